This design comes from an exercise in tuning for small area and a short achievable clock period on the open sky130 flow, not from production work. Where RTL was checked, it was by simulation tests only, not by an equivalence proof against the original. Order is by start time. A run may have started before the one above it ended, and the first run may already hold edits. The series may have gaps, and a smaller design here may also do less where the tests do not look. The RTL of runs 11 to 16, 30, 36 and 37 was laid out without a check of its function. No activity file was given, so power comes from the tool's default toggle rates.

$ cat flow/design.v
package seq_pkg;
  typedef logic [$clog2(8)-1:0] vid_t;
  typedef logic [$clog2(32)-1:0] vreg_t;
  typedef logic [8-1:0] vmask_t;
  typedef enum logic [3:0] {
    VADD,
    VSUB,
    VAND,
    VMUL,
    VMACC,
    VLE,
    VSE
  } op_e;
  typedef enum logic [1:0] {
    UNIT_ALU   = 2'd0,
    UNIT_MUL   = 2'd1,
    UNIT_LOAD  = 2'd2,
    UNIT_STORE = 2'd3
  } unit_e;
  typedef enum logic {
    IDLE,
    WAIT
  } seq_state_e;
  typedef struct packed {
    op_e   op;
    vreg_t vd;
    vreg_t vs1;
    vreg_t vs2;
    logic  use_vd;
    logic  use_vs1;
    logic  use_vs2;
    logic  vm;
  } seq_req_t;
  typedef struct packed {
    vid_t   id;
    op_e    op;
    unit_e  unit;
    vreg_t  vd;
    vreg_t  vs1;
    vreg_t  vs2;
    logic   vm;
    vmask_t hazard;
  } unit_req_t;
  typedef struct packed {
    logic error;
  } seq_resp_t;
  typedef struct packed {
    vmask_t store;
    vmask_t load;
    vmask_t mul;
    vmask_t alu;
  } unit_done_t;
  function automatic unit_e unit_of(op_e op);
    case (op)
      4'd3, 4'd4: unit_of = unit_e'(2'd1);
      4'd5:       unit_of = unit_e'(2'd2);
      4'd6:       unit_of = unit_e'(2'd3);
      default:    unit_of = unit_e'(2'd0);
    endcase
  endfunction
endpackage
module insn_tracker (
  input  logic                clk_i,
  input  logic                rst_ni,
  input  logic                issue_i,
  input  seq_pkg::unit_req_t  issue_req_i,
  input  seq_pkg::unit_done_t unit_done_i,
  output seq_pkg::vmask_t     running_o,
  output seq_pkg::vid_t       next_id_o,
  output logic                full_o,
  output logic                idle_o
);
  logic [3:0][8-1:0] rows_q, rows_d;
  logic [3:0][8-1:0] done_rows;
  assign done_rows = unit_done_i;
  always_comb begin
    rows_d = rows_q & ~done_rows;
    if (issue_i) begin
      rows_d[issue_req_i.unit][issue_req_i.id] = 1'b1;
    end
  end
  always_ff @(posedge clk_i or negedge rst_ni) begin
    if (!rst_ni) begin
      rows_q <= '0;
    end else begin
      rows_q <= rows_d;
    end
  end
  assign running_o = rows_q[0] | rows_q[1] | rows_q[2] | rows_q[3];
  assign full_o    = &running_o;
  assign idle_o    = ~|running_o;
  always_comb begin
    next_id_o = '0;
    for (int i = 8 - 1; i >= 0; i--) begin
      if (!running_o[i]) begin
        next_id_o = seq_pkg::vid_t'(i);
      end
    end
  end
endmodule
module hazard_scoreboard (
  input  logic              clk_i,
  input  logic              rst_ni,
  input  seq_pkg::seq_req_t req_i,
  input  seq_pkg::vmask_t   running_i,
  input  logic              issue_i,
  input  seq_pkg::vid_t     next_id_i,
  output seq_pkg::vmask_t   hazard_o
);
  localparam seq_pkg::vreg_t VMASK = 0;
  seq_pkg::vid_t [32-1:0] wr_vid_q, wr_vid_d;
  seq_pkg::vid_t [32-1:0] rd_vid_q, rd_vid_d;
  logic          [32-1:0] wr_vld_q, wr_vld_d;
  logic          [32-1:0] rd_vld_q, rd_vld_d;
  logic          [32-1:0] wr_live, rd_live;
  always_comb begin
    for (int v = 0; v < 32; v++) begin
      wr_live[v] = wr_vld_q[v] & running_i[wr_vid_q[v]];
      rd_live[v] = rd_vld_q[v] & running_i[rd_vid_q[v]];
    end
  end
  always_comb begin
    hazard_o = '0;
    if (req_i.use_vs1 && wr_live[req_i.vs1]) begin
      hazard_o[wr_vid_q[req_i.vs1]] = 1'b1;
    end
    if (req_i.use_vs2 && wr_live[req_i.vs2]) begin
      hazard_o[wr_vid_q[req_i.vs2]] = 1'b1;
    end
    if (!req_i.vm && wr_live[VMASK]) begin
      hazard_o[wr_vid_q[VMASK]] = 1'b1;
    end
    if (req_i.use_vd) begin
      if (wr_live[req_i.vd]) begin
        hazard_o[wr_vid_q[req_i.vd]] = 1'b1;
      end
      if (rd_live[req_i.vd]) begin
        hazard_o[rd_vid_q[req_i.vd]] = 1'b1;
      end
    end
  end
  always_comb begin
    wr_vid_d = wr_vid_q;
    rd_vid_d = rd_vid_q;
    wr_vld_d = wr_live;
    rd_vld_d = rd_live;
    if (issue_i) begin
      if (req_i.use_vd) begin
        wr_vid_d[req_i.vd] = next_id_i;
        wr_vld_d[req_i.vd] = 1'b1;
      end
      if (req_i.use_vs1) begin
        rd_vid_d[req_i.vs1] = next_id_i;
        rd_vld_d[req_i.vs1] = 1'b1;
      end
      if (req_i.use_vs2) begin
        rd_vid_d[req_i.vs2] = next_id_i;
        rd_vld_d[req_i.vs2] = 1'b1;
      end
      if (!req_i.vm) begin
        rd_vid_d[VMASK] = next_id_i;
        rd_vld_d[VMASK] = 1'b1;
      end
    end
  end
  always_ff @(posedge clk_i or negedge rst_ni) begin
    if (!rst_ni) begin
      wr_vid_q <= '0;
      rd_vid_q <= '0;
      wr_vld_q <= '0;
      rd_vld_q <= '0;
    end else begin
      wr_vid_q <= wr_vid_d;
      rd_vid_q <= rd_vid_d;
      wr_vld_q <= wr_vld_d;
      rd_vld_q <= rd_vld_d;
    end
  end
endmodule
module unit_queue_counters (
  input  logic                clk_i,
  input  logic                rst_ni,
  input  logic                issue_i,
  input  seq_pkg::unit_e      issue_unit_i,
  input  seq_pkg::unit_done_t unit_done_i,
  output logic [3:0]          unit_ready_o
);
  localparam int unsigned DEPTH_0 = 4;
  localparam int unsigned DEPTH_1 = 4;
  localparam int unsigned DEPTH_2 = 2;
  localparam int unsigned DEPTH_3 = 2;
  localparam int unsigned MAX_01 = (DEPTH_0 > DEPTH_1) ? DEPTH_0 : DEPTH_1;
  localparam int unsigned MAX_23 = (DEPTH_2 > DEPTH_3) ? DEPTH_2 : DEPTH_3;
  localparam int unsigned MAX_DEPTH = (MAX_01 > MAX_23) ? MAX_01 : MAX_23;
  localparam int unsigned CNT_W = $clog2(MAX_DEPTH + 1);
  logic [3:0][8-1:0] done_rows;
  assign done_rows = unit_done_i;
  for (genvar u = 0; u < 4; u++) begin : gen_cnt
    logic [CNT_W-1:0] cnt_q;
    logic             up;
    logic             down;
    assign up   = issue_i && (issue_unit_i == u);
    assign down = |done_rows[u];
    always_ff @(posedge clk_i or negedge rst_ni) begin
      if (!rst_ni) begin
        cnt_q <= '0;
      end else if (up && !down) begin
        cnt_q <= cnt_q + 1'b1;
      end else if (down && !up) begin
        cnt_q <= cnt_q - 1'b1;
      end
    end
    localparam int unsigned DEPTH_U = (u == 0) ? DEPTH_0 :
                                      (u == 1) ? DEPTH_1 :
                                      (u == 2) ? DEPTH_2 : DEPTH_3;
    assign unit_ready_o[u] = cnt_q < DEPTH_U;
  end
endmodule
module issue_fsm (
  input  logic               clk_i,
  input  logic               rst_ni,
  input  seq_pkg::seq_req_t  req_i,
  input  logic               req_valid_i,
  output logic               req_ready_o,
  input  seq_pkg::vmask_t    running_i,
  input  seq_pkg::vid_t      next_id_i,
  input  logic               full_i,
  input  seq_pkg::vmask_t    hazard_i,
  input  logic [3:0]         unit_ready_i,
  input  logic               unit_req_ready_i,
  output seq_pkg::unit_req_t unit_req_o,
  output logic               unit_req_valid_o,
  output logic               issue_o,
  output seq_pkg::unit_req_t issue_req_o,
  input  logic               addrgen_ack_i,
  input  logic               addrgen_error_i,
  output seq_pkg::seq_resp_t resp_o,
  output logic               resp_valid_o
);
  seq_pkg::seq_state_e state_q, state_d;
  seq_pkg::unit_e      unit;
  logic                is_mem;
  logic                held;
  assign unit   = seq_pkg::unit_of(req_i.op);
  assign is_mem = (unit == seq_pkg::UNIT_LOAD) || (unit == seq_pkg::UNIT_STORE);
  assign held   = unit_req_valid_o && !unit_req_ready_i;
  assign issue_o = (state_q == seq_pkg::IDLE) && req_valid_i && !held &&
                   !full_i && unit_ready_i[unit];
  always_comb begin
    issue_req_o        = '0;
    issue_req_o.id     = next_id_i;
    issue_req_o.op     = req_i.op;
    issue_req_o.unit   = unit;
    issue_req_o.vd     = req_i.vd;
    issue_req_o.vs1    = req_i.vs1;
    issue_req_o.vs2    = req_i.vs2;
    issue_req_o.vm     = req_i.vm;
    issue_req_o.hazard = hazard_i;
  end
  always_comb begin
    state_d      = state_q;
    req_ready_o  = 1'b0;
    resp_o       = '0;
    resp_valid_o = 1'b0;
    unique case (state_q)
      seq_pkg::IDLE: begin
        if (held) begin
          req_ready_o = 1'b0;
        end else if (req_valid_i) begin
          req_ready_o = issue_o && !is_mem;
          if (issue_o && is_mem) begin
            state_d = seq_pkg::WAIT;
          end
        end else begin
          req_ready_o = 1'b1;
        end
      end
      seq_pkg::WAIT: begin
        if (addrgen_ack_i) begin
          req_ready_o  = 1'b1;
          resp_valid_o = 1'b1;
          resp_o.error = addrgen_error_i;
          state_d      = seq_pkg::IDLE;
        end
      end
      default: state_d = seq_pkg::IDLE;
    endcase
  end
  always_ff @(posedge clk_i or negedge rst_ni) begin
    if (!rst_ni) begin
      state_q          <= seq_pkg::IDLE;
      unit_req_valid_o <= 1'b0;
    end else begin
      state_q          <= state_d;
      unit_req_valid_o <= issue_o || held;
    end
  end
  always_ff @(posedge clk_i) begin
    if (issue_o) begin
      unit_req_o <= issue_req_o;
    end
  end
endmodule
module vector_sequencer (
  input  logic                clk_i,
  input  logic                rst_ni,
  input  logic [22:0]         req_i,
  input  logic                req_valid_i,
  output logic                req_ready_o,
  output logic                resp_o,
  output logic                resp_valid_o,
  output logic                idle_o,
  output logic [32:0]         unit_req_o,
  output logic                unit_req_valid_o,
  input  logic                unit_req_ready_i,
  input  logic [31:0]         unit_done_i,
  input  logic                addrgen_ack_i,
  input  logic                addrgen_error_i
);
  seq_pkg::seq_req_t   req;
  seq_pkg::seq_resp_t  resp;
  seq_pkg::unit_req_t  unit_req;
  seq_pkg::unit_done_t unit_done;
  assign req        = req_i;
  assign unit_done  = unit_done_i;
  assign resp_o     = resp.error;
  assign unit_req_o = unit_req;
  seq_pkg::vmask_t    running;
  seq_pkg::vid_t      next_id;
  logic               full;
  seq_pkg::vmask_t    hazard;
  logic [3:0]         unit_ready;
  logic               issue;
  seq_pkg::unit_req_t issue_req;
  insn_tracker i_tracker (
    .clk_i       (clk_i),
    .rst_ni      (rst_ni),
    .issue_i     (issue),
    .issue_req_i (issue_req),
    .unit_done_i (unit_done),
    .running_o   (running),
    .next_id_o   (next_id),
    .full_o      (full),
    .idle_o      (idle_o)
  );
  hazard_scoreboard i_scoreboard (
    .clk_i     (clk_i),
    .rst_ni    (rst_ni),
    .req_i     (req),
    .running_i (running),
    .issue_i   (issue),
    .next_id_i (next_id),
    .hazard_o  (hazard)
  );
  unit_queue_counters i_counters (
    .clk_i        (clk_i),
    .rst_ni       (rst_ni),
    .issue_i      (issue),
    .issue_unit_i (seq_pkg::unit_of(req.op)),
    .unit_done_i  (unit_done),
    .unit_ready_o (unit_ready)
  );
  issue_fsm i_fsm (
    .clk_i            (clk_i),
    .rst_ni           (rst_ni),
    .req_i            (req),
    .req_valid_i      (req_valid_i),
    .req_ready_o      (req_ready_o),
    .running_i        (running),
    .next_id_i        (next_id),
    .full_i           (full),
    .hazard_i         (hazard),
    .unit_ready_i     (unit_ready),
    .unit_req_ready_i (unit_req_ready_i),
    .unit_req_o       (unit_req),
    .unit_req_valid_o (unit_req_valid_o),
    .issue_o          (issue),
    .issue_req_o      (issue_req),
    .addrgen_ack_i    (addrgen_ack_i),
    .addrgen_error_i  (addrgen_error_i),
    .resp_o           (resp),
    .resp_valid_o     (resp_valid_o)
  );
endmodule
$ cat flow/run.sh
#!/bin/bash
# synth_recipe.tcl (not shown) runs the flow's synth.tcl, then flattens the netlist and writes it again
# the make line also repeats each setting of config.mk as NAME=value (left out here)
make -C /OpenROAD-flow-scripts/flow DESIGN_CONFIG=/design/flow/config.mk WORK_HOME=/design/flow/orfs CLKGATE_MAP_FILE= SYNTH_SCRIPT=/design/flow/synth_recipe.tcl finish
$ cat flow/config.mk
export PLATFORM = sky130hd
export DESIGN_NAME = vector_sequencer
export DESIGN_NICKNAME = vector_sequencer
export VERILOG_FILES = /design/flow/design.v
export SDC_FILE = /design/flow/constraint.sdc
export NUM_CORES = 4
export LEC_CHECK = 0
export CAP_MARGIN = 20
export CORE_MARGIN = 2
export CORE_UTILIZATION = 40
export SLEW_MARGIN = 20
$ cat flow/constraint.sdc
create_clock -name core_clock -period 5.0 [get_ports {clk_i}]
set_input_delay 1.0000 -clock core_clock [delete_from_list [all_inputs] [get_ports {clk_i}]]
set_output_delay 1.0000 -clock core_clock [all_outputs]
set_load 0.01 [all_outputs]
==> results of run 1 <==
==> area by class of cell <==
type                    count  area (sq um)  area share, %
diodes                      1         2.502       0.008647
clock buffers              61          1182          4.086
clock inverters            12         107.6         0.3718
inverters                  92         345.3          1.193
multi-input cells        2076         15130          52.28
flip-flops and latches    335          8548          29.54
well taps                 790         988.4          3.415
repair buffers            288          2635          9.105
==> state kept, by name, summed over array words and instances (netlist names) <==
name                      count
i_counters.gen_cnt.cnt_q     12
i_fsm.state_q                 1
i_fsm.unit_req_o             33
i_fsm.unit_req_valid_o        1
i_scoreboard.rd_vid_q        96
i_scoreboard.rd_vld_q        32
i_scoreboard.wr_vid_q        96
i_scoreboard.wr_vld_q        32
i_tracker.rows_q             32
==> worst reg2reg max path, stage by stage, from the launching register on <==
cell	delay, ns
sky130_fd_sc_hd__dfrtp_1	0.41
sky130_fd_sc_hd__or4_2	1.04
sky130_fd_sc_hd__buf_12	0.31
sky130_fd_sc_hd__mux2i_1	0.17
sky130_fd_sc_hd__nor4b_1	0.08
sky130_fd_sc_hd__nor4_2	0.33
sky130_fd_sc_hd__mux2i_1	0.14
sky130_fd_sc_hd__o311ai_1	0.44
sky130_fd_sc_hd__nor4_1	0.23
sky130_fd_sc_hd__a211oi_4	0.41
sky130_fd_sc_hd__o32ai_1	0.16
sky130_fd_sc_hd__or4b_1	0.57
==> routing by layer <==
| layer | part of all wire [%] | track usage (%) | vias to the layer above |
|---|---|---|---|
| met5 | 0.032 | 0 | - |
| met4 | 5.6 | 17.70 | 6 |
| met3 | 12 | 9.406 | 392 |
| met2 | 43 | 52.90 | 1867 |
| met1 | 39 | 48.17 | 12560 |
| li1 | - | - | 10490 |
==> layout by cell type, fill, tap and decap left out, types with 31 or more instances in the layout <==
| master | n |
|---|---|
| sky130_fd_sc_hd__nand3_1 | 107 |
| sky130_fd_sc_hd__buf_4 | 171 |
| sky130_fd_sc_hd__ha_1 | 31 |
| sky130_fd_sc_hd__dfrtp_1 | 302 |
| sky130_fd_sc_hd__a2111oi_0 | 38 |
| sky130_fd_sc_hd__a22oi_1 | 43 |
| sky130_fd_sc_hd__a21oi_1 | 81 |
| sky130_fd_sc_hd__nand2b_1 | 38 |
| sky130_fd_sc_hd__nor2_1 | 213 |
| sky130_fd_sc_hd__edfxtp_1 | 33 |
| sky130_fd_sc_hd__mux4_2 | 126 |
| sky130_fd_sc_hd__nand2_1 | 369 |
| sky130_fd_sc_hd__o21ai_0 | 206 |
| sky130_fd_sc_hd__nor3_1 | 46 |
| sky130_fd_sc_hd__clkdlybuf4s50_1 | 91 |
| sky130_fd_sc_hd__o22ai_1 | 84 |
| sky130_fd_sc_hd__inv_1 | 83 |
| sky130_fd_sc_hd__mux2i_1 | 114 |
| sky130_fd_sc_hd__mux2_2 | 75 |
| sky130_fd_sc_hd__a211oi_1 | 36 |
| sky130_fd_sc_hd__clkbuf_16 | 42 |
==> worst max path at each step <==
| stage | startpoint | endpoint | cells after the start |
|---|---|---|---|
| final | i_tracker.rows_q[29]$_DFF_PN0_ | req_ready_o | 8 |
| after global routing | req_i[21] | req_ready_o | 9 |
| after CTS | req_i[21] | req_ready_o | 9 |
| after detailed placement | req_i[14] | i_fsm.unit_req_o[2]$_DFFE_PP_ | 11 |
| after global placement | req_i[5] | i_fsm.unit_req_o[4]$_DFFE_PP_ | 11 |
| after floorplan | req_i[14] | i_fsm.unit_req_o[4]$_DFFE_PP_ | 15 |
==> synth_stat cells, types with 7 or more instances <==
cell,n,area share (%)
sky130_fd_sc_hd__a2111oi_0,38,1.3
sky130_fd_sc_hd__a211oi_1,36,1.1
sky130_fd_sc_hd__a21oi_1,81,1.6
sky130_fd_sc_hd__a22o_1,22,0.78
sky130_fd_sc_hd__a22oi_1,43,1.3
sky130_fd_sc_hd__a31oi_1,28,0.71
sky130_fd_sc_hd__a32o_1,9,0.36
sky130_fd_sc_hd__a32oi_1,23,0.81
sky130_fd_sc_hd__and2_1,10,0.25
sky130_fd_sc_hd__and3_1,21,0.53
sky130_fd_sc_hd__buf_1,29,0.44
sky130_fd_sc_hd__buf_2,35,0.71
sky130_fd_sc_hd__clkbuf_1,143,2.2
sky130_fd_sc_hd__dfrtp_1,302,30
sky130_fd_sc_hd__edfxtp_1,33,4.0
sky130_fd_sc_hd__ha_1,31,1.6
sky130_fd_sc_hd__inv_1,84,1.3
sky130_fd_sc_hd__mux2_2,75,3.4
sky130_fd_sc_hd__mux2i_1,114,4.6
sky130_fd_sc_hd__mux4_2,126,11
sky130_fd_sc_hd__nand2_1,369,5.6
sky130_fd_sc_hd__nand2b_1,38,0.96
sky130_fd_sc_hd__nand3_1,107,2.2
sky130_fd_sc_hd__nand3b_1,28,0.85
sky130_fd_sc_hd__nand4_1,24,0.61
sky130_fd_sc_hd__nor2_1,213,3.2
sky130_fd_sc_hd__nor2b_1,25,0.63
sky130_fd_sc_hd__nor3_1,46,0.93
sky130_fd_sc_hd__nor3b_1,19,0.58
sky130_fd_sc_hd__nor4_1,21,0.53
sky130_fd_sc_hd__nor4b_1,13,0.46
sky130_fd_sc_hd__o2111ai_1,8,0.28
sky130_fd_sc_hd__o211ai_1,21,0.64
sky130_fd_sc_hd__o21ai_0,206,4.2
sky130_fd_sc_hd__o221ai_1,8,0.28
sky130_fd_sc_hd__o22ai_1,84,2.1
sky130_fd_sc_hd__o31ai_1,9,0.27
sky130_fd_sc_hd__or2_2,11,0.28
sky130_fd_sc_hd__or3_1,8,0.20
sky130_fd_sc_hd__or3b_2,7,0.25
sky130_fd_sc_hd__or4_1,22,0.67
sky130_fd_sc_hd__xnor2_1,19,0.67
sky130_fd_sc_hd__xor2_1,14,0.49
==> power by group through the flow <==
| stage | logic [mW] | registers [mW] | clock network [mW] |
|---|---|---|---|
| 3_5_place_dp | 2.25 | 3.47 | 0 |
| 2_1_floorplan | 1.44 | 3.26 | 0 |
| 6_report | 2.31 | 3.43 | 2.95 |
| 3_3_place_gp | 2.20 | 3.45 | 0 |
| 4_1_cts | 2.26 | 3.42 | 2.98 |
| 5_1_grt | 2.46 | 3.46 | 3.08 |
==> kinds of logic after synthesis <==
logic type	after synthesis	share of synthesized area [%]
multiplexers	315	19.45
AND/OR/NAND/NOR	1007	19.71
XOR/XNOR	33	1.166
adder cells (fa/ha/maj)	35	1.887
flip-flops	335	34.47
AO/OA/AOI/OAI	686	18.46
buffers and inverters	303	4.859
==> run_summary.xml, run 1 <==
<?xml version="1.0" encoding="UTF-8"?>
<metrics>
  <group name="power">
    <metric name="p_sw_share" unit="%">34.92</metric>
    <metric name="power_dens_cells" unit="nW/um^2">300.2</metric>
    <metric name="post-layout-total-power" unit="mW">8.687</metric>
    <metric name="power.leakage" unit="nW">11.15</metric>
    <metric name="largest_voltage_drop_on_the_vdd_net" unit="V">0.0002945</metric>
    <metric name="power.clock.fraction" unit="%">33.9</metric>
    <metric name="power_report.internal_total" unit="mW">5.654</metric>
    <metric name="power_frac_seq" unit="%">39.4</metric>
    <metric name="net-switching-power" unit="mW">3.034</metric>
    <metric name="combinationalPowerShare" unit="%">26.6</metric>
  </group>
  <group name="worst_setup_path">
    <metric name="cpLargestDelayFamily" unit="">simple AND/OR/NAND/NOR gates</metric>
    <metric name="worst_path_required_time" unit="ns">4.00</metric>
    <metric name="crit_path_max_incr_delay" unit="ns">0.92</metric>
    <metric name="worstPathMaxFanout" unit="">8</metric>
    <metric name="timing.setup.critical_path_class" unit="">flip-flop to output pin</metric>
    <metric name="timing.critical_path.to_type" unit="">output pin</metric>
    <metric name="slowest_stage" unit="">sky130_fd_sc_hd__or4_1</metric>
    <metric name="rrSetupSlack" unit="ns">0.42</metric>
    <metric name="crit_path_frequent_cell" unit="">sky130_fd_sc_hd__buf_4</metric>
    <metric name="critical_path_buf_inv_count" unit="">3</metric>
    <metric name="rr_endpoint" unit="">i_fsm.unit_req_o[2]$_DFFE_PP_</metric>
    <metric name="crit_arrival" unit="ns">3.69</metric>
    <metric name="cp_cell_sequence" unit="">or4_1, buf_4, nand4_1, buf_4, o2111ai_4, o21ai_0, a21o_1, clkdlybuf4s50_1</metric>
    <metric name="worstSetupStartpointType" unit="">flip-flop</metric>
    <metric name="r2r-start" unit="">i_tracker.rows_q[24]$_DFF_PN0_</metric>
    <metric name="reg2regPathDepth" unit="">11</metric>
  </group>
  <group name="clocking">
    <metric name="total_number_of_h_tree_levels" unit="">2</metric>
    <metric name="numClockSinks" unit="">335</metric>
    <metric name="clk-insertion-delay-late" unit="ns">0.59</metric>
    <metric name="clock_transition_at_the_register_clock_pins_on_the_worst_setup_and_hold_paths_after_cts" unit="ns">0.06</metric>
    <metric name="cts_root_buf" unit="">sky130_fd_sc_hd__clkbuf_16</metric>
    <metric name="cts_buffer_depth" unit="">3</metric>
    <metric name="numCtsBuffers" unit="">42</metric>
    <metric name="ctsHoldBuffers" unit="">0</metric>
    <metric name="cts_post_setup_buffers_inserted" unit="">0</metric>
    <metric name="tritoncts" unit="">done</metric>
    <metric name="cts_resizes" unit="">0</metric>
  </group>
  <group name="place">
    <metric name="gp_congestion" unit="">1.048</metric>
    <metric name="place.port_buffers" unit="">98</metric>
    <metric name="post-place-ws" unit="ns">0.2504</metric>
    <metric name="placed_cells_incl_taps" unit="">3581</metric>
    <metric name="detailedPlacementHpwl" unit="um">82250</metric>
    <metric name="placement.cell_area" unit="sq um">27650</metric>
  </group>
  <group name="finish">
    <metric name="share_of_post_route_cells_with_drive_strength_above_1" unit="%">17.91</metric>
    <metric name="final_core_util" unit="%">47.07</metric>
    <metric name="final_cell_area" unit="sq um">28940</metric>
    <metric name="nFillCells" unit="">5830</metric>
    <metric name="final_cells" unit="">3655</metric>
    <metric name="layout.nets" unit="">2931</metric>
    <metric name="area.growth.synth_to_final" unit="%">16.70</metric>
  </group>
  <group name="job">
    <metric name="timing.max_cap.violations" unit="">0</metric>
  </group>
  <group name="drt">
    <metric name="via_per_inst" unit="">6.925</metric>
    <metric name="route.detailed.drc" unit="">0</metric>
    <metric name="via_count" unit="">25310</metric>
    <metric name="routed_wl" unit="um">114800</metric>
    <metric name="residual_antenna_violating_net_count_after_detailed_routing" unit="">0</metric>
    <metric name="per_cell_routed_wire_length" unit="um">31.41</metric>
    <metric name="dr.pass1.iters" unit="">6</metric>
    <metric name="initialDrtViolationCount" unit="">3419</metric>
  </group>
  <group name="sta">
    <metric name="timing.fmax" unit="GHz">0.2131</metric>
    <metric name="worst_slack_setup_final" unit="ns">0.3066</metric>
    <metric name="slew_headroom" unit="%">33.42</metric>
    <metric name="setup-violations-final" unit="">0</metric>
    <metric name="hold_slack" unit="ns">0.4645</metric>
    <metric name="hold_viol_final" unit="">0</metric>
    <metric name="rsz0062_at_grt" unit="">false</metric>
    <metric name="worst_margin_slew" unit="ns">0.9988</metric>
    <metric name="post-route-period-util" unit="%">93.87</metric>
    <metric name="tns" unit="ns">0</metric>
    <metric name="report.final.slew_viol_count" unit="">0</metric>
    <metric name="clock-skew-final" unit="ns">0.01831</metric>
    <metric name="final_period_minus_worst_setup_slack" unit="ns">4.693</metric>
  </group>
  <group name="floorplanning">
    <metric name="chipWidth" unit="um">253.0</metric>
    <metric name="overall_die_area" unit="sq um">64000</metric>
    <metric name="rows" unit="">91</metric>
    <metric name="io-pin-count" unit="">99</metric>
    <metric name="fp.coreArea" unit="sq um">61480</metric>
    <metric name="start_util" unit="%">40.33</metric>
    <metric name="die_height" unit="um">253.0</metric>
  </group>
  <group name="synthesis">
    <metric name="asr_flop_ratio_synth" unit="%">90.15</metric>
    <metric name="synth-seq-area-share" unit="%">34.47</metric>
    <metric name="synth-seq-cells" unit="">335</metric>
    <metric name="syn_area" unit="sq um">24800</metric>
    <metric name="syn-num-nets" unit="">2810</metric>
    <metric name="ys.warnings.count" unit="">5</metric>
    <metric name="synth_top_flop_cell" unit="">sky130_fd_sc_hd__dfrtp_1</metric>
    <metric name="post_synthesis_instance_total" unit="">2714</metric>
    <metric name="synth.lib_cells_used.distinct" unit="">89</metric>
    <metric name="synth.avg_cell_area" unit="sq um">9.137</metric>
    <metric name="synth_edf_count" unit="">33</metric>
  </group>
  <group name="global_routing">
    <metric name="grt_pass1_vias" unit="">24340</metric>
    <metric name="grt_remaining_overflow" unit="">0</metric>
    <metric name="wire_length_of_the_first_global_routing_pass" unit="um">167200</metric>
    <metric name="grtUsageTotal" unit="%">35.68</metric>
    <metric name="grt_antenna_before_repair" unit="">3</metric>
    <metric name="grt_max_degree" unit="">121</metric>
  </group>
  <group name="hold_path">
    <metric name="min-delay-path-class" unit="">input port to asynchronous set/reset pin</metric>
  </group>
  <group name="status">
    <metric name="outcome" unit="">no timing/DRC/antenna violations</metric>
  </group>
</metrics>
==> inputs of run 2 (changes only) <==
==> flow/design.v (replaced) <==
package seq_pkg;
  typedef logic [$clog2(8)-1:0] vid_t;
  typedef logic [$clog2(32)-1:0] vreg_t;
  typedef logic [8-1:0] vmask_t;
  typedef enum logic [3:0] {
    VADD,
    VSUB,
    VAND,
    VMUL,
    VMACC,
    VLE,
    VSE
  } op_e;
  typedef enum logic [1:0] {
    UNIT_ALU   = 2'd0,
    UNIT_MUL   = 2'd1,
    UNIT_LOAD  = 2'd2,
    UNIT_STORE = 2'd3
  } unit_e;
  typedef enum logic {
    IDLE,
    WAIT
  } seq_state_e;
  typedef struct packed {
    op_e   op;
    vreg_t vd;
    vreg_t vs1;
    vreg_t vs2;
    logic  use_vd;
    logic  use_vs1;
    logic  use_vs2;
    logic  vm;
  } seq_req_t;
  typedef struct packed {
    vid_t   id;
    op_e    op;
    unit_e  unit;
    vreg_t  vd;
    vreg_t  vs1;
    vreg_t  vs2;
    logic   vm;
    vmask_t hazard;
  } unit_req_t;
  typedef struct packed {
    logic error;
  } seq_resp_t;
  typedef struct packed {
    vmask_t store;
    vmask_t load;
    vmask_t mul;
    vmask_t alu;
  } unit_done_t;
  function automatic unit_e unit_of(op_e op);
    case (op)
      4'd3, 4'd4: unit_of = unit_e'(2'd1);
      4'd5:       unit_of = unit_e'(2'd2);
      4'd6:       unit_of = unit_e'(2'd3);
      default:    unit_of = unit_e'(2'd0);
    endcase
  endfunction
endpackage
module vector_sequencer (
  input  logic                clk_i,
  input  logic                rst_ni,
  input  logic [22:0]         req_i,
  input  logic                req_valid_i,
  output logic                req_ready_o,
  output logic                resp_o,
  output logic                resp_valid_o,
  output logic                idle_o,
  output logic [32:0]         unit_req_o,
  output logic                unit_req_valid_o,
  input  logic                unit_req_ready_i,
  input  logic [31:0]         unit_done_i,
  input  logic                addrgen_ack_i,
  input  logic                addrgen_error_i
);
  localparam int N = 8;
  logic [3:0] op;
  logic [4:0] vd, vs1, vs2;
  logic       use_vd, use_vs1, use_vs2, vm;
  assign op      = req_i[22:19];
  assign vd      = req_i[18:14];
  assign vs1     = req_i[13:9];
  assign vs2     = req_i[8:4];
  assign use_vd  = req_i[3];
  assign use_vs1 = req_i[2];
  assign use_vs2 = req_i[1];
  assign vm      = req_i[0];
  function automatic logic [1:0] unit_of(logic [2:0] o);
    unit_of[1] = o[2] & (o[1] | o[0]);
    unit_of[0] = (~o[2] & o[1] & o[0]) | (o[2] & ~o[0]);
  endfunction
  logic [1:0] unit;
  logic       is_mem;
  assign unit   = unit_of(op[2:0]);
  assign is_mem = unit[1];
  logic [N-1:0] running_q;
  logic [N-1:0] done_any;
  logic [N-1:0] free_oh;
  logic [2:0]   next_id;
  logic         full;
  assign done_any = unit_done_i[7:0] | unit_done_i[15:8] |
                    unit_done_i[23:16] | unit_done_i[31:24];
  always_comb begin
    for (int i = 0; i < N; i++) begin
      free_oh[i] = ~running_q[i];
      for (int j = 0; j < i; j++) free_oh[i] = free_oh[i] & running_q[j];
    end
  end
  assign next_id[0] = free_oh[1] | free_oh[3] | free_oh[5] | free_oh[7];
  assign next_id[1] = free_oh[2] | free_oh[3] | free_oh[6] | free_oh[7];
  assign next_id[2] = free_oh[4] | free_oh[5] | free_oh[6] | free_oh[7];
  assign full       = &running_q;
  assign idle_o     = ~|running_q;
  logic [2:0] cnt0_q, cnt1_q;
  logic [1:0] cnt2_q, cnt3_q;
  logic [3:0] unit_ready;
  logic [3:0] down;
  assign unit_ready = {~cnt3_q[1], ~cnt2_q[1], ~cnt1_q[2], ~cnt0_q[2]};
  assign down[0] = |unit_done_i[7:0];
  assign down[1] = |unit_done_i[15:8];
  assign down[2] = |unit_done_i[23:16];
  assign down[3] = |unit_done_i[31:24];
  logic wait_q;
  logic held;
  logic issue;
  logic [3:0] up;
  assign held  = unit_req_valid_o & ~unit_req_ready_i;
  assign issue = ~wait_q & req_valid_i & ~held & ~full & unit_ready[unit];
  assign up    = {4{issue}} & (4'b0001 << unit);
  assign req_ready_o  = wait_q ? addrgen_ack_i
                               : ~held & (~req_valid_i | (issue & ~is_mem));
  assign resp_valid_o = wait_q & addrgen_ack_i;
  assign resp_o       = addrgen_error_i;
  always_ff @(posedge clk_i or negedge rst_ni) begin
    if (!rst_ni) begin
      running_q        <= '0;
      wait_q           <= 1'b0;
      unit_req_valid_o <= 1'b0;
      cnt0_q           <= '0;
      cnt1_q           <= '0;
      cnt2_q           <= '0;
      cnt3_q           <= '0;
    end else begin
      running_q        <= (running_q & ~done_any) | ({N{issue}} & free_oh);
      wait_q           <= wait_q ? ~addrgen_ack_i : (issue & is_mem);
      unit_req_valid_o <= issue | held;
      if (up[0] != down[0]) cnt0_q <= up[0] ? cnt0_q + 3'd1 : cnt0_q - 3'd1;
      if (up[1] != down[1]) cnt1_q <= up[1] ? cnt1_q + 3'd1 : cnt1_q - 3'd1;
      if (up[2] != down[2]) cnt2_q <= up[2] ? cnt2_q + 2'd1 : cnt2_q - 2'd1;
      if (up[3] != down[3]) cnt3_q <= up[3] ? cnt3_q + 2'd1 : cnt3_q - 2'd1;
    end
  end
  logic [N-1:0][4:0] wreg_q, rreg1_q, rreg2_q;
  logic [N-1:0]      wflag_q, rflag1_q, rflag2_q, rflag0_q;
  logic [N-1:0]      hazard;
  logic vs1_z, vs2_z, vd_z, rd_v0;
  assign vs1_z = (vs1 == 5'd0);
  assign vs2_z = (vs2 == 5'd0);
  assign vd_z  = (vd == 5'd0);
  assign rd_v0 = (use_vs1 & vs1_z) | (use_vs2 & vs2_z) | ~vm;
  for (genvar i = 0; i < N; i++) begin : gen_id
    logic w_vs1, w_vs2, w_vd, w_z;
    logic r1_vs1, r1_vs2, r1_vd, r1_z;
    logic r2_vs1, r2_vs2, r2_vd, r2_z;
    logic w_hit, r_hit;
    logic w_kill, r1_kill, r2_kill, r0_kill;
    assign w_vs1  = (wreg_q[i] == vs1);
    assign w_vs2  = (wreg_q[i] == vs2);
    assign w_vd   = (wreg_q[i] == vd);
    assign w_z    = (wreg_q[i] == 5'd0);
    assign r1_vs1 = (rreg1_q[i] == vs1);
    assign r1_vs2 = (rreg1_q[i] == vs2);
    assign r1_vd  = (rreg1_q[i] == vd);
    assign r1_z   = (rreg1_q[i] == 5'd0);
    assign r2_vs1 = (rreg2_q[i] == vs1);
    assign r2_vs2 = (rreg2_q[i] == vs2);
    assign r2_vd  = (rreg2_q[i] == vd);
    assign r2_z   = (rreg2_q[i] == 5'd0);
    assign w_hit = wflag_q[i] & ((use_vs1 & w_vs1) | (use_vs2 & w_vs2) |
                                 (~vm & w_z) | (use_vd & w_vd));
    assign r_hit = use_vd & ((rflag1_q[i] & r1_vd) | (rflag2_q[i] & r2_vd) |
                             (rflag0_q[i] & vd_z));
    assign hazard[i] = running_q[i] & (w_hit | r_hit);
    assign w_kill  = issue & use_vd & w_vd;
    assign r1_kill = issue & ((use_vs1 & r1_vs1) | (use_vs2 & r1_vs2) | (~vm & r1_z));
    assign r2_kill = issue & ((use_vs1 & r2_vs1) | (use_vs2 & r2_vs2) | (~vm & r2_z));
    assign r0_kill = issue & rd_v0;
    always_ff @(posedge clk_i) begin
      if (!running_q[i]) begin
        wreg_q[i]   <= vd;
        rreg1_q[i]  <= vs1;
        rreg2_q[i]  <= vs2;
        wflag_q[i]  <= use_vd;
        rflag1_q[i] <= use_vs1;
        rflag2_q[i] <= use_vs2;
        rflag0_q[i] <= ~vm;
      end else begin
        wflag_q[i]  <= wflag_q[i] & ~w_kill;
        rflag1_q[i] <= rflag1_q[i] & ~r1_kill;
        rflag2_q[i] <= rflag2_q[i] & ~r2_kill;
        rflag0_q[i] <= rflag0_q[i] & ~r0_kill;
      end
    end
  end
  logic [2:0]  id_q;
  logic [2:0]  op_q;
  logic [15:0] regs_q;
  logic [7:0]  hazard_q;
  always_ff @(posedge clk_i) begin
    if (!held) begin
      id_q     <= next_id;
      op_q     <= op[2:0];
      regs_q   <= {vd, vs1, vs2, vm};
      hazard_q <= hazard;
    end
  end
  assign unit_req_o = {id_q, 1'b0, op_q, unit_of(op_q), regs_q, hazard_q};
endmodule
==> run 2 against run 1 <==
Net effect: non-clock buffer count down 169; largest cell class unchanged; register-to-register slack better by 2.0 ns; still clean on timing, DRC and antenna; maximum frequency is 11% higher; clock skew down 0.0037 ns; combinational power down 58%.
==> run_summary.xml, run 2 <==
<?xml version="1.0" encoding="UTF-8"?>
<metrics>
  <group name="status">
    <metric name="outcome" unit="">no timing/DRC/antenna violations</metric>
  </group>
  <group name="global_routing">
    <metric name="grt_antenna_before_repair" unit="">2</metric>
    <metric name="grt_remaining_overflow" unit="">0</metric>
    <metric name="grtUsageTotal" unit="%">22.04</metric>
    <metric name="grt_pass1_vias" unit="">8717</metric>
    <metric name="grt_max_degree" unit="">35</metric>
    <metric name="wire_length_of_the_first_global_routing_pass" unit="um">52070</metric>
  </group>
  <group name="worst_setup_path">
    <metric name="reg2regPathDepth" unit="">6</metric>
    <metric name="worstPathMaxFanout" unit="">13</metric>
    <metric name="r2r-start" unit="">running_q[3]$_DFF_PN0_</metric>
    <metric name="crit_arrival" unit="ns">3.21</metric>
    <metric name="worst_path_required_time" unit="ns">4.00</metric>
    <metric name="worstSetupStartpointType" unit="">input port</metric>
    <metric name="rrSetupSlack" unit="ns">2.38</metric>
    <metric name="rr_endpoint" unit="">cnt1_q[1]$_DFFE_PN0P_</metric>
    <metric name="timing.setup.critical_path_class" unit="">input port to output pin</metric>
    <metric name="timing.critical_path.to_type" unit="">output pin</metric>
  </group>
  <group name="synthesis">
    <metric name="synth_edf_count" unit="">150</metric>
    <metric name="synth.lib_cells_used.distinct" unit="">52</metric>
    <metric name="synthMostInstantiatedCell" unit="">sky130_fd_sc_hd__xor2_1</metric>
    <metric name="synth-seq-cells" unit="">202</metric>
    <metric name="asr_flop_ratio_synth" unit="%">9.901</metric>
    <metric name="proportion_of_netlist_area_held_by_the_largest_area_contributor" unit="%">38.07</metric>
    <metric name="synth-seq-area-share" unit="%">47.72</metric>
    <metric name="ys_top_cells_by_count" unit="">245 x sky130_fd_sc_hd__xor2_1, 150 x sky130_fd_sc_hd__edfxtp_1, 126 x sky130_fd_sc_hd__xnor2_1</metric>
    <metric name="ys_top_cells_by_area" unit="">sky130_fd_sc_hd__edfxtp_1 38%, sky130_fd_sc_hd__xor2_1 18%, sky130_fd_sc_hd__xnor2_1 9.3%</metric>
    <metric name="syn-num-nets" unit="">1134</metric>
    <metric name="syn_area" unit="sq um">11830</metric>
    <metric name="synth.avg_cell_area" unit="sq um">11.05</metric>
    <metric name="synth_top_flop_cell" unit="">sky130_fd_sc_hd__edfxtp_1</metric>
    <metric name="post_synthesis_instance_total" unit="">1071</metric>
    <metric name="synth_largest_area_cell" unit="">sky130_fd_sc_hd__edfxtp_1</metric>
    <metric name="ys.warnings.count" unit="">1</metric>
  </group>
  <group name="finish">
    <metric name="n_diodes" unit="">0</metric>
    <metric name="most_frequent_cells_in_the_layout" unit="">245 x sky130_fd_sc_hd__xor2_1, 150 x sky130_fd_sc_hd__edfxtp_1, 126 x sky130_fd_sc_hd__xnor2_1</metric>
    <metric name="final_cells" unit="">1547</metric>
    <metric name="share_of_post_route_cells_with_drive_strength_above_1" unit="%">7.137</metric>
    <metric name="area.growth.synth_to_final" unit="%">16.98</metric>
    <metric name="layout.nets" unit="">1208</metric>
    <metric name="leading_registers_by_flop_count" unit="">rreg1_q x40, rreg2_q x40, wreg_q x40</metric>
    <metric name="mostFrequentLayoutCell" unit="">sky130_fd_sc_hd__xor2_1</metric>
    <metric name="nFillCells" unit="">2634</metric>
  </group>
  <group name="drt">
    <metric name="route.detailed.drc" unit="">0</metric>
    <metric name="via_count" unit="">8748</metric>
    <metric name="initialDrtViolationCount" unit="">746</metric>
    <metric name="routed_wl" unit="um">34240</metric>
    <metric name="per_cell_routed_wire_length" unit="um">22.14</metric>
    <metric name="dr.pass1.iters" unit="">5</metric>
    <metric name="via_per_inst" unit="">5.655</metric>
    <metric name="residual_antenna_violating_net_count_after_detailed_routing" unit="">0</metric>
  </group>
  <group name="floorplanning">
    <metric name="start_util" unit="%">40.89</metric>
    <metric name="io-pin-count" unit="">99</metric>
    <metric name="overall_die_area" unit="sq um">30970</metric>
    <metric name="fp.coreArea" unit="sq um">28940</metric>
    <metric name="die_height" unit="um">176.0</metric>
    <metric name="rows" unit="">62</metric>
    <metric name="chipWidth" unit="um">176.0</metric>
  </group>
  <group name="sta">
    <metric name="slew_headroom" unit="%">34.34</metric>
    <metric name="post-route-period-util" unit="%">84.26</metric>
    <metric name="rsz0062_at_grt" unit="">false</metric>
    <metric name="final_period_minus_worst_setup_slack" unit="ns">4.213</metric>
    <metric name="timing.fmax" unit="GHz">0.2374</metric>
    <metric name="clock-skew-final" unit="ns">0.01456</metric>
    <metric name="report.final.slew_viol_count" unit="">0</metric>
    <metric name="worst_margin_slew" unit="ns">0.9819</metric>
    <metric name="tns" unit="ns">0</metric>
    <metric name="hold_viol_final" unit="">0</metric>
    <metric name="setup-violations-final" unit="">0</metric>
  </group>
  <group name="clocking">
    <metric name="cts_buffer_depth" unit="">3</metric>
    <metric name="total_number_of_h_tree_levels" unit="">1</metric>
    <metric name="ctsHoldBuffers" unit="">0</metric>
    <metric name="tritoncts" unit="">done</metric>
    <metric name="cts_post_setup_buffers_inserted" unit="">0</metric>
    <metric name="cts_resizes" unit="">0</metric>
    <metric name="cts_root_buf" unit="">sky130_fd_sc_hd__clkbuf_16</metric>
    <metric name="clk-insertion-delay-late" unit="ns">0.52</metric>
    <metric name="numClockSinks" unit="">202</metric>
    <metric name="numCtsBuffers" unit="">24</metric>
    <metric name="clock_transition_at_the_register_clock_pins_on_the_worst_setup_and_hold_paths_after_cts" unit="ns">0.06</metric>
  </group>
  <group name="place">
    <metric name="gp_congestion" unit="">0.8589</metric>
    <metric name="placed_cells_incl_taps" unit="">1503</metric>
    <metric name="place.port_buffers" unit="">94</metric>
    <metric name="detailedPlacementHpwl" unit="um">21480</metric>
  </group>
  <group name="power">
    <metric name="power_dens_cells" unit="nW/um^2">360.8</metric>
    <metric name="largest_voltage_drop_on_the_vdd_net" unit="V">0.0002429</metric>
    <metric name="power.leakage" unit="nW">4.887</metric>
  </group>
  <group name="hold_path">
    <metric name="worst_hold_startpoint" unit="">rflag2_q[6]$_DFF_P_</metric>
    <metric name="whs_path_depth" unit="">2</metric>
    <metric name="hold_end" unit="">rflag2_q[6]$_DFF_P_</metric>
    <metric name="min-delay-path-class" unit="">flip-flop to flip-flop</metric>
  </group>
  <group name="job">
    <metric name="timing.max_cap.violations" unit="">0</metric>
  </group>
</metrics>
==> run 2: changes by cell type in the layout (fill, tap and decap cells not counted), moves of 75 or more <==
cell / change
sky130_fd_sc_hd__nand2_1: -317
sky130_fd_sc_hd__buf_4: -146
sky130_fd_sc_hd__edfxtp_1: +117
sky130_fd_sc_hd__nand3_1: -82
sky130_fd_sc_hd__xor2_1: +231
sky130_fd_sc_hd__mux4_2: -126
sky130_fd_sc_hd__o21ai_0: -201
sky130_fd_sc_hd__mux2i_1: -108
sky130_fd_sc_hd__nor2_1: -195
sky130_fd_sc_hd__xnor2_1: +107
sky130_fd_sc_hd__dfrtp_1: -282
sky130_fd_sc_hd__mux2_2: -75
==> run 2: kinds of logic after synthesis <==
kind of cell,Yosys count,synth area share [%]
xor+xnor,371,27.46
simple gates,268,12.68
flops,202,47.72
compound gates,133,7.836
buf+inv,86,3.236
mux,8,0.6980
fa+ha+maj,2,0.3384
other cells,1,0.03170
==> run 2: cell type report <==
class | instances | area, sq um | area share (%)
Multi-Input combinational cell | 783 | 5806 | 41.95
Timing Repair Buffer | 119 | 1054 | 7.612
Tap cell | 384 | 480.5 | 3.471
Clock inverter | 10 | 120.1 | 0.8678
Sequential cell | 202 | 5645 | 40.79
Clock buffer | 34 | 679.4 | 4.909
Inverter | 15 | 56.30 | 0.4068
==> run 2: critical path, cell delays in order <==
cell and delay, ns:
sky130_fd_sc_hd__clkdlybuf4s50_1 0.70, sky130_fd_sc_hd__and4b_2 0.29, sky130_fd_sc_hd__a211oi_2 0.31, sky130_fd_sc_hd__o211ai_1 0.14
sky130_fd_sc_hd__nand2_1 0.09, sky130_fd_sc_hd__a31o_2 0.15, sky130_fd_sc_hd__clkdlybuf4s50_1 0.53
==> run 2: worst max-delay path by stage <==
stage                          start          end  cells past startpoint
finish                     req_i[21]  req_ready_o                      7
global placement           req_i[21]  req_ready_o                      7
floorplan           unit_req_ready_i  req_ready_o                      5
global route               req_i[21]  req_ready_o                      7
CTS                        req_i[21]  req_ready_o                      7
detailed placement         req_i[21]  req_ready_o                      7
==> run 2: through the flow <==
step | worst slack, ns | area (sq um) | hold WS [ns] | power (mW) | utilization, %
floorplan | 1.484 | 11830 | 0.4394 | 2.854 | -
global placement | 0.7956 | 13040 | 0.4491 | 3.221 | 45.07
detailed placement | 0.7981 | 13040 | 0.4533 | 3.247 | 45.07
CTS | 0.7841 | 13840 | 0.4627 | 5.026 | 47.83
global route | 0.6799 | 13840 | 0.4790 | 5.213 | 47.83
finish | 0.7870 | 13840 | 0.4602 | 4.994 | 47.83
==> run 2: power by group <==
| part | internal [mW] | switching [mW] | leakage (nW) | total, mW |
|---|---|---|---|---|
| logic | 0.457 | 0.518 | 2.38 | 0.975 |
| clock network | 1.09 | 0.688 | 0.391 | 1.78 |
| registers | 2.03 | 0.205 | 2.11 | 2.24 |
==> run 2: layer usage <==
layer  GRT usage, %  wire, um  vias to the layer above
li1               -         -                     4042
met1          30.88     15510                     4358
met2          36.65     16050                      282
met3          2.003      1820                       66
met4          6.198       864                        0
met5              0         0                        -
==> inputs of run 3 (changes only) <==
--- a/flow/config.mk
+++ b/flow/config.mk
@@ -8,4 +8,5 @@
 export CAP_MARGIN = 20
 export CORE_MARGIN = 2
 export CORE_UTILIZATION = 40
+export SETUP_SLACK_MARGIN = 1.5
 export SLEW_MARGIN = 20
==> run 3 against run 2 <==
Net effect: clock skew increased by 0.0055 ns; worst setup slack better by 0.78 ns; hold slack improved by 0.0040 ns; clock power fell by 7%; via count rose by 0.65%; cell area increased by 0.31%; register-to-register slack improved by 0.17 ns; global-route usage is 0.17 points lower; cell count grew 0.45%; non-clock buffer count up 7; critical path type unchanged; critical endpoint unchanged.
==> run_summary.xml, run 3 <==
<?xml version="1.0" encoding="UTF-8"?>
<metrics>
  <group name="drt">
    <metric name="dr.pass1.iters" unit="">7</metric>
    <metric name="residual_antenna_violating_net_count_after_detailed_routing" unit="">0</metric>
    <metric name="initialDrtViolationCount" unit="">746</metric>
    <metric name="route.detailed.drc" unit="">0</metric>
    <metric name="via_per_inst" unit="">5.666</metric>
    <metric name="routed_wl" unit="um">34080</metric>
    <metric name="via_count" unit="">8805</metric>
    <metric name="per_cell_routed_wire_length" unit="um">21.93</metric>
  </group>
  <group name="place">
    <metric name="placed_cells_incl_taps" unit="">1501</metric>
    <metric name="gp_congestion" unit="">0.8156</metric>
    <metric name="place.port_buffers" unit="">94</metric>
    <metric name="detailedPlacementHpwl" unit="um">21250</metric>
  </group>
  <group name="sta">
    <metric name="rsz0062_at_grt" unit="">false</metric>
    <metric name="tns" unit="ns">0</metric>
    <metric name="hold_viol_final" unit="">0</metric>
    <metric name="setup-violations-final" unit="">0</metric>
    <metric name="worst_margin_slew" unit="ns">0.9513</metric>
    <metric name="clock-skew-final" unit="ns">0.02008</metric>
    <metric name="hold_slack" unit="ns">0.4641</metric>
    <metric name="slew_headroom" unit="%">36.38</metric>
    <metric name="final_period_minus_worst_setup_slack" unit="ns">3.429</metric>
    <metric name="timing.fmax" unit="GHz">0.2916</metric>
    <metric name="post-route-period-util" unit="%">68.59</metric>
    <metric name="report.final.slew_viol_count" unit="">0</metric>
  </group>
  <group name="global_routing">
    <metric name="grt_use_met2" unit="%">35.47</metric>
    <metric name="grt_max_degree" unit="">35</metric>
    <metric name="gr-max-usage-layer" unit="">met2</metric>
    <metric name="grtUsageTotal" unit="%">21.88</metric>
    <metric name="grt_remaining_overflow" unit="">0</metric>
    <metric name="grt_pass1_vias" unit="">8635</metric>
    <metric name="global_route.usage.met3" unit="%">2.541</metric>
    <metric name="wire_length_of_the_first_global_routing_pass" unit="um">52050</metric>
    <metric name="grt_antenna_before_repair" unit="">1</metric>
    <metric name="grtUsageMet1" unit="%">30.92</metric>
  </group>
  <group name="synthesis">
    <metric name="synth-seq-cells" unit="">202</metric>
    <metric name="synth_edf_count" unit="">150</metric>
    <metric name="synth-seq-area-share" unit="%">47.72</metric>
    <metric name="syn-num-nets" unit="">1134</metric>
    <metric name="ys_top_cells_by_area" unit="">sky130_fd_sc_hd__edfxtp_1 38%, sky130_fd_sc_hd__xor2_1 18%, sky130_fd_sc_hd__xnor2_1 9.3%</metric>
    <metric name="synth_largest_area_cell" unit="">sky130_fd_sc_hd__edfxtp_1</metric>
    <metric name="synthMostInstantiatedCell" unit="">sky130_fd_sc_hd__xor2_1</metric>
    <metric name="asr_flop_ratio_synth" unit="%">9.901</metric>
    <metric name="proportion_of_netlist_area_held_by_the_largest_area_contributor" unit="%">38.07</metric>
    <metric name="synth_top_flop_cell" unit="">sky130_fd_sc_hd__edfxtp_1</metric>
    <metric name="syn_area" unit="sq um">11830</metric>
    <metric name="ys_top_cells_by_count" unit="">245 x sky130_fd_sc_hd__xor2_1, 150 x sky130_fd_sc_hd__edfxtp_1, 126 x sky130_fd_sc_hd__xnor2_1</metric>
    <metric name="ys.warnings.count" unit="">1</metric>
    <metric name="synth.lib_cells_used.distinct" unit="">52</metric>
    <metric name="synth.avg_cell_area" unit="sq um">11.05</metric>
    <metric name="post_synthesis_instance_total" unit="">1071</metric>
  </group>
  <group name="floorplanning">
    <metric name="io-pin-count" unit="">99</metric>
    <metric name="start_util" unit="%">40.89</metric>
    <metric name="fp.coreArea" unit="sq um">28940</metric>
    <metric name="rows" unit="">62</metric>
    <metric name="die_height" unit="um">176.0</metric>
    <metric name="overall_die_area" unit="sq um">30970</metric>
    <metric name="chipWidth" unit="um">176.0</metric>
  </group>
  <group name="worst_setup_path">
    <metric name="timing.critical_path.to_type" unit="">output pin</metric>
    <metric name="timing.setup.critical_path_class" unit="">input port to output pin</metric>
    <metric name="rrSetupSlack" unit="ns">2.55</metric>
    <metric name="worstSetupStartpointType" unit="">input port</metric>
    <metric name="crit_arrival" unit="ns">2.43</metric>
    <metric name="worstPathMaxFanout" unit="">2</metric>
    <metric name="worst_path_required_time" unit="ns">4.00</metric>
  </group>
  <group name="job">
    <metric name="timing.max_cap.violations" unit="">0</metric>
  </group>
  <group name="clocking">
    <metric name="cts_root_buf" unit="">sky130_fd_sc_hd__clkbuf_16</metric>
    <metric name="numClockSinks" unit="">202</metric>
    <metric name="total_number_of_h_tree_levels" unit="">1</metric>
    <metric name="cts_buffer_depth" unit="">3</metric>
    <metric name="clk-insertion-delay-late" unit="ns">0.53</metric>
    <metric name="numCtsBuffers" unit="">24</metric>
    <metric name="clock_transition_at_the_register_clock_pins_on_the_worst_setup_and_hold_paths_after_cts" unit="ns">0.06</metric>
    <metric name="tritoncts" unit="">done</metric>
  </group>
  <group name="power">
    <metric name="largest_voltage_drop_on_the_vdd_net" unit="V">0.0002016</metric>
    <metric name="post-layout-total-power" unit="mW">4.877</metric>
    <metric name="power_dens_cells" unit="nW/um^2">351.3</metric>
    <metric name="power.leakage" unit="nW">4.887</metric>
  </group>
  <group name="finish">
    <metric name="share_of_post_route_cells_with_drive_strength_above_1" unit="%">9.487</metric>
    <metric name="final_core_util" unit="%">47.98</metric>
    <metric name="mostFrequentLayoutCell" unit="">sky130_fd_sc_hd__xor2_1</metric>
    <metric name="n_diodes" unit="">0</metric>
    <metric name="leading_registers_by_flop_count" unit="">rreg1_q x40, rreg2_q x40, wreg_q x40</metric>
    <metric name="most_frequent_cells_in_the_layout" unit="">245 x sky130_fd_sc_hd__xor2_1, 150 x sky130_fd_sc_hd__edfxtp_1, 126 x sky130_fd_sc_hd__xnor2_1</metric>
    <metric name="layout.nets" unit="">1215</metric>
    <metric name="area.growth.synth_to_final" unit="%">17.34</metric>
    <metric name="final_cells" unit="">1554</metric>
  </group>
  <group name="status">
    <metric name="outcome" unit="">no timing/DRC/antenna violations</metric>
  </group>
  <group name="hold_path">
    <metric name="min-delay-path-class" unit="">flip-flop to flip-flop</metric>
  </group>
</metrics>
run 3: cell families (layout without fill, tap and decap cells):
kind of cell / Yosys count / after routing / synth area share, %
AO/OA/AOI/OAI: 133 / 133 / 7.836
XOR/XNOR: 371 / 371 / 27.46
multiplexers: 8 / 8 / 0.6980
other: 1 / 1 / 0.03170
adder cells (fa/ha/maj): 2 / 2 / 0.3384
AND/OR/NAND/NOR: 268 / 268 / 12.68
flip-flops: 202 / 202 / 47.72
buffers and inverters: 86 / 185 / 3.236
run 3: path summary, 6_finish.rpt:
kind,startpoint,endpoint,cells past startpoint
setup / recovery,req_valid_i,req_ready_o,7
hold / removal,rflag1_q[1]$_DFF_P_,rflag1_q[1]$_DFF_P_,2
setup reg to reg,running_q[1]$_DFF_PN0_,rflag0_q[7]$_DFF_P_,6
hold reg to reg,rflag1_q[1]$_DFF_P_,rflag1_q[1]$_DFF_P_,2
max in group asynchronous,rst_ni,running_q[4]$_DFF_PN0_,1
min in group asynchronous,rst_ni,cnt2_q[0]$_DFFE_PN0P_,1
run 3: through the flow:
stage          cell area, sq um  setup WS [ns]
2_1_floorplan             11830          1.834
3_3_place_gp              13030         0.7888
3_5_place_dp              13030         0.7633
4_1_cts                   13840          1.507
5_1_grt                   13880          1.518
6_report                  13880          1.571
run 3: worst max-delay path: stages:
cell and delay (ns):
sky130_fd_sc_hd__clkdlybuf4s50_1 0.42, sky130_fd_sc_hd__nor2b_2 0.17, sky130_fd_sc_hd__o211a_1 0.15, sky130_fd_sc_hd__o211ai_1 0.11
sky130_fd_sc_hd__nand2_1 0.08, sky130_fd_sc_hd__a31o_2 0.23, sky130_fd_sc_hd__dlygate4sd2_1 0.28
run 3: final cells by class:
cell class / instances / area, sq um
clock buffers: 30 / 643.1
clock inverters: 14 / 110.1
fillers: 2629 / 15050
inverters: 15 / 78.83
multi-input cells: 783 / 5821
flip-flops and latches: 202 / 5654
well taps: 384 / 480.5
repair buffers: 126 / 1096
run 3: layer usage:
layer / up-vias / share of wire, %
li1: 4060 / -
met1: 4363 / 45
met2: 312 / 46
met3: 70 / 6.0
met4: 0 / 2.8
met5: - / 0
run 3: power breakdown:
| part | leakage, nW | switching, mW | internal (mW) |
|---|---|---|---|
| clock network | 0.364 | 0.693 | 0.964 |
| registers | 2.10 | 0.209 | 2.03 |
| logic | 2.42 | 0.516 | 0.463 |
| total | 4.89 | 1.42 | 3.46 |
run 3: repair_timing:
| action | 4_1_cts | 5_1_grt |
|---|---|---|
| hold buffers | 0 | 0 |
| setup endpoints to repair | 2 | 2 |
| resized for setup | 29 | 1 |
| pin swaps | 4 | 0 |
| setup buffers | 4 | 5 |
| cloned | 0 | 0 |
==> inputs of run 4 (changes only) <==
--- a/flow/config.mk
+++ b/flow/config.mk
@@ -8,5 +8,5 @@
 export CAP_MARGIN = 20
 export CORE_MARGIN = 2
 export CORE_UTILIZATION = 40
-export SETUP_SLACK_MARGIN = 1.5
+export SETUP_SLACK_MARGIN = 2.5
 export SLEW_MARGIN = 20
==> run 4 against run 3 <==
Net effect: cell count grew 2.4%; synthesized area unchanged; clock-buffer cell count up 5; hold slack improved by 0.0010 ns; utilization grew 1.9 points; still clean; register-to-register slack improved by 0.15 ns; sequential power hardly changed; combinational power increased by about 10%; critical path depth unchanged; die area is the same.
==> run_summary.xml, run 4 <==
<?xml version="1.0" encoding="UTF-8"?>
<metrics>
  <group name="clocking">
    <metric name="clk-insertion-delay-late" unit="ns">0.51</metric>
    <metric name="total_number_of_h_tree_levels" unit="">1</metric>
    <metric name="cts_buffer_depth" unit="">3</metric>
    <metric name="numCtsBuffers" unit="">23</metric>
    <metric name="ctsHoldBuffers" unit="">0</metric>
    <metric name="tritoncts" unit="">done</metric>
    <metric name="clock_transition_at_the_register_clock_pins_on_the_worst_setup_and_hold_paths_after_cts" unit="ns">0.06</metric>
    <metric name="numClockSinks" unit="">202</metric>
    <metric name="cts_root_buf" unit="">sky130_fd_sc_hd__clkbuf_16</metric>
  </group>
  <group name="floorplanning">
    <metric name="chipWidth" unit="um">176.0</metric>
    <metric name="rows" unit="">62</metric>
    <metric name="die_height" unit="um">176.0</metric>
    <metric name="io-pin-count" unit="">99</metric>
    <metric name="overall_die_area" unit="sq um">30970</metric>
    <metric name="fp.coreArea" unit="sq um">28940</metric>
    <metric name="start_util" unit="%">40.89</metric>
  </group>
  <group name="global_routing">
    <metric name="wire_length_of_the_first_global_routing_pass" unit="um">51900</metric>
    <metric name="grt_max_degree" unit="">35</metric>
    <metric name="grt_antenna_before_repair" unit="">0</metric>
    <metric name="grt_remaining_overflow" unit="">0</metric>
    <metric name="grtUsageTotal" unit="%">21.74</metric>
    <metric name="grt_pass1_vias" unit="">8797</metric>
  </group>
  <group name="worst_setup_path">
    <metric name="crit_arrival" unit="ns">2.04</metric>
    <metric name="reg2regPathDepth" unit="">7</metric>
    <metric name="timing.setup.critical_path_class" unit="">input port to output pin</metric>
    <metric name="timing.critical_path.to_type" unit="">output pin</metric>
    <metric name="worst_path_required_time" unit="ns">4.00</metric>
    <metric name="worstSetupStartpointType" unit="">input port</metric>
    <metric name="worstPathMaxFanout" unit="">5</metric>
  </group>
  <group name="synthesis">
    <metric name="syn-num-nets" unit="">1134</metric>
    <metric name="synth_largest_area_cell" unit="">sky130_fd_sc_hd__edfxtp_1</metric>
    <metric name="synth_top_flop_cell" unit="">sky130_fd_sc_hd__edfxtp_1</metric>
    <metric name="synth.lib_cells_used.distinct" unit="">52</metric>
    <metric name="synth-seq-area-share" unit="%">47.72</metric>
    <metric name="asr_flop_ratio_synth" unit="%">9.901</metric>
    <metric name="synth_edf_count" unit="">150</metric>
    <metric name="post_synthesis_instance_total" unit="">1071</metric>
    <metric name="synth-seq-cells" unit="">202</metric>
    <metric name="synth.avg_cell_area" unit="sq um">11.05</metric>
    <metric name="ys_top_cells_by_count" unit="">245 x sky130_fd_sc_hd__xor2_1, 150 x sky130_fd_sc_hd__edfxtp_1, 126 x sky130_fd_sc_hd__xnor2_1</metric>
    <metric name="proportion_of_netlist_area_held_by_the_largest_area_contributor" unit="%">38.07</metric>
    <metric name="ys_top_cells_by_area" unit="">sky130_fd_sc_hd__edfxtp_1 38%, sky130_fd_sc_hd__xor2_1 18%, sky130_fd_sc_hd__xnor2_1 9.3%</metric>
    <metric name="synthMostInstantiatedCell" unit="">sky130_fd_sc_hd__xor2_1</metric>
    <metric name="syn_area" unit="sq um">11830</metric>
    <metric name="ys.warnings.count" unit="">1</metric>
  </group>
  <group name="hold_path">
    <metric name="min-delay-path-class" unit="">flip-flop to flip-flop</metric>
    <metric name="whs_path_depth" unit="">2</metric>
  </group>
  <group name="drt">
    <metric name="route.detailed.drc" unit="">0</metric>
    <metric name="topRoutingLayerUsed" unit="">met4</metric>
    <metric name="routedLengthMet1" unit="um">15140</metric>
    <metric name="routed_wl" unit="um">34300</metric>
    <metric name="initialDrtViolationCount" unit="">635</metric>
    <metric name="route.met2.wl" unit="um">16340</metric>
    <metric name="dr.pass1.iters" unit="">6</metric>
    <metric name="via_count" unit="">8870</metric>
    <metric name="residual_antenna_violating_net_count_after_detailed_routing" unit="">0</metric>
    <metric name="per_cell_routed_wire_length" unit="um">21.56</metric>
    <metric name="via_per_inst" unit="">5.575</metric>
    <metric name="met3_wirelength" unit="um">1852</metric>
  </group>
  <group name="sta">
    <metric name="final_period_minus_worst_setup_slack" unit="ns">3.039</metric>
    <metric name="rsz0062_at_grt" unit="">true</metric>
    <metric name="hold_viol_final" unit="">0</metric>
    <metric name="tns" unit="ns">0</metric>
    <metric name="clock-skew-final" unit="ns">0.01412</metric>
    <metric name="report.final.slew_viol_count" unit="">0</metric>
    <metric name="post-route-period-util" unit="%">60.77</metric>
    <metric name="timing.fmax" unit="GHz">0.3291</metric>
    <metric name="slew_headroom" unit="%">36.81</metric>
    <metric name="worst_slack_setup_final" unit="ns">1.961</metric>
    <metric name="worst_margin_slew" unit="ns">0.9448</metric>
    <metric name="setup-violations-final" unit="">0</metric>
  </group>
  <group name="finish">
    <metric name="layout.nets" unit="">1254</metric>
    <metric name="area.sequential" unit="sq um">5654</metric>
    <metric name="n_diodes" unit="">0</metric>
    <metric name="mostFrequentLayoutCell" unit="">sky130_fd_sc_hd__xor2_1</metric>
    <metric name="most_frequent_cells_in_the_layout" unit="">245 x sky130_fd_sc_hd__xor2_1, 150 x sky130_fd_sc_hd__edfxtp_1, 126 x sky130_fd_sc_hd__xnor2_1</metric>
    <metric name="share_of_post_route_cells_with_drive_strength_above_1" unit="%">13.50</metric>
    <metric name="leading_registers_by_flop_count" unit="">rreg1_q x40, rreg2_q x40, wreg_q x40</metric>
    <metric name="nFillCells" unit="">2587</metric>
    <metric name="area.growth.synth_to_final" unit="%">21.99</metric>
    <metric name="multi_input_gate_area" unit="sq um">5894</metric>
  </group>
  <group name="place">
    <metric name="gp_congestion" unit="">0.8153</metric>
    <metric name="detailedPlacementHpwl" unit="um">20700</metric>
    <metric name="place.port_buffers" unit="">94</metric>
    <metric name="post-place-ws" unit="ns">0.8008</metric>
  </group>
  <group name="status">
    <metric name="outcome" unit="">no timing/DRC/antenna violations</metric>
  </group>
  <group name="power">
    <metric name="power_dens_cells" unit="nW/um^2">341.5</metric>
    <metric name="power.leakage" unit="nW">5.190</metric>
    <metric name="largest_voltage_drop_on_the_vdd_net" unit="V">0.0002128</metric>
  </group>
  <group name="job">
    <metric name="timing.max_cap.violations" unit="">0</metric>
  </group>
</metrics>
[run 4: cell counts after synthesis]
No cell type changed its count.
[run 4: worst paths after layout]
| kind | slack (ns) | end | from |
|---|---|---|---|
| min in group asynchronous | 1.02 | cnt2_q[1]$_DFFE_PN0P_ | rst_ni |
| worst max-delay path | 1.96 | req_ready_o | req_i[19] |
| max in group asynchronous | 3.33 | running_q[5]$_DFF_PN0_ | rst_ni |
| worst min register to register | 0.47 | rflag1_q[1]$_DFF_P_ | rflag1_q[1]$_DFF_P_ |
| worst min-delay path | 0.47 | rflag1_q[1]$_DFF_P_ | rflag1_q[1]$_DFF_P_ |
| worst max register to register | 2.70 | wflag_q[6]$_DFF_P_ | cnt1_q[2]$_DFFE_PN0P_ |
[run 4: worst max-delay path, stage by stage]
cell,delay (ns)
sky130_fd_sc_hd__buf_12,0.11
sky130_fd_sc_hd__and4b_2,0.26
sky130_fd_sc_hd__a211oi_4,0.22
sky130_fd_sc_hd__o211ai_1,0.12
sky130_fd_sc_hd__nand2_1,0.10
sky130_fd_sc_hd__a31o_4,0.14
sky130_fd_sc_hd__buf_6,0.09
[run 4: final cells by class]
type / count / share of cell area (%)
clock buffers: 35 / 4.794
clock inverters: 6 / 0.2167
inverters: 15 / 0.5722
multi-input cells: 783 / 40.84
flip-flops and latches: 202 / 39.18
well taps: 384 / 3.329
repair buffers: 166 / 11.07
[run 4: cells by family (layout without fill, tap and decap cells)]
kind of cell / Yosys count / after routing / share of synthesized area (%)
AO/OA/AOI/OAI: 133 / 133 / 7.836
XOR/XNOR: 371 / 371 / 27.46
adder cells (fa/ha/maj): 2 / 2 / 0.3384
buffers and inverters: 86 / 222 / 3.236
flip-flops: 202 / 202 / 47.72
multiplexers: 8 / 8 / 0.6980
other: 1 / 1 / 0.03170
AND/OR/NAND/NOR: 268 / 268 / 12.68
[run 4: through the flow]
stage / hold slack (ns) / total power, mW / utilization (%) / instance area [sq um] / std cells
2_1_floorplan: 0.4394 / 2.868 / - / 11860 / 1071
3_3_place_gp: 0.4486 / 3.227 / 45.12 / 13060 / 1503
3_5_place_dp: 0.4557 / 3.253 / 45.12 / 13060 / 1503
4_1_cts: 0.4623 / 4.939 / 49.18 / 14230 / 1579
5_1_grt: 0.4805 / 5.153 / 49.88 / 14430 / 1591
6_report: 0.4652 / 4.929 / 49.88 / 14430 / 1591
[run 4: power breakdown]
part / total, mW / internal (mW) / leakage, nW / switching (mW)
combinational: 1.08 / 0.525 / 2.74 / 0.551
clock: 1.63 / 0.949 / 0.348 / 0.676
sequential: 2.23 / 2.03 / 2.10 / 0.197
[run 4: metal layers]
layer	global-route usage, %	vias to the layer above
met1	29.15	4393
met3	3.144	72
li1	-	4139
met2	36.56	266
met5	0	-
met4	6.577	0
[run 4: timing repair]
item / 4_1_cts / 5_1_grt
setup buffers: 35 / 11
endpoints found under the hold margin: 0 / 0
setup endpoints to repair: 65 / 26
pin swaps: 11 / 10
gates resized for setup: 98 / 28
cloned: 0 / 1
==> inputs of run 5 (changes only) <==
--- a/flow/design.v
+++ b/flow/design.v
@@ -112,7 +112,6 @@
   assign next_id[1] = free_oh[2] | free_oh[3] | free_oh[6] | free_oh[7];
   assign next_id[2] = free_oh[4] | free_oh[5] | free_oh[6] | free_oh[7];
   assign full       = &running_q;
-  assign idle_o     = ~|running_q;
   logic [2:0] cnt0_q, cnt1_q;
   logic [1:0] cnt2_q, cnt3_q;
   logic [3:0] unit_ready;
@@ -129,13 +128,19 @@
   assign held  = unit_req_valid_o & ~unit_req_ready_i;
   assign issue = ~wait_q & req_valid_i & ~held & ~full & unit_ready[unit];
   assign up    = {4{issue}} & (4'b0001 << unit);
-  assign req_ready_o  = wait_q ? addrgen_ack_i
-                               : ~held & (~req_valid_i | (issue & ~is_mem));
+  logic ok_alu, ok_mul, ok_op;
+  assign ok_alu = ~wait_q & ~full & unit_ready[0];
+  assign ok_mul = ~wait_q & ~full & unit_ready[1];
+  assign ok_op  = op[2] ? (~op[1] & ~op[0] & ok_mul)
+                        : ((op[1] & op[0]) ? ok_mul : ok_alu);
+  assign req_ready_o  = (wait_q & addrgen_ack_i) |
+                        (~held & (req_valid_i ? ok_op : ~wait_q));
   assign resp_valid_o = wait_q & addrgen_ack_i;
   assign resp_o       = addrgen_error_i;
   always_ff @(posedge clk_i or negedge rst_ni) begin
     if (!rst_ni) begin
       running_q        <= '0;
+      idle_o           <= 1'b1;
       wait_q           <= 1'b0;
       unit_req_valid_o <= 1'b0;
       cnt0_q           <= '0;
@@ -144,6 +149,7 @@
       cnt3_q           <= '0;
     end else begin
       running_q        <= (running_q & ~done_any) | ({N{issue}} & free_oh);
+      idle_o           <= ~issue & ~|(running_q & ~done_any);
       wait_q           <= wait_q ? ~addrgen_ack_i : (issue & is_mem);
       unit_req_valid_o <= issue | held;
       if (up[0] != down[0]) cnt0_q <= up[0] ? cnt0_q + 3'd1 : cnt0_q - 3'd1;
@@ -206,15 +212,17 @@
   end
   logic [2:0]  id_q;
   logic [2:0]  op_q;
+  logic [1:0]  unit_q;
   logic [15:0] regs_q;
   logic [7:0]  hazard_q;
   always_ff @(posedge clk_i) begin
     if (!held) begin
       id_q     <= next_id;
       op_q     <= op[2:0];
+      unit_q   <= unit;
       regs_q   <= {vd, vs1, vs2, vm};
       hazard_q <= hazard;
     end
   end
-  assign unit_req_o = {id_q, 1'b0, op_q, unit_of(op_q), regs_q, hazard_q};
+  assign unit_req_o = {id_q, 1'b0, op_q, unit_q, regs_q, hazard_q};
 endmodule
--- a/flow/config.mk
+++ b/flow/config.mk
@@ -8,5 +8,5 @@
 export CAP_MARGIN = 20
 export CORE_MARGIN = 2
 export CORE_UTILIZATION = 40
-export SETUP_SLACK_MARGIN = 2.5
+export SETUP_SLACK_MARGIN = 3.5
 export SLEW_MARGIN = 20
==> run 5 against run 4 <==
Net effect: combinational power is 21% higher; die area increased by 1.1%; critical path depth fell by 2; non-clock buffer count rose by 32.
==> run_summary.xml, run 5 <==
<?xml version="1.0" encoding="UTF-8"?>
<metrics>
  <group name="status">
    <metric name="outcome" unit="">no timing/DRC/antenna violations</metric>
  </group>
  <group name="sta">
    <metric name="tns" unit="ns">0</metric>
    <metric name="final_period_minus_worst_setup_slack" unit="ns">2.904</metric>
    <metric name="report.final.slew_viol_count" unit="">0</metric>
    <metric name="setup-violations-final" unit="">0</metric>
    <metric name="clock-skew-final" unit="ns">0.008547</metric>
    <metric name="hold_slack" unit="ns">0.4374</metric>
    <metric name="timing.fmax" unit="GHz">0.3443</metric>
    <metric name="rsz0062_at_grt" unit="">true</metric>
    <metric name="hold_viol_final" unit="">0</metric>
    <metric name="worst_margin_slew" unit="ns">0.8838</metric>
    <metric name="slew_headroom" unit="%">41.02</metric>
    <metric name="post-route-period-util" unit="%">58.08</metric>
  </group>
  <group name="worst_setup_path">
    <metric name="r2r-start" unit="">running_q[7]$_DFF_PN0_</metric>
    <metric name="worstPathMaxFanout" unit="">13</metric>
    <metric name="rrSetupSlack" unit="ns">2.60</metric>
    <metric name="timing.setup.critical_path_class" unit="">flip-flop to output pin</metric>
    <metric name="reg2regPathDepth" unit="">9</metric>
    <metric name="worst_path_required_time" unit="ns">4.00</metric>
    <metric name="cp_cell_sequence" unit="">nand4_1, nor2_1, o21ai_1, a31o_2, buf_2</metric>
    <metric name="slowest_stage" unit="">sky130_fd_sc_hd__dfrtp_2</metric>
    <metric name="cpLargestDelayFamily" unit="">flip-flops</metric>
    <metric name="crit_arrival" unit="ns">1.90</metric>
    <metric name="rr_endpoint" unit="">cnt1_q[2]$_DFFE_PN0P_</metric>
    <metric name="timing.critical_path.to_type" unit="">output pin</metric>
    <metric name="critical_path_buf_inv_count" unit="">1</metric>
    <metric name="crit_path_max_incr_delay" unit="ns">0.55</metric>
    <metric name="worstSetupStartpointType" unit="">flip-flop</metric>
  </group>
  <group name="finish">
    <metric name="n_diodes" unit="">0</metric>
    <metric name="final_cells" unit="">1623</metric>
    <metric name="area.sequential" unit="sq um">5736</metric>
    <metric name="nFillCells" unit="">2582</metric>
    <metric name="most_frequent_cells_in_the_layout" unit="">274 x sky130_fd_sc_hd__xor2_1, 152 x sky130_fd_sc_hd__edfxtp_1, 94 x sky130_fd_sc_hd__xnor2_1</metric>
    <metric name="multi_input_gate_area" unit="sq um">6327</metric>
    <metric name="final_core_util" unit="%">52.58</metric>
    <metric name="mostFrequentLayoutCell" unit="">sky130_fd_sc_hd__xor2_1</metric>
    <metric name="share_of_post_route_cells_with_drive_strength_above_1" unit="%">23.44</metric>
    <metric name="area.growth.synth_to_final" unit="%">29.92</metric>
    <metric name="leading_registers_by_flop_count" unit="">rreg1_q x40, rreg2_q x40, wreg_q x40</metric>
    <metric name="layout.nets" unit="">1276</metric>
  </group>
  <group name="power">
    <metric name="power_dens_cells" unit="nW/um^2">347.9</metric>
    <metric name="largest_voltage_drop_on_the_vdd_net" unit="V">0.0002396</metric>
    <metric name="post-layout-total-power" unit="mW">5.408</metric>
    <metric name="power.leakage" unit="nW">5.776</metric>
  </group>
  <group name="global_routing">
    <metric name="grt_remaining_overflow" unit="">0</metric>
    <metric name="grt_antenna_before_repair" unit="">0</metric>
    <metric name="grt_max_degree" unit="">35</metric>
    <metric name="grtUsageTotal" unit="%">22.91</metric>
    <metric name="wire_length_of_the_first_global_routing_pass" unit="um">54990</metric>
    <metric name="grt_pass1_vias" unit="">9158</metric>
  </group>
  <group name="synthesis">
    <metric name="ys_top_cells_by_count" unit="">274 x sky130_fd_sc_hd__xor2_1, 152 x sky130_fd_sc_hd__edfxtp_1, 96 x sky130_fd_sc_hd__xnor2_1</metric>
    <metric name="synth_largest_area_cell" unit="">sky130_fd_sc_hd__edfxtp_1</metric>
    <metric name="syn_area" unit="sq um">11960</metric>
    <metric name="synth_edf_count" unit="">152</metric>
    <metric name="ys_top_cells_by_area" unit="">sky130_fd_sc_hd__edfxtp_1 38%, sky130_fd_sc_hd__xor2_1 20%, sky130_fd_sc_hd__xnor2_1 7.0%</metric>
    <metric name="synth.avg_cell_area" unit="sq um">11.31</metric>
    <metric name="asr_flop_ratio_synth" unit="%">10.24</metric>
    <metric name="syn-num-nets" unit="">1121</metric>
    <metric name="synth-seq-area-share" unit="%">47.91</metric>
    <metric name="synth_top_flop_cell" unit="">sky130_fd_sc_hd__edfxtp_1</metric>
    <metric name="post_synthesis_instance_total" unit="">1058</metric>
    <metric name="ys.warnings.count" unit="">1</metric>
    <metric name="synth.lib_cells_used.distinct" unit="">58</metric>
    <metric name="synthMostInstantiatedCell" unit="">sky130_fd_sc_hd__xor2_1</metric>
    <metric name="proportion_of_netlist_area_held_by_the_largest_area_contributor" unit="%">38.15</metric>
    <metric name="synth-seq-cells" unit="">205</metric>
  </group>
  <group name="job">
    <metric name="timing.max_cap.violations" unit="">0</metric>
  </group>
  <group name="floorplanning">
    <metric name="chipWidth" unit="um">176.9</metric>
    <metric name="start_util" unit="%">40.47</metric>
    <metric name="overall_die_area" unit="sq um">31310</metric>
    <metric name="fp.coreArea" unit="sq um">29560</metric>
    <metric name="io-pin-count" unit="">99</metric>
    <metric name="die_height" unit="um">176.9</metric>
    <metric name="rows" unit="">63</metric>
  </group>
  <group name="drt">
    <metric name="routed_wl" unit="um">36300</metric>
    <metric name="per_cell_routed_wire_length" unit="um">22.36</metric>
    <metric name="via_count" unit="">9157</metric>
    <metric name="dr.pass1.iters" unit="">5</metric>
    <metric name="route.detailed.drc" unit="">0</metric>
    <metric name="residual_antenna_violating_net_count_after_detailed_routing" unit="">0</metric>
    <metric name="via_per_inst" unit="">5.642</metric>
    <metric name="initialDrtViolationCount" unit="">637</metric>
  </group>
  <group name="clocking">
    <metric name="cts_root_buf" unit="">sky130_fd_sc_hd__clkbuf_16</metric>
    <metric name="cts_buffer_depth" unit="">3</metric>
    <metric name="ctsHoldBuffers" unit="">0</metric>
    <metric name="numClockSinks" unit="">205</metric>
    <metric name="clk-insertion-delay-late" unit="ns">0.53</metric>
    <metric name="clock_transition_at_the_register_clock_pins_on_the_worst_setup_and_hold_paths_after_cts" unit="ns">0.06</metric>
    <metric name="total_number_of_h_tree_levels" unit="">1</metric>
    <metric name="tritoncts" unit="">done</metric>
    <metric name="numCtsBuffers" unit="">26</metric>
  </group>
  <group name="place">
    <metric name="detailedPlacementHpwl" unit="um">21060</metric>
    <metric name="placed_cells_incl_taps" unit="">1499</metric>
    <metric name="gp_congestion" unit="">0.8097</metric>
    <metric name="place.port_buffers" unit="">94</metric>
  </group>
  <group name="hold_path">
    <metric name="min-delay-path-class" unit="">input port to asynchronous set/reset pin</metric>
  </group>
</metrics>
## run 5: changes by cell type after synthesis, moves of 11 or more
cell and delta:
sky130_fd_sc_hd__a21oi_1 -14, sky130_fd_sc_hd__nand3_1 +18, sky130_fd_sc_hd__o22ai_1 -13, sky130_fd_sc_hd__xnor2_1 -30
sky130_fd_sc_hd__mux2i_1 +11, sky130_fd_sc_hd__xor2_1 +29, sky130_fd_sc_hd__o311ai_0 +16, sky130_fd_sc_hd__nand2_1 -15
## run 5: routing by layer
metal / wire [um] / GRT usage [%] / vias to the layer above
met4: 990 / 7.025 / 0
met5: 0 / 0 / -
met3: 1904 / 2.771 / 65
met2: 17560 / 39.23 / 281
li1: - / - / 4211
met1: 15840 / 30.28 / 4600
## run 5: stage by stage
step | instance area, sq um | worst slack (ns)
finish | 15540 | 2.096
global placement | 13290 | 1.053
CTS | 15160 | 2.130
detailed placement | 13290 | 1.013
floorplan | 12130 | 2.011
global route | 15540 | 2.035
## run 5: worst max-delay path by stage
| stage | from | endpoint | slack [ns] | cells after the start |
|---|---|---|---|---|
| finish | running_q[4]$_DFF_PN0_ | req_ready_o | 2.10 | 5 |
| global route | running_q[6]$_DFF_PN0_ | req_ready_o | 2.03 | 6 |
| detailed placement | req_i[19] | req_ready_o | 1.01 | 7 |
| CTS | running_q[1]$_DFF_PN0_ | req_ready_o | 2.13 | 5 |
| floorplan | req_i[19] | cnt1_q[2]$_DFFE_PN0P_ | 2.01 | 8 |
| global placement | req_i[19] | req_ready_o | 1.05 | 7 |
## run 5: power by group
group | total (mW) | switching [mW] | internal [mW]
registers | 2.28 | 0.218 | 2.06
logic | 1.31 | 0.625 | 0.690
clock network | 1.81 | 0.725 | 1.09
total | 5.41 | 1.57 | 3.84
## run 5: cell families after synthesis
group | count (synthesis) | share of synthesized area, %
adder cells (fa/ha/maj) | 2 | 0.3347
AO/OA/AOI/OAI | 118 | 7.436
other | 1 | 0.03134
flip-flops | 205 | 47.91
XOR/XNOR | 370 | 27.09
multiplexers | 19 | 1.611
AND/OR/NAND/NOR | 257 | 12.43
buffers and inverters | 86 | 3.158
## run 5: what timing repair did
item	in CTS	in global routing
endpoints found under the setup margin	291	221
setup buffers	57	14
resized for setup	332	52
cloned	5	0
pin swaps	28	27
## run 5: worst register-to-register path, cell delays in order, from the launching register on
cell	delay [ns]
sky130_fd_sc_hd__dfrtp_1	0.35
sky130_fd_sc_hd__buf_4	0.20
sky130_fd_sc_hd__nand4_1	0.22
sky130_fd_sc_hd__buf_4	0.19
sky130_fd_sc_hd__o2111ai_4	0.14
sky130_fd_sc_hd__nor4_4	0.29
sky130_fd_sc_hd__inv_1	0.11
sky130_fd_sc_hd__fa_2	0.35
sky130_fd_sc_hd__or3_4	0.37
sky130_fd_sc_hd__a21oi_2	0.11
## run 5: layout make-up
type                            instances  area share [%]
Tap cell                              390           3.139
Timing Repair Buffer                  198           13.45
Multi-Input combinational cell        767           40.71
Inverter                               15          0.4830
Sequential cell                       205           36.90
Clock inverter                         10          0.5152
Clock buffer                           38           4.806
==> inputs of run 6 (changes only) <==
--- a/flow/config.mk
+++ b/flow/config.mk
@@ -8,5 +8,5 @@
 export CAP_MARGIN = 20
 export CORE_MARGIN = 2
 export CORE_UTILIZATION = 40
-export SETUP_SLACK_MARGIN = 3.5
+export SETUP_SLACK_MARGIN = 2.5
 export SLEW_MARGIN = 20
==> run 6 against run 5 <==
Net effect: utilization shrank 3.9 points; critical path type is now input port to output pin; largest power group unchanged; clock-buffer cell count shrank 7; first-iteration DRC count grew 6.3%; largest cell class unchanged.
==> run_summary.xml, run 6 <==
<?xml version="1.0" encoding="UTF-8"?>
<metrics>
  <group name="status">
    <metric name="outcome" unit="">no timing/DRC/antenna violations</metric>
  </group>
  <group name="finish">
    <metric name="most_frequent_cells_in_the_layout" unit="">274 x sky130_fd_sc_hd__xor2_1, 152 x sky130_fd_sc_hd__edfxtp_1, 95 x sky130_fd_sc_hd__xnor2_1</metric>
    <metric name="layout.nets" unit="">1226</metric>
    <metric name="mostFrequentLayoutCell" unit="">sky130_fd_sc_hd__xor2_1</metric>
    <metric name="leading_registers_by_flop_count" unit="">rreg1_q x40, rreg2_q x40, wreg_q x40</metric>
    <metric name="area.growth.synth_to_final" unit="%">20.35</metric>
    <metric name="n_diodes" unit="">0</metric>
    <metric name="share_of_post_route_cells_with_drive_strength_above_1" unit="%">12.89</metric>
  </group>
  <group name="synthesis">
    <metric name="proportion_of_netlist_area_held_by_the_largest_area_contributor" unit="%">38.15</metric>
    <metric name="syn-num-nets" unit="">1121</metric>
    <metric name="post_synthesis_instance_total" unit="">1058</metric>
    <metric name="synth-seq-cells" unit="">205</metric>
    <metric name="asr_flop_ratio_synth" unit="%">10.24</metric>
    <metric name="synthMostInstantiatedCell" unit="">sky130_fd_sc_hd__xor2_1</metric>
    <metric name="synth.lib_cells_used.distinct" unit="">58</metric>
    <metric name="ys_top_cells_by_count" unit="">274 x sky130_fd_sc_hd__xor2_1, 152 x sky130_fd_sc_hd__edfxtp_1, 96 x sky130_fd_sc_hd__xnor2_1</metric>
    <metric name="ys.warnings.count" unit="">1</metric>
    <metric name="syn_area" unit="sq um">11960</metric>
    <metric name="ys_top_cells_by_area" unit="">sky130_fd_sc_hd__edfxtp_1 38%, sky130_fd_sc_hd__xor2_1 20%, sky130_fd_sc_hd__xnor2_1 7.0%</metric>
    <metric name="synth-seq-area-share" unit="%">47.91</metric>
    <metric name="synth_top_flop_cell" unit="">sky130_fd_sc_hd__edfxtp_1</metric>
    <metric name="synth.avg_cell_area" unit="sq um">11.31</metric>
    <metric name="synth_largest_area_cell" unit="">sky130_fd_sc_hd__edfxtp_1</metric>
    <metric name="synth_edf_count" unit="">152</metric>
  </group>
  <group name="place">
    <metric name="detailedPlacementHpwl" unit="um">21950</metric>
    <metric name="gp_congestion" unit="">0.7877</metric>
    <metric name="place.port_buffers" unit="">94</metric>
  </group>
  <group name="drt">
    <metric name="via_per_inst" unit="">5.673</metric>
    <metric name="via_count" unit="">8901</metric>
    <metric name="initialDrtViolationCount" unit="">677</metric>
    <metric name="routed_wl" unit="um">34820</metric>
    <metric name="per_cell_routed_wire_length" unit="um">22.19</metric>
    <metric name="residual_antenna_violating_net_count_after_detailed_routing" unit="">0</metric>
    <metric name="route.detailed.drc" unit="">0</metric>
    <metric name="dr.pass1.iters" unit="">5</metric>
  </group>
  <group name="worst_setup_path">
    <metric name="crit_path_max_incr_delay" unit="ns">0.23</metric>
    <metric name="slowest_stage" unit="">sky130_fd_sc_hd__a22oi_2</metric>
    <metric name="critical_path_buf_inv_count" unit="">2</metric>
    <metric name="worst_path_required_time" unit="ns">4.00</metric>
    <metric name="timing.setup.critical_path_class" unit="">input port to output pin</metric>
    <metric name="r2r-start" unit="">unit_req_valid_o$_DFF_PN0_</metric>
    <metric name="cpLargestDelayFamily" unit="">compound AO/OA/AOI/OAI gates</metric>
    <metric name="timing.critical_path.to_type" unit="">output pin</metric>
    <metric name="rr_endpoint" unit="">cnt1_q[2]$_DFFE_PN0P_</metric>
    <metric name="crit_arrival" unit="ns">1.88</metric>
    <metric name="worstPathMaxFanout" unit="">5</metric>
    <metric name="rrSetupSlack" unit="ns">2.64</metric>
    <metric name="cp_cell_sequence" unit="">buf_12, nand2_4, o22ai_2, a22oi_2, o21ai_2, a31o_4, buf_6</metric>
    <metric name="worstSetupStartpointType" unit="">input port</metric>
    <metric name="reg2regPathDepth" unit="">9</metric>
  </group>
  <group name="clocking">
    <metric name="cts_buffer_depth" unit="">3</metric>
    <metric name="cts_root_buf" unit="">sky130_fd_sc_hd__clkbuf_16</metric>
    <metric name="clk-insertion-delay-late" unit="ns">0.52</metric>
    <metric name="tritoncts" unit="">done</metric>
    <metric name="ctsHoldBuffers" unit="">0</metric>
    <metric name="numCtsBuffers" unit="">25</metric>
    <metric name="total_number_of_h_tree_levels" unit="">1</metric>
    <metric name="numClockSinks" unit="">205</metric>
    <metric name="clock_transition_at_the_register_clock_pins_on_the_worst_setup_and_hold_paths_after_cts" unit="ns">0.06</metric>
  </group>
  <group name="sta">
    <metric name="report.final.slew_viol_count" unit="">0</metric>
    <metric name="clock-skew-final" unit="ns">0.009929</metric>
    <metric name="slew_headroom" unit="%">45.18</metric>
    <metric name="timing.fmax" unit="GHz">0.3477</metric>
    <metric name="tns" unit="ns">0</metric>
    <metric name="worst_margin_slew" unit="ns">0.8222</metric>
    <metric name="setup-violations-final" unit="">0</metric>
    <metric name="final_period_minus_worst_setup_slack" unit="ns">2.876</metric>
    <metric name="hold_viol_final" unit="">0</metric>
    <metric name="rsz0062_at_grt" unit="">true</metric>
    <metric name="post-route-period-util" unit="%">57.52</metric>
  </group>
  <group name="floorplanning">
    <metric name="io-pin-count" unit="">99</metric>
    <metric name="fp.coreArea" unit="sq um">29560</metric>
    <metric name="overall_die_area" unit="sq um">31310</metric>
    <metric name="rows" unit="">63</metric>
    <metric name="chipWidth" unit="um">176.9</metric>
    <metric name="start_util" unit="%">40.47</metric>
    <metric name="die_height" unit="um">176.9</metric>
  </group>
  <group name="global_routing">
    <metric name="grt_max_degree" unit="">34</metric>
    <metric name="grt_pass1_vias" unit="">8711</metric>
    <metric name="wire_length_of_the_first_global_routing_pass" unit="um">52310</metric>
    <metric name="grt_remaining_overflow" unit="">0</metric>
    <metric name="grt_antenna_before_repair" unit="">1</metric>
    <metric name="grtUsageTotal" unit="%">21.96</metric>
  </group>
  <group name="power">
    <metric name="largest_voltage_drop_on_the_vdd_net" unit="V">0.0001973</metric>
    <metric name="power.leakage" unit="nW">5.209</metric>
    <metric name="post-layout-total-power" unit="mW">4.988</metric>
    <metric name="power_dens_cells" unit="nW/um^2">346.4</metric>
  </group>
  <group name="hold_path">
    <metric name="min-delay-path-class" unit="">input port to asynchronous set/reset pin</metric>
  </group>
  <group name="job">
    <metric name="timing.max_cap.violations" unit="">0</metric>
  </group>
</metrics>
-- run 6: cell counts after synthesis --
No cell type changed its count.
-- run 6: final cells by class --
cell class / count / area [sq um]
Sequential cell: 205 / 5741
Clock buffer: 31 / 648.1
Inverter: 15 / 56.30
Fill cell: 2634 / 15160
Tap cell: 390 / 488.0
Multi-Input combinational cell: 767 / 6006
Timing Repair Buffer: 149 / 1383
Clock inverter: 12 / 77.57
-- run 6: logic make-up after synthesis --
kind of cell | after synthesis | share of synthesized area (%)
AOI/OAI and AO/OA | 118 | 7.436
buffers and inverters | 86 | 3.158
DFF | 205 | 47.91
other | 1 | 0.03134
muxes | 19 | 1.611
adders and majority gates | 2 | 0.3347
xor gates and xnor gates | 370 | 27.09
and+or+nand+nor | 257 | 12.43
-- run 6: routing by layer --
layer	wire length, um	track usage, %
met5	0	0
met4	831	6.267
met3	2271	3.436
met2	15910	35.42
met1	15810	30.55
-- run 6: power by group --
part	internal (mW)	switching (mW)	total, mW
clock	0.959	0.688	1.65
combinational	0.519	0.542	1.06
sequential	2.07	0.215	2.28
-- run 6: stage by stage --
stage                     setup WS, ns  util, %  hold slack [ns]  instances  area (sq um)
after floorplan                  2.011        -           0.4446       1058         12020
after global placement           1.019    44.91           0.4551       1503         13270
after detailed placement        0.9836    44.91           0.4633       1503         13270
after CTS                        2.119    48.36           0.4695       1563         14300
after global routing             2.108    48.71           0.4764       1569         14400
final                            2.124    48.71           0.4522       1569         14400
-- run 6: worst max path at each step --
| stage | from | to | cells after the start |
|---|---|---|---|
| CTS | req_i[19] | req_ready_o | 7 |
| global route | req_i[19] | req_ready_o | 7 |
| floorplan | req_i[19] | cnt1_q[2]$_DFFE_PN0P_ | 8 |
| finish | req_i[19] | req_ready_o | 7 |
| detailed placement | req_i[19] | req_ready_o | 7 |
| global placement | req_i[19] | req_ready_o | 7 |
-- run 6: what timing repair did --
| action | in CTS | in global routing |
|---|---|---|
| resized for setup | 79 | 19 |
| pin swaps | 10 | 7 |
| setup endpoints to repair | 58 | 30 |
| setup buffers | 17 | 6 |
-- run 6: worst reg2reg max path, cell delays in order (launching register included) --
cell and delay (ns):
sky130_fd_sc_hd__dfrtp_1 0.40, sky130_fd_sc_hd__buf_4 0.15, sky130_fd_sc_hd__nand2b_4 0.11, sky130_fd_sc_hd__buf_12 0.18, sky130_fd_sc_hd__o2111ai_4 0.21, sky130_fd_sc_hd__nor4_4 0.28, sky130_fd_sc_hd__inv_1 0.09, sky130_fd_sc_hd__fa_2 0.36
sky130_fd_sc_hd__or3_1 0.38, sky130_fd_sc_hd__a21oi_1 0.12
==> inputs of run 7 (changes only) <==
--- a/flow/config.mk
+++ b/flow/config.mk
@@ -7,6 +7,6 @@
 export LEC_CHECK = 0
 export CAP_MARGIN = 20
 export CORE_MARGIN = 2
-export CORE_UTILIZATION = 40
+export CORE_UTILIZATION = 65
 export SETUP_SLACK_MARGIN = 2.5
 export SLEW_MARGIN = 20
==> run 7 against run 6 <==
Net effect: cell area decreased by 2.3%; clock power about the same; clock-buffer cell count increased by 1; clock skew about the same; sequential power about the same; utilization increased by 29 points; cell count decreased by 11%; hold slack improved by 0.021 ns; via count increased by 1.8%; largest power group unchanged; worst setup slack improved by 0.0058 ns; still clean on timing, DRC and antenna.
==> run_summary.xml, run 7 <==
<?xml version="1.0" encoding="UTF-8"?>
<metrics>
  <group name="status">
    <metric name="outcome" unit="">no timing/DRC/antenna violations</metric>
  </group>
  <group name="global_routing">
    <metric name="wire_length_of_the_first_global_routing_pass" unit="um">50470</metric>
    <metric name="grt_remaining_overflow" unit="">0</metric>
    <metric name="grtUsageTotal" unit="%">33.07</metric>
    <metric name="grt_max_degree" unit="">35</metric>
    <metric name="grt_antenna_before_repair" unit="">0</metric>
    <metric name="grt_pass1_vias" unit="">9073</metric>
  </group>
  <group name="synthesis">
    <metric name="synth.lib_cells_used.distinct" unit="">58</metric>
    <metric name="synth_edf_count" unit="">152</metric>
    <metric name="synth-seq-cells" unit="">205</metric>
    <metric name="synthMostInstantiatedCell" unit="">sky130_fd_sc_hd__xor2_1</metric>
    <metric name="ys.warnings.count" unit="">1</metric>
    <metric name="synth.avg_cell_area" unit="sq um">11.31</metric>
    <metric name="synth-seq-area-share" unit="%">47.91</metric>
    <metric name="syn-num-nets" unit="">1121</metric>
    <metric name="ys_top_cells_by_area" unit="">sky130_fd_sc_hd__edfxtp_1 38%, sky130_fd_sc_hd__xor2_1 20%, sky130_fd_sc_hd__xnor2_1 7.0%</metric>
    <metric name="post_synthesis_instance_total" unit="">1058</metric>
    <metric name="synth_top_flop_cell" unit="">sky130_fd_sc_hd__edfxtp_1</metric>
    <metric name="proportion_of_netlist_area_held_by_the_largest_area_contributor" unit="%">38.15</metric>
    <metric name="synth_largest_area_cell" unit="">sky130_fd_sc_hd__edfxtp_1</metric>
    <metric name="asr_flop_ratio_synth" unit="%">10.24</metric>
    <metric name="syn_area" unit="sq um">11960</metric>
    <metric name="ys_top_cells_by_count" unit="">274 x sky130_fd_sc_hd__xor2_1, 152 x sky130_fd_sc_hd__edfxtp_1, 96 x sky130_fd_sc_hd__xnor2_1</metric>
  </group>
  <group name="worst_setup_path">
    <metric name="worst_path_required_time" unit="ns">4.00</metric>
    <metric name="worstPathMaxFanout" unit="">7</metric>
    <metric name="cp_cell_sequence" unit="">buf_4, nand2_2, o22ai_1, a22oi_1, o21ai_1, a31o_2, buf_6</metric>
    <metric name="slowest_stage" unit="">sky130_fd_sc_hd__a31o_2</metric>
    <metric name="timing.setup.critical_path_class" unit="">input port to output pin</metric>
    <metric name="timing.critical_path.to_type" unit="">output pin</metric>
    <metric name="worstSetupStartpointType" unit="">input port</metric>
    <metric name="crit_path_max_incr_delay" unit="ns">0.21</metric>
    <metric name="crit_arrival" unit="ns">1.87</metric>
  </group>
  <group name="place">
    <metric name="gp_congestion" unit="">0.8820</metric>
    <metric name="place.port_buffers" unit="">94</metric>
    <metric name="detailedPlacementHpwl" unit="um">19860</metric>
    <metric name="post-place-ws" unit="ns">1.030</metric>
    <metric name="placed_cells_incl_taps" unit="">1336</metric>
  </group>
  <group name="sta">
    <metric name="tns" unit="ns">0</metric>
    <metric name="slew_headroom" unit="%">35.69</metric>
    <metric name="post-route-period-util" unit="%">57.41</metric>
    <metric name="worst_slack_setup_final" unit="ns">2.130</metric>
    <metric name="setup-violations-final" unit="">0</metric>
    <metric name="final_period_minus_worst_setup_slack" unit="ns">2.870</metric>
    <metric name="timing.fmax" unit="GHz">0.3484</metric>
    <metric name="rsz0062_at_grt" unit="">true</metric>
    <metric name="worst_margin_slew" unit="ns">0.9617</metric>
    <metric name="clock-skew-final" unit="ns">0.01011</metric>
    <metric name="hold_viol_final" unit="">0</metric>
    <metric name="report.final.slew_viol_count" unit="">0</metric>
  </group>
  <group name="clocking">
    <metric name="clock_transition_at_the_register_clock_pins_on_the_worst_setup_and_hold_paths_after_cts" unit="ns">0.06</metric>
    <metric name="clk-insertion-delay-late" unit="ns">0.50</metric>
    <metric name="total_number_of_h_tree_levels" unit="">1</metric>
    <metric name="numCtsBuffers" unit="">23</metric>
    <metric name="cts_root_buf" unit="">sky130_fd_sc_hd__clkbuf_16</metric>
    <metric name="tritoncts" unit="">done</metric>
    <metric name="numClockSinks" unit="">205</metric>
    <metric name="cts_buffer_depth" unit="">3</metric>
  </group>
  <group name="floorplanning">
    <metric name="rows" unit="">49</metric>
    <metric name="overall_die_area" unit="sq um">19510</metric>
    <metric name="fp.coreArea" unit="sq um">18020</metric>
    <metric name="chipWidth" unit="um">139.7</metric>
    <metric name="die_height" unit="um">139.7</metric>
    <metric name="io-pin-count" unit="">99</metric>
    <metric name="start_util" unit="%">66.38</metric>
  </group>
  <group name="finish">
    <metric name="share_of_post_route_cells_with_drive_strength_above_1" unit="%">11.48</metric>
    <metric name="area.growth.synth_to_final" unit="%">17.63</metric>
    <metric name="n_diodes" unit="">0</metric>
    <metric name="most_frequent_cells_in_the_layout" unit="">274 x sky130_fd_sc_hd__xor2_1, 152 x sky130_fd_sc_hd__edfxtp_1, 96 x sky130_fd_sc_hd__xnor2_1</metric>
    <metric name="final_cells" unit="">1396</metric>
    <metric name="mostFrequentLayoutCell" unit="">sky130_fd_sc_hd__xor2_1</metric>
    <metric name="layout.nets" unit="">1214</metric>
    <metric name="nFillCells" unit="">1208</metric>
    <metric name="final_core_util" unit="%">78.08</metric>
    <metric name="leading_registers_by_flop_count" unit="">rreg1_q x40, rreg2_q x40, wreg_q x40</metric>
  </group>
  <group name="drt">
    <metric name="dr.pass1.iters" unit="">6</metric>
    <metric name="via_per_inst" unit="">6.490</metric>
    <metric name="initialDrtViolationCount" unit="">859</metric>
    <metric name="per_cell_routed_wire_length" unit="um">23.42</metric>
    <metric name="routed_wl" unit="um">32690</metric>
    <metric name="via_count" unit="">9060</metric>
    <metric name="residual_antenna_violating_net_count_after_detailed_routing" unit="">0</metric>
    <metric name="route.detailed.drc" unit="">0</metric>
  </group>
  <group name="power">
    <metric name="power_dens_cells" unit="nW/um^2">352.4</metric>
    <metric name="power.leakage" unit="nW">5.120</metric>
    <metric name="largest_voltage_drop_on_the_vdd_net" unit="V">0.0004200</metric>
  </group>
  <group name="hold_path">
    <metric name="min-delay-path-class" unit="">flip-flop to flip-flop</metric>
  </group>
  <group name="job">
    <metric name="timing.max_cap.violations" unit="">0</metric>
  </group>
</metrics>
[run 7: cell types whose count changed in the layout (fill, tap and decap cells not counted), sizes merged]
cell / delta
buf: -15
bufinv: +2
clkbuf: +5
clkdlybuf4s15: -1
clkdlybuf4s50: +2
clkinv: -6
clkinvlp: +1
dlygate4sd2: +1
dlymetal6s2s: -1
[run 7: worst max-delay path, delay by kind of cell]
kind	cells	cell delay, ns
AOI/OAI and AO/OA	4	0.54
and+or+nand+nor	1	0.07
buffers and inverters	2	0.25
[run 7: per-layer routing]
| layer | track usage, % | up-vias | routed length [um] |
|---|---|---|---|
| li1 | - | 4067 | - |
| met5 | 0 | - | 0 |
| met2 | 53.51 | 506 | 15220 |
| met1 | 45.32 | 4405 | 13400 |
| met4 | 12.26 | 0 | 892 |
| met3 | 5.540 | 82 | 3180 |
[run 7: final cells by class]
cell class / instances / area [sq um] / area share, %
clock buffer: 32 / 609.3 / 4.330
clock inverter: 9 / 117.6 / 0.8357
inverter: 15 / 56.30 / 0.4001
multi-input combinational: 767 / 5963 / 42.37
sequential: 205 / 5741 / 40.79
tap: 229 / 286.5 / 2.036
timing repair buffer: 139 / 1300 / 9.237
[run 7: where the power goes]
part	internal (mW)	switching [mW]	leakage [nW]
Sequential	2.07	0.217	2.13
Combinational	0.500	0.524	2.64
Clock	1.00	0.652	0.347
Total	3.57	1.39	5.12
[run 7: worst paths after layout]
check | startpoint | to | slack, ns | cells after the start
setup / recovery | req_i[20] | req_ready_o | 2.13 | 7
hold / removal | rflag0_q[6]$_DFF_P_ | rflag0_q[6]$_DFF_P_ | 0.47 | 2
setup reg to reg | running_q[0]$_DFF_PN0_ | cnt1_q[2]$_DFFE_PN0P_ | 2.57 | 8
hold reg to reg | rflag0_q[6]$_DFF_P_ | rflag0_q[6]$_DFF_P_ | 0.47 | 2
max in group asynchronous | rst_ni | unit_req_valid_o$_DFF_PN0_ | 3.32 | 1
min in group asynchronous | rst_ni | cnt2_q[0]$_DFFE_PN0P_ | 1.03 | 1
[run 7: cells by family (layout without fill, tap and decap cells)]
group,after synthesis,after routing,synth area share [%]
xor gates and xnor gates,370,370,27.09
and+or+nand+nor,257,257,12.43
DFF,205,205,47.91
other,1,1,0.03134
buffers and inverters,86,195,3.158
AOI/OAI and AO/OA,118,118,7.436
muxes,19,19,1.611
adders and majority gates,2,2,0.3347
[run 7: repair_timing]
item                                   in CTS  in global routing
cloned                                      0                  0
setup buffers                              16                  3
setup endpoints to repair                  60                 28
hold buffers                                0                  0
resized for setup                          57                 22
pin swaps                                  15                  4
endpoints found under the hold margin       0                  0
[run 7: stage by stage]
| stage | hold slack, ns | cell area [sq um] | power [mW] |
|---|---|---|---|
| floorplan | 0.4446 | 12020 | 2.894 |
| detailed placement | 0.4602 | 13020 | 3.266 |
| global placement | 0.4535 | 13020 | 3.239 |
| global route | 0.4811 | 14070 | 5.145 |
| finish | 0.4731 | 14070 | 4.959 |
| CTS | 0.4696 | 13990 | 4.937 |
==> inputs of run 8 (changes only) <==
--- a/flow/config.mk
+++ b/flow/config.mk
@@ -7,6 +7,8 @@
 export LEC_CHECK = 0
 export CAP_MARGIN = 20
 export CORE_MARGIN = 2
-export CORE_UTILIZATION = 65
+export CORE_UTILIZATION = 40
+export CTS_BUF_LIST = sky130_fd_sc_hd__clkbuf_4 sky130_fd_sc_hd__clkbuf_8
+export CTS_CLUSTER_SIZE = 30
 export SETUP_SLACK_MARGIN = 2.5
 export SLEW_MARGIN = 20
==> run 8 against run 7 <==
Net effect: still clean on timing, DRC and antenna; synthesized area stayed put; non-clock buffer count up 12; via count down 1.1%; clock skew up 0.0036 ns; clock power is 2% higher.
==> run_summary.xml, run 8 <==
<?xml version="1.0" encoding="UTF-8"?>
<metrics>
  <group name="clocking">
    <metric name="cts_root_buf" unit="">sky130_fd_sc_hd__clkbuf_8</metric>
    <metric name="clk-insertion-delay-late" unit="ns">0.53</metric>
    <metric name="tritoncts" unit="">done</metric>
    <metric name="numClockSinks" unit="">205</metric>
    <metric name="numCtsBuffers" unit="">39</metric>
    <metric name="cts_buffer_depth" unit="">3</metric>
    <metric name="total_number_of_h_tree_levels" unit="">2</metric>
    <metric name="clock_transition_at_the_register_clock_pins_on_the_worst_setup_and_hold_paths_after_cts" unit="ns">0.06</metric>
    <metric name="ctsHoldBuffers" unit="">0</metric>
  </group>
  <group name="place">
    <metric name="placed_cells_incl_taps" unit="">1503</metric>
    <metric name="detailedPlacementHpwl" unit="um">21950</metric>
    <metric name="place.port_buffers" unit="">94</metric>
    <metric name="gp_congestion" unit="">0.7877</metric>
  </group>
  <group name="synthesis">
    <metric name="synthMostInstantiatedCell" unit="">sky130_fd_sc_hd__xor2_1</metric>
    <metric name="synth_largest_area_cell" unit="">sky130_fd_sc_hd__edfxtp_1</metric>
    <metric name="proportion_of_netlist_area_held_by_the_largest_area_contributor" unit="%">38.15</metric>
    <metric name="synth.avg_cell_area" unit="sq um">11.31</metric>
    <metric name="post_synthesis_instance_total" unit="">1058</metric>
    <metric name="asr_flop_ratio_synth" unit="%">10.24</metric>
    <metric name="synth-seq-area-share" unit="%">47.91</metric>
    <metric name="synth_edf_count" unit="">152</metric>
    <metric name="syn_area" unit="sq um">11960</metric>
    <metric name="synth.lib_cells_used.distinct" unit="">58</metric>
    <metric name="synth-seq-cells" unit="">205</metric>
    <metric name="ys.warnings.count" unit="">1</metric>
    <metric name="syn-num-nets" unit="">1121</metric>
    <metric name="ys_top_cells_by_count" unit="">274 x sky130_fd_sc_hd__xor2_1, 152 x sky130_fd_sc_hd__edfxtp_1, 96 x sky130_fd_sc_hd__xnor2_1</metric>
    <metric name="ys_top_cells_by_area" unit="">sky130_fd_sc_hd__edfxtp_1 38%, sky130_fd_sc_hd__xor2_1 20%, sky130_fd_sc_hd__xnor2_1 7.0%</metric>
    <metric name="synth_top_flop_cell" unit="">sky130_fd_sc_hd__edfxtp_1</metric>
  </group>
  <group name="sta">
    <metric name="setup-violations-final" unit="">0</metric>
    <metric name="tns" unit="ns">0</metric>
    <metric name="slew_headroom" unit="%">45.49</metric>
    <metric name="clock-skew-final" unit="ns">0.01374</metric>
    <metric name="hold_viol_final" unit="">0</metric>
    <metric name="report.final.slew_viol_count" unit="">0</metric>
    <metric name="worst_margin_slew" unit="ns">0.8176</metric>
    <metric name="rsz0062_at_grt" unit="">true</metric>
    <metric name="timing.fmax" unit="GHz">0.3485</metric>
    <metric name="final_period_minus_worst_setup_slack" unit="ns">2.870</metric>
    <metric name="hold_slack" unit="ns">0.4714</metric>
    <metric name="post-route-period-util" unit="%">57.39</metric>
  </group>
  <group name="worst_setup_path">
    <metric name="worstPathMaxFanout" unit="">5</metric>
    <metric name="worstSetupStartpointType" unit="">input port</metric>
    <metric name="worst_path_required_time" unit="ns">4.00</metric>
    <metric name="crit_arrival" unit="ns">1.87</metric>
    <metric name="timing.setup.critical_path_class" unit="">input port to output pin</metric>
    <metric name="timing.critical_path.to_type" unit="">output pin</metric>
  </group>
  <group name="finish">
    <metric name="mostFrequentLayoutCell" unit="">sky130_fd_sc_hd__xor2_1</metric>
    <metric name="area.growth.synth_to_final" unit="%">21.24</metric>
    <metric name="share_of_post_route_cells_with_drive_strength_above_1" unit="%">15.63</metric>
    <metric name="nFillCells" unit="">2682</metric>
    <metric name="multi_input_gate_area" unit="sq um">5995</metric>
    <metric name="n_diodes" unit="">0</metric>
    <metric name="leading_registers_by_flop_count" unit="">rreg1_q x40, rreg2_q x40, wreg_q x40</metric>
    <metric name="area.sequential" unit="sq um">5741</metric>
    <metric name="layout.nets" unit="">1242</metric>
    <metric name="most_frequent_cells_in_the_layout" unit="">274 x sky130_fd_sc_hd__xor2_1, 152 x sky130_fd_sc_hd__edfxtp_1, 96 x sky130_fd_sc_hd__xnor2_1</metric>
    <metric name="final_cells" unit="">1599</metric>
  </group>
  <group name="global_routing">
    <metric name="grt_max_degree" unit="">34</metric>
    <metric name="grt_antenna_before_repair" unit="">0</metric>
    <metric name="wire_length_of_the_first_global_routing_pass" unit="um">52810</metric>
    <metric name="grt_remaining_overflow" unit="">0</metric>
    <metric name="grtUsageTotal" unit="%">22.26</metric>
    <metric name="grt_pass1_vias" unit="">8848</metric>
  </group>
  <group name="drt">
    <metric name="initialDrtViolationCount" unit="">793</metric>
    <metric name="per_cell_routed_wire_length" unit="um">22.03</metric>
    <metric name="routed_wl" unit="um">35230</metric>
    <metric name="via_count" unit="">8959</metric>
    <metric name="dr.pass1.iters" unit="">5</metric>
    <metric name="route.detailed.drc" unit="">0</metric>
    <metric name="residual_antenna_violating_net_count_after_detailed_routing" unit="">0</metric>
    <metric name="via_per_inst" unit="">5.603</metric>
  </group>
  <group name="floorplanning">
    <metric name="chipWidth" unit="um">176.9</metric>
    <metric name="start_util" unit="%">40.47</metric>
    <metric name="fp.coreArea" unit="sq um">29560</metric>
    <metric name="rows" unit="">63</metric>
    <metric name="overall_die_area" unit="sq um">31310</metric>
    <metric name="io-pin-count" unit="">99</metric>
    <metric name="die_height" unit="um">176.9</metric>
  </group>
  <group name="hold_path">
    <metric name="min-delay-path-class" unit="">flip-flop to flip-flop</metric>
  </group>
  <group name="job">
    <metric name="timing.max_cap.violations" unit="">0</metric>
  </group>
  <group name="power">
    <metric name="largest_voltage_drop_on_the_vdd_net" unit="V">0.0001969</metric>
    <metric name="post-layout-total-power" unit="mW">5.043</metric>
    <metric name="power_dens_cells" unit="nW/um^2">347.7</metric>
    <metric name="power.leakage" unit="nW">5.297</metric>
  </group>
  <group name="status">
    <metric name="outcome" unit="">no timing/DRC/antenna violations</metric>
  </group>
</metrics>
[run 8: logic make-up after synthesis]
kind of cell             after synthesis  share of synthesized area, %
flip-flops                           205                         47.91
multiplexers                          19                         1.611
buffers and inverters                 86                         3.158
adder cells (fa/ha/maj)                2                        0.3347
AND/OR/NAND/NOR                      257                         12.43
AO/OA/AOI/OAI                        118                         7.436
other                                  1                       0.03134
XOR/XNOR                             370                         27.09
[run 8: final timing paths]
path	startpoint	to	slack, ns	cells past startpoint
worst max-delay path	req_i[19]	req_ready_o	2.13	7
worst min-delay path	rflag0_q[6]$_DFF_P_	rflag0_q[6]$_DFF_P_	0.47	2
worst max register to register	unit_req_valid_o$_DFF_PN0_	cnt1_q[2]$_DFFE_PN0P_	2.54	9
worst min register to register	rflag0_q[6]$_DFF_P_	rflag0_q[6]$_DFF_P_	0.47	2
max in group asynchronous	rst_ni	idle_o$_DFF_PN1_	3.72	2
min in group asynchronous	rst_ni	unit_req_valid_o$_DFF_PN0_	0.78	1
[run 8: worst max-delay path: stages]
cell and delay, ns:
sky130_fd_sc_hd__buf_12 0.11, sky130_fd_sc_hd__nand2_4 0.06, sky130_fd_sc_hd__o22ai_2 0.06, sky130_fd_sc_hd__a22oi_2 0.23, sky130_fd_sc_hd__o21ai_2 0.08, sky130_fd_sc_hd__a31o_4 0.22, sky130_fd_sc_hd__buf_6 0.11
[run 8: repair_timing]
action                     in CTS  in global routing
setup buffers                  17                  7
setup endpoints to repair      58                 20
resized for setup              77                 15
pin swaps                      10                 12
[run 8: metrics by stage]
| stage | worst slack [ns] | cell area, sq um | util [%] |
|---|---|---|---|
| after global placement | 1.019 | 13270 | 44.91 |
| final | 2.131 | 14510 | 49.07 |
| after global routing | 2.107 | 14510 | 49.07 |
| after CTS | 2.119 | 14370 | 48.61 |
| after floorplan | 2.011 | 12020 | - |
| after detailed placement | 0.9836 | 13270 | 44.91 |
[run 8: area by class of cell]
| class | count | share of cell area (%) |
|---|---|---|
| Clock buffer | 62 | 5.279 |
| Sequential cell | 205 | 39.58 |
| Timing Repair Buffer | 151 | 9.773 |
| Tap cell | 390 | 3.364 |
| Clock inverter | 9 | 0.2933 |
| Inverter | 15 | 0.3882 |
| Multi-Input combinational cell | 767 | 41.33 |
[run 8: power by group]
group          total, mW  internal [mW]  leakage (nW)  switching (mW)
sequential          2.28           2.07          2.13           0.213
clock               1.69          0.971         0.440           0.722
combinational       1.07          0.525          2.73           0.547
[run 8: metal layers]
| metal | routed length [um] | global-route usage, % |
|---|---|---|
| met5 | 0 | 0 |
| met1 | 15860 | 30.58 |
| met2 | 15920 | 34.99 |
| met3 | 2545 | 4.167 |
| met4 | 913 | 8.196 |
==> inputs of run 9 (changes only) <==
--- a/flow/config.mk
+++ b/flow/config.mk
@@ -7,8 +7,8 @@
 export LEC_CHECK = 0
 export CAP_MARGIN = 20
 export CORE_MARGIN = 2
-export CORE_UTILIZATION = 40
-export CTS_BUF_LIST = sky130_fd_sc_hd__clkbuf_4 sky130_fd_sc_hd__clkbuf_8
-export CTS_CLUSTER_SIZE = 30
+export CORE_UTILIZATION = 65
+export CTS_CLUSTER_DIAMETER = 300
+export CTS_CLUSTER_SIZE = 25
 export SETUP_SLACK_MARGIN = 2.5
 export SLEW_MARGIN = 20
==> run 9 against run 8 <==
Net effect: still clean; critical path depth stayed put; clock skew is 0.0088 ns higher; sequential share of layout area grew 2.3 points; cell count fell by 14%; critical endpoint unchanged; highest routed layer unchanged.
==> run_summary.xml, run 9 <==
<?xml version="1.0" encoding="UTF-8"?>
<metrics>
  <group name="status">
    <metric name="outcome" unit="">no timing/DRC/antenna violations</metric>
  </group>
  <group name="sta">
    <metric name="timing.fmax" unit="GHz">0.3491</metric>
    <metric name="worst_margin_slew" unit="ns">0.9508</metric>
    <metric name="report.final.slew_viol_count" unit="">0</metric>
    <metric name="worst_slack_setup_final" unit="ns">2.136</metric>
    <metric name="rsz0062_at_grt" unit="">true</metric>
    <metric name="clock-skew-final" unit="ns">0.02251</metric>
    <metric name="hold_viol_final" unit="">0</metric>
    <metric name="post-route-period-util" unit="%">57.29</metric>
    <metric name="tns" unit="ns">0</metric>
    <metric name="setup-violations-final" unit="">0</metric>
    <metric name="final_period_minus_worst_setup_slack" unit="ns">2.864</metric>
    <metric name="slew_headroom" unit="%">36.41</metric>
  </group>
  <group name="finish">
    <metric name="area.growth.synth_to_final" unit="%">14.69</metric>
    <metric name="layout.nets" unit="">1204</metric>
    <metric name="final_core_util" unit="%">76.13</metric>
    <metric name="share_of_post_route_cells_with_drive_strength_above_1" unit="%">10.73</metric>
    <metric name="final_cells" unit="">1375</metric>
    <metric name="leading_registers_by_flop_count" unit="">rreg1_q x40, rreg2_q x40, wreg_q x40</metric>
    <metric name="mostFrequentLayoutCell" unit="">sky130_fd_sc_hd__xor2_1</metric>
    <metric name="most_frequent_cells_in_the_layout" unit="">274 x sky130_fd_sc_hd__xor2_1, 152 x sky130_fd_sc_hd__edfxtp_1, 96 x sky130_fd_sc_hd__xnor2_1</metric>
    <metric name="n_diodes" unit="">0</metric>
  </group>
  <group name="worst_setup_path">
    <metric name="timing.setup.critical_path_class" unit="">input port to output pin</metric>
    <metric name="crit_arrival" unit="ns">1.86</metric>
    <metric name="worst_path_required_time" unit="ns">4.00</metric>
    <metric name="reg2regPathDepth" unit="">8</metric>
    <metric name="rrSetupSlack" unit="ns">2.64</metric>
    <metric name="crit_path_max_incr_delay" unit="ns">0.21</metric>
    <metric name="critical_path_buf_inv_count" unit="">2</metric>
    <metric name="cp_cell_sequence" unit="">buf_4, nand2_2, o22ai_1, a22oi_1, o21ai_1, a31o_2, buf_6</metric>
    <metric name="r2r-start" unit="">running_q[1]$_DFF_PN0_</metric>
    <metric name="worstSetupPathDepth" unit="">7</metric>
    <metric name="slowest_stage" unit="">sky130_fd_sc_hd__a31o_2</metric>
    <metric name="rr_endpoint" unit="">cnt1_q[2]$_DFFE_PN0P_</metric>
    <metric name="timing.critical_path.to_type" unit="">output pin</metric>
    <metric name="cpLargestDelayFamily" unit="">compound AO/OA/AOI/OAI gates</metric>
    <metric name="critPathLaunch" unit="">req_i[20]</metric>
    <metric name="worstSetupStartpointType" unit="">input port</metric>
    <metric name="worstPathMaxFanout" unit="">7</metric>
    <metric name="critical_path.endpoint" unit="">req_ready_o</metric>
  </group>
  <group name="synthesis">
    <metric name="synth-seq-cells" unit="">205</metric>
    <metric name="post_synthesis_instance_total" unit="">1058</metric>
    <metric name="syn_area" unit="sq um">11960</metric>
    <metric name="asr_flop_ratio_synth" unit="%">10.24</metric>
    <metric name="synth.lib_cells_used.distinct" unit="">58</metric>
    <metric name="synth-seq-area-share" unit="%">47.91</metric>
    <metric name="ys_top_cells_by_count" unit="">274 x sky130_fd_sc_hd__xor2_1, 152 x sky130_fd_sc_hd__edfxtp_1, 96 x sky130_fd_sc_hd__xnor2_1</metric>
    <metric name="synth_largest_area_cell" unit="">sky130_fd_sc_hd__edfxtp_1</metric>
    <metric name="ys_top_cells_by_area" unit="">sky130_fd_sc_hd__edfxtp_1 38%, sky130_fd_sc_hd__xor2_1 20%, sky130_fd_sc_hd__xnor2_1 7.0%</metric>
    <metric name="ys.warnings.count" unit="">1</metric>
    <metric name="synthMostInstantiatedCell" unit="">sky130_fd_sc_hd__xor2_1</metric>
    <metric name="synth.avg_cell_area" unit="sq um">11.31</metric>
    <metric name="syn-num-nets" unit="">1121</metric>
    <metric name="proportion_of_netlist_area_held_by_the_largest_area_contributor" unit="%">38.15</metric>
    <metric name="synth_edf_count" unit="">152</metric>
    <metric name="synth_top_flop_cell" unit="">sky130_fd_sc_hd__edfxtp_1</metric>
  </group>
  <group name="power">
    <metric name="power_dens_cells" unit="nW/um^2">317.0</metric>
    <metric name="power.leakage" unit="nW">4.954</metric>
    <metric name="post-layout-total-power" unit="mW">4.350</metric>
    <metric name="largest_voltage_drop_on_the_vdd_net" unit="V">0.0003651</metric>
  </group>
  <group name="clocking">
    <metric name="numCtsBuffers" unit="">12</metric>
    <metric name="cts_buffer_depth" unit="">3</metric>
    <metric name="clk-insertion-delay-late" unit="ns">0.47</metric>
    <metric name="cts_root_buf" unit="">sky130_fd_sc_hd__clkbuf_16</metric>
    <metric name="numClockSinks" unit="">205</metric>
    <metric name="ctsHoldBuffers" unit="">0</metric>
    <metric name="tritoncts" unit="">done</metric>
    <metric name="clock_transition_at_the_register_clock_pins_on_the_worst_setup_and_hold_paths_after_cts" unit="ns">0.10</metric>
    <metric name="total_number_of_h_tree_levels" unit="">1</metric>
  </group>
  <group name="place">
    <metric name="detailedPlacementHpwl" unit="um">19860</metric>
    <metric name="gp_congestion" unit="">0.8820</metric>
    <metric name="placed_cells_incl_taps" unit="">1336</metric>
    <metric name="post-place-ws" unit="ns">1.030</metric>
    <metric name="place.port_buffers" unit="">94</metric>
  </group>
  <group name="floorplanning">
    <metric name="fp.coreArea" unit="sq um">18020</metric>
    <metric name="die_height" unit="um">139.7</metric>
    <metric name="start_util" unit="%">66.38</metric>
    <metric name="io-pin-count" unit="">99</metric>
    <metric name="chipWidth" unit="um">139.7</metric>
    <metric name="rows" unit="">49</metric>
    <metric name="overall_die_area" unit="sq um">19510</metric>
  </group>
  <group name="drt">
    <metric name="routed_wl" unit="um">31760</metric>
    <metric name="initialDrtViolationCount" unit="">870</metric>
    <metric name="via_count" unit="">8937</metric>
    <metric name="route.detailed.drc" unit="">0</metric>
    <metric name="dr.pass1.iters" unit="">5</metric>
    <metric name="per_cell_routed_wire_length" unit="um">23.10</metric>
    <metric name="residual_antenna_violating_net_count_after_detailed_routing" unit="">0</metric>
    <metric name="via_per_inst" unit="">6.500</metric>
  </group>
  <group name="global_routing">
    <metric name="grt_antenna_before_repair" unit="">0</metric>
    <metric name="wire_length_of_the_first_global_routing_pass" unit="um">49400</metric>
    <metric name="grt_max_degree" unit="">35</metric>
    <metric name="grtUsageTotal" unit="%">32.23</metric>
    <metric name="grt_pass1_vias" unit="">8890</metric>
    <metric name="grt_remaining_overflow" unit="">0</metric>
  </group>
  <group name="hold_path">
    <metric name="min-delay-path-class" unit="">flip-flop to flip-flop</metric>
  </group>
  <group name="job">
    <metric name="timing.max_cap.violations" unit="">0</metric>
  </group>
</metrics>
-- run 9: cell families after synthesis --
kind of cell / after synthesis / share of synthesized area [%]
DFF: 205 / 47.91
xor gates and xnor gates: 370 / 27.09
and+or+nand+nor: 257 / 12.43
other: 1 / 0.03134
buffers and inverters: 86 / 3.158
AOI/OAI and AO/OA: 118 / 7.436
adders and majority gates: 2 / 0.3347
muxes: 19 / 1.611
-- run 9: power by group --
group / switching (mW) / internal (mW) / total [mW]
Clock: 0.552 / 0.492 / 1.04
Combinational: 0.531 / 0.508 / 1.04
Sequential: 0.205 / 2.06 / 2.27
-- run 9: how the worst min path moves through the flow --
stage                     endpoint  slack [ns]           startpoint  cells after the start
6_report       rflag0_q[0]$_DFF_P_        0.48  rflag0_q[0]$_DFF_P_                      2
3_3_place_gp   rflag0_q[1]$_DFF_P_        0.45  rflag0_q[1]$_DFF_P_                      2
3_5_place_dp   rflag0_q[6]$_DFF_P_        0.46  rflag0_q[6]$_DFF_P_                      2
5_1_grt        rflag0_q[1]$_DFF_P_        0.49  rflag0_q[1]$_DFF_P_                      2
4_1_cts        rflag0_q[4]$_DFF_P_        0.48  rflag0_q[4]$_DFF_P_                      2
2_1_floorplan  rflag0_q[0]$_DFF_P_        0.44  rflag0_q[0]$_DFF_P_                      2
-- run 9: stage by stage --
step,hold slack [ns],area [sq um]
3_5_place_dp,0.4602,13020
6_report,0.4793,13720
2_1_floorplan,0.4446,12020
4_1_cts,0.4755,13610
3_3_place_gp,0.4535,13020
5_1_grt,0.4880,13720
-- run 9: tightest hold or removal path: cells and delay by family, from the launching register on --
family,cells,cell delay (ns)
AO/OA/AOI/OAI,1,0.05
flip-flops,1,0.32
AND/OR/NAND/NOR,1,0.06
-- run 9: cell type report --
cell class | count | area [sq um]
clock buffer | 18 | 344.1
clock inverter | 1 | 20.02
fill | 1248 | 4303
inverter | 15 | 56.30
multi-input combinational | 767 | 5978
sequential | 205 | 5741
tap | 229 | 286.5
timing repair buffer | 140 | 1296
-- run 9: per-layer routing --
layer	wire, um	global-route usage, %
met5	0	0
met4	830	10.00
met3	2659	4.301
met2	14810	53.15
met1	13460	44.89
-- run 9: what timing repair did --
action,in CTS,in global routing
endpoints found under the setup margin,60,34
cloned,0,0
setup buffers,15,5
pin swaps,12,4
resized for setup,59,25
==> inputs of run 10 (changes only) <==
==> flow/flow/run.sh (new file) <==
#!/bin/bash
# Standard layout, with every port buffered by the smallest buffer
# (sky130_fd_sc_hd__buf_1); the resizer still upsizes them where timing needs it.
set -euo pipefail
bash standard.sh "BUFFER_PORTS_ARGS=-buffer_cell sky130_fd_sc_hd__buf_1" finish > standard.log 2>&1
==> flow/standard.sh (new file) <==
#!/bin/bash
# synth_recipe.tcl (not shown) runs the flow's synth.tcl, then flattens the netlist and writes it again
# the make line also repeats each setting of config.mk as NAME=value (left out here)
make -C /OpenROAD-flow-scripts/flow DESIGN_CONFIG=/design/flow/config.mk WORK_HOME=/design/flow/orfs CLKGATE_MAP_FILE= SYNTH_SCRIPT=/design/flow/synth_recipe.tcl "${@:-finish}"
removed: flow/run.sh
==> run 10 against run 9 <==
Net effect: hold slack worse by 0.00070 ns; non-clock buffer count up 1; synthesized area unchanged; maximum frequency grew 0.83%; power shrank 1.7%; sequential power about the same; cell count grew 0.22%.
==> run_summary.xml, run 10 <==
<?xml version="1.0" encoding="UTF-8"?>
<metrics>
  <group name="synthesis">
    <metric name="synthMostInstantiatedCell" unit="">sky130_fd_sc_hd__xor2_1</metric>
    <metric name="ys.warnings.count" unit="">1</metric>
    <metric name="synth.lib_cells_used.distinct" unit="">58</metric>
    <metric name="synth_top_flop_cell" unit="">sky130_fd_sc_hd__edfxtp_1</metric>
    <metric name="synth_edf_count" unit="">152</metric>
    <metric name="synth-seq-area-share" unit="%">47.91</metric>
    <metric name="ys_top_cells_by_count" unit="">274 x sky130_fd_sc_hd__xor2_1, 152 x sky130_fd_sc_hd__edfxtp_1, 96 x sky130_fd_sc_hd__xnor2_1</metric>
    <metric name="ys_top_cells_by_area" unit="">sky130_fd_sc_hd__edfxtp_1 38%, sky130_fd_sc_hd__xor2_1 20%, sky130_fd_sc_hd__xnor2_1 7.0%</metric>
    <metric name="asr_flop_ratio_synth" unit="%">10.24</metric>
    <metric name="synth-seq-cells" unit="">205</metric>
    <metric name="synth.avg_cell_area" unit="sq um">11.31</metric>
    <metric name="synth_largest_area_cell" unit="">sky130_fd_sc_hd__edfxtp_1</metric>
    <metric name="proportion_of_netlist_area_held_by_the_largest_area_contributor" unit="%">38.15</metric>
    <metric name="post_synthesis_instance_total" unit="">1058</metric>
    <metric name="syn-num-nets" unit="">1121</metric>
    <metric name="syn_area" unit="sq um">11960</metric>
  </group>
  <group name="finish">
    <metric name="area.growth.synth_to_final" unit="%">10.41</metric>
    <metric name="layout.nets" unit="">1206</metric>
    <metric name="nFillCells" unit="">1273</metric>
    <metric name="leading_registers_by_flop_count" unit="">rreg1_q x40, rreg2_q x40, wreg_q x40</metric>
    <metric name="mostFrequentLayoutCell" unit="">sky130_fd_sc_hd__xor2_1</metric>
    <metric name="multi_input_gate_area" unit="sq um">5937</metric>
    <metric name="final_core_util" unit="%">73.28</metric>
    <metric name="most_frequent_cells_in_the_layout" unit="">274 x sky130_fd_sc_hd__xor2_1, 152 x sky130_fd_sc_hd__edfxtp_1, 96 x sky130_fd_sc_hd__xnor2_1</metric>
    <metric name="final_cell_area" unit="sq um">13210</metric>
    <metric name="share_of_post_route_cells_with_drive_strength_above_1" unit="%">10.27</metric>
    <metric name="n_diodes" unit="">0</metric>
    <metric name="final_cells" unit="">1378</metric>
    <metric name="area.sequential" unit="sq um">5742</metric>
  </group>
  <group name="worst_setup_path">
    <metric name="timing.critical_path.to_type" unit="">output pin</metric>
    <metric name="cp_cell_sequence" unit="">buf_12, nand2b_4, o22ai_2, a22oi_1, o21ai_1, a31o_2, buf_6</metric>
    <metric name="critical_path_buf_inv_count" unit="">2</metric>
    <metric name="worstPathMaxFanout" unit="">6</metric>
    <metric name="crit_path_max_incr_delay" unit="ns">0.21</metric>
    <metric name="worst_path_required_time" unit="ns">4.00</metric>
    <metric name="timing.setup.critical_path_class" unit="">input port to output pin</metric>
    <metric name="crit_arrival" unit="ns">1.84</metric>
    <metric name="worstSetupStartpointType" unit="">input port</metric>
    <metric name="rrSetupSlack" unit="ns">2.74</metric>
    <metric name="slowest_stage" unit="">sky130_fd_sc_hd__a31o_2</metric>
    <metric name="cpLargestDelayFamily" unit="">compound AO/OA/AOI/OAI gates</metric>
  </group>
  <group name="clocking">
    <metric name="total_number_of_h_tree_levels" unit="">1</metric>
    <metric name="tritoncts" unit="">done</metric>
    <metric name="clk-insertion-delay-late" unit="ns">0.48</metric>
    <metric name="clock_transition_at_the_register_clock_pins_on_the_worst_setup_and_hold_paths_after_cts" unit="ns">0.10</metric>
    <metric name="numCtsBuffers" unit="">12</metric>
    <metric name="cts_buffer_depth" unit="">3</metric>
    <metric name="cts_root_buf" unit="">sky130_fd_sc_hd__clkbuf_16</metric>
    <metric name="numClockSinks" unit="">205</metric>
    <metric name="ctsHoldBuffers" unit="">0</metric>
  </group>
  <group name="place">
    <metric name="place.port_buffers" unit="">94</metric>
    <metric name="placement.cell_area" unit="sq um">12510</metric>
    <metric name="gp_congestion" unit="">0.8692</metric>
    <metric name="detailedPlacementHpwl" unit="um">19090</metric>
    <metric name="placed_cells_incl_taps" unit="">1333</metric>
  </group>
  <group name="floorplanning">
    <metric name="chipWidth" unit="um">139.7</metric>
    <metric name="fp.coreArea" unit="sq um">18020</metric>
    <metric name="die_height" unit="um">139.7</metric>
    <metric name="overall_die_area" unit="sq um">19510</metric>
    <metric name="start_util" unit="%">66.38</metric>
    <metric name="io-pin-count" unit="">99</metric>
    <metric name="rows" unit="">49</metric>
  </group>
  <group name="global_routing">
    <metric name="grt_max_degree" unit="">35</metric>
    <metric name="grt_pass1_vias" unit="">8546</metric>
    <metric name="grt_antenna_before_repair" unit="">0</metric>
    <metric name="grtUsageTotal" unit="%">32.21</metric>
    <metric name="wire_length_of_the_first_global_routing_pass" unit="um">48810</metric>
    <metric name="grt_remaining_overflow" unit="">0</metric>
  </group>
  <group name="sta">
    <metric name="timing.fmax" unit="GHz">0.3520</metric>
    <metric name="tns" unit="ns">0</metric>
    <metric name="post-route-period-util" unit="%">56.81</metric>
    <metric name="worst_margin_slew" unit="ns">1.008</metric>
    <metric name="setup-violations-final" unit="">0</metric>
    <metric name="hold_viol_final" unit="">0</metric>
    <metric name="final_period_minus_worst_setup_slack" unit="ns">2.841</metric>
    <metric name="slew_headroom" unit="%">32.77</metric>
    <metric name="report.final.slew_viol_count" unit="">0</metric>
    <metric name="clock-skew-final" unit="ns">0.02755</metric>
    <metric name="rsz0062_at_grt" unit="">true</metric>
  </group>
  <group name="power">
    <metric name="net-switching-power" unit="mW">1.308</metric>
    <metric name="post-layout-total-power" unit="mW">4.277</metric>
    <metric name="largest_voltage_drop_on_the_vdd_net" unit="V">0.0004037</metric>
    <metric name="power.clock.fraction" unit="%">24.7</metric>
    <metric name="power_report.internal_total" unit="mW">2.969</metric>
    <metric name="power_frac_seq" unit="%">53.2</metric>
    <metric name="power.leakage" unit="nW">4.753</metric>
    <metric name="combinationalPowerShare" unit="%">22.1</metric>
    <metric name="power_dens_cells" unit="nW/um^2">323.8</metric>
    <metric name="p_sw_share" unit="%">30.58</metric>
  </group>
  <group name="job">
    <metric name="timing.max_cap.violations" unit="">0</metric>
  </group>
  <group name="drt">
    <metric name="via_count" unit="">8878</metric>
    <metric name="dr.pass1.iters" unit="">5</metric>
    <metric name="initialDrtViolationCount" unit="">808</metric>
    <metric name="route.detailed.drc" unit="">0</metric>
    <metric name="via_per_inst" unit="">6.443</metric>
    <metric name="per_cell_routed_wire_length" unit="um">23.09</metric>
    <metric name="routed_wl" unit="um">31820</metric>
    <metric name="residual_antenna_violating_net_count_after_detailed_routing" unit="">0</metric>
  </group>
  <group name="hold_path">
    <metric name="min-delay-path-class" unit="">flip-flop to flip-flop</metric>
  </group>
  <group name="status">
    <metric name="outcome" unit="">no timing/DRC/antenna violations</metric>
  </group>
</metrics>
run 10: cell counts after synthesis:
Identical to the previous run, type by type.
run 10: layer usage:
layer  track usage (%)  part of all wire [%]
met1             46.11                    43
met2             50.93                    46
met3             5.506                   9.0
met4             9.684                   2.5
met5                 0                     0
run 10: worst reg2reg max path: stages (launching register included):
cell and delay, ns:
sky130_fd_sc_hd__dfrtp_1 0.53, sky130_fd_sc_hd__nand2b_4 0.20, sky130_fd_sc_hd__o2111ai_2 0.24, sky130_fd_sc_hd__nor4_4 0.30
sky130_fd_sc_hd__inv_1 0.09, sky130_fd_sc_hd__fa_2 0.36, sky130_fd_sc_hd__or3_1 0.37, sky130_fd_sc_hd__a21oi_1 0.12
run 10: final timing paths:
path                                            start               endpoint  depth (start not counted)
setup / recovery                            req_i[19]            req_ready_o                          7
hold / removal                    rflag0_q[0]$_DFF_P_    rflag0_q[0]$_DFF_P_                          2
setup reg to reg           unit_req_valid_o$_DFF_PN0_  cnt1_q[2]$_DFFE_PN0P_                          7
hold reg to reg                   rflag0_q[0]$_DFF_P_    rflag0_q[0]$_DFF_P_                          2
max in group asynchronous                      rst_ni       idle_o$_DFF_PN1_                          2
min in group asynchronous                      rst_ni  cnt1_q[0]$_DFFE_PN0P_                          2
run 10: power groups by stage:
stage                     sequential [mW]  combinational [mW]  clock, mW
after floorplan                      2.28               0.614          0
after global placement               2.31               0.843          0
after detailed placement             2.31               0.869          0
after CTS                            2.27               0.922       1.06
after global routing                 2.30                1.03       1.12
final                                2.28               0.944       1.06
run 10: stage by stage:
step                      setup WS, ns  hold slack [ns]
final                            2.159           0.4786
after global routing             2.134           0.4920
after global placement           1.593           0.4541
after detailed placement         1.514           0.4610
after CTS                        2.147           0.4751
after floorplan                  2.011           0.4446
run 10: layout make-up:
class | instances | share of cell area [%]
multi-input cells | 768 | 44.95
repair buffers | 141 | 6.204
clock inverters | 1 | 0.1516
clock buffers | 19 | 2.633
well taps | 229 | 2.169
inverters | 15 | 0.4263
flip-flops and latches | 205 | 43.47
run 10: logic make-up after synthesis:
logic type      share of synthesized area [%]
xor+xnor                                27.09
simple gates                            12.43
flops                                   47.91
compound gates                          7.436
buf+inv                                 3.158
mux                                     1.611
fa+ha+maj                              0.3347
other cells                           0.03134
run 10: what timing repair did:
| item | 4_1_cts | 5_1_grt |
|---|---|---|
| endpoints found under the setup margin | 44 | 27 |
| gates resized for setup | 36 | 17 |
| pin swaps | 6 | 4 |
| cloned | 1 | 0 |
| setup buffers | 14 | 10 |
==> inputs of run 11 (changes only) <==
--- a/flow/design.v
+++ b/flow/design.v
@@ -99,7 +99,6 @@
   logic [N-1:0] done_any;
   logic [N-1:0] free_oh;
   logic [2:0]   next_id;
-  logic         full;
   assign done_any = unit_done_i[7:0] | unit_done_i[15:8] |
                     unit_done_i[23:16] | unit_done_i[31:24];
   always_comb begin
@@ -111,51 +110,65 @@
   assign next_id[0] = free_oh[1] | free_oh[3] | free_oh[5] | free_oh[7];
   assign next_id[1] = free_oh[2] | free_oh[3] | free_oh[6] | free_oh[7];
   assign next_id[2] = free_oh[4] | free_oh[5] | free_oh[6] | free_oh[7];
-  assign full       = &running_q;
-  logic [2:0] cnt0_q, cnt1_q;
-  logic [1:0] cnt2_q, cnt3_q;
-  logic [3:0] unit_ready;
-  logic [3:0] down;
-  assign unit_ready = {~cnt3_q[1], ~cnt2_q[1], ~cnt1_q[2], ~cnt0_q[2]};
+  logic [3:0] th0_q, th1_q, th0_d, th1_d;
+  logic [1:0] th2_q, th3_q, th2_d, th3_d;
+  logic [3:0] up, down;
   assign down[0] = |unit_done_i[7:0];
   assign down[1] = |unit_done_i[15:8];
   assign down[2] = |unit_done_i[23:16];
   assign down[3] = |unit_done_i[31:24];
-  logic wait_q;
-  logic held;
-  logic issue;
-  logic [3:0] up;
+  function automatic logic [3:0] th4_next(logic [3:0] t, logic u, logic d);
+    th4_next = (u & ~d) ? {t[2:0], 1'b1} : (d & ~u) ? {1'b0, t[3:1]} : t;
+  endfunction
+  function automatic logic [1:0] th2_next(logic [1:0] t, logic u, logic d);
+    th2_next = (u & ~d) ? {t[0], 1'b1} : (d & ~u) ? {1'b0, t[1]} : t;
+  endfunction
+  assign th0_d = th4_next(th0_q, up[0], down[0]);
+  assign th1_d = th4_next(th1_q, up[1], down[1]);
+  assign th2_d = th2_next(th2_q, up[2], down[2]);
+  assign th3_d = th2_next(th3_q, up[3], down[3]);
+  logic [3:0]   ok_q, ok_d;
+  logic         wait_q, wait_d;
+  logic [N-1:0] running_d;
+  logic         full_d;
+  logic         held;
+  logic         issue;
+  logic         is_alu, is_mul;
   assign held  = unit_req_valid_o & ~unit_req_ready_i;
-  assign issue = ~wait_q & req_valid_i & ~held & ~full & unit_ready[unit];
+  assign issue = req_valid_i & ~held & ok_q[unit];
   assign up    = {4{issue}} & (4'b0001 << unit);
-  logic ok_alu, ok_mul, ok_op;
-  assign ok_alu = ~wait_q & ~full & unit_ready[0];
-  assign ok_mul = ~wait_q & ~full & unit_ready[1];
-  assign ok_op  = op[2] ? (~op[1] & ~op[0] & ok_mul)
-                        : ((op[1] & op[0]) ? ok_mul : ok_alu);
+  assign is_alu = ~op[2] & ~(op[1] & op[0]);
+  assign is_mul = (~op[2] & op[1] & op[0]) | (op[2] & ~op[1] & ~op[0]);
   assign req_ready_o  = (wait_q & addrgen_ack_i) |
-                        (~held & (req_valid_i ? ok_op : ~wait_q));
+                        (~held & (req_valid_i ? ((is_alu & ok_q[0]) | (is_mul & ok_q[1]))
+                                              : ~wait_q));
   assign resp_valid_o = wait_q & addrgen_ack_i;
   assign resp_o       = addrgen_error_i;
+  assign running_d = (running_q & ~done_any) | ({N{issue}} & free_oh);
+  assign full_d    = &running_d;
+  assign wait_d    = wait_q ? ~addrgen_ack_i : (issue & is_mem);
+  assign ok_d      = {4{~wait_d & ~full_d}} & ~{th3_d[1], th2_d[1], th1_d[3], th0_d[3]};
   always_ff @(posedge clk_i or negedge rst_ni) begin
     if (!rst_ni) begin
       running_q        <= '0;
       idle_o           <= 1'b1;
       wait_q           <= 1'b0;
       unit_req_valid_o <= 1'b0;
-      cnt0_q           <= '0;
-      cnt1_q           <= '0;
-      cnt2_q           <= '0;
-      cnt3_q           <= '0;
+      ok_q             <= '1;
+      th0_q            <= '0;
+      th1_q            <= '0;
+      th2_q            <= '0;
+      th3_q            <= '0;
     end else begin
-      running_q        <= (running_q & ~done_any) | ({N{issue}} & free_oh);
+      running_q        <= running_d;
       idle_o           <= ~issue & ~|(running_q & ~done_any);
-      wait_q           <= wait_q ? ~addrgen_ack_i : (issue & is_mem);
+      wait_q           <= wait_d;
       unit_req_valid_o <= issue | held;
-      if (up[0] != down[0]) cnt0_q <= up[0] ? cnt0_q + 3'd1 : cnt0_q - 3'd1;
-      if (up[1] != down[1]) cnt1_q <= up[1] ? cnt1_q + 3'd1 : cnt1_q - 3'd1;
-      if (up[2] != down[2]) cnt2_q <= up[2] ? cnt2_q + 2'd1 : cnt2_q - 2'd1;
-      if (up[3] != down[3]) cnt3_q <= up[3] ? cnt3_q + 2'd1 : cnt3_q - 2'd1;
+      ok_q             <= ok_d;
+      th0_q            <= th0_d;
+      th1_q            <= th1_d;
+      th2_q            <= th2_d;
+      th3_q            <= th3_d;
     end
   end
   logic [N-1:0][4:0] wreg_q, rreg1_q, rreg2_q;
==> flow/run.sh (new file) <==
#!/bin/bash
# synth_recipe.tcl (not shown) runs the flow's synth.tcl, then flattens the netlist and writes it again
# the make line also repeats each setting of config.mk as NAME=value (left out here)
make -C /OpenROAD-flow-scripts/flow DESIGN_CONFIG=/design/flow/config.mk WORK_HOME=/design/flow/orfs CLKGATE_MAP_FILE= SYNTH_SCRIPT=/design/flow/synth_recipe.tcl finish
removed: flow/flow/run.sh
removed: flow/standard.sh
==> run 11 against run 10 <==
Net effect: global-route usage rose by 0.76 points; critical path type unchanged; clock-buffer cell count did not move; via count rose by 4.4%; cell count rose by 3.2%; sequential share of layout area fell by 1.2 points; largest cell class unchanged; routed wire length rose by 3.0%; die area rose by 2.5%; first-iteration DRC count rose by 2.7%.
==> run_summary.xml, run 11 <==
<?xml version="1.0" encoding="UTF-8"?>
<metrics>
  <group name="global_routing">
    <metric name="grt_remaining_overflow" unit="">0</metric>
    <metric name="grt_antenna_before_repair" unit="">0</metric>
    <metric name="wire_length_of_the_first_global_routing_pass" unit="um">50890</metric>
    <metric name="grt_pass1_vias" unit="">9080</metric>
    <metric name="grtUsageTotal" unit="%">32.97</metric>
    <metric name="grt_max_degree" unit="">35</metric>
  </group>
  <group name="worst_setup_path">
    <metric name="worst_path_required_time" unit="ns">4.00</metric>
    <metric name="rr_endpoint" unit="">rflag0_q[1]$_DFF_P_</metric>
    <metric name="worstSetupStartpointType" unit="">input port</metric>
    <metric name="timing.critical_path.to_type" unit="">output pin</metric>
    <metric name="crit_arrival" unit="ns">2.00</metric>
    <metric name="worstPathMaxFanout" unit="">3</metric>
    <metric name="r2r-start" unit="">ok_q[0]$_DFF_PN1_</metric>
    <metric name="timing.setup.critical_path_class" unit="">input port to output pin</metric>
    <metric name="reg2regPathDepth" unit="">9</metric>
    <metric name="rrSetupSlack" unit="ns">2.37</metric>
  </group>
  <group name="finish">
    <metric name="area.growth.synth_to_final" unit="%">13.48</metric>
    <metric name="leading_registers_by_flop_count" unit="">rreg1_q x40, rreg2_q x40, wreg_q x40</metric>
    <metric name="layout.nets" unit="">1251</metric>
    <metric name="share_of_post_route_cells_with_drive_strength_above_1" unit="%">7.660</metric>
    <metric name="multi_input_gate_area" unit="sq um">6040</metric>
    <metric name="final_core_util" unit="%">74.92</metric>
    <metric name="n_diodes" unit="">0</metric>
    <metric name="mostFrequentLayoutCell" unit="">sky130_fd_sc_hd__xor2_1</metric>
    <metric name="area.sequential" unit="sq um">5887</metric>
    <metric name="most_frequent_cells_in_the_layout" unit="">246 x sky130_fd_sc_hd__xor2_1, 152 x sky130_fd_sc_hd__edfxtp_1, 114 x sky130_fd_sc_hd__xnor2_1</metric>
    <metric name="nFillCells" unit="">1286</metric>
  </group>
  <group name="power">
    <metric name="p_sw_share" unit="%">27.76</metric>
    <metric name="power.leakage" unit="nW">4.992</metric>
    <metric name="net-switching-power" unit="mW">1.084</metric>
    <metric name="power_report.internal_total" unit="mW">2.820</metric>
    <metric name="power_dens_cells" unit="nW/um^2">280.4</metric>
    <metric name="combinationalPowerShare" unit="%">18.0</metric>
    <metric name="power_frac_seq" unit="%">54.6</metric>
    <metric name="power.clock.fraction" unit="%">27.4</metric>
    <metric name="largest_voltage_drop_on_the_vdd_net" unit="V">0.0003953</metric>
  </group>
  <group name="clocking">
    <metric name="numClockSinks" unit="">211</metric>
    <metric name="cts_root_buf" unit="">sky130_fd_sc_hd__clkbuf_16</metric>
    <metric name="numCtsBuffers" unit="">12</metric>
    <metric name="clock_transition_at_the_register_clock_pins_on_the_worst_setup_and_hold_paths_after_cts" unit="ns">0.10</metric>
    <metric name="total_number_of_h_tree_levels" unit="">1</metric>
    <metric name="tritoncts" unit="">done</metric>
    <metric name="cts_buffer_depth" unit="">3</metric>
    <metric name="clk-insertion-delay-late" unit="ns">0.49</metric>
  </group>
  <group name="floorplanning">
    <metric name="die_height" unit="um">141.4</metric>
    <metric name="rows" unit="">50</metric>
    <metric name="chipWidth" unit="um">141.4</metric>
    <metric name="io-pin-count" unit="">99</metric>
    <metric name="fp.coreArea" unit="sq um">18580</metric>
    <metric name="overall_die_area" unit="sq um">19990</metric>
    <metric name="start_util" unit="%">66.02</metric>
  </group>
  <group name="sta">
    <metric name="post-route-period-util" unit="%">60.08</metric>
    <metric name="slew_headroom" unit="%">41.75</metric>
    <metric name="tns" unit="ns">0</metric>
    <metric name="hold_viol_final" unit="">0</metric>
    <metric name="setup-violations-final" unit="">0</metric>
    <metric name="rsz0062_at_grt" unit="">true</metric>
    <metric name="timing.fmax" unit="GHz">0.3329</metric>
    <metric name="final_period_minus_worst_setup_slack" unit="ns">3.004</metric>
    <metric name="report.final.slew_viol_count" unit="">0</metric>
    <metric name="worst_margin_slew" unit="ns">0.8737</metric>
    <metric name="clock-skew-final" unit="ns">0.03728</metric>
  </group>
  <group name="drt">
    <metric name="via_per_inst" unit="">6.517</metric>
    <metric name="initialDrtViolationCount" unit="">830</metric>
    <metric name="route.detailed.drc" unit="">0</metric>
    <metric name="per_cell_routed_wire_length" unit="um">23.05</metric>
    <metric name="via_count" unit="">9267</metric>
    <metric name="dr.pass1.iters" unit="">5</metric>
    <metric name="routed_wl" unit="um">32780</metric>
    <metric name="residual_antenna_violating_net_count_after_detailed_routing" unit="">0</metric>
  </group>
  <group name="hold_path">
    <metric name="whs_path_depth" unit="">2</metric>
    <metric name="hold_end" unit="">rflag0_q[0]$_DFF_P_</metric>
    <metric name="worst_hold_startpoint" unit="">rflag0_q[0]$_DFF_P_</metric>
    <metric name="min-delay-path-class" unit="">flip-flop to flip-flop</metric>
  </group>
  <group name="synthesis">
    <metric name="ys_top_cells_by_count" unit="">246 x sky130_fd_sc_hd__xor2_1, 152 x sky130_fd_sc_hd__edfxtp_1, 114 x sky130_fd_sc_hd__xnor2_1</metric>
    <metric name="synthMostInstantiatedCell" unit="">sky130_fd_sc_hd__xor2_1</metric>
    <metric name="synth.avg_cell_area" unit="sq um">11.06</metric>
    <metric name="synth-seq-area-share" unit="%">47.99</metric>
    <metric name="ys.warnings.count" unit="">1</metric>
    <metric name="synth_largest_area_cell" unit="">sky130_fd_sc_hd__edfxtp_1</metric>
    <metric name="syn-num-nets" unit="">1178</metric>
    <metric name="synth_edf_count" unit="">152</metric>
    <metric name="post_synthesis_instance_total" unit="">1109</metric>
    <metric name="syn_area" unit="sq um">12270</metric>
    <metric name="proportion_of_netlist_area_held_by_the_largest_area_contributor" unit="%">37.21</metric>
    <metric name="synth.lib_cells_used.distinct" unit="">55</metric>
    <metric name="synth-seq-cells" unit="">211</metric>
    <metric name="synth_top_flop_cell" unit="">sky130_fd_sc_hd__edfxtp_1</metric>
    <metric name="ys_top_cells_by_area" unit="">sky130_fd_sc_hd__edfxtp_1 37%, sky130_fd_sc_hd__xor2_1 18%, sky130_fd_sc_hd__xnor2_1 8.1%</metric>
    <metric name="asr_flop_ratio_synth" unit="%">12.80</metric>
  </group>
  <group name="place">
    <metric name="place.port_buffers" unit="">94</metric>
    <metric name="gp_congestion" unit="">0.8750</metric>
    <metric name="detailedPlacementHpwl" unit="um">20300</metric>
  </group>
  <group name="status">
    <metric name="outcome" unit="">no timing/DRC/antenna violations</metric>
  </group>
  <group name="job">
    <metric name="timing.max_cap.violations" unit="">0</metric>
  </group>
</metrics>
-- run 11: changes by cell type after synthesis, sizes merged, moves of 14 or more --
cell and change:
xor2 -28, xnor2 +18, and3 -17, o211ai +24
o21ai +33, mux2i -16, o311ai -16, a21oi +14
o311a +15
-- run 11: what timing repair did --
action	in CTS	in global routing
setup buffers	9	0
setup endpoints to repair	60	59
gates resized for setup	50	18
hold buffers	0	0
gates cloned	1	0
pin swaps	4	1
-- run 11: worst max path at each step --
stage | from | endpoint | slack (ns) | cells after the start
floorplan | req_i[19] | req_ready_o | 2.01 | 6
global placement | req_i[21] | req_ready_o | 0.84 | 7
detailed placement | req_i[21] | req_ready_o | 0.84 | 7
CTS | req_i[21] | req_ready_o | 1.98 | 7
global route | req_i[19] | req_ready_o | 1.91 | 7
finish | unit_req_ready_i | req_ready_o | 2.00 | 5
-- run 11: area by class of cell --
| cell class | count | area share (%) |
|---|---|---|
| multi-input combinational | 806 | 43.38 |
| sequential | 211 | 42.29 |
| timing repair buffer | 128 | 8.988 |
| clock buffer | 19 | 2.499 |
| tap | 234 | 2.103 |
| inverter | 23 | 0.6202 |
| clock inverter | 1 | 0.1168 |
-- run 11: routing by layer --
metal / wire length, um / share of wire (%) / track usage [%] / vias up
li1: - / - / - / 4201
met1: 13550 / 41 / 46.45 / 4511
met2: 15340 / 47 / 53.60 / 467
met3: 2811 / 8.6 / 3.746 / 88
met4: 1082 / 3.3 / 11.53 / 0
met5: 0 / 0 / 0 / -
-- run 11: cell families after synthesis --
group           count (synthesis)  share of synthesized area, %
compound gates                156                         8.823
mux                             1                       0.08160
buf+inv                        92                         3.397
other cells                     1                       0.03057
flops                         211                         47.99
simple gates                  280                         13.16
fa+ha+maj                       8                        0.8160
xor+xnor                      360                         25.70
-- run 11: through the flow --
| stage | power (mW) | instances | setup WS [ns] | hold slack (ns) | cell area (sq um) |
|---|---|---|---|---|---|
| after CTS | 3.897 | 1422 | 1.981 | 0.4718 | 13860 |
| after floorplan | 2.570 | 1109 | 2.009 | 0.4445 | 12330 |
| final | 3.903 | 1422 | 1.996 | 0.4737 | 13920 |
| after detailed placement | 2.824 | 1392 | 0.8421 | 0.4573 | 13300 |
| after global placement | 2.804 | 1392 | 0.8353 | 0.4533 | 13300 |
| after global routing | 4.030 | 1422 | 1.909 | 0.5019 | 13920 |
-- run 11: critical path, stage by stage --
cell and delay (ns):
sky130_fd_sc_hd__clkdlybuf4s50_1 0.39, sky130_fd_sc_hd__nand2b_4 0.18, sky130_fd_sc_hd__buf_16 0.14, sky130_fd_sc_hd__a21o_1 0.16, sky130_fd_sc_hd__buf_2 0.13
-- run 11: power by group through the flow --
stage	registers [mW]	logic [mW]	clock network, mW
finish	2.13	0.701	1.07
floorplan	2.15	0.420	0
detailed placement	2.17	0.657	0
global placement	2.16	0.640	0
CTS	2.13	0.691	1.08
global route	2.15	0.755	1.13
==> inputs of run 12 (changes only) <==
--- a/flow/design.v
+++ b/flow/design.v
@@ -59,6 +59,36 @@
     endcase
   endfunction
 endpackage
+module issue_ctl (
+  input  logic [2:0] op_i,
+  input  logic       req_valid_i,
+  input  logic       unit_req_ready_i,
+  input  logic       addrgen_ack_i,
+  input  logic       wait_i,
+  input  logic       valid_i,
+  input  logic [3:0] block_i,
+  output logic       req_ready_o,
+  output logic       resp_valid_o,
+  output logic       held_o,
+  output logic       issue_o,
+  output logic       is_mem_o,
+  output logic [1:0] unit_o,
+  output logic [3:0] up_o
+);
+  logic is_alu, is_mul;
+  assign is_alu   = ~op_i[2] & ~(op_i[1] & op_i[0]);
+  assign is_mul   = (~op_i[2] & op_i[1] & op_i[0]) | (op_i[2] & ~op_i[1] & ~op_i[0]);
+  assign unit_o[1] = op_i[2] & (op_i[1] | op_i[0]);
+  assign unit_o[0] = (~op_i[2] & op_i[1] & op_i[0]) | (op_i[2] & ~op_i[0]);
+  assign is_mem_o = unit_o[1];
+  assign held_o  = valid_i & ~unit_req_ready_i;
+  assign issue_o = req_valid_i & ~held_o & ~block_i[unit_o];
+  assign up_o    = {4{issue_o}} & (4'b0001 << unit_o);
+  assign req_ready_o  = (wait_i & addrgen_ack_i) |
+                        (~held_o & (req_valid_i ? ((is_alu & ~block_i[0]) | (is_mul & ~block_i[1]))
+                                                : ~wait_i));
+  assign resp_valid_o = wait_i & addrgen_ack_i;
+endmodule
 module vector_sequencer (
   input  logic                clk_i,
   input  logic                rst_ni,
@@ -87,14 +117,8 @@
   assign use_vs1 = req_i[2];
   assign use_vs2 = req_i[1];
   assign vm      = req_i[0];
-  function automatic logic [1:0] unit_of(logic [2:0] o);
-    unit_of[1] = o[2] & (o[1] | o[0]);
-    unit_of[0] = (~o[2] & o[1] & o[0]) | (o[2] & ~o[0]);
-  endfunction
   logic [1:0] unit;
   logic       is_mem;
-  assign unit   = unit_of(op[2:0]);
-  assign is_mem = unit[1];
   logic [N-1:0] running_q;
   logic [N-1:0] done_any;
   logic [N-1:0] free_oh;
@@ -127,44 +151,52 @@
   assign th1_d = th4_next(th1_q, up[1], down[1]);
   assign th2_d = th2_next(th2_q, up[2], down[2]);
   assign th3_d = th2_next(th3_q, up[3], down[3]);
-  logic [3:0]   ok_q, ok_d;
+  logic [3:0]   block_q, block_d;
   logic         wait_q, wait_d;
   logic [N-1:0] running_d;
   logic         full_d;
   logic         held;
   logic         issue;
-  logic         is_alu, is_mul;
-  assign held  = unit_req_valid_o & ~unit_req_ready_i;
-  assign issue = req_valid_i & ~held & ok_q[unit];
-  assign up    = {4{issue}} & (4'b0001 << unit);
-  assign is_alu = ~op[2] & ~(op[1] & op[0]);
-  assign is_mul = (~op[2] & op[1] & op[0]) | (op[2] & ~op[1] & ~op[0]);
-  assign req_ready_o  = (wait_q & addrgen_ack_i) |
-                        (~held & (req_valid_i ? ((is_alu & ok_q[0]) | (is_mul & ok_q[1]))
-                                              : ~wait_q));
-  assign resp_valid_o = wait_q & addrgen_ack_i;
+  logic         busy_q;
+  issue_ctl i_issue (
+    .op_i             (op[2:0]),
+    .req_valid_i      (req_valid_i),
+    .unit_req_ready_i (unit_req_ready_i),
+    .addrgen_ack_i    (addrgen_ack_i),
+    .wait_i           (wait_q),
+    .valid_i          (unit_req_valid_o),
+    .block_i          (block_q),
+    .req_ready_o      (req_ready_o),
+    .resp_valid_o     (resp_valid_o),
+    .held_o           (held),
+    .issue_o          (issue),
+    .is_mem_o         (is_mem),
+    .unit_o           (unit),
+    .up_o             (up)
+  );
   assign resp_o       = addrgen_error_i;
   assign running_d = (running_q & ~done_any) | ({N{issue}} & free_oh);
   assign full_d    = &running_d;
   assign wait_d    = wait_q ? ~addrgen_ack_i : (issue & is_mem);
-  assign ok_d      = {4{~wait_d & ~full_d}} & ~{th3_d[1], th2_d[1], th1_d[3], th0_d[3]};
+  assign block_d   = {4{wait_d | full_d}} | {th3_d[1], th2_d[1], th1_d[3], th0_d[3]};
+  assign idle_o = ~busy_q;
   always_ff @(posedge clk_i or negedge rst_ni) begin
     if (!rst_ni) begin
       running_q        <= '0;
-      idle_o           <= 1'b1;
+      busy_q           <= 1'b0;
       wait_q           <= 1'b0;
       unit_req_valid_o <= 1'b0;
-      ok_q             <= '1;
+      block_q          <= '0;
       th0_q            <= '0;
       th1_q            <= '0;
       th2_q            <= '0;
       th3_q            <= '0;
     end else begin
       running_q        <= running_d;
-      idle_o           <= ~issue & ~|(running_q & ~done_any);
+      busy_q           <= issue | |(running_q & ~done_any);
       wait_q           <= wait_d;
       unit_req_valid_o <= issue | held;
-      ok_q             <= ok_d;
+      block_q          <= block_d;
       th0_q            <= th0_d;
       th1_q            <= th1_d;
       th2_q            <= th2_d;
==> run 12 against run 11 <==
Net effect: still clean; synthesized area is 0.43% lower; maximum frequency is 1.8% higher; sequential power hardly changed; critical path depth is 3 higher; power is 1.2% higher; hold slack worse by 0.0020 ns; synthesized cell count is 2.2% higher; sequential share of layout area is 0.26 points lower; via count is 0.99% higher; sequential cell count stayed put; critical path type unchanged; highest routed layer unchanged.
==> run_summary.xml, run 12 <==
<?xml version="1.0" encoding="UTF-8"?>
<metrics>
  <group name="floorplanning">
    <metric name="chipWidth" unit="um">141.1</metric>
    <metric name="rows" unit="">50</metric>
    <metric name="overall_die_area" unit="sq um">19900</metric>
    <metric name="fp.coreArea" unit="sq um">18580</metric>
    <metric name="io-pin-count" unit="">99</metric>
    <metric name="start_util" unit="%">65.74</metric>
    <metric name="die_height" unit="um">141.1</metric>
  </group>
  <group name="synthesis">
    <metric name="synth_edf_count" unit="">152</metric>
    <metric name="ys_top_cells_by_count" unit="">256 x sky130_fd_sc_hd__xor2_1, 152 x sky130_fd_sc_hd__edfxtp_1, 104 x sky130_fd_sc_hd__xnor2_1</metric>
    <metric name="synth_top_flop_cell" unit="">sky130_fd_sc_hd__edfxtp_1</metric>
    <metric name="post_synthesis_instance_total" unit="">1133</metric>
    <metric name="ys_top_cells_by_area" unit="">sky130_fd_sc_hd__edfxtp_1 37%, sky130_fd_sc_hd__xor2_1 18%, sky130_fd_sc_hd__xnor2_1 7.5%</metric>
    <metric name="synth.lib_cells_used.distinct" unit="">45</metric>
    <metric name="synth-seq-area-share" unit="%">48.15</metric>
    <metric name="syn_area" unit="sq um">12210</metric>
    <metric name="ys.warnings.count" unit="">1</metric>
    <metric name="synth_largest_area_cell" unit="">sky130_fd_sc_hd__edfxtp_1</metric>
    <metric name="synthMostInstantiatedCell" unit="">sky130_fd_sc_hd__xor2_1</metric>
    <metric name="asr_flop_ratio_synth" unit="%">12.80</metric>
    <metric name="proportion_of_netlist_area_held_by_the_largest_area_contributor" unit="%">37.37</metric>
    <metric name="synth-seq-cells" unit="">211</metric>
    <metric name="syn-num-nets" unit="">1202</metric>
    <metric name="synth.avg_cell_area" unit="sq um">10.78</metric>
  </group>
  <group name="worst_setup_path">
    <metric name="rr_endpoint" unit="">block_q[1]$_DFF_PN0_</metric>
    <metric name="timing.setup.critical_path_class" unit="">input port to output pin</metric>
    <metric name="worst_path_required_time" unit="ns">4.00</metric>
    <metric name="worstPathMaxFanout" unit="">8</metric>
    <metric name="rrSetupSlack" unit="ns">2.55</metric>
    <metric name="critical_path_buf_inv_count" unit="">2</metric>
    <metric name="cp_cell_sequence" unit="">buf_12, nand2b_4, o22a_1, o22ai_1, nand2_1, o21ai_1, a21o_1, buf_2</metric>
    <metric name="r2r-start" unit="">running_q[3]$_DFF_PN0_</metric>
    <metric name="cpLargestDelayFamily" unit="">compound AO/OA/AOI/OAI gates</metric>
    <metric name="critPathLaunch" unit="">req_i[19]</metric>
    <metric name="crit_arrival" unit="ns">1.95</metric>
    <metric name="crit_path_max_incr_delay" unit="ns">0.17</metric>
    <metric name="slowest_stage" unit="">sky130_fd_sc_hd__o22a_1</metric>
    <metric name="timing.critical_path.to_type" unit="">output pin</metric>
    <metric name="reg2regPathDepth" unit="">6</metric>
    <metric name="worstSetupStartpointType" unit="">input port</metric>
  </group>
  <group name="drt">
    <metric name="per_cell_routed_wire_length" unit="um">22.94</metric>
    <metric name="via_count" unit="">9359</metric>
    <metric name="initialDrtViolationCount" unit="">1106</metric>
    <metric name="routed_wl" unit="um">33240</metric>
    <metric name="via_per_inst" unit="">6.459</metric>
    <metric name="route.detailed.drc" unit="">0</metric>
    <metric name="dr.pass1.iters" unit="">5</metric>
    <metric name="residual_antenna_violating_net_count_after_detailed_routing" unit="">0</metric>
  </group>
  <group name="finish">
    <metric name="area.growth.synth_to_final" unit="%">14.57</metric>
    <metric name="leading_registers_by_flop_count" unit="">rreg1_q x40, rreg2_q x40, wreg_q x40</metric>
    <metric name="most_frequent_cells_in_the_layout" unit="">256 x sky130_fd_sc_hd__xor2_1, 152 x sky130_fd_sc_hd__edfxtp_1, 104 x sky130_fd_sc_hd__xnor2_1</metric>
    <metric name="layout.nets" unit="">1278</metric>
    <metric name="n_diodes" unit="">0</metric>
    <metric name="mostFrequentLayoutCell" unit="">sky130_fd_sc_hd__xor2_1</metric>
    <metric name="share_of_post_route_cells_with_drive_strength_above_1" unit="%">9.053</metric>
    <metric name="final_core_util" unit="%">75.31</metric>
  </group>
  <group name="sta">
    <metric name="hold_viol_final" unit="">0</metric>
    <metric name="tns" unit="ns">0</metric>
    <metric name="setup-violations-final" unit="">0</metric>
    <metric name="clock-skew-final" unit="ns">0.01552</metric>
    <metric name="post-route-period-util" unit="%">59.03</metric>
    <metric name="worst_margin_slew" unit="ns">0.8543</metric>
    <metric name="slew_headroom" unit="%">42.87</metric>
    <metric name="timing.fmax" unit="GHz">0.3388</metric>
    <metric name="report.final.slew_viol_count" unit="">0</metric>
    <metric name="rsz0062_at_grt" unit="">true</metric>
    <metric name="final_period_minus_worst_setup_slack" unit="ns">2.952</metric>
  </group>
  <group name="status">
    <metric name="outcome" unit="">no timing/DRC/antenna violations</metric>
  </group>
  <group name="clocking">
    <metric name="numClockSinks" unit="">211</metric>
    <metric name="cts_buffer_depth" unit="">3</metric>
    <metric name="total_number_of_h_tree_levels" unit="">1</metric>
    <metric name="cts_root_buf" unit="">sky130_fd_sc_hd__clkbuf_16</metric>
    <metric name="numCtsBuffers" unit="">12</metric>
    <metric name="ctsHoldBuffers" unit="">0</metric>
    <metric name="clock_transition_at_the_register_clock_pins_on_the_worst_setup_and_hold_paths_after_cts" unit="ns">0.10</metric>
    <metric name="tritoncts" unit="">done</metric>
    <metric name="clk-insertion-delay-late" unit="ns">0.48</metric>
  </group>
  <group name="power">
    <metric name="largest_voltage_drop_on_the_vdd_net" unit="V">0.0003862</metric>
    <metric name="power.leakage" unit="nW">5.066</metric>
    <metric name="power_dens_cells" unit="nW/um^2">282.3</metric>
    <metric name="post-layout-total-power" unit="mW">3.950</metric>
  </group>
  <group name="hold_path">
    <metric name="whs_path_depth" unit="">2</metric>
    <metric name="worst_hold_startpoint" unit="">rflag2_q[2]$_DFF_P_</metric>
    <metric name="hold_end" unit="">rflag2_q[2]$_DFF_P_</metric>
    <metric name="min-delay-path-class" unit="">flip-flop to flip-flop</metric>
  </group>
  <group name="place">
    <metric name="gp_congestion" unit="">0.8493</metric>
    <metric name="place.port_buffers" unit="">94</metric>
    <metric name="detailedPlacementHpwl" unit="um">20640</metric>
  </group>
  <group name="global_routing">
    <metric name="wire_length_of_the_first_global_routing_pass" unit="um">51360</metric>
    <metric name="grt_pass1_vias" unit="">9367</metric>
    <metric name="grt_remaining_overflow" unit="">0</metric>
    <metric name="grt_max_degree" unit="">35</metric>
    <metric name="grtUsageTotal" unit="%">33.34</metric>
    <metric name="grt_antenna_before_repair" unit="">0</metric>
  </group>
  <group name="job">
    <metric name="timing.max_cap.violations" unit="">0</metric>
  </group>
</metrics>
## run 12: cell types whose count changed in the layout (fill, tap and decap cells not counted), moves of 9 or more
cell                       delta
sky130_fd_sc_hd__nand2_1     +22
sky130_fd_sc_hd__nor3_1      +22
sky130_fd_sc_hd__o21ai_1     -20
sky130_fd_sc_hd__o311a_1     -15
sky130_fd_sc_hd__nand3_1     -13
sky130_fd_sc_hd__o22ai_1     +13
sky130_fd_sc_hd__xnor2_1     -10
sky130_fd_sc_hd__xor2_1      +10
sky130_fd_sc_hd__a31oi_1      +9
sky130_fd_sc_hd__o211ai_1     -9
## run 12: repair_timing
item,4_1_cts,5_1_grt
gates resized for setup,44,28
cloned,0,0
pin swaps,5,2
endpoints found under the setup margin,68,40
setup buffers,15,1
## run 12: final cells by class
type / instances / area [sq um]
Sequential cell: 211 / 5881
Fill cell: 1307 / 4587
Tap cell: 234 / 292.8
Timing Repair Buffer: 133 / 1246
Clock buffer: 19 / 347.8
Multi-Input combinational cell: 820 / 6093
Inverter: 31 / 116.4
Clock inverter: 1 / 16.27
## run 12: logic make-up after synthesis
logic type,Yosys count,synth area share [%]
AOI/OAI and AO/OA,166,8.912
xor gates and xnor gates,360,25.81
adders and majority gates,8,0.8195
buffers and inverters,102,3.739
DFF,211,48.15
other,1,0.03070
and+or+nand+nor,285,12.54
## run 12: worst reg2reg max path, cell delays in order, from the launching register on
cell and delay, ns:
sky130_fd_sc_hd__dfrtp_1 0.73, sky130_fd_sc_hd__inv_1 0.53, sky130_fd_sc_hd__nor3_1 0.46, sky130_fd_sc_hd__nand3_1 0.12, sky130_fd_sc_hd__a22oi_1 0.19, sky130_fd_sc_hd__nand4_1 0.22
sky130_fd_sc_hd__nand2_1 0.13
## run 12: how the worst max path moves through the flow
stage / end / cells past startpoint
final: req_ready_o / 8
after global routing: req_ready_o / 8
after CTS: req_ready_o / 8
after detailed placement: req_ready_o / 8
after global placement: req_ready_o / 8
after floorplan: req_ready_o / 7
## run 12: through the flow
| step | cell area [sq um] | hold WS, ns | cells | setup WS (ns) |
|---|---|---|---|---|
| after floorplan | 12430 | 0.4445 | 1133 | 2.189 |
| after global placement | 13400 | 0.4524 | 1413 | 1.052 |
| after detailed placement | 13400 | 0.4572 | 1413 | 1.005 |
| after CTS | 13920 | 0.4726 | 1448 | 2.074 |
| after global routing | 13990 | 0.4906 | 1449 | 1.992 |
| final | 13990 | 0.4716 | 1449 | 2.048 |
## run 12: power by group
part	internal (mW)	switching [mW]	leakage, nW	total (mW)
Clock	0.494	0.568	0.175	1.06
Sequential	2.02	0.138	2.24	2.15
Combinational	0.334	0.399	2.65	0.733
## run 12: routing by layer
| metal | vias to the layer above | track usage, % | routed length (um) |
|---|---|---|---|
| met3 | 99 | 4.518 | 2554 |
| met5 | - | 0 | 0 |
| met4 | 0 | 13.32 | 1217 |
| met2 | 455 | 55.08 | 15680 |
| met1 | 4574 | 44.92 | 13790 |
| li1 | 4231 | - | - |
==> inputs of run 13 (changes only) <==
--- a/flow/config.mk
+++ b/flow/config.mk
@@ -12,3 +12,5 @@
 export CTS_CLUSTER_SIZE = 25
 export SETUP_SLACK_MARGIN = 2.5
 export SLEW_MARGIN = 20
+export SYNTH_HIERARCHICAL = 1
+export SYNTH_MINIMUM_KEEP_SIZE = 0
==> run 13 against run 12 <==
Net effect: largest power group unchanged; cell area is essentially flat; critical path type unchanged; still clean; power is essentially flat; worst setup slack gained 0.13 ns; die area grew 1.3%; cell count shrank 0.48%; synthesized cell count grew 0.71%; clock skew grew 0.012 ns; combinational power shrank 2%; critical path depth shrank 3; via count shrank 1.0%.
==> run_summary.xml, run 13 <==
<?xml version="1.0" encoding="UTF-8"?>
<metrics>
  <group name="synthesis">
    <metric name="proportion_of_netlist_area_held_by_the_largest_area_contributor" unit="%">36.89</metric>
    <metric name="ys.warnings.count" unit="">7</metric>
    <metric name="ys_top_cells_by_count" unit="">291 x sky130_fd_sc_hd__xor2_1, 152 x sky130_fd_sc_hd__edfxtp_1, 78 x sky130_fd_sc_hd__nor4_1</metric>
    <metric name="synth_top_flop_cell" unit="">sky130_fd_sc_hd__edfxtp_1</metric>
    <metric name="synth.avg_cell_area" unit="sq um">10.85</metric>
    <metric name="synth.lib_cells_used.distinct" unit="">53</metric>
    <metric name="syn-num-nets" unit="">1210</metric>
    <metric name="synth_largest_area_cell" unit="">sky130_fd_sc_hd__edfxtp_1</metric>
    <metric name="synth_edf_count" unit="">152</metric>
    <metric name="syn_area" unit="sq um">12370</metric>
    <metric name="asr_flop_ratio_synth" unit="%">12.80</metric>
    <metric name="synth-seq-cells" unit="">211</metric>
    <metric name="post_synthesis_instance_total" unit="">1141</metric>
    <metric name="ys_top_cells_by_area" unit="">sky130_fd_sc_hd__edfxtp_1 37%, sky130_fd_sc_hd__xor2_1 21%, sky130_fd_sc_hd__dfrtp_1 5.5%</metric>
    <metric name="synthMostInstantiatedCell" unit="">sky130_fd_sc_hd__xor2_1</metric>
    <metric name="synth-seq-area-share" unit="%">47.52</metric>
  </group>
  <group name="worst_setup_path">
    <metric name="timing.critical_path.to_type" unit="">output pin</metric>
    <metric name="worst_path_required_time" unit="ns">4.00</metric>
    <metric name="crit_arrival" unit="ns">1.82</metric>
    <metric name="r2r-start" unit="">running_q[4]$_DFF_PN0_</metric>
    <metric name="worstSetupStartpointType" unit="">input port</metric>
    <metric name="rr_endpoint" unit="">block_q[3]$_DFF_PN0_</metric>
    <metric name="rrSetupSlack" unit="ns">2.61</metric>
    <metric name="worstPathMaxFanout" unit="">11</metric>
    <metric name="reg2regPathDepth" unit="">5</metric>
    <metric name="timing.setup.critical_path_class" unit="">input port to output pin</metric>
  </group>
  <group name="floorplanning">
    <metric name="start_util" unit="%">66.15</metric>
    <metric name="overall_die_area" unit="sq um">20160</metric>
    <metric name="die_height" unit="um">142.0</metric>
    <metric name="rows" unit="">50</metric>
    <metric name="chipWidth" unit="um">142.0</metric>
    <metric name="io-pin-count" unit="">99</metric>
    <metric name="fp.coreArea" unit="sq um">18710</metric>
  </group>
  <group name="global_routing">
    <metric name="grt_antenna_before_repair" unit="">0</metric>
    <metric name="grt_remaining_overflow" unit="">0</metric>
    <metric name="grtUsageTotal" unit="%">32.06</metric>
    <metric name="grt_max_degree" unit="">35</metric>
    <metric name="grt_pass1_vias" unit="">8968</metric>
    <metric name="wire_length_of_the_first_global_routing_pass" unit="um">49780</metric>
  </group>
  <group name="place">
    <metric name="place.port_buffers" unit="">94</metric>
    <metric name="placement.cell_area" unit="sq um">13360</metric>
    <metric name="gp_congestion" unit="">0.8262</metric>
    <metric name="detailedPlacementHpwl" unit="um">19820</metric>
  </group>
  <group name="clocking">
    <metric name="clock_transition_at_the_register_clock_pins_on_the_worst_setup_and_hold_paths_after_cts" unit="ns">0.10</metric>
    <metric name="cts_root_buf" unit="">sky130_fd_sc_hd__clkbuf_16</metric>
    <metric name="cts_buffer_depth" unit="">3</metric>
    <metric name="clk-insertion-delay-late" unit="ns">0.48</metric>
    <metric name="tritoncts" unit="">done</metric>
    <metric name="total_number_of_h_tree_levels" unit="">1</metric>
    <metric name="numCtsBuffers" unit="">12</metric>
    <metric name="ctsHoldBuffers" unit="">0</metric>
    <metric name="numClockSinks" unit="">211</metric>
  </group>
  <group name="sta">
    <metric name="clock-skew-final" unit="ns">0.02718</metric>
    <metric name="timing.fmax" unit="GHz">0.3549</metric>
    <metric name="final_period_minus_worst_setup_slack" unit="ns">2.818</metric>
    <metric name="setup-violations-final" unit="">0</metric>
    <metric name="slew_headroom" unit="%">39.39</metric>
    <metric name="hold_slack" unit="ns">0.4809</metric>
    <metric name="worst_margin_slew" unit="ns">0.9091</metric>
    <metric name="post-route-period-util" unit="%">56.36</metric>
    <metric name="report.final.slew_viol_count" unit="">0</metric>
    <metric name="tns" unit="ns">0</metric>
    <metric name="hold_viol_final" unit="">0</metric>
    <metric name="rsz0062_at_grt" unit="">true</metric>
  </group>
  <group name="finish">
    <metric name="area.growth.synth_to_final" unit="%">13.16</metric>
    <metric name="mostFrequentLayoutCell" unit="">sky130_fd_sc_hd__xor2_1</metric>
    <metric name="n_diodes" unit="">0</metric>
    <metric name="layout.nets" unit="">1271</metric>
    <metric name="most_frequent_cells_in_the_layout" unit="">291 x sky130_fd_sc_hd__xor2_1, 152 x sky130_fd_sc_hd__edfxtp_1, 78 x sky130_fd_sc_hd__nor4_1</metric>
    <metric name="share_of_post_route_cells_with_drive_strength_above_1" unit="%">8.030</metric>
    <metric name="final_cell_area" unit="sq um">14000</metric>
    <metric name="final_core_util" unit="%">74.86</metric>
    <metric name="leading_registers_by_flop_count" unit="">rreg1_q x40, rreg2_q x40, wreg_q x40</metric>
  </group>
  <group name="drt">
    <metric name="per_cell_routed_wire_length" unit="um">22.35</metric>
    <metric name="route.detailed.drc" unit="">0</metric>
    <metric name="via_count" unit="">9262</metric>
    <metric name="initialDrtViolationCount" unit="">690</metric>
    <metric name="routed_wl" unit="um">32240</metric>
    <metric name="via_per_inst" unit="">6.423</metric>
    <metric name="dr.pass1.iters" unit="">5</metric>
    <metric name="residual_antenna_violating_net_count_after_detailed_routing" unit="">0</metric>
  </group>
  <group name="hold_path">
    <metric name="whs_path_depth" unit="">2</metric>
    <metric name="hold_end" unit="">rflag0_q[3]$_DFF_P_</metric>
    <metric name="worst_hold_startpoint" unit="">rflag0_q[3]$_DFF_P_</metric>
    <metric name="min-delay-path-class" unit="">flip-flop to flip-flop</metric>
  </group>
  <group name="job">
    <metric name="timing.max_cap.violations" unit="">0</metric>
  </group>
  <group name="power">
    <metric name="power_dens_cells" unit="nW/um^2">282.3</metric>
    <metric name="post-layout-total-power" unit="mW">3.954</metric>
    <metric name="power_frac_seq" unit="%">54.6</metric>
    <metric name="power.leakage" unit="nW">5.153</metric>
    <metric name="combinationalPowerShare" unit="%">18.2</metric>
    <metric name="power_report.internal_total" unit="mW">2.836</metric>
    <metric name="p_sw_share" unit="%">28.28</metric>
    <metric name="net-switching-power" unit="mW">1.118</metric>
    <metric name="largest_voltage_drop_on_the_vdd_net" unit="V">0.0003554</metric>
    <metric name="power.clock.fraction" unit="%">27.1</metric>
  </group>
  <group name="status">
    <metric name="outcome" unit="">no timing/DRC/antenna violations</metric>
  </group>
</metrics>
## run 13: cell types whose count changed after synthesis, sizes merged, moves of 12 or more
| cell | before | now |
|---|---|---|
| xor2 | 256 | 291 |
| o311ai | 0 | 16 |
| nor2 | 22 | 34 |
| nand3 | 38 | 63 |
| nor3 | 36 | 22 |
| o211ai | 16 | 0 |
| xnor2 | 104 | 69 |
| mux2i | 0 | 17 |
## run 13: final cells by class
class                   instances  area (sq um)
well taps                     234         292.8
repair buffers                124          1171
clock inverters                 1         16.27
clock buffers                  19         347.8
multi-input cells             830          6208
inverters                      23         86.33
fillers                      1331          4702
flip-flops and latches        211          5881
## run 13: per-module statistics from Yosys (local to each module, per instance)
module,flops+latches,times used,area [sq um],cells
vector_sequencer,211,1,12110,1109
issue_ctl,0,1,260.2,32
## run 13: through the flow
stage               worst slack (ns)  instances
floorplan                      2.333       1141
CTS                            2.221       1436
finish                         2.182       1442
global placement               1.101       1411
detailed placement             1.059       1411
global route                   2.166       1442
## run 13: timing repair
action                                  CTS  global route
pin swaps                                 5             8
setup buffers                             5             5
cloned                                    0             0
resized for setup                        54            26
endpoints found under the setup margin   63            19
## run 13: how the worst max path moves through the flow
| stage | from | endpoint | slack, ns | depth (start not counted) |
|---|---|---|---|---|
| 6_report | req_i[20] | req_ready_o | 2.18 | 5 |
| 5_1_grt | req_i[20] | req_ready_o | 2.17 | 5 |
| 4_1_cts | req_i[20] | req_ready_o | 2.22 | 5 |
| 3_5_place_dp | req_i[19] | block_q[1]$_DFF_PN0_ | 1.06 | 10 |
| 3_3_place_gp | req_i[21] | req_ready_o | 1.10 | 5 |
| 2_1_floorplan | req_i[19] | block_q[0]$_DFF_PN0_ | 2.33 | 9 |
## run 13: cells by family (layout without fill, tap and decap cells)
family,after synthesis,count (layout),share of synthesized area (%)
xor gates and xnor gates,360,360,25.48
and+or+nand+nor,318,318,14.13
DFF,211,211,47.52
AOI/OAI and AO/OA,126,126,6.946
buffers and inverters,100,167,3.711
muxes,17,17,1.375
adders and majority gates,8,8,0.8089
other,1,1,0.03030
## run 13: metal layers
layer  share of wire (%)  vias up  track usage, %
met5                   0        -               0
met4                 2.2        0           9.211
met3                 7.8       60           3.398
met2                  47      408           53.19
met1                  43     4558           45.25
li1                    -     4236               -
## run 13: worst max-delay path, cell delays in order
cell and delay [ns]:
sky130_fd_sc_hd__buf_6 0.13, sky130_fd_sc_hd__nor4b_4 0.36, sky130_fd_sc_hd__o311ai_4 0.13, sky130_fd_sc_hd__nand2_1 0.07, sky130_fd_sc_hd__buf_2 0.12
## run 13: power by group through the flow
stage                     clock network [mW]  logic, mW  registers [mW]
final                                   1.07      0.721            2.16
after global routing                    1.13      0.782            2.18
after CTS                               1.08      0.702            2.15
after detailed placement                   0      0.685            2.19
after global placement                     0      0.669            2.19
after floorplan                            0      0.439            2.17
==> inputs of run 14 (changes only) <==
--- a/flow/design.v
+++ b/flow/design.v
@@ -59,6 +59,56 @@
     endcase
   endfunction
 endpackage
+module hz_entry (
+  input  logic       running_i,
+  input  logic [4:0] wreg_i,
+  input  logic [4:0] rreg1_i,
+  input  logic [4:0] rreg2_i,
+  input  logic [3:0] flags_i,
+  input  logic [4:0] vd_i,
+  input  logic [4:0] vs1_i,
+  input  logic [4:0] vs2_i,
+  input  logic       use_vd_i,
+  input  logic       use_vs1_i,
+  input  logic       use_vs2_i,
+  input  logic       vm_i,
+  input  logic       issue_i,
+  output logic       hazard_o,
+  output logic [3:0] flags_d_o
+);
+  logic w_vs1, w_vs2, w_vd, w_z;
+  logic r1_vs1, r1_vs2, r1_vd, r1_z;
+  logic r2_vs1, r2_vs2, r2_vd, r2_z;
+  logic vs1_z, vs2_z, vd_z;
+  logic w_hit, r_hit;
+  logic w_kill, r1_kill, r2_kill, r0_kill;
+  assign w_vs1  = (wreg_i == vs1_i);
+  assign w_vs2  = (wreg_i == vs2_i);
+  assign w_vd   = (wreg_i == vd_i);
+  assign w_z    = (wreg_i == 5'd0);
+  assign r1_vs1 = (rreg1_i == vs1_i);
+  assign r1_vs2 = (rreg1_i == vs2_i);
+  assign r1_vd  = (rreg1_i == vd_i);
+  assign r1_z   = (rreg1_i == 5'd0);
+  assign r2_vs1 = (rreg2_i == vs1_i);
+  assign r2_vs2 = (rreg2_i == vs2_i);
+  assign r2_vd  = (rreg2_i == vd_i);
+  assign r2_z   = (rreg2_i == 5'd0);
+  assign vs1_z  = (vs1_i == 5'd0);
+  assign vs2_z  = (vs2_i == 5'd0);
+  assign vd_z   = (vd_i == 5'd0);
+  assign w_hit = flags_i[0] & ((use_vs1_i & w_vs1) | (use_vs2_i & w_vs2) |
+                               (~vm_i & w_z) | (use_vd_i & w_vd));
+  assign r_hit = use_vd_i & ((flags_i[1] & r1_vd) | (flags_i[2] & r2_vd) |
+                             (flags_i[3] & vd_z));
+  assign hazard_o = running_i & (w_hit | r_hit);
+  assign w_kill  = issue_i & use_vd_i & w_vd;
+  assign r1_kill = issue_i & ((use_vs1_i & r1_vs1) | (use_vs2_i & r1_vs2) | (~vm_i & r1_z));
+  assign r2_kill = issue_i & ((use_vs1_i & r2_vs1) | (use_vs2_i & r2_vs2) | (~vm_i & r2_z));
+  assign r0_kill = issue_i & ((use_vs1_i & vs1_z) | (use_vs2_i & vs2_z) | ~vm_i);
+  assign flags_d_o = running_i ? (flags_i & ~{r0_kill, r2_kill, r1_kill, w_kill})
+                               : {~vm_i, use_vs2_i, use_vs1_i, use_vd_i};
+endmodule
 module issue_ctl (
   input  logic [2:0] op_i,
   input  logic       req_valid_i,
@@ -206,53 +256,32 @@
   logic [N-1:0][4:0] wreg_q, rreg1_q, rreg2_q;
   logic [N-1:0]      wflag_q, rflag1_q, rflag2_q, rflag0_q;
   logic [N-1:0]      hazard;
-  logic vs1_z, vs2_z, vd_z, rd_v0;
-  assign vs1_z = (vs1 == 5'd0);
-  assign vs2_z = (vs2 == 5'd0);
-  assign vd_z  = (vd == 5'd0);
-  assign rd_v0 = (use_vs1 & vs1_z) | (use_vs2 & vs2_z) | ~vm;
   for (genvar i = 0; i < N; i++) begin : gen_id
-    logic w_vs1, w_vs2, w_vd, w_z;
-    logic r1_vs1, r1_vs2, r1_vd, r1_z;
-    logic r2_vs1, r2_vs2, r2_vd, r2_z;
-    logic w_hit, r_hit;
-    logic w_kill, r1_kill, r2_kill, r0_kill;
-    assign w_vs1  = (wreg_q[i] == vs1);
-    assign w_vs2  = (wreg_q[i] == vs2);
-    assign w_vd   = (wreg_q[i] == vd);
-    assign w_z    = (wreg_q[i] == 5'd0);
-    assign r1_vs1 = (rreg1_q[i] == vs1);
-    assign r1_vs2 = (rreg1_q[i] == vs2);
-    assign r1_vd  = (rreg1_q[i] == vd);
-    assign r1_z   = (rreg1_q[i] == 5'd0);
-    assign r2_vs1 = (rreg2_q[i] == vs1);
-    assign r2_vs2 = (rreg2_q[i] == vs2);
-    assign r2_vd  = (rreg2_q[i] == vd);
-    assign r2_z   = (rreg2_q[i] == 5'd0);
-    assign w_hit = wflag_q[i] & ((use_vs1 & w_vs1) | (use_vs2 & w_vs2) |
-                                 (~vm & w_z) | (use_vd & w_vd));
-    assign r_hit = use_vd & ((rflag1_q[i] & r1_vd) | (rflag2_q[i] & r2_vd) |
-                             (rflag0_q[i] & vd_z));
-    assign hazard[i] = running_q[i] & (w_hit | r_hit);
-    assign w_kill  = issue & use_vd & w_vd;
-    assign r1_kill = issue & ((use_vs1 & r1_vs1) | (use_vs2 & r1_vs2) | (~vm & r1_z));
-    assign r2_kill = issue & ((use_vs1 & r2_vs1) | (use_vs2 & r2_vs2) | (~vm & r2_z));
-    assign r0_kill = issue & rd_v0;
+    logic [3:0] flags_d;
+    hz_entry i_entry (
+      .running_i (running_q[i]),
+      .wreg_i    (wreg_q[i]),
+      .rreg1_i   (rreg1_q[i]),
+      .rreg2_i   (rreg2_q[i]),
+      .flags_i   ({rflag0_q[i], rflag2_q[i], rflag1_q[i], wflag_q[i]}),
+      .vd_i      (vd),
+      .vs1_i     (vs1),
+      .vs2_i     (vs2),
+      .use_vd_i  (use_vd),
+      .use_vs1_i (use_vs1),
+      .use_vs2_i (use_vs2),
+      .vm_i      (vm),
+      .issue_i   (issue),
+      .hazard_o  (hazard[i]),
+      .flags_d_o (flags_d)
+    );
     always_ff @(posedge clk_i) begin
       if (!running_q[i]) begin
-        wreg_q[i]   <= vd;
-        rreg1_q[i]  <= vs1;
-        rreg2_q[i]  <= vs2;
-        wflag_q[i]  <= use_vd;
-        rflag1_q[i] <= use_vs1;
-        rflag2_q[i] <= use_vs2;
-        rflag0_q[i] <= ~vm;
-      end else begin
-        wflag_q[i]  <= wflag_q[i] & ~w_kill;
-        rflag1_q[i] <= rflag1_q[i] & ~r1_kill;
-        rflag2_q[i] <= rflag2_q[i] & ~r2_kill;
-        rflag0_q[i] <= rflag0_q[i] & ~r0_kill;
+        wreg_q[i]  <= vd;
+        rreg1_q[i] <= vs1;
+        rreg2_q[i] <= vs2;
       end
+      {rflag0_q[i], rflag2_q[i], rflag1_q[i], wflag_q[i]} <= flags_d;
     end
   end
   logic [2:0]  id_q;
==> run 14 against run 13 <==
Net effect: via count grew 5.2%; sequential share of layout area shrank 1.2 points; utilization grew 1.9 points; die area grew 0.95%; worst setup slack gained 0.091 ns.
==> run_summary.xml, run 14 <==
<?xml version="1.0" encoding="UTF-8"?>
<metrics>
  <group name="synthesis">
    <metric name="synth_xor_area_share" unit="%">25.23</metric>
    <metric name="synth_largest_area_cell" unit="">sky130_fd_sc_hd__edfxtp_1</metric>
    <metric name="ys.warnings.count" unit="">7</metric>
    <metric name="synth-seq-cells" unit="">211</metric>
    <metric name="post_synthesis_instance_total" unit="">1128</metric>
    <metric name="synth_top_flop_cell" unit="">sky130_fd_sc_hd__edfxtp_1</metric>
    <metric name="asr_flop_ratio_synth" unit="%">12.80</metric>
    <metric name="mux_contribution_to_synthesized_area" unit="%">2.403</metric>
    <metric name="ys_top_cells_by_area" unit="">sky130_fd_sc_hd__edfxtp_1 37%, sky130_fd_sc_hd__xor2_1 18%, sky130_fd_sc_hd__xnor2_1 7.3%</metric>
    <metric name="synth-adder-area-share" unit="%">0.8010</metric>
    <metric name="synth.avg_cell_area" unit="sq um">11.08</metric>
    <metric name="synthMostInstantiatedCell" unit="">sky130_fd_sc_hd__xor2_1</metric>
    <metric name="ys_top_cells_by_count" unit="">256 x sky130_fd_sc_hd__xor2_1, 152 x sky130_fd_sc_hd__edfxtp_1, 112 x sky130_fd_sc_hd__nor4_1</metric>
    <metric name="syn-num-nets" unit="">1197</metric>
    <metric name="synth_edf_count" unit="">152</metric>
    <metric name="synth.lib_cells_used.distinct" unit="">50</metric>
    <metric name="proportion_of_netlist_area_held_by_the_largest_area_contributor" unit="%">36.53</metric>
    <metric name="synth-compound-area-share" unit="%">6.809</metric>
    <metric name="syn_area" unit="sq um">12500</metric>
    <metric name="synth_simple_gate_area_share" unit="%">16.16</metric>
    <metric name="synth_comb_area_leader" unit="">XOR/XNOR gates</metric>
    <metric name="synth-seq-area-share" unit="%">47.06</metric>
  </group>
  <group name="floorplanning">
    <metric name="overall_die_area" unit="sq um">20350</metric>
    <metric name="io-pin-count" unit="">99</metric>
    <metric name="fp.coreArea" unit="sq um">18770</metric>
    <metric name="chipWidth" unit="um">142.7</metric>
    <metric name="start_util" unit="%">66.58</metric>
    <metric name="die_height" unit="um">142.7</metric>
    <metric name="rows" unit="">50</metric>
  </group>
  <group name="drt">
    <metric name="route.detailed.drc" unit="">0</metric>
    <metric name="per_cell_routed_wire_length" unit="um">21.78</metric>
    <metric name="residual_antenna_violating_net_count_after_detailed_routing" unit="">0</metric>
    <metric name="dr.pass1.iters" unit="">5</metric>
    <metric name="via_count" unit="">9742</metric>
    <metric name="routed_wl" unit="um">32710</metric>
    <metric name="initialDrtViolationCount" unit="">888</metric>
    <metric name="via_per_inst" unit="">6.486</metric>
  </group>
  <group name="clocking">
    <metric name="clock_transition_at_the_register_clock_pins_on_the_worst_setup_and_hold_paths_after_cts" unit="ns">0.10</metric>
    <metric name="tritoncts" unit="">done</metric>
    <metric name="ctsHoldBuffers" unit="">0</metric>
    <metric name="total_number_of_h_tree_levels" unit="">1</metric>
    <metric name="cts_buffer_depth" unit="">3</metric>
    <metric name="cts_root_buf" unit="">sky130_fd_sc_hd__clkbuf_16</metric>
    <metric name="numClockSinks" unit="">211</metric>
    <metric name="clk-insertion-delay-late" unit="ns">0.48</metric>
    <metric name="numCtsBuffers" unit="">12</metric>
  </group>
  <group name="place">
    <metric name="gp_congestion" unit="">0.8880</metric>
    <metric name="place.port_buffers" unit="">94</metric>
    <metric name="detailedPlacementHpwl" unit="um">19970</metric>
    <metric name="placement.cell_area" unit="sq um">13870</metric>
  </group>
  <group name="sta">
    <metric name="tns" unit="ns">0</metric>
    <metric name="rsz0062_at_grt" unit="">true</metric>
    <metric name="report.final.slew_viol_count" unit="">0</metric>
    <metric name="setup-violations-final" unit="">0</metric>
    <metric name="slew_headroom" unit="%">31.21</metric>
    <metric name="post-route-period-util" unit="%">54.53</metric>
    <metric name="clock-skew-final" unit="ns">0.01753</metric>
    <metric name="hold_viol_final" unit="">0</metric>
    <metric name="final_period_minus_worst_setup_slack" unit="ns">2.726</metric>
    <metric name="timing.fmax" unit="GHz">0.3668</metric>
    <metric name="worst_margin_slew" unit="ns">1.032</metric>
  </group>
  <group name="global_routing">
    <metric name="grtUsageTotal" unit="%">32.07</metric>
    <metric name="grtUsageMet1" unit="%">44.78</metric>
    <metric name="grt_use_met2" unit="%">53.54</metric>
    <metric name="grt_max_degree" unit="">42</metric>
    <metric name="grt_pass1_vias" unit="">9366</metric>
    <metric name="grt_remaining_overflow" unit="">0</metric>
    <metric name="grt_antenna_before_repair" unit="">1</metric>
    <metric name="wire_length_of_the_first_global_routing_pass" unit="um">50680</metric>
    <metric name="global_route.usage.met3" unit="%">3.353</metric>
    <metric name="gr-max-usage-layer" unit="">met2</metric>
  </group>
  <group name="power">
    <metric name="p_sw_share" unit="%">28.03</metric>
    <metric name="power.leakage" unit="nW">5.298</metric>
    <metric name="power_dens_cells" unit="nW/um^2">276.7</metric>
    <metric name="power.clock.fraction" unit="%">26.5</metric>
    <metric name="power_frac_seq" unit="%">54.2</metric>
    <metric name="largest_voltage_drop_on_the_vdd_net" unit="V">0.0002354</metric>
    <metric name="power_report.internal_total" unit="mW">2.871</metric>
    <metric name="net-switching-power" unit="mW">1.118</metric>
    <metric name="combinationalPowerShare" unit="%">19.3</metric>
  </group>
  <group name="finish">
    <metric name="area.growth.synth_to_final" unit="%">15.36</metric>
    <metric name="most_frequent_cells_in_the_layout" unit="">256 x sky130_fd_sc_hd__xor2_1, 152 x sky130_fd_sc_hd__edfxtp_1, 112 x sky130_fd_sc_hd__nor4_1</metric>
    <metric name="final_cell_area" unit="sq um">14420</metric>
    <metric name="share_of_post_route_cells_with_drive_strength_above_1" unit="%">8.675</metric>
    <metric name="multi_input_gate_area" unit="sq um">6530</metric>
    <metric name="mostFrequentLayoutCell" unit="">sky130_fd_sc_hd__xor2_1</metric>
    <metric name="area.sequential" unit="sq um">5881</metric>
    <metric name="n_diodes" unit="">0</metric>
    <metric name="nFillCells" unit="">1273</metric>
    <metric name="layout.nets" unit="">1331</metric>
    <metric name="leading_registers_by_flop_count" unit="">rreg1_q x40, rreg2_q x40, wreg_q x40</metric>
  </group>
  <group name="hold_path">
    <metric name="min-delay-path-class" unit="">flip-flop to flip-flop</metric>
    <metric name="whs_path_depth" unit="">2</metric>
  </group>
  <group name="worst_setup_path">
    <metric name="crit_arrival" unit="ns">1.73</metric>
    <metric name="worstSetupStartpointType" unit="">input port</metric>
    <metric name="slowest_stage" unit="">sky130_fd_sc_hd__o22a_1</metric>
    <metric name="timing.setup.critical_path_class" unit="">input port to output pin</metric>
    <metric name="reg2regPathDepth" unit="">9</metric>
    <metric name="crit_path_max_incr_delay" unit="ns">0.19</metric>
    <metric name="timing.critical_path.to_type" unit="">output pin</metric>
    <metric name="cp_cell_sequence" unit="">buf_12, o22a_1, o221ai_2, a31o_1, buf_2</metric>
    <metric name="worstPathMaxFanout" unit="">5</metric>
    <metric name="worst_path_required_time" unit="ns">4.00</metric>
  </group>
  <group name="job">
    <metric name="timing.max_cap.violations" unit="">0</metric>
  </group>
  <group name="status">
    <metric name="outcome" unit="">no timing/DRC/antenna violations</metric>
  </group>
</metrics>
run 14: cell types whose count changed after synthesis, moves of 20 or more:
| cell | delta |
|---|---|
| sky130_fd_sc_hd__nand3b_1 | +20 |
| sky130_fd_sc_hd__xor2_1 | -35 |
| sky130_fd_sc_hd__buf_2 | -31 |
| sky130_fd_sc_hd__clkbuf_1 | -26 |
| sky130_fd_sc_hd__xnor2_1 | +35 |
| sky130_fd_sc_hd__and3_1 | +23 |
| sky130_fd_sc_hd__nor4_1 | +34 |
| sky130_fd_sc_hd__nand3_1 | -26 |
run 14: per-module statistics from Yosys, one instance, submodules excluded:
| module | area [sq um] | times used |
|---|---|---|
| vector_sequencer | 6744 | 1 |
| hz_entry | 689.4 | 8 |
| issue_ctl | 236.5 | 1 |
run 14: power by group through the flow:
stage               registers (mW)  clock network [mW]  logic [mW]
floorplan                     2.18                   0       0.396
global placement              2.19                   0       0.724
detailed placement            2.20                   0       0.744
CTS                           2.16                1.07       0.755
global route                  2.18                1.12       0.832
finish                        2.16                1.06       0.769
run 14: metal layers:
layer  routed length, um  up-vias
li1                    -     4454
met1               13770     4745
met2               15600      477
met3                2585       64
met4                 735        2
met5                  13        -
run 14: stage by stage:
stage	hold WS, ns	power (mW)	utilization, %	std cells	worst slack, ns
after floorplan	0.4484	2.574	-	1128	1.801
after global placement	0.4639	2.917	73.90	1473	1.101
after detailed placement	0.4707	2.940	73.90	1473	1.067
after CTS	0.4877	3.984	76.40	1499	2.276
after global routing	0.5071	4.133	76.81	1502	2.223
final	0.4968	3.989	76.81	1502	2.274
run 14: final cells by class:
| cell class | count | area share (%) |
|---|---|---|
| repair buffers | 134 | 8.619 |
| multi-input cells | 875 | 45.30 |
| clock buffers | 19 | 2.413 |
| well taps | 234 | 2.031 |
| flip-flops and latches | 211 | 40.79 |
| inverters | 28 | 0.7291 |
| clock inverters | 1 | 0.1128 |
run 14: path summary, 6_finish.rpt:
check,startpoint,endpoint,slack (ns)
max reg2reg,block_q[1]$_DFF_PN0_,block_q[0]$_DFF_PN0_,2.70
min,rflag0_q[1]$_DFF_P_,rflag0_q[1]$_DFF_P_,0.50
max in group asynchronous,rst_ni,running_q[3]$_DFF_PN0_,3.83
min reg2reg,rflag0_q[1]$_DFF_P_,rflag0_q[1]$_DFF_P_,0.50
min in group asynchronous,rst_ni,th3_q[0]$_DFFE_PN0P_,0.88
max,req_i[20],req_ready_o,2.27
run 14: cells by family (layout without fill, tap and decap cells):
kind of cell,Yosys count,after routing
buffers and inverters,42,182
flip-flops,211,211
adder cells (fa/ha/maj),8,8
AND/OR/NAND/NOR,355,355
multiplexers,26,26
other,1,1
AO/OA/AOI/OAI,125,125
XOR/XNOR,360,360
run 14: critical path, delay by kind of cell:
family	cells	cell delay [ns]
buffers and inverters	2	0.23
AO/OA/AOI/OAI	3	0.49
run 14: timing repair:
| item | CTS | global route |
|---|---|---|
| resized for setup | 53 | 19 |
| setup endpoints to repair | 64 | 31 |
| setup buffers | 6 | 3 |
| gates cloned | 0 | 0 |
| pin swaps | 4 | 9 |
==> inputs of run 15 (changes only) <==
--- a/flow/design.v
+++ b/flow/design.v
@@ -109,6 +109,74 @@
   assign flags_d_o = running_i ? (flags_i & ~{r0_kill, r2_kill, r1_kill, w_kill})
                                : {~vm_i, use_vs2_i, use_vs1_i, use_vd_i};
 endmodule
+module state_next (
+  input  logic [7:0] running_i,
+  input  logic [7:0] free_oh_i,
+  input  logic [3:0] th0_i,
+  input  logic [3:0] th1_i,
+  input  logic [1:0] th2_i,
+  input  logic [1:0] th3_i,
+  input  logic       wait_i,
+  input  logic [31:0] unit_done_i,
+  input  logic       addrgen_ack_i,
+  input  logic [1:0] unit_i,
+  input  logic       issue_i,
+  output logic [7:0] running_o,
+  output logic [3:0] th0_o,
+  output logic [3:0] th1_o,
+  output logic [1:0] th2_o,
+  output logic [1:0] th3_o,
+  output logic       wait_o,
+  output logic [3:0] block_o,
+  output logic       busy_o
+);
+  logic [7:0] done_any, stay;
+  logic [3:0] down, sel;
+  logic       no_done, all_run, one_free;
+  logic [3:0] th0_0, th0_1, th1_0, th1_1;
+  logic [1:0] th2_0, th2_1, th3_0, th3_1;
+  logic       wait_0, full_0, full_1;
+  logic [3:0] top_0, top_1;
+  assign done_any = unit_done_i[7:0] | unit_done_i[15:8] |
+                    unit_done_i[23:16] | unit_done_i[31:24];
+  assign down[0]  = |unit_done_i[7:0];
+  assign down[1]  = |unit_done_i[15:8];
+  assign down[2]  = |unit_done_i[23:16];
+  assign down[3]  = |unit_done_i[31:24];
+  assign stay     = running_i & ~done_any;
+  assign no_done  = ~|(running_i & done_any);
+  assign all_run  = &running_i;
+  assign one_free = &(running_i | free_oh_i);
+  assign sel      = 4'b0001 << unit_i;
+  assign running_o = stay | ({8{issue_i}} & free_oh_i);
+  assign busy_o    = issue_i | (|stay);
+  function automatic logic [3:0] th4_next(logic [3:0] t, logic u, logic d);
+    th4_next = (u & ~d) ? {t[2:0], 1'b1} : (d & ~u) ? {1'b0, t[3:1]} : t;
+  endfunction
+  function automatic logic [1:0] th2_next(logic [1:0] t, logic u, logic d);
+    th2_next = (u & ~d) ? {t[0], 1'b1} : (d & ~u) ? {1'b0, t[1]} : t;
+  endfunction
+  assign th0_0 = th4_next(th0_i, 1'b0, down[0]);
+  assign th1_0 = th4_next(th1_i, 1'b0, down[1]);
+  assign th2_0 = th2_next(th2_i, 1'b0, down[2]);
+  assign th3_0 = th2_next(th3_i, 1'b0, down[3]);
+  assign th0_1 = th4_next(th0_i, sel[0], down[0]);
+  assign th1_1 = th4_next(th1_i, sel[1], down[1]);
+  assign th2_1 = th2_next(th2_i, sel[2], down[2]);
+  assign th3_1 = th2_next(th3_i, sel[3], down[3]);
+  assign th0_o = issue_i ? th0_1 : th0_0;
+  assign th1_o = issue_i ? th1_1 : th1_0;
+  assign th2_o = issue_i ? th2_1 : th2_0;
+  assign th3_o = issue_i ? th3_1 : th3_0;
+  assign wait_0 = wait_i & ~addrgen_ack_i;
+  assign wait_o = issue_i ? unit_i[1] : wait_0;
+  assign full_0 = no_done & all_run;
+  assign full_1 = no_done & (all_run | one_free);
+  assign top_0 = {th3_0[1], th2_0[1], th1_0[3], th0_0[3]};
+  assign top_1 = {th3_1[1], th2_1[1], th1_1[3], th0_1[3]};
+  assign block_o = issue_i ? ({4{unit_i[1] | full_1}} | top_1)
+                           : ({4{wait_0 | full_0}} | top_0);
+endmodule
 module issue_ctl (
   input  logic [2:0] op_i,
   input  logic       req_valid_i,
@@ -170,11 +238,8 @@
   logic [1:0] unit;
   logic       is_mem;
   logic [N-1:0] running_q;
-  logic [N-1:0] done_any;
   logic [N-1:0] free_oh;
   logic [2:0]   next_id;
-  assign done_any = unit_done_i[7:0] | unit_done_i[15:8] |
-                    unit_done_i[23:16] | unit_done_i[31:24];
   always_comb begin
     for (int i = 0; i < N; i++) begin
       free_oh[i] = ~running_q[i];
@@ -186,25 +251,10 @@
   assign next_id[2] = free_oh[4] | free_oh[5] | free_oh[6] | free_oh[7];
   logic [3:0] th0_q, th1_q, th0_d, th1_d;
   logic [1:0] th2_q, th3_q, th2_d, th3_d;
-  logic [3:0] up, down;
-  assign down[0] = |unit_done_i[7:0];
-  assign down[1] = |unit_done_i[15:8];
-  assign down[2] = |unit_done_i[23:16];
-  assign down[3] = |unit_done_i[31:24];
-  function automatic logic [3:0] th4_next(logic [3:0] t, logic u, logic d);
-    th4_next = (u & ~d) ? {t[2:0], 1'b1} : (d & ~u) ? {1'b0, t[3:1]} : t;
-  endfunction
-  function automatic logic [1:0] th2_next(logic [1:0] t, logic u, logic d);
-    th2_next = (u & ~d) ? {t[0], 1'b1} : (d & ~u) ? {1'b0, t[1]} : t;
-  endfunction
-  assign th0_d = th4_next(th0_q, up[0], down[0]);
-  assign th1_d = th4_next(th1_q, up[1], down[1]);
-  assign th2_d = th2_next(th2_q, up[2], down[2]);
-  assign th3_d = th2_next(th3_q, up[3], down[3]);
+  logic [3:0] up;
   logic [3:0]   block_q, block_d;
   logic         wait_q, wait_d;
   logic [N-1:0] running_d;
-  logic         full_d;
   logic         held;
   logic         issue;
   logic         busy_q;
@@ -225,10 +275,28 @@
     .up_o             (up)
   );
   assign resp_o       = addrgen_error_i;
-  assign running_d = (running_q & ~done_any) | ({N{issue}} & free_oh);
-  assign full_d    = &running_d;
-  assign wait_d    = wait_q ? ~addrgen_ack_i : (issue & is_mem);
-  assign block_d   = {4{wait_d | full_d}} | {th3_d[1], th2_d[1], th1_d[3], th0_d[3]};
+  logic busy_d;
+  state_next i_next (
+    .running_i     (running_q),
+    .free_oh_i     (free_oh),
+    .th0_i         (th0_q),
+    .th1_i         (th1_q),
+    .th2_i         (th2_q),
+    .th3_i         (th3_q),
+    .wait_i        (wait_q),
+    .unit_done_i   (unit_done_i),
+    .addrgen_ack_i (addrgen_ack_i),
+    .unit_i        (unit),
+    .issue_i       (issue),
+    .running_o     (running_d),
+    .th0_o         (th0_d),
+    .th1_o         (th1_d),
+    .th2_o         (th2_d),
+    .th3_o         (th3_d),
+    .wait_o        (wait_d),
+    .block_o       (block_d),
+    .busy_o        (busy_d)
+  );
   assign idle_o = ~busy_q;
   always_ff @(posedge clk_i or negedge rst_ni) begin
     if (!rst_ni) begin
@@ -243,7 +311,7 @@
       th3_q            <= '0;
     end else begin
       running_q        <= running_d;
-      busy_q           <= issue | |(running_q & ~done_any);
+      busy_q           <= busy_d;
       wait_q           <= wait_d;
       unit_req_valid_o <= issue | held;
       block_q          <= block_d;
==> run 15 against run 14 <==
Net effect: still clean on timing, DRC and antenna; clock-buffer cell count unchanged; power grew 1.4%; clock skew increased by 0.0033 ns; register-to-register slack got worse by 0.08 ns; utilization grew 0.67 points; cell area up 0.88%; critical path depth did not move; critical path type unchanged; largest cell class unchanged.
==> run_summary.xml, run 15 <==
<?xml version="1.0" encoding="UTF-8"?>
<metrics>
  <group name="finish">
    <metric name="mostFrequentLayoutCell" unit="">sky130_fd_sc_hd__xor2_1</metric>
    <metric name="share_of_post_route_cells_with_drive_strength_above_1" unit="%">10.48</metric>
    <metric name="n_diodes" unit="">0</metric>
    <metric name="area.growth.synth_to_final" unit="%">16.73</metric>
    <metric name="most_frequent_cells_in_the_layout" unit="">257 x sky130_fd_sc_hd__xor2_1, 152 x sky130_fd_sc_hd__edfxtp_1, 111 x sky130_fd_sc_hd__nor4_1</metric>
    <metric name="final_cells" unit="">1503</metric>
    <metric name="layout.nets" unit="">1324</metric>
    <metric name="leading_registers_by_flop_count" unit="">rreg1_q x40, rreg2_q x40, wreg_q x40</metric>
  </group>
  <group name="clocking">
    <metric name="cts_buffer_depth" unit="">3</metric>
    <metric name="ctsHoldBuffers" unit="">0</metric>
    <metric name="clk-insertion-delay-late" unit="ns">0.49</metric>
    <metric name="cts_root_buf" unit="">sky130_fd_sc_hd__clkbuf_16</metric>
    <metric name="numCtsBuffers" unit="">12</metric>
    <metric name="total_number_of_h_tree_levels" unit="">1</metric>
    <metric name="clock_transition_at_the_register_clock_pins_on_the_worst_setup_and_hold_paths_after_cts" unit="ns">0.10</metric>
    <metric name="numClockSinks" unit="">211</metric>
    <metric name="tritoncts" unit="">done</metric>
  </group>
  <group name="synthesis">
    <metric name="post_synthesis_instance_total" unit="">1117</metric>
    <metric name="synth.avg_cell_area" unit="sq um">11.15</metric>
    <metric name="syn-num-nets" unit="">1178</metric>
    <metric name="syn_area" unit="sq um">12460</metric>
    <metric name="ys.warnings.count" unit="">8</metric>
  </group>
  <group name="floorplanning">
    <metric name="overall_die_area" unit="sq um">20290</metric>
    <metric name="fp.coreArea" unit="sq um">18770</metric>
    <metric name="start_util" unit="%">66.37</metric>
    <metric name="io-pin-count" unit="">99</metric>
    <metric name="rows" unit="">50</metric>
    <metric name="chipWidth" unit="um">142.4</metric>
    <metric name="die_height" unit="um">142.4</metric>
  </group>
  <group name="global_routing">
    <metric name="grt_max_degree" unit="">42</metric>
    <metric name="grt_antenna_before_repair" unit="">0</metric>
    <metric name="grtUsageTotal" unit="%">32.42</metric>
    <metric name="grt_remaining_overflow" unit="">0</metric>
    <metric name="grt_pass1_vias" unit="">9353</metric>
    <metric name="wire_length_of_the_first_global_routing_pass" unit="um">51130</metric>
  </group>
  <group name="sta">
    <metric name="setup-violations-final" unit="">0</metric>
    <metric name="timing.fmax" unit="GHz">0.3643</metric>
    <metric name="post-route-period-util" unit="%">54.90</metric>
    <metric name="hold_viol_final" unit="">0</metric>
    <metric name="clock-skew-final" unit="ns">0.02083</metric>
    <metric name="slew_headroom" unit="%">29.48</metric>
    <metric name="report.final.slew_viol_count" unit="">0</metric>
    <metric name="worst_margin_slew" unit="ns">1.058</metric>
    <metric name="final_period_minus_worst_setup_slack" unit="ns">2.745</metric>
    <metric name="rsz0062_at_grt" unit="">true</metric>
    <metric name="hold_slack" unit="ns">0.4957</metric>
    <metric name="tns" unit="ns">0</metric>
  </group>
  <group name="power">
    <metric name="power_dens_cells" unit="nW/um^2">278.0</metric>
    <metric name="power.leakage" unit="nW">5.313</metric>
    <metric name="largest_voltage_drop_on_the_vdd_net" unit="V">0.0002474</metric>
  </group>
  <group name="place">
    <metric name="place.port_buffers" unit="">94</metric>
    <metric name="gp_congestion" unit="">0.8696</metric>
    <metric name="detailedPlacementHpwl" unit="um">20160</metric>
    <metric name="placed_cells_incl_taps" unit="">1465</metric>
  </group>
  <group name="status">
    <metric name="outcome" unit="">no timing/DRC/antenna violations</metric>
  </group>
  <group name="worst_setup_path">
    <metric name="worstSetupStartpointType" unit="">input port</metric>
    <metric name="timing.critical_path.to_type" unit="">output pin</metric>
    <metric name="crit_arrival" unit="ns">1.74</metric>
    <metric name="worstPathMaxFanout" unit="">5</metric>
    <metric name="reg2regPathDepth" unit="">10</metric>
    <metric name="timing.setup.critical_path_class" unit="">input port to output pin</metric>
    <metric name="worst_path_required_time" unit="ns">4.00</metric>
  </group>
  <group name="job">
    <metric name="timing.max_cap.violations" unit="">0</metric>
  </group>
  <group name="drt">
    <metric name="routed_wl" unit="um">33530</metric>
    <metric name="route.detailed.drc" unit="">0</metric>
    <metric name="per_cell_routed_wire_length" unit="um">22.31</metric>
    <metric name="via_per_inst" unit="">6.424</metric>
    <metric name="initialDrtViolationCount" unit="">860</metric>
    <metric name="residual_antenna_violating_net_count_after_detailed_routing" unit="">0</metric>
    <metric name="dr.pass1.iters" unit="">6</metric>
    <metric name="via_count" unit="">9656</metric>
  </group>
  <group name="hold_path">
    <metric name="whs_path_depth" unit="">2</metric>
    <metric name="min-delay-path-class" unit="">flip-flop to flip-flop</metric>
  </group>
</metrics>
run 15: repair_timing:
| action | in CTS | in global routing |
|---|---|---|
| endpoints found under the setup margin | 68 | 41 |
| pin swaps | 4 | 5 |
| setup buffers | 7 | 10 |
| gates resized for setup | 58 | 30 |
| hold endpoints to repair | 0 | 0 |
| gates cloned | 0 | 1 |
run 15: through the flow:
stage	utilization, %	worst slack (ns)	instance area [sq um]	total power, mW
final	77.48	2.255	14540	4.043
after global routing	77.48	2.220	14540	4.181
after CTS	76.41	2.252	14340	4.012
after detailed placement	73.82	1.064	13850	2.954
after global placement	73.82	1.103	13850	2.929
after floorplan	-	1.712	12540	2.588
run 15: report_power, final:
part	switching [mW]	internal, mW	leakage, nW
Clock	0.577	0.494	0.175
Sequential	0.150	2.02	2.23
Combinational	0.427	0.372	2.91
run 15: final cells by class:
class | instances | area (sq um)
Clock buffer | 19 | 347.8
Timing Repair Buffer | 147 | 1373
Tap cell | 234 | 292.8
Clock inverter | 1 | 16.27
Sequential cell | 211 | 5887
Multi-Input combinational cell | 862 | 6509
Inverter | 29 | 116.4
Fill cell | 1249 | 4227
run 15: critical path: stages:
cell and delay (ns):
sky130_fd_sc_hd__buf_12 0.11, sky130_fd_sc_hd__o22a_1 0.20, sky130_fd_sc_hd__o221ai_2 0.17, sky130_fd_sc_hd__a31o_1 0.15, sky130_fd_sc_hd__buf_2 0.12
run 15: routing by layer:
| metal | wire, um | vias to the layer above | GRT usage (%) |
|---|---|---|---|
| met3 | 2576 | 60 | 3.331 |
| li1 | - | 4455 | - |
| met4 | 693 | 0 | 8.390 |
| met5 | 0 | - | 0 |
| met2 | 16020 | 427 | 54.97 |
| met1 | 14250 | 4714 | 45.11 |
run 15: final timing paths:
check | startpoint | end | slack, ns
worst max-delay path | req_i[20] | req_ready_o | 2.26
worst min-delay path | rflag0_q[0]$_DFF_P_ | rflag0_q[0]$_DFF_P_ | 0.50
worst max register to register | block_q[1]$_DFF_PN0_ | block_q[0]$_DFF_PN0_ | 2.62
worst min register to register | rflag0_q[0]$_DFF_P_ | rflag0_q[0]$_DFF_P_ | 0.50
max in group asynchronous | rst_ni | running_q[1]$_DFF_PN0_ | 3.83
min in group asynchronous | rst_ni | running_q[5]$_DFF_PN0_ | 0.88
==> inputs of run 16 (changes only) <==
--- a/flow/design.v
+++ b/flow/design.v
@@ -59,56 +59,6 @@
     endcase
   endfunction
 endpackage
-module hz_entry (
-  input  logic       running_i,
-  input  logic [4:0] wreg_i,
-  input  logic [4:0] rreg1_i,
-  input  logic [4:0] rreg2_i,
-  input  logic [3:0] flags_i,
-  input  logic [4:0] vd_i,
-  input  logic [4:0] vs1_i,
-  input  logic [4:0] vs2_i,
-  input  logic       use_vd_i,
-  input  logic       use_vs1_i,
-  input  logic       use_vs2_i,
-  input  logic       vm_i,
-  input  logic       issue_i,
-  output logic       hazard_o,
-  output logic [3:0] flags_d_o
-);
-  logic w_vs1, w_vs2, w_vd, w_z;
-  logic r1_vs1, r1_vs2, r1_vd, r1_z;
-  logic r2_vs1, r2_vs2, r2_vd, r2_z;
-  logic vs1_z, vs2_z, vd_z;
-  logic w_hit, r_hit;
-  logic w_kill, r1_kill, r2_kill, r0_kill;
-  assign w_vs1  = (wreg_i == vs1_i);
-  assign w_vs2  = (wreg_i == vs2_i);
-  assign w_vd   = (wreg_i == vd_i);
-  assign w_z    = (wreg_i == 5'd0);
-  assign r1_vs1 = (rreg1_i == vs1_i);
-  assign r1_vs2 = (rreg1_i == vs2_i);
-  assign r1_vd  = (rreg1_i == vd_i);
-  assign r1_z   = (rreg1_i == 5'd0);
-  assign r2_vs1 = (rreg2_i == vs1_i);
-  assign r2_vs2 = (rreg2_i == vs2_i);
-  assign r2_vd  = (rreg2_i == vd_i);
-  assign r2_z   = (rreg2_i == 5'd0);
-  assign vs1_z  = (vs1_i == 5'd0);
-  assign vs2_z  = (vs2_i == 5'd0);
-  assign vd_z   = (vd_i == 5'd0);
-  assign w_hit = flags_i[0] & ((use_vs1_i & w_vs1) | (use_vs2_i & w_vs2) |
-                               (~vm_i & w_z) | (use_vd_i & w_vd));
-  assign r_hit = use_vd_i & ((flags_i[1] & r1_vd) | (flags_i[2] & r2_vd) |
-                             (flags_i[3] & vd_z));
-  assign hazard_o = running_i & (w_hit | r_hit);
-  assign w_kill  = issue_i & use_vd_i & w_vd;
-  assign r1_kill = issue_i & ((use_vs1_i & r1_vs1) | (use_vs2_i & r1_vs2) | (~vm_i & r1_z));
-  assign r2_kill = issue_i & ((use_vs1_i & r2_vs1) | (use_vs2_i & r2_vs2) | (~vm_i & r2_z));
-  assign r0_kill = issue_i & ((use_vs1_i & vs1_z) | (use_vs2_i & vs2_z) | ~vm_i);
-  assign flags_d_o = running_i ? (flags_i & ~{r0_kill, r2_kill, r1_kill, w_kill})
-                               : {~vm_i, use_vs2_i, use_vs1_i, use_vd_i};
-endmodule
 module state_next (
   input  logic [7:0] running_i,
   input  logic [7:0] free_oh_i,
@@ -324,32 +274,53 @@
   logic [N-1:0][4:0] wreg_q, rreg1_q, rreg2_q;
   logic [N-1:0]      wflag_q, rflag1_q, rflag2_q, rflag0_q;
   logic [N-1:0]      hazard;
+  logic vs1_z, vs2_z, vd_z, rd_v0;
+  assign vs1_z = (vs1 == 5'd0);
+  assign vs2_z = (vs2 == 5'd0);
+  assign vd_z  = (vd == 5'd0);
+  assign rd_v0 = (use_vs1 & vs1_z) | (use_vs2 & vs2_z) | ~vm;
   for (genvar i = 0; i < N; i++) begin : gen_id
-    logic [3:0] flags_d;
-    hz_entry i_entry (
-      .running_i (running_q[i]),
-      .wreg_i    (wreg_q[i]),
-      .rreg1_i   (rreg1_q[i]),
-      .rreg2_i   (rreg2_q[i]),
-      .flags_i   ({rflag0_q[i], rflag2_q[i], rflag1_q[i], wflag_q[i]}),
-      .vd_i      (vd),
-      .vs1_i     (vs1),
-      .vs2_i     (vs2),
-      .use_vd_i  (use_vd),
-      .use_vs1_i (use_vs1),
-      .use_vs2_i (use_vs2),
-      .vm_i      (vm),
-      .issue_i   (issue),
-      .hazard_o  (hazard[i]),
-      .flags_d_o (flags_d)
-    );
+    logic w_vs1, w_vs2, w_vd, w_z;
+    logic r1_vs1, r1_vs2, r1_vd, r1_z;
+    logic r2_vs1, r2_vs2, r2_vd, r2_z;
+    logic w_hit, r_hit;
+    logic w_kill, r1_kill, r2_kill, r0_kill;
+    assign w_vs1  = (wreg_q[i] == vs1);
+    assign w_vs2  = (wreg_q[i] == vs2);
+    assign w_vd   = (wreg_q[i] == vd);
+    assign w_z    = (wreg_q[i] == 5'd0);
+    assign r1_vs1 = (rreg1_q[i] == vs1);
+    assign r1_vs2 = (rreg1_q[i] == vs2);
+    assign r1_vd  = (rreg1_q[i] == vd);
+    assign r1_z   = (rreg1_q[i] == 5'd0);
+    assign r2_vs1 = (rreg2_q[i] == vs1);
+    assign r2_vs2 = (rreg2_q[i] == vs2);
+    assign r2_vd  = (rreg2_q[i] == vd);
+    assign r2_z   = (rreg2_q[i] == 5'd0);
+    assign w_hit = wflag_q[i] & ((use_vs1 & w_vs1) | (use_vs2 & w_vs2) |
+                                 (~vm & w_z) | (use_vd & w_vd));
+    assign r_hit = use_vd & ((rflag1_q[i] & r1_vd) | (rflag2_q[i] & r2_vd) |
+                             (rflag0_q[i] & vd_z));
+    assign hazard[i] = running_q[i] & (w_hit | r_hit);
+    assign w_kill  = issue & use_vd & w_vd;
+    assign r1_kill = issue & ((use_vs1 & r1_vs1) | (use_vs2 & r1_vs2) | (~vm & r1_z));
+    assign r2_kill = issue & ((use_vs1 & r2_vs1) | (use_vs2 & r2_vs2) | (~vm & r2_z));
+    assign r0_kill = issue & rd_v0;
     always_ff @(posedge clk_i) begin
       if (!running_q[i]) begin
-        wreg_q[i]  <= vd;
-        rreg1_q[i] <= vs1;
-        rreg2_q[i] <= vs2;
+        wreg_q[i]   <= vd;
+        rreg1_q[i]  <= vs1;
+        rreg2_q[i]  <= vs2;
+        wflag_q[i]  <= use_vd;
+        rflag1_q[i] <= use_vs1;
+        rflag2_q[i] <= use_vs2;
+        rflag0_q[i] <= ~vm;
+      end else begin
+        wflag_q[i]  <= wflag_q[i] & ~w_kill;
+        rflag1_q[i] <= rflag1_q[i] & ~r1_kill;
+        rflag2_q[i] <= rflag2_q[i] & ~r2_kill;
+        rflag0_q[i] <= rflag0_q[i] & ~r0_kill;
       end
-      {rflag0_q[i], rflag2_q[i], rflag1_q[i], wflag_q[i]} <= flags_d;
     end
   end
   logic [2:0]  id_q;
==> run 16 against run 15 <==
Net effect: critical path depth is the same; cell count shrank 4.9%; power shrank 2.1%; cell area shrank 4.4%; sequential power is essentially flat; worst setup slack gained 0.0031 ns; register-to-register slack gained 0.06 ns; routed wire length shrank 3.9%; die area shrank 0.17%; largest power group unchanged; highest routed layer unchanged.
==> run_summary.xml, run 16 <==
<?xml version="1.0" encoding="UTF-8"?>
<metrics>
  <group name="finish">
    <metric name="share_of_post_route_cells_with_drive_strength_above_1" unit="%">8.368</metric>
    <metric name="n_diodes" unit="">0</metric>
    <metric name="most_frequent_cells_in_the_layout" unit="">297 x sky130_fd_sc_hd__xor2_1, 152 x sky130_fd_sc_hd__edfxtp_1, 81 x sky130_fd_sc_hd__nor4_1</metric>
    <metric name="layout.nets" unit="">1250</metric>
    <metric name="area.growth.synth_to_final" unit="%">11.83</metric>
    <metric name="final_cells" unit="">1429</metric>
    <metric name="leading_registers_by_flop_count" unit="">rreg1_q x40, rreg2_q x40, wreg_q x40</metric>
    <metric name="mostFrequentLayoutCell" unit="">sky130_fd_sc_hd__xor2_1</metric>
  </group>
  <group name="clocking">
    <metric name="clock_transition_at_the_register_clock_pins_on_the_worst_setup_and_hold_paths_after_cts" unit="ns">0.10</metric>
    <metric name="tritoncts" unit="">done</metric>
    <metric name="cts_buffer_depth" unit="">3</metric>
    <metric name="numClockSinks" unit="">211</metric>
    <metric name="numCtsBuffers" unit="">12</metric>
    <metric name="clk-insertion-delay-late" unit="ns">0.49</metric>
    <metric name="cts_root_buf" unit="">sky130_fd_sc_hd__clkbuf_16</metric>
    <metric name="total_number_of_h_tree_levels" unit="">1</metric>
  </group>
  <group name="worst_setup_path">
    <metric name="timing.setup.critical_path_class" unit="">input port to output pin</metric>
    <metric name="worst_path_required_time" unit="ns">4.00</metric>
    <metric name="worstSetupStartpointType" unit="">input port</metric>
    <metric name="worstPathMaxFanout" unit="">10</metric>
    <metric name="timing.critical_path.to_type" unit="">output pin</metric>
    <metric name="crit_arrival" unit="ns">1.74</metric>
  </group>
  <group name="drt">
    <metric name="route.detailed.drc" unit="">0</metric>
    <metric name="via_count" unit="">9032</metric>
    <metric name="residual_antenna_violating_net_count_after_detailed_routing" unit="">0</metric>
    <metric name="route.met2.wl" unit="um">15580</metric>
    <metric name="topRoutingLayerUsed" unit="">met4</metric>
    <metric name="initialDrtViolationCount" unit="">788</metric>
    <metric name="routedLengthMet1" unit="um">13690</metric>
    <metric name="met3_wirelength" unit="um">2353</metric>
    <metric name="dr.pass1.iters" unit="">5</metric>
    <metric name="routed_wl" unit="um">32240</metric>
    <metric name="via_per_inst" unit="">6.321</metric>
    <metric name="per_cell_routed_wire_length" unit="um">22.56</metric>
  </group>
  <group name="power">
    <metric name="net-switching-power" unit="mW">1.118</metric>
    <metric name="post-layout-total-power" unit="mW">3.958</metric>
    <metric name="power.clock.fraction" unit="%">27.1</metric>
    <metric name="p_sw_share" unit="%">28.25</metric>
    <metric name="power_report.internal_total" unit="mW">2.840</metric>
    <metric name="combinationalPowerShare" unit="%">18.2</metric>
    <metric name="largest_voltage_drop_on_the_vdd_net" unit="V">0.0003797</metric>
    <metric name="power.leakage" unit="nW">5.092</metric>
    <metric name="power_frac_seq" unit="%">54.7</metric>
    <metric name="power_dens_cells" unit="nW/um^2">284.6</metric>
  </group>
  <group name="synthesis">
    <metric name="post_synthesis_instance_total" unit="">1125</metric>
    <metric name="syn_area" unit="sq um">12440</metric>
    <metric name="ys.warnings.count" unit="">8</metric>
    <metric name="syn-num-nets" unit="">1186</metric>
    <metric name="synth.avg_cell_area" unit="sq um">11.05</metric>
  </group>
  <group name="floorplanning">
    <metric name="io-pin-count" unit="">99</metric>
    <metric name="die_height" unit="um">142.3</metric>
    <metric name="overall_die_area" unit="sq um">20250</metric>
    <metric name="chipWidth" unit="um">142.3</metric>
    <metric name="start_util" unit="%">66.26</metric>
    <metric name="fp.coreArea" unit="sq um">18770</metric>
    <metric name="rows" unit="">50</metric>
  </group>
  <group name="sta">
    <metric name="timing.fmax" unit="GHz">0.3647</metric>
    <metric name="report.final.slew_viol_count" unit="">0</metric>
    <metric name="clock-skew-final" unit="ns">0.03488</metric>
    <metric name="hold_viol_final" unit="">0</metric>
    <metric name="worst_margin_slew" unit="ns">0.7832</metric>
    <metric name="rsz0062_at_grt" unit="">true</metric>
    <metric name="worst_slack_setup_final" unit="ns">2.258</metric>
    <metric name="final_period_minus_worst_setup_slack" unit="ns">2.742</metric>
    <metric name="slew_headroom" unit="%">47.63</metric>
    <metric name="setup-violations-final" unit="">0</metric>
    <metric name="post-route-period-util" unit="%">54.84</metric>
    <metric name="tns" unit="ns">0</metric>
  </group>
  <group name="place">
    <metric name="detailedPlacementHpwl" unit="um">19680</metric>
    <metric name="place.port_buffers" unit="">94</metric>
    <metric name="placed_cells_incl_taps" unit="">1398</metric>
    <metric name="gp_congestion" unit="">0.8284</metric>
    <metric name="post-place-ws" unit="ns">1.259</metric>
  </group>
  <group name="job">
    <metric name="timing.max_cap.violations" unit="">0</metric>
  </group>
  <group name="global_routing">
    <metric name="grtUsageTotal" unit="%">31.74</metric>
    <metric name="wire_length_of_the_first_global_routing_pass" unit="um">49620</metric>
    <metric name="grt_pass1_vias" unit="">9072</metric>
    <metric name="grt_remaining_overflow" unit="">0</metric>
    <metric name="grt_antenna_before_repair" unit="">0</metric>
    <metric name="grt_max_degree" unit="">35</metric>
  </group>
  <group name="status">
    <metric name="outcome" unit="">no timing/DRC/antenna violations</metric>
  </group>
  <group name="hold_path">
    <metric name="min-delay-path-class" unit="">flip-flop to flip-flop</metric>
  </group>
</metrics>
run 16: path summary, 6_finish.rpt:
| path | from | endpoint | slack, ns | cells after the start |
|---|---|---|---|---|
| worst max register to register | running_q[1]$_DFF_PN0_ | block_q[1]$_DFF_PN0_ | 2.68 | 7 |
| worst min-delay path | rflag0_q[2]$_DFF_P_ | rflag0_q[2]$_DFF_P_ | 0.48 | 2 |
| worst max-delay path | req_i[19] | req_ready_o | 2.26 | 5 |
| min in group asynchronous | rst_ni | running_q[5]$_DFF_PN0_ | 0.88 | 2 |
| worst min register to register | rflag0_q[2]$_DFF_P_ | rflag0_q[2]$_DFF_P_ | 0.48 | 2 |
| max in group asynchronous | rst_ni | running_q[0]$_DFF_PN0_ | 3.84 | 2 |
run 16: timing repair:
| item | in CTS | in global routing |
|---|---|---|
| resized for setup | 57 | 15 |
| setup endpoints to repair | 53 | 28 |
| hold buffers | 0 | 0 |
| setup buffers | 3 | 6 |
| pin swaps | 1 | 1 |
run 16: metrics by stage:
| stage | utilization (%) | area [sq um] | hold WS, ns |
|---|---|---|---|
| finish | 74.10 | 13910 | 0.4783 |
| floorplan | - | 12480 | 0.4445 |
| detailed placement | 70.85 | 13300 | 0.4596 |
| global placement | 70.85 | 13300 | 0.4539 |
| global route | 74.10 | 13910 | 0.4996 |
| CTS | 73.35 | 13770 | 0.4747 |
run 16: cell type report:
cell class	count	area [sq um]
Timing Repair Buffer	124	1176
Sequential cell	211	5887
Fill cell	1283	4861
Tap cell	234	292.8
Multi-Input combinational cell	817	6093
Clock inverter	1	16.27
Inverter	23	93.84
Clock buffer	19	347.8
run 16: power by group through the flow:
stage,clock network [mW],logic [mW],registers (mW)
after global routing,1.14,0.780,2.18
after CTS,1.08,0.701,2.16
final,1.07,0.722,2.17
after floorplan,0,0.456,2.18
after detailed placement,0,0.689,2.20
after global placement,0,0.671,2.20
run 16: routing by layer:
layer | GRT usage [%] | vias up
met5 | 0 | -
met4 | 9.380 | 0
met3 | 3.701 | 53
met2 | 54.11 | 380
met1 | 43.15 | 4418
li1 | - | 4181
run 16: critical path, stage by stage:
cell,delay [ns]
sky130_fd_sc_hd__buf_8,0.12
sky130_fd_sc_hd__and4bb_4,0.20
sky130_fd_sc_hd__o311ai_2,0.21
sky130_fd_sc_hd__nand2_1,0.07
sky130_fd_sc_hd__buf_2,0.14
==> inputs of run 17 (changes only) <==
--- a/flow/design.v
+++ b/flow/design.v
@@ -325,17 +325,18 @@
   end
   logic [2:0]  id_q;
   logic [2:0]  op_q;
-  logic [1:0]  unit_q;
   logic [15:0] regs_q;
   logic [7:0]  hazard_q;
   always_ff @(posedge clk_i) begin
     if (!held) begin
       id_q     <= next_id;
       op_q     <= op[2:0];
-      unit_q   <= unit;
       regs_q   <= {vd, vs1, vs2, vm};
       hazard_q <= hazard;
     end
   end
+  logic [1:0] unit_q;
+  assign unit_q[1] = op_q[2] & (op_q[1] | op_q[0]);
+  assign unit_q[0] = (~op_q[2] & op_q[1] & op_q[0]) | (op_q[2] & ~op_q[0]);
   assign unit_req_o = {id_q, 1'b0, op_q, unit_q, regs_q, hazard_q};
 endmodule
==> flow/flow/run.sh (new file) <==
#!/bin/bash
# Standard layout, with every port buffered by the smallest buffer
# (sky130_fd_sc_hd__buf_1); the resizer still upsizes them where timing needs it.
set -euo pipefail
bash standard.sh "BUFFER_PORTS_ARGS=-buffer_cell sky130_fd_sc_hd__buf_1" finish > standard.log 2>&1
==> flow/standard.sh (new file) <==
#!/bin/bash
# synth_recipe.tcl (not shown) runs the flow's synth.tcl, then flattens the netlist and writes it again
# the make line also repeats each setting of config.mk as NAME=value (left out here)
make -C /OpenROAD-flow-scripts/flow DESIGN_CONFIG=/design/flow/config.mk WORK_HOME=/design/flow/orfs CLKGATE_MAP_FILE= SYNTH_SCRIPT=/design/flow/synth_recipe.tcl "${@:-finish}"
--- a/flow/config.mk
+++ b/flow/config.mk
@@ -10,7 +10,7 @@
 export CORE_UTILIZATION = 65
 export CTS_CLUSTER_DIAMETER = 300
 export CTS_CLUSTER_SIZE = 25
-export SETUP_SLACK_MARGIN = 2.5
+export SETUP_SLACK_MARGIN = 2.8
 export SLEW_MARGIN = 20
 export SYNTH_HIERARCHICAL = 1
 export SYNTH_MINIMUM_KEEP_SIZE = 0
removed: flow/run.sh
==> run 17 against run 16 <==
Net effect: still clean; clock-buffer cell count is the same; clock skew shrank 0.0081 ns; maximum frequency down 1.2%; die area shrank 0.85%; critical path depth stayed put; first-iteration DRC count is 7.4% lower; sequential cell count shrank 2; global-route usage rose by 0.34 points; via count up 1.7%; register-to-register slack improved by 0.18 ns; critical path type unchanged; critical endpoint unchanged; largest power group unchanged.
==> run_summary.xml, run 17 <==
<?xml version="1.0" encoding="UTF-8"?>
<metrics>
  <group name="finish">
    <metric name="final_core_util" unit="%">74.09</metric>
    <metric name="area.growth.synth_to_final" unit="%">12.06</metric>
    <metric name="mostFrequentLayoutCell" unit="">sky130_fd_sc_hd__xor2_1</metric>
    <metric name="n_diodes" unit="">0</metric>
    <metric name="most_frequent_cells_in_the_layout" unit="">291 x sky130_fd_sc_hd__xor2_1, 150 x sky130_fd_sc_hd__edfxtp_1, 81 x sky130_fd_sc_hd__nor4_1</metric>
    <metric name="layout.nets" unit="">1267</metric>
    <metric name="final_cell_area" unit="sq um">13810</metric>
    <metric name="share_of_post_route_cells_with_drive_strength_above_1" unit="%">11.63</metric>
    <metric name="leading_registers_by_flop_count" unit="">rreg1_q x40, rreg2_q x40, wreg_q x40</metric>
  </group>
  <group name="clocking">
    <metric name="clock_transition_at_the_register_clock_pins_on_the_worst_setup_and_hold_paths_after_cts" unit="ns">0.07</metric>
    <metric name="clk-insertion-delay-late" unit="ns">0.47</metric>
    <metric name="cts_buffer_depth" unit="">3</metric>
    <metric name="numCtsBuffers" unit="">12</metric>
    <metric name="cts_root_buf" unit="">sky130_fd_sc_hd__clkbuf_16</metric>
    <metric name="numClockSinks" unit="">209</metric>
    <metric name="tritoncts" unit="">done</metric>
    <metric name="ctsHoldBuffers" unit="">0</metric>
    <metric name="total_number_of_h_tree_levels" unit="">1</metric>
  </group>
  <group name="synthesis">
    <metric name="synth.avg_cell_area" unit="sq um">10.97</metric>
    <metric name="ys.warnings.count" unit="">8</metric>
    <metric name="syn-num-nets" unit="">1185</metric>
    <metric name="post_synthesis_instance_total" unit="">1124</metric>
    <metric name="syn_area" unit="sq um">12330</metric>
  </group>
  <group name="worst_setup_path">
    <metric name="crit_arrival" unit="ns">1.78</metric>
    <metric name="timing.critical_path.to_type" unit="">output pin</metric>
    <metric name="timing.setup.critical_path_class" unit="">input port to output pin</metric>
    <metric name="worst_path_required_time" unit="ns">4.00</metric>
    <metric name="r2r-start" unit="">running_q[5]$_DFF_PN0_</metric>
    <metric name="reg2regPathDepth" unit="">7</metric>
    <metric name="worstSetupStartpointType" unit="">input port</metric>
    <metric name="rrSetupSlack" unit="ns">2.86</metric>
    <metric name="critPathLaunch" unit="">req_i[19]</metric>
    <metric name="worstPathMaxFanout" unit="">9</metric>
    <metric name="rr_endpoint" unit="">block_q[3]$_DFF_PN0_</metric>
  </group>
  <group name="sta">
    <metric name="hold_viol_final" unit="">0</metric>
    <metric name="tns" unit="ns">0</metric>
    <metric name="setup-violations-final" unit="">0</metric>
    <metric name="report.final.slew_viol_count" unit="">0</metric>
    <metric name="timing.fmax" unit="GHz">0.3602</metric>
    <metric name="clock-skew-final" unit="ns">0.02680</metric>
    <metric name="post-route-period-util" unit="%">55.53</metric>
    <metric name="final_period_minus_worst_setup_slack" unit="ns">2.776</metric>
    <metric name="slew_headroom" unit="%">47.29</metric>
    <metric name="rsz0062_at_grt" unit="">true</metric>
    <metric name="worst_margin_slew" unit="ns">0.7890</metric>
  </group>
  <group name="hold_path">
    <metric name="whs_path_depth" unit="">2</metric>
    <metric name="min-delay-path-class" unit="">flip-flop to flip-flop</metric>
    <metric name="hold_end" unit="">rflag0_q[0]$_DFF_P_</metric>
    <metric name="worst_hold_startpoint" unit="">rflag0_q[0]$_DFF_P_</metric>
  </group>
  <group name="global_routing">
    <metric name="grt_use_met2" unit="%">53.68</metric>
    <metric name="global_route.usage.met3" unit="%">2.902</metric>
    <metric name="grtUsageMet1" unit="%">45.17</metric>
    <metric name="grt_pass1_vias" unit="">8842</metric>
    <metric name="gr-max-usage-layer" unit="">met2</metric>
    <metric name="grt_max_degree" unit="">35</metric>
    <metric name="grtUsageTotal" unit="%">32.08</metric>
    <metric name="wire_length_of_the_first_global_routing_pass" unit="um">49830</metric>
    <metric name="grt_remaining_overflow" unit="">0</metric>
    <metric name="grt_antenna_before_repair" unit="">0</metric>
  </group>
  <group name="drt">
    <metric name="via_per_inst" unit="">6.355</metric>
    <metric name="residual_antenna_violating_net_count_after_detailed_routing" unit="">0</metric>
    <metric name="route.detailed.drc" unit="">0</metric>
    <metric name="per_cell_routed_wire_length" unit="um">22.80</metric>
    <metric name="via_count" unit="">9189</metric>
    <metric name="routed_wl" unit="um">32970</metric>
    <metric name="dr.pass1.iters" unit="">8</metric>
    <metric name="initialDrtViolationCount" unit="">730</metric>
  </group>
  <group name="power">
    <metric name="p_sw_share" unit="%">28.68</metric>
    <metric name="power.leakage" unit="nW">5.036</metric>
    <metric name="power_report.internal_total" unit="mW">2.798</metric>
    <metric name="net-switching-power" unit="mW">1.125</metric>
    <metric name="power_dens_cells" unit="nW/um^2">284.0</metric>
    <metric name="largest_voltage_drop_on_the_vdd_net" unit="V">0.0003585</metric>
    <metric name="power_frac_seq" unit="%">54.6</metric>
    <metric name="combinationalPowerShare" unit="%">18.5</metric>
    <metric name="power.clock.fraction" unit="%">27.0</metric>
  </group>
  <group name="floorplanning">
    <metric name="fp.coreArea" unit="sq um">18640</metric>
    <metric name="rows" unit="">50</metric>
    <metric name="start_util" unit="%">66.12</metric>
    <metric name="die_height" unit="um">141.7</metric>
    <metric name="chipWidth" unit="um">141.7</metric>
    <metric name="overall_die_area" unit="sq um">20080</metric>
    <metric name="io-pin-count" unit="">99</metric>
  </group>
  <group name="place">
    <metric name="detailedPlacementHpwl" unit="um">19980</metric>
    <metric name="gp_congestion" unit="">0.8347</metric>
    <metric name="placement.cell_area" unit="sq um">12830</metric>
    <metric name="place.port_buffers" unit="">94</metric>
  </group>
  <group name="job">
    <metric name="timing.max_cap.violations" unit="">0</metric>
  </group>
  <group name="status">
    <metric name="outcome" unit="">no timing/DRC/antenna violations</metric>
  </group>
</metrics>
==> run 17: worst max-delay path, cell delays in order <==
cell                       delay, ns
sky130_fd_sc_hd__buf_12         0.12
sky130_fd_sc_hd__and4bb_4       0.20
sky130_fd_sc_hd__o311ai_4       0.24
sky130_fd_sc_hd__nand2_1        0.08
sky130_fd_sc_hd__buf_2          0.14
==> run 17: routing by layer <==
metal  vias to the layer above  routed length, um
li1                       4222                  -
met5                         -                  0
met1                      4499              14140
met2                       399              15970
met4                         0                868
met3                        69               1995
==> run 17: power by group through the flow <==
stage	registers [mW]	logic, mW	clock network (mW)
after global routing	2.16	0.781	1.12
after floorplan	2.15	0.472	0
after CTS	2.14	0.688	1.08
after global placement	2.18	0.624	0
final	2.14	0.725	1.06
after detailed placement	2.18	0.642	0
==> run 17: worst max-delay path by stage <==
stage | end | depth (start not counted)
after detailed placement | rflag0_q[5]$_DFF_P_ | 8
after global placement | rflag0_q[0]$_DFF_P_ | 8
after global routing | req_ready_o | 5
after CTS | req_ready_o | 5
after floorplan | req_ready_o | 4
final | req_ready_o | 5
==> run 17: cell type report <==
| type | count | area, sq um |
|---|---|---|
| Sequential cell | 209 | 5836 |
| Timing Repair Buffer | 142 | 985.9 |
| Fill cell | 1313 | 4830 |
| Inverter | 23 | 107.6 |
| Clock inverter | 1 | 16.27 |
| Tap cell | 234 | 292.8 |
| Clock buffer | 19 | 347.8 |
| Multi-Input combinational cell | 818 | 6227 |
==> run 17: timing repair <==
| item | 4_1_cts | 5_1_grt |
|---|---|---|
| endpoints found under the setup margin | 65 | 33 |
| setup buffers | 14 | 12 |
| resized for setup | 72 | 32 |
| cloned | 0 | 1 |
| pin swaps | 9 | 12 |
| endpoints found under the hold margin | 0 | 0 |
==> run 17: through the flow <==
step / instances / hold slack (ns) / worst slack [ns] / total power [mW]
floorplan: 1124 / 0.4583 / 2.367 / 2.626
global placement: 1399 / 0.4708 / 1.531 / 2.801
detailed placement: 1399 / 0.4725 / 1.489 / 2.821
CTS: 1433 / 0.4816 / 2.242 / 3.899
global route: 1446 / 0.5027 / 2.163 / 4.059
finish: 1446 / 0.4843 / 2.224 / 3.923
==> inputs of run 18 (changes only) <==
--- a/flow/config.mk
+++ b/flow/config.mk
@@ -5,12 +5,13 @@
 export SDC_FILE = /design/flow/constraint.sdc
 export NUM_CORES = 4
 export LEC_CHECK = 0
+export ABC_AREA = 1
 export CAP_MARGIN = 20
 export CORE_MARGIN = 2
 export CORE_UTILIZATION = 65
 export CTS_CLUSTER_DIAMETER = 300
 export CTS_CLUSTER_SIZE = 25
-export SETUP_SLACK_MARGIN = 2.8
+export SETUP_SLACK_MARGIN = 2.5
 export SLEW_MARGIN = 20
 export SYNTH_HIERARCHICAL = 1
 export SYNTH_MINIMUM_KEEP_SIZE = 0
==> run 18 against run 17 <==
Net effect: die area increased by 15%; utilization decreased by 4.2 points; first-iteration DRC count increased to 2.9 times the previous value; routed wire length increased by 39%; sequential share of layout area decreased by 3.7 points; largest cell class unchanged.
==> run_summary.xml, run 18 <==
<?xml version="1.0" encoding="UTF-8"?>
<metrics>
  <group name="status">
    <metric name="outcome" unit="">no timing/DRC/antenna violations</metric>
  </group>
  <group name="sta">
    <metric name="worst_margin_slew" unit="ns">1.180</metric>
    <metric name="hold_viol_final" unit="">0</metric>
    <metric name="post-route-period-util" unit="%">53.03</metric>
    <metric name="timing.fmax" unit="GHz">0.3771</metric>
    <metric name="tns" unit="ns">0</metric>
    <metric name="slew_headroom" unit="%">21.33</metric>
    <metric name="rsz0062_at_grt" unit="">true</metric>
    <metric name="report.final.slew_viol_count" unit="">0</metric>
    <metric name="clock-skew-final" unit="ns">0.04117</metric>
    <metric name="setup-violations-final" unit="">0</metric>
    <metric name="final_period_minus_worst_setup_slack" unit="ns">2.652</metric>
  </group>
  <group name="global_routing">
    <metric name="grt_pass1_vias" unit="">13240</metric>
    <metric name="grtUsageTotal" unit="%">38.55</metric>
    <metric name="grt_remaining_overflow" unit="">0</metric>
    <metric name="wire_length_of_the_first_global_routing_pass" unit="um">70450</metric>
    <metric name="grt_max_degree" unit="">39</metric>
    <metric name="grt_antenna_before_repair" unit="">1</metric>
  </group>
  <group name="hold_path">
    <metric name="worst_hold_startpoint" unit="">rflag0_q[2]$_DFF_P_</metric>
    <metric name="hold_end" unit="">rflag0_q[2]$_DFF_P_</metric>
    <metric name="min-delay-path-class" unit="">flip-flop to flip-flop</metric>
    <metric name="whs_path_depth" unit="">2</metric>
  </group>
  <group name="clocking">
    <metric name="ctsHoldBuffers" unit="">0</metric>
    <metric name="total_number_of_h_tree_levels" unit="">1</metric>
    <metric name="tritoncts" unit="">done</metric>
    <metric name="cts_root_buf" unit="">sky130_fd_sc_hd__clkbuf_16</metric>
    <metric name="numClockSinks" unit="">209</metric>
    <metric name="clk-insertion-delay-late" unit="ns">0.49</metric>
    <metric name="numCtsBuffers" unit="">12</metric>
    <metric name="clock_transition_at_the_register_clock_pins_on_the_worst_setup_and_hold_paths_after_cts" unit="ns">0.10</metric>
    <metric name="cts_buffer_depth" unit="">3</metric>
  </group>
  <group name="power">
    <metric name="largest_voltage_drop_on_the_vdd_net" unit="V">0.0003843</metric>
    <metric name="post-layout-total-power" unit="mW">4.269</metric>
    <metric name="power.leakage" unit="nW">7.343</metric>
    <metric name="power_dens_cells" unit="nW/um^2">282.3</metric>
  </group>
  <group name="drt">
    <metric name="initialDrtViolationCount" unit="">2087</metric>
    <metric name="residual_antenna_violating_net_count_after_detailed_routing" unit="">0</metric>
    <metric name="via_per_inst" unit="">5.923</metric>
    <metric name="dr.pass1.iters" unit="">6</metric>
    <metric name="per_cell_routed_wire_length" unit="um">18.82</metric>
    <metric name="routed_wl" unit="um">45670</metric>
    <metric name="route.detailed.drc" unit="">0</metric>
    <metric name="via_count" unit="">14380</metric>
  </group>
  <group name="job">
    <metric name="timing.max_cap.violations" unit="">0</metric>
  </group>
  <group name="synthesis">
    <metric name="post_synthesis_instance_total" unit="">2090</metric>
    <metric name="ys.warnings.count" unit="">8</metric>
    <metric name="syn-num-nets" unit="">2151</metric>
    <metric name="syn_area" unit="sq um">14210</metric>
    <metric name="synth.avg_cell_area" unit="sq um">6.797</metric>
  </group>
  <group name="place">
    <metric name="gp_congestion" unit="">0.9277</metric>
    <metric name="detailedPlacementHpwl" unit="um">27350</metric>
    <metric name="place.port_buffers" unit="">94</metric>
    <metric name="placement.cell_area" unit="sq um">14620</metric>
  </group>
  <group name="worst_setup_path">
    <metric name="r2r-start" unit="">running_q[1]$_DFF_PN0_</metric>
    <metric name="rr_endpoint" unit="">block_q[3]$_DFF_PN0_</metric>
    <metric name="crit_arrival" unit="ns">1.65</metric>
    <metric name="worstPathMaxFanout" unit="">6</metric>
    <metric name="worstSetupStartpointType" unit="">input port</metric>
    <metric name="timing.setup.critical_path_class" unit="">input port to output pin</metric>
    <metric name="critPathLaunch" unit="">req_i[19]</metric>
    <metric name="worst_path_required_time" unit="ns">4.00</metric>
    <metric name="timing.critical_path.to_type" unit="">output pin</metric>
    <metric name="rrSetupSlack" unit="ns">2.75</metric>
    <metric name="reg2regPathDepth" unit="">14</metric>
  </group>
  <group name="finish">
    <metric name="leading_registers_by_flop_count" unit="">rreg1_q x40, rreg2_q x40, wreg_q x40</metric>
    <metric name="most_frequent_cells_in_the_layout" unit="">706 x sky130_fd_sc_hd__nand2_1, 336 x sky130_fd_sc_hd__nor2_1, 199 x sky130_fd_sc_hd__inv_1</metric>
    <metric name="layout.nets" unit="">2202</metric>
    <metric name="share_of_post_route_cells_with_drive_strength_above_1" unit="%">5.869</metric>
    <metric name="n_diodes" unit="">0</metric>
    <metric name="final_core_util" unit="%">69.94</metric>
    <metric name="area.growth.synth_to_final" unit="%">6.447</metric>
    <metric name="mostFrequentLayoutCell" unit="">sky130_fd_sc_hd__nand2_1</metric>
    <metric name="final_cell_area" unit="sq um">15120</metric>
  </group>
  <group name="floorplanning">
    <metric name="rows" unit="">54</metric>
    <metric name="chipWidth" unit="um">151.8</metric>
    <metric name="start_util" unit="%">65.71</metric>
    <metric name="die_height" unit="um">151.8</metric>
    <metric name="overall_die_area" unit="sq um">23050</metric>
    <metric name="fp.coreArea" unit="sq um">21620</metric>
    <metric name="io-pin-count" unit="">99</metric>
  </group>
</metrics>
==> run 18: repair_timing <==
action	CTS	global route
cloned	0	0
pin swaps	5	4
setup buffers	5	2
setup endpoints to repair	5	20
resized for setup	17	16
==> run 18: how the worst max path moves through the flow <==
stage                             to  cells after the start  slack [ns]
2_1_floorplan            req_ready_o                      5        2.56
3_3_place_gp   hazard_q[5]$_DFFE_PN_                     12        2.07
3_5_place_dp   hazard_q[5]$_DFFE_PN_                     12        2.07
4_1_cts                  req_ready_o                      7        2.37
5_1_grt                  req_ready_o                      9        2.27
6_report                 req_ready_o                      9        2.35
==> run 18: worst max-delay path: stages <==
cell,delay [ns]
sky130_fd_sc_hd__buf_12,0.11
sky130_fd_sc_hd__nand2_4,0.08
sky130_fd_sc_hd__nand3_2,0.08
sky130_fd_sc_hd__nand2_1,0.07
sky130_fd_sc_hd__inv_1,0.04
sky130_fd_sc_hd__nand2_1,0.05
sky130_fd_sc_hd__nand2_1,0.04
sky130_fd_sc_hd__nand2_1,0.04
sky130_fd_sc_hd__buf_2,0.12
==> run 18: where the power goes <==
part	leakage, nW	switching, mW	internal (mW)
combinational	4.96	0.681	0.300
sequential	2.21	0.157	2.05
clock	0.175	0.586	0.494
total	7.34	1.42	2.84
==> run 18: routing by layer <==
layer / up-vias / global-route usage, % / wire length (um) / share of wire, %
met5: - / 0 / 0 / 0
met1: 6475 / 52.29 / 17310 / 38
met2: 984 / 61.22 / 20400 / 45
met3: 159 / 5.904 / 5895 / 13
li1: 6757 / - / - / -
met4: 0 / 18.25 / 2067 / 4.5
==> run 18: final cells by class <==
type                       instances  area [sq um]
fill                            1920          6499
inverter                         220         850.8
sequential                       209          5823
timing repair buffer             129         671.9
multi-input combinational       1569          7062
clock buffer                      19         347.8
tap                              280         350.3
clock inverter                     1         16.27
==> run 18: per-stage QoR <==
stage               hold slack [ns]  std cells  setup slack (ns)
finish                       0.4841       2427             2.348
detailed placement           0.4716       2400             2.069
CTS                          0.4882       2425             2.371
floorplan                    0.4577       2090             2.558
global route                 0.5157       2427             2.266
global placement             0.4663       2400             2.070
==> inputs of run 19 (changes only) <==
--- a/flow/config.mk
+++ b/flow/config.mk
@@ -5,7 +5,6 @@
 export SDC_FILE = /design/flow/constraint.sdc
 export NUM_CORES = 4
 export LEC_CHECK = 0
-export ABC_AREA = 1
 export CAP_MARGIN = 20
 export CORE_MARGIN = 2
 export CORE_UTILIZATION = 65
==> run 19 against run 18 <==
Net effect: sequential share of layout area is 4.9 points higher; synthesized cell count is 46% lower; routed wire length fell by 29%; utilization increased by 2.1 points; clock power hardly changed; worst setup slack got worse by 0.14 ns; combinational power down 31%; critical path type unchanged; largest cell class unchanged.
==> run_summary.xml, run 19 <==
<?xml version="1.0" encoding="UTF-8"?>
<metrics>
  <group name="sta">
    <metric name="report.final.slew_viol_count" unit="">0</metric>
    <metric name="post-route-period-util" unit="%">55.82</metric>
    <metric name="slew_headroom" unit="%">33.56</metric>
    <metric name="hold_viol_final" unit="">0</metric>
    <metric name="final_period_minus_worst_setup_slack" unit="ns">2.791</metric>
    <metric name="tns" unit="ns">0</metric>
    <metric name="setup-violations-final" unit="">0</metric>
    <metric name="worst_slack_setup_final" unit="ns">2.209</metric>
    <metric name="clock-skew-final" unit="ns">0.02060</metric>
    <metric name="worst_margin_slew" unit="ns">0.9967</metric>
    <metric name="timing.fmax" unit="GHz">0.3583</metric>
    <metric name="rsz0062_at_grt" unit="">true</metric>
  </group>
  <group name="synthesis">
    <metric name="ys.warnings.count" unit="">8</metric>
    <metric name="synth.avg_cell_area" unit="sq um">10.97</metric>
    <metric name="post_synthesis_instance_total" unit="">1124</metric>
    <metric name="syn-num-nets" unit="">1185</metric>
    <metric name="syn_area" unit="sq um">12330</metric>
  </group>
  <group name="global_routing">
    <metric name="grt_pass1_vias" unit="">8879</metric>
    <metric name="wire_length_of_the_first_global_routing_pass" unit="um">49860</metric>
    <metric name="grtUsageTotal" unit="%">32.40</metric>
    <metric name="grtUsageMet1" unit="%">46.57</metric>
    <metric name="grt_antenna_before_repair" unit="">0</metric>
    <metric name="grt_use_met2" unit="%">52.25</metric>
    <metric name="grt_max_degree" unit="">35</metric>
    <metric name="grt_remaining_overflow" unit="">0</metric>
    <metric name="global_route.usage.met3" unit="%">3.645</metric>
    <metric name="gr-max-usage-layer" unit="">met2</metric>
  </group>
  <group name="worst_setup_path">
    <metric name="slowest_stage" unit="">sky130_fd_sc_hd__o311ai_4</metric>
    <metric name="cpLargestDelayFamily" unit="">simple AND/OR/NAND/NOR gates</metric>
    <metric name="r2r-start" unit="">running_q[3]$_DFF_PN0_</metric>
    <metric name="rr_endpoint" unit="">block_q[2]$_DFF_PN0_</metric>
    <metric name="worstPathMaxFanout" unit="">6</metric>
    <metric name="timing.critical_path.to_type" unit="">output pin</metric>
    <metric name="cp_cell_sequence" unit="">buf_12, and4bb_4, o311ai_4, nand2_1, buf_2</metric>
    <metric name="crit_arrival" unit="ns">1.79</metric>
    <metric name="worst_path_required_time" unit="ns">4.00</metric>
    <metric name="worstSetupStartpointType" unit="">input port</metric>
    <metric name="timing.setup.critical_path_class" unit="">input port to output pin</metric>
    <metric name="critical_path_buf_inv_count" unit="">2</metric>
    <metric name="reg2regPathDepth" unit="">7</metric>
    <metric name="rrSetupSlack" unit="ns">2.62</metric>
    <metric name="crit_path_max_incr_delay" unit="ns">0.25</metric>
  </group>
  <group name="clocking">
    <metric name="total_number_of_h_tree_levels" unit="">1</metric>
    <metric name="cts_root_buf" unit="">sky130_fd_sc_hd__clkbuf_16</metric>
    <metric name="numCtsBuffers" unit="">12</metric>
    <metric name="clk-insertion-delay-late" unit="ns">0.48</metric>
    <metric name="clock_transition_at_the_register_clock_pins_on_the_worst_setup_and_hold_paths_after_cts" unit="ns">0.10</metric>
    <metric name="numClockSinks" unit="">209</metric>
    <metric name="tritoncts" unit="">done</metric>
    <metric name="cts_buffer_depth" unit="">3</metric>
    <metric name="ctsHoldBuffers" unit="">0</metric>
  </group>
  <group name="power">
    <metric name="power.leakage" unit="nW">4.883</metric>
    <metric name="post-layout-total-power" unit="mW">3.876</metric>
    <metric name="power_dens_cells" unit="nW/um^2">288.8</metric>
    <metric name="largest_voltage_drop_on_the_vdd_net" unit="V">0.0003247</metric>
  </group>
  <group name="drt">
    <metric name="routed_wl" unit="um">32540</metric>
    <metric name="dr.pass1.iters" unit="">5</metric>
    <metric name="per_cell_routed_wire_length" unit="um">22.69</metric>
    <metric name="via_per_inst" unit="">6.392</metric>
    <metric name="initialDrtViolationCount" unit="">837</metric>
    <metric name="residual_antenna_violating_net_count_after_detailed_routing" unit="">0</metric>
    <metric name="route.detailed.drc" unit="">0</metric>
    <metric name="via_count" unit="">9166</metric>
  </group>
  <group name="floorplanning">
    <metric name="start_util" unit="%">66.12</metric>
    <metric name="io-pin-count" unit="">99</metric>
    <metric name="fp.coreArea" unit="sq um">18640</metric>
    <metric name="die_height" unit="um">141.7</metric>
    <metric name="rows" unit="">50</metric>
    <metric name="chipWidth" unit="um">141.7</metric>
    <metric name="overall_die_area" unit="sq um">20080</metric>
  </group>
  <group name="place">
    <metric name="gp_congestion" unit="">0.8792</metric>
    <metric name="post-place-ws" unit="ns">1.619</metric>
    <metric name="placement.cell_area" unit="sq um">12810</metric>
    <metric name="place.port_buffers" unit="">94</metric>
    <metric name="detailedPlacementHpwl" unit="um">20070</metric>
    <metric name="placed_cells_incl_taps" unit="">1402</metric>
  </group>
  <group name="finish">
    <metric name="mostFrequentLayoutCell" unit="">sky130_fd_sc_hd__xor2_1</metric>
    <metric name="share_of_post_route_cells_with_drive_strength_above_1" unit="%">8.750</metric>
    <metric name="n_diodes" unit="">0</metric>
    <metric name="final_cell_area" unit="sq um">13420</metric>
    <metric name="final_cells" unit="">1434</metric>
    <metric name="leading_registers_by_flop_count" unit="">rreg1_q x40, rreg2_q x40, wreg_q x40</metric>
    <metric name="area.growth.synth_to_final" unit="%">8.881</metric>
    <metric name="layout.nets" unit="">1255</metric>
    <metric name="most_frequent_cells_in_the_layout" unit="">292 x sky130_fd_sc_hd__xor2_1, 150 x sky130_fd_sc_hd__edfxtp_1, 81 x sky130_fd_sc_hd__nor4_1</metric>
  </group>
  <group name="hold_path">
    <metric name="worst_hold_startpoint" unit="">rflag0_q[3]$_DFF_P_</metric>
    <metric name="min-delay-path-class" unit="">flip-flop to flip-flop</metric>
    <metric name="hold_end" unit="">rflag0_q[3]$_DFF_P_</metric>
    <metric name="whs_path_depth" unit="">2</metric>
  </group>
  <group name="status">
    <metric name="outcome" unit="">no timing/DRC/antenna violations</metric>
  </group>
  <group name="job">
    <metric name="timing.max_cap.violations" unit="">0</metric>
  </group>
</metrics>
[run 19: cell count changes in the layout (fill, tap and decap cells not counted), moves of 35 or more]
cell	previous run	this run
sky130_fd_sc_hd__nand2_1	706	61
sky130_fd_sc_hd__nor2_1	336	31
sky130_fd_sc_hd__xor2_1	56	292
sky130_fd_sc_hd__inv_1	199	18
sky130_fd_sc_hd__o21ai_0	145	3
sky130_fd_sc_hd__nor4_1	0	81
sky130_fd_sc_hd__xnor2_1	8	71
sky130_fd_sc_hd__nand3_1	123	63
sky130_fd_sc_hd__nand4_1	43	8
[run 19: what timing repair did]
item | CTS | global route
hold endpoints to repair | 0 | 0
gates resized for setup | 33 | 16
setup buffers | 5 | 7
setup endpoints to repair | 43 | 17
pin swaps | 2 | 5
[run 19: how the worst max path moves through the flow]
stage | start | to | slack (ns) | cells past startpoint
6_report | req_i[20] | req_ready_o | 2.21 | 5
5_1_grt | req_i[20] | req_ready_o | 2.19 | 5
4_1_cts | req_i[19] | req_ready_o | 2.23 | 5
3_5_place_dp | req_i[19] | th0_q[1]$_DFF_PN0_ | 1.62 | 10
3_3_place_gp | req_i[19] | th0_q[1]$_DFF_PN0_ | 1.68 | 10
2_1_floorplan | req_i[21] | req_ready_o | 2.37 | 4
[run 19: layer usage]
layer | wire [um] | part of all wire, %
met1 | 14090 | 43
met2 | 15320 | 47
met3 | 2304 | 7.1
met4 | 826 | 2.5
met5 | 0 | 0
[run 19: worst min-delay path, cell delays in order (launching register included)]
cell and delay (ns):
sky130_fd_sc_hd__dfxtp_1 0.32, sky130_fd_sc_hd__nand2_1 0.06, sky130_fd_sc_hd__o22ai_1 0.05
[run 19: metrics by stage]
step | util (%) | hold WS (ns)
after floorplan | - | 0.4440
after global placement | 68.69 | 0.4528
after detailed placement | 68.69 | 0.4586
after CTS | 71.39 | 0.4731
after global routing | 71.99 | 0.4949
final | 71.99 | 0.4738
[run 19: layout make-up]
type	count	area, sq um
Inverter	23	97.59
Sequential cell	209	5827
Tap cell	234	292.8
Fill cell	1380	5221
Multi-Input combinational cell	818	6110
Timing Repair Buffer	130	730.7
Clock buffer	19	347.8
Clock inverter	1	16.27
[run 19: power by group]
group	total (mW)	leakage [nW]	switching (mW)	internal [mW]
Clock	1.06	0.175	0.563	0.493
Combinational	0.675	2.50	0.402	0.273
Sequential	2.15	2.21	0.146	2.00
==> inputs of run 20 (changes only) <==
--- a/flow/config.mk
+++ b/flow/config.mk
@@ -7,7 +7,7 @@
 export LEC_CHECK = 0
 export CAP_MARGIN = 20
 export CORE_MARGIN = 2
-export CORE_UTILIZATION = 65
+export CORE_UTILIZATION = 72
 export CTS_CLUSTER_DIAMETER = 300
 export CTS_CLUSTER_SIZE = 25
 export SETUP_SLACK_MARGIN = 2.5
==> run 20 against run 19 <==
Net effect: critical path type unchanged; power about the same; sequential share of layout area increased by 0.16 points; routed wire length down 3.5%; critical path depth did not move; clock power about the same; register-to-register slack gained 0.08 ns; synthesized cell count unchanged; synthesized area unchanged; clock skew rose by 0.0096 ns; largest cell class unchanged; sequential cell count stayed put.
==> run_summary.xml, run 20 <==
<?xml version="1.0" encoding="UTF-8"?>
<metrics>
  <group name="sta">
    <metric name="setup-violations-final" unit="">0</metric>
    <metric name="worst_margin_slew" unit="ns">0.9462</metric>
    <metric name="hold_viol_final" unit="">0</metric>
    <metric name="post-route-period-util" unit="%">55.98</metric>
    <metric name="clock-skew-final" unit="ns">0.03024</metric>
    <metric name="tns" unit="ns">0</metric>
    <metric name="timing.fmax" unit="GHz">0.3573</metric>
    <metric name="report.final.slew_viol_count" unit="">0</metric>
    <metric name="hold_slack" unit="ns">0.4802</metric>
    <metric name="worst_slack_setup_final" unit="ns">2.201</metric>
    <metric name="rsz0062_at_grt" unit="">true</metric>
    <metric name="final_period_minus_worst_setup_slack" unit="ns">2.799</metric>
    <metric name="slew_headroom" unit="%">36.92</metric>
  </group>
  <group name="finish">
    <metric name="final_cell_area" unit="sq um">13380</metric>
    <metric name="layout.nets" unit="">1253</metric>
    <metric name="most_frequent_cells_in_the_layout" unit="">292 x sky130_fd_sc_hd__xor2_1, 150 x sky130_fd_sc_hd__edfxtp_1, 81 x sky130_fd_sc_hd__nor4_1</metric>
    <metric name="final_cells" unit="">1419</metric>
    <metric name="nFillCells" unit="">1036</metric>
    <metric name="final_core_util" unit="%">80.42</metric>
    <metric name="area.growth.synth_to_final" unit="%">8.577</metric>
    <metric name="share_of_post_route_cells_with_drive_strength_above_1" unit="%">8.431</metric>
    <metric name="leading_registers_by_flop_count" unit="">rreg1_q x40, rreg2_q x40, wreg_q x40</metric>
    <metric name="mostFrequentLayoutCell" unit="">sky130_fd_sc_hd__xor2_1</metric>
  </group>
  <group name="place">
    <metric name="placement.cell_area" unit="sq um">12790</metric>
    <metric name="gp_congestion" unit="">0.9144</metric>
    <metric name="place.port_buffers" unit="">94</metric>
    <metric name="detailedPlacementHpwl" unit="um">19510</metric>
    <metric name="post-place-ws" unit="ns">1.455</metric>
    <metric name="placed_cells_incl_taps" unit="">1388</metric>
  </group>
  <group name="drt">
    <metric name="residual_antenna_violating_net_count_after_detailed_routing" unit="">0</metric>
    <metric name="via_count" unit="">9279</metric>
    <metric name="routed_wl" unit="um">31420</metric>
    <metric name="initialDrtViolationCount" unit="">1062</metric>
    <metric name="via_per_inst" unit="">6.539</metric>
    <metric name="route.detailed.drc" unit="">0</metric>
    <metric name="per_cell_routed_wire_length" unit="um">22.14</metric>
    <metric name="dr.pass1.iters" unit="">7</metric>
  </group>
  <group name="worst_setup_path">
    <metric name="critical_path.endpoint" unit="">req_ready_o</metric>
    <metric name="worst_path_required_time" unit="ns">4.00</metric>
    <metric name="timing.setup.critical_path_class" unit="">input port to output pin</metric>
    <metric name="r2r-start" unit="">running_q[5]$_DFF_PN0_</metric>
    <metric name="worstPathMaxFanout" unit="">10</metric>
    <metric name="crit_arrival" unit="ns">1.80</metric>
    <metric name="critPathLaunch" unit="">req_i[19]</metric>
    <metric name="worstSetupStartpointType" unit="">input port</metric>
    <metric name="reg2regPathDepth" unit="">7</metric>
    <metric name="rrSetupSlack" unit="ns">2.70</metric>
    <metric name="timing.critical_path.to_type" unit="">output pin</metric>
    <metric name="rr_endpoint" unit="">block_q[2]$_DFF_PN0_</metric>
  </group>
  <group name="synthesis">
    <metric name="syn_area" unit="sq um">12330</metric>
    <metric name="ys.warnings.count" unit="">8</metric>
    <metric name="synth.avg_cell_area" unit="sq um">10.97</metric>
    <metric name="post_synthesis_instance_total" unit="">1124</metric>
    <metric name="syn-num-nets" unit="">1185</metric>
  </group>
  <group name="power">
    <metric name="post-layout-total-power" unit="mW">3.877</metric>
    <metric name="power.leakage" unit="nW">4.867</metric>
    <metric name="power_dens_cells" unit="nW/um^2">289.7</metric>
    <metric name="largest_voltage_drop_on_the_vdd_net" unit="V">0.0003015</metric>
  </group>
  <group name="clocking">
    <metric name="clock_transition_at_the_register_clock_pins_on_the_worst_setup_and_hold_paths_after_cts" unit="ns">0.10</metric>
    <metric name="numClockSinks" unit="">209</metric>
    <metric name="ctsHoldBuffers" unit="">0</metric>
    <metric name="clk-insertion-delay-late" unit="ns">0.48</metric>
    <metric name="cts_buffer_depth" unit="">3</metric>
    <metric name="numCtsBuffers" unit="">12</metric>
    <metric name="total_number_of_h_tree_levels" unit="">1</metric>
    <metric name="tritoncts" unit="">done</metric>
    <metric name="cts_root_buf" unit="">sky130_fd_sc_hd__clkbuf_16</metric>
  </group>
  <group name="global_routing">
    <metric name="grt_max_degree" unit="">34</metric>
    <metric name="grt_antenna_before_repair" unit="">0</metric>
    <metric name="wire_length_of_the_first_global_routing_pass" unit="um">48960</metric>
    <metric name="grt_pass1_vias" unit="">9115</metric>
    <metric name="grtUsageTotal" unit="%">34.73</metric>
    <metric name="grt_remaining_overflow" unit="">0</metric>
  </group>
  <group name="floorplanning">
    <metric name="overall_die_area" unit="sq um">18180</metric>
    <metric name="chipWidth" unit="um">134.8</metric>
    <metric name="io-pin-count" unit="">99</metric>
    <metric name="rows" unit="">47</metric>
    <metric name="die_height" unit="um">134.8</metric>
    <metric name="fp.coreArea" unit="sq um">16640</metric>
    <metric name="start_util" unit="%">74.07</metric>
  </group>
  <group name="hold_path">
    <metric name="min-delay-path-class" unit="">flip-flop to flip-flop</metric>
  </group>
  <group name="status">
    <metric name="outcome" unit="">no timing/DRC/antenna violations</metric>
  </group>
  <group name="job">
    <metric name="timing.max_cap.violations" unit="">0</metric>
  </group>
</metrics>
run 20: what timing repair did:
| item | in CTS | in global routing |
|---|---|---|
| gates resized for setup | 26 | 22 |
| setup buffers | 6 | 4 |
| endpoints found under the setup margin | 57 | 14 |
| pin swaps | 2 | 0 |
run 20: cell type report:
type	count	area [sq um]	area share, %
Multi-Input combinational cell	818	6100	45.57
Clock inverter	1	16.27	0.1215
Clock buffer	19	347.8	2.599
Inverter	23	97.59	0.7292
Tap cell	220	275.3	2.057
Timing Repair Buffer	128	713.2	5.329
Antenna cell	1	2.502	0.01870
Sequential cell	209	5832	43.57
run 20: worst min path at each step:
| stage | to | slack [ns] | cells past startpoint | from |
|---|---|---|---|---|
| 2_1_floorplan | rflag0_q[0]$_DFF_P_ | 0.44 | 2 | rflag0_q[0]$_DFF_P_ |
| 3_3_place_gp | rflag0_q[0]$_DFF_P_ | 0.45 | 2 | rflag0_q[0]$_DFF_P_ |
| 3_5_place_dp | rflag0_q[2]$_DFF_P_ | 0.46 | 2 | rflag0_q[2]$_DFF_P_ |
| 4_1_cts | rflag0_q[7]$_DFF_P_ | 0.48 | 2 | rflag0_q[7]$_DFF_P_ |
| 5_1_grt | rflag0_q[6]$_DFF_P_ | 0.50 | 2 | rflag0_q[6]$_DFF_P_ |
| 6_report | rflag0_q[2]$_DFF_P_ | 0.48 | 2 | rflag0_q[2]$_DFF_P_ |
run 20: critical path, stage by stage:
cell and delay [ns]:
sky130_fd_sc_hd__buf_6 0.13, sky130_fd_sc_hd__nor4b_4 0.32, sky130_fd_sc_hd__o311ai_2 0.13, sky130_fd_sc_hd__nand2_1 0.08
sky130_fd_sc_hd__buf_2 0.13
run 20: metal layers:
metal / routed length [um] / part of all wire (%) / track usage, % / vias to the layer above
li1: - / - / - / 4205
met1: 12680 / 40 / 47.81 / 4486
met2: 15220 / 48 / 57.92 / 500
met3: 2648 / 8.4 / 4.730 / 88
met4: 865 / 2.8 / 10.58 / 0
met5: 0 / 0 / 0 / -
run 20: where the power goes:
part	internal [mW]	switching, mW
Combinational	0.274	0.396
Clock	0.494	0.566
Sequential	2.00	0.147
Total	2.77	1.11
==> inputs of run 21 (changes only) <==
--- a/flow/config.mk
+++ b/flow/config.mk
@@ -5,12 +5,12 @@
 export SDC_FILE = /design/flow/constraint.sdc
 export NUM_CORES = 4
 export LEC_CHECK = 0
-export CAP_MARGIN = 20
+export CAP_MARGIN = 0
 export CORE_MARGIN = 2
-export CORE_UTILIZATION = 72
+export CORE_UTILIZATION = 65
 export CTS_CLUSTER_DIAMETER = 300
 export CTS_CLUSTER_SIZE = 25
 export SETUP_SLACK_MARGIN = 2.5
-export SLEW_MARGIN = 20
+export SLEW_MARGIN = 0
 export SYNTH_HIERARCHICAL = 1
 export SYNTH_MINIMUM_KEEP_SIZE = 0
==> run 21 against run 20 <==
Net effect: highest routed layer unchanged; register-to-register slack got worse by 0.08 ns; critical path type unchanged; first-iteration DRC count down 21%; still clean; critical endpoint unchanged; largest power group unchanged; maximum frequency grew 0.30%; global-route usage shrank 2.3 points; clock power about the same; largest cell class unchanged.
==> run_summary.xml, run 21 <==
<?xml version="1.0" encoding="UTF-8"?>
<metrics>
  <group name="status">
    <metric name="outcome" unit="">no timing/DRC/antenna violations</metric>
  </group>
  <group name="drt">
    <metric name="route.detailed.drc" unit="">0</metric>
    <metric name="routed_wl" unit="um">32540</metric>
    <metric name="residual_antenna_violating_net_count_after_detailed_routing" unit="">0</metric>
    <metric name="via_per_inst" unit="">6.392</metric>
    <metric name="via_count" unit="">9166</metric>
    <metric name="dr.pass1.iters" unit="">5</metric>
    <metric name="per_cell_routed_wire_length" unit="um">22.69</metric>
    <metric name="initialDrtViolationCount" unit="">837</metric>
  </group>
  <group name="global_routing">
    <metric name="wire_length_of_the_first_global_routing_pass" unit="um">49860</metric>
    <metric name="grt_antenna_before_repair" unit="">0</metric>
    <metric name="grtUsageTotal" unit="%">32.40</metric>
    <metric name="grt_max_degree" unit="">35</metric>
    <metric name="grt_use_met2" unit="%">52.25</metric>
    <metric name="grt_remaining_overflow" unit="">0</metric>
    <metric name="global_route.usage.met3" unit="%">3.645</metric>
    <metric name="gr-max-usage-layer" unit="">met2</metric>
    <metric name="grtUsageMet1" unit="%">46.57</metric>
    <metric name="grt_pass1_vias" unit="">8879</metric>
  </group>
  <group name="power">
    <metric name="combinationalPowerShare" unit="%">17.4</metric>
    <metric name="post-layout-total-power" unit="mW">3.876</metric>
    <metric name="power_report.internal_total" unit="mW">2.765</metric>
    <metric name="power.clock.fraction" unit="%">27.2</metric>
    <metric name="power_dens_cells" unit="nW/um^2">288.8</metric>
    <metric name="largest_voltage_drop_on_the_vdd_net" unit="V">0.0003247</metric>
    <metric name="power_frac_seq" unit="%">55.3</metric>
    <metric name="net-switching-power" unit="mW">1.111</metric>
    <metric name="power.leakage" unit="nW">4.883</metric>
    <metric name="p_sw_share" unit="%">28.66</metric>
  </group>
  <group name="floorplanning">
    <metric name="overall_die_area" unit="sq um">20080</metric>
    <metric name="fp.coreArea" unit="sq um">18640</metric>
    <metric name="rows" unit="">50</metric>
    <metric name="start_util" unit="%">66.12</metric>
    <metric name="io-pin-count" unit="">99</metric>
    <metric name="die_height" unit="um">141.7</metric>
    <metric name="chipWidth" unit="um">141.7</metric>
  </group>
  <group name="finish">
    <metric name="layout.nets" unit="">1255</metric>
    <metric name="mostFrequentLayoutCell" unit="">sky130_fd_sc_hd__xor2_1</metric>
    <metric name="share_of_post_route_cells_with_drive_strength_above_1" unit="%">8.750</metric>
    <metric name="area.sequential" unit="sq um">5827</metric>
    <metric name="n_diodes" unit="">0</metric>
    <metric name="leading_registers_by_flop_count" unit="">rreg1_q x40, rreg2_q x40, wreg_q x40</metric>
    <metric name="area.growth.synth_to_final" unit="%">8.881</metric>
    <metric name="multi_input_gate_area" unit="sq um">6110</metric>
    <metric name="most_frequent_cells_in_the_layout" unit="">292 x sky130_fd_sc_hd__xor2_1, 150 x sky130_fd_sc_hd__edfxtp_1, 81 x sky130_fd_sc_hd__nor4_1</metric>
    <metric name="final_cells" unit="">1434</metric>
    <metric name="nFillCells" unit="">1380</metric>
  </group>
  <group name="place">
    <metric name="placed_cells_incl_taps" unit="">1402</metric>
    <metric name="place.port_buffers" unit="">94</metric>
    <metric name="detailedPlacementHpwl" unit="um">20070</metric>
    <metric name="gp_congestion" unit="">0.8792</metric>
  </group>
  <group name="clocking">
    <metric name="cts_root_buf" unit="">sky130_fd_sc_hd__clkbuf_16</metric>
    <metric name="clk-insertion-delay-late" unit="ns">0.48</metric>
    <metric name="clock_transition_at_the_register_clock_pins_on_the_worst_setup_and_hold_paths_after_cts" unit="ns">0.10</metric>
    <metric name="numCtsBuffers" unit="">12</metric>
    <metric name="total_number_of_h_tree_levels" unit="">1</metric>
    <metric name="cts_buffer_depth" unit="">3</metric>
    <metric name="tritoncts" unit="">done</metric>
    <metric name="numClockSinks" unit="">209</metric>
  </group>
  <group name="sta">
    <metric name="setup-violations-final" unit="">0</metric>
    <metric name="report.final.slew_viol_count" unit="">0</metric>
    <metric name="hold_slack" unit="ns">0.4738</metric>
    <metric name="clock-skew-final" unit="ns">0.02060</metric>
    <metric name="timing.fmax" unit="GHz">0.3583</metric>
    <metric name="hold_viol_final" unit="">0</metric>
    <metric name="slew_headroom" unit="%">33.56</metric>
    <metric name="tns" unit="ns">0</metric>
    <metric name="final_period_minus_worst_setup_slack" unit="ns">2.791</metric>
    <metric name="worst_margin_slew" unit="ns">0.9967</metric>
    <metric name="rsz0062_at_grt" unit="">true</metric>
    <metric name="post-route-period-util" unit="%">55.82</metric>
  </group>
  <group name="synthesis">
    <metric name="syn_area" unit="sq um">12330</metric>
    <metric name="syn-num-nets" unit="">1185</metric>
    <metric name="ys.warnings.count" unit="">8</metric>
    <metric name="synth.avg_cell_area" unit="sq um">10.97</metric>
    <metric name="post_synthesis_instance_total" unit="">1124</metric>
  </group>
  <group name="worst_setup_path">
    <metric name="worstSetupStartpointType" unit="">input port</metric>
    <metric name="slowest_stage" unit="">sky130_fd_sc_hd__o311ai_4</metric>
    <metric name="crit_arrival" unit="ns">1.79</metric>
    <metric name="cp_cell_sequence" unit="">buf_12, and4bb_4, o311ai_4, nand2_1, buf_2</metric>
    <metric name="worstPathMaxFanout" unit="">6</metric>
    <metric name="crit_path_max_incr_delay" unit="ns">0.25</metric>
    <metric name="worst_path_required_time" unit="ns">4.00</metric>
    <metric name="timing.setup.critical_path_class" unit="">input port to output pin</metric>
    <metric name="timing.critical_path.to_type" unit="">output pin</metric>
  </group>
  <group name="job">
    <metric name="timing.max_cap.violations" unit="">0</metric>
  </group>
  <group name="hold_path">
    <metric name="min-delay-path-class" unit="">flip-flop to flip-flop</metric>
  </group>
</metrics>
## run 21: repair_timing
item                       4_1_cts  5_1_grt
setup buffers                    5        7
hold buffers                     0        0
gates resized for setup         33       16
setup endpoints to repair       43       17
pin swaps                        2        5
## run 21: final timing paths
kind | startpoint | to | slack, ns | cells after the start
worst min register to register | rflag0_q[3]$_DFF_P_ | rflag0_q[3]$_DFF_P_ | 0.47 | 2
worst max register to register | running_q[3]$_DFF_PN0_ | block_q[2]$_DFF_PN0_ | 2.62 | 7
max in group asynchronous | rst_ni | running_q[2]$_DFF_PN0_ | 4.22 | 2
worst max-delay path | req_i[20] | req_ready_o | 2.21 | 5
min in group asynchronous | rst_ni | wait_q$_DFF_PN0_ | 0.50 | 2
worst min-delay path | rflag0_q[3]$_DFF_P_ | rflag0_q[3]$_DFF_P_ | 0.47 | 2
## run 21: stage by stage
step | utilization [%] | worst slack (ns) | instance area (sq um)
global placement | 68.69 | 1.683 | 12810
global route | 71.99 | 2.189 | 13420
finish | 71.99 | 2.209 | 13420
CTS | 71.39 | 2.233 | 13310
detailed placement | 68.69 | 1.619 | 12810
floorplan | - | 2.367 | 12380
## run 21: area by class of cell
cell class,count,share of cell area [%]
Timing Repair Buffer,130,5.444
Clock buffer,19,2.592
Multi-Input combinational cell,818,45.52
Clock inverter,1,0.1212
Tap cell,234,2.181
Sequential cell,209,43.41
Inverter,23,0.7271
## run 21: power groups by stage
stage / registers (mW) / clock network (mW) / logic (mW)
after floorplan: 2.15 / 0 / 0.454
after global placement: 2.18 / 0 / 0.625
after detailed placement: 2.18 / 0 / 0.642
after CTS: 2.14 / 1.07 / 0.659
after global routing: 2.16 / 1.12 / 0.734
final: 2.15 / 1.06 / 0.675
## run 21: per-layer routing
layer | up-vias | share of wire, %
met4 | 0 | 2.5
met5 | - | 0
li1 | 4200 | -
met2 | 410 | 47
met3 | 64 | 7.1
met1 | 4492 | 43
## run 21: worst max-delay path, delay by kind of cell
family / cells / cell delay (ns)
buffers and inverters: 2 / 0.25
AO/OA/AOI/OAI: 1 / 0.25
AND/OR/NAND/NOR: 2 / 0.29
==> inputs of run 22 (changes only) <==
--- a/flow/config.mk
+++ b/flow/config.mk
@@ -5,12 +5,13 @@
 export SDC_FILE = /design/flow/constraint.sdc
 export NUM_CORES = 4
 export LEC_CHECK = 0
-export CAP_MARGIN = 0
+export ABC_CLOCK_PERIOD_IN_PS = 1500
+export CAP_MARGIN = 20
 export CORE_MARGIN = 2
 export CORE_UTILIZATION = 65
 export CTS_CLUSTER_DIAMETER = 300
 export CTS_CLUSTER_SIZE = 25
 export SETUP_SLACK_MARGIN = 2.5
-export SLEW_MARGIN = 0
+export SLEW_MARGIN = 20
 export SYNTH_HIERARCHICAL = 1
 export SYNTH_MINIMUM_KEEP_SIZE = 0
==> run 22 against run 21 <==
Net effect: sequential share of layout area is the same; routed wire length is the same; synthesized area is the same; non-clock buffer count is the same; first-iteration DRC count is the same; register-to-register slack is essentially flat; clock-buffer cell count is the same; hold slack is the same; cell area is the same; global-route usage is the same; worst setup slack is the same; largest power group unchanged; highest routed layer unchanged.
==> run_summary.xml, run 22 <==
<?xml version="1.0" encoding="UTF-8"?>
<metrics>
  <group name="drt">
    <metric name="initialDrtViolationCount" unit="">837</metric>
    <metric name="dr.pass1.iters" unit="">5</metric>
    <metric name="routed_wl" unit="um">32540</metric>
    <metric name="per_cell_routed_wire_length" unit="um">22.69</metric>
    <metric name="residual_antenna_violating_net_count_after_detailed_routing" unit="">0</metric>
    <metric name="via_per_inst" unit="">6.392</metric>
    <metric name="via_count" unit="">9166</metric>
    <metric name="route.detailed.drc" unit="">0</metric>
  </group>
  <group name="power">
    <metric name="power.clock.fraction" unit="%">27.2</metric>
    <metric name="net-switching-power" unit="mW">1.111</metric>
    <metric name="largest_voltage_drop_on_the_vdd_net" unit="V">0.0003247</metric>
    <metric name="power_report.internal_total" unit="mW">2.765</metric>
    <metric name="power_frac_seq" unit="%">55.3</metric>
    <metric name="combinationalPowerShare" unit="%">17.4</metric>
    <metric name="power.leakage" unit="nW">4.883</metric>
    <metric name="power_dens_cells" unit="nW/um^2">288.8</metric>
    <metric name="p_sw_share" unit="%">28.66</metric>
  </group>
  <group name="global_routing">
    <metric name="grt_antenna_before_repair" unit="">0</metric>
    <metric name="global_route.usage.met3" unit="%">3.645</metric>
    <metric name="grt_max_degree" unit="">35</metric>
    <metric name="wire_length_of_the_first_global_routing_pass" unit="um">49860</metric>
    <metric name="grt_pass1_vias" unit="">8879</metric>
    <metric name="gr-max-usage-layer" unit="">met2</metric>
    <metric name="grt_use_met2" unit="%">52.25</metric>
    <metric name="grtUsageMet1" unit="%">46.57</metric>
    <metric name="grtUsageTotal" unit="%">32.40</metric>
    <metric name="grt_remaining_overflow" unit="">0</metric>
  </group>
  <group name="floorplanning">
    <metric name="start_util" unit="%">66.12</metric>
    <metric name="chipWidth" unit="um">141.7</metric>
    <metric name="rows" unit="">50</metric>
    <metric name="io-pin-count" unit="">99</metric>
    <metric name="die_height" unit="um">141.7</metric>
    <metric name="overall_die_area" unit="sq um">20080</metric>
    <metric name="fp.coreArea" unit="sq um">18640</metric>
  </group>
  <group name="sta">
    <metric name="slew_headroom" unit="%">33.56</metric>
    <metric name="post-route-period-util" unit="%">55.82</metric>
    <metric name="hold_viol_final" unit="">0</metric>
    <metric name="final_period_minus_worst_setup_slack" unit="ns">2.791</metric>
    <metric name="timing.fmax" unit="GHz">0.3583</metric>
    <metric name="worst_margin_slew" unit="ns">0.9967</metric>
    <metric name="setup-violations-final" unit="">0</metric>
    <metric name="report.final.slew_viol_count" unit="">0</metric>
    <metric name="clock-skew-final" unit="ns">0.02060</metric>
    <metric name="tns" unit="ns">0</metric>
    <metric name="rsz0062_at_grt" unit="">true</metric>
  </group>
  <group name="clocking">
    <metric name="ctsHoldBuffers" unit="">0</metric>
    <metric name="clk-insertion-delay-late" unit="ns">0.48</metric>
    <metric name="clock_transition_at_the_register_clock_pins_on_the_worst_setup_and_hold_paths_after_cts" unit="ns">0.10</metric>
    <metric name="tritoncts" unit="">done</metric>
    <metric name="cts_root_buf" unit="">sky130_fd_sc_hd__clkbuf_16</metric>
    <metric name="cts_buffer_depth" unit="">3</metric>
    <metric name="numCtsBuffers" unit="">12</metric>
    <metric name="numClockSinks" unit="">209</metric>
    <metric name="total_number_of_h_tree_levels" unit="">1</metric>
  </group>
  <group name="synthesis">
    <metric name="post_synthesis_instance_total" unit="">1124</metric>
    <metric name="synth.avg_cell_area" unit="sq um">10.97</metric>
    <metric name="syn-num-nets" unit="">1185</metric>
    <metric name="ys.warnings.count" unit="">8</metric>
    <metric name="syn_area" unit="sq um">12330</metric>
  </group>
  <group name="finish">
    <metric name="leading_registers_by_flop_count" unit="">rreg1_q x40, rreg2_q x40, wreg_q x40</metric>
    <metric name="share_of_post_route_cells_with_drive_strength_above_1" unit="%">8.750</metric>
    <metric name="nFillCells" unit="">1380</metric>
    <metric name="n_diodes" unit="">0</metric>
    <metric name="mostFrequentLayoutCell" unit="">sky130_fd_sc_hd__xor2_1</metric>
    <metric name="final_core_util" unit="%">71.99</metric>
    <metric name="area.growth.synth_to_final" unit="%">8.881</metric>
    <metric name="most_frequent_cells_in_the_layout" unit="">292 x sky130_fd_sc_hd__xor2_1, 150 x sky130_fd_sc_hd__edfxtp_1, 81 x sky130_fd_sc_hd__nor4_1</metric>
    <metric name="layout.nets" unit="">1255</metric>
  </group>
  <group name="hold_path">
    <metric name="min-delay-path-class" unit="">flip-flop to flip-flop</metric>
    <metric name="whs_path_depth" unit="">2</metric>
    <metric name="hold_end" unit="">rflag0_q[3]$_DFF_P_</metric>
    <metric name="worst_hold_startpoint" unit="">rflag0_q[3]$_DFF_P_</metric>
  </group>
  <group name="worst_setup_path">
    <metric name="timing.setup.critical_path_class" unit="">input port to output pin</metric>
    <metric name="crit_arrival" unit="ns">1.79</metric>
    <metric name="worstSetupStartpointType" unit="">input port</metric>
    <metric name="reg2regPathDepth" unit="">7</metric>
    <metric name="timing.critical_path.to_type" unit="">output pin</metric>
    <metric name="worst_path_required_time" unit="ns">4.00</metric>
    <metric name="rr_endpoint" unit="">block_q[2]$_DFF_PN0_</metric>
    <metric name="r2r-start" unit="">running_q[3]$_DFF_PN0_</metric>
    <metric name="worstPathMaxFanout" unit="">6</metric>
    <metric name="rrSetupSlack" unit="ns">2.62</metric>
  </group>
  <group name="place">
    <metric name="place.port_buffers" unit="">94</metric>
    <metric name="gp_congestion" unit="">0.8792</metric>
    <metric name="detailedPlacementHpwl" unit="um">20070</metric>
  </group>
  <group name="job">
    <metric name="timing.max_cap.violations" unit="">0</metric>
  </group>
  <group name="status">
    <metric name="outcome" unit="">no timing/DRC/antenna violations</metric>
  </group>
</metrics>
==> run 22: what timing repair did <==
| item | 4_1_cts | 5_1_grt |
|---|---|---|
| endpoints found under the setup margin | 43 | 17 |
| resized for setup | 33 | 16 |
| setup buffers | 5 | 7 |
| gates cloned | 0 | 0 |
| pin swaps | 2 | 5 |
==> run 22: stage by stage <==
stage | instances | instance area [sq um] | total power, mW | worst slack (ns) | hold slack (ns)
after floorplan | 1124 | 12380 | 2.609 | 2.367 | 0.4440
after global placement | 1402 | 12810 | 2.802 | 1.683 | 0.4528
after detailed placement | 1402 | 12810 | 2.821 | 1.619 | 0.4586
after CTS | 1427 | 13310 | 3.871 | 2.233 | 0.4731
after global routing | 1434 | 13420 | 4.017 | 2.189 | 0.4949
final | 1434 | 13420 | 3.876 | 2.209 | 0.4738
==> run 22: power by group through the flow <==
stage	registers, mW	clock network [mW]	logic, mW
4_1_cts	2.14	1.07	0.659
6_report	2.15	1.06	0.675
3_3_place_gp	2.18	0	0.625
5_1_grt	2.16	1.12	0.734
2_1_floorplan	2.15	0	0.454
3_5_place_dp	2.18	0	0.642
==> run 22: cell type report <==
cell class	instances	area, sq um	share of cell area, %
Multi-Input combinational cell	818	6110	45.52
Sequential cell	209	5827	43.41
Timing Repair Buffer	130	730.7	5.444
Clock buffer	19	347.8	2.592
Tap cell	234	292.8	2.181
Inverter	23	97.59	0.7271
Clock inverter	1	16.27	0.1212
==> run 22: worst max path at each step <==
stage,start,to,slack [ns]
floorplan,req_i[21],req_ready_o,2.37
global placement,req_i[19],th0_q[1]$_DFF_PN0_,1.68
detailed placement,req_i[19],th0_q[1]$_DFF_PN0_,1.62
CTS,req_i[19],req_ready_o,2.23
global route,req_i[20],req_ready_o,2.19
finish,req_i[20],req_ready_o,2.21
==> run 22: per-layer routing <==
| layer | up-vias | wire length [um] |
|---|---|---|
| li1 | 4200 | - |
| met1 | 4492 | 14090 |
| met2 | 410 | 15320 |
| met3 | 64 | 2304 |
| met4 | 0 | 826 |
| met5 | - | 0 |
==> run 22: critical path: stages <==
cell	delay, ns
sky130_fd_sc_hd__buf_12	0.11
sky130_fd_sc_hd__and4bb_4	0.20
sky130_fd_sc_hd__o311ai_4	0.25
sky130_fd_sc_hd__nand2_1	0.09
sky130_fd_sc_hd__buf_2	0.14
==> inputs of run 23 (changes only) <==
--- a/flow/config.mk
+++ b/flow/config.mk
@@ -5,7 +5,7 @@
 export SDC_FILE = /design/flow/constraint.sdc
 export NUM_CORES = 4
 export LEC_CHECK = 0
-export ABC_CLOCK_PERIOD_IN_PS = 1500
+export ABC_CLOCK_PERIOD_IN_PS = 3000
 export CAP_MARGIN = 20
 export CORE_MARGIN = 2
 export CORE_UTILIZATION = 65
==> run 23 against run 22 <==
Net effect: first-iteration DRC count stayed put; largest power group unchanged; highest routed layer unchanged; die area unchanged; combinational power about the same; synthesized cell count is the same; maximum frequency unchanged; still clean; non-clock buffer count unchanged.
==> run_summary.xml, run 23 <==
<?xml version="1.0" encoding="UTF-8"?>
<metrics>
  <group name="finish">
    <metric name="share_of_post_route_cells_with_drive_strength_above_1" unit="%">8.750</metric>
    <metric name="area.growth.synth_to_final" unit="%">8.881</metric>
    <metric name="mostFrequentLayoutCell" unit="">sky130_fd_sc_hd__xor2_1</metric>
    <metric name="n_diodes" unit="">0</metric>
    <metric name="most_frequent_cells_in_the_layout" unit="">292 x sky130_fd_sc_hd__xor2_1, 150 x sky130_fd_sc_hd__edfxtp_1, 81 x sky130_fd_sc_hd__nor4_1</metric>
    <metric name="leading_registers_by_flop_count" unit="">rreg1_q x40, rreg2_q x40, wreg_q x40</metric>
    <metric name="final_core_util" unit="%">71.99</metric>
    <metric name="layout.nets" unit="">1255</metric>
    <metric name="final_cells" unit="">1434</metric>
  </group>
  <group name="drt">
    <metric name="route.detailed.drc" unit="">0</metric>
    <metric name="routed_wl" unit="um">32540</metric>
    <metric name="initialDrtViolationCount" unit="">837</metric>
    <metric name="dr.pass1.iters" unit="">5</metric>
    <metric name="via_per_inst" unit="">6.392</metric>
    <metric name="residual_antenna_violating_net_count_after_detailed_routing" unit="">0</metric>
    <metric name="per_cell_routed_wire_length" unit="um">22.69</metric>
    <metric name="via_count" unit="">9166</metric>
  </group>
  <group name="floorplanning">
    <metric name="start_util" unit="%">66.12</metric>
    <metric name="fp.coreArea" unit="sq um">18640</metric>
    <metric name="die_height" unit="um">141.7</metric>
    <metric name="rows" unit="">50</metric>
    <metric name="overall_die_area" unit="sq um">20080</metric>
    <metric name="chipWidth" unit="um">141.7</metric>
    <metric name="io-pin-count" unit="">99</metric>
  </group>
  <group name="sta">
    <metric name="hold_viol_final" unit="">0</metric>
    <metric name="timing.fmax" unit="GHz">0.3583</metric>
    <metric name="rsz0062_at_grt" unit="">true</metric>
    <metric name="slew_headroom" unit="%">33.56</metric>
    <metric name="worst_slack_setup_final" unit="ns">2.209</metric>
    <metric name="setup-violations-final" unit="">0</metric>
    <metric name="final_period_minus_worst_setup_slack" unit="ns">2.791</metric>
    <metric name="report.final.slew_viol_count" unit="">0</metric>
    <metric name="tns" unit="ns">0</metric>
    <metric name="post-route-period-util" unit="%">55.82</metric>
    <metric name="clock-skew-final" unit="ns">0.02060</metric>
    <metric name="worst_margin_slew" unit="ns">0.9967</metric>
  </group>
  <group name="global_routing">
    <metric name="grt_remaining_overflow" unit="">0</metric>
    <metric name="grt_antenna_before_repair" unit="">0</metric>
    <metric name="grtUsageTotal" unit="%">32.40</metric>
    <metric name="grt_pass1_vias" unit="">8879</metric>
    <metric name="grt_max_degree" unit="">35</metric>
    <metric name="wire_length_of_the_first_global_routing_pass" unit="um">49860</metric>
  </group>
  <group name="hold_path">
    <metric name="worst_hold_startpoint" unit="">rflag0_q[3]$_DFF_P_</metric>
    <metric name="min-delay-path-class" unit="">flip-flop to flip-flop</metric>
  </group>
  <group name="place">
    <metric name="post-place-ws" unit="ns">1.619</metric>
    <metric name="placed_cells_incl_taps" unit="">1402</metric>
    <metric name="detailedPlacementHpwl" unit="um">20070</metric>
    <metric name="place.port_buffers" unit="">94</metric>
    <metric name="gp_congestion" unit="">0.8792</metric>
  </group>
  <group name="clocking">
    <metric name="cts_root_buf" unit="">sky130_fd_sc_hd__clkbuf_16</metric>
    <metric name="numCtsBuffers" unit="">12</metric>
    <metric name="ctsHoldBuffers" unit="">0</metric>
    <metric name="clk-insertion-delay-late" unit="ns">0.48</metric>
    <metric name="clock_transition_at_the_register_clock_pins_on_the_worst_setup_and_hold_paths_after_cts" unit="ns">0.10</metric>
    <metric name="numClockSinks" unit="">209</metric>
    <metric name="cts_buffer_depth" unit="">3</metric>
    <metric name="tritoncts" unit="">done</metric>
    <metric name="total_number_of_h_tree_levels" unit="">1</metric>
  </group>
  <group name="synthesis">
    <metric name="syn_area" unit="sq um">12330</metric>
    <metric name="ys.warnings.count" unit="">8</metric>
    <metric name="syn-num-nets" unit="">1185</metric>
    <metric name="synth.avg_cell_area" unit="sq um">10.97</metric>
    <metric name="post_synthesis_instance_total" unit="">1124</metric>
  </group>
  <group name="power">
    <metric name="post-layout-total-power" unit="mW">3.876</metric>
    <metric name="power.leakage" unit="nW">4.883</metric>
    <metric name="largest_voltage_drop_on_the_vdd_net" unit="V">0.0003247</metric>
    <metric name="power_dens_cells" unit="nW/um^2">288.8</metric>
  </group>
  <group name="worst_setup_path">
    <metric name="slowest_stage" unit="">sky130_fd_sc_hd__o311ai_4</metric>
    <metric name="crit_path_max_incr_delay" unit="ns">0.25</metric>
    <metric name="worstSetupStartpointType" unit="">input port</metric>
    <metric name="critPathLaunch" unit="">req_i[20]</metric>
    <metric name="cp_cell_sequence" unit="">buf_12, and4bb_4, o311ai_4, nand2_1, buf_2</metric>
    <metric name="timing.critical_path.to_type" unit="">output pin</metric>
    <metric name="r2r-start" unit="">running_q[3]$_DFF_PN0_</metric>
    <metric name="worst_path_required_time" unit="ns">4.00</metric>
    <metric name="worstPathMaxFanout" unit="">6</metric>
    <metric name="timing.setup.critical_path_class" unit="">input port to output pin</metric>
    <metric name="crit_arrival" unit="ns">1.79</metric>
  </group>
  <group name="job">
    <metric name="timing.max_cap.violations" unit="">0</metric>
  </group>
  <group name="status">
    <metric name="outcome" unit="">no timing/DRC/antenna violations</metric>
  </group>
</metrics>
==> run 23: what timing repair did <==
action / in CTS / in global routing
endpoints found under the setup margin: 43 / 17
gates resized for setup: 33 / 16
pin swaps: 2 / 5
setup buffers: 5 / 7
==> run 23: critical path: cells and delay by family <==
family	cells	cell delay, ns
buffers and inverters	2	0.25
AO/OA/AOI/OAI	1	0.25
AND/OR/NAND/NOR	2	0.29
==> run 23: power by group <==
part,internal [mW],switching [mW]
Combinational,0.273,0.402
Clock,0.493,0.563
Sequential,2.00,0.146
==> run 23: final timing paths <==
kind,to,slack [ns],cells past startpoint
setup / recovery,req_ready_o,2.21,5
min in group asynchronous,wait_q$_DFF_PN0_,0.50,2
hold / removal,rflag0_q[3]$_DFF_P_,0.47,2
setup reg to reg,block_q[2]$_DFF_PN0_,2.62,7
max in group asynchronous,running_q[2]$_DFF_PN0_,4.22,2
hold reg to reg,rflag0_q[3]$_DFF_P_,0.47,2
==> run 23: area by class of cell <==
class                      count  area (sq um)
multi-input combinational    818          6110
sequential                   209          5827
fill                        1380          5221
timing repair buffer         130         730.7
clock buffer                  19         347.8
tap                          234         292.8
inverter                      23         97.59
clock inverter                 1         16.27
==> run 23: per-stage QoR <==
stage               area (sq um)  hold slack, ns
finish                     13420          0.4738
global route               13420          0.4949
CTS                        13310          0.4731
detailed placement         12810          0.4586
global placement           12810          0.4528
floorplan                  12380          0.4440
==> run 23: per-layer routing <==
layer | track usage (%) | part of all wire (%) | up-vias
met5 | 0 | 0 | -
met4 | 10.05 | 2.5 | 0
met3 | 3.645 | 7.1 | 64
met2 | 52.25 | 47 | 410
met1 | 46.57 | 43 | 4492
li1 | - | - | 4200
==> inputs of run 24 (changes only) <==
--- a/flow/config.mk
+++ b/flow/config.mk
@@ -5,12 +5,12 @@
 export SDC_FILE = /design/flow/constraint.sdc
 export NUM_CORES = 4
 export LEC_CHECK = 0
-export ABC_CLOCK_PERIOD_IN_PS = 3000
 export CAP_MARGIN = 20
 export CORE_MARGIN = 2
 export CORE_UTILIZATION = 65
 export CTS_CLUSTER_DIAMETER = 300
 export CTS_CLUSTER_SIZE = 25
+export PLACE_DENSITY = 0.8
 export SETUP_SLACK_MARGIN = 2.5
 export SLEW_MARGIN = 20
 export SYNTH_HIERARCHICAL = 1
==> run 24 against run 23 <==
Net effect: sequential share of layout area shrank 0.19 points; critical path type unchanged; register-to-register slack lost 0.03 ns; combinational power grew 1%; largest cell class unchanged; critical endpoint unchanged; clock-buffer cell count is the same; still clean on timing, DRC and antenna.
==> run_summary.xml, run 24 <==
<?xml version="1.0" encoding="UTF-8"?>
<metrics>
  <group name="sta">
    <metric name="post-route-period-util" unit="%">55.41</metric>
    <metric name="tns" unit="ns">0</metric>
    <metric name="worst_margin_slew" unit="ns">0.7077</metric>
    <metric name="hold_slack" unit="ns">0.4755</metric>
    <metric name="worst_slack_setup_final" unit="ns">2.229</metric>
    <metric name="hold_viol_final" unit="">0</metric>
    <metric name="report.final.slew_viol_count" unit="">0</metric>
    <metric name="timing.fmax" unit="GHz">0.3609</metric>
    <metric name="clock-skew-final" unit="ns">0.02230</metric>
    <metric name="final_period_minus_worst_setup_slack" unit="ns">2.771</metric>
    <metric name="slew_headroom" unit="%">52.82</metric>
    <metric name="rsz0062_at_grt" unit="">true</metric>
    <metric name="setup-violations-final" unit="">0</metric>
  </group>
  <group name="drt">
    <metric name="via_count" unit="">9260</metric>
    <metric name="dr.pass1.iters" unit="">5</metric>
    <metric name="routed_wl" unit="um">31800</metric>
    <metric name="route.detailed.drc" unit="">0</metric>
    <metric name="residual_antenna_violating_net_count_after_detailed_routing" unit="">0</metric>
    <metric name="via_per_inst" unit="">6.453</metric>
    <metric name="initialDrtViolationCount" unit="">1054</metric>
    <metric name="per_cell_routed_wire_length" unit="um">22.16</metric>
  </group>
  <group name="global_routing">
    <metric name="global_route.usage.met3" unit="%">3.274</metric>
    <metric name="grt_use_met2" unit="%">52.71</metric>
    <metric name="gr-max-usage-layer" unit="">met2</metric>
    <metric name="grt_antenna_before_repair" unit="">0</metric>
    <metric name="grt_pass1_vias" unit="">9087</metric>
    <metric name="grt_max_degree" unit="">35</metric>
    <metric name="wire_length_of_the_first_global_routing_pass" unit="um">49090</metric>
    <metric name="grtUsageTotal" unit="%">31.15</metric>
    <metric name="grtUsageMet1" unit="%">42.08</metric>
    <metric name="grt_remaining_overflow" unit="">0</metric>
  </group>
  <group name="clocking">
    <metric name="tritoncts" unit="">done</metric>
    <metric name="cts_buffer_depth" unit="">3</metric>
    <metric name="clock_transition_at_the_register_clock_pins_on_the_worst_setup_and_hold_paths_after_cts" unit="ns">0.10</metric>
    <metric name="ctsHoldBuffers" unit="">0</metric>
    <metric name="numCtsBuffers" unit="">12</metric>
    <metric name="clk-insertion-delay-late" unit="ns">0.48</metric>
    <metric name="total_number_of_h_tree_levels" unit="">1</metric>
    <metric name="numClockSinks" unit="">209</metric>
    <metric name="cts_root_buf" unit="">sky130_fd_sc_hd__clkbuf_16</metric>
  </group>
  <group name="worst_setup_path">
    <metric name="worstSetupStartpointType" unit="">input port</metric>
    <metric name="cp_cell_sequence" unit="">buf_12, nor4b_4, o311ai_4, nand2_1, buf_2</metric>
    <metric name="timing.critical_path.to_type" unit="">output pin</metric>
    <metric name="worst_path_required_time" unit="ns">4.00</metric>
    <metric name="crit_path_max_incr_delay" unit="ns">0.32</metric>
    <metric name="timing.setup.critical_path_class" unit="">input port to output pin</metric>
    <metric name="crit_arrival" unit="ns">1.77</metric>
    <metric name="worstPathMaxFanout" unit="">5</metric>
    <metric name="slowest_stage" unit="">sky130_fd_sc_hd__nor4b_4</metric>
  </group>
  <group name="place">
    <metric name="gp_congestion" unit="">0.8905</metric>
    <metric name="post-place-ws" unit="ns">1.691</metric>
    <metric name="place.port_buffers" unit="">94</metric>
    <metric name="placement.cell_area" unit="sq um">12800</metric>
    <metric name="detailedPlacementHpwl" unit="um">19710</metric>
    <metric name="placed_cells_incl_taps" unit="">1402</metric>
  </group>
  <group name="power">
    <metric name="post-layout-total-power" unit="mW">3.882</metric>
    <metric name="largest_voltage_drop_on_the_vdd_net" unit="V">0.0003449</metric>
    <metric name="power.leakage" unit="nW">4.900</metric>
    <metric name="power_dens_cells" unit="nW/um^2">287.9</metric>
  </group>
  <group name="floorplanning">
    <metric name="fp.coreArea" unit="sq um">18640</metric>
    <metric name="start_util" unit="%">66.12</metric>
    <metric name="io-pin-count" unit="">99</metric>
    <metric name="chipWidth" unit="um">141.7</metric>
    <metric name="rows" unit="">50</metric>
    <metric name="die_height" unit="um">141.7</metric>
    <metric name="overall_die_area" unit="sq um">20080</metric>
  </group>
  <group name="synthesis">
    <metric name="synth.avg_cell_area" unit="sq um">10.97</metric>
    <metric name="syn-num-nets" unit="">1185</metric>
    <metric name="syn_area" unit="sq um">12330</metric>
    <metric name="post_synthesis_instance_total" unit="">1124</metric>
    <metric name="ys.warnings.count" unit="">8</metric>
  </group>
  <group name="finish">
    <metric name="n_diodes" unit="">0</metric>
    <metric name="leading_registers_by_flop_count" unit="">rreg1_q x40, rreg2_q x40, wreg_q x40</metric>
    <metric name="final_cell_area" unit="sq um">13480</metric>
    <metric name="final_cells" unit="">1435</metric>
    <metric name="multi_input_gate_area" unit="sq um">6146</metric>
    <metric name="layout.nets" unit="">1256</metric>
    <metric name="area.sequential" unit="sq um">5828</metric>
    <metric name="most_frequent_cells_in_the_layout" unit="">292 x sky130_fd_sc_hd__xor2_1, 150 x sky130_fd_sc_hd__edfxtp_1, 81 x sky130_fd_sc_hd__nor4_1</metric>
    <metric name="area.growth.synth_to_final" unit="%">9.389</metric>
    <metric name="nFillCells" unit="">1290</metric>
    <metric name="mostFrequentLayoutCell" unit="">sky130_fd_sc_hd__xor2_1</metric>
    <metric name="final_core_util" unit="%">72.33</metric>
    <metric name="share_of_post_route_cells_with_drive_strength_above_1" unit="%">8.993</metric>
  </group>
  <group name="status">
    <metric name="outcome" unit="">no timing/DRC/antenna violations</metric>
  </group>
  <group name="hold_path">
    <metric name="min-delay-path-class" unit="">flip-flop to flip-flop</metric>
  </group>
  <group name="job">
    <metric name="timing.max_cap.violations" unit="">0</metric>
  </group>
</metrics>
run 24: layout make-up:
cell class,count,share of cell area (%)
Clock buffer,19,2.580
Clock inverter,1,0.1206
Inverter,23,0.6959
Multi-Input combinational cell,818,45.58
Sequential cell,209,43.22
Tap cell,234,2.171
Timing Repair Buffer,131,5.632
run 24: where the power goes:
| group | total (mW) | switching [mW] | internal [mW] |
|---|---|---|---|
| logic | 0.684 | 0.403 | 0.281 |
| clock network | 1.05 | 0.559 | 0.493 |
| registers | 2.15 | 0.147 | 2.00 |
| total | 3.88 | 1.11 | 2.77 |
run 24: worst max-delay path, delay by kind of cell:
family,cells,cell delay (ns)
compound gates,1,0.13
simple gates,2,0.41
buf+inv,2,0.24
run 24: path summary, 6_finish.rpt:
| path | cells past startpoint | startpoint | to | slack, ns |
|---|---|---|---|---|
| max in group asynchronous | 2 | rst_ni | running_q[2]$_DFF_PN0_ | 4.22 |
| min in group asynchronous | 2 | rst_ni | running_q[5]$_DFF_PN0_ | 0.50 |
| hold / removal | 2 | rflag0_q[3]$_DFF_P_ | rflag0_q[3]$_DFF_P_ | 0.48 |
| setup reg to reg | 7 | running_q[1]$_DFF_PN0_ | block_q[2]$_DFF_PN0_ | 2.59 |
| hold reg to reg | 2 | rflag0_q[3]$_DFF_P_ | rflag0_q[3]$_DFF_P_ | 0.48 |
| setup / recovery | 5 | req_i[20] | req_ready_o | 2.23 |
run 24: layer usage:
metal,up-vias,wire (um),part of all wire [%]
met4,0,953,3.0
met2,462,15560,49
li1,4206,-,-
met1,4502,12850,40
met3,90,2425,7.6
met5,-,0,0
run 24: timing repair:
action | in CTS | in global routing
setup buffers | 5 | 8
resized for setup | 40 | 19
endpoints found under the setup margin | 39 | 28
pin swaps | 4 | 3
cloned | 0 | 0
==> inputs of run 25 (changes only) <==
--- a/flow/config.mk
+++ b/flow/config.mk
@@ -9,8 +9,7 @@
 export CORE_MARGIN = 2
 export CORE_UTILIZATION = 65
 export CTS_CLUSTER_DIAMETER = 300
-export CTS_CLUSTER_SIZE = 25
-export PLACE_DENSITY = 0.8
+export CTS_CLUSTER_SIZE = 32
 export SETUP_SLACK_MARGIN = 2.5
 export SLEW_MARGIN = 20
 export SYNTH_HIERARCHICAL = 1
==> run 25 against run 24 <==
Net effect: power decreased by 2.9%; routed wire length is 1.8% higher; clock skew increased by 0.0022 ns; die area unchanged; sequential share of layout area grew 0.40 points; sequential cell count is the same; clock power is 9% lower; synthesized cell count stayed put; register-to-register slack improved by 0.02 ns; global-route usage grew 0.99 points; sequential power about the same; synthesized area unchanged; largest power group unchanged.
==> run_summary.xml, run 25 <==
<?xml version="1.0" encoding="UTF-8"?>
<metrics>
  <group name="status">
    <metric name="outcome" unit="">no timing/DRC/antenna violations</metric>
  </group>
  <group name="floorplanning">
    <metric name="rows" unit="">50</metric>
    <metric name="chipWidth" unit="um">141.7</metric>
    <metric name="overall_die_area" unit="sq um">20080</metric>
    <metric name="die_height" unit="um">141.7</metric>
    <metric name="io-pin-count" unit="">99</metric>
    <metric name="fp.coreArea" unit="sq um">18640</metric>
    <metric name="start_util" unit="%">66.12</metric>
  </group>
  <group name="clocking">
    <metric name="cts_buffer_depth" unit="">3</metric>
    <metric name="numClockSinks" unit="">209</metric>
    <metric name="cts_root_buf" unit="">sky130_fd_sc_hd__clkbuf_16</metric>
    <metric name="numCtsBuffers" unit="">10</metric>
    <metric name="clk-insertion-delay-late" unit="ns">0.48</metric>
    <metric name="tritoncts" unit="">done</metric>
    <metric name="total_number_of_h_tree_levels" unit="">1</metric>
    <metric name="clock_transition_at_the_register_clock_pins_on_the_worst_setup_and_hold_paths_after_cts" unit="ns">0.11</metric>
    <metric name="ctsHoldBuffers" unit="">0</metric>
  </group>
  <group name="power">
    <metric name="power_dens_cells" unit="nW/um^2">282.3</metric>
    <metric name="largest_voltage_drop_on_the_vdd_net" unit="V">0.0003662</metric>
    <metric name="power.leakage" unit="nW">4.851</metric>
  </group>
  <group name="drt">
    <metric name="via_per_inst" unit="">6.360</metric>
    <metric name="route.detailed.drc" unit="">0</metric>
    <metric name="routed_wl" unit="um">32360</metric>
    <metric name="via_count" unit="">9089</metric>
    <metric name="residual_antenna_violating_net_count_after_detailed_routing" unit="">0</metric>
    <metric name="dr.pass1.iters" unit="">5</metric>
    <metric name="per_cell_routed_wire_length" unit="um">22.65</metric>
    <metric name="initialDrtViolationCount" unit="">742</metric>
  </group>
  <group name="synthesis">
    <metric name="ys.warnings.count" unit="">8</metric>
    <metric name="synth.avg_cell_area" unit="sq um">10.97</metric>
    <metric name="syn_area" unit="sq um">12330</metric>
    <metric name="syn-num-nets" unit="">1185</metric>
    <metric name="post_synthesis_instance_total" unit="">1124</metric>
  </group>
  <group name="place">
    <metric name="detailedPlacementHpwl" unit="um">20070</metric>
    <metric name="placed_cells_incl_taps" unit="">1402</metric>
    <metric name="place.port_buffers" unit="">94</metric>
    <metric name="gp_congestion" unit="">0.8792</metric>
    <metric name="placement.cell_area" unit="sq um">12810</metric>
  </group>
  <group name="sta">
    <metric name="tns" unit="ns">0</metric>
    <metric name="timing.fmax" unit="GHz">0.3583</metric>
    <metric name="hold_viol_final" unit="">0</metric>
    <metric name="setup-violations-final" unit="">0</metric>
    <metric name="post-route-period-util" unit="%">55.82</metric>
    <metric name="clock-skew-final" unit="ns">0.02445</metric>
    <metric name="final_period_minus_worst_setup_slack" unit="ns">2.791</metric>
    <metric name="worst_margin_slew" unit="ns">1.036</metric>
    <metric name="slew_headroom" unit="%">30.92</metric>
    <metric name="rsz0062_at_grt" unit="">true</metric>
    <metric name="report.final.slew_viol_count" unit="">0</metric>
    <metric name="hold_slack" unit="ns">0.4771</metric>
  </group>
  <group name="worst_setup_path">
    <metric name="rr_endpoint" unit="">block_q[2]$_DFF_PN0_</metric>
    <metric name="worst_path_required_time" unit="ns">4.00</metric>
    <metric name="r2r-start" unit="">running_q[3]$_DFF_PN0_</metric>
    <metric name="timing.setup.critical_path_class" unit="">input port to output pin</metric>
    <metric name="crit_arrival" unit="ns">1.79</metric>
    <metric name="reg2regPathDepth" unit="">7</metric>
    <metric name="crit_path_max_incr_delay" unit="ns">0.25</metric>
    <metric name="slowest_stage" unit="">sky130_fd_sc_hd__o311ai_4</metric>
    <metric name="cp_cell_sequence" unit="">buf_12, and4bb_4, o311ai_4, nand2_1, buf_2</metric>
    <metric name="timing.critical_path.to_type" unit="">output pin</metric>
    <metric name="worstPathMaxFanout" unit="">6</metric>
    <metric name="rrSetupSlack" unit="ns">2.61</metric>
    <metric name="worstSetupStartpointType" unit="">input port</metric>
  </group>
  <group name="global_routing">
    <metric name="grt_max_degree" unit="">35</metric>
    <metric name="grt_pass1_vias" unit="">8847</metric>
    <metric name="grt_antenna_before_repair" unit="">0</metric>
    <metric name="grtUsageTotal" unit="%">32.14</metric>
    <metric name="grt_remaining_overflow" unit="">0</metric>
    <metric name="wire_length_of_the_first_global_routing_pass" unit="um">49580</metric>
  </group>
  <group name="finish">
    <metric name="n_diodes" unit="">0</metric>
    <metric name="area.growth.synth_to_final" unit="%">8.374</metric>
    <metric name="layout.nets" unit="">1252</metric>
    <metric name="final_cell_area" unit="sq um">13360</metric>
    <metric name="leading_registers_by_flop_count" unit="">rreg1_q x40, rreg2_q x40, wreg_q x40</metric>
    <metric name="final_cells" unit="">1429</metric>
    <metric name="nFillCells" unit="">1379</metric>
    <metric name="most_frequent_cells_in_the_layout" unit="">292 x sky130_fd_sc_hd__xor2_1, 150 x sky130_fd_sc_hd__edfxtp_1, 81 x sky130_fd_sc_hd__nor4_1</metric>
    <metric name="share_of_post_route_cells_with_drive_strength_above_1" unit="%">8.619</metric>
    <metric name="mostFrequentLayoutCell" unit="">sky130_fd_sc_hd__xor2_1</metric>
  </group>
  <group name="hold_path">
    <metric name="hold_end" unit="">rflag0_q[1]$_DFF_P_</metric>
    <metric name="worst_hold_startpoint" unit="">rflag0_q[1]$_DFF_P_</metric>
    <metric name="min-delay-path-class" unit="">flip-flop to flip-flop</metric>
    <metric name="whs_path_depth" unit="">2</metric>
  </group>
  <group name="job">
    <metric name="timing.max_cap.violations" unit="">0</metric>
  </group>
</metrics>
run 25: area by class of cell:
cell class                      instances  area, sq um  share of cell area [%]
Clock inverter                          1        16.27                  0.1218
Tap cell                              234        292.8                   2.192
Inverter                               23        97.59                  0.7305
Clock buffer                           15        290.3                   2.173
Sequential cell                       209         5827                   43.62
Multi-Input combinational cell        818         6112                   45.75
Timing Repair Buffer                  129        723.2                   5.413
run 25: routing by layer:
metal  share of wire, %  GRT usage, %  wire length (um)
met5                  0             0                 0
met4                2.3         8.895               744
met3                7.9         3.814              2560
met2                 47         52.17             15330
met1                 42         46.24             13730
run 25: worst max-delay path: cells and delay by family:
kind                   cells  cell delay [ns]
and+or+nand+nor            2             0.29
buffers and inverters      2             0.25
AOI/OAI and AO/OA          1             0.25
run 25: where the power goes:
group / total [mW] / switching [mW] / internal [mW]
clock network: 0.953 / 0.534 / 0.419
logic: 0.673 / 0.402 / 0.271
registers: 2.15 / 0.146 / 2.00
run 25: worst max-delay path by stage:
stage | from | endpoint | slack (ns) | cells past startpoint
2_1_floorplan | req_i[21] | req_ready_o | 2.37 | 4
3_3_place_gp | req_i[19] | th0_q[1]$_DFF_PN0_ | 1.68 | 10
3_5_place_dp | req_i[19] | th0_q[1]$_DFF_PN0_ | 1.62 | 10
4_1_cts | req_i[19] | req_ready_o | 2.23 | 5
5_1_grt | req_i[20] | req_ready_o | 2.19 | 5
6_report | req_i[20] | req_ready_o | 2.21 | 5
run 25: stage by stage:
stage	setup WS, ns	total power, mW	util (%)
after detailed placement	1.619	2.821	68.69
after CTS	2.233	3.771	71.08
after global routing	2.189	3.912	71.66
final	2.209	3.771	71.66
after floorplan	2.367	2.609	-
after global placement	1.683	2.802	68.69
run 25: repair_timing:
| item | 4_1_cts | 5_1_grt |
|---|---|---|
| resized for setup | 33 | 16 |
| endpoints found under the setup margin | 40 | 15 |
| setup buffers | 5 | 6 |
| pin swaps | 2 | 6 |
==> inputs of run 26 (changes only) <==
--- a/flow/design.v
+++ b/flow/design.v
@@ -77,8 +77,7 @@
   output logic [1:0] th2_o,
   output logic [1:0] th3_o,
   output logic       wait_o,
-  output logic [3:0] block_o,
-  output logic       busy_o
+  output logic [3:0] block_o
 );
   logic [7:0] done_any, stay;
   logic [3:0] down, sel;
@@ -99,7 +98,6 @@
   assign one_free = &(running_i | free_oh_i);
   assign sel      = 4'b0001 << unit_i;
   assign running_o = stay | ({8{issue_i}} & free_oh_i);
-  assign busy_o    = issue_i | (|stay);
   function automatic logic [3:0] th4_next(logic [3:0] t, logic u, logic d);
     th4_next = (u & ~d) ? {t[2:0], 1'b1} : (d & ~u) ? {1'b0, t[3:1]} : t;
   endfunction
@@ -207,7 +205,6 @@
   logic [N-1:0] running_d;
   logic         held;
   logic         issue;
-  logic         busy_q;
   issue_ctl i_issue (
     .op_i             (op[2:0]),
     .req_valid_i      (req_valid_i),
@@ -225,7 +222,6 @@
     .up_o             (up)
   );
   assign resp_o       = addrgen_error_i;
-  logic busy_d;
   state_next i_next (
     .running_i     (running_q),
     .free_oh_i     (free_oh),
@@ -244,14 +240,12 @@
     .th2_o         (th2_d),
     .th3_o         (th3_d),
     .wait_o        (wait_d),
-    .block_o       (block_d),
-    .busy_o        (busy_d)
+    .block_o       (block_d)
   );
-  assign idle_o = ~busy_q;
+  assign idle_o = ~|running_q;
   always_ff @(posedge clk_i or negedge rst_ni) begin
     if (!rst_ni) begin
       running_q        <= '0;
-      busy_q           <= 1'b0;
       wait_q           <= 1'b0;
       unit_req_valid_o <= 1'b0;
       block_q          <= '0;
@@ -261,7 +255,6 @@
       th3_q            <= '0;
     end else begin
       running_q        <= running_d;
-      busy_q           <= busy_d;
       wait_q           <= wait_d;
       unit_req_valid_o <= issue | held;
       block_q          <= block_d;
--- a/flow/config.mk
+++ b/flow/config.mk
@@ -9,7 +9,7 @@
 export CORE_MARGIN = 2
 export CORE_UTILIZATION = 65
 export CTS_CLUSTER_DIAMETER = 300
-export CTS_CLUSTER_SIZE = 32
+export CTS_CLUSTER_SIZE = 25
 export SETUP_SLACK_MARGIN = 2.5
 export SLEW_MARGIN = 20
 export SYNTH_HIERARCHICAL = 1
==> run 26 against run 25 <==
Net effect: synthesized cell count down 1.2%; register-to-register slack improved by 0.14 ns; first-iteration DRC count decreased by 5.8%; via count fell by 1.6%; cell area rose by 1.1%; sequential cell count is 1 lower; maximum frequency grew 3.0%.
==> run_summary.xml, run 26 <==
<?xml version="1.0" encoding="UTF-8"?>
<metrics>
  <group name="synthesis">
    <metric name="synth.avg_cell_area" unit="sq um">11.13</metric>
    <metric name="syn_area" unit="sq um">12360</metric>
    <metric name="post_synthesis_instance_total" unit="">1110</metric>
    <metric name="syn-num-nets" unit="">1171</metric>
    <metric name="ys.warnings.count" unit="">8</metric>
  </group>
  <group name="sta">
    <metric name="worst_margin_slew" unit="ns">0.9705</metric>
    <metric name="post-route-period-util" unit="%">54.18</metric>
    <metric name="slew_headroom" unit="%">35.30</metric>
    <metric name="tns" unit="ns">0</metric>
    <metric name="timing.fmax" unit="GHz">0.3691</metric>
    <metric name="worst_slack_setup_final" unit="ns">2.291</metric>
    <metric name="clock-skew-final" unit="ns">0.03714</metric>
    <metric name="setup-violations-final" unit="">0</metric>
    <metric name="hold_viol_final" unit="">0</metric>
    <metric name="rsz0062_at_grt" unit="">true</metric>
    <metric name="final_period_minus_worst_setup_slack" unit="ns">2.709</metric>
    <metric name="report.final.slew_viol_count" unit="">0</metric>
  </group>
  <group name="floorplanning">
    <metric name="rows" unit="">50</metric>
    <metric name="die_height" unit="um">141.9</metric>
    <metric name="fp.coreArea" unit="sq um">18710</metric>
    <metric name="start_util" unit="%">66.06</metric>
    <metric name="chipWidth" unit="um">141.9</metric>
    <metric name="io-pin-count" unit="">99</metric>
    <metric name="overall_die_area" unit="sq um">20130</metric>
  </group>
  <group name="clocking">
    <metric name="clock_transition_at_the_register_clock_pins_on_the_worst_setup_and_hold_paths_after_cts" unit="ns">0.11</metric>
    <metric name="cts_buffer_depth" unit="">3</metric>
    <metric name="clk-insertion-delay-late" unit="ns">0.49</metric>
    <metric name="ctsHoldBuffers" unit="">0</metric>
    <metric name="cts_root_buf" unit="">sky130_fd_sc_hd__clkbuf_16</metric>
    <metric name="numCtsBuffers" unit="">12</metric>
    <metric name="numClockSinks" unit="">208</metric>
    <metric name="tritoncts" unit="">done</metric>
    <metric name="total_number_of_h_tree_levels" unit="">1</metric>
  </group>
  <group name="place">
    <metric name="gp_congestion" unit="">0.8860</metric>
    <metric name="placed_cells_incl_taps" unit="">1390</metric>
    <metric name="detailedPlacementHpwl" unit="um">19680</metric>
    <metric name="place.port_buffers" unit="">94</metric>
    <metric name="post-place-ws" unit="ns">1.645</metric>
  </group>
  <group name="power">
    <metric name="largest_voltage_drop_on_the_vdd_net" unit="V">0.0003468</metric>
    <metric name="post-layout-total-power" unit="mW">3.868</metric>
    <metric name="power_dens_cells" unit="nW/um^2">286.2</metric>
    <metric name="power.leakage" unit="nW">4.922</metric>
  </group>
  <group name="finish">
    <metric name="leading_registers_by_flop_count" unit="">rreg1_q x40, rreg2_q x40, wreg_q x40</metric>
    <metric name="most_frequent_cells_in_the_layout" unit="">297 x sky130_fd_sc_hd__xor2_1, 150 x sky130_fd_sc_hd__edfxtp_1, 81 x sky130_fd_sc_hd__nor4_1</metric>
    <metric name="layout.nets" unit="">1260</metric>
    <metric name="area.growth.synth_to_final" unit="%">9.346</metric>
    <metric name="n_diodes" unit="">0</metric>
    <metric name="share_of_post_route_cells_with_drive_strength_above_1" unit="%">10.54</metric>
    <metric name="final_cells" unit="">1439</metric>
    <metric name="mostFrequentLayoutCell" unit="">sky130_fd_sc_hd__xor2_1</metric>
  </group>
  <group name="global_routing">
    <metric name="grt_pass1_vias" unit="">8716</metric>
    <metric name="wire_length_of_the_first_global_routing_pass" unit="um">48600</metric>
    <metric name="grtUsageTotal" unit="%">31.40</metric>
    <metric name="grt_antenna_before_repair" unit="">0</metric>
    <metric name="grt_remaining_overflow" unit="">0</metric>
    <metric name="grt_max_degree" unit="">35</metric>
  </group>
  <group name="worst_setup_path">
    <metric name="worstSetupStartpointType" unit="">input port</metric>
    <metric name="r2r-start" unit="">running_q[2]$_DFF_PN0_</metric>
    <metric name="worst_path_required_time" unit="ns">4.00</metric>
    <metric name="critPathLaunch" unit="">req_i[19]</metric>
    <metric name="timing.critical_path.to_type" unit="">output pin</metric>
    <metric name="worstPathMaxFanout" unit="">4</metric>
    <metric name="crit_arrival" unit="ns">1.71</metric>
    <metric name="timing.setup.critical_path_class" unit="">input port to output pin</metric>
  </group>
  <group name="job">
    <metric name="timing.max_cap.violations" unit="">0</metric>
  </group>
  <group name="drt">
    <metric name="dr.pass1.iters" unit="">5</metric>
    <metric name="per_cell_routed_wire_length" unit="um">21.90</metric>
    <metric name="via_count" unit="">8948</metric>
    <metric name="via_per_inst" unit="">6.218</metric>
    <metric name="initialDrtViolationCount" unit="">699</metric>
    <metric name="residual_antenna_violating_net_count_after_detailed_routing" unit="">0</metric>
    <metric name="route.detailed.drc" unit="">0</metric>
    <metric name="routed_wl" unit="um">31510</metric>
  </group>
  <group name="hold_path">
    <metric name="min-delay-path-class" unit="">input port to asynchronous set/reset pin</metric>
  </group>
  <group name="status">
    <metric name="outcome" unit="">no timing/DRC/antenna violations</metric>
  </group>
</metrics>
## run 26: cell types whose count changed in the layout (fill, tap and decap cells not counted), moves of 5 or more
cell,previous run,this run
sky130_fd_sc_hd__nand2_1,61,40
sky130_fd_sc_hd__xnor2_1,71,65
sky130_fd_sc_hd__inv_1,18,13
sky130_fd_sc_hd__buf_4,33,54
sky130_fd_sc_hd__dfrtp_4,0,5
sky130_fd_sc_hd__xor2_1,292,297
sky130_fd_sc_hd__a22o_1,1,8
sky130_fd_sc_hd__clkinvlp_4,3,8
## run 26: worst max-delay path: stages
cell and delay (ns):
sky130_fd_sc_hd__buf_12 0.11, sky130_fd_sc_hd__and4bb_4 0.19, sky130_fd_sc_hd__o311ai_2 0.20, sky130_fd_sc_hd__nand2_1 0.07
sky130_fd_sc_hd__buf_2 0.14
## run 26: what timing repair did
action / in CTS / in global routing
setup endpoints to repair: 32 / 29
endpoints found under the hold margin: 0 / 0
setup buffers: 14 / 15
pin swaps: 2 / 6
resized for setup: 45 / 14
## run 26: worst paths after layout
kind,end,slack [ns],cells after the start
setup / recovery,req_ready_o,2.29,5
max in group asynchronous,running_q[2]$_DFF_PN0_,4.23,2
min in group core_clock,rflag0_q[4]$_DFF_P_,0.48,2
hold / removal,running_q[1]$_DFF_PN0_,0.48,2
hold reg to reg,rflag0_q[4]$_DFF_P_,0.48,2
setup reg to reg,block_q[0]$_DFF_PN0_,2.75,8
## run 26: report_power, final
group          leakage (nW)  switching, mW  internal, mW  total, mW
Sequential             2.19          0.138          1.99       2.13
Clock                 0.177          0.570         0.496       1.07
Combinational          2.56          0.395         0.277      0.672
Total                  4.92           1.10          2.76       3.87
## run 26: per-stage QoR
step	hold WS, ns	util, %	area [sq um]
global placement	0.4520	68.13	12740
detailed placement	0.4567	68.13	12740
CTS	0.4717	71.43	13360
finish	0.4784	72.23	13510
floorplan	0.4445	-	12370
global route	0.4881	72.23	13510
## run 26: cell type report
class	instances	area (sq um)
Fill cell	1341	5194
Multi-Input combinational cell	806	6058
Sequential cell	208	5817
Timing Repair Buffer	149	863.3
Clock inverter	1	20.02
Clock buffer	19	347.8
Tap cell	234	292.8
Inverter	22	112.6
## run 26: metal layers
metal	track usage (%)	up-vias	routed length (um)
li1	-	4200	-
met1	44.03	4371	13700
met2	51.76	341	15140
met3	4.657	36	2147
met4	8.000	0	530
met5	0	-	0
==> inputs of run 27 (changes only) <==
--- a/flow/config.mk
+++ b/flow/config.mk
@@ -10,7 +10,7 @@
 export CORE_UTILIZATION = 65
 export CTS_CLUSTER_DIAMETER = 300
 export CTS_CLUSTER_SIZE = 25
-export SETUP_SLACK_MARGIN = 2.5
+export SETUP_SLACK_MARGIN = 2.7
 export SLEW_MARGIN = 20
 export SYNTH_HIERARCHICAL = 1
 export SYNTH_MINIMUM_KEEP_SIZE = 0
==> run 27 against run 26 <==
Net effect: combinational power grew 9.1%; sequential power is essentially flat; hold slack gained 0.0074 ns; cell area grew 2.5%; utilization grew 1.8 points; still clean; global-route usage grew 1.2 points; die area is the same; clock-buffer cell count is the same; clock power is essentially flat; largest power group unchanged; largest cell class unchanged; critical endpoint unchanged.
==> run_summary.xml, run 27 <==
<?xml version="1.0" encoding="UTF-8"?>
<metrics>
  <group name="status">
    <metric name="outcome" unit="">no timing/DRC/antenna violations</metric>
  </group>
  <group name="power">
    <metric name="net-switching-power" unit="mW">1.140</metric>
    <metric name="power.leakage" unit="nW">5.059</metric>
    <metric name="largest_voltage_drop_on_the_vdd_net" unit="V">0.0003602</metric>
    <metric name="power_dens_cells" unit="nW/um^2">284.3</metric>
    <metric name="combinationalPowerShare" unit="%">18.6</metric>
    <metric name="power_frac_seq" unit="%">54.1</metric>
    <metric name="power.clock.fraction" unit="%">27.3</metric>
    <metric name="post-layout-total-power" unit="mW">3.937</metric>
    <metric name="power_report.internal_total" unit="mW">2.798</metric>
    <metric name="p_sw_share" unit="%">28.94</metric>
  </group>
  <group name="floorplanning">
    <metric name="rows" unit="">50</metric>
    <metric name="chipWidth" unit="um">141.9</metric>
    <metric name="die_height" unit="um">141.9</metric>
    <metric name="fp.coreArea" unit="sq um">18710</metric>
    <metric name="overall_die_area" unit="sq um">20130</metric>
    <metric name="start_util" unit="%">66.06</metric>
    <metric name="io-pin-count" unit="">99</metric>
  </group>
  <group name="sta">
    <metric name="hold_viol_final" unit="">0</metric>
    <metric name="final_period_minus_worst_setup_slack" unit="ns">2.726</metric>
    <metric name="post-route-period-util" unit="%">54.52</metric>
    <metric name="setup-violations-final" unit="">0</metric>
    <metric name="clock-skew-final" unit="ns">0.03724</metric>
    <metric name="tns" unit="ns">0</metric>
    <metric name="timing.fmax" unit="GHz">0.3668</metric>
    <metric name="rsz0062_at_grt" unit="">true</metric>
    <metric name="slew_headroom" unit="%">46.63</metric>
    <metric name="report.final.slew_viol_count" unit="">0</metric>
    <metric name="worst_margin_slew" unit="ns">0.8006</metric>
  </group>
  <group name="finish">
    <metric name="layout.nets" unit="">1265</metric>
    <metric name="final_cell_area" unit="sq um">13850</metric>
    <metric name="leading_registers_by_flop_count" unit="">rreg1_q x40, rreg2_q x40, wreg_q x40</metric>
    <metric name="multi_input_gate_area" unit="sq um">6183</metric>
    <metric name="mostFrequentLayoutCell" unit="">sky130_fd_sc_hd__xor2_1</metric>
    <metric name="final_core_util" unit="%">74.03</metric>
    <metric name="most_frequent_cells_in_the_layout" unit="">296 x sky130_fd_sc_hd__xor2_1, 150 x sky130_fd_sc_hd__edfxtp_1, 80 x sky130_fd_sc_hd__nor4_1</metric>
    <metric name="area.sequential" unit="sq um">5806</metric>
    <metric name="area.growth.synth_to_final" unit="%">12.07</metric>
    <metric name="share_of_post_route_cells_with_drive_strength_above_1" unit="%">12.31</metric>
    <metric name="nFillCells" unit="">1301</metric>
    <metric name="n_diodes" unit="">0</metric>
  </group>
  <group name="clocking">
    <metric name="cts_buffer_depth" unit="">3</metric>
    <metric name="clock_transition_at_the_register_clock_pins_on_the_worst_setup_and_hold_paths_after_cts" unit="ns">0.11</metric>
    <metric name="numClockSinks" unit="">208</metric>
    <metric name="clk-insertion-delay-late" unit="ns">0.49</metric>
    <metric name="tritoncts" unit="">done</metric>
    <metric name="total_number_of_h_tree_levels" unit="">1</metric>
    <metric name="numCtsBuffers" unit="">12</metric>
    <metric name="ctsHoldBuffers" unit="">0</metric>
    <metric name="cts_root_buf" unit="">sky130_fd_sc_hd__clkbuf_16</metric>
  </group>
  <group name="worst_setup_path">
    <metric name="reg2regPathDepth" unit="">8</metric>
    <metric name="r2r-start" unit="">running_q[3]$_DFF_PN0_</metric>
    <metric name="crit_arrival" unit="ns">1.73</metric>
    <metric name="timing.setup.critical_path_class" unit="">input port to output pin</metric>
    <metric name="timing.critical_path.to_type" unit="">output pin</metric>
    <metric name="worst_path_required_time" unit="ns">4.00</metric>
    <metric name="rr_endpoint" unit="">block_q[0]$_DFF_PN0_</metric>
    <metric name="worstSetupStartpointType" unit="">input port</metric>
    <metric name="rrSetupSlack" unit="ns">2.71</metric>
    <metric name="worstPathMaxFanout" unit="">4</metric>
  </group>
  <group name="job">
    <metric name="timing.max_cap.violations" unit="">0</metric>
  </group>
  <group name="hold_path">
    <metric name="min-delay-path-class" unit="">input port to asynchronous set/reset pin</metric>
  </group>
  <group name="global_routing">
    <metric name="grtUsageTotal" unit="%">32.65</metric>
    <metric name="grt_remaining_overflow" unit="">0</metric>
    <metric name="grt_max_degree" unit="">29</metric>
    <metric name="grt_antenna_before_repair" unit="">0</metric>
    <metric name="grt_pass1_vias" unit="">9022</metric>
    <metric name="wire_length_of_the_first_global_routing_pass" unit="um">50620</metric>
  </group>
  <group name="place">
    <metric name="gp_congestion" unit="">0.8713</metric>
    <metric name="placement.cell_area" unit="sq um">12790</metric>
    <metric name="detailedPlacementHpwl" unit="um">19960</metric>
    <metric name="place.port_buffers" unit="">94</metric>
  </group>
  <group name="drt">
    <metric name="via_count" unit="">9283</metric>
    <metric name="via_per_inst" unit="">6.429</metric>
    <metric name="routed_wl" unit="um">32940</metric>
    <metric name="residual_antenna_violating_net_count_after_detailed_routing" unit="">0</metric>
    <metric name="initialDrtViolationCount" unit="">812</metric>
    <metric name="per_cell_routed_wire_length" unit="um">22.81</metric>
    <metric name="route.detailed.drc" unit="">0</metric>
    <metric name="dr.pass1.iters" unit="">5</metric>
  </group>
  <group name="synthesis">
    <metric name="syn_area" unit="sq um">12360</metric>
    <metric name="syn-num-nets" unit="">1171</metric>
    <metric name="ys.warnings.count" unit="">8</metric>
    <metric name="post_synthesis_instance_total" unit="">1110</metric>
    <metric name="synth.avg_cell_area" unit="sq um">11.13</metric>
  </group>
</metrics>
[run 27: timing repair]
| item | 4_1_cts | 5_1_grt |
|---|---|---|
| hold endpoints to repair | 0 | 0 |
| pin swaps | 9 | 19 |
| setup buffers | 20 | 12 |
| endpoints found under the setup margin | 60 | 40 |
| gates cloned | 1 | 0 |
| gates resized for setup | 57 | 55 |
[run 27: metrics by stage]
step	hold WS (ns)	instances	setup slack, ns
after floorplan	0.4587	1110	2.369
after global placement	0.4693	1391	1.791
after global routing	0.5064	1444	2.252
final	0.4859	1444	2.274
after detailed placement	0.4760	1391	1.692
after CTS	0.4918	1432	2.242
[run 27: worst max-delay path by stage]
stage / start / end / slack, ns / cells past startpoint
after detailed placement: req_i[19] / th2_q[1]$_DFF_PN0_ / 1.69 / 10
after global routing: req_i[20] / req_ready_o / 2.25 / 5
after global placement: req_i[19] / block_q[2]$_DFF_PN0_ / 1.79 / 10
after floorplan: req_i[19] / req_ready_o / 2.37 / 4
after CTS: req_i[20] / req_ready_o / 2.24 / 5
final: req_i[20] / req_ready_o / 2.27 / 5
[run 27: layer usage]
layer  GRT usage [%]  up-vias  part of all wire (%)
li1                -     4209                     -
met1           45.12     4571                    42
met2           53.42      429                    47
met3           4.421       74                   7.1
met4           11.53        0                   3.7
met5               0        -                     0
[run 27: final cells by class]
cell class,instances,share of cell area (%)
Multi-Input combinational cell,806,44.65
Sequential cell,208,41.92
Timing Repair Buffer,154,7.842
Clock buffer,19,2.512
Tap cell,234,2.114
Inverter,22,0.8132
Clock inverter,1,0.1446
[run 27: worst max-delay path: stages]
cell,delay [ns]
sky130_fd_sc_hd__buf_12,0.11
sky130_fd_sc_hd__and4bb_4,0.19
sky130_fd_sc_hd__o311ai_2,0.21
sky130_fd_sc_hd__nand2_1,0.08
sky130_fd_sc_hd__buf_2,0.14
[run 27: power by group through the flow]
stage               Combinational (mW)  Clock [mW]  Sequential (mW)
finish                           0.733        1.08             2.13
global route                     0.795        1.14             2.14
CTS                              0.690        1.08             2.13
detailed placement               0.639           0             2.17
global placement                 0.622           0             2.16
floorplan                        0.462           0             2.14
==> inputs of run 28 (changes only) <==
--- a/flow/config.mk
+++ b/flow/config.mk
@@ -10,7 +10,7 @@
 export CORE_UTILIZATION = 65
 export CTS_CLUSTER_DIAMETER = 300
 export CTS_CLUSTER_SIZE = 25
-export SETUP_SLACK_MARGIN = 2.7
+export SETUP_SLACK_MARGIN = 2.2
 export SLEW_MARGIN = 20
 export SYNTH_HIERARCHICAL = 1
 export SYNTH_MINIMUM_KEEP_SIZE = 0
==> run 28 against run 27 <==
Net effect: power fell by 3.3%; combinational power fell by 12%; hold slack got worse by 0.011 ns; routed wire length fell by 4.6%; non-clock buffer count fell by 28; cell area fell by 4.4%; synthesized cell count did not move; clock-buffer cell count fell by 1; register-to-register slack got worse by 0.17 ns; synthesized area did not move; first-iteration DRC count fell by 13%; sequential power barely moved.
==> run_summary.xml, run 28 <==
<?xml version="1.0" encoding="UTF-8"?>
<metrics>
  <group name="floorplanning">
    <metric name="start_util" unit="%">66.06</metric>
    <metric name="overall_die_area" unit="sq um">20130</metric>
    <metric name="fp.coreArea" unit="sq um">18710</metric>
    <metric name="chipWidth" unit="um">141.9</metric>
    <metric name="die_height" unit="um">141.9</metric>
    <metric name="rows" unit="">50</metric>
    <metric name="io-pin-count" unit="">99</metric>
  </group>
  <group name="finish">
    <metric name="final_cells" unit="">1416</metric>
    <metric name="layout.nets" unit="">1237</metric>
    <metric name="most_frequent_cells_in_the_layout" unit="">297 x sky130_fd_sc_hd__xor2_1, 150 x sky130_fd_sc_hd__edfxtp_1, 81 x sky130_fd_sc_hd__nor4_1</metric>
    <metric name="share_of_post_route_cells_with_drive_strength_above_1" unit="%">8.206</metric>
    <metric name="n_diodes" unit="">0</metric>
    <metric name="area.growth.synth_to_final" unit="%">7.098</metric>
    <metric name="mostFrequentLayoutCell" unit="">sky130_fd_sc_hd__xor2_1</metric>
    <metric name="leading_registers_by_flop_count" unit="">rreg1_q x40, rreg2_q x40, wreg_q x40</metric>
  </group>
  <group name="drt">
    <metric name="route.detailed.drc" unit="">0</metric>
    <metric name="initialDrtViolationCount" unit="">705</metric>
    <metric name="dr.pass1.iters" unit="">5</metric>
    <metric name="per_cell_routed_wire_length" unit="um">22.19</metric>
    <metric name="via_per_inst" unit="">6.300</metric>
    <metric name="via_count" unit="">8921</metric>
    <metric name="routed_wl" unit="um">31420</metric>
    <metric name="residual_antenna_violating_net_count_after_detailed_routing" unit="">0</metric>
  </group>
  <group name="synthesis">
    <metric name="syn-num-nets" unit="">1171</metric>
    <metric name="synth.avg_cell_area" unit="sq um">11.13</metric>
    <metric name="post_synthesis_instance_total" unit="">1110</metric>
    <metric name="syn_area" unit="sq um">12360</metric>
    <metric name="ys.warnings.count" unit="">8</metric>
  </group>
  <group name="worst_setup_path">
    <metric name="reg2regPathDepth" unit="">8</metric>
    <metric name="cpLargestDelayFamily" unit="">simple AND/OR/NAND/NOR gates</metric>
    <metric name="crit_path_max_incr_delay" unit="ns">0.20</metric>
    <metric name="worstPathMaxFanout" unit="">11</metric>
    <metric name="timing.setup.critical_path_class" unit="">input port to output pin</metric>
    <metric name="timing.critical_path.to_type" unit="">output pin</metric>
    <metric name="rrSetupSlack" unit="ns">2.54</metric>
    <metric name="worst_path_required_time" unit="ns">4.00</metric>
    <metric name="critical_path_buf_inv_count" unit="">2</metric>
    <metric name="r2r-start" unit="">running_q[6]$_DFF_PN0_</metric>
    <metric name="critPathLaunch" unit="">req_i[21]</metric>
    <metric name="cp_cell_sequence" unit="">buf_6, and4bb_4, o311ai_2, nand2_1, buf_2</metric>
    <metric name="worstSetupStartpointType" unit="">input port</metric>
    <metric name="rr_endpoint" unit="">block_q[2]$_DFF_PN0_</metric>
    <metric name="slowest_stage" unit="">sky130_fd_sc_hd__and4bb_4</metric>
    <metric name="crit_arrival" unit="ns">1.76</metric>
  </group>
  <group name="place">
    <metric name="placed_cells_incl_taps" unit="">1389</metric>
    <metric name="gp_congestion" unit="">0.8486</metric>
    <metric name="post-place-ws" unit="ns">1.610</metric>
    <metric name="detailedPlacementHpwl" unit="um">20090</metric>
    <metric name="place.port_buffers" unit="">94</metric>
  </group>
  <group name="sta">
    <metric name="report.final.slew_viol_count" unit="">0</metric>
    <metric name="worst_margin_slew" unit="ns">1.038</metric>
    <metric name="setup-violations-final" unit="">0</metric>
    <metric name="worst_slack_setup_final" unit="ns">2.245</metric>
    <metric name="rsz0062_at_grt" unit="">false</metric>
    <metric name="final_period_minus_worst_setup_slack" unit="ns">2.755</metric>
    <metric name="clock-skew-final" unit="ns">0.02985</metric>
    <metric name="hold_viol_final" unit="">0</metric>
    <metric name="slew_headroom" unit="%">30.82</metric>
    <metric name="timing.fmax" unit="GHz">0.3630</metric>
    <metric name="post-route-period-util" unit="%">55.10</metric>
    <metric name="tns" unit="ns">0</metric>
  </group>
  <group name="hold_path">
    <metric name="whs_path_depth" unit="">2</metric>
    <metric name="worst_hold_startpoint" unit="">rflag0_q[4]$_DFF_P_</metric>
    <metric name="min-delay-path-class" unit="">flip-flop to flip-flop</metric>
    <metric name="hold_end" unit="">rflag0_q[4]$_DFF_P_</metric>
  </group>
  <group name="global_routing">
    <metric name="grt_max_degree" unit="">33</metric>
    <metric name="grt_remaining_overflow" unit="">0</metric>
    <metric name="grtUsageTotal" unit="%">31.30</metric>
    <metric name="wire_length_of_the_first_global_routing_pass" unit="um">48700</metric>
    <metric name="grt_antenna_before_repair" unit="">0</metric>
    <metric name="grt_pass1_vias" unit="">8848</metric>
  </group>
  <group name="status">
    <metric name="outcome" unit="">no timing/DRC/antenna violations</metric>
  </group>
  <group name="power">
    <metric name="power.clock.fraction" unit="%">27.0</metric>
    <metric name="net-switching-power" unit="mW">1.092</metric>
    <metric name="p_sw_share" unit="%">28.68</metric>
    <metric name="power.leakage" unit="nW">4.783</metric>
    <metric name="largest_voltage_drop_on_the_vdd_net" unit="V">0.0003093</metric>
    <metric name="power_report.internal_total" unit="mW">2.715</metric>
    <metric name="power_frac_seq" unit="%">56.0</metric>
    <metric name="power_dens_cells" unit="nW/um^2">287.7</metric>
    <metric name="combinationalPowerShare" unit="%">16.9</metric>
  </group>
  <group name="clocking">
    <metric name="numClockSinks" unit="">208</metric>
    <metric name="total_number_of_h_tree_levels" unit="">1</metric>
    <metric name="numCtsBuffers" unit="">12</metric>
    <metric name="cts_buffer_depth" unit="">3</metric>
    <metric name="clk-insertion-delay-late" unit="ns">0.49</metric>
    <metric name="clock_transition_at_the_register_clock_pins_on_the_worst_setup_and_hold_paths_after_cts" unit="ns">0.10</metric>
    <metric name="cts_root_buf" unit="">sky130_fd_sc_hd__clkbuf_16</metric>
    <metric name="tritoncts" unit="">done</metric>
  </group>
  <group name="job">
    <metric name="timing.max_cap.violations" unit="">0</metric>
  </group>
</metrics>
## run 28: power groups by stage
stage / logic, mW / registers [mW] / clock network, mW
after floorplan: 0.456 / 2.14 / 0
after global placement: 0.617 / 2.17 / 0
after detailed placement: 0.633 / 2.17 / 0
after CTS: 0.642 / 2.13 / 1.05
after global routing: 0.703 / 2.15 / 1.11
final: 0.645 / 2.13 / 1.03
## run 28: routing by layer
metal  vias up  global-route usage [%]  share of wire [%]
li1       4159                       -                  -
met1      4373                   43.66                 44
met2       326                   52.40                 48
met3        63                   3.476                5.8
met4         0                   8.789                2.7
met5         -                       0                  0
## run 28: area by class of cell
| cell class | instances | area, sq um |
|---|---|---|
| Multi-Input combinational cell | 806 | 6033 |
| Fill cell | 1403 | 5472 |
| Clock inverter | 2 | 36.28 |
| Timing Repair Buffer | 126 | 636.9 |
| Sequential cell | 208 | 5803 |
| Clock buffer | 18 | 322.8 |
| Tap cell | 234 | 292.8 |
| Inverter | 22 | 108.9 |
## run 28: what timing repair did
action | CTS | global route
pin swaps | 1 | 1
setup buffers | 7 | 0
hold buffers | 0 | 0
setup endpoints to repair | 10 | 7
cloned | 0 | 0
resized for setup | 22 | 6
## run 28: worst max path at each step
stage	cells past startpoint	endpoint	slack [ns]
2_1_floorplan	4	req_ready_o	2.32
3_3_place_gp	8	rflag0_q[1]$_DFF_P_	1.63
3_5_place_dp	8	rflag0_q[3]$_DFF_P_	1.61
4_1_cts	4	idle_o	2.21
5_1_grt	4	idle_o	2.20
6_report	5	req_ready_o	2.24
## run 28: per-stage QoR
stage | instance area [sq um] | util (%) | total power [mW] | hold WS (ns)
2_1_floorplan | 12360 | - | 2.601 | 0.4445
3_3_place_gp | 12730 | 68.08 | 2.783 | 0.4540
3_5_place_dp | 12730 | 68.08 | 2.801 | 0.4592
4_1_cts | 13210 | 70.60 | 3.824 | 0.4742
5_1_grt | 13230 | 70.75 | 3.959 | 0.5096
6_report | 13230 | 70.75 | 3.807 | 0.4750
## run 28: worst reg2reg max path, stage by stage, from the launching register on
cell	delay, ns
sky130_fd_sc_hd__dfrtp_2	0.60
sky130_fd_sc_hd__clkinvlp_4	0.22
sky130_fd_sc_hd__buf_4	0.25
sky130_fd_sc_hd__nor4_1	0.43
sky130_fd_sc_hd__o22ai_1	0.16
sky130_fd_sc_hd__a211oi_1	0.20
sky130_fd_sc_hd__a21oi_1	0.09
sky130_fd_sc_hd__or3_4	0.36
sky130_fd_sc_hd__nand4_1	0.09
==> inputs of run 29 (changes only) <==
--- a/flow/config.mk
+++ b/flow/config.mk
@@ -10,6 +10,7 @@
 export CORE_UTILIZATION = 65
 export CTS_CLUSTER_DIAMETER = 300
 export CTS_CLUSTER_SIZE = 25
+export GPL_TIMING_DRIVEN = 0
 export SETUP_SLACK_MARGIN = 2.2
 export SLEW_MARGIN = 20
 export SYNTH_HIERARCHICAL = 1
==> run 29 against run 28 <==
Net effect: synthesized cell count unchanged; hold slack improved by 0.0014 ns; still clean on timing, DRC and antenna; largest cell class unchanged; global-route usage grew 6.1 points; critical endpoint is now idle_o; combinational power up 11%; clock-buffer cell count increased by 1; routed wire length is 20% higher; largest power group unchanged; utilization increased by 1.9 points; clock power up 6%; via count is 8.3% higher.
==> run_summary.xml, run 29 <==
<?xml version="1.0" encoding="UTF-8"?>
<metrics>
  <group name="global_routing">
    <metric name="grt_antenna_before_repair" unit="">0</metric>
    <metric name="grtUsageTotal" unit="%">37.36</metric>
    <metric name="wire_length_of_the_first_global_routing_pass" unit="um">55550</metric>
    <metric name="grt_max_degree" unit="">32</metric>
    <metric name="grt_remaining_overflow" unit="">0</metric>
    <metric name="grt_pass1_vias" unit="">9169</metric>
  </group>
  <group name="place">
    <metric name="placed_cells_incl_taps" unit="">1436</metric>
    <metric name="place.port_buffers" unit="">92</metric>
    <metric name="placement.cell_area" unit="sq um">13000</metric>
    <metric name="detailedPlacementHpwl" unit="um">25050</metric>
    <metric name="gp_congestion" unit="">0.9460</metric>
  </group>
  <group name="worst_setup_path">
    <metric name="slowest_stage" unit="">sky130_fd_sc_hd__dfrtp_1</metric>
    <metric name="rr_endpoint" unit="">block_q[1]$_DFF_PN0_</metric>
    <metric name="rrSetupSlack" unit="ns">2.56</metric>
    <metric name="crit_path_max_incr_delay" unit="ns">0.50</metric>
    <metric name="worstSetupStartpointType" unit="">flip-flop</metric>
    <metric name="timing.critical_path.to_type" unit="">output pin</metric>
    <metric name="worst_path_required_time" unit="ns">4.00</metric>
    <metric name="critPathLaunch" unit="">running_q[0]$_DFF_PN0_</metric>
    <metric name="cp_cell_sequence" unit="">clkbuf_2, clkinvlp_4, nand4_1, nor2_1, buf_1</metric>
    <metric name="reg2regPathDepth" unit="">9</metric>
    <metric name="worstPathMaxFanout" unit="">10</metric>
    <metric name="crit_arrival" unit="ns">1.85</metric>
    <metric name="r2r-start" unit="">running_q[0]$_DFF_PN0_</metric>
    <metric name="timing.setup.critical_path_class" unit="">flip-flop to output pin</metric>
  </group>
  <group name="hold_path">
    <metric name="min-delay-path-class" unit="">input port to asynchronous set/reset pin</metric>
  </group>
  <group name="drt">
    <metric name="via_count" unit="">9658</metric>
    <metric name="route.detailed.drc" unit="">0</metric>
    <metric name="via_per_inst" unit="">6.570</metric>
    <metric name="initialDrtViolationCount" unit="">1293</metric>
    <metric name="residual_antenna_violating_net_count_after_detailed_routing" unit="">0</metric>
    <metric name="per_cell_routed_wire_length" unit="um">25.56</metric>
    <metric name="routed_wl" unit="um">37580</metric>
    <metric name="dr.pass1.iters" unit="">5</metric>
  </group>
  <group name="finish">
    <metric name="final_cell_area" unit="sq um">13580</metric>
    <metric name="leading_registers_by_flop_count" unit="">rreg1_q x40, rreg2_q x40, wreg_q x40</metric>
    <metric name="final_core_util" unit="%">72.61</metric>
    <metric name="share_of_post_route_cells_with_drive_strength_above_1" unit="%">10.60</metric>
    <metric name="n_diodes" unit="">0</metric>
    <metric name="most_frequent_cells_in_the_layout" unit="">297 x sky130_fd_sc_hd__xor2_1, 150 x sky130_fd_sc_hd__edfxtp_1, 81 x sky130_fd_sc_hd__nor4_1</metric>
    <metric name="layout.nets" unit="">1291</metric>
    <metric name="area.sequential" unit="sq um">5796</metric>
    <metric name="nFillCells" unit="">1390</metric>
    <metric name="final_cells" unit="">1470</metric>
    <metric name="mostFrequentLayoutCell" unit="">sky130_fd_sc_hd__xor2_1</metric>
    <metric name="area.growth.synth_to_final" unit="%">9.913</metric>
    <metric name="multi_input_gate_area" unit="sq um">6033</metric>
  </group>
  <group name="power">
    <metric name="largest_voltage_drop_on_the_vdd_net" unit="V">0.0004111</metric>
    <metric name="p_sw_share" unit="%">29.70</metric>
    <metric name="net-switching-power" unit="mW">1.168</metric>
    <metric name="combinationalPowerShare" unit="%">18.2</metric>
    <metric name="power.clock.fraction" unit="%">27.6</metric>
    <metric name="power.leakage" unit="nW">4.999</metric>
    <metric name="power_dens_cells" unit="nW/um^2">289.4</metric>
    <metric name="power_report.internal_total" unit="mW">2.763</metric>
    <metric name="power_frac_seq" unit="%">54.2</metric>
  </group>
  <group name="sta">
    <metric name="tns" unit="ns">0</metric>
    <metric name="clock-skew-final" unit="ns">0.04522</metric>
    <metric name="report.final.slew_viol_count" unit="">0</metric>
    <metric name="slew_headroom" unit="%">47.32</metric>
    <metric name="timing.fmax" unit="GHz">0.3505</metric>
    <metric name="hold_viol_final" unit="">0</metric>
    <metric name="worst_margin_slew" unit="ns">0.7902</metric>
    <metric name="rsz0062_at_grt" unit="">true</metric>
    <metric name="final_period_minus_worst_setup_slack" unit="ns">2.853</metric>
    <metric name="setup-violations-final" unit="">0</metric>
    <metric name="post-route-period-util" unit="%">57.06</metric>
  </group>
  <group name="job">
    <metric name="timing.max_cap.violations" unit="">0</metric>
  </group>
  <group name="clocking">
    <metric name="cts_buffer_depth" unit="">3</metric>
    <metric name="cts_root_buf" unit="">sky130_fd_sc_hd__clkbuf_16</metric>
    <metric name="tritoncts" unit="">done</metric>
    <metric name="numClockSinks" unit="">208</metric>
    <metric name="clk-insertion-delay-late" unit="ns">0.50</metric>
    <metric name="numCtsBuffers" unit="">12</metric>
    <metric name="clock_transition_at_the_register_clock_pins_on_the_worst_setup_and_hold_paths_after_cts" unit="ns">0.11</metric>
    <metric name="total_number_of_h_tree_levels" unit="">1</metric>
  </group>
  <group name="floorplanning">
    <metric name="fp.coreArea" unit="sq um">18710</metric>
    <metric name="io-pin-count" unit="">99</metric>
    <metric name="overall_die_area" unit="sq um">20130</metric>
    <metric name="start_util" unit="%">66.06</metric>
    <metric name="die_height" unit="um">141.9</metric>
    <metric name="chipWidth" unit="um">141.9</metric>
    <metric name="rows" unit="">50</metric>
  </group>
  <group name="status">
    <metric name="outcome" unit="">no timing/DRC/antenna violations</metric>
  </group>
  <group name="synthesis">
    <metric name="synth.avg_cell_area" unit="sq um">11.13</metric>
    <metric name="post_synthesis_instance_total" unit="">1110</metric>
    <metric name="ys.warnings.count" unit="">8</metric>
    <metric name="syn-num-nets" unit="">1171</metric>
    <metric name="syn_area" unit="sq um">12360</metric>
  </group>
</metrics>
-- run 29: cell count changes in the layout (fill, tap and decap cells not counted), sizes merged --
cell,before,now
clkbuf,33,44
inv,16,15
clkinv,1,0
buf,111,155
clkinvlp,7,8
-- run 29: critical path: cells and delay by family (launching register included) --
kind,cells,cell delay (ns)
flip-flops,1,0.50
AND/OR/NAND/NOR,2,0.17
buffers and inverters,3,0.70
-- run 29: layout make-up --
| type | instances | share of cell area, % |
|---|---|---|
| Buffer | 74 | 3.667 |
| Clock buffer | 19 | 2.561 |
| Clock inverter | 1 | 0.1474 |
| Inverter | 22 | 0.8291 |
| Multi-Input combinational cell | 806 | 44.42 |
| Sequential cell | 208 | 42.67 |
| Tap cell | 234 | 2.156 |
| Timing Repair Buffer | 106 | 3.547 |
-- run 29: per-stage QoR --
stage	hold slack, ns	worst slack (ns)	power [mW]
after floorplan	0.4445	2.316	2.601
after global placement	0.4561	1.452	2.822
after detailed placement	0.4605	1.394	2.845
after CTS	0.4749	2.144	3.915
after global routing	0.5026	2.085	4.061
final	0.4765	2.147	3.931
-- run 29: power groups by stage --
stage          clock network (mW)  logic (mW)  registers, mW
4_1_cts                      1.09       0.698           2.13
5_1_grt                      1.15       0.765           2.15
6_report                     1.09       0.715           2.13
2_1_floorplan                   0       0.456           2.14
3_3_place_gp                    0       0.661           2.16
3_5_place_dp                    0       0.681           2.16
-- run 29: metal layers --
metal	GRT usage, %	part of all wire [%]	vias to the layer above
met3	5.906	11	110
met2	59.73	45	594
met5	0	0	-
li1	-	-	4258
met4	14.00	4.3	0
met1	51.90	39	4696
-- run 29: worst max path at each step --
stage,slack (ns),end
floorplan,2.32,req_ready_o
global placement,1.45,rflag0_q[1]$_DFF_P_
detailed placement,1.39,rflag0_q[7]$_DFF_P_
CTS,2.14,idle_o
global route,2.09,idle_o
finish,2.15,idle_o
-- run 29: timing repair --
item | CTS | global route
setup buffers | 14 | 0
pin swaps | 3 | 1
hold buffers | 0 | 0
cloned | 0 | 0
endpoints found under the setup margin | 26 | 32
gates resized for setup | 26 | 11
==> inputs of run 30 (changes only) <==
--- a/flow/design.v
+++ b/flow/design.v
@@ -69,7 +69,7 @@
   input  logic       wait_i,
   input  logic [31:0] unit_done_i,
   input  logic       addrgen_ack_i,
-  input  logic [1:0] unit_i,
+  input  logic [2:0] op_i,
   input  logic       issue_i,
   output logic [7:0] running_o,
   output logic [3:0] th0_o,
@@ -86,6 +86,9 @@
   logic [1:0] th2_0, th2_1, th3_0, th3_1;
   logic       wait_0, full_0, full_1;
   logic [3:0] top_0, top_1;
+  logic [1:0] unit_i;
+  assign unit_i[1] = op_i[2] & (op_i[1] | op_i[0]);
+  assign unit_i[0] = (~op_i[2] & op_i[1] & op_i[0]) | (op_i[2] & ~op_i[0]);
   assign done_any = unit_done_i[7:0] | unit_done_i[15:8] |
                     unit_done_i[23:16] | unit_done_i[31:24];
   assign down[0]  = |unit_done_i[7:0];
@@ -129,30 +132,35 @@
   input  logic [2:0] op_i,
   input  logic       req_valid_i,
   input  logic       unit_req_ready_i,
-  input  logic       addrgen_ack_i,
-  input  logic       wait_i,
   input  logic       valid_i,
   input  logic [3:0] block_i,
-  output logic       req_ready_o,
-  output logic       resp_valid_o,
   output logic       held_o,
-  output logic       issue_o,
-  output logic       is_mem_o,
-  output logic [1:0] unit_o,
-  output logic [3:0] up_o
+  output logic       issue_o
 );
-  logic is_alu, is_mul;
-  assign is_alu   = ~op_i[2] & ~(op_i[1] & op_i[0]);
-  assign is_mul   = (~op_i[2] & op_i[1] & op_i[0]) | (op_i[2] & ~op_i[1] & ~op_i[0]);
-  assign unit_o[1] = op_i[2] & (op_i[1] | op_i[0]);
-  assign unit_o[0] = (~op_i[2] & op_i[1] & op_i[0]) | (op_i[2] & ~op_i[0]);
-  assign is_mem_o = unit_o[1];
+  logic [1:0] unit;
+  assign unit[1] = op_i[2] & (op_i[1] | op_i[0]);
+  assign unit[0] = (~op_i[2] & op_i[1] & op_i[0]) | (op_i[2] & ~op_i[0]);
   assign held_o  = valid_i & ~unit_req_ready_i;
-  assign issue_o = req_valid_i & ~held_o & ~block_i[unit_o];
-  assign up_o    = {4{issue_o}} & (4'b0001 << unit_o);
+  assign issue_o = req_valid_i & ~held_o & ~block_i[unit];
+endmodule
+module ready_ctl (
+  input  logic [2:0] op_i,
+  input  logic       req_valid_i,
+  input  logic       unit_req_ready_i,
+  input  logic       addrgen_ack_i,
+  input  logic       wait_i,
+  input  logic       valid_i,
+  input  logic [1:0] block_i,
+  output logic       req_ready_o,
+  output logic       resp_valid_o
+);
+  logic is_alu, is_mul, held;
+  assign is_alu = ~op_i[2] & ~(op_i[1] & op_i[0]);
+  assign is_mul = (~op_i[2] & op_i[1] & op_i[0]) | (op_i[2] & ~op_i[1] & ~op_i[0]);
+  assign held   = valid_i & ~unit_req_ready_i;
   assign req_ready_o  = (wait_i & addrgen_ack_i) |
-                        (~held_o & (req_valid_i ? ((is_alu & ~block_i[0]) | (is_mul & ~block_i[1]))
-                                                : ~wait_i));
+                        (~held & (req_valid_i ? ((is_alu & ~block_i[0]) | (is_mul & ~block_i[1]))
+                                              : ~wait_i));
   assign resp_valid_o = wait_i & addrgen_ack_i;
 endmodule
 module vector_sequencer (
@@ -183,8 +191,6 @@
   assign use_vs1 = req_i[2];
   assign use_vs2 = req_i[1];
   assign vm      = req_i[0];
-  logic [1:0] unit;
-  logic       is_mem;
   logic [N-1:0] running_q;
   logic [N-1:0] free_oh;
   logic [2:0]   next_id;
@@ -199,7 +205,6 @@
   assign next_id[2] = free_oh[4] | free_oh[5] | free_oh[6] | free_oh[7];
   logic [3:0] th0_q, th1_q, th0_d, th1_d;
   logic [1:0] th2_q, th3_q, th2_d, th3_d;
-  logic [3:0] up;
   logic [3:0]   block_q, block_d;
   logic         wait_q, wait_d;
   logic [N-1:0] running_d;
@@ -209,17 +214,21 @@
     .op_i             (op[2:0]),
     .req_valid_i      (req_valid_i),
     .unit_req_ready_i (unit_req_ready_i),
+    .valid_i          (unit_req_valid_o),
+    .block_i          (block_q),
+    .held_o           (held),
+    .issue_o          (issue)
+  );
+  ready_ctl i_ready (
+    .op_i             (op[2:0]),
+    .req_valid_i      (req_valid_i),
+    .unit_req_ready_i (unit_req_ready_i),
     .addrgen_ack_i    (addrgen_ack_i),
     .wait_i           (wait_q),
     .valid_i          (unit_req_valid_o),
-    .block_i          (block_q),
+    .block_i          (block_q[1:0]),
     .req_ready_o      (req_ready_o),
-    .resp_valid_o     (resp_valid_o),
-    .held_o           (held),
-    .issue_o          (issue),
-    .is_mem_o         (is_mem),
-    .unit_o           (unit),
-    .up_o             (up)
+    .resp_valid_o     (resp_valid_o)
   );
   assign resp_o       = addrgen_error_i;
   state_next i_next (
@@ -232,7 +241,7 @@
     .wait_i        (wait_q),
     .unit_done_i   (unit_done_i),
     .addrgen_ack_i (addrgen_ack_i),
-    .unit_i        (unit),
+    .op_i          (op[2:0]),
     .issue_i       (issue),
     .running_o     (running_d),
     .th0_o         (th0_d),
--- a/flow/config.mk
+++ b/flow/config.mk
@@ -10,7 +10,6 @@
 export CORE_UTILIZATION = 65
 export CTS_CLUSTER_DIAMETER = 300
 export CTS_CLUSTER_SIZE = 25
-export GPL_TIMING_DRIVEN = 0
 export SETUP_SLACK_MARGIN = 2.2
 export SLEW_MARGIN = 20
 export SYNTH_HIERARCHICAL = 1
==> run 30 against run 29 <==
Net effect: hold slack worse by 0.0043 ns; largest power group unchanged; clock skew down 0.0053 ns; maximum frequency down 0.67%; still clean on timing, DRC and antenna.
==> run_summary.xml, run 30 <==
<?xml version="1.0" encoding="UTF-8"?>
<metrics>
  <group name="sta">
    <metric name="setup-violations-final" unit="">0</metric>
    <metric name="hold_viol_final" unit="">0</metric>
    <metric name="worst_margin_slew" unit="ns">1.038</metric>
    <metric name="final_period_minus_worst_setup_slack" unit="ns">2.872</metric>
    <metric name="rsz0062_at_grt" unit="">true</metric>
    <metric name="slew_headroom" unit="%">30.78</metric>
    <metric name="post-route-period-util" unit="%">57.44</metric>
    <metric name="timing.fmax" unit="GHz">0.3482</metric>
    <metric name="report.final.slew_viol_count" unit="">0</metric>
    <metric name="tns" unit="ns">0</metric>
    <metric name="clock-skew-final" unit="ns">0.03988</metric>
  </group>
  <group name="worst_setup_path">
    <metric name="critical_path_buf_inv_count" unit="">2</metric>
    <metric name="cp_cell_sequence" unit="">buf_12, nor4bb_4, o311ai_2, o311ai_2, buf_2</metric>
    <metric name="r2r-start" unit="">running_q[6]$_DFF_PN0_</metric>
    <metric name="reg2regPathDepth" unit="">8</metric>
    <metric name="cpLargestDelayFamily" unit="">compound AO/OA/AOI/OAI gates</metric>
    <metric name="worstSetupStartpointType" unit="">input port</metric>
    <metric name="rrSetupSlack" unit="ns">2.45</metric>
    <metric name="timing.setup.critical_path_class" unit="">input port to output pin</metric>
    <metric name="crit_path_max_incr_delay" unit="ns">0.31</metric>
    <metric name="worst_path_required_time" unit="ns">4.00</metric>
    <metric name="crit_arrival" unit="ns">1.87</metric>
    <metric name="worstPathMaxFanout" unit="">2</metric>
    <metric name="timing.critical_path.to_type" unit="">output pin</metric>
    <metric name="crit_path_frequent_cell" unit="">sky130_fd_sc_hd__o311ai_2</metric>
    <metric name="slowest_stage" unit="">sky130_fd_sc_hd__o311ai_2</metric>
    <metric name="rr_endpoint" unit="">block_q[2]$_DFF_PN0_</metric>
  </group>
  <group name="power">
    <metric name="power_dens_cells" unit="nW/um^2">290.5</metric>
    <metric name="combinationalPowerShare" unit="%">17.2</metric>
    <metric name="largest_voltage_drop_on_the_vdd_net" unit="V">0.0004564</metric>
    <metric name="power.leakage" unit="nW">4.832</metric>
    <metric name="power_frac_seq" unit="%">55.2</metric>
    <metric name="net-switching-power" unit="mW">1.123</metric>
    <metric name="power.clock.fraction" unit="%">27.6</metric>
    <metric name="power_report.internal_total" unit="mW">2.756</metric>
    <metric name="p_sw_share" unit="%">28.95</metric>
  </group>
  <group name="hold_path">
    <metric name="whs_path_depth" unit="">2</metric>
    <metric name="hold_end" unit="">rflag0_q[3]$_DFF_P_</metric>
    <metric name="worst_hold_startpoint" unit="">rflag0_q[3]$_DFF_P_</metric>
    <metric name="min-delay-path-class" unit="">flip-flop to flip-flop</metric>
  </group>
  <group name="floorplanning">
    <metric name="start_util" unit="%">66.21</metric>
    <metric name="io-pin-count" unit="">99</metric>
    <metric name="rows" unit="">50</metric>
    <metric name="fp.coreArea" unit="sq um">18640</metric>
    <metric name="die_height" unit="um">141.8</metric>
    <metric name="chipWidth" unit="um">141.8</metric>
    <metric name="overall_die_area" unit="sq um">20110</metric>
  </group>
  <group name="global_routing">
    <metric name="grt_pass1_vias" unit="">9069</metric>
    <metric name="grt_max_degree" unit="">35</metric>
    <metric name="wire_length_of_the_first_global_routing_pass" unit="um">50020</metric>
    <metric name="grt_remaining_overflow" unit="">0</metric>
    <metric name="grt_antenna_before_repair" unit="">0</metric>
    <metric name="grtUsageTotal" unit="%">32.10</metric>
  </group>
  <group name="synthesis">
    <metric name="synth.lib_cells_used.distinct" unit="">52</metric>
    <metric name="synth.avg_cell_area" unit="sq um">11.08</metric>
    <metric name="synth-seq-cells" unit="">208</metric>
    <metric name="syn-num-nets" unit="">1175</metric>
    <metric name="ys_top_cells_by_count" unit="">297 x sky130_fd_sc_hd__xor2_1, 150 x sky130_fd_sc_hd__edfxtp_1, 79 x sky130_fd_sc_hd__nor4_1</metric>
    <metric name="synth-seq-area-share" unit="%">46.95</metric>
    <metric name="post_synthesis_instance_total" unit="">1114</metric>
    <metric name="synth_largest_area_cell" unit="">sky130_fd_sc_hd__edfxtp_1</metric>
    <metric name="ys_top_cells_by_area" unit="">sky130_fd_sc_hd__edfxtp_1 36%, sky130_fd_sc_hd__xor2_1 21%, sky130_fd_sc_hd__dfrtp_1 5.3%</metric>
    <metric name="synth_edf_count" unit="">150</metric>
    <metric name="proportion_of_netlist_area_held_by_the_largest_area_contributor" unit="%">36.49</metric>
    <metric name="syn_area" unit="sq um">12340</metric>
    <metric name="ys.warnings.count" unit="">8</metric>
    <metric name="asr_flop_ratio_synth" unit="%">12.50</metric>
    <metric name="synthMostInstantiatedCell" unit="">sky130_fd_sc_hd__xor2_1</metric>
    <metric name="synth_top_flop_cell" unit="">sky130_fd_sc_hd__edfxtp_1</metric>
  </group>
  <group name="clocking">
    <metric name="cts_root_buf" unit="">sky130_fd_sc_hd__clkbuf_16</metric>
    <metric name="cts_buffer_depth" unit="">3</metric>
    <metric name="clock_transition_at_the_register_clock_pins_on_the_worst_setup_and_hold_paths_after_cts" unit="ns">0.11</metric>
    <metric name="clk-insertion-delay-late" unit="ns">0.49</metric>
    <metric name="numCtsBuffers" unit="">12</metric>
    <metric name="ctsHoldBuffers" unit="">0</metric>
    <metric name="tritoncts" unit="">done</metric>
    <metric name="numClockSinks" unit="">208</metric>
    <metric name="total_number_of_h_tree_levels" unit="">1</metric>
  </group>
  <group name="finish">
    <metric name="leading_registers_by_flop_count" unit="">rreg1_q x40, rreg2_q x40, wreg_q x40</metric>
    <metric name="final_cells" unit="">1429</metric>
    <metric name="n_diodes" unit="">0</metric>
    <metric name="share_of_post_route_cells_with_drive_strength_above_1" unit="%">9.121</metric>
    <metric name="final_cell_area" unit="sq um">13350</metric>
    <metric name="area.growth.synth_to_final" unit="%">8.160</metric>
    <metric name="most_frequent_cells_in_the_layout" unit="">297 x sky130_fd_sc_hd__xor2_1, 150 x sky130_fd_sc_hd__edfxtp_1, 78 x sky130_fd_sc_hd__nor4_1</metric>
    <metric name="layout.nets" unit="">1250</metric>
    <metric name="mostFrequentLayoutCell" unit="">sky130_fd_sc_hd__xor2_1</metric>
  </group>
  <group name="place">
    <metric name="placement.cell_area" unit="sq um">12760</metric>
    <metric name="detailedPlacementHpwl" unit="um">19920</metric>
    <metric name="placed_cells_incl_taps" unit="">1397</metric>
    <metric name="gp_congestion" unit="">0.8580</metric>
    <metric name="place.port_buffers" unit="">94</metric>
  </group>
  <group name="drt">
    <metric name="route.detailed.drc" unit="">0</metric>
    <metric name="via_per_inst" unit="">6.519</metric>
    <metric name="initialDrtViolationCount" unit="">763</metric>
    <metric name="per_cell_routed_wire_length" unit="um">22.77</metric>
    <metric name="residual_antenna_violating_net_count_after_detailed_routing" unit="">0</metric>
    <metric name="routed_wl" unit="um">32540</metric>
    <metric name="via_count" unit="">9315</metric>
    <metric name="dr.pass1.iters" unit="">5</metric>
  </group>
  <group name="status">
    <metric name="outcome" unit="">no timing/DRC/antenna violations</metric>
  </group>
  <group name="job">
    <metric name="timing.max_cap.violations" unit="">0</metric>
  </group>
</metrics>
[run 30: final cells by class]
| cell class | count | area [sq um] |
|---|---|---|
| tap | 234 | 292.8 |
| fill | 1403 | 5291 |
| timing repair buffer | 131 | 694.4 |
| clock inverter | 1 | 20.02 |
| clock buffer | 19 | 347.8 |
| multi-input combinational | 814 | 6080 |
| inverter | 22 | 112.6 |
| sequential | 208 | 5804 |
[run 30: worst max path at each step]
stage                                 from  depth (start not counted)                    to
after floorplan           unit_req_ready_i                          8  block_q[1]$_DFF_PN0_
after global placement           req_i[21]                          8   rflag0_q[4]$_DFF_P_
after detailed placement         req_i[21]                          8   rflag0_q[2]$_DFF_P_
after CTS                        req_i[20]                          5           req_ready_o
after global routing             req_i[19]                          5           req_ready_o
final                            req_i[19]                          5           req_ready_o
[run 30: worst register-to-register path, delay by kind of cell (launching register included)]
family,cells,cell delay (ns)
compound gates,4,0.59
buf+inv,2,0.46
flops,1,0.60
simple gates,2,0.83
[run 30: cells by family (layout without fill, tap and decap cells)]
group                     after synthesis  in the layout  share of synthesized area (%)
buffers and inverters                  92            173                          4.328
AOI/OAI and AO/OA                     118            118                          6.973
DFF                                   208            208                          46.95
other                                   1              1                        0.03038
xor gates and xnor gates              364            364                          25.95
muxes                                  17             17                          1.378
and+or+nand+nor                       314            314                          14.39
[run 30: stage by stage]
stage | hold slack [ns] | setup slack [ns] | power (mW) | util [%]
detailed placement | 0.4573 | 1.670 | 2.813 | 68.46
CTS | 0.4729 | 2.178 | 3.874 | 71.36
floorplan | 0.4445 | 2.326 | 2.605 | -
global placement | 0.4536 | 1.693 | 2.797 | 68.46
finish | 0.4722 | 2.128 | 3.879 | 71.62
global route | 0.4988 | 2.109 | 4.015 | 71.62
[run 30: modules after synthesis, one instance, submodules excluded]
| module | cell area, sq um | flops+latches |
|---|---|---|
| vector_sequencer | 11490 | 208 |
| state_next | 701.9 | 0 |
| issue_ctl | 83.83 | 0 |
| ready_ctl | 72.57 | 0 |
[run 30: metal layers]
layer	global-route usage, %	wire length [um]
met1	44.56	14070
met3	3.712	2272
met2	54.06	15400
met4	8.579	801
met5	0	0
[run 30: timing repair]
item | in CTS | in global routing
pin swaps | 3 | 2
resized for setup | 29 | 8
setup endpoints to repair | 11 | 1
setup buffers | 12 | 0
[run 30: power by group through the flow]
stage                     Combinational, mW  Sequential, mW  Clock (mW)
after CTS                             0.657            2.13        1.08
final                                 0.668            2.14        1.07
after global routing                  0.726            2.16        1.13
after detailed placement              0.643            2.17           0
after floorplan                       0.456            2.15           0
after global placement                0.628            2.17           0
==> inputs of run 31 (changes only) <==
==> flow/design.v: back to that of run 26 <==
==> flow/flow/run.sh (replaced) <==
#!/bin/bash
# Standard layout, with every port buffered by the smallest buffer
# (sky130_fd_sc_hd__buf_1) and timing repair free to resize cells across
# footprints (the platform limits it to same-footprint swaps); the
# resizer upsizes the port buffers where timing needs it.
set -euo pipefail
bash standard.sh "BUFFER_PORTS_ARGS=-buffer_cell sky130_fd_sc_hd__buf_1" MATCH_CELL_FOOTPRINT=0 finish > standard.log 2>&1
--- a/flow/config.mk
+++ b/flow/config.mk
@@ -10,7 +10,7 @@
 export CORE_UTILIZATION = 65
 export CTS_CLUSTER_DIAMETER = 300
 export CTS_CLUSTER_SIZE = 25
-export SETUP_SLACK_MARGIN = 2.2
+export SETUP_SLACK_MARGIN = 2.5
 export SLEW_MARGIN = 20
 export SYNTH_HIERARCHICAL = 1
 export SYNTH_MINIMUM_KEEP_SIZE = 0
==> run 31 against run 30 <==
Net effect: sequential power about the same; register-to-register slack gained 0.30 ns; clock skew fell by 0.0027 ns; largest cell class unchanged; cell count rose by 0.70%; via count decreased by 3.9%; power fell by 0.29%; worst setup slack improved by 0.16 ns; first-iteration DRC count fell by 8.4%; synthesized area increased by 0.10%; clock-buffer cell count is the same; still clean.
==> run_summary.xml, run 31 <==
<?xml version="1.0" encoding="UTF-8"?>
<metrics>
  <group name="sta">
    <metric name="tns" unit="ns">0</metric>
    <metric name="clock-skew-final" unit="ns">0.03714</metric>
    <metric name="timing.fmax" unit="GHz">0.3691</metric>
    <metric name="rsz0062_at_grt" unit="">true</metric>
    <metric name="worst_margin_slew" unit="ns">0.9705</metric>
    <metric name="final_period_minus_worst_setup_slack" unit="ns">2.709</metric>
    <metric name="hold_slack" unit="ns">0.4784</metric>
    <metric name="slew_headroom" unit="%">35.30</metric>
    <metric name="post-route-period-util" unit="%">54.18</metric>
    <metric name="worst_slack_setup_final" unit="ns">2.291</metric>
    <metric name="hold_viol_final" unit="">0</metric>
    <metric name="setup-violations-final" unit="">0</metric>
    <metric name="report.final.slew_viol_count" unit="">0</metric>
  </group>
  <group name="power">
    <metric name="largest_voltage_drop_on_the_vdd_net" unit="V">0.0003468</metric>
    <metric name="power.leakage" unit="nW">4.922</metric>
    <metric name="post-layout-total-power" unit="mW">3.868</metric>
    <metric name="power_dens_cells" unit="nW/um^2">286.2</metric>
  </group>
  <group name="drt">
    <metric name="per_cell_routed_wire_length" unit="um">21.90</metric>
    <metric name="initialDrtViolationCount" unit="">699</metric>
    <metric name="residual_antenna_violating_net_count_after_detailed_routing" unit="">0</metric>
    <metric name="via_per_inst" unit="">6.218</metric>
    <metric name="route.detailed.drc" unit="">0</metric>
    <metric name="via_count" unit="">8948</metric>
    <metric name="dr.pass1.iters" unit="">5</metric>
    <metric name="routed_wl" unit="um">31510</metric>
  </group>
  <group name="clocking">
    <metric name="total_number_of_h_tree_levels" unit="">1</metric>
    <metric name="tritoncts" unit="">done</metric>
    <metric name="clock_transition_at_the_register_clock_pins_on_the_worst_setup_and_hold_paths_after_cts" unit="ns">0.11</metric>
    <metric name="numCtsBuffers" unit="">12</metric>
    <metric name="cts_root_buf" unit="">sky130_fd_sc_hd__clkbuf_16</metric>
    <metric name="cts_buffer_depth" unit="">3</metric>
    <metric name="numClockSinks" unit="">208</metric>
    <metric name="ctsHoldBuffers" unit="">0</metric>
    <metric name="clk-insertion-delay-late" unit="ns">0.49</metric>
  </group>
  <group name="place">
    <metric name="gp_congestion" unit="">0.8860</metric>
    <metric name="detailedPlacementHpwl" unit="um">19680</metric>
    <metric name="placed_cells_incl_taps" unit="">1390</metric>
    <metric name="place.port_buffers" unit="">94</metric>
    <metric name="post-place-ws" unit="ns">1.645</metric>
  </group>
  <group name="floorplanning">
    <metric name="die_height" unit="um">141.9</metric>
    <metric name="chipWidth" unit="um">141.9</metric>
    <metric name="rows" unit="">50</metric>
    <metric name="start_util" unit="%">66.06</metric>
    <metric name="overall_die_area" unit="sq um">20130</metric>
    <metric name="io-pin-count" unit="">99</metric>
    <metric name="fp.coreArea" unit="sq um">18710</metric>
  </group>
  <group name="finish">
    <metric name="final_cells" unit="">1439</metric>
    <metric name="mostFrequentLayoutCell" unit="">sky130_fd_sc_hd__xor2_1</metric>
    <metric name="most_frequent_cells_in_the_layout" unit="">297 x sky130_fd_sc_hd__xor2_1, 150 x sky130_fd_sc_hd__edfxtp_1, 81 x sky130_fd_sc_hd__nor4_1</metric>
    <metric name="leading_registers_by_flop_count" unit="">rreg1_q x40, rreg2_q x40, wreg_q x40</metric>
    <metric name="area.growth.synth_to_final" unit="%">9.346</metric>
    <metric name="layout.nets" unit="">1260</metric>
    <metric name="n_diodes" unit="">0</metric>
    <metric name="share_of_post_route_cells_with_drive_strength_above_1" unit="%">10.54</metric>
  </group>
  <group name="job">
    <metric name="timing.max_cap.violations" unit="">0</metric>
  </group>
  <group name="global_routing">
    <metric name="grt_remaining_overflow" unit="">0</metric>
    <metric name="grt_pass1_vias" unit="">8716</metric>
    <metric name="grtUsageTotal" unit="%">31.40</metric>
    <metric name="grt_max_degree" unit="">35</metric>
    <metric name="grt_antenna_before_repair" unit="">0</metric>
    <metric name="wire_length_of_the_first_global_routing_pass" unit="um">48600</metric>
  </group>
  <group name="worst_setup_path">
    <metric name="crit_arrival" unit="ns">1.71</metric>
    <metric name="timing.critical_path.to_type" unit="">output pin</metric>
    <metric name="worst_path_required_time" unit="ns">4.00</metric>
    <metric name="rrSetupSlack" unit="ns">2.75</metric>
    <metric name="timing.setup.critical_path_class" unit="">input port to output pin</metric>
    <metric name="reg2regPathDepth" unit="">8</metric>
    <metric name="worstSetupStartpointType" unit="">input port</metric>
    <metric name="r2r-start" unit="">running_q[2]$_DFF_PN0_</metric>
    <metric name="worstPathMaxFanout" unit="">4</metric>
    <metric name="rr_endpoint" unit="">block_q[0]$_DFF_PN0_</metric>
  </group>
  <group name="synthesis">
    <metric name="ys.warnings.count" unit="">8</metric>
    <metric name="post_synthesis_instance_total" unit="">1110</metric>
    <metric name="synth.avg_cell_area" unit="sq um">11.13</metric>
    <metric name="syn_area" unit="sq um">12360</metric>
    <metric name="syn-num-nets" unit="">1171</metric>
  </group>
  <group name="status">
    <metric name="outcome" unit="">no timing/DRC/antenna violations</metric>
  </group>
  <group name="hold_path">
    <metric name="min-delay-path-class" unit="">input port to asynchronous set/reset pin</metric>
  </group>
</metrics>
[run 31: report_power, final]
group	internal (mW)	switching, mW
clock network	0.496	0.570
registers	1.99	0.138
logic	0.277	0.395
[run 31: worst max path at each step]
stage / start / endpoint / slack, ns
finish: req_i[19] / req_ready_o / 2.29
global route: req_i[20] / req_ready_o / 2.27
CTS: running_q[2]$_DFF_PN0_ / idle_o / 2.28
detailed placement: req_i[19] / rflag0_q[5]$_DFF_P_ / 1.64
global placement: req_i[19] / rflag0_q[1]$_DFF_P_ / 1.68
floorplan: req_i[19] / req_ready_o / 2.37
[run 31: worst max-delay path, cell delays in order]
cell,delay [ns]
sky130_fd_sc_hd__buf_12,0.11
sky130_fd_sc_hd__and4bb_4,0.19
sky130_fd_sc_hd__o311ai_2,0.20
sky130_fd_sc_hd__nand2_1,0.07
sky130_fd_sc_hd__buf_2,0.14
[run 31: per-layer routing]
metal	GRT usage, %	vias up	routed length (um)
met3	4.657	36	2147
met4	8.000	0	530
met2	51.76	341	15140
met1	44.03	4371	13700
li1	-	4200	-
met5	0	-	0
[run 31: per-stage QoR]
stage,cell area [sq um],util (%)
final,13510,72.23
after global routing,13510,72.23
after CTS,13350,71.35
after global placement,12740,68.13
after floorplan,12370,-
after detailed placement,12740,68.13
[run 31: area by class of cell]
cell class	instances	area, sq um
Sequential cell	208	5817
Multi-Input combinational cell	806	6058
Clock inverter	1	20.02
Clock buffer	19	347.8
Inverter	22	112.6
Fill cell	1341	5194
Tap cell	234	292.8
Timing Repair Buffer	149	863.3
[run 31: timing repair]
item / CTS / global route
pin swaps: 2 / 6
gates resized for setup: 53 / 20
setup endpoints to repair: 32 / 35
endpoints found under the hold margin: 0 / 0
setup buffers: 14 / 15
==> inputs of run 32 (changes only) <==
--- a/flow/config.mk
+++ b/flow/config.mk
@@ -10,7 +10,7 @@
 export CORE_UTILIZATION = 65
 export CTS_CLUSTER_DIAMETER = 300
 export CTS_CLUSTER_SIZE = 25
-export SETUP_SLACK_MARGIN = 2.5
+export SETUP_SLACK_MARGIN = 2.2
 export SLEW_MARGIN = 20
 export SYNTH_HIERARCHICAL = 1
 export SYNTH_MINIMUM_KEEP_SIZE = 0
==> run 32 against run 31 <==
Net effect: sequential share of layout area grew 0.80 points; synthesized cell count is the same; hold slack got worse by 0.0034 ns; clock-buffer cell count shrank 1; cell count decreased by 1.6%; maximum frequency fell by 1.7%; critical endpoint unchanged; clock skew down 0.0073 ns.
==> run_summary.xml, run 32 <==
<?xml version="1.0" encoding="UTF-8"?>
<metrics>
  <group name="drt">
    <metric name="route.detailed.drc" unit="">0</metric>
    <metric name="topRoutingLayerUsed" unit="">met4</metric>
    <metric name="dr.pass1.iters" unit="">5</metric>
    <metric name="via_per_inst" unit="">6.300</metric>
    <metric name="residual_antenna_violating_net_count_after_detailed_routing" unit="">0</metric>
    <metric name="routedLengthMet1" unit="um">13720</metric>
    <metric name="per_cell_routed_wire_length" unit="um">22.19</metric>
    <metric name="met3_wirelength" unit="um">1837</metric>
    <metric name="routed_wl" unit="um">31420</metric>
    <metric name="initialDrtViolationCount" unit="">705</metric>
    <metric name="via_count" unit="">8921</metric>
    <metric name="route.met2.wl" unit="um">15030</metric>
  </group>
  <group name="worst_setup_path">
    <metric name="crit_path_max_incr_delay" unit="ns">0.20</metric>
    <metric name="slowest_stage" unit="">sky130_fd_sc_hd__and4bb_4</metric>
    <metric name="crit_arrival" unit="ns">1.76</metric>
    <metric name="worstSetupStartpointType" unit="">input port</metric>
    <metric name="worst_path_required_time" unit="ns">4.00</metric>
    <metric name="reg2regPathDepth" unit="">8</metric>
    <metric name="rr_endpoint" unit="">block_q[2]$_DFF_PN0_</metric>
    <metric name="timing.setup.critical_path_class" unit="">input port to output pin</metric>
    <metric name="worstPathMaxFanout" unit="">11</metric>
    <metric name="cp_cell_sequence" unit="">buf_6, and4bb_4, o311ai_2, nand2_1, buf_2</metric>
    <metric name="rrSetupSlack" unit="ns">2.54</metric>
    <metric name="r2r-start" unit="">running_q[6]$_DFF_PN0_</metric>
    <metric name="timing.critical_path.to_type" unit="">output pin</metric>
  </group>
  <group name="place">
    <metric name="detailedPlacementHpwl" unit="um">20090</metric>
    <metric name="gp_congestion" unit="">0.8486</metric>
    <metric name="place.port_buffers" unit="">94</metric>
  </group>
  <group name="sta">
    <metric name="hold_viol_final" unit="">0</metric>
    <metric name="post-route-period-util" unit="%">55.10</metric>
    <metric name="worst_margin_slew" unit="ns">1.038</metric>
    <metric name="timing.fmax" unit="GHz">0.3630</metric>
    <metric name="slew_headroom" unit="%">30.82</metric>
    <metric name="clock-skew-final" unit="ns">0.02985</metric>
    <metric name="setup-violations-final" unit="">0</metric>
    <metric name="tns" unit="ns">0</metric>
    <metric name="rsz0062_at_grt" unit="">false</metric>
    <metric name="report.final.slew_viol_count" unit="">0</metric>
    <metric name="final_period_minus_worst_setup_slack" unit="ns">2.755</metric>
  </group>
  <group name="floorplanning">
    <metric name="chipWidth" unit="um">141.9</metric>
    <metric name="io-pin-count" unit="">99</metric>
    <metric name="start_util" unit="%">66.06</metric>
    <metric name="rows" unit="">50</metric>
    <metric name="fp.coreArea" unit="sq um">18710</metric>
    <metric name="die_height" unit="um">141.9</metric>
    <metric name="overall_die_area" unit="sq um">20130</metric>
  </group>
  <group name="global_routing">
    <metric name="grt_max_degree" unit="">33</metric>
    <metric name="wire_length_of_the_first_global_routing_pass" unit="um">48700</metric>
    <metric name="grtUsageTotal" unit="%">31.30</metric>
    <metric name="grt_antenna_before_repair" unit="">0</metric>
    <metric name="grt_pass1_vias" unit="">8848</metric>
    <metric name="grt_remaining_overflow" unit="">0</metric>
  </group>
  <group name="hold_path">
    <metric name="min-delay-path-class" unit="">flip-flop to flip-flop</metric>
    <metric name="hold_end" unit="">rflag0_q[4]$_DFF_P_</metric>
    <metric name="worst_hold_startpoint" unit="">rflag0_q[4]$_DFF_P_</metric>
    <metric name="whs_path_depth" unit="">2</metric>
  </group>
  <group name="clocking">
    <metric name="numClockSinks" unit="">208</metric>
    <metric name="tritoncts" unit="">done</metric>
    <metric name="cts_buffer_depth" unit="">3</metric>
    <metric name="numCtsBuffers" unit="">12</metric>
    <metric name="cts_root_buf" unit="">sky130_fd_sc_hd__clkbuf_16</metric>
    <metric name="ctsHoldBuffers" unit="">0</metric>
    <metric name="clock_transition_at_the_register_clock_pins_on_the_worst_setup_and_hold_paths_after_cts" unit="ns">0.10</metric>
    <metric name="clk-insertion-delay-late" unit="ns">0.49</metric>
    <metric name="total_number_of_h_tree_levels" unit="">1</metric>
  </group>
  <group name="synthesis">
    <metric name="syn_area" unit="sq um">12360</metric>
    <metric name="syn-num-nets" unit="">1171</metric>
    <metric name="post_synthesis_instance_total" unit="">1110</metric>
    <metric name="ys.warnings.count" unit="">8</metric>
    <metric name="synth.avg_cell_area" unit="sq um">11.13</metric>
  </group>
  <group name="power">
    <metric name="net-switching-power" unit="mW">1.092</metric>
    <metric name="power.leakage" unit="nW">4.783</metric>
    <metric name="power_report.internal_total" unit="mW">2.715</metric>
    <metric name="p_sw_share" unit="%">28.68</metric>
    <metric name="power_frac_seq" unit="%">56.0</metric>
    <metric name="power.clock.fraction" unit="%">27.0</metric>
    <metric name="largest_voltage_drop_on_the_vdd_net" unit="V">0.0003093</metric>
    <metric name="combinationalPowerShare" unit="%">16.9</metric>
    <metric name="power_dens_cells" unit="nW/um^2">287.7</metric>
  </group>
  <group name="finish">
    <metric name="final_core_util" unit="%">70.75</metric>
    <metric name="share_of_post_route_cells_with_drive_strength_above_1" unit="%">8.206</metric>
    <metric name="n_diodes" unit="">0</metric>
    <metric name="leading_registers_by_flop_count" unit="">rreg1_q x40, rreg2_q x40, wreg_q x40</metric>
    <metric name="mostFrequentLayoutCell" unit="">sky130_fd_sc_hd__xor2_1</metric>
    <metric name="most_frequent_cells_in_the_layout" unit="">297 x sky130_fd_sc_hd__xor2_1, 150 x sky130_fd_sc_hd__edfxtp_1, 81 x sky130_fd_sc_hd__nor4_1</metric>
    <metric name="layout.nets" unit="">1237</metric>
    <metric name="area.growth.synth_to_final" unit="%">7.098</metric>
  </group>
  <group name="status">
    <metric name="outcome" unit="">no timing/DRC/antenna violations</metric>
  </group>
  <group name="job">
    <metric name="timing.max_cap.violations" unit="">0</metric>
  </group>
</metrics>
run 32: how the worst max path moves through the flow:
| stage | start | endpoint | slack (ns) | cells past startpoint |
|---|---|---|---|---|
| floorplan | req_i[20] | req_ready_o | 2.32 | 4 |
| global placement | req_i[19] | rflag0_q[1]$_DFF_P_ | 1.63 | 8 |
| detailed placement | req_i[19] | rflag0_q[3]$_DFF_P_ | 1.61 | 8 |
| CTS | running_q[1]$_DFF_PN0_ | idle_o | 2.21 | 4 |
| global route | running_q[5]$_DFF_PN0_ | idle_o | 2.20 | 4 |
| finish | req_i[21] | req_ready_o | 2.24 | 5 |
run 32: final cells by class:
class                   count  area [sq um]
fillers                  1403          5472
repair buffers            126         636.9
multi-input cells         806          6033
flip-flops and latches    208          5803
inverters                  22         108.9
clock buffers              18         322.8
well taps                 234         292.8
clock inverters             2         36.28
run 32: worst max-delay path: cells and delay by family:
family	cells	cell delay, ns
buffers and inverters	2	0.26
AND/OR/NAND/NOR	2	0.28
AO/OA/AOI/OAI	1	0.20
run 32: stage by stage:
| step | setup slack (ns) | cells | hold WS (ns) | power [mW] | instance area, sq um |
|---|---|---|---|---|---|
| CTS | 2.209 | 1416 | 0.4742 | 3.824 | 13210 |
| detailed placement | 1.610 | 1389 | 0.4592 | 2.801 | 12730 |
| global placement | 1.634 | 1389 | 0.4540 | 2.783 | 12730 |
| finish | 2.245 | 1416 | 0.4750 | 3.807 | 13230 |
| global route | 2.202 | 1416 | 0.5096 | 3.959 | 13230 |
| floorplan | 2.316 | 1110 | 0.4445 | 2.601 | 12360 |
run 32: repair_timing:
| action | in CTS | in global routing |
|---|---|---|
| pin swaps | 1 | 1 |
| setup buffers | 7 | 0 |
| endpoints found under the hold margin | 0 | 0 |
| resized for setup | 29 | 6 |
| endpoints found under the setup margin | 10 | 7 |
| cloned | 0 | 0 |
run 32: power groups by stage:
stage | Clock [mW] | Combinational (mW) | Sequential (mW)
5_1_grt | 1.11 | 0.703 | 2.15
4_1_cts | 1.05 | 0.642 | 2.13
2_1_floorplan | 0 | 0.456 | 2.14
3_5_place_dp | 0 | 0.633 | 2.17
3_3_place_gp | 0 | 0.617 | 2.17
6_report | 1.03 | 0.645 | 2.13
run 32: layer usage:
layer  track usage, %  up-vias
met4            8.789        0
met2            52.40      326
li1                 -     4159
met5                0        -
met1            43.66     4373
met3            3.476       63
==> inputs of run 33 (changes only) <==
==> flow/flow/run.sh (replaced) <==
#!/bin/bash
# Standard layout, with every port buffered by the smallest buffer
# (sky130_fd_sc_hd__buf_1); the resizer still upsizes them where timing needs it.
set -euo pipefail
bash standard.sh "BUFFER_PORTS_ARGS=-buffer_cell sky130_fd_sc_hd__buf_1" finish > standard.log 2>&1
--- a/flow/config.mk
+++ b/flow/config.mk
@@ -7,10 +7,10 @@
 export LEC_CHECK = 0
 export CAP_MARGIN = 20
 export CORE_MARGIN = 2
-export CORE_UTILIZATION = 65
+export CORE_UTILIZATION = 60
 export CTS_CLUSTER_DIAMETER = 300
 export CTS_CLUSTER_SIZE = 25
-export SETUP_SLACK_MARGIN = 2.2
+export SETUP_SLACK_MARGIN = 2.3
 export SLEW_MARGIN = 20
 export SYNTH_HIERARCHICAL = 1
 export SYNTH_MINIMUM_KEEP_SIZE = 0
==> run 33 against run 32 <==
Net effect: routed wire length up 2.4%; global-route usage down 1.9 points; sequential share of layout area down 0.65 points; critical path type unchanged; cell area up 1.7%; synthesized area unchanged; utilization down 4.3 points; combinational power up 2%; synthesized cell count unchanged; clock skew down 0.0067 ns.
==> run_summary.xml, run 33 <==
<?xml version="1.0" encoding="UTF-8"?>
<metrics>
  <group name="status">
    <metric name="outcome" unit="">no timing/DRC/antenna violations</metric>
  </group>
  <group name="hold_path">
    <metric name="min-delay-path-class" unit="">flip-flop to flip-flop</metric>
  </group>
  <group name="clocking">
    <metric name="total_number_of_h_tree_levels" unit="">1</metric>
    <metric name="tritoncts" unit="">done</metric>
    <metric name="cts_buffer_depth" unit="">3</metric>
    <metric name="numCtsBuffers" unit="">12</metric>
    <metric name="numClockSinks" unit="">208</metric>
    <metric name="clk-insertion-delay-late" unit="ns">0.48</metric>
    <metric name="clock_transition_at_the_register_clock_pins_on_the_worst_setup_and_hold_paths_after_cts" unit="ns">0.10</metric>
    <metric name="ctsHoldBuffers" unit="">0</metric>
    <metric name="cts_root_buf" unit="">sky130_fd_sc_hd__clkbuf_16</metric>
  </group>
  <group name="sta">
    <metric name="hold_slack" unit="ns">0.4773</metric>
    <metric name="setup-violations-final" unit="">0</metric>
    <metric name="hold_viol_final" unit="">0</metric>
    <metric name="final_period_minus_worst_setup_slack" unit="ns">2.714</metric>
    <metric name="clock-skew-final" unit="ns">0.02312</metric>
    <metric name="rsz0062_at_grt" unit="">true</metric>
    <metric name="post-route-period-util" unit="%">54.28</metric>
    <metric name="worst_margin_slew" unit="ns">0.9793</metric>
    <metric name="worst_slack_setup_final" unit="ns">2.286</metric>
    <metric name="timing.fmax" unit="GHz">0.3685</metric>
    <metric name="report.final.slew_viol_count" unit="">0</metric>
    <metric name="tns" unit="ns">0</metric>
    <metric name="slew_headroom" unit="%">34.71</metric>
  </group>
  <group name="power">
    <metric name="power.clock.fraction" unit="%">27.5</metric>
    <metric name="net-switching-power" unit="mW">1.097</metric>
    <metric name="power_frac_seq" unit="%">55.4</metric>
    <metric name="power_report.internal_total" unit="mW">2.751</metric>
    <metric name="p_sw_share" unit="%">28.51</metric>
    <metric name="largest_voltage_drop_on_the_vdd_net" unit="V">0.0003053</metric>
    <metric name="combinationalPowerShare" unit="%">17.0</metric>
    <metric name="post-layout-total-power" unit="mW">3.848</metric>
    <metric name="power.leakage" unit="nW">4.892</metric>
    <metric name="power_dens_cells" unit="nW/um^2">286.0</metric>
  </group>
  <group name="finish">
    <metric name="layout.nets" unit="">1253</metric>
    <metric name="area.growth.synth_to_final" unit="%">8.870</metric>
    <metric name="n_diodes" unit="">0</metric>
    <metric name="most_frequent_cells_in_the_layout" unit="">297 x sky130_fd_sc_hd__xor2_1, 150 x sky130_fd_sc_hd__edfxtp_1, 81 x sky130_fd_sc_hd__nor4_1</metric>
    <metric name="final_cell_area" unit="sq um">13450</metric>
    <metric name="final_core_util" unit="%">66.49</metric>
    <metric name="mostFrequentLayoutCell" unit="">sky130_fd_sc_hd__xor2_1</metric>
    <metric name="final_cells" unit="">1468</metric>
    <metric name="leading_registers_by_flop_count" unit="">rreg1_q x40, rreg2_q x40, wreg_q x40</metric>
    <metric name="share_of_post_route_cells_with_drive_strength_above_1" unit="%">9.850</metric>
  </group>
  <group name="floorplanning">
    <metric name="rows" unit="">52</metric>
    <metric name="overall_die_area" unit="sq um">21760</metric>
    <metric name="start_util" unit="%">61.07</metric>
    <metric name="die_height" unit="um">147.5</metric>
    <metric name="fp.coreArea" unit="sq um">20230</metric>
    <metric name="chipWidth" unit="um">147.5</metric>
    <metric name="io-pin-count" unit="">99</metric>
  </group>
  <group name="worst_setup_path">
    <metric name="worst_path_required_time" unit="ns">4.00</metric>
    <metric name="rrSetupSlack" unit="ns">2.55</metric>
    <metric name="timing.setup.critical_path_class" unit="">input port to output pin</metric>
    <metric name="crit_arrival" unit="ns">1.71</metric>
    <metric name="critical_path.endpoint" unit="">req_ready_o</metric>
    <metric name="reg2regPathDepth" unit="">7</metric>
    <metric name="r2r-start" unit="">running_q[3]$_DFF_PN0_</metric>
    <metric name="critPathLaunch" unit="">req_i[19]</metric>
    <metric name="rr_endpoint" unit="">block_q[1]$_DFF_PN0_</metric>
    <metric name="timing.critical_path.to_type" unit="">output pin</metric>
    <metric name="worstSetupStartpointType" unit="">input port</metric>
    <metric name="worstPathMaxFanout" unit="">4</metric>
  </group>
  <group name="synthesis">
    <metric name="ys.warnings.count" unit="">8</metric>
    <metric name="syn_area" unit="sq um">12360</metric>
    <metric name="synth.avg_cell_area" unit="sq um">11.13</metric>
    <metric name="syn-num-nets" unit="">1171</metric>
    <metric name="post_synthesis_instance_total" unit="">1110</metric>
  </group>
  <group name="drt">
    <metric name="via_per_inst" unit="">6.140</metric>
    <metric name="dr.pass1.iters" unit="">5</metric>
    <metric name="per_cell_routed_wire_length" unit="um">21.91</metric>
    <metric name="via_count" unit="">9014</metric>
    <metric name="route.detailed.drc" unit="">0</metric>
    <metric name="initialDrtViolationCount" unit="">653</metric>
    <metric name="routed_wl" unit="um">32160</metric>
    <metric name="residual_antenna_violating_net_count_after_detailed_routing" unit="">0</metric>
  </group>
  <group name="global_routing">
    <metric name="grtUsageTotal" unit="%">29.45</metric>
    <metric name="grt_pass1_vias" unit="">8707</metric>
    <metric name="grt_max_degree" unit="">35</metric>
    <metric name="grt_remaining_overflow" unit="">0</metric>
    <metric name="wire_length_of_the_first_global_routing_pass" unit="um">49950</metric>
    <metric name="grt_antenna_before_repair" unit="">0</metric>
  </group>
  <group name="place">
    <metric name="post-place-ws" unit="ns">1.357</metric>
    <metric name="detailedPlacementHpwl" unit="um">19940</metric>
    <metric name="gp_congestion" unit="">0.8189</metric>
    <metric name="placement.cell_area" unit="sq um">12780</metric>
    <metric name="placed_cells_incl_taps" unit="">1425</metric>
    <metric name="place.port_buffers" unit="">94</metric>
  </group>
  <group name="job">
    <metric name="timing.max_cap.violations" unit="">0</metric>
  </group>
</metrics>
run 33: worst min path at each step:
| stage | depth (start not counted) | slack (ns) | to | from |
|---|---|---|---|---|
| 3_3_place_gp | 2 | 0.46 | rflag0_q[5]$_DFF_P_ | rflag0_q[5]$_DFF_P_ |
| 5_1_grt | 2 | 0.50 | rflag0_q[0]$_DFF_P_ | rflag0_q[0]$_DFF_P_ |
| 3_5_place_dp | 2 | 0.46 | rflag0_q[4]$_DFF_P_ | rflag0_q[4]$_DFF_P_ |
| 2_1_floorplan | 2 | 0.44 | rflag0_q[0]$_DFF_P_ | rflag0_q[0]$_DFF_P_ |
| 6_report | 2 | 0.48 | rflag0_q[4]$_DFF_P_ | rflag0_q[4]$_DFF_P_ |
| 4_1_cts | 2 | 0.48 | rflag0_q[4]$_DFF_P_ | rflag0_q[4]$_DFF_P_ |
run 33: final cells by class:
| class | count | area (sq um) |
|---|---|---|
| fillers | 1587 | 6782 |
| multi-input cells | 806 | 6027 |
| flip-flops and latches | 208 | 5812 |
| repair buffers | 142 | 799.5 |
| clock buffers | 19 | 347.8 |
| well taps | 270 | 337.8 |
| inverters | 22 | 108.9 |
| clock inverters | 1 | 20.02 |
run 33: power groups by stage:
stage	Sequential (mW)	Combinational [mW]	Clock, mW
after floorplan	2.14	0.456	0
final	2.13	0.655	1.06
after CTS	2.13	0.653	1.08
after detailed placement	2.17	0.636	0
after global placement	2.17	0.623	0
after global routing	2.15	0.717	1.14
run 33: critical path, cell delays in order:
cell                       delay, ns
sky130_fd_sc_hd__buf_12         0.11
sky130_fd_sc_hd__and4bb_4       0.20
sky130_fd_sc_hd__o311ai_2       0.20
sky130_fd_sc_hd__nand2_1        0.07
sky130_fd_sc_hd__buf_2          0.13
run 33: routing by layer:
metal / GRT usage, % / wire [um] / up-vias
met5: 0 / 0 / -
met4: 7.404 / 653 / 0
met3: 3.179 / 2043 / 53
met2: 47.65 / 15240 / 329
met1: 42.83 / 14230 / 4442
li1: - / - / 4190
run 33: repair_timing:
item	CTS	global route
cloned	0	0
setup buffers	10	13
pin swaps	4	2
gates resized for setup	27	16
setup endpoints to repair	34	9
==> inputs of run 34 (changes only) <==
--- a/flow/config.mk
+++ b/flow/config.mk
@@ -7,7 +7,7 @@
 export LEC_CHECK = 0
 export CAP_MARGIN = 20
 export CORE_MARGIN = 2
-export CORE_UTILIZATION = 60
+export CORE_UTILIZATION = 55
 export CTS_CLUSTER_DIAMETER = 300
 export CTS_CLUSTER_SIZE = 25
 export SETUP_SLACK_MARGIN = 2.3
==> run 34 against run 33 <==
Net effect: clock skew up 0.0034 ns; largest power group unchanged; utilization down 5.4 points; critical path depth unchanged; global-route usage down 1.2 points; critical path type unchanged; cell area down 0.36%; register-to-register slack better by 0.10 ns; via count down 0.60%; synthesized area unchanged; largest cell class unchanged; sequential cell count unchanged; sequential share of layout area up 0.11 points; sequential power about the same; highest routed layer unchanged.
==> run_summary.xml, run 34 <==
<?xml version="1.0" encoding="UTF-8"?>
<metrics>
  <group name="worst_setup_path">
    <metric name="rrSetupSlack" unit="ns">2.65</metric>
    <metric name="worst_path_required_time" unit="ns">4.00</metric>
    <metric name="timing.critical_path.to_type" unit="">output pin</metric>
    <metric name="crit_arrival" unit="ns">1.72</metric>
    <metric name="timing.setup.critical_path_class" unit="">input port to output pin</metric>
    <metric name="reg2regPathDepth" unit="">8</metric>
    <metric name="rr_endpoint" unit="">block_q[1]$_DFF_PN0_</metric>
    <metric name="r2r-start" unit="">running_q[2]$_DFF_PN0_</metric>
    <metric name="worstSetupStartpointType" unit="">input port</metric>
    <metric name="worstPathMaxFanout" unit="">5</metric>
  </group>
  <group name="floorplanning">
    <metric name="io-pin-count" unit="">99</metric>
    <metric name="die_height" unit="um">153.9</metric>
    <metric name="start_util" unit="%">56.27</metric>
    <metric name="chipWidth" unit="um">153.9</metric>
    <metric name="fp.coreArea" unit="sq um">21960</metric>
    <metric name="rows" unit="">54</metric>
    <metric name="overall_die_area" unit="sq um">23680</metric>
  </group>
  <group name="global_routing">
    <metric name="grt_remaining_overflow" unit="">0</metric>
    <metric name="grtUsageTotal" unit="%">28.25</metric>
    <metric name="grt_pass1_vias" unit="">8838</metric>
    <metric name="wire_length_of_the_first_global_routing_pass" unit="um">51940</metric>
    <metric name="grt_antenna_before_repair" unit="">0</metric>
    <metric name="grt_max_degree" unit="">35</metric>
  </group>
  <group name="sta">
    <metric name="post-route-period-util" unit="%">54.34</metric>
    <metric name="final_period_minus_worst_setup_slack" unit="ns">2.717</metric>
    <metric name="timing.fmax" unit="GHz">0.3681</metric>
    <metric name="rsz0062_at_grt" unit="">true</metric>
    <metric name="hold_viol_final" unit="">0</metric>
    <metric name="report.final.slew_viol_count" unit="">0</metric>
    <metric name="setup-violations-final" unit="">0</metric>
    <metric name="clock-skew-final" unit="ns">0.02653</metric>
    <metric name="tns" unit="ns">0</metric>
    <metric name="slew_headroom" unit="%">32.15</metric>
    <metric name="worst_margin_slew" unit="ns">1.018</metric>
    <metric name="worst_slack_setup_final" unit="ns">2.283</metric>
  </group>
  <group name="synthesis">
    <metric name="syn_area" unit="sq um">12360</metric>
    <metric name="synth.avg_cell_area" unit="sq um">11.13</metric>
    <metric name="ys.warnings.count" unit="">8</metric>
    <metric name="post_synthesis_instance_total" unit="">1110</metric>
    <metric name="syn-num-nets" unit="">1171</metric>
  </group>
  <group name="power">
    <metric name="largest_voltage_drop_on_the_vdd_net" unit="V">0.0003598</metric>
    <metric name="power.leakage" unit="nW">4.843</metric>
    <metric name="power_dens_cells" unit="nW/um^2">288.5</metric>
  </group>
  <group name="drt">
    <metric name="route.met2.wl" unit="um">15350</metric>
    <metric name="topRoutingLayerUsed" unit="">met4</metric>
    <metric name="dr.pass1.iters" unit="">5</metric>
    <metric name="residual_antenna_violating_net_count_after_detailed_routing" unit="">0</metric>
    <metric name="via_per_inst" unit="">6.104</metric>
    <metric name="initialDrtViolationCount" unit="">685</metric>
    <metric name="route.detailed.drc" unit="">0</metric>
    <metric name="per_cell_routed_wire_length" unit="um">22.56</metric>
    <metric name="via_count" unit="">8960</metric>
    <metric name="met3_wirelength" unit="um">1820</metric>
    <metric name="routed_wl" unit="um">33110</metric>
    <metric name="routedLengthMet1" unit="um">15240</metric>
  </group>
  <group name="clocking">
    <metric name="cts_buffer_depth" unit="">3</metric>
    <metric name="total_number_of_h_tree_levels" unit="">1</metric>
    <metric name="tritoncts" unit="">done</metric>
    <metric name="ctsHoldBuffers" unit="">0</metric>
    <metric name="numClockSinks" unit="">208</metric>
    <metric name="clock_transition_at_the_register_clock_pins_on_the_worst_setup_and_hold_paths_after_cts" unit="ns">0.11</metric>
    <metric name="numCtsBuffers" unit="">12</metric>
    <metric name="cts_root_buf" unit="">sky130_fd_sc_hd__clkbuf_16</metric>
    <metric name="clk-insertion-delay-late" unit="ns">0.48</metric>
  </group>
  <group name="finish">
    <metric name="final_cell_area" unit="sq um">13400</metric>
    <metric name="most_frequent_cells_in_the_layout" unit="">297 x sky130_fd_sc_hd__xor2_1, 150 x sky130_fd_sc_hd__edfxtp_1, 80 x sky130_fd_sc_hd__nor4_1</metric>
    <metric name="n_diodes" unit="">0</metric>
    <metric name="final_cells" unit="">1468</metric>
    <metric name="share_of_post_route_cells_with_drive_strength_above_1" unit="%">9.175</metric>
    <metric name="leading_registers_by_flop_count" unit="">rreg1_q x40, rreg2_q x40, wreg_q x40</metric>
    <metric name="layout.nets" unit="">1243</metric>
    <metric name="mostFrequentLayoutCell" unit="">sky130_fd_sc_hd__xor2_1</metric>
    <metric name="area.growth.synth_to_final" unit="%">8.475</metric>
    <metric name="nFillCells" unit="">1832</metric>
  </group>
  <group name="place">
    <metric name="placement.cell_area" unit="sq um">12790</metric>
    <metric name="placed_cells_incl_taps" unit="">1435</metric>
    <metric name="post-place-ws" unit="ns">1.657</metric>
    <metric name="gp_congestion" unit="">0.8552</metric>
    <metric name="detailedPlacementHpwl" unit="um">20480</metric>
    <metric name="place.port_buffers" unit="">94</metric>
  </group>
  <group name="job">
    <metric name="timing.max_cap.violations" unit="">0</metric>
  </group>
  <group name="hold_path">
    <metric name="worst_hold_startpoint" unit="">rflag0_q[1]$_DFF_P_</metric>
    <metric name="min-delay-path-class" unit="">flip-flop to flip-flop</metric>
    <metric name="whs_path_depth" unit="">2</metric>
    <metric name="hold_end" unit="">rflag0_q[1]$_DFF_P_</metric>
  </group>
  <group name="status">
    <metric name="outcome" unit="">no timing/DRC/antenna violations</metric>
  </group>
</metrics>
## run 34: worst max-delay path, stage by stage
cell                       delay [ns]
sky130_fd_sc_hd__buf_12          0.11
sky130_fd_sc_hd__nor4b_4         0.28
sky130_fd_sc_hd__o311ai_2        0.12
sky130_fd_sc_hd__nand2_1         0.08
sky130_fd_sc_hd__buf_2           0.12
## run 34: layout make-up
cell class                 instances  area [sq um]  share of cell area [%]
clock buffer                      19         347.8                   2.595
clock inverter                     1         20.02                  0.1494
inverter                          22         108.9                  0.8121
tap                              280         350.3                   2.614
sequential                       208          5806                   43.31
multi-input combinational        806          6045                   45.09
timing repair buffer             132         726.9                   5.423
## run 34: what timing repair did
item / in CTS / in global routing
gates resized for setup: 39 / 5
hold endpoints to repair: 0 / 0
setup buffers: 13 / 0
setup endpoints to repair: 24 / 13
pin swaps: 5 / 0
## run 34: metrics by stage
step | hold WS (ns) | power, mW | util [%]
detailed placement | 0.4577 | 2.807 | 58.27
CTS | 0.4724 | 3.894 | 60.96
finish | 0.4739 | 3.867 | 61.04
global route | 0.4838 | 4.039 | 61.04
global placement | 0.4555 | 2.795 | 58.27
floorplan | 0.4445 | 2.601 | -
## run 34: per-layer routing
| layer | GRT usage [%] | vias to the layer above |
|---|---|---|
| li1 | - | 4171 |
| met2 | 45.58 | 301 |
| met1 | 40.66 | 4450 |
| met4 | 8.278 | 0 |
| met5 | 0 | - |
| met3 | 3.044 | 38 |
## run 34: worst max path at each step
| stage | startpoint | endpoint | slack (ns) | depth (start not counted) |
|---|---|---|---|---|
| after floorplan | req_i[20] | req_ready_o | 2.32 | 4 |
| after global placement | req_i[19] | wflag_q[0]$_DFF_P_ | 1.71 | 8 |
| after detailed placement | req_i[19] | wflag_q[5]$_DFF_P_ | 1.66 | 8 |
| after CTS | req_i[19] | req_ready_o | 2.30 | 5 |
| after global routing | req_i[19] | req_ready_o | 2.25 | 5 |
| final | req_i[19] | req_ready_o | 2.28 | 5 |
## run 34: power breakdown
part	internal [mW]	switching, mW
registers	1.99	0.137
logic	0.264	0.401
clock network	0.496	0.579
total	2.75	1.12
==> inputs of run 35 (changes only) <==
--- a/flow/config.mk
+++ b/flow/config.mk
@@ -7,7 +7,7 @@
 export LEC_CHECK = 0
 export CAP_MARGIN = 20
 export CORE_MARGIN = 2
-export CORE_UTILIZATION = 55
+export CORE_UTILIZATION = 50
 export CTS_CLUSTER_DIAMETER = 300
 export CTS_CLUSTER_SIZE = 25
 export SETUP_SLACK_MARGIN = 2.3
==> run 35 against run 34 <==
Net effect: combinational power up 2%; synthesized cell count is the same; first-iteration DRC count up 14%; global-route usage decreased by 2.4 points; cell count increased by 3.9%; utilization decreased by 5.3 points; highest routed layer unchanged.
==> run_summary.xml, run 35 <==
<?xml version="1.0" encoding="UTF-8"?>
<metrics>
  <group name="status">
    <metric name="outcome" unit="">no timing/DRC/antenna violations</metric>
  </group>
  <group name="drt">
    <metric name="initialDrtViolationCount" unit="">779</metric>
    <metric name="via_count" unit="">9061</metric>
    <metric name="dr.pass1.iters" unit="">6</metric>
    <metric name="via_per_inst" unit="">5.942</metric>
    <metric name="route.detailed.drc" unit="">0</metric>
    <metric name="routed_wl" unit="um">33890</metric>
    <metric name="residual_antenna_violating_net_count_after_detailed_routing" unit="">0</metric>
    <metric name="per_cell_routed_wire_length" unit="um">22.22</metric>
  </group>
  <group name="sta">
    <metric name="tns" unit="ns">0</metric>
    <metric name="final_period_minus_worst_setup_slack" unit="ns">2.784</metric>
    <metric name="clock-skew-final" unit="ns">0.02223</metric>
    <metric name="setup-violations-final" unit="">0</metric>
    <metric name="worst_margin_slew" unit="ns">1.089</metric>
    <metric name="report.final.slew_viol_count" unit="">0</metric>
    <metric name="hold_viol_final" unit="">0</metric>
    <metric name="post-route-period-util" unit="%">55.67</metric>
    <metric name="slew_headroom" unit="%">27.38</metric>
    <metric name="rsz0062_at_grt" unit="">true</metric>
    <metric name="timing.fmax" unit="GHz">0.3593</metric>
  </group>
  <group name="worst_setup_path">
    <metric name="timing.critical_path.to_type" unit="">output pin</metric>
    <metric name="rrSetupSlack" unit="ns">2.56</metric>
    <metric name="worst_path_required_time" unit="ns">4.00</metric>
    <metric name="worstPathMaxFanout" unit="">5</metric>
    <metric name="cp_cell_sequence" unit="">buf_12, a211oi_2, o311ai_4, nand2_1, buf_2</metric>
    <metric name="timing.setup.critical_path_class" unit="">input port to output pin</metric>
    <metric name="worstSetupStartpointType" unit="">input port</metric>
    <metric name="slowest_stage" unit="">sky130_fd_sc_hd__a211oi_2</metric>
    <metric name="crit_path_max_incr_delay" unit="ns">0.32</metric>
    <metric name="crit_arrival" unit="ns">1.78</metric>
  </group>
  <group name="floorplanning">
    <metric name="io-pin-count" unit="">99</metric>
    <metric name="chipWidth" unit="um">161.2</metric>
    <metric name="start_util" unit="%">50.81</metric>
    <metric name="rows" unit="">57</metric>
    <metric name="overall_die_area" unit="sq um">25990</metric>
    <metric name="fp.coreArea" unit="sq um">24320</metric>
    <metric name="die_height" unit="um">161.2</metric>
  </group>
  <group name="clocking">
    <metric name="numClockSinks" unit="">208</metric>
    <metric name="clock_transition_at_the_register_clock_pins_on_the_worst_setup_and_hold_paths_after_cts" unit="ns">0.10</metric>
    <metric name="total_number_of_h_tree_levels" unit="">1</metric>
    <metric name="clk-insertion-delay-late" unit="ns">0.47</metric>
    <metric name="cts_buffer_depth" unit="">3</metric>
    <metric name="tritoncts" unit="">done</metric>
    <metric name="numCtsBuffers" unit="">12</metric>
    <metric name="cts_root_buf" unit="">sky130_fd_sc_hd__clkbuf_16</metric>
    <metric name="ctsHoldBuffers" unit="">0</metric>
  </group>
  <group name="power">
    <metric name="post-layout-total-power" unit="mW">3.870</metric>
    <metric name="power_dens_cells" unit="nW/um^2">285.4</metric>
    <metric name="largest_voltage_drop_on_the_vdd_net" unit="V">0.0002986</metric>
    <metric name="power.leakage" unit="nW">4.898</metric>
  </group>
  <group name="finish">
    <metric name="area.growth.synth_to_final" unit="%">9.761</metric>
    <metric name="mostFrequentLayoutCell" unit="">sky130_fd_sc_hd__xor2_1</metric>
    <metric name="nFillCells" unit="">2141</metric>
    <metric name="share_of_post_route_cells_with_drive_strength_above_1" unit="%">9.917</metric>
    <metric name="leading_registers_by_flop_count" unit="">rreg1_q x40, rreg2_q x40, wreg_q x40</metric>
    <metric name="final_cells" unit="">1525</metric>
    <metric name="most_frequent_cells_in_the_layout" unit="">297 x sky130_fd_sc_hd__xor2_1, 150 x sky130_fd_sc_hd__edfxtp_1, 80 x sky130_fd_sc_hd__nor4_1</metric>
    <metric name="layout.nets" unit="">1255</metric>
  </group>
  <group name="hold_path">
    <metric name="min-delay-path-class" unit="">flip-flop to flip-flop</metric>
  </group>
  <group name="place">
    <metric name="place.port_buffers" unit="">94</metric>
    <metric name="detailedPlacementHpwl" unit="um">20930</metric>
    <metric name="placed_cells_incl_taps" unit="">1479</metric>
    <metric name="gp_congestion" unit="">0.8365</metric>
  </group>
  <group name="global_routing">
    <metric name="grt_pass1_vias" unit="">8836</metric>
    <metric name="wire_length_of_the_first_global_routing_pass" unit="um">51680</metric>
    <metric name="grtUsageTotal" unit="%">25.82</metric>
    <metric name="grt_remaining_overflow" unit="">0</metric>
    <metric name="grt_max_degree" unit="">35</metric>
    <metric name="grt_antenna_before_repair" unit="">1</metric>
  </group>
  <group name="synthesis">
    <metric name="ys.warnings.count" unit="">8</metric>
    <metric name="syn_area" unit="sq um">12360</metric>
    <metric name="post_synthesis_instance_total" unit="">1110</metric>
    <metric name="syn-num-nets" unit="">1171</metric>
    <metric name="synth.avg_cell_area" unit="sq um">11.13</metric>
  </group>
  <group name="job">
    <metric name="timing.max_cap.violations" unit="">0</metric>
  </group>
</metrics>
## run 35: where the power goes
part / internal, mW / leakage [nW] / switching [mW] / total, mW
clock: 0.496 / 0.177 / 0.573 / 1.07
combinational: 0.268 / 2.53 / 0.408 / 0.676
sequential: 1.99 / 2.19 / 0.134 / 2.12
## run 35: final cells by class
class	count	area [sq um]	area share [%]
tap	324	405.4	2.989
multi-input combinational	806	6050	44.60
inverter	22	112.6	0.8303
clock inverter	1	20.02	0.1476
timing repair buffer	144	807.0	5.950
clock buffer	19	347.8	2.565
sequential	208	5818	42.90
antenna	1	2.502	0.01845
## run 35: what timing repair did
action                                  CTS  global route
pin swaps                                 3             0
setup buffers                            10            15
endpoints found under the setup margin   16            23
gates resized for setup                  33            14
## run 35: worst paths after layout
kind | startpoint | endpoint | depth (start not counted)
worst max register to register | running_q[3]$_DFF_PN0_ | block_q[1]$_DFF_PN0_ | 8
max in group asynchronous | rst_ni | running_q[2]$_DFF_PN0_ | 2
min in group asynchronous | rst_ni | wait_q$_DFF_PN0_ | 2
worst max-delay path | req_i[20] | req_ready_o | 5
worst min register to register | rflag0_q[5]$_DFF_P_ | rflag0_q[5]$_DFF_P_ | 2
worst min-delay path | rflag0_q[5]$_DFF_P_ | rflag0_q[5]$_DFF_P_ | 2
## run 35: per-stage QoR
stage | cell area [sq um] | hold slack (ns) | utilization, % | setup slack, ns
final | 13560 | 0.4739 | 55.77 | 2.216
after global routing | 13560 | 0.4889 | 55.77 | 2.192
after CTS | 13400 | 0.4724 | 55.11 | 2.265
after detailed placement | 12850 | 0.4569 | 52.84 | 1.657
after global placement | 12850 | 0.4544 | 52.84 | 1.688
after floorplan | 12360 | 0.4445 | - | 2.316
## run 35: critical path, delay by kind of cell
family	cells	cell delay, ns
and+or+nand+nor	1	0.09
AOI/OAI and AO/OA	2	0.46
buffers and inverters	2	0.23
## run 35: per-layer routing
layer  vias up  part of all wire (%)  GRT usage, %
met5         -                     0             0
met4         0                   2.7         8.239
met3        69                   5.4         2.748
met2       323                    47         42.68
met1      4472                    45         35.92
li1       4197                     -             -
==> inputs of run 36 (changes only) <==
--- a/flow/design.v
+++ b/flow/design.v
@@ -76,16 +76,13 @@
   output logic [3:0] th1_o,
   output logic [1:0] th2_o,
   output logic [1:0] th3_o,
-  output logic       wait_o,
-  output logic [3:0] block_o
+  output logic       wait_o
 );
   logic [7:0] done_any, stay;
   logic [3:0] down, sel;
-  logic       no_done, all_run, one_free;
   logic [3:0] th0_0, th0_1, th1_0, th1_1;
   logic [1:0] th2_0, th2_1, th3_0, th3_1;
-  logic       wait_0, full_0, full_1;
-  logic [3:0] top_0, top_1;
+  logic       wait_0;
   assign done_any = unit_done_i[7:0] | unit_done_i[15:8] |
                     unit_done_i[23:16] | unit_done_i[31:24];
   assign down[0]  = |unit_done_i[7:0];
@@ -93,9 +90,6 @@
   assign down[2]  = |unit_done_i[23:16];
   assign down[3]  = |unit_done_i[31:24];
   assign stay     = running_i & ~done_any;
-  assign no_done  = ~|(running_i & done_any);
-  assign all_run  = &running_i;
-  assign one_free = &(running_i | free_oh_i);
   assign sel      = 4'b0001 << unit_i;
   assign running_o = stay | ({8{issue_i}} & free_oh_i);
   function automatic logic [3:0] th4_next(logic [3:0] t, logic u, logic d);
@@ -118,12 +112,6 @@
   assign th3_o = issue_i ? th3_1 : th3_0;
   assign wait_0 = wait_i & ~addrgen_ack_i;
   assign wait_o = issue_i ? unit_i[1] : wait_0;
-  assign full_0 = no_done & all_run;
-  assign full_1 = no_done & (all_run | one_free);
-  assign top_0 = {th3_0[1], th2_0[1], th1_0[3], th0_0[3]};
-  assign top_1 = {th3_1[1], th2_1[1], th1_1[3], th0_1[3]};
-  assign block_o = issue_i ? ({4{unit_i[1] | full_1}} | top_1)
-                           : ({4{wait_0 | full_0}} | top_0);
 endmodule
 module issue_ctl (
   input  logic [2:0] op_i,
@@ -200,7 +188,7 @@
   logic [3:0] th0_q, th1_q, th0_d, th1_d;
   logic [1:0] th2_q, th3_q, th2_d, th3_d;
   logic [3:0] up;
-  logic [3:0]   block_q, block_d;
+  logic [3:0]   block;
   logic         wait_q, wait_d;
   logic [N-1:0] running_d;
   logic         held;
@@ -212,7 +200,7 @@
     .addrgen_ack_i    (addrgen_ack_i),
     .wait_i           (wait_q),
     .valid_i          (unit_req_valid_o),
-    .block_i          (block_q),
+    .block_i          (block),
     .req_ready_o      (req_ready_o),
     .resp_valid_o     (resp_valid_o),
     .held_o           (held),
@@ -239,16 +227,15 @@
     .th1_o         (th1_d),
     .th2_o         (th2_d),
     .th3_o         (th3_d),
-    .wait_o        (wait_d),
-    .block_o       (block_d)
+    .wait_o        (wait_d)
   );
   assign idle_o = ~|running_q;
+  assign block  = {4{wait_q | (&running_q)}} | {th3_q[1], th2_q[1], th1_q[3], th0_q[3]};
   always_ff @(posedge clk_i or negedge rst_ni) begin
     if (!rst_ni) begin
       running_q        <= '0;
       wait_q           <= 1'b0;
       unit_req_valid_o <= 1'b0;
-      block_q          <= '0;
       th0_q            <= '0;
       th1_q            <= '0;
       th2_q            <= '0;
@@ -257,7 +244,6 @@
       running_q        <= running_d;
       wait_q           <= wait_d;
       unit_req_valid_o <= issue | held;
-      block_q          <= block_d;
       th0_q            <= th0_d;
       th1_q            <= th1_d;
       th2_q            <= th2_d;
--- a/flow/config.mk
+++ b/flow/config.mk
@@ -7,7 +7,7 @@
 export LEC_CHECK = 0
 export CAP_MARGIN = 20
 export CORE_MARGIN = 2
-export CORE_UTILIZATION = 50
+export CORE_UTILIZATION = 55
 export CTS_CLUSTER_DIAMETER = 300
 export CTS_CLUSTER_SIZE = 25
 export SETUP_SLACK_MARGIN = 2.3
==> run 36 against run 35 <==
Net effect: sequential share of layout area shrank 0.26 points; hold slack got worse by 0.011 ns; sequential cell count down 4; cell area down 1.4%; largest cell class unchanged; synthesized cell count fell by 3.1%; highest routed layer unchanged; maximum frequency decreased by 13%; largest power group unchanged; sequential power shrank 2%.
==> run_summary.xml, run 36 <==
<?xml version="1.0" encoding="UTF-8"?>
<metrics>
  <group name="sta">
    <metric name="final_period_minus_worst_setup_slack" unit="ns">3.182</metric>
    <metric name="rsz0062_at_grt" unit="">true</metric>
    <metric name="worst_margin_slew" unit="ns">1.049</metric>
    <metric name="tns" unit="ns">0</metric>
    <metric name="hold_viol_final" unit="">0</metric>
    <metric name="clock-skew-final" unit="ns">0.02908</metric>
    <metric name="timing.fmax" unit="GHz">0.3143</metric>
    <metric name="report.final.slew_viol_count" unit="">0</metric>
    <metric name="post-route-period-util" unit="%">63.63</metric>
    <metric name="setup-violations-final" unit="">0</metric>
    <metric name="slew_headroom" unit="%">30.08</metric>
  </group>
  <group name="worst_setup_path">
    <metric name="crit_arrival" unit="ns">2.18</metric>
    <metric name="worstPathMaxFanout" unit="">4</metric>
    <metric name="worstSetupStartpointType" unit="">flip-flop</metric>
    <metric name="timing.setup.critical_path_class" unit="">flip-flop to output pin</metric>
    <metric name="critical_path_buf_inv_count" unit="">2</metric>
    <metric name="worst_path_required_time" unit="ns">4.00</metric>
    <metric name="worstSetupPathDepth" unit="">8</metric>
    <metric name="cp_cell_sequence" unit="">buf_12, nand4_1, nor2_4, or3_4, and4bb_4, o311ai_2, nand2_1, buf_2</metric>
    <metric name="reg2regPathDepth" unit="">11</metric>
    <metric name="cpLargestDelayFamily" unit="">simple AND/OR/NAND/NOR gates</metric>
    <metric name="timing.critical_path.to_type" unit="">output pin</metric>
    <metric name="slowest_stage" unit="">sky130_fd_sc_hd__dfrtp_1</metric>
    <metric name="crit_path_max_incr_delay" unit="ns">0.41</metric>
  </group>
  <group name="power">
    <metric name="net-switching-power" unit="mW">1.131</metric>
    <metric name="power_report.internal_total" unit="mW">2.726</metric>
    <metric name="combinationalPowerShare" unit="%">17.6</metric>
    <metric name="power.leakage" unit="nW">4.871</metric>
    <metric name="power.clock.fraction" unit="%">28.3</metric>
    <metric name="power_frac_seq" unit="%">54.0</metric>
    <metric name="post-layout-total-power" unit="mW">3.857</metric>
    <metric name="largest_voltage_drop_on_the_vdd_net" unit="V">0.0003703</metric>
    <metric name="p_sw_share" unit="%">29.31</metric>
    <metric name="power_dens_cells" unit="nW/um^2">288.5</metric>
  </group>
  <group name="floorplanning">
    <metric name="rows" unit="">54</metric>
    <metric name="io-pin-count" unit="">99</metric>
    <metric name="start_util" unit="%">55.76</metric>
    <metric name="overall_die_area" unit="sq um">23260</metric>
    <metric name="fp.coreArea" unit="sq um">21760</metric>
    <metric name="chipWidth" unit="um">152.5</metric>
    <metric name="die_height" unit="um">152.5</metric>
  </group>
  <group name="drt">
    <metric name="residual_antenna_violating_net_count_after_detailed_routing" unit="">0</metric>
    <metric name="via_per_inst" unit="">6.066</metric>
    <metric name="via_count" unit="">8814</metric>
    <metric name="route.detailed.drc" unit="">0</metric>
    <metric name="per_cell_routed_wire_length" unit="um">23.12</metric>
    <metric name="routed_wl" unit="um">33590</metric>
    <metric name="dr.pass1.iters" unit="">7</metric>
    <metric name="initialDrtViolationCount" unit="">588</metric>
  </group>
  <group name="clocking">
    <metric name="clk-insertion-delay-late" unit="ns">0.49</metric>
    <metric name="tritoncts" unit="">done</metric>
    <metric name="ctsHoldBuffers" unit="">0</metric>
    <metric name="numCtsBuffers" unit="">12</metric>
    <metric name="cts_root_buf" unit="">sky130_fd_sc_hd__clkbuf_16</metric>
    <metric name="numClockSinks" unit="">204</metric>
    <metric name="clock_transition_at_the_register_clock_pins_on_the_worst_setup_and_hold_paths_after_cts" unit="ns">0.10</metric>
    <metric name="cts_buffer_depth" unit="">3</metric>
    <metric name="total_number_of_h_tree_levels" unit="">1</metric>
  </group>
  <group name="finish">
    <metric name="final_cell_area" unit="sq um">13370</metric>
    <metric name="area.growth.synth_to_final" unit="%">10.18</metric>
    <metric name="most_frequent_cells_in_the_layout" unit="">296 x sky130_fd_sc_hd__xor2_1, 150 x sky130_fd_sc_hd__edfxtp_1, 81 x sky130_fd_sc_hd__nor4_1</metric>
    <metric name="final_core_util" unit="%">61.44</metric>
    <metric name="n_diodes" unit="">0</metric>
    <metric name="leading_registers_by_flop_count" unit="">rreg1_q x40, rreg2_q x40, wreg_q x40</metric>
    <metric name="layout.nets" unit="">1228</metric>
    <metric name="area.sequential" unit="sq um">5699</metric>
    <metric name="nFillCells" unit="">1799</metric>
    <metric name="share_of_post_route_cells_with_drive_strength_above_1" unit="%">10.74</metric>
    <metric name="multi_input_gate_area" unit="sq um">5952</metric>
    <metric name="mostFrequentLayoutCell" unit="">sky130_fd_sc_hd__xor2_1</metric>
  </group>
  <group name="place">
    <metric name="place.port_buffers" unit="">94</metric>
    <metric name="gp_congestion" unit="">0.9221</metric>
    <metric name="detailedPlacementHpwl" unit="um">20770</metric>
    <metric name="placement.cell_area" unit="sq um">12640</metric>
  </group>
  <group name="global_routing">
    <metric name="grt_remaining_overflow" unit="">0</metric>
    <metric name="grt_max_degree" unit="">27</metric>
    <metric name="grt_pass1_vias" unit="">8751</metric>
    <metric name="grtUsageTotal" unit="%">28.40</metric>
    <metric name="grt_antenna_before_repair" unit="">0</metric>
    <metric name="wire_length_of_the_first_global_routing_pass" unit="um">51440</metric>
  </group>
  <group name="synthesis">
    <metric name="synth.avg_cell_area" unit="sq um">11.27</metric>
    <metric name="syn_area" unit="sq um">12130</metric>
    <metric name="syn-num-nets" unit="">1137</metric>
    <metric name="post_synthesis_instance_total" unit="">1076</metric>
    <metric name="ys.warnings.count" unit="">8</metric>
  </group>
  <group name="job">
    <metric name="timing.max_cap.violations" unit="">0</metric>
  </group>
  <group name="status">
    <metric name="outcome" unit="">no timing/DRC/antenna violations</metric>
  </group>
  <group name="hold_path">
    <metric name="min-delay-path-class" unit="">input port to asynchronous set/reset pin</metric>
  </group>
</metrics>
==> run 36: area by class of cell <==
cell class                 count  share of cell area, %
timing repair buffer         151                  6.655
inverter                      16                 0.7301
multi-input combinational    782                  44.53
sequential                   204                  42.64
clock buffer                  19                  2.602
clock inverter                 1                 0.2247
tap                          280                  2.621
==> run 36: repair_timing <==
item,CTS,global route
setup endpoints to repair,52,16
pin swaps,9,4
setup buffers,21,2
gates resized for setup,39,6
==> run 36: power by group through the flow <==
stage / clock (mW) / sequential, mW / combinational (mW)
6_report: 1.09 / 2.08 / 0.680
3_5_place_dp: 0 / 2.12 / 0.646
2_1_floorplan: 0 / 2.11 / 0.457
3_3_place_gp: 0 / 2.12 / 0.635
5_1_grt: 1.16 / 2.10 / 0.739
4_1_cts: 1.11 / 2.08 / 0.675
==> run 36: routing by layer <==
layer  up-vias  wire [um]  GRT usage (%)  part of all wire (%)
met2       279      15840          46.98                    47
met5         -          0              0                     0
met4         0       1129          9.524                   3.4
li1       4092          -              -                     -
met3        59       1649          2.844                   4.9
met1      4384      14970          39.59                    45
==> run 36: stage by stage <==
stage,worst slack [ns],hold WS [ns],std cells
finish,1.818,0.4625,1453
global route,1.729,0.4831,1453
CTS,1.793,0.4585,1451
detailed placement,1.560,0.4605,1410
global placement,1.593,0.4529,1410
floorplan,2.316,0.4442,1076
==> run 36: final timing paths <==
path / from / endpoint / slack, ns
worst max register to register: running_q[5]$_DFF_PN0_ / th1_q[2]$_DFF_PN0_ / 2.37
min in group core_clock: rflag0_q[6]$_DFF_P_ / rflag0_q[6]$_DFF_P_ / 0.48
max in group asynchronous: rst_ni / running_q[2]$_DFF_PN0_ / 4.26
worst min register to register: rflag0_q[6]$_DFF_P_ / rflag0_q[6]$_DFF_P_ / 0.48
worst max-delay path: running_q[5]$_DFF_PN0_ / req_ready_o / 1.82
worst min-delay path: rst_ni / running_q[5]$_DFF_PN0_ / 0.46
==> run 36: worst register-to-register path: stages (launching register included) <==
cell and delay (ns):
sky130_fd_sc_hd__dfrtp_1 0.41, sky130_fd_sc_hd__buf_12 0.13, sky130_fd_sc_hd__nand4_1 0.15, sky130_fd_sc_hd__nor2_4 0.06, sky130_fd_sc_hd__or3_1 0.36, sky130_fd_sc_hd__nand4b_4 0.12
sky130_fd_sc_hd__nand4_4 0.12, sky130_fd_sc_hd__a221oi_4 0.28, sky130_fd_sc_hd__buf_6 0.16, sky130_fd_sc_hd__nand3b_1 0.19, sky130_fd_sc_hd__or3_1 0.39, sky130_fd_sc_hd__o221a_2 0.14
==> inputs of run 37 (changes only) <==
--- a/flow/config.mk
+++ b/flow/config.mk
@@ -10,7 +10,7 @@
 export CORE_UTILIZATION = 55
 export CTS_CLUSTER_DIAMETER = 300
 export CTS_CLUSTER_SIZE = 25
-export SETUP_SLACK_MARGIN = 2.3
+export SETUP_SLACK_MARGIN = 2.5
 export SLEW_MARGIN = 20
 export SYNTH_HIERARCHICAL = 1
 export SYNTH_MINIMUM_KEEP_SIZE = 0
==> run 37 against run 36 <==
Net effect: combinational power increased by 3%; critical path type unchanged; via count decreased by 0.23%; still clean; largest cell class unchanged; sequential share of layout area decreased by 0.17 points; clock power about the same; critical endpoint unchanged.
==> run_summary.xml, run 37 <==
<?xml version="1.0" encoding="UTF-8"?>
<metrics>
  <group name="worst_setup_path">
    <metric name="critical_path.endpoint" unit="">req_ready_o</metric>
    <metric name="timing.setup.critical_path_class" unit="">flip-flop to output pin</metric>
    <metric name="r2r-start" unit="">running_q[5]$_DFF_PN0_</metric>
    <metric name="worstPathMaxFanout" unit="">4</metric>
    <metric name="timing.critical_path.to_type" unit="">output pin</metric>
    <metric name="reg2regPathDepth" unit="">11</metric>
    <metric name="rrSetupSlack" unit="ns">2.43</metric>
    <metric name="worst_path_required_time" unit="ns">4.00</metric>
    <metric name="worstSetupStartpointType" unit="">flip-flop</metric>
    <metric name="crit_arrival" unit="ns">2.14</metric>
    <metric name="critPathLaunch" unit="">running_q[5]$_DFF_PN0_</metric>
    <metric name="rr_endpoint" unit="">th1_q[2]$_DFF_PN0_</metric>
  </group>
  <group name="global_routing">
    <metric name="grtUsageTotal" unit="%">28.34</metric>
    <metric name="grt_remaining_overflow" unit="">0</metric>
    <metric name="wire_length_of_the_first_global_routing_pass" unit="um">51430</metric>
    <metric name="grt_antenna_before_repair" unit="">0</metric>
    <metric name="grt_max_degree" unit="">27</metric>
    <metric name="grt_pass1_vias" unit="">8806</metric>
  </group>
  <group name="drt">
    <metric name="met3_wirelength" unit="um">1915</metric>
    <metric name="via_count" unit="">8794</metric>
    <metric name="dr.pass1.iters" unit="">5</metric>
    <metric name="routedLengthMet1" unit="um">14750</metric>
    <metric name="route.detailed.drc" unit="">0</metric>
    <metric name="routed_wl" unit="um">33200</metric>
    <metric name="route.met2.wl" unit="um">15550</metric>
    <metric name="per_cell_routed_wire_length" unit="um">22.88</metric>
    <metric name="topRoutingLayerUsed" unit="">met4</metric>
    <metric name="initialDrtViolationCount" unit="">636</metric>
    <metric name="residual_antenna_violating_net_count_after_detailed_routing" unit="">0</metric>
    <metric name="via_per_inst" unit="">6.061</metric>
  </group>
  <group name="sta">
    <metric name="rsz0062_at_grt" unit="">true</metric>
    <metric name="hold_slack" unit="ns">0.4788</metric>
    <metric name="setup-violations-final" unit="">0</metric>
    <metric name="hold_viol_final" unit="">0</metric>
    <metric name="report.final.slew_viol_count" unit="">0</metric>
    <metric name="timing.fmax" unit="GHz">0.3181</metric>
    <metric name="clock-skew-final" unit="ns">0.03835</metric>
    <metric name="final_period_minus_worst_setup_slack" unit="ns">3.143</metric>
    <metric name="tns" unit="ns">0</metric>
    <metric name="slew_headroom" unit="%">46.67</metric>
    <metric name="worst_margin_slew" unit="ns">0.8000</metric>
    <metric name="post-route-period-util" unit="%">62.86</metric>
  </group>
  <group name="finish">
    <metric name="area.growth.synth_to_final" unit="%">10.67</metric>
    <metric name="nFillCells" unit="">1795</metric>
    <metric name="n_diodes" unit="">0</metric>
    <metric name="share_of_post_route_cells_with_drive_strength_above_1" unit="%">11.70</metric>
    <metric name="final_cells" unit="">1451</metric>
    <metric name="layout.nets" unit="">1226</metric>
    <metric name="multi_input_gate_area" unit="sq um">6003</metric>
    <metric name="area.sequential" unit="sq um">5702</metric>
    <metric name="leading_registers_by_flop_count" unit="">rreg1_q x40, rreg2_q x40, wreg_q x40</metric>
    <metric name="most_frequent_cells_in_the_layout" unit="">296 x sky130_fd_sc_hd__xor2_1, 150 x sky130_fd_sc_hd__edfxtp_1, 81 x sky130_fd_sc_hd__nor4_1</metric>
    <metric name="mostFrequentLayoutCell" unit="">sky130_fd_sc_hd__xor2_1</metric>
  </group>
  <group name="synthesis">
    <metric name="syn_area" unit="sq um">12130</metric>
    <metric name="post_synthesis_instance_total" unit="">1076</metric>
    <metric name="syn-num-nets" unit="">1137</metric>
    <metric name="ys.warnings.count" unit="">8</metric>
    <metric name="synth.avg_cell_area" unit="sq um">11.27</metric>
  </group>
  <group name="power">
    <metric name="power_report.internal_total" unit="mW">2.741</metric>
    <metric name="power.clock.fraction" unit="%">27.5</metric>
    <metric name="p_sw_share" unit="%">28.64</metric>
    <metric name="combinationalPowerShare" unit="%">18.2</metric>
    <metric name="post-layout-total-power" unit="mW">3.841</metric>
    <metric name="power_frac_seq" unit="%">54.3</metric>
    <metric name="power_dens_cells" unit="nW/um^2">286.1</metric>
    <metric name="largest_voltage_drop_on_the_vdd_net" unit="V">0.0003337</metric>
    <metric name="power.leakage" unit="nW">4.872</metric>
    <metric name="net-switching-power" unit="mW">1.100</metric>
  </group>
  <group name="place">
    <metric name="detailedPlacementHpwl" unit="um">20310</metric>
    <metric name="placed_cells_incl_taps" unit="">1402</metric>
    <metric name="gp_congestion" unit="">0.8858</metric>
    <metric name="place.port_buffers" unit="">94</metric>
  </group>
  <group name="clocking">
    <metric name="total_number_of_h_tree_levels" unit="">1</metric>
    <metric name="ctsHoldBuffers" unit="">0</metric>
    <metric name="cts_root_buf" unit="">sky130_fd_sc_hd__clkbuf_16</metric>
    <metric name="clock_transition_at_the_register_clock_pins_on_the_worst_setup_and_hold_paths_after_cts" unit="ns">0.09</metric>
    <metric name="clk-insertion-delay-late" unit="ns">0.48</metric>
    <metric name="numClockSinks" unit="">204</metric>
    <metric name="tritoncts" unit="">done</metric>
    <metric name="numCtsBuffers" unit="">12</metric>
    <metric name="cts_buffer_depth" unit="">3</metric>
  </group>
  <group name="job">
    <metric name="timing.max_cap.violations" unit="">0</metric>
  </group>
  <group name="floorplanning">
    <metric name="die_height" unit="um">152.5</metric>
    <metric name="rows" unit="">54</metric>
    <metric name="fp.coreArea" unit="sq um">21760</metric>
    <metric name="overall_die_area" unit="sq um">23260</metric>
    <metric name="chipWidth" unit="um">152.5</metric>
    <metric name="start_util" unit="%">55.76</metric>
    <metric name="io-pin-count" unit="">99</metric>
  </group>
  <group name="status">
    <metric name="outcome" unit="">no timing/DRC/antenna violations</metric>
  </group>
  <group name="hold_path">
    <metric name="min-delay-path-class" unit="">flip-flop to flip-flop</metric>
  </group>
</metrics>
-- run 37: how the worst min path moves through the flow --
stage | startpoint | end | slack (ns) | depth (start not counted)
floorplan | rflag0_q[2]$_DFF_P_ | rflag0_q[2]$_DFF_P_ | 0.44 | 2
global placement | rflag0_q[5]$_DFF_P_ | rflag0_q[5]$_DFF_P_ | 0.45 | 2
detailed placement | rflag0_q[2]$_DFF_P_ | rflag0_q[2]$_DFF_P_ | 0.46 | 2
CTS | rst_ni | running_q[7]$_DFF_PN0_ | 0.48 | 2
global route | rflag0_q[1]$_DFF_P_ | rflag0_q[1]$_DFF_P_ | 0.50 | 2
finish | rflag0_q[0]$_DFF_P_ | rflag0_q[0]$_DFF_P_ | 0.48 | 2
-- run 37: repair_timing --
action                                  4_1_cts  5_1_grt
resized for setup                            43       24
pin swaps                                     9        4
endpoints found under the setup margin       52       38
gates cloned                                  1        0
setup buffers                                26        2
-- run 37: stage by stage --
stage                     utilization [%]  cell area (sq um)  setup slack, ns
after floorplan                         -              12150            2.369
after global placement              57.84              12580            1.676
after detailed placement            57.84              12580            1.673
after CTS                           61.27              13330            1.824
after global routing                61.71              13430            1.745
final                               61.71              13430            1.857
-- run 37: worst max-delay path, stage by stage, from the launching register on --
cell and delay [ns]:
sky130_fd_sc_hd__dfrtp_1 0.40, sky130_fd_sc_hd__buf_8 0.12, sky130_fd_sc_hd__nand4_1 0.13, sky130_fd_sc_hd__nor2_4 0.07, sky130_fd_sc_hd__or3_4 0.36, sky130_fd_sc_hd__and4bb_4 0.31, sky130_fd_sc_hd__o311ai_2 0.08, sky130_fd_sc_hd__nand2_1 0.07
sky130_fd_sc_hd__buf_2 0.12
-- run 37: layout make-up --
cell class,instances,share of cell area (%)
repair buffers,149,6.635
inverters,16,0.7641
clock inverters,1,0.2237
well taps,280,2.609
clock buffers,19,2.591
multi-input cells,782,44.71
flip-flops and latches,204,42.47
-- run 37: power groups by stage --
stage	sequential [mW]	clock, mW	combinational [mW]
6_report	2.08	1.06	0.700
5_1_grt	2.10	1.14	0.766
4_1_cts	2.08	1.08	0.689
3_5_place_dp	2.13	0	0.639
3_3_place_gp	2.13	0	0.629
2_1_floorplan	2.11	0	0.458
-- run 37: layer usage --
layer	up-vias	track usage, %
met1	4322	39.97
met5	-	0
met4	0	9.347
met2	295	46.20
met3	67	3.157
li1	4110	-

==> static timing again, ports no longer ideal <==
The results above use ideal ports. As a check the final layouts listed here were re-extracted and re-timed, cells and wires unchanged. Step 1 sets driving cells, clkbuf_16 on the clock port and buf_2 on the other inputs (assumed; they add their load-dependent delay and slew). Step 2 also shifts input and output timing later by t, the mid clock arrival at the registers, as if the neighbouring blocks saw the same clock. Slacks: ideal ports / drivers / drivers and shift; pairs: ideal ports / drivers.
run	t (ns)	slack for setup (ns)	worst data-port slew with drivers (ns)
run 1	0.640	0.307 / 0.245 / 0.124	0.05
run 2	0.566	0.787 / 0.756 / 0.756	0.06
run 3	0.573	1.571 / 1.550 / 1.245	0.06
run 4	0.560	1.961 / 1.889 / 1.889	0.10
run 5	0.571	2.096 / 2.050 / 1.885	0.08
run 6	0.561	2.124 / 2.071 / 1.730	0.07
run 7	0.542	2.130 / 2.072 / 1.881	0.06
run 8	0.568	2.131 / 2.079 / 1.577	0.07
run 9	0.508	2.136 / 2.076 / 1.859	0.06
run 10	0.516	2.159 / 2.095 / 1.775	0.06
run 11	0.515	1.996 / 1.953 / 1.744	0.06
run 12	0.520	2.048 / 2.003 / 2.002	0.06
run 13	0.519	2.182 / 2.145 / 1.993	0.06
run 14	0.520	2.274 / 2.203 / 1.903	0.07
run 15	0.530	2.255 / 2.198 / 1.823	0.07
run 16	0.520	2.258 / 2.213 / 2.034	0.06
run 17	0.502	2.224 / 2.155 / 1.945	0.09
run 18	0.516	2.348 / 2.299 / 2.094	0.06
run 19	0.508	2.209 / 2.149 / 1.909	0.06
run 20	0.504	2.201 / 2.157 / 2.049	0.06
run 21	0.508	2.209 / 2.149 / 1.909	0.06
run 22	0.508	2.209 / 2.149 / 1.909	0.06
run 23	0.508	2.209 / 2.149 / 1.909	0.06
run 24	0.512	2.229 / 2.180 / 2.001	0.07
run 25	0.505	2.209 / 2.150 / 1.876	0.06
run 26	0.518	2.291 / 2.225 / 2.040	0.07
run 27	0.520	2.274 / 2.223 / 1.969	0.07
run 28	0.524	2.245 / 2.202 / 1.790	0.06
run 29	0.527	2.147 / 2.099 / 1.715	0.04
run 30	0.517	2.128 / 2.079 / 1.743	0.07
run 31	0.518	2.291 / 2.225 / 2.040	0.07
run 32	0.524	2.245 / 2.202 / 1.790	0.06
run 33	0.512	2.286 / 2.217 / 1.884	0.07
run 34	0.519	2.283 / 2.229 / 1.897	0.07
run 35	0.517	2.216 / 2.166 / 1.885	0.08
run 36	0.514	1.818 / 1.775 / 1.856	0.06
run 37	0.510	1.857 / 1.810 / 1.896	0.06
After both steps setup and hold are still met in every run listed. For run 8, which loses most, drivers alone change the setup slack by -0.052 ns; drivers and shift together by -0.554 ns.
